This design comes from an exercise in tuning for small area, a short achievable clock period and few clock cycles per item on the open sky130 flow, not from production work. Where RTL was checked, it was by simulation tests only, not by an equivalence proof against the original. The runs stand in the order in which they began. Some may have run side by side, so a run need not build on the results above it, and the first need not be the original design. The series may have gaps, and a smaller design here may also do less where the tests do not look. Only the layout flow was run in runs 3 to 6, 12, 16 to 18, 21, 22 and 24; the RTL was not checked for function there. Power and IR drop assume default switching activity.

==> flow/design.v <==
package ptpd_pkg;
	localparam int ERROR_BITS    = 12;
	localparam int GAIN_BITS     = 16;
	localparam int AGE_BITS      = 16;
	localparam int DEG_BITS      = 8;
	localparam int FRAC_BITS     = 16;
	localparam int ANGLE_BITS    = DEG_BITS + FRAC_BITS;
	localparam int PULSE_BITS    = 12;
	localparam int CFG_IDX_BITS  = 3;
	localparam int CFG_DATA_BITS = 16;
	localparam int DELTA_BITS    = 22;
	localparam int V_BITS        = 13;
	localparam logic [GAIN_BITS-1:0] RST_GAIN_P_PAN  = 16'd13422;
	localparam logic [GAIN_BITS-1:0] RST_GAIN_D_PAN  = 16'd3355;
	localparam logic [GAIN_BITS-1:0] RST_GAIN_P_TILT = 16'd10066;
	localparam logic [GAIN_BITS-1:0] RST_GAIN_D_TILT = 16'd3355;
	localparam logic [AGE_BITS-1:0]  RST_TIMEOUT     = 16'd300;
	localparam logic [DEG_BITS-1:0]  RST_FLOOR       = 8'd5;
	localparam logic [DEG_BITS-1:0]  RST_CEILING     = 8'd175;
	localparam logic [DEG_BITS-1:0]  RST_ANGLE_DEG   = 8'd90;
endpackage
module ptpd_axis (
	input  logic                                    clk,
	input  logic                                    arst_n,
	input  logic                                    acc,
	input  logic                                    en,
	input  logic                                    track_now,
	input  logic                                    halt_now,
	input  logic                                    upd,
	input  logic signed [ptpd_pkg::ERROR_BITS-1:0]  err,
	input  logic [ptpd_pkg::GAIN_BITS-1:0]          gain_p,
	input  logic [ptpd_pkg::GAIN_BITS-1:0]          gain_d,
	input  logic [ptpd_pkg::DEG_BITS-1:0]           angle_floor,
	input  logic [ptpd_pkg::DEG_BITS-1:0]           angle_ceiling,
	output logic [ptpd_pkg::PULSE_BITS-1:0]         pulse
);
	localparam int EB = ptpd_pkg::ERROR_BITS;
	localparam int AB = ptpd_pkg::ANGLE_BITS;
	localparam int FB = ptpd_pkg::FRAC_BITS;
	localparam int DB = ptpd_pkg::DEG_BITS;
	logic signed [EB-1:0]                  prev_q;
	logic signed [EB-1:0]                  e0_q;
	logic signed [EB:0]                    d0_q;
	logic [ptpd_pkg::DELTA_BITS-1:0]       t1_q;
	logic [AB-1:0]                         angle_q;
	logic [ptpd_pkg::V_BITS-1:0]           v3_q;
	logic [DB-1:0]                         deg3_q;
	logic signed [EB-1:0]                  e_now;
	logic signed [EB:0]                    d_now;
	logic [ptpd_pkg::DELTA_BITS-1:0]       t_now;
	logic [ptpd_pkg::V_BITS-1:0]           v_now;
	assign e_now = track_now ? err : '0;
	assign d_now = track_now ? ({err[EB-1], err} - {prev_q[EB-1], prev_q}) : '0;
	always_ff @(posedge clk or negedge arst_n) begin
		if (!arst_n) begin
			prev_q <= '0;
		end else if (acc && !halt_now) begin
			prev_q <= e_now;
		end
	end
	always_ff @(posedge clk) begin
		if (acc) begin
			e0_q <= e_now;
			d0_q <= d_now;
		end
	end
	ptpd_pd_term u_term (
		.e  (e0_q),
		.d  (d0_q),
		.gp (gain_p),
		.gd (gain_d),
		.t  (t_now)
	);
	always_ff @(posedge clk) begin
		if (en) begin
			t1_q <= t_now;
		end
	end
	logic [AB+1:0] s;
	logic          s_neg;
	logic [8:0]    s_deg;
	logic          below;
	logic          above;
	logic [AB-1:0] a_new;
	assign s     = {2'b00, angle_q} + {{(AB+2-ptpd_pkg::DELTA_BITS){t1_q[ptpd_pkg::DELTA_BITS-1]}}, t1_q};
	assign s_neg = s[AB+1];
	assign s_deg = s[AB:FB];
	assign below = s_neg || (s_deg < {1'b0, angle_floor});
	assign above = !s_neg && ((s_deg > {1'b0, angle_ceiling})
		|| ((s_deg == {1'b0, angle_ceiling}) && (s[FB-1:0] != '0)));
	always_comb begin
		if (angle_floor > angle_ceiling) begin
			a_new = {angle_ceiling, {FB{1'b0}}};
		end else if (below) begin
			a_new = {angle_floor, {FB{1'b0}}};
		end else if (above) begin
			a_new = {angle_ceiling, {FB{1'b0}}};
		end else begin
			a_new = s[AB-1:0];
		end
	end
	always_ff @(posedge clk or negedge arst_n) begin
		if (!arst_n) begin
			angle_q <= {ptpd_pkg::RST_ANGLE_DEG, {FB{1'b0}}};
		end else if (upd) begin
			angle_q <= a_new;
		end
	end
	ptpd_conv1 u_conv1 (
		.dg (angle_q[AB-1:FB]),
		.fr (angle_q[FB-1:0]),
		.v  (v_now)
	);
	always_ff @(posedge clk) begin
		if (en) begin
			v3_q   <= v_now;
			deg3_q <= angle_q[AB-1:FB];
		end
	end
	ptpd_conv2 u_conv2 (
		.v  (v3_q),
		.dg (deg3_q),
		.p  (pulse)
	);
endmodule
module ptpd_ctrl (
	input  logic                              clk,
	input  logic                              arst_n,
	input  logic                              in_valid,
	output logic                              in_ready,
	output logic                              out_valid,
	input  logic                              out_ready,
	input  logic                              stop_press,
	input  logic                              track_ok,
	input  logic [ptpd_pkg::PULSE_BITS-1:0]   pan_new,
	input  logic [ptpd_pkg::PULSE_BITS-1:0]   tilt_new,
	output logic                              acc,
	output logic                              en,
	output logic                              halt_now,
	output logic                              track_now,
	output logic                              upd,
	output logic [ptpd_pkg::PULSE_BITS-1:0]   pan_pulse_us,
	output logic [ptpd_pkg::PULSE_BITS-1:0]   tilt_pulse_us,
	output logic                              tracking_active,
	output logic                              drive_enabled
);
	localparam int PB = ptpd_pkg::PULSE_BITS;
	logic halt_q;
	logic v0_q, v1_q, v2_q, v3_q;
	logic trk0_q, trk1_q, trk2_q, trk3_q;
	logic hlt0_q, hlt1_q, hlt2_q, hlt3_q;
	logic out_v_q, sk_v_q;
	logic hs;
	logic [2*PB+1:0] res_new;
	logic [2*PB+1:0] out_q;
	logic [2*PB+1:0] sk_q;
	assign in_ready  = !sk_v_q;
	assign out_valid = out_v_q;
	assign acc       = in_valid && !sk_v_q;
	assign hs        = out_v_q && out_ready;
	assign en        = !sk_v_q || hs;
	assign halt_now  = halt_q || stop_press;
	assign track_now = !halt_now && track_ok;
	assign upd       = en && v1_q && !hlt1_q;
	always_ff @(posedge clk or negedge arst_n) begin
		if (!arst_n) begin
			halt_q <= 1'b0;
		end else if (acc) begin
			halt_q <= halt_now;
		end
	end
	always_ff @(posedge clk or negedge arst_n) begin
		if (!arst_n) begin
			v0_q <= 1'b0;
			v1_q <= 1'b0;
			v2_q <= 1'b0;
			v3_q <= 1'b0;
		end else if (en) begin
			v0_q <= acc;
			v1_q <= v0_q;
			v2_q <= v1_q;
			v3_q <= v2_q;
		end
	end
	always_ff @(posedge clk) begin
		if (acc) begin
			trk0_q <= track_now;
			hlt0_q <= halt_now;
		end
		if (en) begin
			trk1_q <= trk0_q;
			hlt1_q <= hlt0_q;
			trk2_q <= trk1_q;
			hlt2_q <= hlt1_q;
			trk3_q <= trk2_q;
			hlt3_q <= hlt2_q;
		end
	end
	assign res_new = {pan_new, tilt_new, trk3_q, !hlt3_q};
	always_ff @(posedge clk or negedge arst_n) begin
		if (!arst_n) begin
			out_v_q <= 1'b0;
			sk_v_q  <= 1'b0;
		end else if (sk_v_q) begin
			if (hs) begin
				sk_v_q <= v3_q;
			end
		end else if (out_v_q && !out_ready) begin
			sk_v_q <= v3_q;
		end else begin
			out_v_q <= v3_q;
		end
	end
	always_ff @(posedge clk) begin
		if (!out_v_q || hs) begin
			out_q <= sk_v_q ? sk_q : res_new;
		end
		if (en) begin
			sk_q <= res_new;
		end
	end
	assign pan_pulse_us    = out_q[2*PB+1:PB+2];
	assign tilt_pulse_us   = out_q[PB+1:2];
	assign tracking_active = out_q[1];
	assign drive_enabled   = out_q[0];
endmodule
module ptpd_pd_term (
	input  logic [11:0] e,
	input  logic [12:0] d,
	input  logic [15:0] gp,
	input  logic [15:0] gd,
	output logic [21:0] t
);
	logic w0, w1, w2, w3, w4, w5, w6, w7, w8, w9, w10, w11, w12, w13, w14, w15, w16, w17, w18, w19, w20, w21, w22, w23, w24, w25, w26, w27, w28, w29, w30, w31, w32, w33, w34, w35, w36, w37, w38, w39, w40, w41, w42, w43, w44, w45, w46, w47, w48, w49, w50, w51, w52, w53, w54, w55, w56, w57, w58, w59, w60, w61, w62, w63, w64, w65, w66, w67, w68, w69, w70, w71, w72, w73, w74, w75, w76, w77, w78, w79, w80, w81, w82, w83, w84, w85, w86, w87, w88, w89, w90, w91, w92, w93, w94, w95, w96, w97, w98, w99, w100, w101, w102, w103, w104, w105, w106, w107, w108, w109, w110, w111, w112, w113, w114, w115, w116, w117, w118, w119, w120, w121, w122, w123, w124, w125, w126, w127, w128, w129, w130, w131, w132, w133, w134, w135, w136, w137, w138, w139, w140, w141, w142, w143, w144, w145, w146, w147, w148, w149, w150, w151, w152, w153, w154, w155, w156, w157, w158, w159, w160, w161, w162, w163, w164, w165, w166, w167, w168, w169, w170, w171, w172, w173, w174, w175, w176, w177, w178, w179, w180, w181, w182, w183, w184, w185, w186, w187, w188, w189, w190, w191, w192, w193, w194, w195, w196, w197, w198, w199, w200, w201, w202, w203, w204, w205, w206, w207, w208, w209, w210, w211, w212, w213, w214, w215, w216, w217, w218, w219, w220, w221, w222, w223, w224, w225, w226, w227, w228, w229, w230, w231, w232, w233, w234, w235, w236, w237, w238, w239, w240, w241, w242, w243, w244, w245, w246, w247, w248, w249, w250, w251, w252, w253, w254, w255, w256, w257, w258, w259, w260, w261, w262, w263, w264, w265, w266, w267, w268, w269, w270, w271, w272, w273, w274, w275, w276, w277, w278, w279, w280, w281, w282, w283, w284, w285, w286, w287, w288, w289, w290, w291, w292, w293, w294, w295, w296, w297, w298, w299, w300, w301, w302, w303, w304, w305, w306, w307, w308, w309, w310, w311, w312, w313, w314, w315, w316, w317, w318, w319, w320, w321, w322, w323, w324, w325, w326, w327, w328, w329, w330, w331, w332, w333, w334, w335, w336, w337, w338, w339, w340, w341, w342, w343, w344, w345, w346, w347, w348, w349, w350, w351, w352, w353, w354, w355, w356, w357, w358, w359, w360, w361, w362, w363, w364, w365, w366, w367, w368, w369, w370, w371, w372, w373, w374, w375, w376, w377, w378, w379, w380, w381, w382, w383, w384, w385, w386, w387, w388, w389, w390, w391, w392, w393, w394, w395, w396, w397, w398, w399, w400, w401, w402, w403, w404, w405, w406, w407, w408, w409, w410, w411, w412, w413, w414, w415, w416, w417, w418, w419, w420, w421, w422, w423, w424, w425, w426, w427, w428, w429, w430, w431, w432, w433, w434, w435, w436, w437, w438, w439, w440, w441, w442, w443, w444, w445, w446, w447, w448, w449, w450, w451, w452, w453, w454, w455, w456, w457, w458, w459, w460, w461, w462, w463, w464, w465, w466, w467, w468, w469, w470, w471, w472, w473, w474, w475, w476, w477, w478, w479, w480, w481, w482, w483, w484, w485, w486, w487, w488, w489, w490, w491, w492, w493, w494, w495, w496, w497, w498, w499, w500, w501, w502, w503, w504, w505, w506, w507, w508, w509, w510, w511, w512, w513, w514, w515, w516, w517, w518, w519, w520, w521, w522, w523, w524, w525, w526, w527, w528, w529, w530, w531, w532, w533, w534, w535, w536, w537, w538, w539, w540, w541, w542, w543, w544, w545, w546, w547, w548, w549, w550, w551, w552, w553, w554, w555, w556, w557, w558, w559, w560, w561, w562, w563, w564, w565, w566, w567, w568, w569, w570, w571, w572, w573, w574, w575, w576, w577, w578, w579, w580, w581, w582, w583, w584, w585, w586, w587, w588, w589, w590, w591, w592, w593, w594, w595, w596, w597, w598, w599, w600, w601, w602, w603, w604, w605, w606, w607, w608, w609, w610, w611, w612, w613, w614, w615, w616, w617, w618, w619, w620, w621, w622, w623, w624, w625, w626, w627, w628, w629, w630, w631, w632, w633, w634, w635, w636, w637, w638, w639, w640, w641, w642, w643, w644, w645, w646, w647, w648, w649, w650, w651, w652, w653, w654, w655, w656, w657, w658, w659, w660, w661, w662, w663, w664, w665;
	logic [29:0] tx, ty, ts;
	logic en0, eo0, et0;
	assign en0 = e[1] & ~(e[0] & 1'b0);
	assign eo0 = e[0] ^ 1'b0;
	assign et0 = (e[1] & ~e[0] & ~1'b0) | (~e[1] & e[0] & 1'b0);
	logic en1, eo1, et1;
	assign en1 = e[3] & ~(e[2] & e[1]);
	assign eo1 = e[2] ^ e[1];
	assign et1 = (e[3] & ~e[2] & ~e[1]) | (~e[3] & e[2] & e[1]);
	logic en2, eo2, et2;
	assign en2 = e[5] & ~(e[4] & e[3]);
	assign eo2 = e[4] ^ e[3];
	assign et2 = (e[5] & ~e[4] & ~e[3]) | (~e[5] & e[4] & e[3]);
	logic en3, eo3, et3;
	assign en3 = e[7] & ~(e[6] & e[5]);
	assign eo3 = e[6] ^ e[5];
	assign et3 = (e[7] & ~e[6] & ~e[5]) | (~e[7] & e[6] & e[5]);
	logic en4, eo4, et4;
	assign en4 = e[9] & ~(e[8] & e[7]);
	assign eo4 = e[8] ^ e[7];
	assign et4 = (e[9] & ~e[8] & ~e[7]) | (~e[9] & e[8] & e[7]);
	logic en5, eo5, et5;
	assign en5 = e[11] & ~(e[10] & e[9]);
	assign eo5 = e[10] ^ e[9];
	assign et5 = (e[11] & ~e[10] & ~e[9]) | (~e[11] & e[10] & e[9]);
	logic dn0, do0, dt0;
	assign dn0 = d[1] & ~(d[0] & 1'b0);
	assign do0 = d[0] ^ 1'b0;
	assign dt0 = (d[1] & ~d[0] & ~1'b0) | (~d[1] & d[0] & 1'b0);
	logic dn1, do1, dt1;
	assign dn1 = d[3] & ~(d[2] & d[1]);
	assign do1 = d[2] ^ d[1];
	assign dt1 = (d[3] & ~d[2] & ~d[1]) | (~d[3] & d[2] & d[1]);
	logic dn2, do2, dt2;
	assign dn2 = d[5] & ~(d[4] & d[3]);
	assign do2 = d[4] ^ d[3];
	assign dt2 = (d[5] & ~d[4] & ~d[3]) | (~d[5] & d[4] & d[3]);
	logic dn3, do3, dt3;
	assign dn3 = d[7] & ~(d[6] & d[5]);
	assign do3 = d[6] ^ d[5];
	assign dt3 = (d[7] & ~d[6] & ~d[5]) | (~d[7] & d[6] & d[5]);
	logic dn4, do4, dt4;
	assign dn4 = d[9] & ~(d[8] & d[7]);
	assign do4 = d[8] ^ d[7];
	assign dt4 = (d[9] & ~d[8] & ~d[7]) | (~d[9] & d[8] & d[7]);
	logic dn5, do5, dt5;
	assign dn5 = d[11] & ~(d[10] & d[9]);
	assign do5 = d[10] ^ d[9];
	assign dt5 = (d[11] & ~d[10] & ~d[9]) | (~d[11] & d[10] & d[9]);
	logic dn6, do6, dt6;
	assign dn6 = d[12] & ~(d[12] & d[11]);
	assign do6 = d[12] ^ d[11];
	assign dt6 = (d[12] & ~d[12] & ~d[11]) | (~d[12] & d[12] & d[11]);
	assign w0 = ((eo0 & gp[0])) ^ en0;
	assign w1 = ((eo0 & gp[1]) | (et0 & gp[0])) ^ en0;
	assign w2 = ((eo0 & gp[2]) | (et0 & gp[1])) ^ en0;
	assign w3 = ((eo0 & gp[3]) | (et0 & gp[2])) ^ en0;
	assign w4 = ((eo0 & gp[4]) | (et0 & gp[3])) ^ en0;
	assign w5 = ((eo0 & gp[5]) | (et0 & gp[4])) ^ en0;
	assign w6 = ((eo0 & gp[6]) | (et0 & gp[5])) ^ en0;
	assign w7 = ((eo0 & gp[7]) | (et0 & gp[6])) ^ en0;
	assign w8 = ((eo0 & gp[8]) | (et0 & gp[7])) ^ en0;
	assign w9 = ((eo0 & gp[9]) | (et0 & gp[8])) ^ en0;
	assign w10 = ((eo0 & gp[10]) | (et0 & gp[9])) ^ en0;
	assign w11 = ((eo0 & gp[11]) | (et0 & gp[10])) ^ en0;
	assign w12 = ((eo0 & gp[12]) | (et0 & gp[11])) ^ en0;
	assign w13 = ((eo0 & gp[13]) | (et0 & gp[12])) ^ en0;
	assign w14 = ((eo0 & gp[14]) | (et0 & gp[13])) ^ en0;
	assign w15 = ((eo0 & gp[15]) | (et0 & gp[14])) ^ en0;
	assign w16 = ((et0 & gp[15])) ^ en0;
	assign w17 = ~en0;
	assign w18 = ((eo1 & gp[0])) ^ en1;
	assign w19 = ((eo1 & gp[1]) | (et1 & gp[0])) ^ en1;
	assign w20 = ((eo1 & gp[2]) | (et1 & gp[1])) ^ en1;
	assign w21 = ((eo1 & gp[3]) | (et1 & gp[2])) ^ en1;
	assign w22 = ((eo1 & gp[4]) | (et1 & gp[3])) ^ en1;
	assign w23 = ((eo1 & gp[5]) | (et1 & gp[4])) ^ en1;
	assign w24 = ((eo1 & gp[6]) | (et1 & gp[5])) ^ en1;
	assign w25 = ((eo1 & gp[7]) | (et1 & gp[6])) ^ en1;
	assign w26 = ((eo1 & gp[8]) | (et1 & gp[7])) ^ en1;
	assign w27 = ((eo1 & gp[9]) | (et1 & gp[8])) ^ en1;
	assign w28 = ((eo1 & gp[10]) | (et1 & gp[9])) ^ en1;
	assign w29 = ((eo1 & gp[11]) | (et1 & gp[10])) ^ en1;
	assign w30 = ((eo1 & gp[12]) | (et1 & gp[11])) ^ en1;
	assign w31 = ((eo1 & gp[13]) | (et1 & gp[12])) ^ en1;
	assign w32 = ((eo1 & gp[14]) | (et1 & gp[13])) ^ en1;
	assign w33 = ((eo1 & gp[15]) | (et1 & gp[14])) ^ en1;
	assign w34 = ((et1 & gp[15])) ^ en1;
	assign w35 = ~en1;
	assign w36 = ((eo2 & gp[0])) ^ en2;
	assign w37 = ((eo2 & gp[1]) | (et2 & gp[0])) ^ en2;
	assign w38 = ((eo2 & gp[2]) | (et2 & gp[1])) ^ en2;
	assign w39 = ((eo2 & gp[3]) | (et2 & gp[2])) ^ en2;
	assign w40 = ((eo2 & gp[4]) | (et2 & gp[3])) ^ en2;
	assign w41 = ((eo2 & gp[5]) | (et2 & gp[4])) ^ en2;
	assign w42 = ((eo2 & gp[6]) | (et2 & gp[5])) ^ en2;
	assign w43 = ((eo2 & gp[7]) | (et2 & gp[6])) ^ en2;
	assign w44 = ((eo2 & gp[8]) | (et2 & gp[7])) ^ en2;
	assign w45 = ((eo2 & gp[9]) | (et2 & gp[8])) ^ en2;
	assign w46 = ((eo2 & gp[10]) | (et2 & gp[9])) ^ en2;
	assign w47 = ((eo2 & gp[11]) | (et2 & gp[10])) ^ en2;
	assign w48 = ((eo2 & gp[12]) | (et2 & gp[11])) ^ en2;
	assign w49 = ((eo2 & gp[13]) | (et2 & gp[12])) ^ en2;
	assign w50 = ((eo2 & gp[14]) | (et2 & gp[13])) ^ en2;
	assign w51 = ((eo2 & gp[15]) | (et2 & gp[14])) ^ en2;
	assign w52 = ((et2 & gp[15])) ^ en2;
	assign w53 = ~en2;
	assign w54 = ((eo3 & gp[0])) ^ en3;
	assign w55 = ((eo3 & gp[1]) | (et3 & gp[0])) ^ en3;
	assign w56 = ((eo3 & gp[2]) | (et3 & gp[1])) ^ en3;
	assign w57 = ((eo3 & gp[3]) | (et3 & gp[2])) ^ en3;
	assign w58 = ((eo3 & gp[4]) | (et3 & gp[3])) ^ en3;
	assign w59 = ((eo3 & gp[5]) | (et3 & gp[4])) ^ en3;
	assign w60 = ((eo3 & gp[6]) | (et3 & gp[5])) ^ en3;
	assign w61 = ((eo3 & gp[7]) | (et3 & gp[6])) ^ en3;
	assign w62 = ((eo3 & gp[8]) | (et3 & gp[7])) ^ en3;
	assign w63 = ((eo3 & gp[9]) | (et3 & gp[8])) ^ en3;
	assign w64 = ((eo3 & gp[10]) | (et3 & gp[9])) ^ en3;
	assign w65 = ((eo3 & gp[11]) | (et3 & gp[10])) ^ en3;
	assign w66 = ((eo3 & gp[12]) | (et3 & gp[11])) ^ en3;
	assign w67 = ((eo3 & gp[13]) | (et3 & gp[12])) ^ en3;
	assign w68 = ((eo3 & gp[14]) | (et3 & gp[13])) ^ en3;
	assign w69 = ((eo3 & gp[15]) | (et3 & gp[14])) ^ en3;
	assign w70 = ((et3 & gp[15])) ^ en3;
	assign w71 = ~en3;
	assign w72 = ((eo4 & gp[0])) ^ en4;
	assign w73 = ((eo4 & gp[1]) | (et4 & gp[0])) ^ en4;
	assign w74 = ((eo4 & gp[2]) | (et4 & gp[1])) ^ en4;
	assign w75 = ((eo4 & gp[3]) | (et4 & gp[2])) ^ en4;
	assign w76 = ((eo4 & gp[4]) | (et4 & gp[3])) ^ en4;
	assign w77 = ((eo4 & gp[5]) | (et4 & gp[4])) ^ en4;
	assign w78 = ((eo4 & gp[6]) | (et4 & gp[5])) ^ en4;
	assign w79 = ((eo4 & gp[7]) | (et4 & gp[6])) ^ en4;
	assign w80 = ((eo4 & gp[8]) | (et4 & gp[7])) ^ en4;
	assign w81 = ((eo4 & gp[9]) | (et4 & gp[8])) ^ en4;
	assign w82 = ((eo4 & gp[10]) | (et4 & gp[9])) ^ en4;
	assign w83 = ((eo4 & gp[11]) | (et4 & gp[10])) ^ en4;
	assign w84 = ((eo4 & gp[12]) | (et4 & gp[11])) ^ en4;
	assign w85 = ((eo4 & gp[13]) | (et4 & gp[12])) ^ en4;
	assign w86 = ((eo4 & gp[14]) | (et4 & gp[13])) ^ en4;
	assign w87 = ((eo4 & gp[15]) | (et4 & gp[14])) ^ en4;
	assign w88 = ((et4 & gp[15])) ^ en4;
	assign w89 = ~en4;
	assign w90 = ((eo5 & gp[0])) ^ en5;
	assign w91 = ((eo5 & gp[1]) | (et5 & gp[0])) ^ en5;
	assign w92 = ((eo5 & gp[2]) | (et5 & gp[1])) ^ en5;
	assign w93 = ((eo5 & gp[3]) | (et5 & gp[2])) ^ en5;
	assign w94 = ((eo5 & gp[4]) | (et5 & gp[3])) ^ en5;
	assign w95 = ((eo5 & gp[5]) | (et5 & gp[4])) ^ en5;
	assign w96 = ((eo5 & gp[6]) | (et5 & gp[5])) ^ en5;
	assign w97 = ((eo5 & gp[7]) | (et5 & gp[6])) ^ en5;
	assign w98 = ((eo5 & gp[8]) | (et5 & gp[7])) ^ en5;
	assign w99 = ((eo5 & gp[9]) | (et5 & gp[8])) ^ en5;
	assign w100 = ((eo5 & gp[10]) | (et5 & gp[9])) ^ en5;
	assign w101 = ((eo5 & gp[11]) | (et5 & gp[10])) ^ en5;
	assign w102 = ((eo5 & gp[12]) | (et5 & gp[11])) ^ en5;
	assign w103 = ((eo5 & gp[13]) | (et5 & gp[12])) ^ en5;
	assign w104 = ((eo5 & gp[14]) | (et5 & gp[13])) ^ en5;
	assign w105 = ((eo5 & gp[15]) | (et5 & gp[14])) ^ en5;
	assign w106 = ((et5 & gp[15])) ^ en5;
	assign w107 = ~en5;
	assign w108 = ((do0 & gd[0])) ^ dn0;
	assign w109 = ((do0 & gd[1]) | (dt0 & gd[0])) ^ dn0;
	assign w110 = ((do0 & gd[2]) | (dt0 & gd[1])) ^ dn0;
	assign w111 = ((do0 & gd[3]) | (dt0 & gd[2])) ^ dn0;
	assign w112 = ((do0 & gd[4]) | (dt0 & gd[3])) ^ dn0;
	assign w113 = ((do0 & gd[5]) | (dt0 & gd[4])) ^ dn0;
	assign w114 = ((do0 & gd[6]) | (dt0 & gd[5])) ^ dn0;
	assign w115 = ((do0 & gd[7]) | (dt0 & gd[6])) ^ dn0;
	assign w116 = ((do0 & gd[8]) | (dt0 & gd[7])) ^ dn0;
	assign w117 = ((do0 & gd[9]) | (dt0 & gd[8])) ^ dn0;
	assign w118 = ((do0 & gd[10]) | (dt0 & gd[9])) ^ dn0;
	assign w119 = ((do0 & gd[11]) | (dt0 & gd[10])) ^ dn0;
	assign w120 = ((do0 & gd[12]) | (dt0 & gd[11])) ^ dn0;
	assign w121 = ((do0 & gd[13]) | (dt0 & gd[12])) ^ dn0;
	assign w122 = ((do0 & gd[14]) | (dt0 & gd[13])) ^ dn0;
	assign w123 = ((do0 & gd[15]) | (dt0 & gd[14])) ^ dn0;
	assign w124 = ((dt0 & gd[15])) ^ dn0;
	assign w125 = ~dn0;
	assign w126 = ((do1 & gd[0])) ^ dn1;
	assign w127 = ((do1 & gd[1]) | (dt1 & gd[0])) ^ dn1;
	assign w128 = ((do1 & gd[2]) | (dt1 & gd[1])) ^ dn1;
	assign w129 = ((do1 & gd[3]) | (dt1 & gd[2])) ^ dn1;
	assign w130 = ((do1 & gd[4]) | (dt1 & gd[3])) ^ dn1;
	assign w131 = ((do1 & gd[5]) | (dt1 & gd[4])) ^ dn1;
	assign w132 = ((do1 & gd[6]) | (dt1 & gd[5])) ^ dn1;
	assign w133 = ((do1 & gd[7]) | (dt1 & gd[6])) ^ dn1;
	assign w134 = ((do1 & gd[8]) | (dt1 & gd[7])) ^ dn1;
	assign w135 = ((do1 & gd[9]) | (dt1 & gd[8])) ^ dn1;
	assign w136 = ((do1 & gd[10]) | (dt1 & gd[9])) ^ dn1;
	assign w137 = ((do1 & gd[11]) | (dt1 & gd[10])) ^ dn1;
	assign w138 = ((do1 & gd[12]) | (dt1 & gd[11])) ^ dn1;
	assign w139 = ((do1 & gd[13]) | (dt1 & gd[12])) ^ dn1;
	assign w140 = ((do1 & gd[14]) | (dt1 & gd[13])) ^ dn1;
	assign w141 = ((do1 & gd[15]) | (dt1 & gd[14])) ^ dn1;
	assign w142 = ((dt1 & gd[15])) ^ dn1;
	assign w143 = ~dn1;
	assign w144 = ((do2 & gd[0])) ^ dn2;
	assign w145 = ((do2 & gd[1]) | (dt2 & gd[0])) ^ dn2;
	assign w146 = ((do2 & gd[2]) | (dt2 & gd[1])) ^ dn2;
	assign w147 = ((do2 & gd[3]) | (dt2 & gd[2])) ^ dn2;
	assign w148 = ((do2 & gd[4]) | (dt2 & gd[3])) ^ dn2;
	assign w149 = ((do2 & gd[5]) | (dt2 & gd[4])) ^ dn2;
	assign w150 = ((do2 & gd[6]) | (dt2 & gd[5])) ^ dn2;
	assign w151 = ((do2 & gd[7]) | (dt2 & gd[6])) ^ dn2;
	assign w152 = ((do2 & gd[8]) | (dt2 & gd[7])) ^ dn2;
	assign w153 = ((do2 & gd[9]) | (dt2 & gd[8])) ^ dn2;
	assign w154 = ((do2 & gd[10]) | (dt2 & gd[9])) ^ dn2;
	assign w155 = ((do2 & gd[11]) | (dt2 & gd[10])) ^ dn2;
	assign w156 = ((do2 & gd[12]) | (dt2 & gd[11])) ^ dn2;
	assign w157 = ((do2 & gd[13]) | (dt2 & gd[12])) ^ dn2;
	assign w158 = ((do2 & gd[14]) | (dt2 & gd[13])) ^ dn2;
	assign w159 = ((do2 & gd[15]) | (dt2 & gd[14])) ^ dn2;
	assign w160 = ((dt2 & gd[15])) ^ dn2;
	assign w161 = ~dn2;
	assign w162 = ((do3 & gd[0])) ^ dn3;
	assign w163 = ((do3 & gd[1]) | (dt3 & gd[0])) ^ dn3;
	assign w164 = ((do3 & gd[2]) | (dt3 & gd[1])) ^ dn3;
	assign w165 = ((do3 & gd[3]) | (dt3 & gd[2])) ^ dn3;
	assign w166 = ((do3 & gd[4]) | (dt3 & gd[3])) ^ dn3;
	assign w167 = ((do3 & gd[5]) | (dt3 & gd[4])) ^ dn3;
	assign w168 = ((do3 & gd[6]) | (dt3 & gd[5])) ^ dn3;
	assign w169 = ((do3 & gd[7]) | (dt3 & gd[6])) ^ dn3;
	assign w170 = ((do3 & gd[8]) | (dt3 & gd[7])) ^ dn3;
	assign w171 = ((do3 & gd[9]) | (dt3 & gd[8])) ^ dn3;
	assign w172 = ((do3 & gd[10]) | (dt3 & gd[9])) ^ dn3;
	assign w173 = ((do3 & gd[11]) | (dt3 & gd[10])) ^ dn3;
	assign w174 = ((do3 & gd[12]) | (dt3 & gd[11])) ^ dn3;
	assign w175 = ((do3 & gd[13]) | (dt3 & gd[12])) ^ dn3;
	assign w176 = ((do3 & gd[14]) | (dt3 & gd[13])) ^ dn3;
	assign w177 = ((do3 & gd[15]) | (dt3 & gd[14])) ^ dn3;
	assign w178 = ((dt3 & gd[15])) ^ dn3;
	assign w179 = ~dn3;
	assign w180 = ((do4 & gd[0])) ^ dn4;
	assign w181 = ((do4 & gd[1]) | (dt4 & gd[0])) ^ dn4;
	assign w182 = ((do4 & gd[2]) | (dt4 & gd[1])) ^ dn4;
	assign w183 = ((do4 & gd[3]) | (dt4 & gd[2])) ^ dn4;
	assign w184 = ((do4 & gd[4]) | (dt4 & gd[3])) ^ dn4;
	assign w185 = ((do4 & gd[5]) | (dt4 & gd[4])) ^ dn4;
	assign w186 = ((do4 & gd[6]) | (dt4 & gd[5])) ^ dn4;
	assign w187 = ((do4 & gd[7]) | (dt4 & gd[6])) ^ dn4;
	assign w188 = ((do4 & gd[8]) | (dt4 & gd[7])) ^ dn4;
	assign w189 = ((do4 & gd[9]) | (dt4 & gd[8])) ^ dn4;
	assign w190 = ((do4 & gd[10]) | (dt4 & gd[9])) ^ dn4;
	assign w191 = ((do4 & gd[11]) | (dt4 & gd[10])) ^ dn4;
	assign w192 = ((do4 & gd[12]) | (dt4 & gd[11])) ^ dn4;
	assign w193 = ((do4 & gd[13]) | (dt4 & gd[12])) ^ dn4;
	assign w194 = ((do4 & gd[14]) | (dt4 & gd[13])) ^ dn4;
	assign w195 = ((do4 & gd[15]) | (dt4 & gd[14])) ^ dn4;
	assign w196 = ((dt4 & gd[15])) ^ dn4;
	assign w197 = ~dn4;
	assign w198 = ((do5 & gd[0])) ^ dn5;
	assign w199 = ((do5 & gd[1]) | (dt5 & gd[0])) ^ dn5;
	assign w200 = ((do5 & gd[2]) | (dt5 & gd[1])) ^ dn5;
	assign w201 = ((do5 & gd[3]) | (dt5 & gd[2])) ^ dn5;
	assign w202 = ((do5 & gd[4]) | (dt5 & gd[3])) ^ dn5;
	assign w203 = ((do5 & gd[5]) | (dt5 & gd[4])) ^ dn5;
	assign w204 = ((do5 & gd[6]) | (dt5 & gd[5])) ^ dn5;
	assign w205 = ((do5 & gd[7]) | (dt5 & gd[6])) ^ dn5;
	assign w206 = ((do5 & gd[8]) | (dt5 & gd[7])) ^ dn5;
	assign w207 = ((do5 & gd[9]) | (dt5 & gd[8])) ^ dn5;
	assign w208 = ((do5 & gd[10]) | (dt5 & gd[9])) ^ dn5;
	assign w209 = ((do5 & gd[11]) | (dt5 & gd[10])) ^ dn5;
	assign w210 = ((do5 & gd[12]) | (dt5 & gd[11])) ^ dn5;
	assign w211 = ((do5 & gd[13]) | (dt5 & gd[12])) ^ dn5;
	assign w212 = ((do5 & gd[14]) | (dt5 & gd[13])) ^ dn5;
	assign w213 = ((do5 & gd[15]) | (dt5 & gd[14])) ^ dn5;
	assign w214 = ((dt5 & gd[15])) ^ dn5;
	assign w215 = ~dn5;
	assign w216 = ((do6 & gd[0])) ^ dn6;
	assign w217 = ((do6 & gd[1]) | (dt6 & gd[0])) ^ dn6;
	assign w218 = ((do6 & gd[2]) | (dt6 & gd[1])) ^ dn6;
	assign w219 = ((do6 & gd[3]) | (dt6 & gd[2])) ^ dn6;
	assign w220 = ((do6 & gd[4]) | (dt6 & gd[3])) ^ dn6;
	assign w221 = ((do6 & gd[5]) | (dt6 & gd[4])) ^ dn6;
	assign w222 = ((do6 & gd[6]) | (dt6 & gd[5])) ^ dn6;
	assign w223 = ((do6 & gd[7]) | (dt6 & gd[6])) ^ dn6;
	assign w224 = ((do6 & gd[8]) | (dt6 & gd[7])) ^ dn6;
	assign w225 = ((do6 & gd[9]) | (dt6 & gd[8])) ^ dn6;
	assign w226 = ((do6 & gd[10]) | (dt6 & gd[9])) ^ dn6;
	assign w227 = ((do6 & gd[11]) | (dt6 & gd[10])) ^ dn6;
	assign w228 = ((do6 & gd[12]) | (dt6 & gd[11])) ^ dn6;
	assign w229 = ((do6 & gd[13]) | (dt6 & gd[12])) ^ dn6;
	assign w230 = ((do6 & gd[14]) | (dt6 & gd[13])) ^ dn6;
	assign w231 = ((do6 & gd[15]) | (dt6 & gd[14])) ^ dn6;
	assign w232 = ((dt6 & gd[15])) ^ dn6;
	assign w233 = ~dn6;
	assign w234 = w10 ^ w26;
	assign w235 = w10 & w26;
	assign w236 = w12 ^ w28;
	assign w237 = w12 & w28;
	assign w238 = w13 ^ w29;
	assign w239 = w13 & w29;
	assign w240 = w14 ^ w30;
	assign w241 = w14 & w30;
	assign w242 = w15 ^ w31;
	assign w243 = w15 & w31;
	assign w244 = w16 ^ w32;
	assign w245 = w16 & w32;
	assign w246 = w17 ^ w33;
	assign w247 = w17 & w33;
	assign w248 = w6 ^ w22;
	assign w249 = w6 & w22;
	assign w250 = w8 ^ w24 ^ w40;
	assign w251 = (w8 & w24) | (w8 & w40) | (w24 & w40);
	assign w252 = w56 ^ w72;
	assign w253 = w56 & w72;
	assign w254 = w9 ^ w25 ^ w41;
	assign w255 = (w9 & w25) | (w9 & w41) | (w25 & w41);
	assign w256 = w57 ^ w73;
	assign w257 = w57 & w73;
	assign w258 = w234 ^ w42 ^ w58;
	assign w259 = (w234 & w42) | (w234 & w58) | (w42 & w58);
	assign w260 = w74 ^ w90 ^ en5;
	assign w261 = (w74 & w90) | (w74 & en5) | (w90 & en5);
	assign w262 = w118 ^ w134 ^ w150;
	assign w263 = (w118 & w134) | (w118 & w150) | (w134 & w150);
	assign w264 = w235 ^ w11 ^ w27;
	assign w265 = (w235 & w11) | (w235 & w27) | (w11 & w27);
	assign w266 = w43 ^ w59 ^ w75;
	assign w267 = (w43 & w59) | (w43 & w75) | (w59 & w75);
	assign w268 = w91 ^ w119 ^ w135;
	assign w269 = (w91 & w119) | (w91 & w135) | (w119 & w135);
	assign w270 = w151 ^ w167;
	assign w271 = w151 & w167;
	assign w272 = w236 ^ w44 ^ w60;
	assign w273 = (w236 & w44) | (w236 & w60) | (w44 & w60);
	assign w274 = w76 ^ w92 ^ w120;
	assign w275 = (w76 & w92) | (w76 & w120) | (w92 & w120);
	assign w276 = w136 ^ w152 ^ w168;
	assign w277 = (w136 & w152) | (w136 & w168) | (w152 & w168);
	assign w278 = w184 ^ w200 ^ w216;
	assign w279 = (w184 & w200) | (w184 & w216) | (w200 & w216);
	assign w280 = w237 ^ w238 ^ w45;
	assign w281 = (w237 & w238) | (w237 & w45) | (w238 & w45);
	assign w282 = w61 ^ w77 ^ w93;
	assign w283 = (w61 & w77) | (w61 & w93) | (w77 & w93);
	assign w284 = w121 ^ w137 ^ w153;
	assign w285 = (w121 & w137) | (w121 & w153) | (w137 & w153);
	assign w286 = w169 ^ w185 ^ w201;
	assign w287 = (w169 & w185) | (w169 & w201) | (w185 & w201);
	assign w288 = w239 ^ w240 ^ w46;
	assign w289 = (w239 & w240) | (w239 & w46) | (w240 & w46);
	assign w290 = w62 ^ w78 ^ w94;
	assign w291 = (w62 & w78) | (w62 & w94) | (w78 & w94);
	assign w292 = w122 ^ w138 ^ w154;
	assign w293 = (w122 & w138) | (w122 & w154) | (w138 & w154);
	assign w294 = w170 ^ w186 ^ w202;
	assign w295 = (w170 & w186) | (w170 & w202) | (w186 & w202);
	assign w296 = w241 ^ w242 ^ w47;
	assign w297 = (w241 & w242) | (w241 & w47) | (w242 & w47);
	assign w298 = w63 ^ w79 ^ w95;
	assign w299 = (w63 & w79) | (w63 & w95) | (w79 & w95);
	assign w300 = w123 ^ w139 ^ w155;
	assign w301 = (w123 & w139) | (w123 & w155) | (w139 & w155);
	assign w302 = w171 ^ w187 ^ w203;
	assign w303 = (w171 & w187) | (w171 & w203) | (w187 & w203);
	assign w304 = w243 ^ w244 ^ w48;
	assign w305 = (w243 & w244) | (w243 & w48) | (w244 & w48);
	assign w306 = w64 ^ w80 ^ w96;
	assign w307 = (w64 & w80) | (w64 & w96) | (w80 & w96);
	assign w308 = w124 ^ w140 ^ w156;
	assign w309 = (w124 & w140) | (w124 & w156) | (w140 & w156);
	assign w310 = w172 ^ w188 ^ w204;
	assign w311 = (w172 & w188) | (w172 & w204) | (w188 & w204);
	assign w312 = w245 ^ w246 ^ w49;
	assign w313 = (w245 & w246) | (w245 & w49) | (w246 & w49);
	assign w314 = w65 ^ w81 ^ w97;
	assign w315 = (w65 & w81) | (w65 & w97) | (w81 & w97);
	assign w316 = w125 ^ w141 ^ w157;
	assign w317 = (w125 & w141) | (w125 & w157) | (w141 & w157);
	assign w318 = w173 ^ w189 ^ w205;
	assign w319 = (w173 & w189) | (w173 & w205) | (w189 & w205);
	assign w320 = w247 ^ w34 ^ w50;
	assign w321 = (w247 & w34) | (w247 & w50) | (w34 & w50);
	assign w322 = w66 ^ w82 ^ w98;
	assign w323 = (w66 & w82) | (w66 & w98) | (w82 & w98);
	assign w324 = w142 ^ w158 ^ w174;
	assign w325 = (w142 & w158) | (w142 & w174) | (w158 & w174);
	assign w326 = w190 ^ w206 ^ w222;
	assign w327 = (w190 & w206) | (w190 & w222) | (w206 & w222);
	assign w328 = w35 ^ w51 ^ w67;
	assign w329 = (w35 & w51) | (w35 & w67) | (w51 & w67);
	assign w330 = w83 ^ w99 ^ w143;
	assign w331 = (w83 & w99) | (w83 & w143) | (w99 & w143);
	assign w332 = w159 ^ w175 ^ w191;
	assign w333 = (w159 & w175) | (w159 & w191) | (w175 & w191);
	assign w334 = w207 ^ w223;
	assign w335 = w207 & w223;
	assign w336 = w52 ^ w68 ^ w84;
	assign w337 = (w52 & w68) | (w52 & w84) | (w68 & w84);
	assign w338 = w100 ^ w160 ^ w176;
	assign w339 = (w100 & w160) | (w100 & w176) | (w160 & w176);
	assign w340 = w53 ^ w69 ^ w85;
	assign w341 = (w53 & w69) | (w53 & w85) | (w69 & w85);
	assign w342 = w101 ^ w161;
	assign w343 = w101 & w161;
	assign w344 = w4 ^ w20 ^ w36;
	assign w345 = (w4 & w20) | (w4 & w36) | (w20 & w36);
	assign w346 = w5 ^ w21;
	assign w347 = w5 & w21;
	assign w348 = w248 ^ w38 ^ w54;
	assign w349 = (w248 & w38) | (w248 & w54) | (w38 & w54);
	assign w350 = en3 ^ w114 ^ w130;
	assign w351 = (en3 & w114) | (en3 & w130) | (w114 & w130);
	assign w352 = w249 ^ w7 ^ w23;
	assign w353 = (w249 & w7) | (w249 & w23) | (w7 & w23);
	assign w354 = w39 ^ w55 ^ w115;
	assign w355 = (w39 & w55) | (w39 & w115) | (w55 & w115);
	assign w356 = w131 ^ w147;
	assign w357 = w131 & w147;
	assign w358 = w250 ^ w252 ^ en4;
	assign w359 = (w250 & w252) | (w250 & en4) | (w252 & en4);
	assign w360 = w116 ^ w132 ^ w148;
	assign w361 = (w116 & w132) | (w116 & w148) | (w132 & w148);
	assign w362 = w164 ^ w180 ^ dn4;
	assign w363 = (w164 & w180) | (w164 & dn4) | (w180 & dn4);
	assign w364 = w251 ^ w253 ^ w254;
	assign w365 = (w251 & w253) | (w251 & w254) | (w253 & w254);
	assign w366 = w256 ^ w117 ^ w133;
	assign w367 = (w256 & w117) | (w256 & w133) | (w117 & w133);
	assign w368 = w149 ^ w165 ^ w181;
	assign w369 = (w149 & w165) | (w149 & w181) | (w165 & w181);
	assign w370 = w255 ^ w257 ^ w258;
	assign w371 = (w255 & w257) | (w255 & w258) | (w257 & w258);
	assign w372 = w260 ^ w262 ^ w166;
	assign w373 = (w260 & w262) | (w260 & w166) | (w262 & w166);
	assign w374 = w182 ^ w198 ^ dn5;
	assign w375 = (w182 & w198) | (w182 & dn5) | (w198 & dn5);
	assign w376 = w259 ^ w261 ^ w263;
	assign w377 = (w259 & w261) | (w259 & w263) | (w261 & w263);
	assign w378 = w264 ^ w266 ^ w268;
	assign w379 = (w264 & w266) | (w264 & w268) | (w266 & w268);
	assign w380 = w270 ^ w183 ^ w199;
	assign w381 = (w270 & w183) | (w270 & w199) | (w183 & w199);
	assign w382 = w265 ^ w267 ^ w269;
	assign w383 = (w265 & w267) | (w265 & w269) | (w267 & w269);
	assign w384 = w271 ^ w272 ^ w274;
	assign w385 = (w271 & w272) | (w271 & w274) | (w272 & w274);
	assign w386 = w276 ^ w278 ^ dn6;
	assign w387 = (w276 & w278) | (w276 & dn6) | (w278 & dn6);
	assign w388 = w273 ^ w275 ^ w277;
	assign w389 = (w273 & w275) | (w273 & w277) | (w275 & w277);
	assign w390 = w279 ^ w280 ^ w282;
	assign w391 = (w279 & w280) | (w279 & w282) | (w280 & w282);
	assign w392 = w284 ^ w286 ^ w217;
	assign w393 = (w284 & w286) | (w284 & w217) | (w286 & w217);
	assign w394 = w281 ^ w283 ^ w285;
	assign w395 = (w281 & w283) | (w281 & w285) | (w283 & w285);
	assign w396 = w287 ^ w288 ^ w290;
	assign w397 = (w287 & w288) | (w287 & w290) | (w288 & w290);
	assign w398 = w292 ^ w294 ^ w218;
	assign w399 = (w292 & w294) | (w292 & w218) | (w294 & w218);
	assign w400 = w289 ^ w291 ^ w293;
	assign w401 = (w289 & w291) | (w289 & w293) | (w291 & w293);
	assign w402 = w295 ^ w296 ^ w298;
	assign w403 = (w295 & w296) | (w295 & w298) | (w296 & w298);
	assign w404 = w300 ^ w302 ^ w219;
	assign w405 = (w300 & w302) | (w300 & w219) | (w302 & w219);
	assign w406 = w297 ^ w299 ^ w301;
	assign w407 = (w297 & w299) | (w297 & w301) | (w299 & w301);
	assign w408 = w303 ^ w304 ^ w306;
	assign w409 = (w303 & w304) | (w303 & w306) | (w304 & w306);
	assign w410 = w308 ^ w310 ^ w220;
	assign w411 = (w308 & w310) | (w308 & w220) | (w310 & w220);
	assign w412 = w305 ^ w307 ^ w309;
	assign w413 = (w305 & w307) | (w305 & w309) | (w307 & w309);
	assign w414 = w311 ^ w312 ^ w314;
	assign w415 = (w311 & w312) | (w311 & w314) | (w312 & w314);
	assign w416 = w316 ^ w318 ^ w221;
	assign w417 = (w316 & w318) | (w316 & w221) | (w318 & w221);
	assign w418 = w313 ^ w315 ^ w317;
	assign w419 = (w313 & w315) | (w313 & w317) | (w315 & w317);
	assign w420 = w319 ^ w320 ^ w322;
	assign w421 = (w319 & w320) | (w319 & w322) | (w320 & w322);
	assign w422 = w324 ^ w326 ^ 1'b1;
	assign w423 = (w324 & w326) | (w324 & 1'b1) | (w326 & 1'b1);
	assign w424 = w321 ^ w323 ^ w325;
	assign w425 = (w321 & w323) | (w321 & w325) | (w323 & w325);
	assign w426 = w327 ^ w328 ^ w330;
	assign w427 = (w327 & w328) | (w327 & w330) | (w328 & w330);
	assign w428 = w332 ^ w334 ^ 1'b1;
	assign w429 = (w332 & w334) | (w332 & 1'b1) | (w334 & 1'b1);
	assign w430 = w329 ^ w331 ^ w333;
	assign w431 = (w329 & w331) | (w329 & w333) | (w331 & w333);
	assign w432 = w335 ^ w336 ^ w338;
	assign w433 = (w335 & w336) | (w335 & w338) | (w336 & w338);
	assign w434 = w192 ^ w208 ^ w224;
	assign w435 = (w192 & w208) | (w192 & w224) | (w208 & w224);
	assign w436 = w337 ^ w339 ^ w340;
	assign w437 = (w337 & w339) | (w337 & w340) | (w339 & w340);
	assign w438 = w342 ^ w177 ^ w193;
	assign w439 = (w342 & w177) | (w342 & w193) | (w177 & w193);
	assign w440 = w209 ^ w225 ^ 1'b1;
	assign w441 = (w209 & w225) | (w209 & 1'b1) | (w225 & 1'b1);
	assign w442 = w341 ^ w343 ^ w70;
	assign w443 = (w341 & w343) | (w341 & w70) | (w343 & w70);
	assign w444 = w86 ^ w102 ^ w178;
	assign w445 = (w86 & w102) | (w86 & w178) | (w102 & w178);
	assign w446 = w194 ^ w210 ^ w226;
	assign w447 = (w194 & w210) | (w194 & w226) | (w210 & w226);
	assign w448 = w71 ^ w87 ^ w103;
	assign w449 = (w71 & w87) | (w71 & w103) | (w87 & w103);
	assign w450 = w179 ^ w195 ^ w211;
	assign w451 = (w179 & w195) | (w179 & w211) | (w195 & w211);
	assign w452 = w227 ^ 1'b1;
	assign w453 = w227 & 1'b1;
	assign w454 = w88 ^ w104 ^ w196;
	assign w455 = (w88 & w104) | (w88 & w196) | (w104 & w196);
	assign w456 = w89 ^ w105;
	assign w457 = w89 & w105;
	assign w458 = w2 ^ w18 ^ en1;
	assign w459 = (w2 & w18) | (w2 & en1) | (w18 & en1);
	assign w460 = w3 ^ w19;
	assign w461 = w3 & w19;
	assign w462 = w344 ^ en2 ^ w112;
	assign w463 = (w344 & en2) | (w344 & w112) | (en2 & w112);
	assign w464 = w128 ^ w144;
	assign w465 = w128 & w144;
	assign w466 = w345 ^ w346 ^ w37;
	assign w467 = (w345 & w346) | (w345 & w37) | (w346 & w37);
	assign w468 = w113 ^ w129 ^ w145;
	assign w469 = (w113 & w129) | (w113 & w145) | (w129 & w145);
	assign w470 = w347 ^ w348 ^ w350;
	assign w471 = (w347 & w348) | (w347 & w350) | (w348 & w350);
	assign w472 = w146 ^ w162 ^ dn3;
	assign w473 = (w146 & w162) | (w146 & dn3) | (w162 & dn3);
	assign w474 = w349 ^ w351 ^ w352;
	assign w475 = (w349 & w351) | (w349 & w352) | (w351 & w352);
	assign w476 = w354 ^ w356 ^ w163;
	assign w477 = (w354 & w356) | (w354 & w163) | (w356 & w163);
	assign w478 = w353 ^ w355 ^ w357;
	assign w479 = (w353 & w355) | (w353 & w357) | (w355 & w357);
	assign w480 = w358 ^ w360 ^ w362;
	assign w481 = (w358 & w360) | (w358 & w362) | (w360 & w362);
	assign w482 = w359 ^ w361 ^ w363;
	assign w483 = (w359 & w361) | (w359 & w363) | (w361 & w363);
	assign w484 = w364 ^ w366 ^ w368;
	assign w485 = (w364 & w366) | (w364 & w368) | (w366 & w368);
	assign w486 = w365 ^ w367 ^ w369;
	assign w487 = (w365 & w367) | (w365 & w369) | (w367 & w369);
	assign w488 = w370 ^ w372 ^ w374;
	assign w489 = (w370 & w372) | (w370 & w374) | (w372 & w374);
	assign w490 = w371 ^ w373 ^ w375;
	assign w491 = (w371 & w373) | (w371 & w375) | (w373 & w375);
	assign w492 = w376 ^ w378 ^ w380;
	assign w493 = (w376 & w378) | (w376 & w380) | (w378 & w380);
	assign w494 = w377 ^ w379 ^ w381;
	assign w495 = (w377 & w379) | (w377 & w381) | (w379 & w381);
	assign w496 = w382 ^ w384 ^ w386;
	assign w497 = (w382 & w384) | (w382 & w386) | (w384 & w386);
	assign w498 = w383 ^ w385 ^ w387;
	assign w499 = (w383 & w385) | (w383 & w387) | (w385 & w387);
	assign w500 = w388 ^ w390 ^ w392;
	assign w501 = (w388 & w390) | (w388 & w392) | (w390 & w392);
	assign w502 = w389 ^ w391 ^ w393;
	assign w503 = (w389 & w391) | (w389 & w393) | (w391 & w393);
	assign w504 = w394 ^ w396 ^ w398;
	assign w505 = (w394 & w396) | (w394 & w398) | (w396 & w398);
	assign w506 = w395 ^ w397 ^ w399;
	assign w507 = (w395 & w397) | (w395 & w399) | (w397 & w399);
	assign w508 = w400 ^ w402 ^ w404;
	assign w509 = (w400 & w402) | (w400 & w404) | (w402 & w404);
	assign w510 = w401 ^ w403 ^ w405;
	assign w511 = (w401 & w403) | (w401 & w405) | (w403 & w405);
	assign w512 = w406 ^ w408 ^ w410;
	assign w513 = (w406 & w408) | (w406 & w410) | (w408 & w410);
	assign w514 = w407 ^ w409 ^ w411;
	assign w515 = (w407 & w409) | (w407 & w411) | (w409 & w411);
	assign w516 = w412 ^ w414 ^ w416;
	assign w517 = (w412 & w414) | (w412 & w416) | (w414 & w416);
	assign w518 = w413 ^ w415 ^ w417;
	assign w519 = (w413 & w415) | (w413 & w417) | (w415 & w417);
	assign w520 = w418 ^ w420 ^ w422;
	assign w521 = (w418 & w420) | (w418 & w422) | (w420 & w422);
	assign w522 = w419 ^ w421 ^ w423;
	assign w523 = (w419 & w421) | (w419 & w423) | (w421 & w423);
	assign w524 = w424 ^ w426 ^ w428;
	assign w525 = (w424 & w426) | (w424 & w428) | (w426 & w428);
	assign w526 = w425 ^ w427 ^ w429;
	assign w527 = (w425 & w427) | (w425 & w429) | (w427 & w429);
	assign w528 = w430 ^ w432 ^ w434;
	assign w529 = (w430 & w432) | (w430 & w434) | (w432 & w434);
	assign w530 = w431 ^ w433 ^ w435;
	assign w531 = (w431 & w433) | (w431 & w435) | (w433 & w435);
	assign w532 = w436 ^ w438 ^ w440;
	assign w533 = (w436 & w438) | (w436 & w440) | (w438 & w440);
	assign w534 = w437 ^ w439 ^ w441;
	assign w535 = (w437 & w439) | (w437 & w441) | (w439 & w441);
	assign w536 = w442 ^ w444 ^ w446;
	assign w537 = (w442 & w444) | (w442 & w446) | (w444 & w446);
	assign w538 = w443 ^ w445 ^ w447;
	assign w539 = (w443 & w445) | (w443 & w447) | (w445 & w447);
	assign w540 = w448 ^ w450 ^ w452;
	assign w541 = (w448 & w450) | (w448 & w452) | (w450 & w452);
	assign w542 = w449 ^ w451 ^ w453;
	assign w543 = (w449 & w451) | (w449 & w453) | (w451 & w453);
	assign w544 = w454 ^ w212 ^ w228;
	assign w545 = (w454 & w212) | (w454 & w228) | (w212 & w228);
	assign w546 = w455 ^ w456 ^ w197;
	assign w547 = (w455 & w456) | (w455 & w197) | (w456 & w197);
	assign w548 = w213 ^ w229 ^ 1'b1;
	assign w549 = (w213 & w229) | (w213 & 1'b1) | (w229 & 1'b1);
	assign w550 = w457 ^ w106 ^ w214;
	assign w551 = (w457 & w106) | (w457 & w214) | (w106 & w214);
	assign w552 = w107 ^ w215;
	assign w553 = w107 & w215;
	assign w554 = w0 ^ en0;
	assign w555 = w0 & en0;
	assign w556 = w458 ^ w110;
	assign w557 = w458 & w110;
	assign w558 = w459 ^ w460 ^ w111;
	assign w559 = (w459 & w460) | (w459 & w111) | (w460 & w111);
	assign w560 = w461 ^ w462 ^ w464;
	assign w561 = (w461 & w462) | (w461 & w464) | (w462 & w464);
	assign w562 = w463 ^ w465 ^ w466;
	assign w563 = (w463 & w465) | (w463 & w466) | (w465 & w466);
	assign w564 = w467 ^ w469 ^ w470;
	assign w565 = (w467 & w469) | (w467 & w470) | (w469 & w470);
	assign w566 = w471 ^ w473 ^ w474;
	assign w567 = (w471 & w473) | (w471 & w474) | (w473 & w474);
	assign w568 = w475 ^ w477 ^ w478;
	assign w569 = (w475 & w477) | (w475 & w478) | (w477 & w478);
	assign w570 = w479 ^ w481 ^ w482;
	assign w571 = (w479 & w481) | (w479 & w482) | (w481 & w482);
	assign w572 = w483 ^ w485 ^ w486;
	assign w573 = (w483 & w485) | (w483 & w486) | (w485 & w486);
	assign w574 = w487 ^ w489 ^ w490;
	assign w575 = (w487 & w489) | (w487 & w490) | (w489 & w490);
	assign w576 = w491 ^ w493 ^ w494;
	assign w577 = (w491 & w493) | (w491 & w494) | (w493 & w494);
	assign w578 = w495 ^ w497 ^ w498;
	assign w579 = (w495 & w497) | (w495 & w498) | (w497 & w498);
	assign w580 = w499 ^ w501 ^ w502;
	assign w581 = (w499 & w501) | (w499 & w502) | (w501 & w502);
	assign w582 = w503 ^ w505 ^ w506;
	assign w583 = (w503 & w505) | (w503 & w506) | (w505 & w506);
	assign w584 = w507 ^ w509 ^ w510;
	assign w585 = (w507 & w509) | (w507 & w510) | (w509 & w510);
	assign w586 = w511 ^ w513 ^ w514;
	assign w587 = (w511 & w513) | (w511 & w514) | (w513 & w514);
	assign w588 = w515 ^ w517 ^ w518;
	assign w589 = (w515 & w517) | (w515 & w518) | (w517 & w518);
	assign w590 = w519 ^ w521 ^ w522;
	assign w591 = (w519 & w521) | (w519 & w522) | (w521 & w522);
	assign w592 = w523 ^ w525 ^ w526;
	assign w593 = (w523 & w525) | (w523 & w526) | (w525 & w526);
	assign w594 = w527 ^ w529 ^ w530;
	assign w595 = (w527 & w529) | (w527 & w530) | (w529 & w530);
	assign w596 = w531 ^ w533 ^ w534;
	assign w597 = (w531 & w533) | (w531 & w534) | (w533 & w534);
	assign w598 = w535 ^ w537 ^ w538;
	assign w599 = (w535 & w537) | (w535 & w538) | (w537 & w538);
	assign w600 = w539 ^ w541 ^ w542;
	assign w601 = (w539 & w541) | (w539 & w542) | (w541 & w542);
	assign w602 = w543 ^ w545 ^ w546;
	assign w603 = (w543 & w545) | (w543 & w546) | (w545 & w546);
	assign w604 = w547 ^ w549 ^ w550;
	assign w605 = (w547 & w549) | (w547 & w550) | (w549 & w550);
	assign w606 = w551 ^ w552 ^ w231;
	assign w607 = (w551 & w552) | (w551 & w231) | (w552 & w231);
	assign w608 = w554 ^ w108;
	assign w609 = w554 & w108;
	assign w610 = w555 ^ w1 ^ w109;
	assign w611 = (w555 & w1) | (w555 & w109) | (w1 & w109);
	assign w612 = w556 ^ w126 ^ dn1;
	assign w613 = (w556 & w126) | (w556 & dn1) | (w126 & dn1);
	assign w614 = w557 ^ w558 ^ w127;
	assign w615 = (w557 & w558) | (w557 & w127) | (w558 & w127);
	assign w616 = w559 ^ w560 ^ dn2;
	assign w617 = (w559 & w560) | (w559 & dn2) | (w560 & dn2);
	assign w618 = w561 ^ w562 ^ w468;
	assign w619 = (w561 & w562) | (w561 & w468) | (w562 & w468);
	assign w620 = w563 ^ w564 ^ w472;
	assign w621 = (w563 & w564) | (w563 & w472) | (w564 & w472);
	assign w622 = w565 ^ w566 ^ w476;
	assign w623 = (w565 & w566) | (w565 & w476) | (w566 & w476);
	assign w624 = w567 ^ w568 ^ w480;
	assign w625 = (w567 & w568) | (w567 & w480) | (w568 & w480);
	assign w626 = w569 ^ w570 ^ w484;
	assign w627 = (w569 & w570) | (w569 & w484) | (w570 & w484);
	assign w628 = w571 ^ w572 ^ w488;
	assign w629 = (w571 & w572) | (w571 & w488) | (w572 & w488);
	assign w630 = w573 ^ w574 ^ w492;
	assign w631 = (w573 & w574) | (w573 & w492) | (w574 & w492);
	assign w632 = w575 ^ w576 ^ w496;
	assign w633 = (w575 & w576) | (w575 & w496) | (w576 & w496);
	assign w634 = w577 ^ w578 ^ w500;
	assign w635 = (w577 & w578) | (w577 & w500) | (w578 & w500);
	assign w636 = w579 ^ w580 ^ w504;
	assign w637 = (w579 & w580) | (w579 & w504) | (w580 & w504);
	assign w638 = w581 ^ w582 ^ w508;
	assign w639 = (w581 & w582) | (w581 & w508) | (w582 & w508);
	assign w640 = w583 ^ w584 ^ w512;
	assign w641 = (w583 & w584) | (w583 & w512) | (w584 & w512);
	assign w642 = w585 ^ w586 ^ w516;
	assign w643 = (w585 & w586) | (w585 & w516) | (w586 & w516);
	assign w644 = w587 ^ w588 ^ w520;
	assign w645 = (w587 & w588) | (w587 & w520) | (w588 & w520);
	assign w646 = w589 ^ w590 ^ w524;
	assign w647 = (w589 & w590) | (w589 & w524) | (w590 & w524);
	assign w648 = w591 ^ w592 ^ w528;
	assign w649 = (w591 & w592) | (w591 & w528) | (w592 & w528);
	assign w650 = w593 ^ w594 ^ w532;
	assign w651 = (w593 & w594) | (w593 & w532) | (w594 & w532);
	assign w652 = w595 ^ w596 ^ w536;
	assign w653 = (w595 & w596) | (w595 & w536) | (w596 & w536);
	assign w654 = w597 ^ w598 ^ w540;
	assign w655 = (w597 & w598) | (w597 & w540) | (w598 & w540);
	assign w656 = w599 ^ w600 ^ w544;
	assign w657 = (w599 & w600) | (w599 & w544) | (w600 & w544);
	assign w658 = w601 ^ w602 ^ w548;
	assign w659 = (w601 & w602) | (w601 & w548) | (w602 & w548);
	assign w660 = w603 ^ w604 ^ w230;
	assign w661 = (w603 & w604) | (w603 & w230) | (w604 & w230);
	assign w662 = w605 ^ w606 ^ 1'b1;
	assign w663 = (w605 & w606) | (w605 & 1'b1) | (w606 & 1'b1);
	assign w664 = w607 ^ w553 ^ w232;
	assign w665 = (w607 & w553) | (w607 & w232) | (w553 & w232);
	assign tx = {w665, w663, w661, w659, w657, w655, w653, w651, w649, w647, w645, w643, w641, w639, w637, w635, w633, w631, w629, w627, w625, w623, w621, w619, w617, w615, w613, w611, w609, w608};
	assign ty = {w233, w664, w662, w660, w658, w656, w654, w652, w650, w648, w646, w644, w642, w640, w638, w636, w634, w632, w630, w628, w626, w624, w622, w620, w618, w616, w614, w612, w610, dn0};
	assign ts = tx + ty;
	assign t = ts[29:8];
endmodule
module ptpd_conv1 (
	input  logic [7:0] dg,
	input  logic [15:0] fr,
	output logic [12:0] v
);
	logic w0, w1, w2, w3, w4, w5, w6, w7, w8, w9, w10, w11, w12, w13, w14, w15, w16, w17, w18, w19, w20, w21, w22, w23, w24, w25, w26, w27, w28, w29, w30, w31, w32, w33, w34, w35, w36, w37, w38, w39, w40, w41, w42, w43, w44, w45, w46, w47, w48, w49, w50, w51, w52, w53, w54, w55, w56, w57, w58, w59, w60, w61, w62, w63, w64, w65, w66, w67, w68, w69, w70, w71, w72, w73, w74, w75, w76, w77, w78, w79, w80, w81, w82, w83, w84, w85, w86, w87, w88, w89, w90, w91, w92, w93, w94, w95, w96, w97, w98, w99, w100, w101, w102, w103, w104, w105, w106, w107, w108, w109, w110, w111, w112, w113, w114, w115, w116, w117, w118, w119, w120, w121, w122, w123, w124, w125, w126, w127, w128, w129, w130, w131, w132, w133, w134, w135, w136, w137, w138, w139, w140, w141, w142, w143, w144, w145, w146, w147, w148, w149, w150, w151, w152, w153, w154, w155, w156, w157, w158, w159, w160, w161, w162, w163, w164, w165, w166, w167, w168, w169, w170, w171, w172, w173, w174, w175, w176, w177, w178, w179, w180, w181, w182, w183, w184, w185, w186, w187, w188, w189, w190, w191, w192, w193, w194, w195, w196, w197, w198, w199, w200, w201, w202, w203, w204, w205, w206, w207, w208, w209, w210, w211, w212, w213, w214, w215, w216, w217, w218, w219, w220, w221, w222, w223, w224, w225, w226, w227, w228, w229, w230, w231, w232, w233, w234, w235, w236, w237, w238, w239, w240, w241, w242, w243, w244, w245, w246, w247, w248, w249, w250, w251, w252, w253, w254, w255, w256, w257, w258, w259, w260, w261, w262, w263, w264, w265, w266, w267, w268, w269, w270, w271, w272, w273, w274, w275, w276, w277, w278, w279, w280, w281, w282, w283, w284, w285, w286, w287, w288, w289, w290, w291, w292, w293, w294, w295, w296, w297, w298, w299;
	logic [31:0] tx, ty, ts;
	assign w0 = ~dg[0];
	assign w1 = ~dg[1];
	assign w2 = ~dg[2];
	assign w3 = ~dg[3];
	assign w4 = ~dg[4];
	assign w5 = ~dg[5];
	assign w6 = ~dg[6];
	assign w7 = ~dg[7];
	assign w8 = ~dg[0];
	assign w9 = ~dg[1];
	assign w10 = ~dg[2];
	assign w11 = ~dg[3];
	assign w12 = ~dg[4];
	assign w13 = ~dg[5];
	assign w14 = ~dg[6];
	assign w15 = ~dg[7];
	assign w16 = ~fr[0];
	assign w17 = ~fr[1];
	assign w18 = ~fr[2];
	assign w19 = ~fr[3];
	assign w20 = ~fr[4];
	assign w21 = ~fr[5];
	assign w22 = ~fr[6];
	assign w23 = ~fr[7];
	assign w24 = ~fr[8];
	assign w25 = ~fr[9];
	assign w26 = ~fr[10];
	assign w27 = ~fr[11];
	assign w28 = ~fr[12];
	assign w29 = ~fr[13];
	assign w30 = ~fr[14];
	assign w31 = ~fr[15];
	assign w32 = ~fr[0];
	assign w33 = ~fr[1];
	assign w34 = ~fr[2];
	assign w35 = ~fr[3];
	assign w36 = ~fr[4];
	assign w37 = ~fr[5];
	assign w38 = ~fr[6];
	assign w39 = ~fr[7];
	assign w40 = ~fr[8];
	assign w41 = ~fr[9];
	assign w42 = ~fr[10];
	assign w43 = ~fr[11];
	assign w44 = ~fr[12];
	assign w45 = ~fr[13];
	assign w46 = ~fr[14];
	assign w47 = ~fr[15];
	assign w48 = ~fr[0];
	assign w49 = ~fr[1];
	assign w50 = ~fr[2];
	assign w51 = ~fr[3];
	assign w52 = ~fr[4];
	assign w53 = ~fr[5];
	assign w54 = ~fr[6];
	assign w55 = ~fr[7];
	assign w56 = ~fr[8];
	assign w57 = ~fr[9];
	assign w58 = ~fr[10];
	assign w59 = ~fr[11];
	assign w60 = ~fr[12];
	assign w61 = ~fr[13];
	assign w62 = ~fr[14];
	assign w63 = ~fr[15];
	assign w64 = ~fr[0];
	assign w65 = ~fr[1];
	assign w66 = ~fr[2];
	assign w67 = ~fr[3];
	assign w68 = ~fr[4];
	assign w69 = ~fr[5];
	assign w70 = ~fr[6];
	assign w71 = ~fr[7];
	assign w72 = ~fr[8];
	assign w73 = ~fr[9];
	assign w74 = ~fr[10];
	assign w75 = ~fr[11];
	assign w76 = ~fr[12];
	assign w77 = ~fr[13];
	assign w78 = ~fr[14];
	assign w79 = ~fr[15];
	assign w80 = ~fr[0];
	assign w81 = ~fr[1];
	assign w82 = ~fr[2];
	assign w83 = ~fr[3];
	assign w84 = ~fr[4];
	assign w85 = ~fr[5];
	assign w86 = ~fr[6];
	assign w87 = ~fr[7];
	assign w88 = ~fr[8];
	assign w89 = ~fr[9];
	assign w90 = ~fr[10];
	assign w91 = ~fr[11];
	assign w92 = ~fr[12];
	assign w93 = ~fr[13];
	assign w94 = ~fr[14];
	assign w95 = ~fr[15];
	assign w96 = w28 ^ fr[9];
	assign w97 = w28 & fr[9];
	assign w98 = w29 ^ fr[10];
	assign w99 = w29 & fr[10];
	assign w100 = w30 ^ fr[11] ^ w41;
	assign w101 = (w30 & fr[11]) | (w30 & w41) | (fr[11] & w41);
	assign w102 = w31 ^ fr[12] ^ w42;
	assign w103 = (w31 & fr[12]) | (w31 & w42) | (fr[12] & w42);
	assign w104 = w0 ^ fr[13] ^ w43;
	assign w105 = (w0 & fr[13]) | (w0 & w43) | (fr[13] & w43);
	assign w106 = w1 ^ fr[14] ^ w44;
	assign w107 = (w1 & fr[14]) | (w1 & w44) | (fr[14] & w44);
	assign w108 = w2 ^ fr[15] ^ w45;
	assign w109 = (w2 & fr[15]) | (w2 & w45) | (fr[15] & w45);
	assign w110 = w3 ^ w46;
	assign w111 = w3 & w46;
	assign w112 = w4 ^ w8 ^ w47;
	assign w113 = (w4 & w8) | (w4 & w47) | (w8 & w47);
	assign w114 = w61 ^ w74;
	assign w115 = w61 & w74;
	assign w116 = w5 ^ w9 ^ w62;
	assign w117 = (w5 & w9) | (w5 & w62) | (w9 & w62);
	assign w118 = w75 ^ w89;
	assign w119 = w75 & w89;
	assign w120 = w6 ^ w10 ^ w63;
	assign w121 = (w6 & w10) | (w6 & w63) | (w10 & w63);
	assign w122 = w76 ^ w90;
	assign w123 = w76 & w90;
	assign w124 = w7 ^ w11 ^ dg[0];
	assign w125 = (w7 & w11) | (w7 & dg[0]) | (w11 & dg[0]);
	assign w126 = w23 ^ fr[4];
	assign w127 = w23 & fr[4];
	assign w128 = w24 ^ fr[5];
	assign w129 = w24 & fr[5];
	assign w130 = w25 ^ fr[6];
	assign w131 = w25 & fr[6];
	assign w132 = w26 ^ fr[7] ^ w37;
	assign w133 = (w26 & fr[7]) | (w26 & w37) | (fr[7] & w37);
	assign w134 = w51 ^ w64;
	assign w135 = w51 & w64;
	assign w136 = w27 ^ fr[8] ^ w38;
	assign w137 = (w27 & fr[8]) | (w27 & w38) | (fr[8] & w38);
	assign w138 = w52 ^ w65;
	assign w139 = w52 & w65;
	assign w140 = w96 ^ w39 ^ w53;
	assign w141 = (w96 & w39) | (w96 & w53) | (w39 & w53);
	assign w142 = w66 ^ w80 ^ 1'b1;
	assign w143 = (w66 & w80) | (w66 & 1'b1) | (w80 & 1'b1);
	assign w144 = w97 ^ w98 ^ w40;
	assign w145 = (w97 & w98) | (w97 & w40) | (w98 & w40);
	assign w146 = w54 ^ w67 ^ w81;
	assign w147 = (w54 & w67) | (w54 & w81) | (w67 & w81);
	assign w148 = w99 ^ w100 ^ w55;
	assign w149 = (w99 & w100) | (w99 & w55) | (w100 & w55);
	assign w150 = w68 ^ w82 ^ fr[0];
	assign w151 = (w68 & w82) | (w68 & fr[0]) | (w82 & fr[0]);
	assign w152 = w101 ^ w102 ^ w56;
	assign w153 = (w101 & w102) | (w101 & w56) | (w102 & w56);
	assign w154 = w69 ^ w83 ^ fr[1];
	assign w155 = (w69 & w83) | (w69 & fr[1]) | (w83 & fr[1]);
	assign w156 = w103 ^ w104 ^ w57;
	assign w157 = (w103 & w104) | (w103 & w57) | (w104 & w57);
	assign w158 = w70 ^ w84 ^ fr[2];
	assign w159 = (w70 & w84) | (w70 & fr[2]) | (w84 & fr[2]);
	assign w160 = w105 ^ w106 ^ w58;
	assign w161 = (w105 & w106) | (w105 & w58) | (w106 & w58);
	assign w162 = w71 ^ w85 ^ fr[3];
	assign w163 = (w71 & w85) | (w71 & fr[3]) | (w85 & fr[3]);
	assign w164 = w107 ^ w108 ^ w59;
	assign w165 = (w107 & w108) | (w107 & w59) | (w108 & w59);
	assign w166 = w72 ^ w86 ^ fr[4];
	assign w167 = (w72 & w86) | (w72 & fr[4]) | (w86 & fr[4]);
	assign w168 = w109 ^ w110 ^ w60;
	assign w169 = (w109 & w110) | (w109 & w60) | (w110 & w60);
	assign w170 = w73 ^ w87 ^ fr[5];
	assign w171 = (w73 & w87) | (w73 & fr[5]) | (w87 & fr[5]);
	assign w172 = w111 ^ w112 ^ w114;
	assign w173 = (w111 & w112) | (w111 & w114) | (w112 & w114);
	assign w174 = w88 ^ fr[6] ^ 1'b1;
	assign w175 = (w88 & fr[6]) | (w88 & 1'b1) | (fr[6] & 1'b1);
	assign w176 = w113 ^ w115 ^ w116;
	assign w177 = (w113 & w115) | (w113 & w116) | (w115 & w116);
	assign w178 = w118 ^ fr[7] ^ 1'b1;
	assign w179 = (w118 & fr[7]) | (w118 & 1'b1) | (fr[7] & 1'b1);
	assign w180 = w117 ^ w119 ^ w120;
	assign w181 = (w117 & w119) | (w117 & w120) | (w119 & w120);
	assign w182 = w122 ^ fr[8] ^ 1'b1;
	assign w183 = (w122 & fr[8]) | (w122 & 1'b1) | (fr[8] & 1'b1);
	assign w184 = w121 ^ w123 ^ w124;
	assign w185 = (w121 & w123) | (w121 & w124) | (w123 & w124);
	assign w186 = w77 ^ w91 ^ fr[9];
	assign w187 = (w77 & w91) | (w77 & fr[9]) | (w91 & fr[9]);
	assign w188 = w125 ^ w12 ^ dg[1];
	assign w189 = (w125 & w12) | (w125 & dg[1]) | (w12 & dg[1]);
	assign w190 = w78 ^ w92 ^ fr[10];
	assign w191 = (w78 & w92) | (w78 & fr[10]) | (w92 & fr[10]);
	assign w192 = w13 ^ dg[2] ^ w79;
	assign w193 = (w13 & dg[2]) | (w13 & w79) | (dg[2] & w79);
	assign w194 = w93 ^ fr[11] ^ 1'b1;
	assign w195 = (w93 & fr[11]) | (w93 & 1'b1) | (fr[11] & 1'b1);
	assign w196 = w14 ^ dg[3] ^ w94;
	assign w197 = (w14 & dg[3]) | (w14 & w94) | (dg[3] & w94);
	assign w198 = w15 ^ dg[4] ^ w95;
	assign w199 = (w15 & dg[4]) | (w15 & w95) | (dg[4] & w95);
	assign w200 = w21 ^ fr[2];
	assign w201 = w21 & fr[2];
	assign w202 = w22 ^ fr[3];
	assign w203 = w22 & fr[3];
	assign w204 = w126 ^ w34 ^ w48;
	assign w205 = (w126 & w34) | (w126 & w48) | (w34 & w48);
	assign w206 = w127 ^ w128 ^ w35;
	assign w207 = (w127 & w128) | (w127 & w35) | (w128 & w35);
	assign w208 = w129 ^ w130 ^ w36;
	assign w209 = (w129 & w130) | (w129 & w36) | (w130 & w36);
	assign w210 = w131 ^ w132 ^ w134;
	assign w211 = (w131 & w132) | (w131 & w134) | (w132 & w134);
	assign w212 = w133 ^ w135 ^ w136;
	assign w213 = (w133 & w135) | (w133 & w136) | (w135 & w136);
	assign w214 = w137 ^ w139 ^ w140;
	assign w215 = (w137 & w139) | (w137 & w140) | (w139 & w140);
	assign w216 = w141 ^ w143 ^ w144;
	assign w217 = (w141 & w143) | (w141 & w144) | (w143 & w144);
	assign w218 = w145 ^ w147 ^ w148;
	assign w219 = (w145 & w147) | (w145 & w148) | (w147 & w148);
	assign w220 = w149 ^ w151 ^ w152;
	assign w221 = (w149 & w151) | (w149 & w152) | (w151 & w152);
	assign w222 = w153 ^ w155 ^ w156;
	assign w223 = (w153 & w155) | (w153 & w156) | (w155 & w156);
	assign w224 = w157 ^ w159 ^ w160;
	assign w225 = (w157 & w159) | (w157 & w160) | (w159 & w160);
	assign w226 = w161 ^ w163 ^ w164;
	assign w227 = (w161 & w163) | (w161 & w164) | (w163 & w164);
	assign w228 = w165 ^ w167 ^ w168;
	assign w229 = (w165 & w167) | (w165 & w168) | (w167 & w168);
	assign w230 = w169 ^ w171 ^ w172;
	assign w231 = (w169 & w171) | (w169 & w172) | (w171 & w172);
	assign w232 = w173 ^ w175 ^ w176;
	assign w233 = (w173 & w175) | (w173 & w176) | (w175 & w176);
	assign w234 = w177 ^ w179 ^ w180;
	assign w235 = (w177 & w179) | (w177 & w180) | (w179 & w180);
	assign w236 = w181 ^ w183 ^ w184;
	assign w237 = (w181 & w183) | (w181 & w184) | (w183 & w184);
	assign w238 = w185 ^ w187 ^ w188;
	assign w239 = (w185 & w187) | (w185 & w188) | (w187 & w188);
	assign w240 = w189 ^ w191 ^ w192;
	assign w241 = (w189 & w191) | (w189 & w192) | (w191 & w192);
	assign w242 = w193 ^ w195 ^ w196;
	assign w243 = (w193 & w195) | (w193 & w196) | (w195 & w196);
	assign w244 = w197 ^ w198 ^ fr[13];
	assign w245 = (w197 & w198) | (w197 & fr[13]) | (w198 & fr[13]);
	assign w246 = w199 ^ dg[5] ^ fr[14];
	assign w247 = (w199 & dg[5]) | (w199 & fr[14]) | (dg[5] & fr[14]);
	assign w248 = w200 ^ w32;
	assign w249 = w200 & w32;
	assign w250 = w201 ^ w202 ^ w33;
	assign w251 = (w201 & w202) | (w201 & w33) | (w202 & w33);
	assign w252 = w203 ^ w204 ^ 1'b1;
	assign w253 = (w203 & w204) | (w203 & 1'b1) | (w204 & 1'b1);
	assign w254 = w205 ^ w206 ^ w49;
	assign w255 = (w205 & w206) | (w205 & w49) | (w206 & w49);
	assign w256 = w207 ^ w208 ^ w50;
	assign w257 = (w207 & w208) | (w207 & w50) | (w208 & w50);
	assign w258 = w209 ^ w210 ^ 1'b1;
	assign w259 = (w209 & w210) | (w209 & 1'b1) | (w210 & 1'b1);
	assign w260 = w211 ^ w212 ^ w138;
	assign w261 = (w211 & w212) | (w211 & w138) | (w212 & w138);
	assign w262 = w213 ^ w214 ^ w142;
	assign w263 = (w213 & w214) | (w213 & w142) | (w214 & w142);
	assign w264 = w215 ^ w216 ^ w146;
	assign w265 = (w215 & w216) | (w215 & w146) | (w216 & w146);
	assign w266 = w217 ^ w218 ^ w150;
	assign w267 = (w217 & w218) | (w217 & w150) | (w218 & w150);
	assign w268 = w219 ^ w220 ^ w154;
	assign w269 = (w219 & w220) | (w219 & w154) | (w220 & w154);
	assign w270 = w221 ^ w222 ^ w158;
	assign w271 = (w221 & w222) | (w221 & w158) | (w222 & w158);
	assign w272 = w223 ^ w224 ^ w162;
	assign w273 = (w223 & w224) | (w223 & w162) | (w224 & w162);
	assign w274 = w225 ^ w226 ^ w166;
	assign w275 = (w225 & w226) | (w225 & w166) | (w226 & w166);
	assign w276 = w227 ^ w228 ^ w170;
	assign w277 = (w227 & w228) | (w227 & w170) | (w228 & w170);
	assign w278 = w229 ^ w230 ^ w174;
	assign w279 = (w229 & w230) | (w229 & w174) | (w230 & w174);
	assign w280 = w231 ^ w232 ^ w178;
	assign w281 = (w231 & w232) | (w231 & w178) | (w232 & w178);
	assign w282 = w233 ^ w234 ^ w182;
	assign w283 = (w233 & w234) | (w233 & w182) | (w234 & w182);
	assign w284 = w235 ^ w236 ^ w186;
	assign w285 = (w235 & w236) | (w235 & w186) | (w236 & w186);
	assign w286 = w237 ^ w238 ^ w190;
	assign w287 = (w237 & w238) | (w237 & w190) | (w238 & w190);
	assign w288 = w239 ^ w240 ^ w194;
	assign w289 = (w239 & w240) | (w239 & w194) | (w240 & w194);
	assign w290 = w241 ^ w242 ^ fr[12];
	assign w291 = (w241 & w242) | (w241 & fr[12]) | (w242 & fr[12]);
	assign w292 = w243 ^ w244 ^ 1'b1;
	assign w293 = (w243 & w244) | (w243 & 1'b1) | (w244 & 1'b1);
	assign w294 = w245 ^ w246 ^ 1'b1;
	assign w295 = (w245 & w246) | (w245 & 1'b1) | (w246 & 1'b1);
	assign w296 = w247 ^ dg[6] ^ fr[15];
	assign w297 = (w247 & dg[6]) | (w247 & fr[15]) | (dg[6] & fr[15]);
	assign w298 = dg[7] ^ 1'b1;
	assign w299 = dg[7] & 1'b1;
	assign tx = {w299, w297, w295, w293, w291, w289, w287, w285, w283, w281, w279, w277, w275, w273, w271, w269, w267, w265, w263, w261, w259, w257, w255, w253, w251, w249, w248, w20, w19, w18, w17, w16};
	assign ty = {1'b1, w298, w296, w294, w292, w290, w288, w286, w284, w282, w280, w278, w276, w274, w272, w270, w268, w266, w264, w262, w260, w258, w256, w254, w252, w250, 1'b1, fr[1], fr[0], 1'b0, 1'b0, 1'b1};
	assign ts = tx + ty;
	assign v = ts[31:19];
endmodule
module ptpd_conv2 (
	input  logic [12:0] v,
	input  logic [7:0] dg,
	output logic [11:0] p
);
	logic w0, w1, w2, w3, w4, w5, w6, w7, w8, w9, w10, w11, w12, w13, w14, w15, w16, w17, w18, w19, w20, w21, w22, w23, w24, w25, w26, w27, w28, w29, w30, w31, w32, w33, w34, w35, w36, w37, w38, w39, w40, w41, w42, w43, w44, w45, w46, w47, w48, w49, w50, w51, w52, w53, w54, w55, w56, w57, w58, w59, w60, w61, w62, w63, w64, w65, w66, w67, w68, w69, w70, w71, w72, w73, w74, w75, w76, w77, w78, w79, w80, w81, w82, w83, w84, w85, w86, w87, w88, w89, w90, w91, w92, w93, w94, w95, w96, w97, w98, w99, w100, w101, w102, w103, w104, w105, w106, w107, w108, w109, w110, w111, w112, w113, w114, w115, w116, w117, w118, w119, w120, w121, w122, w123, w124, w125, w126, w127, w128, w129, w130;
	logic [31:0] tx, ty, ts;
	assign w0 = ~v[0];
	assign w1 = ~v[1];
	assign w2 = ~v[2];
	assign w3 = ~v[3];
	assign w4 = ~v[4];
	assign w5 = ~v[5];
	assign w6 = ~v[6];
	assign w7 = ~v[7];
	assign w8 = ~v[8];
	assign w9 = ~v[9];
	assign w10 = ~v[10];
	assign w11 = ~v[11];
	assign w12 = ~v[12];
	assign w13 = ~dg[0];
	assign w14 = ~dg[1];
	assign w15 = ~dg[2];
	assign w16 = ~dg[3];
	assign w17 = ~dg[4];
	assign w18 = ~dg[5];
	assign w19 = ~dg[6];
	assign w20 = ~dg[7];
	assign w21 = ~dg[0];
	assign w22 = ~dg[1];
	assign w23 = ~dg[2];
	assign w24 = ~dg[3];
	assign w25 = ~dg[4];
	assign w26 = ~dg[5];
	assign w27 = ~dg[6];
	assign w28 = ~dg[7];
	assign w29 = v[11] ^ w17;
	assign w30 = v[11] & w17;
	assign w31 = v[12] ^ w18 ^ w24;
	assign w32 = (v[12] & w18) | (v[12] & w24) | (w18 & w24);
	assign w33 = w19 ^ w25;
	assign w34 = w19 & w25;
	assign w35 = w20 ^ w26;
	assign w36 = w20 & w26;
	assign w37 = v[6] ^ v[4];
	assign w38 = v[6] & v[4];
	assign w39 = v[7] ^ v[5];
	assign w40 = v[7] & v[5];
	assign w41 = v[8] ^ v[6] ^ w2;
	assign w42 = (v[8] & v[6]) | (v[8] & w2) | (v[6] & w2);
	assign w43 = v[9] ^ v[7] ^ w3;
	assign w44 = (v[9] & v[7]) | (v[9] & w3) | (v[7] & w3);
	assign w45 = v[10] ^ v[8] ^ w4;
	assign w46 = (v[10] & v[8]) | (v[10] & w4) | (v[8] & w4);
	assign w47 = v[11] ^ v[9] ^ w5;
	assign w48 = (v[11] & v[9]) | (v[11] & w5) | (v[9] & w5);
	assign w49 = v[12] ^ v[10] ^ w6;
	assign w50 = (v[12] & v[10]) | (v[12] & w6) | (v[10] & w6);
	assign w51 = v[11] ^ w7 ^ v[5];
	assign w52 = (v[11] & w7) | (v[11] & v[5]) | (w7 & v[5]);
	assign w53 = v[12] ^ w8 ^ v[6];
	assign w54 = (v[12] & w8) | (v[12] & v[6]) | (w8 & v[6]);
	assign w55 = w9 ^ v[7];
	assign w56 = w9 & v[7];
	assign w57 = w10 ^ v[8];
	assign w58 = w10 & v[8];
	assign w59 = w11 ^ v[9];
	assign w60 = w11 & v[9];
	assign w61 = w12 ^ v[10];
	assign w62 = w12 & v[10];
	assign w63 = v[11] ^ v[6];
	assign w64 = v[11] & v[6];
	assign w65 = v[12] ^ v[7];
	assign w66 = v[12] & v[7];
	assign w67 = v[10] ^ w16;
	assign w68 = v[10] & w16;
	assign w69 = w29 ^ w23 ^ dg[0];
	assign w70 = (w29 & w23) | (w29 & dg[0]) | (w23 & dg[0]);
	assign w71 = w30 ^ w31 ^ dg[1];
	assign w72 = (w30 & w31) | (w30 & dg[1]) | (w31 & dg[1]);
	assign w73 = w32 ^ w33 ^ dg[2];
	assign w74 = (w32 & w33) | (w32 & dg[2]) | (w33 & dg[2]);
	assign w75 = w34 ^ w35 ^ dg[3];
	assign w76 = (w34 & w35) | (w34 & dg[3]) | (w35 & dg[3]);
	assign w77 = w36 ^ w27;
	assign w78 = w36 & w27;
	assign w79 = w37 ^ w0;
	assign w80 = w37 & w0;
	assign w81 = w38 ^ w39 ^ w1;
	assign w82 = (w38 & w39) | (w38 & w1) | (w39 & w1);
	assign w83 = w40 ^ w41 ^ v[0];
	assign w84 = (w40 & w41) | (w40 & v[0]) | (w41 & v[0]);
	assign w85 = w42 ^ w43 ^ v[1];
	assign w86 = (w42 & w43) | (w42 & v[1]) | (w43 & v[1]);
	assign w87 = w44 ^ w45 ^ v[2];
	assign w88 = (w44 & w45) | (w44 & v[2]) | (w45 & v[2]);
	assign w89 = w46 ^ w47 ^ v[3];
	assign w90 = (w46 & w47) | (w46 & v[3]) | (w47 & v[3]);
	assign w91 = w48 ^ w49 ^ v[4];
	assign w92 = (w48 & w49) | (w48 & v[4]) | (w49 & v[4]);
	assign w93 = w50 ^ w51 ^ v[0];
	assign w94 = (w50 & w51) | (w50 & v[0]) | (w51 & v[0]);
	assign w95 = w52 ^ w53 ^ v[1];
	assign w96 = (w52 & w53) | (w52 & v[1]) | (w53 & v[1]);
	assign w97 = w54 ^ w55 ^ v[2];
	assign w98 = (w54 & w55) | (w54 & v[2]) | (w55 & v[2]);
	assign w99 = w56 ^ w57 ^ v[3];
	assign w100 = (w56 & w57) | (w56 & v[3]) | (w57 & v[3]);
	assign w101 = w58 ^ w59 ^ v[4];
	assign w102 = (w58 & w59) | (w58 & v[4]) | (w59 & v[4]);
	assign w103 = w60 ^ w61 ^ v[5];
	assign w104 = (w60 & w61) | (w60 & v[5]) | (w61 & v[5]);
	assign w105 = w62 ^ w63 ^ 1'b1;
	assign w106 = (w62 & w63) | (w62 & 1'b1) | (w63 & 1'b1);
	assign w107 = w64 ^ w65 ^ w13;
	assign w108 = (w64 & w65) | (w64 & w13) | (w65 & w13);
	assign w109 = w66 ^ v[8] ^ w14;
	assign w110 = (w66 & v[8]) | (w66 & w14) | (v[8] & w14);
	assign w111 = v[9] ^ w15 ^ w21;
	assign w112 = (v[9] & w15) | (v[9] & w21) | (w15 & w21);
	assign w113 = w67 ^ w22 ^ 1'b1;
	assign w114 = (w67 & w22) | (w67 & 1'b1) | (w22 & 1'b1);
	assign w115 = w68 ^ w69 ^ 1'b1;
	assign w116 = (w68 & w69) | (w68 & 1'b1) | (w69 & 1'b1);
	assign w117 = w70 ^ w71 ^ 1'b1;
	assign w118 = (w70 & w71) | (w70 & 1'b1) | (w71 & 1'b1);
	assign w119 = w72 ^ w73 ^ 1'b1;
	assign w120 = (w72 & w73) | (w72 & 1'b1) | (w73 & 1'b1);
	assign w121 = w74 ^ w75 ^ 1'b1;
	assign w122 = (w74 & w75) | (w74 & 1'b1) | (w75 & 1'b1);
	assign w123 = w76 ^ w77 ^ dg[4];
	assign w124 = (w76 & w77) | (w76 & dg[4]) | (w77 & dg[4]);
	assign w125 = w78 ^ w28 ^ dg[5];
	assign w126 = (w78 & w28) | (w78 & dg[5]) | (w28 & dg[5]);
	assign w127 = dg[6] ^ 1'b1;
	assign w128 = dg[6] & 1'b1;
	assign w129 = dg[7] ^ 1'b1;
	assign w130 = dg[7] & 1'b1;
	assign tx = {w128, w126, w124, w122, w120, w118, w116, w114, w112, w110, w108, w106, w104, w102, w100, w98, w96, w94, w92, w90, w88, w86, w84, w82, w80, w79, v[5], v[4], v[3], v[2], v[1], v[0]};
	assign ty = {w129, w127, w125, w123, w121, w119, w117, w115, w113, w111, w109, w107, w105, w103, w101, w99, w97, w95, w93, w91, w89, w87, w85, w83, w81, 1'b1, v[3], v[2], v[1], v[0], 1'b0, 1'b0};
	assign ts = tx + ty;
	assign p = ts[31:20];
endmodule
module pan_tilt_pd_tracker (
	input  logic                                    clk,
	input  logic                                    arst_n,
	input  logic                                    cfg_we,
	input  logic [ptpd_pkg::CFG_IDX_BITS-1:0]       cfg_index,
	input  logic [ptpd_pkg::CFG_DATA_BITS-1:0]      cfg_data,
	input  logic                                    in_valid,
	output logic                                    in_ready,
	input  logic signed [ptpd_pkg::ERROR_BITS-1:0]  pan_pixel_error,
	input  logic signed [ptpd_pkg::ERROR_BITS-1:0]  tilt_pixel_error,
	input  logic                                    target_seen,
	input  logic [ptpd_pkg::AGE_BITS-1:0]           link_age_ms,
	input  logic                                    stop_press,
	output logic                                    out_valid,
	input  logic                                    out_ready,
	output logic [ptpd_pkg::PULSE_BITS-1:0]         pan_pulse_us,
	output logic [ptpd_pkg::PULSE_BITS-1:0]         tilt_pulse_us,
	output logic                                    tracking_active,
	output logic                                    drive_enabled
);
	localparam int EB = ptpd_pkg::ERROR_BITS;
	logic [ptpd_pkg::GAIN_BITS-1:0] gain_p_pan_q;
	logic [ptpd_pkg::GAIN_BITS-1:0] gain_d_pan_q;
	logic [ptpd_pkg::GAIN_BITS-1:0] gain_p_tilt_q;
	logic [ptpd_pkg::GAIN_BITS-1:0] gain_d_tilt_q;
	logic [ptpd_pkg::AGE_BITS-1:0]  timeout_q;
	logic [ptpd_pkg::DEG_BITS-1:0]  floor_q;
	logic [ptpd_pkg::DEG_BITS-1:0]  ceiling_q;
	always_ff @(posedge clk or negedge arst_n) begin
		if (!arst_n) begin
			gain_p_pan_q  <= ptpd_pkg::RST_GAIN_P_PAN;
			gain_d_pan_q  <= ptpd_pkg::RST_GAIN_D_PAN;
			gain_p_tilt_q <= ptpd_pkg::RST_GAIN_P_TILT;
			gain_d_tilt_q <= ptpd_pkg::RST_GAIN_D_TILT;
			timeout_q     <= ptpd_pkg::RST_TIMEOUT;
			floor_q       <= ptpd_pkg::RST_FLOOR;
			ceiling_q     <= ptpd_pkg::RST_CEILING;
		end else if (cfg_we) begin
			case (cfg_index)
				3'd0: gain_p_pan_q  <= cfg_data;
				3'd1: gain_d_pan_q  <= cfg_data;
				3'd2: gain_p_tilt_q <= cfg_data;
				3'd3: gain_d_tilt_q <= cfg_data;
				3'd4: timeout_q     <= cfg_data;
				3'd5: floor_q       <= cfg_data[ptpd_pkg::DEG_BITS-1:0];
				3'd6: ceiling_q     <= cfg_data[ptpd_pkg::DEG_BITS-1:0];
				default: ;
			endcase
		end
	end
	logic acc, en, halt_now, track_now, upd, track_ok;
	logic signed [EB-1:0] pan_err;
	logic [ptpd_pkg::PULSE_BITS-1:0] pan_new, tilt_new;
	assign track_ok = target_seen && (link_age_ms <= timeout_q);
	assign pan_err = (pan_pixel_error == {1'b1, {(EB-1){1'b0}}})
		? {1'b0, {(EB-1){1'b1}}} : -pan_pixel_error;
	ptpd_ctrl u_ctrl (
		.clk             (clk),
		.arst_n          (arst_n),
		.in_valid        (in_valid),
		.in_ready        (in_ready),
		.out_valid       (out_valid),
		.out_ready       (out_ready),
		.stop_press      (stop_press),
		.track_ok        (track_ok),
		.pan_new         (pan_new),
		.tilt_new        (tilt_new),
		.acc             (acc),
		.en              (en),
		.halt_now        (halt_now),
		.track_now       (track_now),
		.upd             (upd),
		.pan_pulse_us    (pan_pulse_us),
		.tilt_pulse_us   (tilt_pulse_us),
		.tracking_active (tracking_active),
		.drive_enabled   (drive_enabled)
	);
	ptpd_axis u_pan (
		.clk           (clk),
		.arst_n        (arst_n),
		.acc           (acc),
		.en            (en),
		.track_now     (track_now),
		.halt_now      (halt_now),
		.upd           (upd),
		.err           (pan_err),
		.gain_p        (gain_p_pan_q),
		.gain_d        (gain_d_pan_q),
		.angle_floor   (floor_q),
		.angle_ceiling (ceiling_q),
		.pulse         (pan_new)
	);
	ptpd_axis u_tilt (
		.clk           (clk),
		.arst_n        (arst_n),
		.acc           (acc),
		.en            (en),
		.track_now     (track_now),
		.halt_now      (halt_now),
		.upd           (upd),
		.err           (tilt_pixel_error),
		.gain_p        (gain_p_tilt_q),
		.gain_d        (gain_d_tilt_q),
		.angle_floor   (floor_q),
		.angle_ceiling (ceiling_q),
		.pulse         (tilt_new)
	);
endmodule
==> flow/run.sh <==
#!/bin/bash
# synth_recipe.tcl (not shown) runs the flow's synth.tcl, then flattens the netlist and writes it again
# the make line also repeats each setting of config.mk as NAME=value (left out here)
make -C /OpenROAD-flow-scripts/flow DESIGN_CONFIG=/design/flow/config.mk WORK_HOME=/design/flow/orfs CLKGATE_MAP_FILE= SYNTH_SCRIPT=/design/flow/synth_recipe.tcl finish
==> flow/config.mk <==
export PLATFORM = sky130hd
export DESIGN_NAME = pan_tilt_pd_tracker
export DESIGN_NICKNAME = pan_tilt_pd_tracker
export VERILOG_FILES = /design/flow/design.v
export SDC_FILE = /design/flow/constraint.sdc
export NUM_CORES = 4
export LEC_CHECK = 0
export CAP_MARGIN = 20
export CORE_MARGIN = 2
export CORE_UTILIZATION = 40
export SLEW_MARGIN = 20
==> flow/constraint.sdc <==
create_clock -name core_clock -period 11.0 [get_ports {clk}]
set_input_delay 2.2000 -clock core_clock [delete_from_list [all_inputs] [get_ports {clk}]]
set_output_delay 2.2000 -clock core_clock [all_outputs]
set_load 0.01 [all_outputs]
==> metrics.csv, run 1 <==
metric,value,unit
outcome,finished clean,
clock-sinks,371,
insertion_delay,620,ps
grt_pass1_wl,199000,µm
ant_nets,0,
period_share,67.3,%
tightest_slew,1030,ps
clkTransAtPathRegs,60,ps
crit_fanout,22,
antenna_found_initial,3,
syn_inst,4991,
slew-limit-headroom,31.3,%
vias_per_cell,5.26,
die-height,353,µm
ys.flop_type,edfxtp_1,
multi_input_area,34200,µm²
critPathCaptureType,flop,
antenna_cells,0,
synth-compound-area-share,13.5,%
grt_max_degree,114,
globalRoute.totalOverflow,0,
synth_fp_nets,6104,
synthMuxAreaShare,2.70,%
cts-root-buf,clkbuf_16,
finalClockSkew,35.9,ps
grt_use_total,19.7,%
synth_cell_types,97,
slew_viol_final,0,
gp_congestion,0.912,
maxCapViolCount,0,
drcViolationCount,0,
layout-drive-gt1-share,6.62,%
syn_area_per_cell,9.76,µm²
areaGrowthSynthToFinish,8.31,%
ys_warn_count,3,
pin_count,94,
cp_data_required_time,11340,ps
cts_hold_buf,0,
finalSetupTns,0,ps
period_minus_slack,7410,ps
synth-edff-count,196,
nNetsFinal,6074,
wire_per_inst,18.5,µm
grt_pass1_vias,35601,
synth_simple_gate_area_share,8.45,%
cp.arrival,7740,ps
syn-cell-area,48700,µm²
synthXorXnorAreaFrac,9.59,%
core_area,121000,µm²
cp-start-kind,flop,
post-cts-setup-buffer-count,0,
synth_seq_cells,371,
h-tree-depth,2,
regArea,10300,µm²
synth_comb_area_leader,adder cells,
cts_buffer_depth,3,
portBuffers,93,
min_path_type,reg -> reg,
dieWidth,353,µm
via_count,34821,
cts_tree,done,
hold_viol,0,
hpwl,95800,µm
dr.pass1.iters,6,
rows,128,
cts.repair.resized,0,
synthArstFlopShare,47.2,%
yosysSeqAreaShare,21.2,%
finalSetupViolations,0,
nFillCells,11671,
dieArea,125000,µm²
cts_buffers,44,
drt_iter0_drc,2313,
start_util,40.2,%
drt-total-wl,122000,µm
fmax,135,MHz
synth_fa_ha_area_share,35.9,%
rsz0062_at_grt,no,
worstSetupPathType,reg -> reg,
==> sequential cells by signal, summed over array words and instances (netlist names), 13 cells and up <==
signal / count
u_tilt.v3_q: 13
u_ctrl.out_q: 26
gain_p_tilt_q: 16
u_ctrl.sk_q: 26
u_tilt.d0_q: 13
gain_p_pan_q: 16
gain_d_tilt_q: 16
gain_d_pan_q: 16
u_tilt.t1_q: 22
u_pan.angle_q: 24
timeout_q: 16
u_tilt.angle_q: 24
u_pan.t1_q: 22
u_pan.d0_q: 13
u_pan.v3_q: 13
==> layout by cell type, fill, tap and decap left out, types with 22 or more instances in the layout <==
| master | count |
|---|---|
| a21oi_1 | 160 |
| a211oi_1 | 27 |
| clkdlybuf4s50_1 | 92 |
| nand2_1 | 265 |
| a22oi_1 | 303 |
| nor3_1 | 63 |
| and2_1 | 26 |
| nor2b_1 | 67 |
| o22ai_1 | 28 |
| nand4_1 | 24 |
| dfstp_2 | 49 |
| fa_1 | 582 |
| mux2_2 | 103 |
| or3_1 | 22 |
| xor2_1 | 121 |
| inv_1 | 889 |
| buf_4 | 49 |
| o31ai_1 | 30 |
| clkbuf_16 | 44 |
| nand3_1 | 61 |
| edfxtp_1 | 196 |
| xnor2_1 | 412 |
| o21ai_1 | 40 |
| dfrtp_1 | 126 |
| nor2_1 | 168 |
| o21ai_0 | 131 |
| o21a_1 | 38 |
| ha_1 | 465 |
| nand2b_1 | 56 |
| a21o_1 | 59 |
==> critical path, cell delays in order, from the launching register on <==
cell and delay [ps]:
edfxtp_1 1000, ha_1 600, a22oi_1 190, xor2_1 190, ha_1 310, inv_1 50, fa_1 470, inv_1 50
fa_1 530, inv_1 60, fa_1 390, fa_1 550, inv_1 60, fa_1 450, ha_1 230, or3_1 340
o31a_1 310, a41oi_2 330, a31oi_1 200, a211o_1 320, a21o_1 200, a21oi_1 170, xnor2_1 80
==> final timing paths <==
check                                             start                      endpoint  slack (ps)  cells after the start
max in group asynchronous                        arst_n  u_pan.angle_q[0]$_DFFE_PN0P_        8210                      2
worst max register to register  u_pan.e0_q[1]$_DFFE_PP_      u_pan.t1_q[20]$_DFFE_PN_        3590                     22
worst max-delay path            u_pan.e0_q[1]$_DFFE_PP_      u_pan.t1_q[20]$_DFFE_PN_        3590                     22
worst min-delay path            u_ctrl.trk2_q$_DFFE_PN_       u_ctrl.trk3_q$_DFFE_PN_         430                      0
worst min register to register  u_ctrl.trk2_q$_DFFE_PN_       u_ctrl.trk3_q$_DFFE_PN_         430                      0
min in group asynchronous                        arst_n  gain_d_tilt_q[2]$_DFFE_PN0P_        1520                      1
==> layout make-up <==
type / count / share of cell area (%)
inverter: 902 / 6.43
sequential: 371 / 19.6
multi-input combinational: 3496 / 64.8
clock buffer: 53 / 2.21
tap: 1625 / 3.86
timing repair buffer: 146 / 2.59
clock inverter: 29 / 0.541
==> cell families after synthesis <==
logic type / Yosys count
adders and majority gates: 1047
and+or+nand+nor: 836
DFF: 371
buffers and inverters: 1124
AOI/OAI and AO/OA: 962
xor gates and xnor gates: 533
muxes: 118
==> cell usage after synthesis (6+ instances only) <==
master / instances / area share, %
ha_1: 465 / 12
a32o_1: 10 / 0.21
xor2_1: 121 / 2.2
o31ai_1: 30 / 0.46
or3_1: 22 / 0.28
clkbuf_1: 189 / 1.5
nand2b_1: 57 / 0.73
mux2i_1: 13 / 0.27
nand3b_1: 13 / 0.20
buf_1: 28 / 0.22
dfrtp_1: 126 / 6.5
or2_2: 7 / 0.090
a21o_1: 59 / 0.91
o21ai_1: 40 / 0.41
inv_2: 7 / 0.054
dfstp_2: 49 / 2.6
mux2_2: 103 / 2.4
edfxtp_1: 196 / 12
o211ai_1: 17 / 0.26
a21oi_1: 160 / 1.6
nor2_1: 168 / 1.3
a22oi_1: 303 / 4.7
and3_1: 12 / 0.15
a31oi_1: 13 / 0.17
and2_1: 26 / 0.33
fa_1: 582 / 24
o21ai_0: 131 / 1.3
o21bai_1: 8 / 0.12
a221oi_1: 8 / 0.14
nand2_1: 265 / 2.0
xnor2_1: 412 / 7.4
nor3_1: 65 / 0.67
a21boi_0: 12 / 0.19
nor2b_1: 69 / 0.89
nand4_1: 24 / 0.31
nand3_1: 61 / 0.63
o21a_1: 38 / 0.59
or4_1: 6 / 0.093
a22o_1: 14 / 0.25
nor3b_1: 11 / 0.17
inv_1: 890 / 6.9
a211oi_1: 27 / 0.42
o22ai_1: 28 / 0.36
==> per-layer routing <==
layer,vias up,global-route usage (%),wire (µm)
met5,-,0,13
met4,2,5.07,3000
met3,173,2.91,7870
met2,1067,31.6,55000
met1,17057,28.0,56300
li1,16522,-,-
==> stage by stage <==
step                      std cells  setup slack (ps)  utilization, %  hold WS [ps]  area (µm²)
after global placement         6537              3770            42.3           404       51200
final                          6622              3590            43.5           432       52700
after global routing           6622              3080            43.5           453       52700
after CTS                      6619              3580            43.4           433       52700
after detailed placement       6537              3610            42.3           410       51200
after floorplan                4991              4520               -           400       48700
Testbench counts, summed over its fixed seeds: cycles 3,240, items 3,200.
Power of run 1 is left out: the tool's default activity adds up to more than one toggle a clock period on the data nets, which glitch-free logic cannot reach.
==> run 2, diff against run 1 <==
--- a/flow/config.mk
+++ b/flow/config.mk
@@ -7,5 +7,6 @@
 export LEC_CHECK = 0
 export CAP_MARGIN = 20
 export CORE_MARGIN = 2
-export CORE_UTILIZATION = 40
+export CORE_UTILIZATION = 60
+export SETUP_SLACK_MARGIN = 5
 export SLEW_MARGIN = 20
==> metrics.csv, run 2 <==
metric,value,unit,change
drt-total-wl,123000,µm,+1.1%
synth_top_area_share,23.9,%,unchanged
rows,104,,-19%
antenna_cells,0,,unchanged
crit_fanout,8,,-64%
dieWidth,289,µm,-18%
ys_warn_count,3,,unchanged
via_count,35492,,+1.9%
crit_path_frequent_cell,fa_1,,
pin_count,94,,unchanged
drt_iter0_drc,2243,,-3.0%
dr.pass1.iters,6,,unchanged
tightest_slew,1060,ps,+35.0 ps
layout_common_cells,"inv_1 (871), fa_1 (542), ha_1 (426)",,
outcome,finished clean,,
start_util,60.5,%,+20 points
worstSetupPathType,reg -> reg,,
synth-edff-count,196,,unchanged
grt_use_total,30.0,%,+10 points
crit_buf_inv,6,,+2
syn-cell-area,48700,µm²,unchanged
r2r_end,u_pan.t1_q[21]$_DFFE_PN_,,
cp.arrival,6620,ps,-1120 ps
yosysSeqAreaShare,21.2,%,unchanged
gp_congestion,0.921,,+1.0%
globalRoute.totalOverflow,0,,unchanged
cts_buffer_depth,3,,unchanged
nFillCells,6488,,-44%
grt_pass1_wl,196000,µm,-1.1%
nNetsFinal,6217,,+2.4%
drcViolationCount,0,,unchanged
hpwl,94900,µm,-0.91%
dieArea,83400,µm²,-33%
yosys.area.top_type,fa_1,,
cp_data_required_time,11330,ps,about the same
h-tree-depth,2,,unchanged
grt_pass1_vias,35977,,+1.1%
hold_end,u_ctrl.trk2_q$_DFFE_PN_,,
wire_per_inst,19.9,µm,+7.9%
cts_hold_buf,0,,unchanged
ant_nets,0,,unchanged
rrSetupSlack,4710,ps,+1120 ps
grt_max_degree,71,,-38%
multi_input_area,35400,µm²,+3.6%
cp_top_family,adder cells,,
vias_per_cell,5.72,,+8.8%
areaGrowthSynthToFinish,12.5,%,
min_path_type,reg -> reg,,
hold_viol,0,,unchanged
synth_area_leaders,"fa_1 (24%), edfxtp_1 (12%), ha_1 (12%)",,
maxCapViolCount,0,,unchanged
regArea,10300,µm²,about the same
portBuffers,93,,unchanged
ys.flop_type,edfxtp_1,,
syn_inst,4991,,unchanged
critPathCaptureType,flop,,
period_minus_slack,6290,ps,-1120 ps
reg2regPathDepth,25,,+14%
synth_fp_nets,6104,,unchanged
antenna_found_initial,4,,+1
slew_viol_final,0,,unchanged
hold_path_startpoint,u_ctrl.trk1_q$_DFFE_PN_,,
synthXorXnorAreaFrac,9.59,%,unchanged
cts_buffers,46,,+4.5%
finalClockSkew,35.6,ps,-0.320 ps
reg2reg_from,u_pan.e0_q[1]$_DFFE_PP_,,
cts_tree,done,,
cts-root-buf,clkbuf_16,,
period_share,57.1,%,-10 points
fmax,159,MHz,+18%
synthTopCellsByCount,"inv_1 (890), fa_1 (582), ha_1 (465)",,
final_common_cell,inv_1,,
rsz0062_at_grt,yes,,
slew-limit-headroom,29.2,%,-2.1 points
synth_seq_cells,371,,unchanged
reg_top3,"u_ctrl.out_q x26, u_ctrl.sk_q x26",,
synthMuxAreaShare,2.70,%,unchanged
yosys.cell_count.top_type,inv_1,,
slowest_stage,fa_1,,
core_area,80400,µm²,-34%
cp-start-kind,flop,,
hold_depth,0,,unchanged
synth-compound-area-share,13.5,%,unchanged
slowest_delay,540,ps,-460 ps
synth_simple_gate_area_share,8.45,%,unchanged
finalSetupViolations,0,,unchanged
clkTransAtPathRegs,60,ps,about the same
finalSetupTns,0,ps,unchanged
layout-drive-gt1-share,13.2,%,+6.6 points
synth_comb_area_leader,adder cells,,
synth_fa_ha_area_share,35.9,%,unchanged
die-height,289,µm,-18%
synthArstFlopShare,47.2,%,unchanged
synth_cell_types,97,,unchanged
clock-sinks,371,,unchanged
insertion_delay,610,ps,about the same
syn_area_per_cell,9.76,µm²,unchanged
==> run 2: cells by family (layout without fill, tap and decap cells) <==
group | Yosys count | count (layout)
AO/OA/AOI/OAI | 962 | 962
XOR/XNOR | 533 | 533
adder cells (fa/ha/maj) | 1047 | 1047
buffers and inverters | 1124 | 1275
flip-flops | 371 | 371
multiplexers | 118 | 118
AND/OR/NAND/NOR | 836 | 836
==> run 2: per-layer routing <==
layer	up-vias	wire length [µm]	global-route usage [%]
li1	16840	-	-
met1	17276	53800	41.6
met2	1151	56800	48.2
met3	219	9470	6.19
met4	6	3330	7.81
met5	-	42	0
==> run 2: cell type report <==
type                            instances  share of cell area [%]
Tap cell                             1060                    2.42
Inverter                              902                    6.29
Clock inverter                         26                   0.605
Clock buffer                           60                    2.37
Timing Repair Buffer                  287                    4.83
Multi-Input combinational cell       3496                    64.6
Sequential cell                       371                    18.9
==> run 2: worst max path at each step <==
stage	slack, ps	cells after the start	startpoint	to
floorplan	5000	21	u_pan.e0_q[5]$_DFFE_PP_	u_pan.t1_q[20]$_DFFE_PN_
global placement	3820	19	u_tilt.e0_q[1]$_DFFE_PP_	u_tilt.t1_q[16]$_DFFE_PN_
detailed placement	3720	20	u_pan.e0_q[1]$_DFFE_PP_	u_pan.t1_q[20]$_DFFE_PN_
CTS	4790	23	u_pan.e0_q[2]$_DFFE_PP_	u_pan.t1_q[20]$_DFFE_PN_
global route	4510	25	u_pan.e0_q[1]$_DFFE_PP_	u_pan.t1_q[21]$_DFFE_PN_
finish	4710	25	u_pan.e0_q[1]$_DFFE_PP_	u_pan.t1_q[21]$_DFFE_PN_
==> run 2: per-stage QoR <==
| stage | instance area (µm²) | instances | worst slack [ps] | util, % | hold slack [ps] |
|---|---|---|---|---|---|
| 2_1_floorplan | 48800 | 4991 | 5000 | - | 400 |
| 3_3_place_gp | 50500 | 5966 | 3820 | 62.8 | 403 |
| 3_5_place_dp | 50500 | 5966 | 3720 | 62.8 | 408 |
| 4_1_cts | 53800 | 6156 | 4790 | 66.9 | 391 |
| 5_1_grt | 54800 | 6202 | 4510 | 68.1 | 430 |
| 6_report | 54800 | 6202 | 4710 | 68.1 | 398 |
==> run 2: worst reg2reg max path, stage by stage (launching register included) <==
cell and delay (ps):
edfxtp_1 380, buf_4 160, ha_4 280, buf_4 180
buf_4 140, a22oi_2 200, xor2_1 210, ha_1 300
fa_1 410, fa_1 390, inv_1 90, fa_1 440
fa_1 540, inv_1 50, fa_1 390, ha_1 320
and4_2 280, nand3_1 80, nand2_1 60, a41oi_2 270
buf_4 190, a21oi_2 50, a211o_1 330, nand3_2 100
o21ai_2 60, xnor2_1 120
==> run 2: timing repair <==
action,4_1_cts,5_1_grt
setup buffers,104,45
endpoints found under the setup margin,78,82
gates resized for setup,156,137
pin swaps,55,64
Power of run 2 is left out for the same reason.
==> run 3, diff against run 2 <==
==> flow/design.v (replaced) <==
package ptpd_pkg;
	localparam int ERROR_BITS    = 12;
	localparam int GAIN_BITS     = 16;
	localparam int AGE_BITS      = 16;
	localparam int DEG_BITS      = 8;
	localparam int FRAC_BITS     = 16;
	localparam int ANGLE_BITS    = DEG_BITS + FRAC_BITS;
	localparam int PULSE_BITS    = 12;
	localparam int CFG_IDX_BITS  = 3;
	localparam int CFG_DATA_BITS = 16;
	localparam int DELTA_BITS    = 22;
	localparam int V_BITS        = 13;
	localparam logic [GAIN_BITS-1:0] RST_GAIN_P_PAN  = 16'd13422;
	localparam logic [GAIN_BITS-1:0] RST_GAIN_D_PAN  = 16'd3355;
	localparam logic [GAIN_BITS-1:0] RST_GAIN_P_TILT = 16'd10066;
	localparam logic [GAIN_BITS-1:0] RST_GAIN_D_TILT = 16'd3355;
	localparam logic [AGE_BITS-1:0]  RST_TIMEOUT     = 16'd300;
	localparam logic [DEG_BITS-1:0]  RST_FLOOR       = 8'd5;
	localparam logic [DEG_BITS-1:0]  RST_CEILING     = 8'd175;
	localparam logic [DEG_BITS-1:0]  RST_ANGLE_DEG   = 8'd90;
endpackage
module ptpd_axis (
	input  logic                                    clk,
	input  logic                                    arst_n,
	input  logic                                    acc,
	input  logic                                    en,
	input  logic                                    track_now,
	input  logic                                    halt_now,
	input  logic                                    upd,
	input  logic signed [ptpd_pkg::ERROR_BITS-1:0]  err,
	input  logic [ptpd_pkg::GAIN_BITS:0]            gain_pd,
	input  logic [ptpd_pkg::GAIN_BITS-1:0]          gain_d,
	input  logic [ptpd_pkg::DEG_BITS-1:0]           angle_floor,
	input  logic [ptpd_pkg::DEG_BITS-1:0]           angle_ceiling,
	output logic [ptpd_pkg::PULSE_BITS-1:0]         pulse
);
	localparam int EB = ptpd_pkg::ERROR_BITS;
	localparam int AB = ptpd_pkg::ANGLE_BITS;
	localparam int FB = ptpd_pkg::FRAC_BITS;
	localparam int DB = ptpd_pkg::DEG_BITS;
	localparam int TB = ptpd_pkg::DELTA_BITS;
	logic signed [EB-1:0]        prev_q;
	logic signed [EB-1:0]        e0_q;
	logic signed [EB-1:0]        p0_q;
	logic [TB-1:0]               x1_q;
	logic [TB-1:0]               y1_q;
	logic                        c1_q;
	logic [AB-1:0]               angle_q;
	logic [ptpd_pkg::V_BITS-1:0] v3_q;
	logic [DB-1:0]               deg3_q;
	logic signed [EB-1:0]        e_now;
	logic signed [EB-1:0]        p_now;
	logic [TB-1:0]               x_now;
	logic [TB-1:0]               y_now;
	logic                        c_now;
	logic [ptpd_pkg::V_BITS-1:0] v_now;
	assign e_now = track_now ? err : '0;
	assign p_now = track_now ? prev_q : '0;
	always_ff @(posedge clk or negedge arst_n) begin
		if (!arst_n) begin
			prev_q <= '0;
		end else if (acc && !halt_now) begin
			prev_q <= e_now;
		end
	end
	always_ff @(posedge clk) begin
		if (acc) begin
			e0_q <= e_now;
			p0_q <= p_now;
		end
	end
	ptpd_pd_term u_term (
		.e   (e0_q),
		.p   (p0_q),
		.gpd (gain_pd),
		.gd  (gain_d),
		.xs  (x_now),
		.ys  (y_now),
		.c   (c_now)
	);
	always_ff @(posedge clk) begin
		if (en) begin
			x1_q <= x_now;
			y1_q <= y_now;
			c1_q <= c_now;
		end
	end
	localparam int SB = AB + 3;
	localparam logic [SB-1:0] NBIAS = -(SB'(1) << (TB - 1));
	logic [SB-1:0] a_ext;
	logic [SB-1:0] x_ext;
	logic [SB-1:0] y_ext;
	logic [SB-1:0] p2;
	logic [SB-1:0] q2;
	logic [SB-1:0] c_ext;
	logic [SB-1:0] nlo_ext;
	logic [SB-1:0] nhi_ext;
	logic [SB-1:0] s;
	logic [SB-1:0] s_lo;
	logic [SB-1:0] s_hi;
	logic          below;
	logic          above;
	logic [AB-1:0] a_new;
	assign a_ext   = SB'(angle_q);
	assign x_ext   = SB'(x1_q);
	assign y_ext   = SB'(y1_q);
	assign p2      = a_ext ^ x_ext ^ y_ext;
	assign q2      = ((a_ext & x_ext) | (a_ext & y_ext) | (x_ext & y_ext)) << 1;
	assign c_ext   = SB'(c1_q);
	assign nlo_ext = ~{3'b000, angle_floor, {FB{1'b0}}} + NBIAS + SB'(1);
	assign nhi_ext = ~{3'b000, angle_ceiling, {FB{1'b0}}} + NBIAS;
	assign s       = c_ext + p2 + q2 + NBIAS;
	assign s_lo    = nlo_ext + p2 + q2 + c_ext;
	assign s_hi    = nhi_ext + q2 + p2 + c_ext;
	assign below   = s_lo[SB-1];
	assign above   = !s_hi[SB-1];
	always_comb begin
		if (angle_floor > angle_ceiling) begin
			a_new = {angle_ceiling, {FB{1'b0}}};
		end else if (below) begin
			a_new = {angle_floor, {FB{1'b0}}};
		end else if (above) begin
			a_new = {angle_ceiling, {FB{1'b0}}};
		end else begin
			a_new = s[AB-1:0];
		end
	end
	always_ff @(posedge clk or negedge arst_n) begin
		if (!arst_n) begin
			angle_q <= {ptpd_pkg::RST_ANGLE_DEG, {FB{1'b0}}};
		end else if (upd) begin
			angle_q <= a_new;
		end
	end
	ptpd_conv1 u_conv1 (
		.dg (angle_q[AB-1:FB]),
		.fr (angle_q[FB-1:0]),
		.v  (v_now)
	);
	always_ff @(posedge clk) begin
		if (en) begin
			v3_q   <= v_now;
			deg3_q <= angle_q[AB-1:FB];
		end
	end
	ptpd_conv2 u_conv2 (
		.v  (v3_q),
		.dg (deg3_q),
		.p  (pulse)
	);
endmodule
module ptpd_ctrl (
	input  logic                              clk,
	input  logic                              arst_n,
	input  logic                              in_valid,
	output logic                              in_ready,
	output logic                              out_valid,
	input  logic                              out_ready,
	input  logic                              stop_press,
	input  logic                              track_ok,
	input  logic [ptpd_pkg::PULSE_BITS-1:0]   pan_new,
	input  logic [ptpd_pkg::PULSE_BITS-1:0]   tilt_new,
	output logic                              acc,
	output logic                              en,
	output logic                              halt_now,
	output logic                              track_now,
	output logic                              upd,
	output logic [ptpd_pkg::PULSE_BITS-1:0]   pan_pulse_us,
	output logic [ptpd_pkg::PULSE_BITS-1:0]   tilt_pulse_us,
	output logic                              tracking_active,
	output logic                              drive_enabled
);
	localparam int PB = ptpd_pkg::PULSE_BITS;
	logic halt_q;
	logic v0_q, v1_q, v2_q, v3_q;
	logic trk0_q, trk1_q, trk2_q, trk3_q;
	logic hlt0_q, hlt1_q, hlt2_q, hlt3_q;
	logic out_v_q, sk_v_q;
	logic hs;
	logic [2*PB+1:0] res_new;
	logic [2*PB+1:0] out_q;
	logic [2*PB+1:0] sk_q;
	assign in_ready  = !sk_v_q;
	assign out_valid = out_v_q;
	assign acc       = in_valid && !sk_v_q;
	assign hs        = out_v_q && out_ready;
	assign en        = !sk_v_q;
	assign halt_now  = halt_q || stop_press;
	assign track_now = !halt_now && track_ok;
	assign upd       = en && v1_q && !hlt1_q;
	always_ff @(posedge clk or negedge arst_n) begin
		if (!arst_n) begin
			halt_q <= 1'b0;
		end else if (acc) begin
			halt_q <= halt_now;
		end
	end
	always_ff @(posedge clk or negedge arst_n) begin
		if (!arst_n) begin
			v0_q <= 1'b0;
			v1_q <= 1'b0;
			v2_q <= 1'b0;
			v3_q <= 1'b0;
		end else if (en) begin
			v0_q <= acc;
			v1_q <= v0_q;
			v2_q <= v1_q;
			v3_q <= v2_q;
		end
	end
	always_ff @(posedge clk) begin
		if (acc) begin
			trk0_q <= track_now;
			hlt0_q <= halt_now;
		end
		if (en) begin
			trk1_q <= trk0_q;
			hlt1_q <= hlt0_q;
			trk2_q <= trk1_q;
			hlt2_q <= hlt1_q;
			trk3_q <= trk2_q;
			hlt3_q <= hlt2_q;
		end
	end
	assign res_new = {pan_new, tilt_new, trk3_q, !hlt3_q};
	always_ff @(posedge clk or negedge arst_n) begin
		if (!arst_n) begin
			out_v_q <= 1'b0;
			sk_v_q  <= 1'b0;
		end else if (sk_v_q) begin
			if (hs) begin
				sk_v_q <= 1'b0;
			end
		end else if (out_v_q && !out_ready) begin
			sk_v_q <= v3_q;
		end else begin
			out_v_q <= v3_q;
		end
	end
	always_ff @(posedge clk) begin
		if (!out_v_q || hs) begin
			out_q <= sk_v_q ? sk_q : res_new;
		end
		if (en) begin
			sk_q <= res_new;
		end
	end
	assign pan_pulse_us    = out_q[2*PB+1:PB+2];
	assign tilt_pulse_us   = out_q[PB+1:2];
	assign tracking_active = out_q[1];
	assign drive_enabled   = out_q[0];
endmodule
module ptpd_pd_term (
	input  logic [11:0] e,
	input  logic [11:0] p,
	input  logic [16:0] gpd,
	input  logic [15:0] gd,
	output logic [21:0] xs,
	output logic [21:0] ys,
	output logic c
);
	logic w0, w1, w2, w3, w4, w5, w6, w7, w8, w9, w10, w11, w12, w13, w14, w15, w16, w17, w18, w19, w20, w21, w22, w23, w24, w25, w26, w27, w28, w29, w30, w31, w32, w33, w34, w35, w36, w37, w38, w39, w40, w41, w42, w43, w44, w45, w46, w47, w48, w49, w50, w51, w52, w53, w54, w55, w56, w57, w58, w59, w60, w61, w62, w63, w64, w65, w66, w67, w68, w69, w70, w71, w72, w73, w74, w75, w76, w77, w78, w79, w80, w81, w82, w83, w84, w85, w86, w87, w88, w89, w90, w91, w92, w93, w94, w95, w96, w97, w98, w99, w100, w101, w102, w103, w104, w105, w106, w107, w108, w109, w110, w111, w112, w113, w114, w115, w116, w117, w118, w119, w120, w121, w122, w123, w124, w125, w126, w127, w128, w129, w130, w131, w132, w133, w134, w135, w136, w137, w138, w139, w140, w141, w142, w143, w144, w145, w146, w147, w148, w149, w150, w151, w152, w153, w154, w155, w156, w157, w158, w159, w160, w161, w162, w163, w164, w165, w166, w167, w168, w169, w170, w171, w172, w173, w174, w175, w176, w177, w178, w179, w180, w181, w182, w183, w184, w185, w186, w187, w188, w189, w190, w191, w192, w193, w194, w195, w196, w197, w198, w199, w200, w201, w202, w203, w204, w205, w206, w207, w208, w209, w210, w211, w212, w213, w214, w215, w216, w217, w218, w219, w220, w221, w222, w223, w224, w225, w226, w227, w228, w229, w230, w231, w232, w233, w234, w235, w236, w237, w238, w239, w240, w241, w242, w243, w244, w245, w246, w247, w248, w249, w250, w251, w252, w253, w254, w255, w256, w257, w258, w259, w260, w261, w262, w263, w264, w265, w266, w267, w268, w269, w270, w271, w272, w273, w274, w275, w276, w277, w278, w279, w280, w281, w282, w283, w284, w285, w286, w287, w288, w289, w290, w291, w292, w293, w294, w295, w296, w297, w298, w299, w300, w301, w302, w303, w304, w305, w306, w307, w308, w309, w310, w311, w312, w313, w314, w315, w316, w317, w318, w319, w320, w321, w322, w323, w324, w325, w326, w327, w328, w329, w330, w331, w332, w333, w334, w335, w336, w337, w338, w339, w340, w341, w342, w343, w344, w345, w346, w347, w348, w349, w350, w351, w352, w353, w354, w355, w356, w357, w358, w359, w360, w361, w362, w363, w364, w365, w366, w367, w368, w369, w370, w371, w372, w373, w374, w375, w376, w377, w378, w379, w380, w381, w382, w383, w384, w385, w386, w387, w388, w389, w390, w391, w392, w393, w394, w395, w396, w397, w398, w399, w400, w401, w402, w403, w404, w405, w406, w407, w408, w409, w410, w411, w412, w413, w414, w415, w416, w417, w418, w419, w420, w421, w422, w423, w424, w425, w426, w427, w428, w429, w430, w431, w432, w433, w434, w435, w436, w437, w438, w439, w440, w441, w442, w443, w444, w445, w446, w447, w448, w449, w450, w451, w452, w453, w454, w455, w456, w457, w458, w459, w460, w461, w462, w463, w464, w465, w466, w467, w468, w469, w470, w471, w472, w473, w474, w475, w476, w477, w478, w479, w480, w481, w482, w483, w484, w485, w486, w487, w488, w489, w490, w491, w492, w493, w494, w495, w496, w497, w498, w499, w500, w501, w502, w503, w504, w505, w506, w507, w508, w509, w510, w511, w512, w513, w514, w515, w516, w517, w518, w519, w520, w521, w522, w523, w524, w525, w526, w527, w528, w529, w530, w531, w532, w533, w534, w535, w536, w537, w538, w539, w540, w541, w542, w543, w544, w545, w546, w547, w548, w549, w550, w551, w552, w553, w554, w555, w556, w557, w558, w559, w560, w561, w562, w563, w564, w565, w566, w567, w568, w569, w570, w571, w572, w573, w574, w575, w576, w577, w578, w579, w580, w581, w582, w583, w584, w585, w586, w587, w588, w589, w590, w591, w592, w593, w594, w595, w596, w597, w598, w599, w600, w601, w602, w603, w604, w605, w606, w607, w608, w609;
	logic [29:0] tx, ty;
	logic [8:0] tl;
	logic en0, eo0, et0;
	assign en0 = e[1] & ~(e[0] & 1'b0);
	assign eo0 = e[0] ^ 1'b0;
	assign et0 = (e[1] & ~e[0] & ~1'b0) | (~e[1] & e[0] & 1'b0);
	logic en1, eo1, et1;
	assign en1 = e[3] & ~(e[2] & e[1]);
	assign eo1 = e[2] ^ e[1];
	assign et1 = (e[3] & ~e[2] & ~e[1]) | (~e[3] & e[2] & e[1]);
	logic en2, eo2, et2;
	assign en2 = e[5] & ~(e[4] & e[3]);
	assign eo2 = e[4] ^ e[3];
	assign et2 = (e[5] & ~e[4] & ~e[3]) | (~e[5] & e[4] & e[3]);
	logic en3, eo3, et3;
	assign en3 = e[7] & ~(e[6] & e[5]);
	assign eo3 = e[6] ^ e[5];
	assign et3 = (e[7] & ~e[6] & ~e[5]) | (~e[7] & e[6] & e[5]);
	logic en4, eo4, et4;
	assign en4 = e[9] & ~(e[8] & e[7]);
	assign eo4 = e[8] ^ e[7];
	assign et4 = (e[9] & ~e[8] & ~e[7]) | (~e[9] & e[8] & e[7]);
	logic en5, eo5, et5;
	assign en5 = e[11] & ~(e[10] & e[9]);
	assign eo5 = e[10] ^ e[9];
	assign et5 = (e[11] & ~e[10] & ~e[9]) | (~e[11] & e[10] & e[9]);
	logic pn0, po0, pt0;
	assign pn0 = ~p[1] & (p[0] | 1'b0);
	assign po0 = p[0] ^ 1'b0;
	assign pt0 = (p[1] & ~p[0] & ~1'b0) | (~p[1] & p[0] & 1'b0);
	logic pn1, po1, pt1;
	assign pn1 = ~p[3] & (p[2] | p[1]);
	assign po1 = p[2] ^ p[1];
	assign pt1 = (p[3] & ~p[2] & ~p[1]) | (~p[3] & p[2] & p[1]);
	logic pn2, po2, pt2;
	assign pn2 = ~p[5] & (p[4] | p[3]);
	assign po2 = p[4] ^ p[3];
	assign pt2 = (p[5] & ~p[4] & ~p[3]) | (~p[5] & p[4] & p[3]);
	logic pn3, po3, pt3;
	assign pn3 = ~p[7] & (p[6] | p[5]);
	assign po3 = p[6] ^ p[5];
	assign pt3 = (p[7] & ~p[6] & ~p[5]) | (~p[7] & p[6] & p[5]);
	logic pn4, po4, pt4;
	assign pn4 = ~p[9] & (p[8] | p[7]);
	assign po4 = p[8] ^ p[7];
	assign pt4 = (p[9] & ~p[8] & ~p[7]) | (~p[9] & p[8] & p[7]);
	logic pn5, po5, pt5;
	assign pn5 = ~p[11] & (p[10] | p[9]);
	assign po5 = p[10] ^ p[9];
	assign pt5 = (p[11] & ~p[10] & ~p[9]) | (~p[11] & p[10] & p[9]);
	assign w0 = ((eo0 & gpd[0])) ^ en0;
	assign w1 = ((eo0 & gpd[1]) | (et0 & gpd[0])) ^ en0;
	assign w2 = ((eo0 & gpd[2]) | (et0 & gpd[1])) ^ en0;
	assign w3 = ((eo0 & gpd[3]) | (et0 & gpd[2])) ^ en0;
	assign w4 = ((eo0 & gpd[4]) | (et0 & gpd[3])) ^ en0;
	assign w5 = ((eo0 & gpd[5]) | (et0 & gpd[4])) ^ en0;
	assign w6 = ((eo0 & gpd[6]) | (et0 & gpd[5])) ^ en0;
	assign w7 = ((eo0 & gpd[7]) | (et0 & gpd[6])) ^ en0;
	assign w8 = ((eo0 & gpd[8]) | (et0 & gpd[7])) ^ en0;
	assign w9 = ((eo0 & gpd[9]) | (et0 & gpd[8])) ^ en0;
	assign w10 = ((eo0 & gpd[10]) | (et0 & gpd[9])) ^ en0;
	assign w11 = ((eo0 & gpd[11]) | (et0 & gpd[10])) ^ en0;
	assign w12 = ((eo0 & gpd[12]) | (et0 & gpd[11])) ^ en0;
	assign w13 = ((eo0 & gpd[13]) | (et0 & gpd[12])) ^ en0;
	assign w14 = ((eo0 & gpd[14]) | (et0 & gpd[13])) ^ en0;
	assign w15 = ((eo0 & gpd[15]) | (et0 & gpd[14])) ^ en0;
	assign w16 = ((eo0 & gpd[16]) | (et0 & gpd[15])) ^ en0;
	assign w17 = ((et0 & gpd[16])) ^ en0;
	assign w18 = ~en0;
	assign w19 = ((eo1 & gpd[0])) ^ en1;
	assign w20 = ((eo1 & gpd[1]) | (et1 & gpd[0])) ^ en1;
	assign w21 = ((eo1 & gpd[2]) | (et1 & gpd[1])) ^ en1;
	assign w22 = ((eo1 & gpd[3]) | (et1 & gpd[2])) ^ en1;
	assign w23 = ((eo1 & gpd[4]) | (et1 & gpd[3])) ^ en1;
	assign w24 = ((eo1 & gpd[5]) | (et1 & gpd[4])) ^ en1;
	assign w25 = ((eo1 & gpd[6]) | (et1 & gpd[5])) ^ en1;
	assign w26 = ((eo1 & gpd[7]) | (et1 & gpd[6])) ^ en1;
	assign w27 = ((eo1 & gpd[8]) | (et1 & gpd[7])) ^ en1;
	assign w28 = ((eo1 & gpd[9]) | (et1 & gpd[8])) ^ en1;
	assign w29 = ((eo1 & gpd[10]) | (et1 & gpd[9])) ^ en1;
	assign w30 = ((eo1 & gpd[11]) | (et1 & gpd[10])) ^ en1;
	assign w31 = ((eo1 & gpd[12]) | (et1 & gpd[11])) ^ en1;
	assign w32 = ((eo1 & gpd[13]) | (et1 & gpd[12])) ^ en1;
	assign w33 = ((eo1 & gpd[14]) | (et1 & gpd[13])) ^ en1;
	assign w34 = ((eo1 & gpd[15]) | (et1 & gpd[14])) ^ en1;
	assign w35 = ((eo1 & gpd[16]) | (et1 & gpd[15])) ^ en1;
	assign w36 = ((et1 & gpd[16])) ^ en1;
	assign w37 = ~en1;
	assign w38 = ((eo2 & gpd[0])) ^ en2;
	assign w39 = ((eo2 & gpd[1]) | (et2 & gpd[0])) ^ en2;
	assign w40 = ((eo2 & gpd[2]) | (et2 & gpd[1])) ^ en2;
	assign w41 = ((eo2 & gpd[3]) | (et2 & gpd[2])) ^ en2;
	assign w42 = ((eo2 & gpd[4]) | (et2 & gpd[3])) ^ en2;
	assign w43 = ((eo2 & gpd[5]) | (et2 & gpd[4])) ^ en2;
	assign w44 = ((eo2 & gpd[6]) | (et2 & gpd[5])) ^ en2;
	assign w45 = ((eo2 & gpd[7]) | (et2 & gpd[6])) ^ en2;
	assign w46 = ((eo2 & gpd[8]) | (et2 & gpd[7])) ^ en2;
	assign w47 = ((eo2 & gpd[9]) | (et2 & gpd[8])) ^ en2;
	assign w48 = ((eo2 & gpd[10]) | (et2 & gpd[9])) ^ en2;
	assign w49 = ((eo2 & gpd[11]) | (et2 & gpd[10])) ^ en2;
	assign w50 = ((eo2 & gpd[12]) | (et2 & gpd[11])) ^ en2;
	assign w51 = ((eo2 & gpd[13]) | (et2 & gpd[12])) ^ en2;
	assign w52 = ((eo2 & gpd[14]) | (et2 & gpd[13])) ^ en2;
	assign w53 = ((eo2 & gpd[15]) | (et2 & gpd[14])) ^ en2;
	assign w54 = ((eo2 & gpd[16]) | (et2 & gpd[15])) ^ en2;
	assign w55 = ((et2 & gpd[16])) ^ en2;
	assign w56 = ~en2;
	assign w57 = ((eo3 & gpd[0])) ^ en3;
	assign w58 = ((eo3 & gpd[1]) | (et3 & gpd[0])) ^ en3;
	assign w59 = ((eo3 & gpd[2]) | (et3 & gpd[1])) ^ en3;
	assign w60 = ((eo3 & gpd[3]) | (et3 & gpd[2])) ^ en3;
	assign w61 = ((eo3 & gpd[4]) | (et3 & gpd[3])) ^ en3;
	assign w62 = ((eo3 & gpd[5]) | (et3 & gpd[4])) ^ en3;
	assign w63 = ((eo3 & gpd[6]) | (et3 & gpd[5])) ^ en3;
	assign w64 = ((eo3 & gpd[7]) | (et3 & gpd[6])) ^ en3;
	assign w65 = ((eo3 & gpd[8]) | (et3 & gpd[7])) ^ en3;
	assign w66 = ((eo3 & gpd[9]) | (et3 & gpd[8])) ^ en3;
	assign w67 = ((eo3 & gpd[10]) | (et3 & gpd[9])) ^ en3;
	assign w68 = ((eo3 & gpd[11]) | (et3 & gpd[10])) ^ en3;
	assign w69 = ((eo3 & gpd[12]) | (et3 & gpd[11])) ^ en3;
	assign w70 = ((eo3 & gpd[13]) | (et3 & gpd[12])) ^ en3;
	assign w71 = ((eo3 & gpd[14]) | (et3 & gpd[13])) ^ en3;
	assign w72 = ((eo3 & gpd[15]) | (et3 & gpd[14])) ^ en3;
	assign w73 = ((eo3 & gpd[16]) | (et3 & gpd[15])) ^ en3;
	assign w74 = ((et3 & gpd[16])) ^ en3;
	assign w75 = ~en3;
	assign w76 = ((eo4 & gpd[0])) ^ en4;
	assign w77 = ((eo4 & gpd[1]) | (et4 & gpd[0])) ^ en4;
	assign w78 = ((eo4 & gpd[2]) | (et4 & gpd[1])) ^ en4;
	assign w79 = ((eo4 & gpd[3]) | (et4 & gpd[2])) ^ en4;
	assign w80 = ((eo4 & gpd[4]) | (et4 & gpd[3])) ^ en4;
	assign w81 = ((eo4 & gpd[5]) | (et4 & gpd[4])) ^ en4;
	assign w82 = ((eo4 & gpd[6]) | (et4 & gpd[5])) ^ en4;
	assign w83 = ((eo4 & gpd[7]) | (et4 & gpd[6])) ^ en4;
	assign w84 = ((eo4 & gpd[8]) | (et4 & gpd[7])) ^ en4;
	assign w85 = ((eo4 & gpd[9]) | (et4 & gpd[8])) ^ en4;
	assign w86 = ((eo4 & gpd[10]) | (et4 & gpd[9])) ^ en4;
	assign w87 = ((eo4 & gpd[11]) | (et4 & gpd[10])) ^ en4;
	assign w88 = ((eo4 & gpd[12]) | (et4 & gpd[11])) ^ en4;
	assign w89 = ((eo4 & gpd[13]) | (et4 & gpd[12])) ^ en4;
	assign w90 = ((eo4 & gpd[14]) | (et4 & gpd[13])) ^ en4;
	assign w91 = ((eo4 & gpd[15]) | (et4 & gpd[14])) ^ en4;
	assign w92 = ((eo4 & gpd[16]) | (et4 & gpd[15])) ^ en4;
	assign w93 = ((et4 & gpd[16])) ^ en4;
	assign w94 = ~en4;
	assign w95 = ((eo5 & gpd[0])) ^ en5;
	assign w96 = ((eo5 & gpd[1]) | (et5 & gpd[0])) ^ en5;
	assign w97 = ((eo5 & gpd[2]) | (et5 & gpd[1])) ^ en5;
	assign w98 = ((eo5 & gpd[3]) | (et5 & gpd[2])) ^ en5;
	assign w99 = ((eo5 & gpd[4]) | (et5 & gpd[3])) ^ en5;
	assign w100 = ((eo5 & gpd[5]) | (et5 & gpd[4])) ^ en5;
	assign w101 = ((eo5 & gpd[6]) | (et5 & gpd[5])) ^ en5;
	assign w102 = ((eo5 & gpd[7]) | (et5 & gpd[6])) ^ en5;
	assign w103 = ((eo5 & gpd[8]) | (et5 & gpd[7])) ^ en5;
	assign w104 = ((eo5 & gpd[9]) | (et5 & gpd[8])) ^ en5;
	assign w105 = ((eo5 & gpd[10]) | (et5 & gpd[9])) ^ en5;
	assign w106 = ((eo5 & gpd[11]) | (et5 & gpd[10])) ^ en5;
	assign w107 = ((eo5 & gpd[12]) | (et5 & gpd[11])) ^ en5;
	assign w108 = ((eo5 & gpd[13]) | (et5 & gpd[12])) ^ en5;
	assign w109 = ((eo5 & gpd[14]) | (et5 & gpd[13])) ^ en5;
	assign w110 = ((eo5 & gpd[15]) | (et5 & gpd[14])) ^ en5;
	assign w111 = ((eo5 & gpd[16]) | (et5 & gpd[15])) ^ en5;
	assign w112 = ((et5 & gpd[16])) ^ en5;
	assign w113 = ~en5;
	assign w114 = ((po0 & gd[0])) ^ pn0;
	assign w115 = ((po0 & gd[1]) | (pt0 & gd[0])) ^ pn0;
	assign w116 = ((po0 & gd[2]) | (pt0 & gd[1])) ^ pn0;
	assign w117 = ((po0 & gd[3]) | (pt0 & gd[2])) ^ pn0;
	assign w118 = ((po0 & gd[4]) | (pt0 & gd[3])) ^ pn0;
	assign w119 = ((po0 & gd[5]) | (pt0 & gd[4])) ^ pn0;
	assign w120 = ((po0 & gd[6]) | (pt0 & gd[5])) ^ pn0;
	assign w121 = ((po0 & gd[7]) | (pt0 & gd[6])) ^ pn0;
	assign w122 = ((po0 & gd[8]) | (pt0 & gd[7])) ^ pn0;
	assign w123 = ((po0 & gd[9]) | (pt0 & gd[8])) ^ pn0;
	assign w124 = ((po0 & gd[10]) | (pt0 & gd[9])) ^ pn0;
	assign w125 = ((po0 & gd[11]) | (pt0 & gd[10])) ^ pn0;
	assign w126 = ((po0 & gd[12]) | (pt0 & gd[11])) ^ pn0;
	assign w127 = ((po0 & gd[13]) | (pt0 & gd[12])) ^ pn0;
	assign w128 = ((po0 & gd[14]) | (pt0 & gd[13])) ^ pn0;
	assign w129 = ((po0 & gd[15]) | (pt0 & gd[14])) ^ pn0;
	assign w130 = ((pt0 & gd[15])) ^ pn0;
	assign w131 = ~pn0;
	assign w132 = ((po1 & gd[0])) ^ pn1;
	assign w133 = ((po1 & gd[1]) | (pt1 & gd[0])) ^ pn1;
	assign w134 = ((po1 & gd[2]) | (pt1 & gd[1])) ^ pn1;
	assign w135 = ((po1 & gd[3]) | (pt1 & gd[2])) ^ pn1;
	assign w136 = ((po1 & gd[4]) | (pt1 & gd[3])) ^ pn1;
	assign w137 = ((po1 & gd[5]) | (pt1 & gd[4])) ^ pn1;
	assign w138 = ((po1 & gd[6]) | (pt1 & gd[5])) ^ pn1;
	assign w139 = ((po1 & gd[7]) | (pt1 & gd[6])) ^ pn1;
	assign w140 = ((po1 & gd[8]) | (pt1 & gd[7])) ^ pn1;
	assign w141 = ((po1 & gd[9]) | (pt1 & gd[8])) ^ pn1;
	assign w142 = ((po1 & gd[10]) | (pt1 & gd[9])) ^ pn1;
	assign w143 = ((po1 & gd[11]) | (pt1 & gd[10])) ^ pn1;
	assign w144 = ((po1 & gd[12]) | (pt1 & gd[11])) ^ pn1;
	assign w145 = ((po1 & gd[13]) | (pt1 & gd[12])) ^ pn1;
	assign w146 = ((po1 & gd[14]) | (pt1 & gd[13])) ^ pn1;
	assign w147 = ((po1 & gd[15]) | (pt1 & gd[14])) ^ pn1;
	assign w148 = ((pt1 & gd[15])) ^ pn1;
	assign w149 = ~pn1;
	assign w150 = ((po2 & gd[0])) ^ pn2;
	assign w151 = ((po2 & gd[1]) | (pt2 & gd[0])) ^ pn2;
	assign w152 = ((po2 & gd[2]) | (pt2 & gd[1])) ^ pn2;
	assign w153 = ((po2 & gd[3]) | (pt2 & gd[2])) ^ pn2;
	assign w154 = ((po2 & gd[4]) | (pt2 & gd[3])) ^ pn2;
	assign w155 = ((po2 & gd[5]) | (pt2 & gd[4])) ^ pn2;
	assign w156 = ((po2 & gd[6]) | (pt2 & gd[5])) ^ pn2;
	assign w157 = ((po2 & gd[7]) | (pt2 & gd[6])) ^ pn2;
	assign w158 = ((po2 & gd[8]) | (pt2 & gd[7])) ^ pn2;
	assign w159 = ((po2 & gd[9]) | (pt2 & gd[8])) ^ pn2;
	assign w160 = ((po2 & gd[10]) | (pt2 & gd[9])) ^ pn2;
	assign w161 = ((po2 & gd[11]) | (pt2 & gd[10])) ^ pn2;
	assign w162 = ((po2 & gd[12]) | (pt2 & gd[11])) ^ pn2;
	assign w163 = ((po2 & gd[13]) | (pt2 & gd[12])) ^ pn2;
	assign w164 = ((po2 & gd[14]) | (pt2 & gd[13])) ^ pn2;
	assign w165 = ((po2 & gd[15]) | (pt2 & gd[14])) ^ pn2;
	assign w166 = ((pt2 & gd[15])) ^ pn2;
	assign w167 = ~pn2;
	assign w168 = ((po3 & gd[0])) ^ pn3;
	assign w169 = ((po3 & gd[1]) | (pt3 & gd[0])) ^ pn3;
	assign w170 = ((po3 & gd[2]) | (pt3 & gd[1])) ^ pn3;
	assign w171 = ((po3 & gd[3]) | (pt3 & gd[2])) ^ pn3;
	assign w172 = ((po3 & gd[4]) | (pt3 & gd[3])) ^ pn3;
	assign w173 = ((po3 & gd[5]) | (pt3 & gd[4])) ^ pn3;
	assign w174 = ((po3 & gd[6]) | (pt3 & gd[5])) ^ pn3;
	assign w175 = ((po3 & gd[7]) | (pt3 & gd[6])) ^ pn3;
	assign w176 = ((po3 & gd[8]) | (pt3 & gd[7])) ^ pn3;
	assign w177 = ((po3 & gd[9]) | (pt3 & gd[8])) ^ pn3;
	assign w178 = ((po3 & gd[10]) | (pt3 & gd[9])) ^ pn3;
	assign w179 = ((po3 & gd[11]) | (pt3 & gd[10])) ^ pn3;
	assign w180 = ((po3 & gd[12]) | (pt3 & gd[11])) ^ pn3;
	assign w181 = ((po3 & gd[13]) | (pt3 & gd[12])) ^ pn3;
	assign w182 = ((po3 & gd[14]) | (pt3 & gd[13])) ^ pn3;
	assign w183 = ((po3 & gd[15]) | (pt3 & gd[14])) ^ pn3;
	assign w184 = ((pt3 & gd[15])) ^ pn3;
	assign w185 = ~pn3;
	assign w186 = ((po4 & gd[0])) ^ pn4;
	assign w187 = ((po4 & gd[1]) | (pt4 & gd[0])) ^ pn4;
	assign w188 = ((po4 & gd[2]) | (pt4 & gd[1])) ^ pn4;
	assign w189 = ((po4 & gd[3]) | (pt4 & gd[2])) ^ pn4;
	assign w190 = ((po4 & gd[4]) | (pt4 & gd[3])) ^ pn4;
	assign w191 = ((po4 & gd[5]) | (pt4 & gd[4])) ^ pn4;
	assign w192 = ((po4 & gd[6]) | (pt4 & gd[5])) ^ pn4;
	assign w193 = ((po4 & gd[7]) | (pt4 & gd[6])) ^ pn4;
	assign w194 = ((po4 & gd[8]) | (pt4 & gd[7])) ^ pn4;
	assign w195 = ((po4 & gd[9]) | (pt4 & gd[8])) ^ pn4;
	assign w196 = ((po4 & gd[10]) | (pt4 & gd[9])) ^ pn4;
	assign w197 = ((po4 & gd[11]) | (pt4 & gd[10])) ^ pn4;
	assign w198 = ((po4 & gd[12]) | (pt4 & gd[11])) ^ pn4;
	assign w199 = ((po4 & gd[13]) | (pt4 & gd[12])) ^ pn4;
	assign w200 = ((po4 & gd[14]) | (pt4 & gd[13])) ^ pn4;
	assign w201 = ((po4 & gd[15]) | (pt4 & gd[14])) ^ pn4;
	assign w202 = ((pt4 & gd[15])) ^ pn4;
	assign w203 = ~pn4;
	assign w204 = ((po5 & gd[0])) ^ pn5;
	assign w205 = ((po5 & gd[1]) | (pt5 & gd[0])) ^ pn5;
	assign w206 = ((po5 & gd[2]) | (pt5 & gd[1])) ^ pn5;
	assign w207 = ((po5 & gd[3]) | (pt5 & gd[2])) ^ pn5;
	assign w208 = ((po5 & gd[4]) | (pt5 & gd[3])) ^ pn5;
	assign w209 = ((po5 & gd[5]) | (pt5 & gd[4])) ^ pn5;
	assign w210 = ((po5 & gd[6]) | (pt5 & gd[5])) ^ pn5;
	assign w211 = ((po5 & gd[7]) | (pt5 & gd[6])) ^ pn5;
	assign w212 = ((po5 & gd[8]) | (pt5 & gd[7])) ^ pn5;
	assign w213 = ((po5 & gd[9]) | (pt5 & gd[8])) ^ pn5;
	assign w214 = ((po5 & gd[10]) | (pt5 & gd[9])) ^ pn5;
	assign w215 = ((po5 & gd[11]) | (pt5 & gd[10])) ^ pn5;
	assign w216 = ((po5 & gd[12]) | (pt5 & gd[11])) ^ pn5;
	assign w217 = ((po5 & gd[13]) | (pt5 & gd[12])) ^ pn5;
	assign w218 = ((po5 & gd[14]) | (pt5 & gd[13])) ^ pn5;
	assign w219 = ((po5 & gd[15]) | (pt5 & gd[14])) ^ pn5;
	assign w220 = ((pt5 & gd[15])) ^ pn5;
	assign w221 = ~pn5;
	assign w222 = w10 ^ w27;
	assign w223 = w10 & w27;
	assign w224 = w6 ^ w23;
	assign w225 = w6 & w23;
	assign w226 = w8 ^ w25 ^ w42;
	assign w227 = (w8 & w25) | (w8 & w42) | (w25 & w42);
	assign w228 = w59 ^ w76;
	assign w229 = w59 & w76;
	assign w230 = w9 ^ w26 ^ w43;
	assign w231 = (w9 & w26) | (w9 & w43) | (w26 & w43);
	assign w232 = w60 ^ w77;
	assign w233 = w60 & w77;
	assign w234 = w222 ^ w44 ^ w61;
	assign w235 = (w222 & w44) | (w222 & w61) | (w44 & w61);
	assign w236 = w78 ^ w95 ^ en5;
	assign w237 = (w78 & w95) | (w78 & en5) | (w95 & en5);
	assign w238 = w124 ^ w140 ^ w156;
	assign w239 = (w124 & w140) | (w124 & w156) | (w140 & w156);
	assign w240 = w223 ^ w11 ^ w28;
	assign w241 = (w223 & w11) | (w223 & w28) | (w11 & w28);
	assign w242 = w45 ^ w62 ^ w79;
	assign w243 = (w45 & w62) | (w45 & w79) | (w62 & w79);
	assign w244 = w96 ^ w125 ^ w141;
	assign w245 = (w96 & w125) | (w96 & w141) | (w125 & w141);
	assign w246 = w157 ^ w173;
	assign w247 = w157 & w173;
	assign w248 = w12 ^ w29 ^ w46;
	assign w249 = (w12 & w29) | (w12 & w46) | (w29 & w46);
	assign w250 = w63 ^ w80 ^ w97;
	assign w251 = (w63 & w80) | (w63 & w97) | (w80 & w97);
	assign w252 = w126 ^ w142 ^ w158;
	assign w253 = (w126 & w142) | (w126 & w158) | (w142 & w158);
	assign w254 = w174 ^ w190;
	assign w255 = w174 & w190;
	assign w256 = w13 ^ w30 ^ w47;
	assign w257 = (w13 & w30) | (w13 & w47) | (w30 & w47);
	assign w258 = w64 ^ w81 ^ w98;
	assign w259 = (w64 & w81) | (w64 & w98) | (w81 & w98);
	assign w260 = w127 ^ w143 ^ w159;
	assign w261 = (w127 & w143) | (w127 & w159) | (w143 & w159);
	assign w262 = w175 ^ w191;
	assign w263 = w175 & w191;
	assign w264 = w14 ^ w31 ^ w48;
	assign w265 = (w14 & w31) | (w14 & w48) | (w31 & w48);
	assign w266 = w65 ^ w82 ^ w99;
	assign w267 = (w65 & w82) | (w65 & w99) | (w82 & w99);
	assign w268 = w128 ^ w144 ^ w160;
	assign w269 = (w128 & w144) | (w128 & w160) | (w144 & w160);
	assign w270 = w176 ^ w192;
	assign w271 = w176 & w192;
	assign w272 = w15 ^ w32 ^ w49;
	assign w273 = (w15 & w32) | (w15 & w49) | (w32 & w49);
	assign w274 = w66 ^ w83 ^ w100;
	assign w275 = (w66 & w83) | (w66 & w100) | (w83 & w100);
	assign w276 = w129 ^ w145 ^ w161;
	assign w277 = (w129 & w145) | (w129 & w161) | (w145 & w161);
	assign w278 = w177 ^ w193;
	assign w279 = w177 & w193;
	assign w280 = w16 ^ w33 ^ w50;
	assign w281 = (w16 & w33) | (w16 & w50) | (w33 & w50);
	assign w282 = w67 ^ w84 ^ w101;
	assign w283 = (w67 & w84) | (w67 & w101) | (w84 & w101);
	assign w284 = w130 ^ w146 ^ w162;
	assign w285 = (w130 & w146) | (w130 & w162) | (w146 & w162);
	assign w286 = w178 ^ w194;
	assign w287 = w178 & w194;
	assign w288 = w17 ^ w34 ^ w51;
	assign w289 = (w17 & w34) | (w17 & w51) | (w34 & w51);
	assign w290 = w68 ^ w85 ^ w102;
	assign w291 = (w68 & w85) | (w68 & w102) | (w85 & w102);
	assign w292 = w131 ^ w147 ^ w163;
	assign w293 = (w131 & w147) | (w131 & w163) | (w147 & w163);
	assign w294 = w179 ^ w195 ^ w211;
	assign w295 = (w179 & w195) | (w179 & w211) | (w195 & w211);
	assign w296 = w18 ^ w35 ^ w52;
	assign w297 = (w18 & w35) | (w18 & w52) | (w35 & w52);
	assign w298 = w69 ^ w86 ^ w103;
	assign w299 = (w69 & w86) | (w69 & w103) | (w86 & w103);
	assign w300 = w148 ^ w164 ^ w180;
	assign w301 = (w148 & w164) | (w148 & w180) | (w164 & w180);
	assign w302 = w36 ^ w53 ^ w70;
	assign w303 = (w36 & w53) | (w36 & w70) | (w53 & w70);
	assign w304 = w87 ^ w104 ^ w149;
	assign w305 = (w87 & w104) | (w87 & w149) | (w104 & w149);
	assign w306 = w37 ^ w54 ^ w71;
	assign w307 = (w37 & w54) | (w37 & w71) | (w54 & w71);
	assign w308 = w4 ^ w21 ^ w38;
	assign w309 = (w4 & w21) | (w4 & w38) | (w21 & w38);
	assign w310 = w5 ^ w22;
	assign w311 = w5 & w22;
	assign w312 = w224 ^ w40 ^ w57;
	assign w313 = (w224 & w40) | (w224 & w57) | (w40 & w57);
	assign w314 = en3 ^ w120 ^ w136;
	assign w315 = (en3 & w120) | (en3 & w136) | (w120 & w136);
	assign w316 = w225 ^ w7 ^ w24;
	assign w317 = (w225 & w7) | (w225 & w24) | (w7 & w24);
	assign w318 = w41 ^ w58 ^ w121;
	assign w319 = (w41 & w58) | (w41 & w121) | (w58 & w121);
	assign w320 = w137 ^ w153;
	assign w321 = w137 & w153;
	assign w322 = w226 ^ w228 ^ en4;
	assign w323 = (w226 & w228) | (w226 & en4) | (w228 & en4);
	assign w324 = w122 ^ w138 ^ w154;
	assign w325 = (w122 & w138) | (w122 & w154) | (w138 & w154);
	assign w326 = w170 ^ w186 ^ pn4;
	assign w327 = (w170 & w186) | (w170 & pn4) | (w186 & pn4);
	assign w328 = w227 ^ w229 ^ w230;
	assign w329 = (w227 & w229) | (w227 & w230) | (w229 & w230);
	assign w330 = w232 ^ w123 ^ w139;
	assign w331 = (w232 & w123) | (w232 & w139) | (w123 & w139);
	assign w332 = w155 ^ w171 ^ w187;
	assign w333 = (w155 & w171) | (w155 & w187) | (w171 & w187);
	assign w334 = w231 ^ w233 ^ w234;
	assign w335 = (w231 & w233) | (w231 & w234) | (w233 & w234);
	assign w336 = w236 ^ w238 ^ w172;
	assign w337 = (w236 & w238) | (w236 & w172) | (w238 & w172);
	assign w338 = w188 ^ w204 ^ pn5;
	assign w339 = (w188 & w204) | (w188 & pn5) | (w204 & pn5);
	assign w340 = w235 ^ w237 ^ w239;
	assign w341 = (w235 & w237) | (w235 & w239) | (w237 & w239);
	assign w342 = w240 ^ w242 ^ w244;
	assign w343 = (w240 & w242) | (w240 & w244) | (w242 & w244);
	assign w344 = w246 ^ w189 ^ w205;
	assign w345 = (w246 & w189) | (w246 & w205) | (w189 & w205);
	assign w346 = w241 ^ w243 ^ w245;
	assign w347 = (w241 & w243) | (w241 & w245) | (w243 & w245);
	assign w348 = w247 ^ w248 ^ w250;
	assign w349 = (w247 & w248) | (w247 & w250) | (w248 & w250);
	assign w350 = w252 ^ w254 ^ w206;
	assign w351 = (w252 & w254) | (w252 & w206) | (w254 & w206);
	assign w352 = w249 ^ w251 ^ w253;
	assign w353 = (w249 & w251) | (w249 & w253) | (w251 & w253);
	assign w354 = w255 ^ w256 ^ w258;
	assign w355 = (w255 & w256) | (w255 & w258) | (w256 & w258);
	assign w356 = w260 ^ w262 ^ w207;
	assign w357 = (w260 & w262) | (w260 & w207) | (w262 & w207);
	assign w358 = w257 ^ w259 ^ w261;
	assign w359 = (w257 & w259) | (w257 & w261) | (w259 & w261);
	assign w360 = w263 ^ w264 ^ w266;
	assign w361 = (w263 & w264) | (w263 & w266) | (w264 & w266);
	assign w362 = w268 ^ w270 ^ w208;
	assign w363 = (w268 & w270) | (w268 & w208) | (w270 & w208);
	assign w364 = w265 ^ w267 ^ w269;
	assign w365 = (w265 & w267) | (w265 & w269) | (w267 & w269);
	assign w366 = w271 ^ w272 ^ w274;
	assign w367 = (w271 & w272) | (w271 & w274) | (w272 & w274);
	assign w368 = w276 ^ w278 ^ w209;
	assign w369 = (w276 & w278) | (w276 & w209) | (w278 & w209);
	assign w370 = w273 ^ w275 ^ w277;
	assign w371 = (w273 & w275) | (w273 & w277) | (w275 & w277);
	assign w372 = w279 ^ w280 ^ w282;
	assign w373 = (w279 & w280) | (w279 & w282) | (w280 & w282);
	assign w374 = w284 ^ w286 ^ w210;
	assign w375 = (w284 & w286) | (w284 & w210) | (w286 & w210);
	assign w376 = w281 ^ w283 ^ w285;
	assign w377 = (w281 & w283) | (w281 & w285) | (w283 & w285);
	assign w378 = w287 ^ w288 ^ w290;
	assign w379 = (w287 & w288) | (w287 & w290) | (w288 & w290);
	assign w380 = w292 ^ w294 ^ 1'b1;
	assign w381 = (w292 & w294) | (w292 & 1'b1) | (w294 & 1'b1);
	assign w382 = w289 ^ w291 ^ w293;
	assign w383 = (w289 & w291) | (w289 & w293) | (w291 & w293);
	assign w384 = w295 ^ w296 ^ w298;
	assign w385 = (w295 & w296) | (w295 & w298) | (w296 & w298);
	assign w386 = w300 ^ w196 ^ w212;
	assign w387 = (w300 & w196) | (w300 & w212) | (w196 & w212);
	assign w388 = w297 ^ w299 ^ w301;
	assign w389 = (w297 & w299) | (w297 & w301) | (w299 & w301);
	assign w390 = w302 ^ w304 ^ w165;
	assign w391 = (w302 & w304) | (w302 & w165) | (w304 & w165);
	assign w392 = w181 ^ w197 ^ w213;
	assign w393 = (w181 & w197) | (w181 & w213) | (w197 & w213);
	assign w394 = w303 ^ w305 ^ w306;
	assign w395 = (w303 & w305) | (w303 & w306) | (w305 & w306);
	assign w396 = w88 ^ w105 ^ w166;
	assign w397 = (w88 & w105) | (w88 & w166) | (w105 & w166);
	assign w398 = w182 ^ w198 ^ w214;
	assign w399 = (w182 & w198) | (w182 & w214) | (w198 & w214);
	assign w400 = w307 ^ w55 ^ w72;
	assign w401 = (w307 & w55) | (w307 & w72) | (w55 & w72);
	assign w402 = w89 ^ w106 ^ w167;
	assign w403 = (w89 & w106) | (w89 & w167) | (w106 & w167);
	assign w404 = w183 ^ w199 ^ w215;
	assign w405 = (w183 & w199) | (w183 & w215) | (w199 & w215);
	assign w406 = w56 ^ w73 ^ w90;
	assign w407 = (w56 & w73) | (w56 & w90) | (w73 & w90);
	assign w408 = w107 ^ w184 ^ w200;
	assign w409 = (w107 & w184) | (w107 & w200) | (w184 & w200);
	assign w410 = w74 ^ w91 ^ w108;
	assign w411 = (w74 & w91) | (w74 & w108) | (w91 & w108);
	assign w412 = w2 ^ w19 ^ en1;
	assign w413 = (w2 & w19) | (w2 & en1) | (w19 & en1);
	assign w414 = w3 ^ w20;
	assign w415 = w3 & w20;
	assign w416 = w308 ^ en2 ^ w118;
	assign w417 = (w308 & en2) | (w308 & w118) | (en2 & w118);
	assign w418 = w134 ^ w150;
	assign w419 = w134 & w150;
	assign w420 = w309 ^ w310 ^ w39;
	assign w421 = (w309 & w310) | (w309 & w39) | (w310 & w39);
	assign w422 = w119 ^ w135 ^ w151;
	assign w423 = (w119 & w135) | (w119 & w151) | (w135 & w151);
	assign w424 = w311 ^ w312 ^ w314;
	assign w425 = (w311 & w312) | (w311 & w314) | (w312 & w314);
	assign w426 = w152 ^ w168 ^ pn3;
	assign w427 = (w152 & w168) | (w152 & pn3) | (w168 & pn3);
	assign w428 = w313 ^ w315 ^ w316;
	assign w429 = (w313 & w315) | (w313 & w316) | (w315 & w316);
	assign w430 = w318 ^ w320 ^ w169;
	assign w431 = (w318 & w320) | (w318 & w169) | (w320 & w169);
	assign w432 = w317 ^ w319 ^ w321;
	assign w433 = (w317 & w319) | (w317 & w321) | (w319 & w321);
	assign w434 = w322 ^ w324 ^ w326;
	assign w435 = (w322 & w324) | (w322 & w326) | (w324 & w326);
	assign w436 = w323 ^ w325 ^ w327;
	assign w437 = (w323 & w325) | (w323 & w327) | (w325 & w327);
	assign w438 = w328 ^ w330 ^ w332;
	assign w439 = (w328 & w330) | (w328 & w332) | (w330 & w332);
	assign w440 = w329 ^ w331 ^ w333;
	assign w441 = (w329 & w331) | (w329 & w333) | (w331 & w333);
	assign w442 = w334 ^ w336 ^ w338;
	assign w443 = (w334 & w336) | (w334 & w338) | (w336 & w338);
	assign w444 = w335 ^ w337 ^ w339;
	assign w445 = (w335 & w337) | (w335 & w339) | (w337 & w339);
	assign w446 = w340 ^ w342 ^ w344;
	assign w447 = (w340 & w342) | (w340 & w344) | (w342 & w344);
	assign w448 = w341 ^ w343 ^ w345;
	assign w449 = (w341 & w343) | (w341 & w345) | (w343 & w345);
	assign w450 = w346 ^ w348 ^ w350;
	assign w451 = (w346 & w348) | (w346 & w350) | (w348 & w350);
	assign w452 = w347 ^ w349 ^ w351;
	assign w453 = (w347 & w349) | (w347 & w351) | (w349 & w351);
	assign w454 = w352 ^ w354 ^ w356;
	assign w455 = (w352 & w354) | (w352 & w356) | (w354 & w356);
	assign w456 = w353 ^ w355 ^ w357;
	assign w457 = (w353 & w355) | (w353 & w357) | (w355 & w357);
	assign w458 = w358 ^ w360 ^ w362;
	assign w459 = (w358 & w360) | (w358 & w362) | (w360 & w362);
	assign w460 = w359 ^ w361 ^ w363;
	assign w461 = (w359 & w361) | (w359 & w363) | (w361 & w363);
	assign w462 = w364 ^ w366 ^ w368;
	assign w463 = (w364 & w366) | (w364 & w368) | (w366 & w368);
	assign w464 = w365 ^ w367 ^ w369;
	assign w465 = (w365 & w367) | (w365 & w369) | (w367 & w369);
	assign w466 = w370 ^ w372 ^ w374;
	assign w467 = (w370 & w372) | (w370 & w374) | (w372 & w374);
	assign w468 = w371 ^ w373 ^ w375;
	assign w469 = (w371 & w373) | (w371 & w375) | (w373 & w375);
	assign w470 = w376 ^ w378 ^ w380;
	assign w471 = (w376 & w378) | (w376 & w380) | (w378 & w380);
	assign w472 = w377 ^ w379 ^ w381;
	assign w473 = (w377 & w379) | (w377 & w381) | (w379 & w381);
	assign w474 = w382 ^ w384 ^ w386;
	assign w475 = (w382 & w384) | (w382 & w386) | (w384 & w386);
	assign w476 = w383 ^ w385 ^ w387;
	assign w477 = (w383 & w385) | (w383 & w387) | (w385 & w387);
	assign w478 = w388 ^ w390 ^ w392;
	assign w479 = (w388 & w390) | (w388 & w392) | (w390 & w392);
	assign w480 = w389 ^ w391 ^ w393;
	assign w481 = (w389 & w391) | (w389 & w393) | (w391 & w393);
	assign w482 = w394 ^ w396 ^ w398;
	assign w483 = (w394 & w396) | (w394 & w398) | (w396 & w398);
	assign w484 = w395 ^ w397 ^ w399;
	assign w485 = (w395 & w397) | (w395 & w399) | (w397 & w399);
	assign w486 = w400 ^ w402 ^ w404;
	assign w487 = (w400 & w402) | (w400 & w404) | (w402 & w404);
	assign w488 = w401 ^ w403 ^ w405;
	assign w489 = (w401 & w403) | (w401 & w405) | (w403 & w405);
	assign w490 = w406 ^ w408 ^ w216;
	assign w491 = (w406 & w408) | (w406 & w216) | (w408 & w216);
	assign w492 = w407 ^ w409 ^ w410;
	assign w493 = (w407 & w409) | (w407 & w410) | (w409 & w410);
	assign w494 = w185 ^ w201 ^ w217;
	assign w495 = (w185 & w201) | (w185 & w217) | (w201 & w217);
	assign w496 = w411 ^ w75 ^ w92;
	assign w497 = (w411 & w75) | (w411 & w92) | (w75 & w92);
	assign w498 = w109 ^ w202 ^ w218;
	assign w499 = (w109 & w202) | (w109 & w218) | (w202 & w218);
	assign w500 = w93 ^ w110 ^ w203;
	assign w501 = (w93 & w110) | (w93 & w203) | (w110 & w203);
	assign w502 = w0 ^ en0;
	assign w503 = w0 & en0;
	assign w504 = w412 ^ w116;
	assign w505 = w412 & w116;
	assign w506 = w413 ^ w414 ^ w117;
	assign w507 = (w413 & w414) | (w413 & w117) | (w414 & w117);
	assign w508 = w415 ^ w416 ^ w418;
	assign w509 = (w415 & w416) | (w415 & w418) | (w416 & w418);
	assign w510 = w417 ^ w419 ^ w420;
	assign w511 = (w417 & w419) | (w417 & w420) | (w419 & w420);
	assign w512 = w421 ^ w423 ^ w424;
	assign w513 = (w421 & w423) | (w421 & w424) | (w423 & w424);
	assign w514 = w425 ^ w427 ^ w428;
	assign w515 = (w425 & w427) | (w425 & w428) | (w427 & w428);
	assign w516 = w429 ^ w431 ^ w432;
	assign w517 = (w429 & w431) | (w429 & w432) | (w431 & w432);
	assign w518 = w433 ^ w435 ^ w436;
	assign w519 = (w433 & w435) | (w433 & w436) | (w435 & w436);
	assign w520 = w437 ^ w439 ^ w440;
	assign w521 = (w437 & w439) | (w437 & w440) | (w439 & w440);
	assign w522 = w441 ^ w443 ^ w444;
	assign w523 = (w441 & w443) | (w441 & w444) | (w443 & w444);
	assign w524 = w445 ^ w447 ^ w448;
	assign w525 = (w445 & w447) | (w445 & w448) | (w447 & w448);
	assign w526 = w449 ^ w451 ^ w452;
	assign w527 = (w449 & w451) | (w449 & w452) | (w451 & w452);
	assign w528 = w453 ^ w455 ^ w456;
	assign w529 = (w453 & w455) | (w453 & w456) | (w455 & w456);
	assign w530 = w457 ^ w459 ^ w460;
	assign w531 = (w457 & w459) | (w457 & w460) | (w459 & w460);
	assign w532 = w461 ^ w463 ^ w464;
	assign w533 = (w461 & w463) | (w461 & w464) | (w463 & w464);
	assign w534 = w465 ^ w467 ^ w468;
	assign w535 = (w465 & w467) | (w465 & w468) | (w467 & w468);
	assign w536 = w469 ^ w471 ^ w472;
	assign w537 = (w469 & w471) | (w469 & w472) | (w471 & w472);
	assign w538 = w473 ^ w475 ^ w476;
	assign w539 = (w473 & w475) | (w473 & w476) | (w475 & w476);
	assign w540 = w477 ^ w479 ^ w480;
	assign w541 = (w477 & w479) | (w477 & w480) | (w479 & w480);
	assign w542 = w481 ^ w483 ^ w484;
	assign w543 = (w481 & w483) | (w481 & w484) | (w483 & w484);
	assign w544 = w485 ^ w487 ^ w488;
	assign w545 = (w485 & w487) | (w485 & w488) | (w487 & w488);
	assign w546 = w489 ^ w491 ^ w492;
	assign w547 = (w489 & w491) | (w489 & w492) | (w491 & w492);
	assign w548 = w493 ^ w495 ^ w496;
	assign w549 = (w493 & w495) | (w493 & w496) | (w495 & w496);
	assign w550 = w497 ^ w499 ^ w500;
	assign w551 = (w497 & w499) | (w497 & w500) | (w499 & w500);
	assign w552 = w501 ^ w94 ^ w111;
	assign w553 = (w501 & w94) | (w501 & w111) | (w94 & w111);
	assign w554 = w502 ^ w114;
	assign w555 = w502 & w114;
	assign w556 = w503 ^ w1 ^ w115;
	assign w557 = (w503 & w1) | (w503 & w115) | (w1 & w115);
	assign w558 = w504 ^ w132 ^ pn1;
	assign w559 = (w504 & w132) | (w504 & pn1) | (w132 & pn1);
	assign w560 = w505 ^ w506 ^ w133;
	assign w561 = (w505 & w506) | (w505 & w133) | (w506 & w133);
	assign w562 = w507 ^ w508 ^ pn2;
	assign w563 = (w507 & w508) | (w507 & pn2) | (w508 & pn2);
	assign w564 = w509 ^ w510 ^ w422;
	assign w565 = (w509 & w510) | (w509 & w422) | (w510 & w422);
	assign w566 = w511 ^ w512 ^ w426;
	assign w567 = (w511 & w512) | (w511 & w426) | (w512 & w426);
	assign w568 = w513 ^ w514 ^ w430;
	assign w569 = (w513 & w514) | (w513 & w430) | (w514 & w430);
	assign w570 = w515 ^ w516 ^ w434;
	assign w571 = (w515 & w516) | (w515 & w434) | (w516 & w434);
	assign w572 = w517 ^ w518 ^ w438;
	assign w573 = (w517 & w518) | (w517 & w438) | (w518 & w438);
	assign w574 = w519 ^ w520 ^ w442;
	assign w575 = (w519 & w520) | (w519 & w442) | (w520 & w442);
	assign w576 = w521 ^ w522 ^ w446;
	assign w577 = (w521 & w522) | (w521 & w446) | (w522 & w446);
	assign w578 = w523 ^ w524 ^ w450;
	assign w579 = (w523 & w524) | (w523 & w450) | (w524 & w450);
	assign w580 = w525 ^ w526 ^ w454;
	assign w581 = (w525 & w526) | (w525 & w454) | (w526 & w454);
	assign w582 = w527 ^ w528 ^ w458;
	assign w583 = (w527 & w528) | (w527 & w458) | (w528 & w458);
	assign w584 = w529 ^ w530 ^ w462;
	assign w585 = (w529 & w530) | (w529 & w462) | (w530 & w462);
	assign w586 = w531 ^ w532 ^ w466;
	assign w587 = (w531 & w532) | (w531 & w466) | (w532 & w466);
	assign w588 = w533 ^ w534 ^ w470;
	assign w589 = (w533 & w534) | (w533 & w470) | (w534 & w470);
	assign w590 = w535 ^ w536 ^ w474;
	assign w591 = (w535 & w536) | (w535 & w474) | (w536 & w474);
	assign w592 = w537 ^ w538 ^ w478;
	assign w593 = (w537 & w538) | (w537 & w478) | (w538 & w478);
	assign w594 = w539 ^ w540 ^ w482;
	assign w595 = (w539 & w540) | (w539 & w482) | (w540 & w482);
	assign w596 = w541 ^ w542 ^ w486;
	assign w597 = (w541 & w542) | (w541 & w486) | (w542 & w486);
	assign w598 = w543 ^ w544 ^ w490;
	assign w599 = (w543 & w544) | (w543 & w490) | (w544 & w490);
	assign w600 = w545 ^ w546 ^ w494;
	assign w601 = (w545 & w546) | (w545 & w494) | (w546 & w494);
	assign w602 = w547 ^ w548 ^ w498;
	assign w603 = (w547 & w548) | (w547 & w498) | (w548 & w498);
	assign w604 = w549 ^ w550 ^ w219;
	assign w605 = (w549 & w550) | (w549 & w219) | (w550 & w219);
	assign w606 = w551 ^ w552 ^ w220;
	assign w607 = (w551 & w552) | (w551 & w220) | (w552 & w220);
	assign w608 = w553 ^ w112 ^ w221;
	assign w609 = (w553 & w112) | (w553 & w221) | (w112 & w221);
	assign tx = {1'b0, w609, w607, w605, w603, w601, w599, w597, w595, w593, w591, w589, w587, w585, w583, w581, w579, w577, w575, w573, w571, w569, w567, w565, w563, w561, w559, w557, w555, w554};
	assign ty = {1'b0, w113, w608, w606, w604, w602, w600, w598, w596, w594, w592, w590, w588, w586, w584, w582, w580, w578, w576, w574, w572, w570, w568, w566, w564, w562, w560, w558, w556, pn0};
	assign tl = {1'b0, tx[7:0]} + {1'b0, ty[7:0]};
	assign c  = tl[8];
	assign xs = tx[29:8];
	assign ys = ty[29:8];
endmodule
module ptpd_conv1 (
	input  logic [7:0] dg,
	input  logic [15:0] fr,
	output logic [12:0] v
);
	logic w0, w1, w2, w3, w4, w5, w6, w7, w8, w9, w10, w11, w12, w13, w14, w15, w16, w17, w18, w19, w20, w21, w22, w23, w24, w25, w26, w27, w28, w29, w30, w31, w32, w33, w34, w35, w36, w37, w38, w39, w40, w41, w42, w43, w44, w45, w46, w47, w48, w49, w50, w51, w52, w53, w54, w55, w56, w57, w58, w59, w60, w61, w62, w63, w64, w65, w66, w67, w68, w69, w70, w71, w72, w73, w74, w75, w76, w77, w78, w79, w80, w81, w82, w83, w84, w85, w86, w87, w88, w89, w90, w91, w92, w93, w94, w95, w96, w97, w98, w99, w100, w101, w102, w103, w104, w105, w106, w107, w108, w109, w110, w111, w112, w113, w114, w115, w116, w117, w118, w119, w120, w121, w122, w123, w124, w125, w126, w127, w128, w129, w130, w131, w132, w133, w134, w135, w136, w137, w138, w139, w140, w141, w142, w143, w144, w145, w146, w147, w148, w149, w150, w151, w152, w153, w154, w155, w156, w157, w158, w159, w160, w161, w162, w163, w164, w165, w166, w167, w168, w169, w170, w171, w172, w173, w174, w175, w176, w177, w178, w179, w180, w181, w182, w183, w184, w185, w186, w187, w188, w189, w190, w191, w192, w193, w194, w195, w196, w197, w198, w199, w200, w201, w202, w203, w204, w205, w206, w207, w208, w209, w210, w211, w212, w213, w214, w215, w216, w217, w218, w219, w220, w221, w222, w223, w224, w225, w226, w227, w228, w229, w230, w231, w232, w233, w234, w235, w236, w237, w238, w239, w240, w241, w242, w243, w244, w245, w246, w247, w248, w249, w250, w251, w252, w253, w254, w255, w256, w257, w258, w259, w260, w261, w262, w263, w264, w265, w266, w267, w268, w269, w270, w271, w272, w273, w274, w275, w276, w277, w278, w279, w280, w281, w282, w283, w284, w285, w286, w287, w288, w289, w290, w291, w292, w293, w294, w295, w296, w297, w298, w299;
	logic [31:0] tx, ty, ts;
	assign w0 = ~dg[0];
	assign w1 = ~dg[1];
	assign w2 = ~dg[2];
	assign w3 = ~dg[3];
	assign w4 = ~dg[4];
	assign w5 = ~dg[5];
	assign w6 = ~dg[6];
	assign w7 = ~dg[7];
	assign w8 = ~dg[0];
	assign w9 = ~dg[1];
	assign w10 = ~dg[2];
	assign w11 = ~dg[3];
	assign w12 = ~dg[4];
	assign w13 = ~dg[5];
	assign w14 = ~dg[6];
	assign w15 = ~dg[7];
	assign w16 = ~fr[0];
	assign w17 = ~fr[1];
	assign w18 = ~fr[2];
	assign w19 = ~fr[3];
	assign w20 = ~fr[4];
	assign w21 = ~fr[5];
	assign w22 = ~fr[6];
	assign w23 = ~fr[7];
	assign w24 = ~fr[8];
	assign w25 = ~fr[9];
	assign w26 = ~fr[10];
	assign w27 = ~fr[11];
	assign w28 = ~fr[12];
	assign w29 = ~fr[13];
	assign w30 = ~fr[14];
	assign w31 = ~fr[15];
	assign w32 = ~fr[0];
	assign w33 = ~fr[1];
	assign w34 = ~fr[2];
	assign w35 = ~fr[3];
	assign w36 = ~fr[4];
	assign w37 = ~fr[5];
	assign w38 = ~fr[6];
	assign w39 = ~fr[7];
	assign w40 = ~fr[8];
	assign w41 = ~fr[9];
	assign w42 = ~fr[10];
	assign w43 = ~fr[11];
	assign w44 = ~fr[12];
	assign w45 = ~fr[13];
	assign w46 = ~fr[14];
	assign w47 = ~fr[15];
	assign w48 = ~fr[0];
	assign w49 = ~fr[1];
	assign w50 = ~fr[2];
	assign w51 = ~fr[3];
	assign w52 = ~fr[4];
	assign w53 = ~fr[5];
	assign w54 = ~fr[6];
	assign w55 = ~fr[7];
	assign w56 = ~fr[8];
	assign w57 = ~fr[9];
	assign w58 = ~fr[10];
	assign w59 = ~fr[11];
	assign w60 = ~fr[12];
	assign w61 = ~fr[13];
	assign w62 = ~fr[14];
	assign w63 = ~fr[15];
	assign w64 = ~fr[0];
	assign w65 = ~fr[1];
	assign w66 = ~fr[2];
	assign w67 = ~fr[3];
	assign w68 = ~fr[4];
	assign w69 = ~fr[5];
	assign w70 = ~fr[6];
	assign w71 = ~fr[7];
	assign w72 = ~fr[8];
	assign w73 = ~fr[9];
	assign w74 = ~fr[10];
	assign w75 = ~fr[11];
	assign w76 = ~fr[12];
	assign w77 = ~fr[13];
	assign w78 = ~fr[14];
	assign w79 = ~fr[15];
	assign w80 = ~fr[0];
	assign w81 = ~fr[1];
	assign w82 = ~fr[2];
	assign w83 = ~fr[3];
	assign w84 = ~fr[4];
	assign w85 = ~fr[5];
	assign w86 = ~fr[6];
	assign w87 = ~fr[7];
	assign w88 = ~fr[8];
	assign w89 = ~fr[9];
	assign w90 = ~fr[10];
	assign w91 = ~fr[11];
	assign w92 = ~fr[12];
	assign w93 = ~fr[13];
	assign w94 = ~fr[14];
	assign w95 = ~fr[15];
	assign w96 = w28 ^ fr[9];
	assign w97 = w28 & fr[9];
	assign w98 = w29 ^ fr[10];
	assign w99 = w29 & fr[10];
	assign w100 = w30 ^ fr[11] ^ w41;
	assign w101 = (w30 & fr[11]) | (w30 & w41) | (fr[11] & w41);
	assign w102 = w31 ^ fr[12] ^ w42;
	assign w103 = (w31 & fr[12]) | (w31 & w42) | (fr[12] & w42);
	assign w104 = w0 ^ fr[13] ^ w43;
	assign w105 = (w0 & fr[13]) | (w0 & w43) | (fr[13] & w43);
	assign w106 = w1 ^ fr[14] ^ w44;
	assign w107 = (w1 & fr[14]) | (w1 & w44) | (fr[14] & w44);
	assign w108 = w2 ^ fr[15] ^ w45;
	assign w109 = (w2 & fr[15]) | (w2 & w45) | (fr[15] & w45);
	assign w110 = w3 ^ w46;
	assign w111 = w3 & w46;
	assign w112 = w4 ^ w8 ^ w47;
	assign w113 = (w4 & w8) | (w4 & w47) | (w8 & w47);
	assign w114 = w61 ^ w74;
	assign w115 = w61 & w74;
	assign w116 = w5 ^ w9 ^ w62;
	assign w117 = (w5 & w9) | (w5 & w62) | (w9 & w62);
	assign w118 = w75 ^ w89;
	assign w119 = w75 & w89;
	assign w120 = w6 ^ w10 ^ w63;
	assign w121 = (w6 & w10) | (w6 & w63) | (w10 & w63);
	assign w122 = w76 ^ w90;
	assign w123 = w76 & w90;
	assign w124 = w7 ^ w11 ^ dg[0];
	assign w125 = (w7 & w11) | (w7 & dg[0]) | (w11 & dg[0]);
	assign w126 = w23 ^ fr[4];
	assign w127 = w23 & fr[4];
	assign w128 = w24 ^ fr[5];
	assign w129 = w24 & fr[5];
	assign w130 = w25 ^ fr[6];
	assign w131 = w25 & fr[6];
	assign w132 = w26 ^ fr[7] ^ w37;
	assign w133 = (w26 & fr[7]) | (w26 & w37) | (fr[7] & w37);
	assign w134 = w51 ^ w64;
	assign w135 = w51 & w64;
	assign w136 = w27 ^ fr[8] ^ w38;
	assign w137 = (w27 & fr[8]) | (w27 & w38) | (fr[8] & w38);
	assign w138 = w52 ^ w65;
	assign w139 = w52 & w65;
	assign w140 = w96 ^ w39 ^ w53;
	assign w141 = (w96 & w39) | (w96 & w53) | (w39 & w53);
	assign w142 = w66 ^ w80 ^ 1'b1;
	assign w143 = (w66 & w80) | (w66 & 1'b1) | (w80 & 1'b1);
	assign w144 = w97 ^ w98 ^ w40;
	assign w145 = (w97 & w98) | (w97 & w40) | (w98 & w40);
	assign w146 = w54 ^ w67 ^ w81;
	assign w147 = (w54 & w67) | (w54 & w81) | (w67 & w81);
	assign w148 = w99 ^ w100 ^ w55;
	assign w149 = (w99 & w100) | (w99 & w55) | (w100 & w55);
	assign w150 = w68 ^ w82 ^ fr[0];
	assign w151 = (w68 & w82) | (w68 & fr[0]) | (w82 & fr[0]);
	assign w152 = w101 ^ w102 ^ w56;
	assign w153 = (w101 & w102) | (w101 & w56) | (w102 & w56);
	assign w154 = w69 ^ w83 ^ fr[1];
	assign w155 = (w69 & w83) | (w69 & fr[1]) | (w83 & fr[1]);
	assign w156 = w103 ^ w104 ^ w57;
	assign w157 = (w103 & w104) | (w103 & w57) | (w104 & w57);
	assign w158 = w70 ^ w84 ^ fr[2];
	assign w159 = (w70 & w84) | (w70 & fr[2]) | (w84 & fr[2]);
	assign w160 = w105 ^ w106 ^ w58;
	assign w161 = (w105 & w106) | (w105 & w58) | (w106 & w58);
	assign w162 = w71 ^ w85 ^ fr[3];
	assign w163 = (w71 & w85) | (w71 & fr[3]) | (w85 & fr[3]);
	assign w164 = w107 ^ w108 ^ w59;
	assign w165 = (w107 & w108) | (w107 & w59) | (w108 & w59);
	assign w166 = w72 ^ w86 ^ fr[4];
	assign w167 = (w72 & w86) | (w72 & fr[4]) | (w86 & fr[4]);
	assign w168 = w109 ^ w110 ^ w60;
	assign w169 = (w109 & w110) | (w109 & w60) | (w110 & w60);
	assign w170 = w73 ^ w87 ^ fr[5];
	assign w171 = (w73 & w87) | (w73 & fr[5]) | (w87 & fr[5]);
	assign w172 = w111 ^ w112 ^ w114;
	assign w173 = (w111 & w112) | (w111 & w114) | (w112 & w114);
	assign w174 = w88 ^ fr[6] ^ 1'b1;
	assign w175 = (w88 & fr[6]) | (w88 & 1'b1) | (fr[6] & 1'b1);
	assign w176 = w113 ^ w115 ^ w116;
	assign w177 = (w113 & w115) | (w113 & w116) | (w115 & w116);
	assign w178 = w118 ^ fr[7] ^ 1'b1;
	assign w179 = (w118 & fr[7]) | (w118 & 1'b1) | (fr[7] & 1'b1);
	assign w180 = w117 ^ w119 ^ w120;
	assign w181 = (w117 & w119) | (w117 & w120) | (w119 & w120);
	assign w182 = w122 ^ fr[8] ^ 1'b1;
	assign w183 = (w122 & fr[8]) | (w122 & 1'b1) | (fr[8] & 1'b1);
	assign w184 = w121 ^ w123 ^ w124;
	assign w185 = (w121 & w123) | (w121 & w124) | (w123 & w124);
	assign w186 = w77 ^ w91 ^ fr[9];
	assign w187 = (w77 & w91) | (w77 & fr[9]) | (w91 & fr[9]);
	assign w188 = w125 ^ w12 ^ dg[1];
	assign w189 = (w125 & w12) | (w125 & dg[1]) | (w12 & dg[1]);
	assign w190 = w78 ^ w92 ^ fr[10];
	assign w191 = (w78 & w92) | (w78 & fr[10]) | (w92 & fr[10]);
	assign w192 = w13 ^ dg[2] ^ w79;
	assign w193 = (w13 & dg[2]) | (w13 & w79) | (dg[2] & w79);
	assign w194 = w93 ^ fr[11] ^ 1'b1;
	assign w195 = (w93 & fr[11]) | (w93 & 1'b1) | (fr[11] & 1'b1);
	assign w196 = w14 ^ dg[3] ^ w94;
	assign w197 = (w14 & dg[3]) | (w14 & w94) | (dg[3] & w94);
	assign w198 = w15 ^ dg[4] ^ w95;
	assign w199 = (w15 & dg[4]) | (w15 & w95) | (dg[4] & w95);
	assign w200 = w21 ^ fr[2];
	assign w201 = w21 & fr[2];
	assign w202 = w22 ^ fr[3];
	assign w203 = w22 & fr[3];
	assign w204 = w126 ^ w34 ^ w48;
	assign w205 = (w126 & w34) | (w126 & w48) | (w34 & w48);
	assign w206 = w127 ^ w128 ^ w35;
	assign w207 = (w127 & w128) | (w127 & w35) | (w128 & w35);
	assign w208 = w129 ^ w130 ^ w36;
	assign w209 = (w129 & w130) | (w129 & w36) | (w130 & w36);
	assign w210 = w131 ^ w132 ^ w134;
	assign w211 = (w131 & w132) | (w131 & w134) | (w132 & w134);
	assign w212 = w133 ^ w135 ^ w136;
	assign w213 = (w133 & w135) | (w133 & w136) | (w135 & w136);
	assign w214 = w137 ^ w139 ^ w140;
	assign w215 = (w137 & w139) | (w137 & w140) | (w139 & w140);
	assign w216 = w141 ^ w143 ^ w144;
	assign w217 = (w141 & w143) | (w141 & w144) | (w143 & w144);
	assign w218 = w145 ^ w147 ^ w148;
	assign w219 = (w145 & w147) | (w145 & w148) | (w147 & w148);
	assign w220 = w149 ^ w151 ^ w152;
	assign w221 = (w149 & w151) | (w149 & w152) | (w151 & w152);
	assign w222 = w153 ^ w155 ^ w156;
	assign w223 = (w153 & w155) | (w153 & w156) | (w155 & w156);
	assign w224 = w157 ^ w159 ^ w160;
	assign w225 = (w157 & w159) | (w157 & w160) | (w159 & w160);
	assign w226 = w161 ^ w163 ^ w164;
	assign w227 = (w161 & w163) | (w161 & w164) | (w163 & w164);
	assign w228 = w165 ^ w167 ^ w168;
	assign w229 = (w165 & w167) | (w165 & w168) | (w167 & w168);
	assign w230 = w169 ^ w171 ^ w172;
	assign w231 = (w169 & w171) | (w169 & w172) | (w171 & w172);
	assign w232 = w173 ^ w175 ^ w176;
	assign w233 = (w173 & w175) | (w173 & w176) | (w175 & w176);
	assign w234 = w177 ^ w179 ^ w180;
	assign w235 = (w177 & w179) | (w177 & w180) | (w179 & w180);
	assign w236 = w181 ^ w183 ^ w184;
	assign w237 = (w181 & w183) | (w181 & w184) | (w183 & w184);
	assign w238 = w185 ^ w187 ^ w188;
	assign w239 = (w185 & w187) | (w185 & w188) | (w187 & w188);
	assign w240 = w189 ^ w191 ^ w192;
	assign w241 = (w189 & w191) | (w189 & w192) | (w191 & w192);
	assign w242 = w193 ^ w195 ^ w196;
	assign w243 = (w193 & w195) | (w193 & w196) | (w195 & w196);
	assign w244 = w197 ^ w198 ^ fr[13];
	assign w245 = (w197 & w198) | (w197 & fr[13]) | (w198 & fr[13]);
	assign w246 = w199 ^ dg[5] ^ fr[14];
	assign w247 = (w199 & dg[5]) | (w199 & fr[14]) | (dg[5] & fr[14]);
	assign w248 = w200 ^ w32;
	assign w249 = w200 & w32;
	assign w250 = w201 ^ w202 ^ w33;
	assign w251 = (w201 & w202) | (w201 & w33) | (w202 & w33);
	assign w252 = w203 ^ w204 ^ 1'b1;
	assign w253 = (w203 & w204) | (w203 & 1'b1) | (w204 & 1'b1);
	assign w254 = w205 ^ w206 ^ w49;
	assign w255 = (w205 & w206) | (w205 & w49) | (w206 & w49);
	assign w256 = w207 ^ w208 ^ w50;
	assign w257 = (w207 & w208) | (w207 & w50) | (w208 & w50);
	assign w258 = w209 ^ w210 ^ 1'b1;
	assign w259 = (w209 & w210) | (w209 & 1'b1) | (w210 & 1'b1);
	assign w260 = w211 ^ w212 ^ w138;
	assign w261 = (w211 & w212) | (w211 & w138) | (w212 & w138);
	assign w262 = w213 ^ w214 ^ w142;
	assign w263 = (w213 & w214) | (w213 & w142) | (w214 & w142);
	assign w264 = w215 ^ w216 ^ w146;
	assign w265 = (w215 & w216) | (w215 & w146) | (w216 & w146);
	assign w266 = w217 ^ w218 ^ w150;
	assign w267 = (w217 & w218) | (w217 & w150) | (w218 & w150);
	assign w268 = w219 ^ w220 ^ w154;
	assign w269 = (w219 & w220) | (w219 & w154) | (w220 & w154);
	assign w270 = w221 ^ w222 ^ w158;
	assign w271 = (w221 & w222) | (w221 & w158) | (w222 & w158);
	assign w272 = w223 ^ w224 ^ w162;
	assign w273 = (w223 & w224) | (w223 & w162) | (w224 & w162);
	assign w274 = w225 ^ w226 ^ w166;
	assign w275 = (w225 & w226) | (w225 & w166) | (w226 & w166);
	assign w276 = w227 ^ w228 ^ w170;
	assign w277 = (w227 & w228) | (w227 & w170) | (w228 & w170);
	assign w278 = w229 ^ w230 ^ w174;
	assign w279 = (w229 & w230) | (w229 & w174) | (w230 & w174);
	assign w280 = w231 ^ w232 ^ w178;
	assign w281 = (w231 & w232) | (w231 & w178) | (w232 & w178);
	assign w282 = w233 ^ w234 ^ w182;
	assign w283 = (w233 & w234) | (w233 & w182) | (w234 & w182);
	assign w284 = w235 ^ w236 ^ w186;
	assign w285 = (w235 & w236) | (w235 & w186) | (w236 & w186);
	assign w286 = w237 ^ w238 ^ w190;
	assign w287 = (w237 & w238) | (w237 & w190) | (w238 & w190);
	assign w288 = w239 ^ w240 ^ w194;
	assign w289 = (w239 & w240) | (w239 & w194) | (w240 & w194);
	assign w290 = w241 ^ w242 ^ fr[12];
	assign w291 = (w241 & w242) | (w241 & fr[12]) | (w242 & fr[12]);
	assign w292 = w243 ^ w244 ^ 1'b1;
	assign w293 = (w243 & w244) | (w243 & 1'b1) | (w244 & 1'b1);
	assign w294 = w245 ^ w246 ^ 1'b1;
	assign w295 = (w245 & w246) | (w245 & 1'b1) | (w246 & 1'b1);
	assign w296 = w247 ^ dg[6] ^ fr[15];
	assign w297 = (w247 & dg[6]) | (w247 & fr[15]) | (dg[6] & fr[15]);
	assign w298 = dg[7] ^ 1'b1;
	assign w299 = dg[7] & 1'b1;
	assign tx = {w299, w297, w295, w293, w291, w289, w287, w285, w283, w281, w279, w277, w275, w273, w271, w269, w267, w265, w263, w261, w259, w257, w255, w253, w251, w249, w248, w20, w19, w18, w17, w16};
	assign ty = {1'b1, w298, w296, w294, w292, w290, w288, w286, w284, w282, w280, w278, w276, w274, w272, w270, w268, w266, w264, w262, w260, w258, w256, w254, w252, w250, 1'b1, fr[1], fr[0], 1'b0, 1'b0, 1'b1};
	assign ts = tx + ty;
	assign v = ts[31:19];
endmodule
module ptpd_conv2 (
	input  logic [12:0] v,
	input  logic [7:0] dg,
	output logic [11:0] p
);
	logic w0, w1, w2, w3, w4, w5, w6, w7, w8, w9, w10, w11, w12, w13, w14, w15, w16, w17, w18, w19, w20, w21, w22, w23, w24, w25, w26, w27, w28, w29, w30, w31, w32, w33, w34, w35, w36, w37, w38, w39, w40, w41, w42, w43, w44, w45, w46, w47, w48, w49, w50, w51, w52, w53, w54, w55, w56, w57, w58, w59, w60, w61, w62, w63, w64, w65, w66, w67, w68, w69, w70, w71, w72, w73, w74, w75, w76, w77, w78, w79, w80, w81, w82, w83, w84, w85, w86, w87, w88, w89, w90, w91, w92, w93, w94, w95, w96, w97, w98, w99, w100, w101, w102, w103, w104, w105, w106, w107, w108, w109, w110, w111, w112, w113, w114, w115, w116, w117, w118, w119, w120, w121, w122, w123, w124, w125, w126, w127, w128, w129, w130;
	logic [31:0] tx, ty, ts;
	assign w0 = ~v[0];
	assign w1 = ~v[1];
	assign w2 = ~v[2];
	assign w3 = ~v[3];
	assign w4 = ~v[4];
	assign w5 = ~v[5];
	assign w6 = ~v[6];
	assign w7 = ~v[7];
	assign w8 = ~v[8];
	assign w9 = ~v[9];
	assign w10 = ~v[10];
	assign w11 = ~v[11];
	assign w12 = ~v[12];
	assign w13 = ~dg[0];
	assign w14 = ~dg[1];
	assign w15 = ~dg[2];
	assign w16 = ~dg[3];
	assign w17 = ~dg[4];
	assign w18 = ~dg[5];
	assign w19 = ~dg[6];
	assign w20 = ~dg[7];
	assign w21 = ~dg[0];
	assign w22 = ~dg[1];
	assign w23 = ~dg[2];
	assign w24 = ~dg[3];
	assign w25 = ~dg[4];
	assign w26 = ~dg[5];
	assign w27 = ~dg[6];
	assign w28 = ~dg[7];
	assign w29 = v[11] ^ w17;
	assign w30 = v[11] & w17;
	assign w31 = v[12] ^ w18 ^ w24;
	assign w32 = (v[12] & w18) | (v[12] & w24) | (w18 & w24);
	assign w33 = w19 ^ w25;
	assign w34 = w19 & w25;
	assign w35 = w20 ^ w26;
	assign w36 = w20 & w26;
	assign w37 = v[6] ^ v[4];
	assign w38 = v[6] & v[4];
	assign w39 = v[7] ^ v[5];
	assign w40 = v[7] & v[5];
	assign w41 = v[8] ^ v[6] ^ w2;
	assign w42 = (v[8] & v[6]) | (v[8] & w2) | (v[6] & w2);
	assign w43 = v[9] ^ v[7] ^ w3;
	assign w44 = (v[9] & v[7]) | (v[9] & w3) | (v[7] & w3);
	assign w45 = v[10] ^ v[8] ^ w4;
	assign w46 = (v[10] & v[8]) | (v[10] & w4) | (v[8] & w4);
	assign w47 = v[11] ^ v[9] ^ w5;
	assign w48 = (v[11] & v[9]) | (v[11] & w5) | (v[9] & w5);
	assign w49 = v[12] ^ v[10] ^ w6;
	assign w50 = (v[12] & v[10]) | (v[12] & w6) | (v[10] & w6);
	assign w51 = v[11] ^ w7 ^ v[5];
	assign w52 = (v[11] & w7) | (v[11] & v[5]) | (w7 & v[5]);
	assign w53 = v[12] ^ w8 ^ v[6];
	assign w54 = (v[12] & w8) | (v[12] & v[6]) | (w8 & v[6]);
	assign w55 = w9 ^ v[7];
	assign w56 = w9 & v[7];
	assign w57 = w10 ^ v[8];
	assign w58 = w10 & v[8];
	assign w59 = w11 ^ v[9];
	assign w60 = w11 & v[9];
	assign w61 = w12 ^ v[10];
	assign w62 = w12 & v[10];
	assign w63 = v[11] ^ v[6];
	assign w64 = v[11] & v[6];
	assign w65 = v[12] ^ v[7];
	assign w66 = v[12] & v[7];
	assign w67 = v[10] ^ w16;
	assign w68 = v[10] & w16;
	assign w69 = w29 ^ w23 ^ dg[0];
	assign w70 = (w29 & w23) | (w29 & dg[0]) | (w23 & dg[0]);
	assign w71 = w30 ^ w31 ^ dg[1];
	assign w72 = (w30 & w31) | (w30 & dg[1]) | (w31 & dg[1]);
	assign w73 = w32 ^ w33 ^ dg[2];
	assign w74 = (w32 & w33) | (w32 & dg[2]) | (w33 & dg[2]);
	assign w75 = w34 ^ w35 ^ dg[3];
	assign w76 = (w34 & w35) | (w34 & dg[3]) | (w35 & dg[3]);
	assign w77 = w36 ^ w27;
	assign w78 = w36 & w27;
	assign w79 = w37 ^ w0;
	assign w80 = w37 & w0;
	assign w81 = w38 ^ w39 ^ w1;
	assign w82 = (w38 & w39) | (w38 & w1) | (w39 & w1);
	assign w83 = w40 ^ w41 ^ v[0];
	assign w84 = (w40 & w41) | (w40 & v[0]) | (w41 & v[0]);
	assign w85 = w42 ^ w43 ^ v[1];
	assign w86 = (w42 & w43) | (w42 & v[1]) | (w43 & v[1]);
	assign w87 = w44 ^ w45 ^ v[2];
	assign w88 = (w44 & w45) | (w44 & v[2]) | (w45 & v[2]);
	assign w89 = w46 ^ w47 ^ v[3];
	assign w90 = (w46 & w47) | (w46 & v[3]) | (w47 & v[3]);
	assign w91 = w48 ^ w49 ^ v[4];
	assign w92 = (w48 & w49) | (w48 & v[4]) | (w49 & v[4]);
	assign w93 = w50 ^ w51 ^ v[0];
	assign w94 = (w50 & w51) | (w50 & v[0]) | (w51 & v[0]);
	assign w95 = w52 ^ w53 ^ v[1];
	assign w96 = (w52 & w53) | (w52 & v[1]) | (w53 & v[1]);
	assign w97 = w54 ^ w55 ^ v[2];
	assign w98 = (w54 & w55) | (w54 & v[2]) | (w55 & v[2]);
	assign w99 = w56 ^ w57 ^ v[3];
	assign w100 = (w56 & w57) | (w56 & v[3]) | (w57 & v[3]);
	assign w101 = w58 ^ w59 ^ v[4];
	assign w102 = (w58 & w59) | (w58 & v[4]) | (w59 & v[4]);
	assign w103 = w60 ^ w61 ^ v[5];
	assign w104 = (w60 & w61) | (w60 & v[5]) | (w61 & v[5]);
	assign w105 = w62 ^ w63 ^ 1'b1;
	assign w106 = (w62 & w63) | (w62 & 1'b1) | (w63 & 1'b1);
	assign w107 = w64 ^ w65 ^ w13;
	assign w108 = (w64 & w65) | (w64 & w13) | (w65 & w13);
	assign w109 = w66 ^ v[8] ^ w14;
	assign w110 = (w66 & v[8]) | (w66 & w14) | (v[8] & w14);
	assign w111 = v[9] ^ w15 ^ w21;
	assign w112 = (v[9] & w15) | (v[9] & w21) | (w15 & w21);
	assign w113 = w67 ^ w22 ^ 1'b1;
	assign w114 = (w67 & w22) | (w67 & 1'b1) | (w22 & 1'b1);
	assign w115 = w68 ^ w69 ^ 1'b1;
	assign w116 = (w68 & w69) | (w68 & 1'b1) | (w69 & 1'b1);
	assign w117 = w70 ^ w71 ^ 1'b1;
	assign w118 = (w70 & w71) | (w70 & 1'b1) | (w71 & 1'b1);
	assign w119 = w72 ^ w73 ^ 1'b1;
	assign w120 = (w72 & w73) | (w72 & 1'b1) | (w73 & 1'b1);
	assign w121 = w74 ^ w75 ^ 1'b1;
	assign w122 = (w74 & w75) | (w74 & 1'b1) | (w75 & 1'b1);
	assign w123 = w76 ^ w77 ^ dg[4];
	assign w124 = (w76 & w77) | (w76 & dg[4]) | (w77 & dg[4]);
	assign w125 = w78 ^ w28 ^ dg[5];
	assign w126 = (w78 & w28) | (w78 & dg[5]) | (w28 & dg[5]);
	assign w127 = dg[6] ^ 1'b1;
	assign w128 = dg[6] & 1'b1;
	assign w129 = dg[7] ^ 1'b1;
	assign w130 = dg[7] & 1'b1;
	assign tx = {w128, w126, w124, w122, w120, w118, w116, w114, w112, w110, w108, w106, w104, w102, w100, w98, w96, w94, w92, w90, w88, w86, w84, w82, w80, w79, v[5], v[4], v[3], v[2], v[1], v[0]};
	assign ty = {w129, w127, w125, w123, w121, w119, w117, w115, w113, w111, w109, w107, w105, w103, w101, w99, w97, w95, w93, w91, w89, w87, w85, w83, w81, 1'b1, v[3], v[2], v[1], v[0], 1'b0, 1'b0};
	assign ts = tx + ty;
	assign p = ts[31:20];
endmodule
module pan_tilt_pd_tracker (
	input  logic                                    clk,
	input  logic                                    arst_n,
	input  logic                                    cfg_we,
	input  logic [ptpd_pkg::CFG_IDX_BITS-1:0]       cfg_index,
	input  logic [ptpd_pkg::CFG_DATA_BITS-1:0]      cfg_data,
	input  logic                                    in_valid,
	output logic                                    in_ready,
	input  logic signed [ptpd_pkg::ERROR_BITS-1:0]  pan_pixel_error,
	input  logic signed [ptpd_pkg::ERROR_BITS-1:0]  tilt_pixel_error,
	input  logic                                    target_seen,
	input  logic [ptpd_pkg::AGE_BITS-1:0]           link_age_ms,
	input  logic                                    stop_press,
	output logic                                    out_valid,
	input  logic                                    out_ready,
	output logic [ptpd_pkg::PULSE_BITS-1:0]         pan_pulse_us,
	output logic [ptpd_pkg::PULSE_BITS-1:0]         tilt_pulse_us,
	output logic                                    tracking_active,
	output logic                                    drive_enabled
);
	localparam int EB = ptpd_pkg::ERROR_BITS;
	logic [ptpd_pkg::GAIN_BITS:0]   gain_pd_pan_q;
	logic [ptpd_pkg::GAIN_BITS-1:0] gain_d_pan_q;
	logic [ptpd_pkg::GAIN_BITS:0]   gain_pd_tilt_q;
	logic [ptpd_pkg::GAIN_BITS-1:0] gain_d_tilt_q;
	logic [ptpd_pkg::AGE_BITS-1:0]  timeout_q;
	logic [ptpd_pkg::DEG_BITS-1:0]  floor_q;
	logic [ptpd_pkg::DEG_BITS-1:0]  ceiling_q;
	logic [ptpd_pkg::GAIN_BITS-1:0] gd_sel;
	logic [ptpd_pkg::GAIN_BITS:0]   gpd_sel;
	logic [ptpd_pkg::GAIN_BITS:0]   gpd_base;
	logic [ptpd_pkg::GAIN_BITS:0]   gpd_new;
	assign gd_sel   = cfg_index[1] ? gain_d_tilt_q : gain_d_pan_q;
	assign gpd_sel  = cfg_index[1] ? gain_pd_tilt_q : gain_pd_pan_q;
	assign gpd_base = cfg_index[0] ? (gpd_sel - {1'b0, gd_sel}) : {1'b0, gd_sel};
	assign gpd_new  = {1'b0, cfg_data} + gpd_base;
	always_ff @(posedge clk or negedge arst_n) begin
		if (!arst_n) begin
			gain_pd_pan_q  <= {1'b0, ptpd_pkg::RST_GAIN_P_PAN} + {1'b0, ptpd_pkg::RST_GAIN_D_PAN};
			gain_d_pan_q   <= ptpd_pkg::RST_GAIN_D_PAN;
			gain_pd_tilt_q <= {1'b0, ptpd_pkg::RST_GAIN_P_TILT} + {1'b0, ptpd_pkg::RST_GAIN_D_TILT};
			gain_d_tilt_q  <= ptpd_pkg::RST_GAIN_D_TILT;
			timeout_q     <= ptpd_pkg::RST_TIMEOUT;
			floor_q       <= ptpd_pkg::RST_FLOOR;
			ceiling_q     <= ptpd_pkg::RST_CEILING;
		end else if (cfg_we) begin
			case (cfg_index)
				3'd0: gain_pd_pan_q <= gpd_new;
				3'd1: begin
					gain_pd_pan_q <= gpd_new;
					gain_d_pan_q  <= cfg_data;
				end
				3'd2: gain_pd_tilt_q <= gpd_new;
				3'd3: begin
					gain_pd_tilt_q <= gpd_new;
					gain_d_tilt_q  <= cfg_data;
				end
				3'd4: timeout_q     <= cfg_data;
				3'd5: floor_q       <= cfg_data[ptpd_pkg::DEG_BITS-1:0];
				3'd6: ceiling_q     <= cfg_data[ptpd_pkg::DEG_BITS-1:0];
				default: ;
			endcase
		end
	end
	logic acc, en, halt_now, track_now, upd, track_ok;
	logic signed [EB-1:0] pan_err;
	logic [ptpd_pkg::PULSE_BITS-1:0] pan_new, tilt_new;
	assign track_ok = target_seen && (link_age_ms <= timeout_q);
	assign pan_err = (pan_pixel_error == {1'b1, {(EB-1){1'b0}}})
		? {1'b0, {(EB-1){1'b1}}} : -pan_pixel_error;
	ptpd_ctrl u_ctrl (
		.clk             (clk),
		.arst_n          (arst_n),
		.in_valid        (in_valid),
		.in_ready        (in_ready),
		.out_valid       (out_valid),
		.out_ready       (out_ready),
		.stop_press      (stop_press),
		.track_ok        (track_ok),
		.pan_new         (pan_new),
		.tilt_new        (tilt_new),
		.acc             (acc),
		.en              (en),
		.halt_now        (halt_now),
		.track_now       (track_now),
		.upd             (upd),
		.pan_pulse_us    (pan_pulse_us),
		.tilt_pulse_us   (tilt_pulse_us),
		.tracking_active (tracking_active),
		.drive_enabled   (drive_enabled)
	);
	ptpd_axis u_pan (
		.clk           (clk),
		.arst_n        (arst_n),
		.acc           (acc),
		.en            (en),
		.track_now     (track_now),
		.halt_now      (halt_now),
		.upd           (upd),
		.err           (pan_err),
		.gain_pd       (gain_pd_pan_q),
		.gain_d        (gain_d_pan_q),
		.angle_floor   (floor_q),
		.angle_ceiling (ceiling_q),
		.pulse         (pan_new)
	);
	ptpd_axis u_tilt (
		.clk           (clk),
		.arst_n        (arst_n),
		.acc           (acc),
		.en            (en),
		.track_now     (track_now),
		.halt_now      (halt_now),
		.upd           (upd),
		.err           (tilt_pixel_error),
		.gain_pd       (gain_pd_tilt_q),
		.gain_d        (gain_d_tilt_q),
		.angle_floor   (floor_q),
		.angle_ceiling (ceiling_q),
		.pulse         (tilt_new)
	);
endmodule
--- a/flow/config.mk
+++ b/flow/config.mk
@@ -7,6 +7,5 @@
 export LEC_CHECK = 0
 export CAP_MARGIN = 20
 export CORE_MARGIN = 2
-export CORE_UTILIZATION = 60
-export SETUP_SLACK_MARGIN = 5
+export CORE_UTILIZATION = 40
 export SLEW_MARGIN = 20
==> metrics.csv, run 3 <==
metric,value,unit,change
reg2reg_from,u_tilt.e0_q[7]$_DFFE_PP_,,
finalClockSkew,30.4,ps,-5.20 ps
hold_viol,0,,unchanged
h-tree-depth,2,,unchanged
cp.arrival,7350,ps,+730 ps
grt_max_degree,68,,-4.2%
outcome,finished clean,,
wire_per_inst,18.6,µm,-6.7%
cts.repair.resized,0,,-100%
vias_per_cell,5.22,,-8.8%
core_area,128000,µm²,+59%
synthArstFlopShare,42.9,%,-4.3 points
fmax,148,MHz,-7.1%
drt_iter0_drc,2592,,+16%
hpwl,102000,µm,+7.5%
cts_hold_buf,0,,unchanged
drt-total-wl,128000,µm,+3.5%
drcViolationCount,0,,unchanged
nFillCells,12220,,+88%
syn_inst,5200,,+4.2%
dieArea,131000,µm²,+57%
ant_nets,0,,unchanged
grt_use_total,19.7,%,-10 points
slowest_delay,470,ps,-70 ps
syn_area_per_cell,9.88,µm²,+1.2%
ir_worst_vdd,140,µV,
hold_depth,0,,unchanged
min_path_type,reg -> reg,,
multi_input_area,35200,µm²,-0.49%
final_cells,6874,,+11%
cts-root-buf,clkbuf_16,,
yosysSeqAreaShare,22.0,%,+0.82 points
synthTopCellsByCount,"inv_1 (1046), fa_1 (624), ha_1 (525)",,
grt_pass1_wl,206000,µm,+4.9%
via_count,35892,,+1.1%
hold_end,u_ctrl.trk3_q$_DFFE_PN_,,
reg_top3,"u_ctrl.out_q x26, u_ctrl.sk_q x26",,
clock-sinks,413,,+11%
layout_common_cells,"inv_1 (1045), fa_1 (624), ha_1 (525)",,
power.density,196,nW/µm²,
gp_congestion,0.923,,+0.16%
yosys.cell_count.top_type,inv_1,,
synth_cell_types,86,,-11%
period_minus_slack,6770,ps,+482 ps
maxCapViolCount,0,,unchanged
synth-edff-count,210,,+7.1%
place_inst,6776,,+14%
critPathCaptureType,flop,,
finalSetupViolations,0,,unchanged
crit_fanout,38,,+30
syn-cell-area,51400,µm²,+5.5%
worstSetupPathType,in -> reg,,
ys.flop_type,edfxtp_1,,
pin_count,94,,unchanged
globalRoute.totalOverflow,0,,unchanged
regArea,11300,µm²,+9.5%
synth_top_area_share,24.3,%,+0.39 points
clkTransAtPathRegs,70,ps,about the same
ys_warn_count,3,,unchanged
slew-limit-headroom,26.4,%,-2.9 points
finalSetupTns,0,ps,unchanged
cp_data_required_time,11580,ps,+250 ps
die-height,362,µm,+25%
grt_pass1_vias,36613,,+1.8%
rrSetupSlack,5270,ps,+560 ps
dieWidth,362,µm,+25%
hold_path_startpoint,u_ctrl.trk2_q$_DFFE_PN_,,
p_leak,25.3,nW,
tightest_slew,1100,ps,+41.7 ps
nNetsFinal,6383,,+2.7%
start_util,40.3,%,-20 points
dr.pass1.iters,6,,unchanged
layout-drive-gt1-share,6.37,%,-6.9 points
areaGrowthSynthToFinish,8.47,%,
rsz0062_at_grt,no,,
rows,131,,+26%
period_share,61.5,%,+4.4 points
slew_viol_final,0,,unchanged
r2r_end,u_tilt.y1_q[4]$_DFFE_PN_,,
reg2regPathDepth,12,,-52%
synth_seq_cells,413,,+11%
insertion_delay,650,ps,+40 ps
cts_buffer_depth,3,,unchanged
synth_fp_nets,6415,,+5.1%
slowest_stage,buf_4,,
cts_buffers,51,,+11%
yosys.area.top_type,fa_1,,
cp_cell_sequence,buf_2 -> buf_4 -> mux2_2 -> ha_1 -> nor2b_1 -> o21ai_0 -> a21boi_1 -> o21ai_0 -> a21boi_1 -> or2_2 -> a311oi_1 -> xnor2_1 -> mux2i_1 -> ha_1 -> a21o_1 -> a21oi_1 -> a2bb2oi_1 -> o31ai_1 -> o31ai_1 -> a21boi_0 -> mux2_2,,
antenna_found_initial,0,,-4
synth_area_leaders,"fa_1 (24%), ha_1 (13%), edfxtp_1 (12%)",,
final_common_cell,inv_1,,
cp-start-kind,input pin,,
portBuffers,93,,unchanged
cts_tree,done,,
post-cts-setup-buffer-count,0,,-100%
run 3: layout make-up:
type,instances,area share (%)
sequential,413,20.3
antenna,1,0.00449
tap,1662,3.73
clock buffer,71,2.61
clock inverter,25,0.483
multi-input combinational,3488,63.2
inverter,1062,7.16
timing repair buffer,152,2.48
run 3: cell families (layout without fill, tap and decap cells):
logic type	count (synthesis)	in the layout	synth area share, %
AO/OA/AOI/OAI	1021	1021	13.7
XOR/XNOR	530	530	9.04
flip-flops	413	413	22.0
other	0	1	0
buffers and inverters	1299	1310	9.54
AND/OR/NAND/NOR	684	684	6.38
adder cells (fa/ha/maj)	1149	1149	37.1
multiplexers	104	104	2.21
run 3: how the worst max path moves through the flow:
stage / from / endpoint / cells after the start
global route: cfg_index[1] / gain_pd_tilt_q[16]$_DFFE_PN0P_ / 22
global placement: cfg_index[1] / gain_pd_pan_q[16]$_DFFE_PN0P_ / 22
CTS: cfg_index[1] / gain_pd_tilt_q[14]$_DFFE_PN0P_ / 21
floorplan: cfg_index[1] / gain_pd_tilt_q[16]$_DFFE_PN0P_ / 23
detailed placement: cfg_index[1] / gain_pd_tilt_q[14]$_DFFE_PN0P_ / 21
finish: cfg_index[1] / gain_pd_tilt_q[14]$_DFFE_PN0P_ / 21
run 3: through the flow:
step	utilization (%)	power [W]	instance area [µm²]	setup slack, ps	hold slack [ps]
5_1_grt	43.7	0.0121	55700	3870	420
6_report	43.7	0.0109	55700	4230	397
3_5_place_dp	42.3	0.00922	54000	3730	405
2_1_floorplan	-	0.00722	51400	4130	400
3_3_place_gp	42.3	0.00905	54000	3710	404
4_1_cts	43.7	0.0110	55700	4360	398
run 3: power by group:
part           leakage [nW]  switching (W)  internal (W)
Sequential             4.30       0.000462       0.00226
Combinational          20.2        0.00367       0.00279
Clock                 0.837       0.000727       0.00101
run 3: critical path: cells and delay by family:
family,cells,cell delay [ps]
adders and majority gates,2,640
xor gates and xnor gates,1,160
muxes,3,740
buffers and inverters,2,550
AOI/OAI and AO/OA,11,2560
and+or+nand+nor,2,460
run 3: routing by layer:
metal,share of wire [%],vias to the layer above,routed length (µm),track usage (%)
met5,0,-,0,0
met4,2.6,0,3380,5.65
met3,5.9,177,7530,2.74
met2,44,1078,55700,30.4
met1,48,17561,61200,28.8
li1,-,17076,-,-
==> run 4, diff against run 3 <==
--- a/flow/config.mk
+++ b/flow/config.mk
@@ -7,5 +7,6 @@
 export LEC_CHECK = 0
 export CAP_MARGIN = 20
 export CORE_MARGIN = 2
-export CORE_UTILIZATION = 40
+export CORE_UTILIZATION = 60
+export SETUP_SLACK_MARGIN = 5
 export SLEW_MARGIN = 20
==> metrics.csv, run 4 <==
metric,value,unit,change
outcome,finished clean,,
nFillCells,7118,,-42%
dr.pass1.iters,6,,unchanged
syn-cell-area,51400,µm²,unchanged
grt_pass1_wl,201000,µm,-2.4%
yosys.cell_count.top_type,inv_1,,
syn_area_per_cell,9.88,µm²,unchanged
dieWidth,297,µm,-18%
cp.arrival,6290,ps,-1060 ps
hold_ws,418,ps,+20.7 ps
areaGrowthSynthToFinish,7.44,%,
portBuffers,93,,unchanged
insertion_delay,620,ps,-30 ps
critPathCaptureType,flop,,
pin_count,94,,unchanged
fmax,171,MHz,+16%
period_minus_slack,5830,ps,-936 ps
final_area,55200,µm²,-0.95%
synth-edff-count,210,,unchanged
ys_warn_count,3,,unchanged
wire_per_inst,19.9,µm,+7.1%
drt-total-wl,126000,µm,-1.0%
layout_common_cells,"inv_1 (1045), fa_1 (623), ha_1 (524)",,
synth_fp_nets,6415,,unchanged
finalPower,0.0111,W,+1.4%
nNetsFinal,6384,,+0.016%
die-height,297,µm,-18%
finalSetupViolations,0,,unchanged
rows,107,,-18%
ir_worst_vdd,232,µV,+65%
p_leak,25.4,nW,about the same
synth_area_leaders,"fa_1 (24%), ha_1 (13%), edfxtp_1 (12%)",,
yosys.area.top_type,fa_1,,
reg_top3,"u_ctrl.out_q x26, u_ctrl.sk_q x26",,
drcViolationCount,0,,unchanged
worstSetupPathType,in -> reg,,
h-tree-depth,2,,unchanged
period_share,53.0,%,-8.5 points
grt_pass1_vias,35846,,-2.1%
yosysSeqAreaShare,22.0,%,unchanged
hold_viol,0,,unchanged
dp_slack,4110,ps,+385 ps
ys.flop_type,edfxtp_1,,
clock-sinks,413,,unchanged
dieArea,88000,µm²,-33%
drt_iter0_drc,2661,,+2.7%
vias_per_cell,5.67,,+8.6%
final_common_cell,inv_1,,
min_path_type,reg -> reg,,
rsz0062_at_grt,yes,,
maxCapViolCount,0,,unchanged
gp_congestion,0.919,,-0.38%
via_count,36024,,+0.37%
synth_top_area_share,24.3,%,unchanged
antenna_found_initial,1,,+1
cts-root-buf,clkbuf_16,,
grt_use_total,29.4,%,+9.7 points
hpwl,100000,µm,-1.7%
synthTopCellsByCount,"inv_1 (1046), fa_1 (624), ha_1 (525)",,
cp_data_required_time,11460,ps,-120 ps
layout-drive-gt1-share,6.72,%,+0.35 points
cts_buffer_depth,3,,unchanged
finalSetupTns,0,ps,unchanged
fin_ws,5170,ps,+936 ps
clkTransAtPathRegs,60,ps,about the same
core_area,85000,µm²,-33%
slew-limit-headroom,27.2,%,+0.88 points
dpl-instance-area,53300,µm²,-1.2%
synth_cell_types,86,,unchanged
crit_fanout,7,,-82%
cts_tree,done,,
cts_buffers,50,,-2.0%
cts_hold_buf,0,,unchanged
power.density,201,nW/µm²,+2.4%
grt_max_degree,71,,+4.4%
globalRoute.totalOverflow,0,,unchanged
synthArstFlopShare,42.9,%,unchanged
tightest_slew,1090,ps,-13.1 ps
start_util,60.4,%,+20 points
slew_viol_final,0,,unchanged
cp-start-kind,input pin,,
synth_seq_cells,413,,unchanged
finalClockSkew,33.5,ps,+3.10 ps
ant_nets,0,,unchanged
syn_inst,5200,,unchanged
## run 4: cell counts after synthesis
Identical to the previous run, type by type.
## run 4: logic make-up (layout without fill, tap and decap cells)
kind of cell | Yosys count | count (layout) | share of synthesized area, %
adder cells (fa/ha/maj) | 1149 | 1149 | 37.1
other | 0 | 1 | 0
XOR/XNOR | 530 | 530 | 9.04
AND/OR/NAND/NOR | 684 | 684 | 6.38
flip-flops | 413 | 413 | 22.0
buffers and inverters | 1299 | 1309 | 9.54
AO/OA/AOI/OAI | 1021 | 1021 | 13.7
multiplexers | 104 | 104 | 2.21
## run 4: final cells by class
type | instances | area [µm²] | area share [%]
inverter | 1062 | 3990 | 7.23
tap | 1144 | 1430 | 2.59
clock inverter | 33 | 368 | 0.667
antenna | 1 | 2.50 | 0.00453
clock buffer | 60 | 1340 | 2.43
sequential | 413 | 11300 | 20.5
multi-input combinational | 3488 | 35300 | 64.0
timing repair buffer | 154 | 1430 | 2.60
## run 4: what timing repair did
item	in CTS	in global routing
gates resized for setup	4	8
pin swaps	0	8
setup buffers	0	3
endpoints found under the setup margin	6	8
gates cloned	1	0
## run 4: worst paths after layout
path,from,cells after the start,endpoint,slack [ps]
worst max-delay path,cfg_index[1],22,gain_pd_pan_q[16]$_DFFE_PN0P_,5170
worst min-delay path,u_ctrl.hlt2_q$_DFFE_PN_,0,u_ctrl.hlt3_q$_DFFE_PN_,420
worst max register to register,u_pan.e0_q[7]$_DFFE_PP_,12,u_pan.y1_q[12]$_DFFE_PN_,5260
worst min register to register,u_ctrl.hlt2_q$_DFFE_PN_,0,u_ctrl.hlt3_q$_DFFE_PN_,420
max in group asynchronous,arst_n,3,u_tilt.angle_q[15]$_DFFE_PN0P_,7360
min in group asynchronous,arst_n,1,u_tilt.prev_q[0]$_DFFE_PN0P_,1520
## run 4: stage by stage
step / instances / utilization, %
2_1_floorplan: 5200 / -
3_3_place_gp: 6256 / 62.7
3_5_place_dp: 6256 / 62.7
4_1_cts: 6350 / 64.8
5_1_grt: 6354 / 64.9
6_report: 6355 / 64.9
## run 4: routing by layer
metal  wire [µm]  global-route usage, %  up-vias  part of all wire [%]
li1            -                      -    17053                     -
met3        9470                   5.57      163                   7.5
met1       58600                   43.3    17579                    46
met5           0                      0        -                     0
met4        2930                   7.08        0                   2.3
met2       55500                   45.1     1229                    44
## run 4: power by group
group	switching (W)	internal [W]
logic	0.00375	0.00286
registers	0.000482	0.00226
clock network	0.000719	0.00100
total	0.00495	0.00613
## run 4: critical path: stages
cell	delay, ps
buf_2	130
buf_12	140
buf_4	170
buf_4	190
mux2i_1	240
ha_1	320
nand3_1	110
o21bai_1	120
nor4_2	360
nor2_1	140
xnor2_1	160
mux2i_1	100
ha_1	350
a21o_1	170
a21o_1	200
a21oi_4	220
a2bb2oi_2	150
o31ai_1	110
o31ai_1	290
a21oi_1	130
xnor2_1	170
o21ai_0	90
## Run 5: large edit since run 4, in outline
flow/design.v: 1506 -> 1498 lines; modules unchanged: 3
  ptpd_axis: edited, 130 -> 172 lines, not shown
  ptpd_pd_term: edited, 677 -> 633 lines, shown in part
  pan_tilt_pd_tracker: edited, 122 -> 116 lines
==> module ptpd_pd_term, changes in run 5, first 14 of 626 lines <==
@@ -1,6 +1,10 @@
 module ptpd_pd_term (
-	input  logic [11:0] e,
-	input  logic [11:0] p,
+	input  logic [5:0] e_neg,
+	input  logic [5:0] e_one,
+	input  logic [5:0] e_two,
+	input  logic [5:0] p_neg,
+	input  logic [5:0] p_one,
+	input  logic [5:0] p_two,
 	input  logic [16:0] gpd,
 	input  logic [15:0] gd,
 	output logic [21:0] xs,
@@ -10,276 +14,228 @@
==> module pan_tilt_pd_tracker as of run 5 <==
module pan_tilt_pd_tracker (
	input  logic                                    clk,
	input  logic                                    arst_n,
	input  logic                                    cfg_we,
	input  logic [ptpd_pkg::CFG_IDX_BITS-1:0]       cfg_index,
	input  logic [ptpd_pkg::CFG_DATA_BITS-1:0]      cfg_data,
	input  logic                                    in_valid,
	output logic                                    in_ready,
	input  logic signed [ptpd_pkg::ERROR_BITS-1:0]  pan_pixel_error,
	input  logic signed [ptpd_pkg::ERROR_BITS-1:0]  tilt_pixel_error,
	input  logic                                    target_seen,
	input  logic [ptpd_pkg::AGE_BITS-1:0]           link_age_ms,
	input  logic                                    stop_press,
	output logic                                    out_valid,
	input  logic                                    out_ready,
	output logic [ptpd_pkg::PULSE_BITS-1:0]         pan_pulse_us,
	output logic [ptpd_pkg::PULSE_BITS-1:0]         tilt_pulse_us,
	output logic                                    tracking_active,
	output logic                                    drive_enabled
);
	localparam int EB = ptpd_pkg::ERROR_BITS;
	logic [ptpd_pkg::GAIN_BITS-1:0] gain_p_pan_q;
	logic [ptpd_pkg::GAIN_BITS-1:0] gain_d_pan_q;
	logic [ptpd_pkg::GAIN_BITS-1:0] gain_p_tilt_q;
	logic [ptpd_pkg::GAIN_BITS-1:0] gain_d_tilt_q;
	logic [ptpd_pkg::GAIN_BITS:0]   gain_pd_pan_q;
	logic [ptpd_pkg::GAIN_BITS:0]   gain_pd_tilt_q;
	logic [ptpd_pkg::AGE_BITS-1:0]  timeout_q;
	logic [ptpd_pkg::DEG_BITS-1:0]  floor_q;
	logic [ptpd_pkg::DEG_BITS-1:0]  ceiling_q;
	always_ff @(posedge clk or negedge arst_n) begin
		if (!arst_n) begin
			gain_pd_pan_q  <= {1'b0, ptpd_pkg::RST_GAIN_P_PAN} + {1'b0, ptpd_pkg::RST_GAIN_D_PAN};
			gain_pd_tilt_q <= {1'b0, ptpd_pkg::RST_GAIN_P_TILT} + {1'b0, ptpd_pkg::RST_GAIN_D_TILT};
		end else begin
			gain_pd_pan_q  <= {1'b0, gain_p_pan_q} + {1'b0, gain_d_pan_q};
			gain_pd_tilt_q <= {1'b0, gain_p_tilt_q} + {1'b0, gain_d_tilt_q};
		end
	end
	always_ff @(posedge clk or negedge arst_n) begin
		if (!arst_n) begin
			gain_p_pan_q  <= ptpd_pkg::RST_GAIN_P_PAN;
			gain_d_pan_q  <= ptpd_pkg::RST_GAIN_D_PAN;
			gain_p_tilt_q <= ptpd_pkg::RST_GAIN_P_TILT;
			gain_d_tilt_q <= ptpd_pkg::RST_GAIN_D_TILT;
			timeout_q     <= ptpd_pkg::RST_TIMEOUT;
			floor_q       <= ptpd_pkg::RST_FLOOR;
			ceiling_q     <= ptpd_pkg::RST_CEILING;
		end else if (cfg_we) begin
			case (cfg_index)
				3'd0: gain_p_pan_q  <= cfg_data;
				3'd1: gain_d_pan_q  <= cfg_data;
				3'd2: gain_p_tilt_q <= cfg_data;
				3'd3: gain_d_tilt_q <= cfg_data;
				3'd4: timeout_q     <= cfg_data;
				3'd5: floor_q       <= cfg_data[ptpd_pkg::DEG_BITS-1:0];
				3'd6: ceiling_q     <= cfg_data[ptpd_pkg::DEG_BITS-1:0];
				default: ;
			endcase
		end
	end
	logic acc, en, halt_now, track_now, upd, track_ok;
	logic [ptpd_pkg::PULSE_BITS-1:0] pan_new, tilt_new;
	assign track_ok = target_seen && (link_age_ms <= timeout_q);
	ptpd_ctrl u_ctrl (
		.clk             (clk),
		.arst_n          (arst_n),
		.in_valid        (in_valid),
		.in_ready        (in_ready),
		.out_valid       (out_valid),
		.out_ready       (out_ready),
		.stop_press      (stop_press),
		.track_ok        (track_ok),
		.pan_new         (pan_new),
		.tilt_new        (tilt_new),
		.acc             (acc),
		.en              (en),
		.halt_now        (halt_now),
		.track_now       (track_now),
		.upd             (upd),
		.pan_pulse_us    (pan_pulse_us),
		.tilt_pulse_us   (tilt_pulse_us),
		.tracking_active (tracking_active),
		.drive_enabled   (drive_enabled)
	);
	ptpd_axis #(.NEG(1'b1)) u_pan (
		.clk           (clk),
		.arst_n        (arst_n),
		.acc           (acc),
		.en            (en),
		.track_now     (track_now),
		.halt_now      (halt_now),
		.upd           (upd),
		.err           (pan_pixel_error),
		.gain_pd       (gain_pd_pan_q),
		.gain_d        (gain_d_pan_q),
		.angle_floor   (floor_q),
		.angle_ceiling (ceiling_q),
		.pulse         (pan_new)
	);
	ptpd_axis #(.NEG(1'b0)) u_tilt (
		.clk           (clk),
		.arst_n        (arst_n),
		.acc           (acc),
		.en            (en),
		.track_now     (track_now),
		.halt_now      (halt_now),
		.upd           (upd),
		.err           (tilt_pixel_error),
		.gain_pd       (gain_pd_tilt_q),
		.gain_d        (gain_d_tilt_q),
		.angle_floor   (floor_q),
		.angle_ceiling (ceiling_q),
		.pulse         (tilt_new)
	);
endmodule
==> metrics.csv, run 5 <==
metric,value,unit,change
rrSetupSlack,5750,ps,+490 ps
dr.pass1.iters,6,,unchanged
grt_use_total,29.0,%,-0.42 points
reg_top3,"u_ctrl.out_q x26, u_ctrl.sk_q x26",,
finalSetupTns,0,ps,unchanged
fmax,191,MHz,+11%
critPathCaptureType,flop,,
yosys.cell_count.top_type,inv_1,,
portBuffers,93,,unchanged
final_common_cell,inv_1,,
synthTopCellsByCount,"inv_1 (1012), fa_1 (624), ha_1 (522)",,
drt-total-wl,126000,µm,-0.51%
vias_per_cell,5.74,,+1.2%
globalRoute.totalOverflow,0,,unchanged
h-tree-depth,2,,unchanged
finalSetupViolations,0,,unchanged
drcViolationCount,0,,unchanged
hold_viol,0,,unchanged
dieWidth,298,µm,+0.63%
ant_nets,0,,unchanged
fin_ws,5750,ps,+583 ps
crit_fanout,6,,-1
gp_congestion,0.921,,+0.24%
synth-edff-count,234,,+11%
hpwl,97000,µm,-3.3%
nNetsFinal,6216,,-2.6%
synth_fp_nets,6290,,-1.9%
synth_area_leaders,"fa_1 (24%), edfxtp_1 (14%), ha_1 (13%)",,
dp_slack,5500,ps,+1380 ps
dieArea,89100,µm²,+1.3%
synth_seq_cells,470,,+14%
slew-limit-headroom,25.7,%,-1.5 points
synth_cell_types,91,,+5.8%
cts_buffers,53,,+6.0%
slew_viol_final,0,,unchanged
min_path_type,reg -> reg,,
maxCapViolCount,0,,unchanged
grt_pass1_wl,203000,µm,+1.2%
antenna_found_initial,2,,+1
syn_area_per_cell,10.2,µm²,+3.7%
synthArstFlopShare,44.7,%,+1.8 points
period_share,47.7,%,-5.3 points
outcome,finished clean,,
syn_inst,5078,,-2.3%
final_area,55500,µm²,+0.63%
cp-start-kind,flop,,
hold_ws,405,ps,-12.3 ps
drt_iter0_drc,2868,,+7.8%
cts_hold_buf,0,,unchanged
rows,107,,unchanged
p_leak,25.4,nW,about the same
postLayoutCoreUtil,64.9,%,about the same
synth_top_area_share,24.0,%,-0.31 points
layout-drive-gt1-share,6.30,%,-0.42 points
clock-sinks,470,,+14%
finalClockSkew,30.8,ps,-2.69 ps
yosysSeqAreaShare,24.8,%,+2.7 points
ys.flop_type,edfxtp_1,,
ir_worst_vdd,312,µV,+35%
ys_warn_count,4,,+1
syn-cell-area,52000,µm²,+1.3%
core_area,85500,µm²,+0.63%
via_count,35550,,-1.3%
worstSetupPathType,reg -> reg,,
cts_buffer_depth,3,,unchanged
grt_max_degree,117,,+65%
cp_data_required_time,11360,ps,-100 ps
cts-root-buf,clkbuf_16,,
yosys.area.top_type,fa_1,,
areaGrowthSynthToFinish,6.75,%,
tightest_slew,1110,ps,+22.6 ps
grt_pass1_vias,36750,,+2.5%
cp.arrival,5610,ps,-680 ps
die-height,298,µm,+0.63%
cts.repair.resized,0,,-4
dpl-instance-area,53700,µm²,+0.68%
pin_count,94,,unchanged
cts_tree,done,,
wire_per_inst,20.3,µm,+2.1%
power.density,228,nW/µm²,+14%
start_util,60.8,%,+0.39 points
post-cts-setup-buffer-count,0,,unchanged
period_minus_slack,5250,ps,-583 ps
rsz0062_at_grt,no,,
insertion_delay,640,ps,+20 ps
layout_common_cells,"inv_1 (1012), fa_1 (624), ha_1 (522)",,
clkTransAtPathRegs,60,ps,about the same
## run 5: changes by cell type in the layout (fill, tap and decap cells not counted), sizes merged, moves of 34 or more
cell   before   now
a21oi     164   118
a22oi     324   375
and2       51     9
inv      1060  1026
nand2     273   201
nor3       37    78
o21ai     169   124
## run 5: layout make-up
class                   count  area, µm²
flip-flops and latches    470      12900
clock inverters            31        380
multi-input cells        3329      34400
fillers                  7065      30000
well taps                1144       1430
clock buffers              69       1440
repair buffers            125       1170
diodes                      2       5.00
inverters                1025       3850
## run 5: critical path, cell delays in order (launching register included)
cell	delay (ps)
dfrtp_1	540
inv_1	190
fa_1	510
fa_1	510
inv_1	60
fa_1	530
inv_1	50
fa_1	500
inv_1	40
ha_1	310
a211oi_1	280
nand2_1	110
o311a_1	350
o211ai_1	250
nand3_1	170
a41o_1	290
a21o_1	190
xnor2_1	110
## run 5: power by group
part,switching (W),total (W),internal (W)
clock,0.000753,0.00184,0.00109
sequential,0.000473,0.00315,0.00268
combinational,0.00435,0.00767,0.00332
total,0.00558,0.0127,0.00709
## run 5: path summary, 6_finish.rpt
kind                            depth (start not counted)                                to                           start
worst max-delay path                                   17         u_tilt.v3_q[12]$_DFFE_PN_  u_tilt.angle_q[12]$_DFFE_PN0P_
worst max register to register                         17         u_tilt.v3_q[12]$_DFFE_PN_  u_tilt.angle_q[12]$_DFFE_PN0P_
worst min-delay path                                    0           u_ctrl.hlt1_q$_DFFE_PN_         u_ctrl.hlt0_q$_DFFE_PP_
min in group asynchronous                               1  u_tilt.prev_raw_q[3]$_DFFE_PN0P_                          arst_n
max in group asynchronous                               3      u_pan.angle_q[6]$_DFFE_PN0P_                          arst_n
worst min register to register                          0           u_ctrl.hlt1_q$_DFFE_PN_         u_ctrl.hlt0_q$_DFFE_PP_
## run 5: layer usage
layer | wire length (µm) | part of all wire (%) | vias to the layer above | track usage [%]
met1 | 56600 | 45 | 17442 | 42.2
li1 | - | - | 16608 | -
met2 | 55000 | 44 | 1273 | 43.8
met5 | 0 | 0 | - | 0
met4 | 3550 | 2.8 | 0 | 8.85
met3 | 10600 | 8.4 | 227 | 5.98
## run 5: cells by family (layout without fill, tap and decap cells)
group	count (synthesis)	count (layout)	share of synthesized area [%]
XOR/XNOR	524	524	8.82
other	0	2	0
multiplexers	95	95	2.04
buffers and inverters	1279	1250	9.25
AO/OA/AOI/OAI	905	905	12.3
adder cells (fa/ha/maj)	1146	1146	36.6
flip-flops	470	470	24.8
AND/OR/NAND/NOR	659	659	6.22
## run 5: stage by stage
step / power (W) / cells
global placement: 0.0106 / 6092
global route: 0.0142 / 6193
floorplan: 0.00848 / 5078
finish: 0.0127 / 6195
CTS: 0.0128 / 6192
detailed placement: 0.0109 / 6092
==> run 6, diff against run 5 <==
==> flow/flow/run.sh (new file) <==
#!/bin/bash
set -euo pipefail
MARGIN=7.0
sed -i '/SETUP_SLACK_MARGIN/d' config.mk
echo "export SETUP_SLACK_MARGIN = ${MARGIN}" >> config.mk
bash standard.sh > standard.log 2>&1
==> flow/standard.sh (new file) <==
#!/bin/bash
# synth_recipe.tcl (not shown) runs the flow's synth.tcl, then flattens the netlist and writes it again
# the make line also repeats each setting of config.mk as NAME=value (left out here)
make -C /OpenROAD-flow-scripts/flow DESIGN_CONFIG=/design/flow/config.mk WORK_HOME=/design/flow/orfs CLKGATE_MAP_FILE= SYNTH_SCRIPT=/design/flow/synth_recipe.tcl "${@:-finish}"
--- a/flow/config.mk
+++ b/flow/config.mk
@@ -8,5 +8,5 @@
 export CAP_MARGIN = 20
 export CORE_MARGIN = 2
 export CORE_UTILIZATION = 60
-export SETUP_SLACK_MARGIN = 5
 export SLEW_MARGIN = 20
+export SETUP_SLACK_MARGIN = 7.0
removed: flow/run.sh
==> metrics.csv, run 6 <==
metric,value,unit,change
slowest_stage,fa_1,,
final_common_cell,inv_1,,
outcome,finished clean,,
clock-sinks,470,,unchanged
nNetsFinal,6608,,+6.3%
synth_simple_gate_area_share,6.22,%,unchanged
synth_comb_area_leader,adder cells,,
grt_pass1_vias,38672,,+5.2%
worstSetupPathType,reg -> reg,,
ys.flop_type,edfxtp_1,,
cts_hold_buf,0,,unchanged
grt_max_degree,91,,-22%
layout-drive-gt1-share,22.5,%,+16 points
period_minus_slack,4740,ps,-512 ps
slowest_delay,520,ps,-20 ps
period_share,43.1,%,-4.7 points
synth_seq_cells,470,,unchanged
cts-root-buf,clkbuf_16,,
start_util,60.8,%,unchanged
hpwl,97700,µm,+0.71%
antenna_found_initial,5,,+3
finalSetupViolations,0,,unchanged
grt_use_total,30.7,%,+1.7 points
cp.arrival,5120,ps,-490 ps
min_path_type,reg -> reg,,
maxCapViolCount,0,,unchanged
portBuffers,93,,unchanged
core_area,85500,µm²,unchanged
rsz0062_at_grt,yes,,
gp_congestion,0.909,,-1.3%
cts_tree,done,,
power.density,218,nW/µm²,-4.3%
yosys.cell_count.top_type,inv_1,,
yosys.area.top_type,fa_1,,
dieArea,89100,µm²,unchanged
crit_fanout,3,,-3
h-tree-depth,2,,unchanged
tightest_slew,1410,ps,+298 ps
synth-compound-area-share,12.3,%,unchanged
synth_fp_nets,6290,,unchanged
insertion_delay,620,ps,-20 ps
grt_pass1_wl,216000,µm,+6.0%
layout_common_cells,"inv_1 (932), fa_1 (548), ha_1 (482)",,
fmax,211,MHz,+11%
ir_worst_vdd,356,µV,+14%
syn-cell-area,52000,µm²,unchanged
hold_viol,0,,unchanged
synth-edff-count,234,,unchanged
synth_cell_types,91,,unchanged
ant_nets,0,,unchanged
globalRoute.totalOverflow,0,,unchanged
via_count,37944,,+6.7%
final_area,61700,µm²,+11%
vias_per_cell,5.76,,+0.40%
slew-limit-headroom,5.86,%,-20 points
areaGrowthSynthToFinish,18.6,%,
finalSetupTns,0,ps,unchanged
yosysSeqAreaShare,24.8,%,unchanged
ys_warn_count,4,,unchanged
reg_top3,"u_ctrl.out_q x26, u_ctrl.sk_q x26",,
dieWidth,298,µm,unchanged
cp_cell_sequence,buf_12 -> fa_2 -> fa_1 -> inv_1 -> fa_1 -> inv_2 -> fa_1 -> inv_1 -> ha_2 -> a211oi_4 -> nand2_1 -> o311a_1 -> o211ai_1 -> nand3_1 -> a41o_1 -> a21o_1 -> xnor2_1,,
cp-start-kind,flop,,
synthXorXnorAreaFrac,8.82,%,unchanged
synth_fa_ha_area_share,36.6,%,unchanged
syn_area_per_cell,10.2,µm²,unchanged
dpl-instance-area,54200,µm²,+0.88%
cp_data_required_time,11380,ps,+20 ps
syn_inst,5078,,unchanged
cts_buffers,53,,unchanged
crit_path_frequent_cell,fa_1,,
synthMuxAreaShare,2.04,%,unchanged
clkTransAtPathRegs,70,ps,about the same
wire_per_inst,20.7,µm,+2.1%
synthTopCellsByCount,"inv_1 (1012), fa_1 (624), ha_1 (522)",,
synth_top_area_share,24.0,%,unchanged
drt_iter0_drc,2818,,-1.7%
finalClockSkew,23.4,ps,-7.39 ps
synthArstFlopShare,44.7,%,unchanged
drt-total-wl,137000,µm,+8.5%
critPathCaptureType,flop,,
drcViolationCount,0,,unchanged
die-height,298,µm,unchanged
slew_viol_final,0,,unchanged
synth_area_leaders,"fa_1 (24%), edfxtp_1 (14%), ha_1 (13%)",,
cts_buffer_depth,3,,unchanged
p_leak,27.8,nW,+9.5%
pin_count,94,,unchanged
rows,107,,unchanged
dr.pass1.iters,6,,unchanged
## run 6: cell counts after synthesis
No cell type changed its count.
## run 6: area by class of cell
class	instances	area, µm²
Antenna cell	1	2.50
Clock buffer	78	1580
Clock inverter	22	236
Fill cell	6380	23900
Inverter	1025	3930
Multi-Input combinational cell	3332	36600
Sequential cell	470	13000
Tap cell	1144	1430
Timing Repair Buffer	511	4890
Timing Repair inverter	3	26.3
## run 6: kinds of logic (layout without fill, tap and decap cells)
family	after synthesis	in the layout
DFF	470	470
muxes	95	95
adders and majority gates	1146	1146
buffers and inverters	1279	1639
and+or+nand+nor	659	662
AOI/OAI and AO/OA	905	905
other	0	1
xor gates and xnor gates	524	524
## run 6: stage by stage
step,power (W),setup slack [ps],instances,hold slack (ps),utilization (%)
finish,0.0135,6260,6586,428,72.1
floorplan,0.00854,6470,5078,400,-
global placement,0.0105,5970,6094,404,63.3
detailed placement,0.0109,5960,6094,408,63.3
global route,0.0149,6110,6585,434,72.1
CTS,0.0131,6320,6461,421,69.2
## run 6: routing by layer
metal	share of wire, %	track usage (%)	vias to the layer above
met1	44	44.4	18769
li1	-	-	17385
met5	0	0	-
met4	3.0	9.09	0
met3	7.7	4.94	268
met2	45	47.9	1522
## run 6: worst paths after layout
kind,startpoint,endpoint,slack (ps),cells after the start
min in group asynchronous,arst_n,u_tilt.prev_raw_q[1]$_DFFE_PN0P_,1550,1
max in group asynchronous,arst_n,gain_pd_pan_q[9]$_DFF_PN0_,8010,2
setup / recovery,u_tilt.angle_q[14]$_DFFE_PN0P_,u_tilt.v3_q[12]$_DFFE_PN_,6260,17
setup reg to reg,u_tilt.angle_q[14]$_DFFE_PN0P_,u_tilt.v3_q[12]$_DFFE_PN_,6260,17
hold reg to reg,u_ctrl.trk1_q$_DFFE_PN_,u_ctrl.trk2_q$_DFFE_PN_,430,0
hold / removal,u_ctrl.trk1_q$_DFFE_PN_,u_ctrl.trk2_q$_DFFE_PN_,430,0
## run 6: report_power, final
group	internal, W	leakage (nW)	switching (W)
clock network	0.00109	0.895	0.000759
registers	0.00270	4.76	0.000448
logic	0.00377	22.1	0.00470
## run 6: what timing repair did
| item | in CTS | in global routing |
|---|---|---|
| cloned | 8 | 2 |
| setup buffers | 259 | 122 |
| resized for setup | 228 | 370 |
| pin swaps | 137 | 264 |
| setup endpoints to repair | 236 | 202 |
## run 6: critical path, delay by kind of cell (launching register included)
family                   cells  cell delay (ps)
XOR/XNOR                     1              120
adder cells (fa/ha/maj)      5             2110
flip-flops                   1              440
buffers and inverters        4              280
AND/OR/NAND/NOR              2              270
AO/OA/AOI/OAI                5             1280
==> run 7, diff against run 6 <==
--- a/flow/design.v
+++ b/flow/design.v
@@ -56,21 +56,29 @@
 	endfunction
 	logic [EB-1:0]   prev_raw_q;
 	logic            prev_sat_q;
+	logic            prev_trk_q;
 	logic [ND-1:0]   e_neg_q, e_one_q, e_two_q;
 	logic [ND-1:0]   p_neg_q, p_one_q, p_two_q;
 	logic [TB-1:0]   x1_q;
 	logic [TB-1:0]   y1_q;
 	logic            c1_q;
 	logic [AB-1:0]   angle_q;
-	logic [ptpd_pkg::V_BITS-1:0] v3_q;
+	logic [12:0]     xv3_q, yv3_q;
+	logic            cv3_q;
 	logic [DB-1:0]   deg3_q;
+	logic [11:0]     xp4_q, yp4_q;
+	logic            cp4_q;
 	logic            sat;
 	logic [ND-1:0]   e_neg, e_one, e_two;
 	logic [ND-1:0]   p_neg, p_one, p_two;
 	logic [TB-1:0]   x_now;
 	logic [TB-1:0]   y_now;
 	logic            c_now;
-	logic [ptpd_pkg::V_BITS-1:0] v_now;
+	logic [12:0]     xv_now, yv_now;
+	logic            cv_now;
+	logic [12:0]     v4;
+	logic [11:0]     xp_now, yp_now;
+	logic            cp_now;
 	assign sat = NEG && (err == {1'b1, {(EB-1){1'b0}}});
 	always_comb begin
 		{e_neg, e_one, e_two} = booth(err, NEG);
@@ -78,23 +86,27 @@
 			e_neg[0] = 1'b1;
 			e_one[0] = 1'b1;
 		end
-		e_one = e_one & {ND{track_now}};
-		e_two = e_two & {ND{track_now}};
 		{p_neg, p_one, p_two} = booth(prev_raw_q, !NEG);
 		if (prev_sat_q) begin
 			p_neg[0] = 1'b0;
 			p_one[0] = 1'b1;
 		end
-		p_one = p_one & {ND{track_now}};
-		p_two = p_two & {ND{track_now}};
+		e_one = e_one & {ND{track_now}};
+		e_two = e_two & {ND{track_now}};
+		p_one = p_one & {ND{prev_trk_q && track_now}};
+		p_two = p_two & {ND{prev_trk_q && track_now}};
 	end
 	always_ff @(posedge clk or negedge arst_n) begin
 		if (!arst_n) begin
-			prev_raw_q <= '0;
-			prev_sat_q <= 1'b0;
+			prev_trk_q <= 1'b0;
 		end else if (acc && !halt_now) begin
-			prev_raw_q <= track_now ? err : '0;
-			prev_sat_q <= track_now && sat;
+			prev_trk_q <= track_now;
+		end
+	end
+	always_ff @(posedge clk) begin
+		if (acc && !halt_now) begin
+			prev_raw_q <= err;
+			prev_sat_q <= sat;
 		end
 	end
 	always_ff @(posedge clk) begin
@@ -177,19 +189,34 @@
 	ptpd_conv1 u_conv1 (
 		.dg (angle_q[AB-1:FB]),
 		.fr (angle_q[FB-1:0]),
-		.v  (v_now)
+		.xs (xv_now),
+		.ys (yv_now),
+		.c  (cv_now)
 	);
 	always_ff @(posedge clk) begin
 		if (en) begin
-			v3_q   <= v_now;
+			xv3_q  <= xv_now;
+			yv3_q  <= yv_now;
+			cv3_q  <= cv_now;
 			deg3_q <= angle_q[AB-1:FB];
 		end
 	end
+	assign v4 = xv3_q + yv3_q + 13'(cv3_q);
 	ptpd_conv2 u_conv2 (
-		.v  (v3_q),
+		.v  (v4),
 		.dg (deg3_q),
-		.p  (pulse)
+		.xs (xp_now),
+		.ys (yp_now),
+		.c  (cp_now)
 	);
+	always_ff @(posedge clk) begin
+		if (en) begin
+			xp4_q <= xp_now;
+			yp4_q <= yp_now;
+			cp4_q <= cp_now;
+		end
+	end
+	assign pulse = xp4_q + yp4_q + 12'(cp4_q);
 endmodule
 module ptpd_ctrl (
 	input  logic                              clk,
@@ -214,17 +241,18 @@
 );
 	localparam int PB = ptpd_pkg::PULSE_BITS;
 	logic halt_q;
-	logic v0_q, v1_q, v2_q, v3_q;
-	logic trk0_q, trk1_q, trk2_q, trk3_q;
-	logic hlt0_q, hlt1_q, hlt2_q, hlt3_q;
+	logic v0_q, v1_q, v2_q, v3_q, v4_q;
+	logic trk0_q, trk1_q, trk2_q, trk3_q, trk4_q;
+	logic hlt0_q, hlt1_q, hlt2_q, hlt3_q, hlt4_q;
 	logic out_v_q, sk_v_q;
+	logic in_ready_q;
 	logic hs;
 	logic [2*PB+1:0] res_new;
 	logic [2*PB+1:0] out_q;
 	logic [2*PB+1:0] sk_q;
-	assign in_ready  = !sk_v_q;
+	assign in_ready  = in_ready_q;
 	assign out_valid = out_v_q;
-	assign acc       = in_valid && !sk_v_q;
+	assign acc       = in_valid && in_ready_q;
 	assign hs        = out_v_q && out_ready;
 	assign en        = !sk_v_q;
 	assign halt_now  = halt_q || stop_press;
@@ -243,11 +271,13 @@
 			v1_q <= 1'b0;
 			v2_q <= 1'b0;
 			v3_q <= 1'b0;
+			v4_q <= 1'b0;
 		end else if (en) begin
 			v0_q <= acc;
 			v1_q <= v0_q;
 			v2_q <= v1_q;
 			v3_q <= v2_q;
+			v4_q <= v3_q;
 		end
 	end
 	always_ff @(posedge clk) begin
@@ -262,9 +292,11 @@
 			hlt2_q <= hlt1_q;
 			trk3_q <= trk2_q;
 			hlt3_q <= hlt2_q;
+			trk4_q <= trk3_q;
+			hlt4_q <= hlt3_q;
 		end
 	end
-	assign res_new = {pan_new, tilt_new, trk3_q, !hlt3_q};
+	assign res_new = {pan_new, tilt_new, trk4_q, !hlt4_q};
 	always_ff @(posedge clk or negedge arst_n) begin
 		if (!arst_n) begin
 			out_v_q <= 1'b0;
@@ -274,9 +306,20 @@
 				sk_v_q <= 1'b0;
 			end
 		end else if (out_v_q && !out_ready) begin
-			sk_v_q <= v3_q;
+			sk_v_q <= v4_q;
 		end else begin
-			out_v_q <= v3_q;
+			out_v_q <= v4_q;
+		end
+	end
+	always_ff @(posedge clk or negedge arst_n) begin
+		if (!arst_n) begin
+			in_ready_q <= 1'b1;
+		end else if (sk_v_q) begin
+			if (hs) begin
+				in_ready_q <= 1'b1;
+			end
+		end else if (out_v_q && !out_ready) begin
+			in_ready_q <= !v4_q;
 		end
 	end
 	always_ff @(posedge clk) begin
@@ -928,10 +971,13 @@
 module ptpd_conv1 (
 	input  logic [7:0] dg,
 	input  logic [15:0] fr,
-	output logic [12:0] v
+	output logic [12:0] xs,
+	output logic [12:0] ys,
+	output logic c
 );
 	logic w0, w1, w2, w3, w4, w5, w6, w7, w8, w9, w10, w11, w12, w13, w14, w15, w16, w17, w18, w19, w20, w21, w22, w23, w24, w25, w26, w27, w28, w29, w30, w31, w32, w33, w34, w35, w36, w37, w38, w39, w40, w41, w42, w43, w44, w45, w46, w47, w48, w49, w50, w51, w52, w53, w54, w55, w56, w57, w58, w59, w60, w61, w62, w63, w64, w65, w66, w67, w68, w69, w70, w71, w72, w73, w74, w75, w76, w77, w78, w79, w80, w81, w82, w83, w84, w85, w86, w87, w88, w89, w90, w91, w92, w93, w94, w95, w96, w97, w98, w99, w100, w101, w102, w103, w104, w105, w106, w107, w108, w109, w110, w111, w112, w113, w114, w115, w116, w117, w118, w119, w120, w121, w122, w123, w124, w125, w126, w127, w128, w129, w130, w131, w132, w133, w134, w135, w136, w137, w138, w139, w140, w141, w142, w143, w144, w145, w146, w147, w148, w149, w150, w151, w152, w153, w154, w155, w156, w157, w158, w159, w160, w161, w162, w163, w164, w165, w166, w167, w168, w169, w170, w171, w172, w173, w174, w175, w176, w177, w178, w179, w180, w181, w182, w183, w184, w185, w186, w187, w188, w189, w190, w191, w192, w193, w194, w195, w196, w197, w198, w199, w200, w201, w202, w203, w204, w205, w206, w207, w208, w209, w210, w211, w212, w213, w214, w215, w216, w217, w218, w219, w220, w221, w222, w223, w224, w225, w226, w227, w228, w229, w230, w231, w232, w233, w234, w235, w236, w237, w238, w239, w240, w241, w242, w243, w244, w245, w246, w247, w248, w249, w250, w251, w252, w253, w254, w255, w256, w257, w258, w259, w260, w261, w262, w263, w264, w265, w266, w267, w268, w269, w270, w271, w272, w273, w274, w275, w276, w277, w278, w279, w280, w281, w282, w283, w284, w285, w286, w287, w288, w289, w290, w291, w292, w293, w294, w295, w296, w297, w298, w299;
-	logic [31:0] tx, ty, ts;
+	logic [31:0] tx, ty;
+	logic [19:0] tl;
 	assign w0 = ~dg[0];
 	assign w1 = ~dg[1];
 	assign w2 = ~dg[2];
@@ -1234,16 +1280,21 @@
 	assign w299 = dg[7] & 1'b1;
 	assign tx = {w299, w297, w295, w293, w291, w289, w287, w285, w283, w281, w279, w277, w275, w273, w271, w269, w267, w265, w263, w261, w259, w257, w255, w253, w251, w249, w248, w20, w19, w18, w17, w16};
 	assign ty = {1'b1, w298, w296, w294, w292, w290, w288, w286, w284, w282, w280, w278, w276, w274, w272, w270, w268, w266, w264, w262, w260, w258, w256, w254, w252, w250, 1'b1, fr[1], fr[0], 1'b0, 1'b0, 1'b1};
-	assign ts = tx + ty;
-	assign v = ts[31:19];
+	assign tl = {1'b0, tx[18:0]} + {1'b0, ty[18:0]};
+	assign c  = tl[19];
+	assign xs = tx[31:19];
+	assign ys = ty[31:19];
 endmodule
 module ptpd_conv2 (
 	input  logic [12:0] v,
 	input  logic [7:0] dg,
-	output logic [11:0] p
+	output logic [11:0] xs,
+	output logic [11:0] ys,
+	output logic c
 );
 	logic w0, w1, w2, w3, w4, w5, w6, w7, w8, w9, w10, w11, w12, w13, w14, w15, w16, w17, w18, w19, w20, w21, w22, w23, w24, w25, w26, w27, w28, w29, w30, w31, w32, w33, w34, w35, w36, w37, w38, w39, w40, w41, w42, w43, w44, w45, w46, w47, w48, w49, w50, w51, w52, w53, w54, w55, w56, w57, w58, w59, w60, w61, w62, w63, w64, w65, w66, w67, w68, w69, w70, w71, w72, w73, w74, w75, w76, w77, w78, w79, w80, w81, w82, w83, w84, w85, w86, w87, w88, w89, w90, w91, w92, w93, w94, w95, w96, w97, w98, w99, w100, w101, w102, w103, w104, w105, w106, w107, w108, w109, w110, w111, w112, w113, w114, w115, w116, w117, w118, w119, w120, w121, w122, w123, w124, w125, w126, w127, w128, w129, w130;
-	logic [31:0] tx, ty, ts;
+	logic [31:0] tx, ty;
+	logic [20:0] tl;
 	assign w0 = ~v[0];
 	assign w1 = ~v[1];
 	assign w2 = ~v[2];
@@ -1377,8 +1428,10 @@
 	assign w130 = dg[7] & 1'b1;
 	assign tx = {w128, w126, w124, w122, w120, w118, w116, w114, w112, w110, w108, w106, w104, w102, w100, w98, w96, w94, w92, w90, w88, w86, w84, w82, w80, w79, v[5], v[4], v[3], v[2], v[1], v[0]};
 	assign ty = {w129, w127, w125, w123, w121, w119, w117, w115, w113, w111, w109, w107, w105, w103, w101, w99, w97, w95, w93, w91, w89, w87, w85, w83, w81, 1'b1, v[3], v[2], v[1], v[0], 1'b0, 1'b0};
-	assign ts = tx + ty;
-	assign p = ts[31:20];
+	assign tl = {1'b0, tx[19:0]} + {1'b0, ty[19:0]};
+	assign c  = tl[20];
+	assign xs = tx[31:20];
+	assign ys = ty[31:20];
 endmodule
 module pan_tilt_pd_tracker (
 	input  logic                                    clk,
==> flow/run.sh (new file) <==
#!/bin/bash
# synth_recipe.tcl (not shown) runs the flow's synth.tcl, then flattens the netlist and writes it again
# the make line also repeats each setting of config.mk as NAME=value (left out here)
make -C /OpenROAD-flow-scripts/flow DESIGN_CONFIG=/design/flow/config.mk WORK_HOME=/design/flow/orfs CLKGATE_MAP_FILE= SYNTH_SCRIPT=/design/flow/synth_recipe.tcl finish
--- a/flow/config.mk
+++ b/flow/config.mk
@@ -8,5 +8,5 @@
 export CAP_MARGIN = 20
 export CORE_MARGIN = 2
 export CORE_UTILIZATION = 60
+export SETUP_SLACK_MARGIN = 5
 export SLEW_MARGIN = 20
-export SETUP_SLACK_MARGIN = 7.0
removed: flow/flow/run.sh
removed: flow/standard.sh
==> metrics.csv, run 7 <==
metric,value,unit,change
outcome,finished clean,,
drcViolationCount,0,,unchanged
hold_viol,0,,unchanged
die-height,305,µm,+2.2%
finalSetupTns,0,ps,unchanged
cp.arrival,5440,ps,+320 ps
place_inst,6125,,+0.51%
yosys.area.top_type,fa_1,,
fmax,199,MHz,-5.7%
final_cells,6243,,-5.2%
syn_area_per_cell,10.7,µm²,+4.4%
cts-root-buf,clkbuf_16,,
cts.repair.resized,0,,-100%
finalClockSkew,19.1,ps,-4.26 ps
finalSetupViolations,0,,unchanged
synthTopCellsByCount,"inv_1 (986), fa_1 (620), ha_1 (526)",,
antenna_found_initial,4,,-1
gp_congestion,0.889,,-2.2%
insertion_delay,680,ps,+60 ps
syn-cell-area,54300,µm²,+4.5%
slew-limit-headroom,28.7,%,+23 points
vias_per_cell,5.76,,-0.11%
layout_common_cells,"inv_1 (984), fa_1 (620), ha_1 (526)",,
portBuffers,93,,unchanged
cts_buffers,61,,+15%
synthArstFlopShare,34.2,%,-10 points
maxCapViolCount,0,,unchanged
areaGrowthSynthToFinish,7.05,%,
hold_depth,0,,unchanged
rsz0062_at_grt,no,,
cts_buffer_depth,3,,unchanged
start_util,60.5,%,-0.35 points
drt-total-wl,127000,µm,-7.3%
dpl-instance-area,56000,µm²,+3.4%
wire_per_inst,20.3,µm,-2.2%
synth_fp_nets,6295,,+0.079%
ant_nets,0,,unchanged
cts_tree,done,,
grt_pass1_vias,36918,,-4.5%
cp-start-kind,flop,,
antenna_cells,0,,-1
slew_viol_final,0,,unchanged
dp_slack,5870,ps,-90.1 ps
period_minus_slack,5020,ps,+288 ps
reg2regPathDepth,19,,+2
rrSetupSlack,5980,ps,-290 ps
reg_top3,"u_ctrl.out_q x26, u_ctrl.sk_q x26",,
tightest_slew,1060,ps,-347 ps
pin_count,94,,unchanged
dr.pass1.iters,6,,unchanged
ys_warn_count,4,,unchanged
use_met3,3.65,%,-1.3 points
yosys.cell_count.top_type,inv_1,,
ys.flop_type,edfxtp_1,,
synth_seq_cells,549,,+17%
nFillCells,7320,,+15%
worstSetupPathType,reg -> reg,,
min_path_type,reg -> reg,,
final_area,58200,µm²,-5.7%
grt_use_total,27.8,%,-2.9 points
grt_most_used_layer,met2,,
r2r_end,u_tilt.cp4_q$_DFFE_PN_,,
clkTransAtPathRegs,60,ps,about the same
cp_data_required_time,11410,ps,+30 ps
rows,110,,+2.8%
crit_fanout,8,,+5
clock-sinks,549,,+17%
yosysSeqAreaShare,28.3,%,+3.5 points
use_met1,40.3,%,-4.1 points
drt_iter0_drc,2667,,-5.4%
syn_inst,5083,,+0.098%
hold_path_startpoint,u_ctrl.trk3_q$_DFFE_PN_,,
hold_end,u_ctrl.trk4_q$_DFFE_PN_,,
globalRoute.totalOverflow,0,,unchanged
synth-edff-count,335,,+43%
synth_area_leaders,"fa_1 (23%), edfxtp_1 (19%), ha_1 (12%)",,
cts_hold_buf,0,,unchanged
dieWidth,305,µm,+2.2%
final_common_cell,inv_1,,
reg2reg_from,u_tilt.cv3_q$_DFFE_PN_,,
nNetsFinal,6226,,-5.8%
via_count,35929,,-5.3%
layout-drive-gt1-share,6.87,%,-16 points
hpwl,98400,µm,+0.71%
post-cts-setup-buffer-count,0,,-100%
regArea,15400,µm²,+18%
grt_max_degree,103,,+13%
synth_cell_types,100,,+9.9%
synth_top_area_share,22.8,%,-1.2 points
multi_input_area,34300,µm²,-6.3%
fin_ws,5980,ps,-288 ps
core_area,89900,µm²,+5.1%
period_share,45.7,%,+2.6 points
critPathCaptureType,flop,,
dieArea,93000,µm²,+4.4%
grt_pass1_wl,204000,µm,-5.3%
grt_util_met2,44.4,%,-3.5 points
h-tree-depth,2,,unchanged
[run 7: cell types whose count changed after synthesis, moves of 21 or more]
cell,change
xor2_1,-30
xnor2_1,+41
dfrtp_1,-23
a21o_1,-23
inv_1,-26
edfxtp_1,+101
nand2_1,-21
nand3_1,-22
[run 7: worst max path at each step]
stage	startpoint	to	slack, ps	depth (start not counted)
2_1_floorplan	u_tilt.cv3_q$_DFFE_PN_	u_tilt.cp4_q$_DFFE_PN_	6490	19
3_3_place_gp	link_age_ms[1]	u_tilt.p_two_q[3]$_DFFE_PP_	5960	12
3_5_place_dp	link_age_ms[1]	u_pan.p_one_q[4]$_DFFE_PP_	5870	12
4_1_cts	u_tilt.cv3_q$_DFFE_PN_	u_tilt.cp4_q$_DFFE_PN_	5960	19
5_1_grt	u_tilt.cv3_q$_DFFE_PN_	u_tilt.cp4_q$_DFFE_PN_	5540	19
6_report	u_tilt.cv3_q$_DFFE_PN_	u_tilt.cp4_q$_DFFE_PN_	5980	19
[run 7: critical path, cell delays in order (launching register included)]
cell      delay (ps)
edfxtp_1         350
fa_1             200
inv_1             70
fa_1             460
nor2b_1          120
o21ai_0          100
a21oi_1          270
o211ai_1         140
nand2_1           80
a21oi_1           70
xnor2_1          690
inv_1            150
maj3_1           410
fa_1             430
ha_1             310
a21o_1           170
a211o_1          300
a311o_1          310
o21ai_0           70
a21oi_1           50
[run 7: per-layer routing]
layer  routed length, µm  share of wire (%)
met1               57600                 46
met2               57900                 46
met3                8190                6.5
met4                2810                2.2
met5                   0                  0
[run 7: final cells by class]
| class | count | share of cell area (%) |
|---|---|---|
| Multi-Input combinational cell | 3284 | 58.9 |
| Clock buffer | 82 | 2.97 |
| Inverter | 998 | 6.46 |
| Sequential cell | 549 | 26.4 |
| Clock inverter | 34 | 0.671 |
| Timing Repair Buffer | 120 | 2.01 |
| Tap cell | 1176 | 2.53 |
[run 7: cell families (layout without fill, tap and decap cells)]
group                    count (synthesis)  count (layout)  share of synthesized area [%]
AO/OA/AOI/OAI                          899             899                           11.7
XOR/XNOR                               538             538                           8.74
adder cells (fa/ha/maj)               1148            1148                           35.0
buffers and inverters                 1250            1234                           8.70
flip-flops                             549             549                           28.3
multiplexers                            99              99                           2.05
AND/OR/NAND/NOR                        600             600                           5.54
[run 7: per-stage QoR]
stage	hold WS (ps)	util, %
after floorplan	400	-
after global placement	401	62.3
after detailed placement	406	62.3
after CTS	421	64.7
after global routing	430	64.7
final	419	64.7
Testbench counts for the RTL of run 7, summed over its fixed seeds: cycles 3,248, items 3,200.
Power of run 7 is left out: the tool's default activity adds up to more than one toggle a clock period on the data nets, which glitch-free logic cannot reach.
==> run 8, diff against run 7 <==
==> flow/flow/run.sh (new file) <==
#!/bin/bash
set -euo pipefail
MARGIN=6.2
sed -i '/SETUP_SLACK_MARGIN/d' config.mk
echo "export SETUP_SLACK_MARGIN = ${MARGIN}" >> config.mk
bash standard.sh > standard.log 2>&1
==> flow/standard.sh (new file) <==
#!/bin/bash
# synth_recipe.tcl (not shown) runs the flow's synth.tcl, then flattens the netlist and writes it again
# the make line also repeats each setting of config.mk as NAME=value (left out here)
make -C /OpenROAD-flow-scripts/flow DESIGN_CONFIG=/design/flow/config.mk WORK_HOME=/design/flow/orfs CLKGATE_MAP_FILE= SYNTH_SCRIPT=/design/flow/synth_recipe.tcl "${@:-finish}"
--- a/flow/config.mk
+++ b/flow/config.mk
@@ -8,5 +8,5 @@
 export CAP_MARGIN = 20
 export CORE_MARGIN = 2
 export CORE_UTILIZATION = 60
-export SETUP_SLACK_MARGIN = 5
 export SLEW_MARGIN = 20
+export SETUP_SLACK_MARGIN = 6.2
removed: flow/run.sh
==> metrics.csv, run 8 <==
metric,value,unit,change
synthTopCellsByCount,"inv_1 (986), fa_1 (620), ha_1 (526)",,
nFillCells,7282,,-0.52%
synth_area_leaders,"fa_1 (23%), edfxtp_1 (19%), ha_1 (12%)",,
syn_area_per_cell,10.7,µm²,unchanged
r2r_end,u_tilt.y1_q[4]$_DFFE_PN_,,
rsz0062_at_grt,yes,,
yosys.cell_count.top_type,inv_1,,
hold_path_startpoint,u_ctrl.trk3_q$_DFFE_PN_,,
h-tree-depth,2,,unchanged
start_util,60.5,%,unchanged
maxCapViolCount,0,,unchanged
die-height,305,µm,unchanged
critPathCaptureType,flop,,
antenna_found_initial,4,,unchanged
finalSetupTns,0,ps,unchanged
hold_viol,0,,unchanged
insertion_delay,680,ps,about the same
antenna_cells,0,,unchanged
hold_depth,0,,unchanged
synthXorXnorAreaFrac,8.74,%,unchanged
slowest_delay,740,ps,+50 ps
dieArea,93000,µm²,unchanged
regArea,15400,µm²,unchanged
slew-limit-headroom,28.6,%,-0.11 points
wire_per_inst,20.2,µm,-0.28%
worstSetupPathType,reg -> reg,,
synth_fa_ha_area_share,35.0,%,unchanged
vias_per_cell,5.75,,-0.14%
dieWidth,305,µm,unchanged
fin_ws,6330,ps,+354 ps
ys_warn_count,4,,unchanged
period_minus_slack,4670,ps,-354 ps
rows,110,,unchanged
grt_max_degree,103,,unchanged
slowest_stage,clkinv_1,,
multi_input_area,34500,µm²,+0.67%
period_share,42.5,%,-3.2 points
gp_congestion,0.889,,unchanged
via_count,36044,,+0.32%
slew_viol_final,0,,unchanged
dp_slack,5870,ps,unchanged
synth_seq_cells,549,,unchanged
ys.flop_type,edfxtp_1,,
reg2reg_from,u_tilt.e_neg_q[5]$_DFFE_PP_,,
rrSetupSlack,6330,ps,+350 ps
dr.pass1.iters,6,,unchanged
grt_use_total,27.8,%,about the same
layout_common_cells,"inv_1 (981), fa_1 (617), ha_1 (526)",,
cts-root-buf,clkbuf_16,,
drcViolationCount,0,,unchanged
crit_path_frequent_cell,fa_1,,
drt_iter0_drc,2821,,+5.8%
layout-drive-gt1-share,8.05,%,+1.2 points
hold_ws,419,ps,-0.0160 ps
outcome,finished clean,,
areaGrowthSynthToFinish,7.93,%,
clock-sinks,549,,unchanged
cts_buffer_depth,3,,unchanged
finalClockSkew,16.1,ps,-3.04 ps
cp-start-kind,flop,,
pin_count,94,,unchanged
fmax,214,MHz,+7.6%
cp_cell_sequence,clkinv_1 -> xnor2_1 -> fa_1 -> fa_1 -> fa_1 -> fa_1 -> inv_1 -> fa_1,,
syn_inst,5083,,unchanged
finalSetupViolations,0,,unchanged
cp_data_required_time,11410,ps,about the same
cts_buffers,61,,unchanged
synthMuxAreaShare,2.05,%,unchanged
synth_top_area_share,22.8,%,unchanged
final_common_cell,inv_1,,
synth_simple_gate_area_share,5.54,%,unchanged
cp.arrival,5080,ps,-360 ps
synth-edff-count,335,,unchanged
yosys.area.top_type,fa_1,,
synthArstFlopShare,34.2,%,unchanged
ant_nets,0,,unchanged
clkTransAtPathRegs,60,ps,about the same
grt_pass1_wl,204000,µm,about the same
grt_pass1_vias,36915,,-0.0081%
synth-compound-area-share,11.7,%,unchanged
min_path_type,reg -> reg,,
drt-total-wl,127000,µm,+0.19%
tightest_slew,1070,ps,+1.64 ps
synth_comb_area_leader,adder cells,,
reg2regPathDepth,8,,-11
synth_fp_nets,6295,,unchanged
syn-cell-area,54300,µm²,unchanged
postLayoutCoreUtil,65.3,%,+0.53 points
hold_end,u_ctrl.trk4_q$_DFFE_PN_,,
hpwl,98400,µm,unchanged
cts_tree,done,,
core_area,89900,µm²,unchanged
yosysSeqAreaShare,28.3,%,unchanged
synth_cell_types,100,,unchanged
portBuffers,93,,unchanged
reg_top3,"u_ctrl.out_q x26, u_ctrl.sk_q x26",,
nNetsFinal,6255,,+0.47%
globalRoute.totalOverflow,0,,unchanged
crit_fanout,13,,+5
-- run 8: cell counts after synthesis --
No cell type changed its count.
-- run 8: final cells by class --
type,instances,share of cell area (%)
multi-input cells,3284,58.9
flip-flops and latches,549,26.2
well taps,1176,2.51
repair buffers,149,2.41
clock inverters,34,0.666
clock buffers,82,2.95
inverters,998,6.42
-- run 8: routing by layer --
metal	vias up	global-route usage, %	routed length [µm]
met2	1077	44.4	58000
met4	0	7.40	2940
met3	207	3.65	8250
met1	17992	40.3	57600
li1	16768	-	-
met5	-	0	0
-- run 8: what timing repair did --
item	CTS	global route
setup buffers	0	29
resized for setup	4	41
hold buffers	0	0
endpoints found under the setup margin	2	30
pin swaps	0	18
-- run 8: metrics by stage --
stage                     instances  area (µm²)
final                          6272       58600
after global routing           6272       58600
after CTS                      6241       58100
after detailed placement       6125       56000
after global placement         6125       56000
after floorplan                5083       54300
-- run 8: cell families (layout without fill, tap and decap cells) --
group	after synthesis	in the layout
multiplexers	99	99
buffers and inverters	1250	1263
adder cells (fa/ha/maj)	1148	1148
flip-flops	549	549
AND/OR/NAND/NOR	600	600
AO/OA/AOI/OAI	899	899
XOR/XNOR	538	538
-- run 8: critical path: cells and delay by family (launching register included) --
kind | cells | cell delay, ps
buffers and inverters | 2 | 790
XOR/XNOR | 1 | 370
adder cells (fa/ha/maj) | 5 | 2520
flip-flops | 1 | 710
-- run 8: worst max path at each step --
stage / from / slack, ps / end / cells past startpoint
2_1_floorplan: u_tilt.cv3_q$_DFFE_PN_ / 6490 / u_tilt.cp4_q$_DFFE_PN_ / 19
3_3_place_gp: link_age_ms[1] / 5960 / u_tilt.p_two_q[3]$_DFFE_PP_ / 12
3_5_place_dp: link_age_ms[1] / 5870 / u_pan.p_one_q[4]$_DFFE_PP_ / 12
4_1_cts: u_tilt.cv3_q$_DFFE_PN_ / 6110 / u_tilt.cp4_q$_DFFE_PN_ / 19
5_1_grt: u_tilt.cv3_q$_DFFE_PN_ / 6120 / u_tilt.cp4_q$_DFFE_PN_ / 19
6_report: u_tilt.e_neg_q[5]$_DFFE_PP_ / 6330 / u_tilt.y1_q[4]$_DFFE_PN_ / 8
Power of run 8 is left out for the same reason.
==> run 9, diff against run 8 <==
==> flow/flow/run.sh (replaced) <==
#!/bin/bash
set -euo pipefail
MARGIN=6.8
sed -i '/SETUP_SLACK_MARGIN/d' config.mk
echo "export SETUP_SLACK_MARGIN = ${MARGIN}" >> config.mk
bash standard.sh > standard.log 2>&1
--- a/flow/config.mk
+++ b/flow/config.mk
@@ -9,4 +9,4 @@
 export CORE_MARGIN = 2
 export CORE_UTILIZATION = 60
 export SLEW_MARGIN = 20
-export SETUP_SLACK_MARGIN = 6.2
+export SETUP_SLACK_MARGIN = 6.8
==> metrics.csv, run 9 <==
metric,value,unit,change
outcome,finished clean,,
yosys.cell_count.top_type,inv_1,,
antenna_cells,0,,unchanged
critPathCaptureType,flop,,
vias_per_cell,5.72,,-0.39%
dieWidth,305,µm,unchanged
finalSetupTns,0,ps,unchanged
worstSetupPathType,reg -> reg,,
antenna_found_initial,1,,-3
cts-root-buf,clkbuf_16,,
hpwl,97800,µm,-0.55%
drt_iter0_drc,2934,,+4.0%
rows,110,,unchanged
synth_cell_types,100,,unchanged
cts_tree,done,,
cts_hold_buf,0,,unchanged
core_area,89900,µm²,unchanged
ys_warn_count,4,,unchanged
hold_path_startpoint,u_ctrl.trk3_q$_DFFE_PN_,,
hold_viol,0,,unchanged
cp.arrival,4860,ps,-220 ps
fmax,224,MHz,+4.7%
synthArstFlopShare,34.2,%,unchanged
hold_depth,0,,unchanged
insertion_delay,670,ps,about the same
reg2regPathDepth,21,,+13
final_common_cell,inv_1,,
die-height,305,µm,unchanged
cp_cell_sequence,fa_2 -> inv_2 -> fa_2 -> nor2b_2 -> o21ai_2 -> a21oi_2 -> o211ai_1 -> nand2_1 -> a21oi_4 -> xnor2_4 -> buf_12 -> buf_12 -> xnor2_4 -> xnor2_2 -> fa_1 -> ha_2 -> or3_1 -> o21ai_2 -> a21oi_2 -> a22oi_2 -> a21oi_1,,
synth_area_leaders,"fa_1 (23%), edfxtp_1 (19%), ha_1 (12%)",,
clock-sinks,549,,unchanged
hold_end,u_ctrl.trk4_q$_DFFE_PN_,,
cts_buffers,60,,-1.6%
dieArea,93000,µm²,unchanged
nNetsFinal,6450,,+3.1%
areaGrowthSynthToFinish,12.3,%,
drcViolationCount,0,,unchanged
place_inst,6122,,-0.049%
pin_count,94,,unchanged
synth_fp_nets,6295,,unchanged
slowest_delay,440,ps,-300 ps
finalSetupViolations,0,,unchanged
wire_per_inst,20.2,µm,+0.18%
r2r_end,u_tilt.cp4_q$_DFFE_PN_,,
cp-start-kind,flop,,
slew_viol_final,0,,unchanged
grt_use_total,28.3,%,+0.51 points
syn_inst,5083,,unchanged
synth_top_area_share,22.8,%,unchanged
clkTransAtPathRegs,60,ps,about the same
h-tree-depth,2,,unchanged
final_cells,6466,,+3.1%
rrSetupSlack,6540,ps,+210 ps
yosysSeqAreaShare,28.3,%,unchanged
rsz0062_at_grt,yes,,
finalClockSkew,30.3,ps,+14.2 ps
layout_common_cells,"inv_1 (961), fa_1 (605), ha_1 (518)",,
grt_pass1_wl,208000,µm,+1.7%
slowest_stage,fa_1,,
layout-drive-gt1-share,13.9,%,+5.9 points
reg2reg_from,u_tilt.xv3_q[0]$_DFFE_PN_,,
portBuffers,93,,unchanged
drt-total-wl,131000,µm,+3.3%
slew-limit-headroom,24.7,%,-3.9 points
start_util,60.5,%,unchanged
cp_data_required_time,11400,ps,about the same
reg_top3,"u_ctrl.out_q x26, u_ctrl.sk_q x26",,
tightest_slew,1120,ps,+59.3 ps
grt_pass1_vias,37739,,+2.2%
period_share,40.5,%,-1.9 points
ys.flop_type,edfxtp_1,,
gp_congestion,0.915,,+2.9%
synth-edff-count,335,,unchanged
cts_buffer_depth,3,,unchanged
synthTopCellsByCount,"inv_1 (986), fa_1 (620), ha_1 (526)",,
yosys.area.top_type,fa_1,,
min_path_type,reg -> reg,,
syn-cell-area,54300,µm²,unchanged
synth_seq_cells,549,,unchanged
dr.pass1.iters,8,,+2
grt_max_degree,99,,-3.9%
period_minus_slack,4460,ps,-211 ps
ant_nets,0,,unchanged
via_count,37014,,+2.7%
crit_fanout,5,,-8
syn_area_per_cell,10.7,µm²,unchanged
maxCapViolCount,0,,unchanged
globalRoute.totalOverflow,0,,unchanged
## run 9: cell count changes in the layout (fill, tap and decap cells not counted), moves of 10 or more
cell and change:
buf_6 +10, inv_1 -20, a22oi_1 -11, a22oi_2 +11, fa_1 -12, nor3_1 -10, clkinvlp_4 +11, buf_12 +24
dfrtp_2 +29, dfrtp_1 -29, buf_4 +159, fa_2 +12
## run 9: how the worst max path moves through the flow
stage	start	endpoint	slack, ps	depth (start not counted)
after floorplan	link_age_ms[1]	u_pan.p_two_q[5]$_DFFE_PP_	6800	11
after global placement	link_age_ms[1]	u_pan.p_two_q[2]$_DFFE_PP_	5980	12
after detailed placement	link_age_ms[1]	u_tilt.p_two_q[3]$_DFFE_PP_	5930	12
after CTS	u_tilt.cv3_q$_DFFE_PN_	u_tilt.cp4_q$_DFFE_PN_	6580	21
after global routing	u_tilt.xv3_q[0]$_DFFE_PN_	u_tilt.cp4_q$_DFFE_PN_	6330	21
final	u_tilt.xv3_q[0]$_DFFE_PN_	u_tilt.cp4_q$_DFFE_PN_	6540	21
## run 9: stage by stage
| stage | setup slack [ps] | hold WS (ps) | util (%) | instance area [µm²] |
|---|---|---|---|---|
| finish | 6540 | 420 | 67.9 | 61000 |
| global route | 6330 | 428 | 67.9 | 61000 |
| CTS | 6580 | 420 | 66.1 | 59400 |
| detailed placement | 5930 | 405 | 62.5 | 56200 |
| global placement | 5980 | 403 | 62.5 | 56100 |
| floorplan | 6800 | 400 | - | 54500 |
## run 9: cell type report
class	count	area, µm²
clock inverters	24	248
inverters	998	3830
multi-input cells	3285	35000
clock buffers	90	1840
fillers	7018	28900
well taps	1176	1470
flip-flops and latches	549	15400
repair buffers	344	3240
## run 9: critical path: cells and delay by family (launching register included)
family	cells	cell delay, ps
compound gates	8	1140
xor+xnor	3	500
fa+ha+maj	4	1260
buf+inv	3	330
flops	1	400
simple gates	3	590
## run 9: cells by family (layout without fill, tap and decap cells)
kind of cell               count (synthesis)  in the layout  share of synthesized area (%)
AOI/OAI and AO/OA                        899            900                           11.7
xor gates and xnor gates                 538            538                           8.74
adders and majority gates               1148           1148                           35.0
buffers and inverters                   1250           1456                           8.70
DFF                                      549            549                           28.3
muxes                                     99             99                           2.05
and+or+nand+nor                          600            600                           5.54
## run 9: layer usage
layer	vias to the layer above	wire length, µm	global-route usage (%)
li1	17168	-	-
met2	1218	59600	45.2
met3	239	9010	4.10
met4	0	3610	7.58
met1	18389	58700	40.8
met5	-	0	0
## run 9: timing repair
item | in CTS | in global routing
gates resized for setup | 104 | 87
cloned | 0 | 4
setup buffers | 97 | 128
pin swaps | 66 | 61
endpoints found under the setup margin | 121 | 117
Power of run 9 is left out for the same reason.
==> run 10, diff against run 9 <==
==> flow/flow/run.sh (replaced) <==
#!/bin/bash
set -euo pipefail
MARGIN=6.2
sed -i '/SETUP_SLACK_MARGIN/d' config.mk
echo "export SETUP_SLACK_MARGIN = ${MARGIN}" >> config.mk
bash standard.sh > standard.log 2>&1
--- a/flow/config.mk
+++ b/flow/config.mk
@@ -8,5 +8,6 @@
 export CAP_MARGIN = 20
 export CORE_MARGIN = 2
 export CORE_UTILIZATION = 60
+export CTS_BUF_LIST = sky130_fd_sc_hd__clkbuf_8
 export SLEW_MARGIN = 20
-export SETUP_SLACK_MARGIN = 6.8
+export SETUP_SLACK_MARGIN = 6.2
==> metrics.csv, run 10 <==
metric,value,unit,change
outcome,finished clean,,
finalSetupTns,0,ps,unchanged
reg2reg_from,u_tilt.e_neg_q[5]$_DFFE_PP_,,
syn-cell-area,54300,µm²,unchanged
period_minus_slack,4680,ps,+220 ps
synthArstFlopShare,34.2,%,unchanged
nFillCells,7322,,+4.3%
synthTopCellsByCount,"inv_1 (986), fa_1 (620), ha_1 (526)",,
areaGrowthSynthToFinish,7.65,%,
ys_warn_count,4,,unchanged
syn_area_per_cell,10.7,µm²,unchanged
yosys.cell_count.top_type,inv_1,,
grt_use_total,28.0,%,-0.31 points
drcViolationCount,0,,unchanged
cp.arrival,5160,ps,+300 ps
wire_per_inst,20.1,µm,-0.66%
hold_depth,0,,unchanged
pin_count,94,,unchanged
antenna_found_initial,4,,+3
clkTransAtPathRegs,60,ps,about the same
layout_common_cells,"inv_1 (1022), fa_1 (617), ha_1 (526)",,
slew_viol_final,0,,unchanged
yosysSeqAreaShare,28.3,%,unchanged
insertion_delay,760,ps,+90 ps
core_area,89900,µm²,unchanged
slowest_stage,clkinv_1,,
slowest_delay,740,ps,+300 ps
die-height,305,µm,unchanged
synth_cell_types,100,,unchanged
cp-start-kind,flop,,
rsz0062_at_grt,yes,,
layout-drive-gt1-share,8.50,%,-5.4 points
start_util,60.5,%,unchanged
hpwl,98400,µm,+0.55%
drt_iter0_drc,2704,,-7.8%
worstSetupPathType,reg -> reg,,
final_common_cell,inv_1,,
nNetsFinal,6290,,-2.5%
crit_buf_inv,2,,-1
grt_max_degree,103,,+4.0%
maxCapViolCount,0,,unchanged
rows,110,,unchanged
gp_congestion,0.889,,-2.8%
yosys.area.top_type,fa_1,,
crit_fanout,13,,+8
cts_buffers,99,,+65%
drt-total-wl,128000,µm,-2.5%
fmax,214,MHz,-4.7%
ys.flop_type,edfxtp_1,,
synth_top_area_share,22.8,%,unchanged
dr.pass1.iters,6,,-2
dieWidth,305,µm,unchanged
cp_data_required_time,11480,ps,+80 ps
grt_pass1_wl,205000,µm,-1.2%
ant_nets,0,,unchanged
vias_per_cell,5.73,,about the same
cts_tree,done,,
synth_seq_cells,549,,unchanged
reg_top3,"u_ctrl.out_q x26, u_ctrl.sk_q x26",,
cp_cell_sequence,clkinv_1 -> xnor2_1 -> fa_1 -> fa_1 -> fa_1 -> fa_1 -> inv_1 -> fa_1,,
critPathCaptureType,flop,,
endpoint,u_tilt.y1_q[4]$_DFFE_PN_,,
rrSetupSlack,6320,ps,-220 ps
synth-edff-count,335,,unchanged
syn_inst,5083,,unchanged
period_share,42.5,%,+2.0 points
cts_buffer_depth,3,,unchanged
finalClockSkew,39.2,ps,+8.89 ps
r2r_end,u_tilt.y1_q[4]$_DFFE_PN_,,
slew-limit-headroom,29.5,%,+4.8 points
synth_area_leaders,"fa_1 (23%), edfxtp_1 (19%), ha_1 (12%)",,
cp_top_family,adder cells,,
min_path_type,reg -> reg,,
synth_fp_nets,6295,,unchanged
finalSetupViolations,0,,unchanged
dieArea,93000,µm²,unchanged
cts-root-buf,clkbuf_8,,
reg2regPathDepth,8,,-62%
tightest_slew,1050,ps,-73.0 ps
crit_path_frequent_cell,fa_1,,
hold_viol,0,,unchanged
h-tree-depth,3,,+1
globalRoute.totalOverflow,0,,unchanged
startpoint,u_tilt.e_neg_q[5]$_DFFE_PP_,,
path_depth,8,,-62%
clock-sinks,549,,unchanged
portBuffers,93,,unchanged
grt_pass1_vias,37322,,-1.1%
via_count,36329,,-1.9%
-- run 10: worst register-to-register path: cells and delay by family, from the launching register on --
kind	cells	cell delay, ps
fa+ha+maj	5	2520
flops	1	710
buf+inv	2	800
xor+xnor	1	380
-- run 10: worst min path at each step --
stage	startpoint	to	slack (ps)
2_1_floorplan	u_ctrl.hlt0_q$_DFFE_PP_	u_ctrl.hlt1_q$_DFFE_PN_	400
3_3_place_gp	u_ctrl.trk3_q$_DFFE_PN_	u_ctrl.trk4_q$_DFFE_PN_	400
3_5_place_dp	u_ctrl.trk3_q$_DFFE_PN_	u_ctrl.trk4_q$_DFFE_PN_	410
4_1_cts	u_ctrl.hlt3_q$_DFFE_PN_	u_ctrl.hlt4_q$_DFFE_PN_	410
5_1_grt	u_ctrl.trk3_q$_DFFE_PN_	u_ctrl.trk4_q$_DFFE_PN_	430
6_report	u_ctrl.trk3_q$_DFFE_PN_	u_ctrl.trk4_q$_DFFE_PN_	420
-- run 10: area by class of cell --
| cell class | count | area [µm²] | area share (%) |
|---|---|---|---|
| Timing Repair Buffer | 146 | 1360 | 2.33 |
| Sequential cell | 549 | 15400 | 26.3 |
| Tap cell | 1176 | 1470 | 2.52 |
| Inverter | 998 | 3760 | 6.43 |
| Clock buffer | 114 | 1570 | 2.68 |
| Antenna cell | 5 | 12.5 | 0.0214 |
| Clock inverter | 72 | 444 | 0.759 |
| Multi-Input combinational cell | 3284 | 34500 | 59.0 |
-- run 10: cell families (layout without fill, tap and decap cells) --
logic type	after synthesis	in the layout	synth area share (%)
buffers and inverters	1250	1330	8.70
adders and majority gates	1148	1148	35.0
AOI/OAI and AO/OA	899	899	11.7
and+or+nand+nor	600	600	5.54
DFF	549	549	28.3
xor gates and xnor gates	538	538	8.74
muxes	99	99	2.05
other	0	5	0
-- run 10: layer usage --
metal / share of wire, % / track usage (%) / vias to the layer above
li1: - / - / 16880
met1: 45 / 40.2 / 18097
met2: 46 / 44.5 / 1153
met3: 6.8 / 4.15 / 199
met4: 2.0 / 7.97 / 0
met5: 0 / 0 / -
-- run 10: per-stage QoR --
step                      instances  worst slack (ps)  util, %  area, µm²  hold slack [ps]
after global routing           6343              6150     65.1      58500              430
final                          6344              6320     65.1      58500              419
after global placement         6125              5960     62.3      56000              401
after CTS                      6311              6120     64.6      58000              414
after floorplan                5083              6490        -      54300              400
after detailed placement       6125              5870     62.3      56000              406
-- run 10: what timing repair did --
item | CTS | global route
setup buffers | 0 | 26
pin swaps | 0 | 18
setup endpoints to repair | 2 | 29
resized for setup | 4 | 41
hold buffers | 0 | 0
Power of run 10 is left out for the same reason.
==> run 11, diff against run 10 <==
--- a/flow/config.mk
+++ b/flow/config.mk
@@ -7,7 +7,8 @@
 export LEC_CHECK = 0
 export CAP_MARGIN = 20
 export CORE_MARGIN = 2
-export CORE_UTILIZATION = 60
-export CTS_BUF_LIST = sky130_fd_sc_hd__clkbuf_8
+export CORE_UTILIZATION = 70
+export CTS_BUF_LIST = sky130_fd_sc_hd__clkbuf_4 sky130_fd_sc_hd__clkbuf_8
+export CTS_CLUSTER_SIZE = 30
 export SLEW_MARGIN = 20
 export SETUP_SLACK_MARGIN = 6.2
==> metrics.csv, run 11 <==
metric,value,unit,change
reg_top3,"u_ctrl.out_q x26, u_ctrl.sk_q x26",,
cp-start-kind,flop,,
fmax,217,MHz,+1.5%
finalSetupTns,0,ps,unchanged
final_cells,6182,,-2.6%
antenna_found_initial,1,,-3
synthMuxAreaShare,2.05,%,unchanged
grt_use_total,31.7,%,+3.7 points
slew_viol_final,0,,unchanged
slew-limit-headroom,20.8,%,-8.7 points
synth_fa_ha_area_share,35.0,%,unchanged
synth_simple_gate_area_share,5.54,%,unchanged
globalRoute.totalOverflow,0,,unchanged
clkTransAtPathRegs,70,ps,about the same
ys_warn_count,4,,unchanged
die-height,283,µm,-7.3%
final_common_cell,inv_1,,
ys.flop_type,edfxtp_1,,
areaGrowthSynthToFinish,7.18,%,
met1_length,52200,µm,-9.3%
cts_buffer_depth,3,,unchanged
synth_comb_area_leader,adder cells,,
critPathCaptureType,flop,,
ant_nets,0,,unchanged
nFillCells,5447,,-26%
multi_input_area,34400,µm²,-0.18%
rsz0062_at_grt,yes,,
pin_count,94,,unchanged
drcViolationCount,0,,unchanged
gp_congestion,0.914,,+2.8%
finalClockSkew,29.7,ps,-9.47 ps
grt_max_degree,100,,-2.9%
synth_top_area_share,22.8,%,unchanged
wire_per_inst,19.9,µm,-1.1%
start_util,70.4,%,+9.9 points
outcome,finished clean,,
clock-sinks,549,,unchanged
crit_fanout,17,,+4
period_minus_slack,4610,ps,-70.8 ps
min_path_type,reg -> reg,,
yosys.area.top_type,fa_1,,
dieArea,79900,µm²,-14%
insertion_delay,710,ps,-50 ps
cts-root-buf,clkbuf_8,,
rows,102,,-7.3%
dr.pass1.iters,7,,+1
dieWidth,283,µm,-7.3%
period_share,41.9,%,-0.64 points
cts_buffers,92,,-7.1%
synth-edff-count,335,,unchanged
dr_wl_met3,11500,µm,+33%
top_layer,met4,,
vias_per_cell,5.94,,+3.7%
layout_common_cells,"inv_1 (983), fa_1 (619), ha_1 (526)",,
layout-drive-gt1-share,8.93,%,+0.43 points
nNetsFinal,6275,,-0.24%
cts_tree,done,,
syn_inst,5083,,unchanged
hold_viol,0,,unchanged
synthXorXnorAreaFrac,8.74,%,unchanged
synthTopCellsByCount,"inv_1 (986), fa_1 (620), ha_1 (526)",,
place_inst,5982,,-2.3%
yosysSeqAreaShare,28.3,%,unchanged
cp.arrival,5080,ps,-80 ps
finalSetupViolations,0,,unchanged
synth_area_leaders,"fa_1 (23%), edfxtp_1 (19%), ha_1 (12%)",,
drt_iter0_drc,2844,,+5.2%
regArea,15400,µm²,unchanged
syn_area_per_cell,10.7,µm²,unchanged
yosys.cell_count.top_type,inv_1,,
synth_cell_types,100,,unchanged
worstSetupPathType,reg -> reg,,
tightest_slew,1190,ps,+137 ps
synth_seq_cells,549,,unchanged
synthArstFlopShare,34.2,%,unchanged
h-tree-depth,3,,unchanged
via_count,36713,,+1.1%
grt_pass1_vias,37295,,-0.072%
cp_data_required_time,11470,ps,about the same
drt-total-wl,123000,µm,-3.7%
core_area,77200,µm²,-14%
synth-compound-area-share,11.7,%,unchanged
wl_met2,55800,µm,-4.9%
maxCapViolCount,0,,unchanged
portBuffers,93,,unchanged
syn-cell-area,54300,µm²,unchanged
synth_fp_nets,6295,,unchanged
hpwl,94700,µm,-3.7%
grt_pass1_wl,198000,µm,-3.5%
[run 11: cell counts after synthesis]
No cell type changed its count.
[run 11: what timing repair did]
action | CTS | global route
resized for setup | 4 | 28
setup buffers | 0 | 26
pin swaps | 0 | 8
gates cloned | 0 | 0
setup endpoints to repair | 2 | 13
hold buffers | 0 | 0
[run 11: critical path, cell delays in order, from the launching register on]
cell and delay (ps):
edfxtp_1 860, a22oi_1 230, xnor2_1 290, fa_1 470, fa_1 550, inv_1 50
fa_1 510, inv_1 50, fa_1 450, ha_1 270, o21ai_0 70, nand2b_1 100
a21oi_1 190, nor2b_1 70, o21ai_0 140, nand2b_1 70
[run 11: area by class of cell]
cell class              count  area share (%)
diodes                      1         0.00430
clock buffers             147            3.06
clock inverters            25           0.492
inverters                 998            6.46
multi-input cells        3284            59.1
flip-flops and latches    549            26.4
well taps                1040            2.23
repair buffers            138            2.23
[run 11: path summary, 6_finish.rpt]
path / startpoint / to / slack, ps / depth (start not counted)
min in group asynchronous: arst_n / u_pan.angle_q[0]$_DFFE_PN0P_ / 1470 / 1
max reg2reg: u_tilt.e_two_q[0]$_DFFE_PP_ / u_tilt.c1_q$_DFFE_PN_ / 6390 / 15
min reg2reg: u_ctrl.hlt2_q$_DFFE_PN_ / u_ctrl.hlt3_q$_DFFE_PN_ / 420 / 0
max: u_tilt.e_two_q[0]$_DFFE_PP_ / u_tilt.c1_q$_DFFE_PN_ / 6390 / 15
min: u_ctrl.hlt2_q$_DFFE_PN_ / u_ctrl.hlt3_q$_DFFE_PN_ / 420 / 0
max in group asynchronous: arst_n / gain_p_pan_q[11]$_DFFE_PN0P_ / 7450 / 3
[run 11: cell families (layout without fill, tap and decap cells)]
group / after synthesis / in the layout
AOI/OAI and AO/OA: 899 / 899
xor gates and xnor gates: 538 / 538
adders and majority gates: 1148 / 1148
buffers and inverters: 1250 / 1308
DFF: 549 / 549
muxes: 99 / 99
other: 0 / 1
and+or+nand+nor: 600 / 600
[run 11: per-layer routing]
| layer | up-vias | GRT usage [%] |
|---|---|---|
| li1 | 16814 | - |
| met1 | 18059 | 44.3 |
| met2 | 1532 | 49.8 |
| met3 | 308 | 7.48 |
| met4 | 0 | 9.65 |
| met5 | - | 0 |
[run 11: metrics by stage]
stage	utilization, %	hold WS [ps]	setup WS (ps)	instance area, µm²
floorplan	-	400	6490	54300
global placement	72.2	402	5980	55800
detailed placement	72.2	405	5790	55800
CTS	75.0	419	6220	57900
global route	75.4	429	6160	58200
finish	75.4	418	6390	58200
Power of run 11 is left out for the same reason.
--- run 12: outline of the changes from run 11 ---
flow/design.v: 1551 -> 1817 lines; modules unchanged: 2
  ptpd_axis: edited, 199 -> 199 lines
  ptpd_pd_term: edited, 633 -> 810 lines, shown in part
  ptpd_conv1: edited, 317 -> 404 lines, not shown
  ptpd_conv2: edited, 148 -> 150 lines, not shown
==> module ptpd_axis, changes in run 12 <==
@@ -44,7 +44,7 @@
 	logic [AB-1:0]   angle_q;
 	logic [12:0]     xv3_q, yv3_q;
 	logic            cv3_q;
-	logic [DB-1:0]   deg3_q;
+	logic [11:0]     k3_q;
 	logic [11:0]     xp4_q, yp4_q;
 	logic            cp4_q;
 	logic            sat;
@@ -177,13 +177,13 @@
 			xv3_q  <= xv_now;
 			yv3_q  <= yv_now;
 			cv3_q  <= cv_now;
-			deg3_q <= angle_q[AB-1:FB];
+			k3_q   <= 12'd500 + 12'(angle_q[AB-1:FB]) * 12'd11;
 		end
 	end
 	assign v4 = xv3_q + yv3_q + 13'(cv3_q);
 	ptpd_conv2 u_conv2 (
 		.v  (v4),
-		.dg (deg3_q),
+		.k  (k3_q),
 		.xs (xp_now),
 		.ys (yp_now),
 		.c  (cp_now)
==> module ptpd_pd_term as of run 12, first 13 of 810 lines <==
module ptpd_pd_term (
	input  logic [5:0] e_neg,
	input  logic [5:0] e_one,
	input  logic [5:0] e_two,
	input  logic [5:0] p_neg,
	input  logic [5:0] p_one,
	input  logic [5:0] p_two,
	input  logic [16:0] gpd,
	input  logic [15:0] gd,
	output logic [21:0] xs,
	output logic [21:0] ys,
	output logic c
);
--- a/flow/config.mk
+++ b/flow/config.mk
@@ -7,8 +7,6 @@
 export LEC_CHECK = 0
 export CAP_MARGIN = 20
 export CORE_MARGIN = 2
-export CORE_UTILIZATION = 70
-export CTS_BUF_LIST = sky130_fd_sc_hd__clkbuf_4 sky130_fd_sc_hd__clkbuf_8
-export CTS_CLUSTER_SIZE = 30
+export CORE_UTILIZATION = 60
 export SLEW_MARGIN = 20
 export SETUP_SLACK_MARGIN = 6.2
==> metrics.csv, run 12 <==
metric,value,unit,change
outcome,finished clean,,
cts_buffer_depth,3,,unchanged
layout-drive-gt1-share,8.10,%,-0.83 points
hold_viol,0,,unchanged
synthArstFlopShare,33.6,%,-0.61 points
min_path_type,reg -> reg,,
h-tree-depth,3,,unchanged
drcViolationCount,0,,unchanged
syn_inst,5077,,-0.12%
synth-edff-count,345,,+3.0%
grt_pass1_vias,37089,,-0.55%
insertion_delay,630,ps,-80 ps
core_area,90300,µm²,+17%
period_minus_slack,4780,ps,+166 ps
syn-cell-area,54800,µm²,+0.89%
dieWidth,306,µm,+8.4%
nFillCells,7249,,+33%
slew_viol_final,0,,unchanged
ant_nets,0,,unchanged
reg_top3,"u_ctrl.out_q x26, u_ctrl.sk_q x26",,
synth_seq_cells,559,,+1.8%
crit_fanout,4,,-13
rows,110,,+7.8%
clkTransAtPathRegs,60,ps,about the same
dr.pass1.iters,6,,-1
cp_data_required_time,11360,ps,-110 ps
fin_ws,6220,ps,-166 ps
grt_use_total,27.8,%,-4.0 points
synth_fp_nets,6335,,+0.64%
dieArea,93800,µm²,+17%
pin_count,94,,unchanged
drt_iter0_drc,2572,,-9.6%
drt-total-wl,127000,µm,+3.5%
antenna_cells,0,,-1
areaGrowthSynthToFinish,8.49,%,
synth_top_area_share,23.0,%,+0.16 points
finalClockSkew,26.0,ps,-3.74 ps
hold_path_startpoint,u_ctrl.hlt2_q$_DFFE_PN_,,
antenna_found_initial,2,,+1
synth_area_leaders,"fa_1 (23%), edfxtp_1 (19%), ha_1 (13%)",,
clock-sinks,559,,+1.8%
gp_congestion,0.907,,-0.79%
dr_wl_met3,9610,µm,-17%
cp.arrival,5130,ps,+50 ps
met1_length,57100,µm,+9.3%
reg2reg_from,u_tilt.cv3_q$_DFFE_PN_,,
slew-limit-headroom,19.9,%,-0.85 points
finalSetupViolations,0,,unchanged
wire_per_inst,20.2,µm,+1.8%
finalSetupTns,0,ps,unchanged
vias_per_cell,5.70,,-4.0%
critPathCaptureType,flop,,
grt_pass1_wl,204000,µm,+3.2%
ys_warn_count,4,,unchanged
cp-start-kind,flop,,
cts_buffers,66,,-28%
via_count,35868,,-2.3%
maxCapViolCount,0,,unchanged
cts_tree,done,,
synthTopCellsByCount,"inv_1 (939), fa_1 (630), ha_1 (562)",,
portBuffers,93,,unchanged
globalRoute.totalOverflow,0,,unchanged
grt_max_degree,166,,+66%
nNetsFinal,6317,,+0.67%
yosys.area.top_type,fa_1,,
final_common_cell,inv_1,,
synth_cell_types,84,,-16%
start_util,60.7,%,-9.7 points
yosysSeqAreaShare,28.6,%,+0.30 points
hpwl,96700,µm,+2.1%
cts-root-buf,clkbuf_16,,
yosys.cell_count.top_type,inv_1,,
worstSetupPathType,reg -> reg,,
ys.flop_type,edfxtp_1,,
tightest_slew,1190,ps,+1.82 ps
syn_area_per_cell,10.8,µm²,+1.0%
top_layer,met4,,
wl_met2,58000,µm,+3.9%
rsz0062_at_grt,yes,,
die-height,306,µm,+8.4%
period_share,43.4,%,+1.5 points
dp_slack,5660,ps,-134 ps
fmax,209,MHz,-3.5%
startpoint,u_tilt.cv3_q$_DFFE_PN_,,
layout_common_cells,"inv_1 (932), fa_1 (626), ha_1 (556)",,
[run 12: what timing repair did]
action                     in CTS  in global routing
pin swaps                      41                 30
hold buffers                    0                  0
setup endpoints to repair       7                 37
cloned                          0                  1
setup buffers                  16                 25
resized for setup              44                 28
[run 12: path summary, 6_finish.rpt]
path / cells after the start / to / slack (ps)
hold / removal: 0 / u_ctrl.hlt3_q$_DFFE_PN_ / 420
setup reg to reg: 20 / u_tilt.cp4_q$_DFFE_PN_ / 6220
setup / recovery: 20 / u_tilt.cp4_q$_DFFE_PN_ / 6220
max in group asynchronous: 2 / gain_pd_tilt_q[4]$_DFF_PN0_ / 8290
min in group asynchronous: 1 / u_tilt.angle_q[0]$_DFFE_PN0P_ / 1460
hold reg to reg: 0 / u_ctrl.hlt3_q$_DFFE_PN_ / 420
[run 12: layout make-up]
class / count / area (µm²) / share of cell area [%]
clock buffer: 89 / 1820 / 3.06
clock inverter: 33 / 409 / 0.688
inverter: 951 / 3590 / 6.04
multi-input combinational: 3323 / 35100 / 59.0
sequential: 559 / 15700 / 26.3
tap: 1176 / 1470 / 2.47
timing repair buffer: 158 / 1440 / 2.42
[run 12: layer usage]
| layer | global-route usage, % | up-vias |
|---|---|---|
| met5 | 0.155 | - |
| met4 | 7.02 | 0 |
| met3 | 6.01 | 167 |
| met2 | 43.8 | 1130 |
| met1 | 39.3 | 17729 |
| li1 | - | 16842 |
[run 12: metrics by stage]
step / utilization [%] / hold slack [ps] / cells / cell area (µm²)
final: 65.9 / 421 / 6289 / 59500
after global routing: 65.9 / 433 / 6289 / 59500
after CTS: 65.5 / 423 / 6263 / 59200
after detailed placement: 62.7 / 411 / 6125 / 56600
after global placement: 62.7 / 401 / 6125 / 56600
after floorplan: - / 400 / 5077 / 54900
[run 12: cell families (layout without fill, tap and decap cells)]
group | count (synthesis) | in the layout | share of synthesized area, %
AO/OA/AOI/OAI | 901 | 902 | 11.5
XOR/XNOR | 552 | 552 | 8.82
adder cells (fa/ha/maj) | 1192 | 1192 | 35.8
buffers and inverters | 1196 | 1231 | 8.20
flip-flops | 559 | 559 | 28.6
multiplexers | 99 | 99 | 2.01
AND/OR/NAND/NOR | 578 | 578 | 5.06
[run 12: worst max-delay path, stage by stage (launching register included)]
cell and delay [ps]:
edfxtp_1 400, fa_2 410, a21o_1 180, a21oi_2 170
o21bai_1 100, a21oi_2 180, nor2b_1 80, o2111ai_1 170
nand2_1 140, o41ai_4 470, xnor2_2 230, fa_1 490
fa_1 550, ha_4 220, a21o_1 160, a21oi_2 120
nor2b_1 50, o21ai_1 120, a21boi_1 70, a31oi_1 140
o21ai_1 80
Power of run 12 is left out for the same reason.
==> run 13, diff against run 12 <==
==> flow/design.v: back to that of run 7 <==
==> flow/flow/run.sh (replaced) <==
#!/bin/bash
set -euo pipefail
MARGIN=6.2
sed -i '/SETUP_SLACK_MARGIN/d' config.mk
echo "export SETUP_SLACK_MARGIN = ${MARGIN}" >> config.mk
bash standard.sh synth > synth.log 2>&1
R=orfs/results/${FLOW_PLATFORM}/pan_tilt_pd_tracker/base
cp $R/1_2_yosys.v yosys_netlist_orig.v
python3 flow/fapol.py yosys_netlist_orig.v $R/1_2_yosys.v > fapol.log 2>&1
rm -f $R/1_synth.odb $R/1_synth.sdc
bash standard.sh > standard.log 2>&1
==> flow/flow/fapol.py (new file) <==
#!/usr/bin/env python3
"""Remove inverters around full adders in a Yosys netlist.

A full adder is self-dual: FA(~a, ~b, ~c) = (~cout, ~sum). Where an adder's
inputs mostly come through inverters, or its outputs mostly feed
inverters, the adder is turned to work on the other polarity, which drops
those inverters. Only combinational cells change; registers, ports and
every other cell are left as they are.

usage: fapol.py IN.v OUT.v
"""
import re
import sys
from collections import defaultdict

FA = "sky130_fd_sc_hd__fa_1"
INV_TYPES = re.compile(r"^sky130_fd_sc_hd__(inv|clkinv)_\d+$")
NEW_INV = "sky130_fd_sc_hd__inv_1"

src = open(sys.argv[1]).read()
m = re.search(r"^module\s.*?;\n", src, re.S | re.M)
head_end = m.end()
end = src.rindex("endmodule")
body = src[head_end:end]

cell_re = re.compile(r"^\s*(sky130_fd_sc_hd__\w+)\s+(\S+)\s*\((.*?)\);\s*$", re.S | re.M)
pin_re = re.compile(r"\.(\w+)\(\s*(.*?)\s*\)\s*(?:,|$)", re.S)

decls = []
cells = {}
order = []
pos = 0
other = []
for cm in cell_re.finditer(body):
    other.append(body[pos:cm.start()])
    pos = cm.end()
    typ, name, pins = cm.group(1), cm.group(2), cm.group(3)
    pm = {}
    for p, n in pin_re.findall(pins):
        pm[p] = " ".join(n.split())
    cells[name] = [typ, pm]
    order.append(name)
other.append(body[pos:])
rest = "".join(other)
# anything but cells (wire/input/output declarations, assigns) is kept as is
if re.search(r"\bassign\b", rest):
    ext_assign = set(" ".join(x.split()) for x in re.findall(r"[\\\w][^=;,{}]*", " ".join(re.findall(r"assign\s+(.*?);", rest, re.S))))
else:
    ext_assign = set()

OUTS = {"X", "Y", "Q", "Q_N", "SUM", "COUT", "HI", "LO"}


def is_out(typ, p):
    return p in OUTS


drv = {}
loads = defaultdict(set)
for name, (typ, pm) in cells.items():
    for p, n in pm.items():
        if is_out(typ, p):
            drv[n] = (name, p)
        else:
            loads[n].add((name, p))

# nets seen by the outside: ports and names in assigns
ports = set()
for d in re.findall(r"^\s*(?:input|output|inout)\s+(?:\[[^\]]*\]\s*)?(.*?);", src, re.M):
    ports.add(" ".join(d.split()))


def external(n):
    base = n.split(" [")[0].strip()
    return n in ports or base in ports or n in ext_assign or base in ext_assign or "'" in n


nid = [0]


def new_net():
    nid[0] += 1
    return f"_fapol{nid[0]}_"


new_wires = []


def is_inv(name):
    return name in cells and INV_TYPES.match(cells[name][0]) is not None


def inv_src(n):
    d = drv.get(n)
    if d and is_inv(d[0]):
        return cells[d[0]][1]["A"]
    return None


def inv_of(n):
    """An existing inverter output for net n, if any."""
    for (c, p) in loads.get(n, ()):
        if is_inv(c) and p == "A":
            return cells[c][1]["Y"]
    return None


def gain(fa):
    typ, pm = cells[fa]
    g = 0
    for p in ("A", "B", "CIN"):
        n = pm[p]
        s = inv_src(n)
        if s is not None:
            if len(loads[n]) == 1 and not external(n):
                g += 1
        elif inv_of(n) is None:
            g -= 1
    for p in ("COUT", "SUM"):
        n = pm[p]
        ls = loads.get(n, set())
        invs = [c for (c, q) in ls if is_inv(c)]
        others = [x for x in ls if not is_inv(x[0])]
        g += len(invs)
        if others or external(n):
            g -= 1
    return g


def set_pin(c, p, n):
    old = cells[c][1][p]
    loads[old].discard((c, p))
    cells[c][1][p] = n
    loads[n].add((c, p))


def remove_cell(c):
    typ, pm = cells.pop(c)
    for p, n in pm.items():
        if is_out(typ, p):
            drv.pop(n, None)
        else:
            loads[n].discard((c, p))


def add_inv(a, y):
    name = f"_fapolc{nid[0]}_"
    nid[0] += 1
    cells[name] = [NEW_INV, {"A": a, "Y": y}]
    order.append(name)
    drv[y] = (name, "Y")
    loads[a].add((name, "A"))


def flip(fa):
    typ, pm = cells[fa]
    for p in ("A", "B", "CIN"):
        n = pm[p]
        s = inv_src(n)
        if s is not None:
            set_pin(fa, p, s)
            if not loads[n] and not external(n):
                remove_cell(drv[n][0])
        else:
            z = inv_of(n)
            if z is None:
                z = new_net()
                new_wires.append(z)
                add_inv(n, z)
            set_pin(fa, p, z)
    for p in ("COUT", "SUM"):
        n = pm[p]
        nn = new_net()
        new_wires.append(nn)
        drv.pop(n, None)
        cells[fa][1][p] = nn
        drv[nn] = (fa, p)
        ls = list(loads.get(n, set()))
        for (c, q) in ls:
            if c in cells and is_inv(c):
                y = cells[c][1]["Y"]
                if external(y):
                    # keep the net name: drive it from a buffer-free rename is
                    # not possible, so leave this inverter as a double one
                    continue
                for (c2, q2) in list(loads.get(y, set())):
                    set_pin(c2, q2, nn)
                remove_cell(c)
        rest_loads = [x for x in loads.get(n, set())]
        if rest_loads or external(n):
            add_inv(nn, n)


changed = True
flips = 0
while changed:
    changed = False
    for fa in [c for c in order if c in cells and cells[c][0] == FA]:
        if gain(fa) > 0:
            flip(fa)
            flips += 1
            changed = True

out = [src[:head_end]]
out.append(rest.rstrip("\n") + "\n" if False else "")
# keep declarations, add new wires, then cells
decl_text = rest
out.append(decl_text.rstrip() + "\n")
for w in new_wires:
    out.append(f"  wire {w};\n")
for c in order:
    if c not in cells:
        continue
    typ, pm = cells[c]
    pins = ",\n".join(f"    .{p}({n} )" if n.startswith("\\") else f"    .{p}({n})" for p, n in pm.items())
    out.append(f"  {typ} {c} (\n{pins}\n  );\n")
out.append(src[end:])
open(sys.argv[2], "w").write("".join(out))
ninv = sum(1 for c in cells if is_inv(c))
sys.stderr.write(f"fapol: {flips} adders turned, {ninv} inverters left\n")
--- a/flow/config.mk
+++ b/flow/config.mk
@@ -7,6 +7,8 @@
 export LEC_CHECK = 0
 export CAP_MARGIN = 20
 export CORE_MARGIN = 2
-export CORE_UTILIZATION = 60
+export CORE_UTILIZATION = 70
+export CTS_BUF_LIST = sky130_fd_sc_hd__clkbuf_4 sky130_fd_sc_hd__clkbuf_8
+export CTS_CLUSTER_SIZE = 30
 export SLEW_MARGIN = 20
 export SETUP_SLACK_MARGIN = 6.2
==> metrics.csv, run 13 <==
metric,value,unit,change
outcome,finished clean,,
grt_util_met2,50.4,%,+6.6 points
wire_per_inst,21.0,µm,+3.7%
final_common_cell,inv_1,,
globalRoute.totalOverflow,0,,unchanged
syn_inst,4754,,-6.4%
final_cells,5784,,-8.0%
finalClockSkew,31.3,ps,+5.32 ps
gp_congestion,0.934,,+3.0%
drt_iter0_drc,3006,,+17%
core_area,74800,µm²,-17%
crit_fanout,17,,+13
cts_hold_buf,0,,unchanged
reg2regPathDepth,13,,-35%
cp.arrival,5090,ps,-40 ps
period_minus_slack,4640,ps,-138 ps
hold_ws,425,ps,+4.37 ps
grt_max_degree,103,,-38%
rows,100,,-9.1%
fmax,216,MHz,+3.0%
grt_pass1_wl,196000,µm,-4.0%
reg2reg_from,u_pan.e_two_q[1]$_DFFE_PP_,,
maxCapViolCount,0,,unchanged
synth_fp_nets,5966,,-5.8%
slew-limit-headroom,19.7,%,-0.25 points
drt-total-wl,121000,µm,-4.7%
min_path_type,reg -> reg,,
cp_data_required_time,11450,ps,+90 ps
syn_area_per_cell,11.2,µm²,+3.4%
cts_tree,done,,
via_count,35574,,-0.82%
layout-drive-gt1-share,9.74,%,+1.6 points
finalSetupTns,0,ps,unchanged
vias_per_cell,6.15,,+7.8%
drcViolationCount,0,,unchanged
critPathCaptureType,flop,,
hold_depth,0,,unchanged
rsz0062_at_grt,no,,
pin_count,94,,unchanged
cts-root-buf,clkbuf_8,,
worstSetupPathType,reg -> reg,,
r2r_end,u_pan.c1_q$_DFFE_PN_,,
grt_pass1_vias,36735,,-0.95%
period_share,42.2,%,-1.3 points
areaGrowthSynthToFinish,7.16,%,
hold_path_startpoint,u_ctrl.trk1_q$_DFFE_PN_,,
antenna_found_initial,1,,-1
reg_top3,"u_ctrl.out_q x26, u_ctrl.sk_q x26",,
use_met1,45.3,%,+6.0 points
dieWidth,279,µm,-8.8%
cp-start-kind,flop,,
portBuffers,93,,unchanged
die-height,279,µm,-8.8%
ant_nets,0,,unchanged
ys_warn_count,4,,unchanged
finalSetupViolations,0,,unchanged
clock-sinks,549,,-1.8%
hpwl,93000,µm,-3.9%
dieArea,78100,µm²,-17%
clkTransAtPathRegs,80,ps,+20 ps
tightest_slew,1210,ps,+14.7 ps
cts_buffers,92,,+39%
nNetsFinal,5948,,-5.8%
slew_viol_final,0,,unchanged
cts_buffer_depth,3,,unchanged
syn-cell-area,53100,µm²,-3.1%
grt_most_used_layer,met2,,
hold_end,u_ctrl.trk2_q$_DFFE_PN_,,
rrSetupSlack,6360,ps,+140 ps
h-tree-depth,3,,unchanged
place_inst,5589,,-8.8%
dr.pass1.iters,6,,unchanged
use_met3,6.03,%,+0.023 points
hold_viol,0,,unchanged
start_util,71.0,%,+10 points
grt_use_total,32.0,%,+4.2 points
layout_common_cells,"inv_1 (652), fa_1 (614), ha_1 (522)",,
insertion_delay,720,ps,+90 ps
## run 13: how the worst max path moves through the flow
stage | slack [ps] | startpoint | endpoint
6_report | 6360 | u_pan.e_two_q[1]$_DFFE_PP_ | u_pan.c1_q$_DFFE_PN_
4_1_cts | 6060 | u_tilt.cv3_q$_DFFE_PN_ | u_tilt.cp4_q$_DFFE_PN_
5_1_grt | 6180 | u_tilt.xv3_q[0]$_DFFE_PN_ | u_tilt.cp4_q$_DFFE_PN_
3_3_place_gp | 5950 | u_tilt.cv3_q$_DFFE_PN_ | u_tilt.cp4_q$_DFFE_PN_
3_5_place_dp | 5880 | u_tilt.cv3_q$_DFFE_PN_ | u_tilt.cp4_q$_DFFE_PN_
2_1_floorplan | 6260 | u_tilt.cv3_q$_DFFE_PN_ | u_tilt.cp4_q$_DFFE_PN_
## run 13: per-layer routing
layer | routed length (µm) | part of all wire, %
met5 | 0 | 0
met2 | 55800 | 46
met1 | 51300 | 42
met3 | 10700 | 8.8
met4 | 3520 | 2.9
## run 13: per-stage QoR
step / setup WS (ps) / cell area (µm²) / util (%)
global route: 6180 / 56900 / 76.1
CTS: 6060 / 56500 / 75.6
detailed placement: 5880 / 54500 / 72.8
finish: 6360 / 56900 / 76.1
global placement: 5950 / 54500 / 72.8
floorplan: 6260 / 53100 / -
## run 13: area by class of cell
class	instances	area (µm²)
multi-input cells	3284	34500
fillers	5218	17900
flip-flops and latches	549	15400
inverters	669	2530
clock buffers	140	1720
repair buffers	140	1300
well taps	969	1210
clock inverters	32	274
diodes	1	2.50
## run 13: repair_timing
item / in CTS / in global routing
resized for setup: 4 / 42
hold endpoints to repair: 0 / 0
pin swaps: 1 / 27
setup buffers: 2 / 19
setup endpoints to repair: 2 / 4
## run 13: worst max-delay path, stage by stage, from the launching register on
cell,delay (ps)
edfxtp_1,900
a22oi_1,220
xnor2_1,190
ha_1,280
inv_1,50
fa_1,540
inv_1,60
fa_1,520
fa_1,430
fa_1,470
ha_1,270
nor2b_1,130
o21ai_0,170
nand2b_1,150
Testbench counts for the RTL of run 13, summed over its fixed seeds: cycles 3,248, items 3,200.
Power of run 13 is left out for the same reason.
==> run 14, diff against run 13 <==
--- a/flow/flow/run.sh
+++ b/flow/flow/run.sh
@@ -1,6 +1,6 @@
 #!/bin/bash
 set -euo pipefail
-MARGIN=6.2
+MARGIN=6.6
 sed -i '/SETUP_SLACK_MARGIN/d' config.mk
 echo "export SETUP_SLACK_MARGIN = ${MARGIN}" >> config.mk
 bash standard.sh synth > synth.log 2>&1
--- a/flow/flow/fapol.py
+++ b/flow/flow/fapol.py
@@ -201,6 +201,50 @@
             flips += 1
             changed = True
 
+# half adders with an output nobody reads become a single gate; a carry
+# read only through inverters becomes a nand
+HA = "sky130_fd_sc_hd__ha_1"
+trims = 0
+for c in [x for x in order if x in cells and cells[x][0] == HA]:
+    pm = cells[c][1]
+    s_n, c_n = pm["SUM"], pm["COUT"]
+    s_used = bool(loads.get(s_n)) or external(s_n)
+    c_used = bool(loads.get(c_n)) or external(c_n)
+    a, b = pm["A"], pm["B"]
+    if not s_used:
+        ls = list(loads.get(c_n, set()))
+        if c_used and not external(c_n) and all(is_inv(x) for (x, q) in ls):
+            ys = [cells[x][1]["Y"] for (x, q) in ls]
+            if any(external(y) for y in ys[1:]):
+                continue
+            remove_cell(c)
+            y0 = ys[0]
+            for (x, q) in ls:
+                y = cells[x][1]["Y"]
+                remove_cell(x)
+                if y != y0:
+                    for (c2, q2) in list(loads.get(y, set())):
+                        set_pin(c2, q2, y0)
+            cells[c] = ["sky130_fd_sc_hd__nand2_1", {"A": a, "B": b, "Y": y0}]
+            loads[a].add((c, "A"))
+            loads[b].add((c, "B"))
+            drv[y0] = (c, "Y")
+            trims += 1
+        elif c_used:
+            remove_cell(c)
+            cells[c] = ["sky130_fd_sc_hd__and2_0", {"A": a, "B": b, "X": c_n}]
+            loads[a].add((c, "A"))
+            loads[b].add((c, "B"))
+            drv[c_n] = (c, "X")
+            trims += 1
+    elif not c_used:
+        remove_cell(c)
+        cells[c] = ["sky130_fd_sc_hd__xor2_1", {"A": a, "B": b, "X": s_n}]
+        loads[a].add((c, "A"))
+        loads[b].add((c, "B"))
+        drv[s_n] = (c, "X")
+        trims += 1
+
 out = [src[:head_end]]
 out.append(rest.rstrip("\n") + "\n" if False else "")
 # keep declarations, add new wires, then cells
@@ -217,4 +261,4 @@
 out.append(src[end:])
 open(sys.argv[2], "w").write("".join(out))
 ninv = sum(1 for c in cells if is_inv(c))
-sys.stderr.write(f"fapol: {flips} adders turned, {ninv} inverters left\n")
+sys.stderr.write(f"fapol: {flips} adders turned, {trims} half adders trimmed, {ninv} inverters left\n")
--- a/flow/config.mk
+++ b/flow/config.mk
@@ -11,4 +11,4 @@
 export CTS_BUF_LIST = sky130_fd_sc_hd__clkbuf_4 sky130_fd_sc_hd__clkbuf_8
 export CTS_CLUSTER_SIZE = 30
 export SLEW_MARGIN = 20
-export SETUP_SLACK_MARGIN = 6.2
+export SETUP_SLACK_MARGIN = 6.6
==> metrics.csv, run 14 <==
metric,value,unit,change
outcome,finished clean,,
worstSetupPathType,reg -> reg,,
rrSetupSlack,6350,ps,about the same
hold_end,u_ctrl.hlt4_q$_DFFE_PN_,,
grt_max_degree,130,,+26%
crit_fanout,7,,-10
dieWidth,278,µm,-0.57%
syn_area_per_cell,11.1,µm²,-0.36%
critPathCaptureType,flop,,
clock-sinks,549,,unchanged
reg2reg_from,u_tilt.xv3_q[0]$_DFFE_PN_,,
grt_pass1_vias,37101,,+1.0%
min_path_type,reg -> reg,,
cts_buffer_depth,3,,unchanged
finalSetupViolations,0,,unchanged
rsz0062_at_grt,yes,,
areaGrowthSynthToFinish,8.92,%,
grt_pass1_wl,198000,µm,+0.77%
maxCapViolCount,0,,unchanged
start_util,70.6,%,-0.35 points
cp.arrival,5120,ps,+30 ps
slew-limit-headroom,25.8,%,+6.1 points
finalClockSkew,45.8,ps,+14.5 ps
reg_top3,"u_ctrl.out_q x26, u_ctrl.sk_q x26",,
cp-start-kind,flop,,
dr.pass1.iters,7,,+1
vias_per_cell,6.14,,-0.23%
period_share,42.2,%,+0.082 points
ys_warn_count,4,,unchanged
finalSetupTns,0,ps,unchanged
cts-root-buf,clkbuf_8,,
layout-drive-gt1-share,11.7,%,+2.0 points
slew_viol_final,0,,unchanged
rows,100,,unchanged
grt_use_total,32.6,%,+0.60 points
gp_congestion,0.918,,-1.7%
insertion_delay,740,ps,+20 ps
final_area,57200,µm²,+0.47%
period_minus_slack,4650,ps,+9.05 ps
drt_iter0_drc,2934,,-2.4%
ant_nets,0,,unchanged
hold_viol,0,,unchanged
h-tree-depth,3,,unchanged
final_common_cell,fa_1,,
globalRoute.totalOverflow,0,,unchanged
drt-total-wl,123000,µm,+1.4%
via_count,35676,,+0.29%
reg2regPathDepth,20,,+7
syn_inst,4716,,-0.80%
r2r_end,u_tilt.cp4_q$_DFFE_PN_,,
wire_per_inst,21.2,µm,+0.90%
die-height,278,µm,-0.57%
portBuffers,93,,unchanged
dieArea,77200,µm²,-1.1%
cts_buffers,94,,+2.2%
core_area,74300,µm²,-0.67%
antenna_found_initial,1,,unchanged
hpwl,92600,µm,-0.39%
synth_fp_nets,5864,,-1.7%
drcViolationCount,0,,unchanged
syn-cell-area,52500,µm²,-1.2%
clkTransAtPathRegs,60,ps,-20 ps
cts_tree,done,,
fmax,215,MHz,-0.19%
pin_count,94,,unchanged
tightest_slew,1110,ps,-92.2 ps
nNetsFinal,5912,,-0.61%
hold_path_startpoint,u_ctrl.hlt3_q$_DFFE_PN_,,
cts_hold_buf,0,,unchanged
startpoint,u_tilt.xv3_q[0]$_DFFE_PN_,,
layout_common_cells,"fa_1 (615), inv_1 (610), ha_1 (457)",,
hold_depth,0,,unchanged
dpl-instance-area,53900,µm²,-1.1%
cp_data_required_time,11470,ps,+20 ps
-- run 14: final cells by class --
type                       count  area (µm²)
multi-input combinational   3285       34200
clock inverter                30         420
clock buffer                 146        1750
fill                        4972       17200
inverter                     631        2390
timing repair buffer         203        1830
tap                          969        1210
antenna                        1        2.50
sequential                   549       15400
-- run 14: worst max path at each step --
stage / to / slack, ps / depth (start not counted)
after floorplan: u_tilt.cp4_q$_DFFE_PN_ / 6600 / 19
after CTS: u_tilt.cp4_q$_DFFE_PN_ / 6420 / 19
after detailed placement: u_tilt.e_two_q[1]$_DFFE_PP_ / 5600 / 12
after global routing: u_tilt.cp4_q$_DFFE_PN_ / 6180 / 20
after global placement: u_tilt.p_one_q[1]$_DFFE_PP_ / 5650 / 12
final: u_tilt.cp4_q$_DFFE_PN_ / 6350 / 20
-- run 14: routing by layer --
layer  vias up  GRT usage [%]  share of wire (%)
met5         -              0                  0
met4         0           10.2                2.5
met3       259           6.86                8.4
met2      1493           52.4                 47
met1     17717           44.8                 42
li1      16207              -                  -
-- run 14: worst max-delay path, stage by stage (launching register included) --
cell      delay [ps]
edfxtp_1         400
fa_2             430
fa_2             370
inv_2             70
nor2b_1           40
o21ai_1          180
a21oi_2           90
o211ai_1         260
buf_4            160
nand2_2           60
a21oi_4          210
xnor2_4          220
inv_2             80
maj3_2           340
fa_2             450
ha_2             190
a21o_1           160
a211o_1          300
a311o_1          270
o21ai_1           70
a21oi_1           40
-- run 14: what timing repair did --
item	in CTS	in global routing
setup buffers	58	32
pin swaps	40	38
gates cloned	1	0
setup endpoints to repair	67	62
hold endpoints to repair	0	0
resized for setup	39	41
-- run 14: per-stage QoR --
step	cells	util, %	hold WS [ps]	setup slack [ps]
3_5_place_dp	5546	72.6	412	5600
2_1_floorplan	4716	-	400	6600
6_report	5814	76.9	430	6350
4_1_cts	5781	76.3	426	6420
5_1_grt	5814	76.9	437	6180
3_3_place_gp	5546	72.6	403	5650
Power of run 14 is left out for the same reason.
==> run 15, diff against run 14 <==
--- a/flow/flow/run.sh
+++ b/flow/flow/run.sh
@@ -1,6 +1,6 @@
 #!/bin/bash
 set -euo pipefail
-MARGIN=6.6
+MARGIN=7.0
 sed -i '/SETUP_SLACK_MARGIN/d' config.mk
 echo "export SETUP_SLACK_MARGIN = ${MARGIN}" >> config.mk
 bash standard.sh synth > synth.log 2>&1
--- a/flow/config.mk
+++ b/flow/config.mk
@@ -11,4 +11,4 @@
 export CTS_BUF_LIST = sky130_fd_sc_hd__clkbuf_4 sky130_fd_sc_hd__clkbuf_8
 export CTS_CLUSTER_SIZE = 30
 export SLEW_MARGIN = 20
-export SETUP_SLACK_MARGIN = 6.6
+export SETUP_SLACK_MARGIN = 7.0
==> metrics.csv, run 15 <==
metric,value,unit,change
clkTransAtPathRegs,60,ps,about the same
finalClockSkew,82.9,ps,+37.1 ps
vias_per_cell,6.22,,+1.4%
reg_top3,"u_ctrl.out_q x26, u_ctrl.sk_q x26",,
crit_fanout,7,,unchanged
drcViolationCount,0,,unchanged
syn-cell-area,52500,µm²,unchanged
syn_area_per_cell,11.1,µm²,unchanged
final_cells,6010,,+3.4%
cts_buffer_depth,3,,unchanged
finalSetupTns,0,ps,unchanged
areaGrowthSynthToFinish,15.1,%,
dieWidth,278,µm,unchanged
via_count,37382,,+4.8%
cp.arrival,5070,ps,-50 ps
globalRoute.totalOverflow,0,,unchanged
ant_nets,0,,unchanged
grt_pass1_vias,38231,,+3.0%
die-height,278,µm,unchanged
dieArea,77200,µm²,unchanged
insertion_delay,760,ps,+20 ps
core_area,74300,µm²,unchanged
cp_data_required_time,11470,ps,about the same
nNetsFinal,6104,,+3.2%
hold_viol,0,,unchanged
dp_slack,6070,ps,+478 ps
hpwl,92900,µm,+0.24%
tightest_slew,1080,ps,-33.2 ps
gp_congestion,0.945,,+2.9%
synth_fp_nets,5864,,unchanged
start_util,70.6,%,unchanged
cp_cell_sequence,fa_2 -> fa_2 -> inv_2 -> nor2b_2 -> o21ai_2 -> a21oi_2 -> o211ai_1 -> nand2_1 -> a21oi_4 -> xnor2_4 -> xnor3_1 -> fa_2 -> ha_2 -> a21o_1 -> a211o_1 -> a311o_1 -> o21ai_1 -> a21oi_1,,
critPathCaptureType,flop,,
cp-start-kind,flop,,
cts_tree,done,,
slew_viol_final,0,,unchanged
drt-total-wl,133000,µm,+8.3%
min_path_type,reg -> reg,,
slowest_delay,500,ps,+50 ps
slowest_stage,xnor3_1,,
cts_buffers,96,,+2.1%
portBuffers,93,,unchanged
fmax,217,MHz,+0.96%
h-tree-depth,3,,unchanged
final_common_cell,inv_1,,
period_share,41.8,%,-0.40 points
maxCapViolCount,0,,unchanged
layout-drive-gt1-share,20.0,%,+8.3 points
pin_count,94,,unchanged
layout_common_cells,"inv_1 (597), fa_1 (569), ha_1 (442)",,
crit_path_frequent_cell,fa_2,,
grt_max_degree,138,,+6.2%
grt_use_total,33.8,%,+1.3 points
clock-sinks,549,,unchanged
slew-limit-headroom,27.8,%,+2.0 points
finalSetupViolations,0,,unchanged
fin_ws,6400,ps,+44.4 ps
place_inst,5549,,+0.054%
drt_iter0_drc,3568,,+22%
period_minus_slack,4600,ps,-44.4 ps
rsz0062_at_grt,yes,,
worstSetupPathType,reg -> reg,,
wire_per_inst,22.2,µm,+4.8%
nFillCells,4481,,-9.9%
antenna_found_initial,1,,unchanged
cts-root-buf,clkbuf_8,,
grt_pass1_wl,205000,µm,+3.7%
syn_inst,4716,,unchanged
dr.pass1.iters,7,,unchanged
outcome,finished clean,,
ys_warn_count,4,,unchanged
rows,100,,unchanged
[run 15: through the flow]
stage | util, % | area (µm²) | hold WS [ps]
2_1_floorplan | - | 53000 | 400
3_3_place_gp | 73.0 | 54200 | 402
3_5_place_dp | 73.0 | 54200 | 409
4_1_cts | 78.4 | 58300 | 417
5_1_grt | 81.3 | 60400 | 428
6_report | 81.3 | 60400 | 418
[run 15: final timing paths]
path,end,slack [ps],start,cells after the start
max in group asynchronous,gain_pd_pan_q[9]$_DFF_PN0_,8200,arst_n,2
min reg2reg,u_ctrl.trk2_q$_DFFE_PN_,420,u_ctrl.trk1_q$_DFFE_PN_,0
min,u_ctrl.trk2_q$_DFFE_PN_,420,u_ctrl.trk1_q$_DFFE_PN_,0
max,u_tilt.cp4_q$_DFFE_PN_,6400,u_tilt.xv3_q[0]$_DFFE_PN_,18
min in group asynchronous,gain_pd_tilt_q[1]$_DFF_PN0_,1430,arst_n,1
max reg2reg,u_tilt.cp4_q$_DFFE_PN_,6400,u_tilt.xv3_q[0]$_DFFE_PN_,18
[run 15: cell type report]
cell class | instances | area [µm²] | share of cell area [%]
antenna | 2 | 5.00 | 0.00828
clock buffer | 148 | 1810 | 2.99
clock inverter | 33 | 392 | 0.648
inverter | 631 | 2450 | 4.06
multi-input combinational | 3286 | 35300 | 58.4
sequential | 549 | 15500 | 25.6
tap | 969 | 1210 | 2.01
timing repair buffer | 392 | 3840 | 6.36
[run 15: timing repair]
item / CTS / global route
gates resized for setup: 138 / 204
gates cloned: 1 / 5
pin swaps: 66 / 141
hold buffers: 0 / 0
setup buffers: 145 / 125
setup endpoints to repair: 150 / 135
[run 15: worst max-delay path: cells and delay by family, from the launching register on]
kind / cells / cell delay (ps)
AO/OA/AOI/OAI: 9 / 1610
adder cells (fa/ha/maj): 4 / 1340
XOR/XNOR: 2 / 720
flip-flops: 1 / 400
AND/OR/NAND/NOR: 2 / 190
buffers and inverters: 1 / 70
[run 15: metal layers]
layer / vias to the layer above / GRT usage, % / wire length, µm
li1: 16618 / - / -
met1: 18537 / 46.8 / 54400
met2: 1835 / 54.1 / 62500
met3: 392 / 6.65 / 11800
met4: 0 / 11.3 / 4520
met5: - / 0 / 0
Power of run 15 is left out for the same reason.
==> run 16, diff against run 15 <==
--- a/flow/design.v
+++ b/flow/design.v
@@ -65,7 +65,7 @@
 	logic [AB-1:0]   angle_q;
 	logic [12:0]     xv3_q, yv3_q;
 	logic            cv3_q;
-	logic [DB-1:0]   deg3_q;
+	logic [11:0]     k3_q;
 	logic [11:0]     xp4_q, yp4_q;
 	logic            cp4_q;
 	logic            sat;
@@ -198,13 +198,13 @@
 			xv3_q  <= xv_now;
 			yv3_q  <= yv_now;
 			cv3_q  <= cv_now;
-			deg3_q <= angle_q[AB-1:FB];
+			k3_q   <= 12'd500 + 12'(angle_q[AB-1:FB]) * 12'd11;
 		end
 	end
 	assign v4 = xv3_q + yv3_q + 13'(cv3_q);
 	ptpd_conv2 u_conv2 (
 		.v  (v4),
-		.dg (deg3_q),
+		.k  (k3_q),
 		.xs (xp_now),
 		.ys (yp_now),
 		.c  (cp_now)
@@ -1287,12 +1287,12 @@
 endmodule
 module ptpd_conv2 (
 	input  logic [12:0] v,
-	input  logic [7:0] dg,
+	input  logic [11:0] k,
 	output logic [11:0] xs,
 	output logic [11:0] ys,
 	output logic c
 );
-	logic w0, w1, w2, w3, w4, w5, w6, w7, w8, w9, w10, w11, w12, w13, w14, w15, w16, w17, w18, w19, w20, w21, w22, w23, w24, w25, w26, w27, w28, w29, w30, w31, w32, w33, w34, w35, w36, w37, w38, w39, w40, w41, w42, w43, w44, w45, w46, w47, w48, w49, w50, w51, w52, w53, w54, w55, w56, w57, w58, w59, w60, w61, w62, w63, w64, w65, w66, w67, w68, w69, w70, w71, w72, w73, w74, w75, w76, w77, w78, w79, w80, w81, w82, w83, w84, w85, w86, w87, w88, w89, w90, w91, w92, w93, w94, w95, w96, w97, w98, w99, w100, w101, w102, w103, w104, w105, w106, w107, w108, w109, w110, w111, w112, w113, w114, w115, w116, w117, w118, w119, w120, w121, w122, w123, w124, w125, w126, w127, w128, w129, w130;
+	logic w0, w1, w2, w3, w4, w5, w6, w7, w8, w9, w10, w11, w12, w13, w14, w15, w16, w17, w18, w19, w20, w21, w22, w23, w24, w25, w26, w27, w28, w29, w30, w31, w32, w33, w34, w35, w36, w37, w38, w39, w40, w41, w42, w43, w44, w45, w46, w47, w48, w49, w50, w51, w52, w53, w54, w55, w56, w57, w58, w59, w60, w61, w62, w63, w64, w65, w66, w67, w68, w69, w70, w71, w72, w73, w74, w75, w76, w77, w78, w79, w80, w81, w82, w83, w84, w85, w86, w87, w88, w89, w90, w91, w92, w93, w94, w95, w96, w97, w98, w99, w100, w101, w102, w103, w104;
 	logic [31:0] tx, ty;
 	logic [20:0] tl;
 	assign w0 = ~v[0];
@@ -1308,126 +1308,100 @@
 	assign w10 = ~v[10];
 	assign w11 = ~v[11];
 	assign w12 = ~v[12];
-	assign w13 = ~dg[0];
-	assign w14 = ~dg[1];
-	assign w15 = ~dg[2];
-	assign w16 = ~dg[3];
-	assign w17 = ~dg[4];
-	assign w18 = ~dg[5];
-	assign w19 = ~dg[6];
-	assign w20 = ~dg[7];
-	assign w21 = ~dg[0];
-	assign w22 = ~dg[1];
-	assign w23 = ~dg[2];
-	assign w24 = ~dg[3];
-	assign w25 = ~dg[4];
-	assign w26 = ~dg[5];
-	assign w27 = ~dg[6];
-	assign w28 = ~dg[7];
-	assign w29 = v[11] ^ w17;
-	assign w30 = v[11] & w17;
-	assign w31 = v[12] ^ w18 ^ w24;
-	assign w32 = (v[12] & w18) | (v[12] & w24) | (w18 & w24);
-	assign w33 = w19 ^ w25;
-	assign w34 = w19 & w25;
-	assign w35 = w20 ^ w26;
-	assign w36 = w20 & w26;
-	assign w37 = v[6] ^ v[4];
-	assign w38 = v[6] & v[4];
-	assign w39 = v[7] ^ v[5];
-	assign w40 = v[7] & v[5];
-	assign w41 = v[8] ^ v[6] ^ w2;
-	assign w42 = (v[8] & v[6]) | (v[8] & w2) | (v[6] & w2);
-	assign w43 = v[9] ^ v[7] ^ w3;
-	assign w44 = (v[9] & v[7]) | (v[9] & w3) | (v[7] & w3);
-	assign w45 = v[10] ^ v[8] ^ w4;
-	assign w46 = (v[10] & v[8]) | (v[10] & w4) | (v[8] & w4);
-	assign w47 = v[11] ^ v[9] ^ w5;
-	assign w48 = (v[11] & v[9]) | (v[11] & w5) | (v[9] & w5);
-	assign w49 = v[12] ^ v[10] ^ w6;
-	assign w50 = (v[12] & v[10]) | (v[12] & w6) | (v[10] & w6);
-	assign w51 = v[11] ^ w7 ^ v[5];
-	assign w52 = (v[11] & w7) | (v[11] & v[5]) | (w7 & v[5]);
-	assign w53 = v[12] ^ w8 ^ v[6];
-	assign w54 = (v[12] & w8) | (v[12] & v[6]) | (w8 & v[6]);
-	assign w55 = w9 ^ v[7];
-	assign w56 = w9 & v[7];
-	assign w57 = w10 ^ v[8];
-	assign w58 = w10 & v[8];
-	assign w59 = w11 ^ v[9];
-	assign w60 = w11 & v[9];
-	assign w61 = w12 ^ v[10];
-	assign w62 = w12 & v[10];
-	assign w63 = v[11] ^ v[6];
-	assign w64 = v[11] & v[6];
-	assign w65 = v[12] ^ v[7];
-	assign w66 = v[12] & v[7];
-	assign w67 = v[10] ^ w16;
-	assign w68 = v[10] & w16;
-	assign w69 = w29 ^ w23 ^ dg[0];
-	assign w70 = (w29 & w23) | (w29 & dg[0]) | (w23 & dg[0]);
-	assign w71 = w30 ^ w31 ^ dg[1];
-	assign w72 = (w30 & w31) | (w30 & dg[1]) | (w31 & dg[1]);
-	assign w73 = w32 ^ w33 ^ dg[2];
-	assign w74 = (w32 & w33) | (w32 & dg[2]) | (w33 & dg[2]);
-	assign w75 = w34 ^ w35 ^ dg[3];
-	assign w76 = (w34 & w35) | (w34 & dg[3]) | (w35 & dg[3]);
-	assign w77 = w36 ^ w27;
-	assign w78 = w36 & w27;
-	assign w79 = w37 ^ w0;
-	assign w80 = w37 & w0;
-	assign w81 = w38 ^ w39 ^ w1;
-	assign w82 = (w38 & w39) | (w38 & w1) | (w39 & w1);
-	assign w83 = w40 ^ w41 ^ v[0];
-	assign w84 = (w40 & w41) | (w40 & v[0]) | (w41 & v[0]);
-	assign w85 = w42 ^ w43 ^ v[1];
-	assign w86 = (w42 & w43) | (w42 & v[1]) | (w43 & v[1]);
-	assign w87 = w44 ^ w45 ^ v[2];
-	assign w88 = (w44 & w45) | (w44 & v[2]) | (w45 & v[2]);
-	assign w89 = w46 ^ w47 ^ v[3];
-	assign w90 = (w46 & w47) | (w46 & v[3]) | (w47 & v[3]);
-	assign w91 = w48 ^ w49 ^ v[4];
-	assign w92 = (w48 & w49) | (w48 & v[4]) | (w49 & v[4]);
-	assign w93 = w50 ^ w51 ^ v[0];
-	assign w94 = (w50 & w51) | (w50 & v[0]) | (w51 & v[0]);
-	assign w95 = w52 ^ w53 ^ v[1];
-	assign w96 = (w52 & w53) | (w52 & v[1]) | (w53 & v[1]);
-	assign w97 = w54 ^ w55 ^ v[2];
-	assign w98 = (w54 & w55) | (w54 & v[2]) | (w55 & v[2]);
-	assign w99 = w56 ^ w57 ^ v[3];
-	assign w100 = (w56 & w57) | (w56 & v[3]) | (w57 & v[3]);
-	assign w101 = w58 ^ w59 ^ v[4];
-	assign w102 = (w58 & w59) | (w58 & v[4]) | (w59 & v[4]);
-	assign w103 = w60 ^ w61 ^ v[5];
-	assign w104 = (w60 & w61) | (w60 & v[5]) | (w61 & v[5]);
-	assign w105 = w62 ^ w63 ^ 1'b1;
-	assign w106 = (w62 & w63) | (w62 & 1'b1) | (w63 & 1'b1);
-	assign w107 = w64 ^ w65 ^ w13;
-	assign w108 = (w64 & w65) | (w64 & w13) | (w65 & w13);
-	assign w109 = w66 ^ v[8] ^ w14;
-	assign w110 = (w66 & v[8]) | (w66 & w14) | (v[8] & w14);
-	assign w111 = v[9] ^ w15 ^ w21;
-	assign w112 = (v[9] & w15) | (v[9] & w21) | (w15 & w21);
-	assign w113 = w67 ^ w22 ^ 1'b1;
-	assign w114 = (w67 & w22) | (w67 & 1'b1) | (w22 & 1'b1);
-	assign w115 = w68 ^ w69 ^ 1'b1;
-	assign w116 = (w68 & w69) | (w68 & 1'b1) | (w69 & 1'b1);
-	assign w117 = w70 ^ w71 ^ 1'b1;
-	assign w118 = (w70 & w71) | (w70 & 1'b1) | (w71 & 1'b1);
-	assign w119 = w72 ^ w73 ^ 1'b1;
-	assign w120 = (w72 & w73) | (w72 & 1'b1) | (w73 & 1'b1);
-	assign w121 = w74 ^ w75 ^ 1'b1;
-	assign w122 = (w74 & w75) | (w74 & 1'b1) | (w75 & 1'b1);
-	assign w123 = w76 ^ w77 ^ dg[4];
-	assign w124 = (w76 & w77) | (w76 & dg[4]) | (w77 & dg[4]);
-	assign w125 = w78 ^ w28 ^ dg[5];
-	assign w126 = (w78 & w28) | (w78 & dg[5]) | (w28 & dg[5]);
-	assign w127 = dg[6] ^ 1'b1;
-	assign w128 = dg[6] & 1'b1;
-	assign w129 = dg[7] ^ 1'b1;
-	assign w130 = dg[7] & 1'b1;
-	assign tx = {w128, w126, w124, w122, w120, w118, w116, w114, w112, w110, w108, w106, w104, w102, w100, w98, w96, w94, w92, w90, w88, w86, w84, w82, w80, w79, v[5], v[4], v[3], v[2], v[1], v[0]};
-	assign ty = {w129, w127, w125, w123, w121, w119, w117, w115, w113, w111, w109, w107, w105, w103, w101, w99, w97, w95, w93, w91, w89, w87, w85, w83, w81, 1'b1, v[3], v[2], v[1], v[0], 1'b0, 1'b0};
+	assign w13 = v[6] ^ v[4];
+	assign w14 = v[6] & v[4];
+	assign w15 = v[7] ^ v[5];
+	assign w16 = v[7] & v[5];
+	assign w17 = v[8] ^ v[6] ^ w2;
+	assign w18 = (v[8] & v[6]) | (v[8] & w2) | (v[6] & w2);
+	assign w19 = v[9] ^ v[7] ^ w3;
+	assign w20 = (v[9] & v[7]) | (v[9] & w3) | (v[7] & w3);
+	assign w21 = v[10] ^ v[8] ^ w4;
+	assign w22 = (v[10] & v[8]) | (v[10] & w4) | (v[8] & w4);
+	assign w23 = v[11] ^ v[9] ^ w5;
+	assign w24 = (v[11] & v[9]) | (v[11] & w5) | (v[9] & w5);
+	assign w25 = v[12] ^ v[10] ^ w6;
+	assign w26 = (v[12] & v[10]) | (v[12] & w6) | (v[10] & w6);
+	assign w27 = v[11] ^ w7 ^ v[5];
+	assign w28 = (v[11] & w7) | (v[11] & v[5]) | (w7 & v[5]);
+	assign w29 = v[12] ^ w8 ^ v[6];
+	assign w30 = (v[12] & w8) | (v[12] & v[6]) | (w8 & v[6]);
+	assign w31 = w9 ^ v[7];
+	assign w32 = w9 & v[7];
+	assign w33 = w10 ^ v[8];
+	assign w34 = w10 & v[8];
+	assign w35 = w11 ^ v[9];
+	assign w36 = w11 & v[9];
+	assign w37 = w12 ^ v[10];
+	assign w38 = w12 & v[10];
+	assign w39 = v[11] ^ v[6];
+	assign w40 = v[11] & v[6];
+	assign w41 = v[12] ^ v[7] ^ k[0];
+	assign w42 = (v[12] & v[7]) | (v[12] & k[0]) | (v[7] & k[0]);
+	assign w43 = v[8] ^ k[1];
+	assign w44 = v[8] & k[1];
+	assign w45 = v[9] ^ k[2];
+	assign w46 = v[9] & k[2];
+	assign w47 = v[10] ^ k[3];
+	assign w48 = v[10] & k[3];
+	assign w49 = v[11] ^ k[4];
+	assign w50 = v[11] & k[4];
+	assign w51 = v[12] ^ k[5];
+	assign w52 = v[12] & k[5];
+	assign w53 = w13 ^ w0;
+	assign w54 = w13 & w0;
+	assign w55 = w14 ^ w15 ^ w1;
+	assign w56 = (w14 & w15) | (w14 & w1) | (w15 & w1);
+	assign w57 = w16 ^ w17 ^ v[0];
+	assign w58 = (w16 & w17) | (w16 & v[0]) | (w17 & v[0]);
+	assign w59 = w18 ^ w19 ^ v[1];
+	assign w60 = (w18 & w19) | (w18 & v[1]) | (w19 & v[1]);
+	assign w61 = w20 ^ w21 ^ v[2];
+	assign w62 = (w20 & w21) | (w20 & v[2]) | (w21 & v[2]);
+	assign w63 = w22 ^ w23 ^ v[3];
+	assign w64 = (w22 & w23) | (w22 & v[3]) | (w23 & v[3]);
+	assign w65 = w24 ^ w25 ^ v[4];
+	assign w66 = (w24 & w25) | (w24 & v[4]) | (w25 & v[4]);
+	assign w67 = w26 ^ w27 ^ v[0];
+	assign w68 = (w26 & w27) | (w26 & v[0]) | (w27 & v[0]);
+	assign w69 = w28 ^ w29 ^ v[1];
+	assign w70 = (w28 & w29) | (w28 & v[1]) | (w29 & v[1]);
+	assign w71 = w30 ^ w31 ^ v[2];
+	assign w72 = (w30 & w31) | (w30 & v[2]) | (w31 & v[2]);
+	assign w73 = w32 ^ w33 ^ v[3];
+	assign w74 = (w32 & w33) | (w32 & v[3]) | (w33 & v[3]);
+	assign w75 = w34 ^ w35 ^ v[4];
+	assign w76 = (w34 & w35) | (w34 & v[4]) | (w35 & v[4]);
+	assign w77 = w36 ^ w37 ^ v[5];
+	assign w78 = (w36 & w37) | (w36 & v[5]) | (w37 & v[5]);
+	assign w79 = w38 ^ w39 ^ 1'b1;
+	assign w80 = (w38 & w39) | (w38 & 1'b1) | (w39 & 1'b1);
+	assign w81 = w40 ^ w41 ^ 1'b1;
+	assign w82 = (w40 & w41) | (w40 & 1'b1) | (w41 & 1'b1);
+	assign w83 = w42 ^ w43 ^ 1'b1;
+	assign w84 = (w42 & w43) | (w42 & 1'b1) | (w43 & 1'b1);
+	assign w85 = w44 ^ w45 ^ 1'b1;
+	assign w86 = (w44 & w45) | (w44 & 1'b1) | (w45 & 1'b1);
+	assign w87 = w46 ^ w47 ^ 1'b1;
+	assign w88 = (w46 & w47) | (w46 & 1'b1) | (w47 & 1'b1);
+	assign w89 = w48 ^ w49 ^ 1'b1;
+	assign w90 = (w48 & w49) | (w48 & 1'b1) | (w49 & 1'b1);
+	assign w91 = w50 ^ w51 ^ 1'b1;
+	assign w92 = (w50 & w51) | (w50 & 1'b1) | (w51 & 1'b1);
+	assign w93 = w52 ^ k[6] ^ 1'b1;
+	assign w94 = (w52 & k[6]) | (w52 & 1'b1) | (k[6] & 1'b1);
+	assign w95 = k[7] ^ 1'b1;
+	assign w96 = k[7] & 1'b1;
+	assign w97 = k[8] ^ 1'b1;
+	assign w98 = k[8] & 1'b1;
+	assign w99 = k[9] ^ 1'b1;
+	assign w100 = k[9] & 1'b1;
+	assign w101 = k[10] ^ 1'b1;
+	assign w102 = k[10] & 1'b1;
+	assign w103 = k[11] ^ 1'b1;
+	assign w104 = k[11] & 1'b1;
+	assign tx = {w102, w100, w98, w96, w94, w92, w90, w88, w86, w84, w82, w80, w78, w76, w74, w72, w70, w68, w66, w64, w62, w60, w58, w56, w54, w53, v[5], v[4], v[3], v[2], v[1], v[0]};
+	assign ty = {w103, w101, w99, w97, w95, w93, w91, w89, w87, w85, w83, w81, w79, w77, w75, w73, w71, w69, w67, w65, w63, w61, w59, w57, w55, 1'b1, v[3], v[2], v[1], v[0], 1'b0, 1'b0};
 	assign tl = {1'b0, tx[19:0]} + {1'b0, ty[19:0]};
 	assign c  = tl[20];
 	assign xs = tx[31:20];
--- a/flow/flow/run.sh
+++ b/flow/flow/run.sh
@@ -1,6 +1,6 @@
 #!/bin/bash
 set -euo pipefail
-MARGIN=7.0
+MARGIN=6.6
 sed -i '/SETUP_SLACK_MARGIN/d' config.mk
 echo "export SETUP_SLACK_MARGIN = ${MARGIN}" >> config.mk
 bash standard.sh synth > synth.log 2>&1
--- a/flow/config.mk
+++ b/flow/config.mk
@@ -11,4 +11,4 @@
 export CTS_BUF_LIST = sky130_fd_sc_hd__clkbuf_4 sky130_fd_sc_hd__clkbuf_8
 export CTS_CLUSTER_SIZE = 30
 export SLEW_MARGIN = 20
-export SETUP_SLACK_MARGIN = 7.0
+export SETUP_SLACK_MARGIN = 6.6
==> metrics.csv, run 16 <==
metric,value,unit,change
finalSetupTns,0,ps,unchanged
nNetsFinal,6106,,+0.033%
syn_inst,4833,,+2.5%
final_common_cell,inv_1,,
dr.pass1.iters,6,,-1
reg2reg_from,u_tilt.cv3_q$_DFFE_PN_,,
hold_path_startpoint,u_ctrl.trk1_q$_DFFE_PN_,,
portBuffers,93,,unchanged
rows,101,,+1.0%
period_minus_slack,4780,ps,+180 ps
slew_viol_final,0,,unchanged
die-height,280,µm,+0.91%
slowest_delay,550,ps,+50 ps
synth_fp_nets,6019,,+2.6%
finalSetupViolations,0,,unchanged
vias_per_cell,6.12,,-1.6%
cts_tree,done,,
drcViolationCount,0,,unchanged
dieWidth,280,µm,+0.91%
cts-root-buf,clkbuf_8,,
layout_common_cells,"inv_1 (625), fa_1 (615), ha_1 (496)",,
nFillCells,5106,,+14%
start_util,70.5,%,-0.11 points
syn-cell-area,53500,µm²,+1.9%
grt_max_degree,97,,-30%
syn_area_per_cell,11.1,µm²,-0.60%
grt_pass1_vias,37781,,-1.2%
hpwl,94200,µm,+1.4%
cts_hold_buf,0,,unchanged
finalClockSkew,49.6,ps,-33.2 ps
period_share,43.5,%,+1.6 points
layout-drive-gt1-share,12.2,%,-7.8 points
wire_per_inst,21.0,µm,-5.3%
rsz0062_at_grt,yes,,
cp-start-kind,flop,,
via_count,36607,,-2.1%
tightest_slew,976,ps,-104 ps
ant_nets,0,,unchanged
gp_congestion,0.929,,-1.7%
worstSetupPathType,reg -> reg,,
grt_pass1_wl,201000,µm,-2.2%
clkTransAtPathRegs,60,ps,about the same
crit_fanout,5,,-2
cts_buffer_depth,3,,unchanged
reg_top3,"u_ctrl.out_q x26, u_ctrl.sk_q x26",,
core_area,75800,µm²,+2.0%
cts_buffers,95,,-1.0%
maxCapViolCount,0,,unchanged
critPathCaptureType,flop,,
outcome,finished clean,,
clock-sinks,559,,+1.8%
cp.arrival,5240,ps,+170 ps
areaGrowthSynthToFinish,9.68,%,
slew-limit-headroom,34.9,%,+7.1 points
antenna_found_initial,3,,+2
slowest_stage,fa_1,,
grt_use_total,32.6,%,-1.2 points
h-tree-depth,3,,unchanged
drt-total-wl,126000,µm,-5.7%
pin_count,94,,unchanged
cp_data_required_time,11450,ps,-20 ps
globalRoute.totalOverflow,0,,unchanged
fmax,209,MHz,-3.8%
ys_warn_count,4,,unchanged
hold_viol,0,,unchanged
insertion_delay,710,ps,-50 ps
cp_cell_sequence,fa_2 -> a21o_1 -> a21oi_2 -> nor2b_1 -> o41ai_2 -> o21bai_1 -> xnor2_2 -> inv_1 -> fa_1 -> fa_1 -> ha_1 -> a2111oi_2 -> o21ai_1 -> a211o_1 -> a21oi_2 -> o21ai_1,,
startpoint,u_tilt.cv3_q$_DFFE_PN_,,
min_path_type,reg -> reg,,
drt_iter0_drc,2468,,-31%
dieArea,78600,µm²,+1.8%
## run 16: layout make-up
cell class	instances	area, µm²	share of cell area (%)
tap	978	1220	2.09
clock buffer	138	1740	2.97
sequential	559	15700	26.8
inverter	654	2490	4.25
clock inverter	42	427	0.728
antenna	1	2.50	0.00427
timing repair buffer	235	2160	3.69
multi-input combinational	3375	34900	59.5
## run 16: metrics by stage
step	hold slack, ps	area (µm²)	util [%]	std cells	setup slack (ps)
after floorplan	400	53600	-	4833	6370
after global placement	404	55000	72.6	5685	5190
after detailed placement	413	55000	72.6	5685	5130
after CTS	430	57900	76.4	5932	6220
after global routing	433	58600	77.3	5982	5950
final	425	58600	77.3	5982	6220
## run 16: timing repair
item / 4_1_cts / 5_1_grt
setup buffers: 67 / 49
setup endpoints to repair: 131 / 80
endpoints found under the hold margin: 0 / 0
resized for setup: 42 / 67
pin swaps: 25 / 28
## run 16: final timing paths
kind / end / slack (ps) / depth (start not counted)
max in group asynchronous: gain_pd_pan_q[4]$_DFF_PN0_ / 7630 / 3
worst min-delay path: u_ctrl.trk2_q$_DFFE_PN_ / 420 / 0
worst max-delay path: u_tilt.cp4_q$_DFFE_PN_ / 6220 / 16
worst max register to register: u_tilt.cp4_q$_DFFE_PN_ / 6220 / 16
min in group asynchronous: u_tilt.angle_q[1]$_DFFE_PN0P_ / 1430 / 1
worst min register to register: u_ctrl.trk2_q$_DFFE_PN_ / 420 / 0
## run 16: worst max-delay path: cells and delay by family, from the launching register on
kind                       cells  cell delay (ps)
AOI/OAI and AO/OA              9             1840
xor gates and xnor gates       1              250
buffers and inverters          1              180
adders and majority gates      4             1760
and+or+nand+nor                1              100
DFF                            1              410
## run 16: layer usage
layer | vias to the layer above | GRT usage (%) | wire length, µm
met5 | - | 0 | 0
met4 | 0 | 9.95 | 3400
met3 | 291 | 6.77 | 11200
met2 | 1629 | 52.8 | 59200
met1 | 18055 | 44.8 | 51800
li1 | 16632 | - | -
Power of run 16 is left out for the same reason.
==> run 17, diff against run 16 <==
--- a/flow/design.v
+++ b/flow/design.v
@@ -27,6 +27,7 @@
 	input  logic                                    acc,
 	input  logic                                    en,
 	input  logic                                    track_now,
+	input  logic                                    track_s0,
 	input  logic                                    halt_now,
 	input  logic                                    upd,
 	input  logic signed [ptpd_pkg::ERROR_BITS-1:0]  err,
@@ -91,10 +92,8 @@
 			p_neg[0] = 1'b0;
 			p_one[0] = 1'b1;
 		end
-		e_one = e_one & {ND{track_now}};
-		e_two = e_two & {ND{track_now}};
-		p_one = p_one & {ND{prev_trk_q && track_now}};
-		p_two = p_two & {ND{prev_trk_q && track_now}};
+		p_one = p_one & {ND{prev_trk_q}};
+		p_two = p_two & {ND{prev_trk_q}};
 	end
 	always_ff @(posedge clk or negedge arst_n) begin
 		if (!arst_n) begin
@@ -126,8 +125,8 @@
 		.p_neg (p_neg_q),
 		.p_one (p_one_q),
 		.p_two (p_two_q),
-		.gpd   (gain_pd),
-		.gd    (gain_d),
+		.gpd   (gain_pd & {(ptpd_pkg::GAIN_BITS+1){track_s0}}),
+		.gd    (gain_d & {ptpd_pkg::GAIN_BITS{track_s0}}),
 		.xs    (x_now),
 		.ys    (y_now),
 		.c     (c_now)
@@ -233,6 +232,7 @@
 	output logic                              en,
 	output logic                              halt_now,
 	output logic                              track_now,
+	output logic                              track_s0,
 	output logic                              upd,
 	output logic [ptpd_pkg::PULSE_BITS-1:0]   pan_pulse_us,
 	output logic [ptpd_pkg::PULSE_BITS-1:0]   tilt_pulse_us,
@@ -257,6 +257,7 @@
 	assign en        = !sk_v_q;
 	assign halt_now  = halt_q || stop_press;
 	assign track_now = !halt_now && track_ok;
+	assign track_s0  = trk0_q;
 	assign upd       = en && v1_q && !hlt1_q;
 	always_ff @(posedge clk or negedge arst_n) begin
 		if (!arst_n) begin
@@ -1468,7 +1469,7 @@
 			endcase
 		end
 	end
-	logic acc, en, halt_now, track_now, upd, track_ok;
+	logic acc, en, halt_now, track_now, track_s0, upd, track_ok;
 	logic [ptpd_pkg::PULSE_BITS-1:0] pan_new, tilt_new;
 	assign track_ok = target_seen && (link_age_ms <= timeout_q);
 	ptpd_ctrl u_ctrl (
@@ -1486,6 +1487,7 @@
 		.en              (en),
 		.halt_now        (halt_now),
 		.track_now       (track_now),
+		.track_s0        (track_s0),
 		.upd             (upd),
 		.pan_pulse_us    (pan_pulse_us),
 		.tilt_pulse_us   (tilt_pulse_us),
@@ -1498,6 +1500,7 @@
 		.acc           (acc),
 		.en            (en),
 		.track_now     (track_now),
+		.track_s0      (track_s0),
 		.halt_now      (halt_now),
 		.upd           (upd),
 		.err           (pan_pixel_error),
@@ -1513,6 +1516,7 @@
 		.acc           (acc),
 		.en            (en),
 		.track_now     (track_now),
+		.track_s0      (track_s0),
 		.halt_now      (halt_now),
 		.upd           (upd),
 		.err           (tilt_pixel_error),
==> metrics.csv, run 17 <==
metric,value,unit,change
cts_hold_buf,0,,unchanged
slew-limit-headroom,29.1,%,-5.8 points
clock-sinks,559,,unchanged
rsz0062_at_grt,yes,,
hold_viol,0,,unchanged
dieWidth,285,µm,+1.6%
met1_length,55700,µm,+7.5%
synth_fp_nets,6370,,+5.8%
pin_count,94,,unchanged
regArea,15700,µm²,unchanged
ant_nets,0,,unchanged
finalClockSkew,51.4,ps,+1.81 ps
maxCapViolCount,0,,unchanged
areaGrowthSynthToFinish,9.34,%,
h-tree-depth,3,,unchanged
slowest_delay,560,ps,about the same
nNetsFinal,6418,,+5.1%
syn_area_per_cell,10.7,µm²,-3.6%
slew_viol_final,0,,unchanged
dr.pass1.iters,6,,unchanged
fmax,204,MHz,-2.4%
cts_buffers,95,,unchanged
gp_congestion,0.918,,-1.1%
antenna_found_initial,1,,-2
vias_per_cell,5.98,,-2.2%
insertion_delay,730,ps,+20 ps
tightest_slew,1060,ps,+87.1 ps
wl_met2,61200,µm,+3.2%
drcViolationCount,0,,unchanged
slowest_stage,fa_1,,
core_area,78600,µm²,+3.7%
period_minus_slack,4900,ps,+117 ps
syn_inst,5182,,+7.2%
cp_data_required_time,11440,ps,about the same
drt_iter0_drc,3061,,+24%
finalSetupViolations,0,,unchanged
layout-drive-gt1-share,11.7,%,-0.56 points
critPathCaptureType,flop,,
final_common_cell,inv_1,,
start_util,70.3,%,-0.21 points
drt-total-wl,133000,µm,+5.6%
outcome,finished clean,,
globalRoute.totalOverflow,0,,unchanged
cts_tree,done,,
grt_pass1_vias,39082,,+3.4%
cp_top_family,compound AO/OA/AOI/OAI gates,,
crit_buf_inv,4,,+3
dr_wl_met3,11700,µm,+4.7%
crit_path_frequent_cell,o21ai_2,,
worstSetupPathType,reg -> reg,,
die-height,285,µm,+1.6%
top_layer,met4,,
hpwl,97700,µm,+3.8%
cp_cell_sequence,fa_2 -> fa_2 -> inv_2 -> nor2b_1 -> o21ai_2 -> a21boi_2 -> o21ai_2 -> a21oi_2 -> o2111ai_2 -> buf_4 -> nand3b_1 -> xor2_4 -> buf_6 -> buf_6 -> xnor2_2 -> fa_1 -> ha_4 -> a21o_1 -> a21oi_4 -> o21ai_2 -> a2111oi_4 -> o21ai_1,,
wire_per_inst,20.9,µm,-0.68%
grt_pass1_wl,211000,µm,+5.2%
min_path_type,reg -> reg,,
crit_fanout,5,,unchanged
layout_common_cells,"inv_1 (651), fa_1 (611), nand2_1 (586)",,
multi_input_area,36500,µm²,+4.6%
dieArea,81200,µm²,+3.3%
finalSetupTns,0,ps,unchanged
nFillCells,5421,,+6.2%
portBuffers,93,,unchanged
ys_warn_count,4,,unchanged
syn-cell-area,55300,µm²,+3.4%
cp-start-kind,flop,,
cts-root-buf,clkbuf_8,,
rows,103,,+2.0%
grt_use_total,33.0,%,+0.34 points
via_count,38068,,+4.0%
cp.arrival,5340,ps,+100 ps
reg_top3,"u_ctrl.out_q x26, u_ctrl.sk_q x26",,
cts_buffer_depth,3,,unchanged
grt_max_degree,172,,+77%
period_share,44.5,%,+1.1 points
clkTransAtPathRegs,60,ps,about the same
## run 17: worst reg2reg max path, delay by kind of cell (launching register included)
| family | cells | cell delay, ps |
|---|---|---|
| xor gates and xnor gates | 2 | 390 |
| buffers and inverters | 4 | 460 |
| and+or+nand+nor | 2 | 230 |
| adders and majority gates | 4 | 1540 |
| AOI/OAI and AO/OA | 10 | 1630 |
| DFF | 1 | 400 |
## run 17: path summary, 6_finish.rpt
check | slack (ps) | to | start | cells past startpoint
max in group asynchronous | 8290 | gain_pd_pan_q[4]$_DFF_PN0_ | arst_n | 2
max reg2reg | 6100 | u_pan.cp4_q$_DFFE_PN_ | u_pan.xv3_q[0]$_DFFE_PN_ | 22
min in group asynchronous | 1350 | u_tilt.angle_q[2]$_DFFE_PN0P_ | arst_n | 1
min | 420 | u_ctrl.trk3_q$_DFFE_PN_ | u_ctrl.trk2_q$_DFFE_PN_ | 0
max | 6100 | u_pan.cp4_q$_DFFE_PN_ | u_pan.xv3_q[0]$_DFFE_PN_ | 22
min reg2reg | 420 | u_ctrl.trk3_q$_DFFE_PN_ | u_ctrl.trk2_q$_DFFE_PN_ | 0
## run 17: final cells by class
type / count / share of cell area, %
Antenna cell: 1 / 0.00414
Tap cell: 1050 / 2.17
Timing Repair Buffer: 233 / 3.76
Clock buffer: 136 / 2.81
Clock inverter: 41 / 0.673
Sequential cell: 559 / 26.0
Inverter: 671 / 4.21
Multi-Input combinational cell: 3670 / 60.4
## run 17: timing repair
action,CTS,global route
gates cloned,4,3
resized for setup,65,58
setup buffers,63,45
pin swaps,50,36
endpoints found under the setup margin,73,43
## run 17: through the flow
step | setup slack, ps | util (%) | cells | hold WS (ps) | cell area (µm²)
floorplan | 6370 | - | 5182 | 400 | 55300
global placement | 5790 | 72.1 | 6066 | 402 | 56700
detailed placement | 5720 | 72.2 | 6067 | 407 | 56700
CTS | 6320 | 76.0 | 6311 | 420 | 59800
global route | 5940 | 76.9 | 6361 | 431 | 60400
finish | 6100 | 76.9 | 6361 | 418 | 60400
## run 17: metal layers
layer	vias to the layer above	global-route usage (%)
met5	-	0
met4	0	10.2
met3	298	6.98
met2	1590	52.7
met1	18668	45.7
li1	17512	-
Power of run 17 is left out for the same reason.
==> run 18, diff against run 17 <==
--- a/flow/design.v
+++ b/flow/design.v
@@ -27,7 +27,7 @@
 	input  logic                                    acc,
 	input  logic                                    en,
 	input  logic                                    track_now,
-	input  logic                                    track_s0,
+	input  logic                                    track_s1,
 	input  logic                                    halt_now,
 	input  logic                                    upd,
 	input  logic signed [ptpd_pkg::ERROR_BITS-1:0]  err,
@@ -125,8 +125,8 @@
 		.p_neg (p_neg_q),
 		.p_one (p_one_q),
 		.p_two (p_two_q),
-		.gpd   (gain_pd & {(ptpd_pkg::GAIN_BITS+1){track_s0}}),
-		.gd    (gain_d & {ptpd_pkg::GAIN_BITS{track_s0}}),
+		.gpd   (gain_pd),
+		.gd    (gain_d),
 		.xs    (x_now),
 		.ys    (y_now),
 		.c     (c_now)
@@ -155,11 +155,11 @@
 	logic          above;
 	logic [AB-1:0] a_new;
 	assign a_ext   = SB'(angle_q);
-	assign x_ext   = SB'(x1_q);
-	assign y_ext   = SB'(y1_q);
+	assign x_ext   = SB'(track_s1 ? x1_q : TB'(1) << (TB - 1));
+	assign y_ext   = SB'(y1_q & {TB{track_s1}});
 	assign p2      = a_ext ^ x_ext ^ y_ext;
 	assign q2      = ((a_ext & x_ext) | (a_ext & y_ext) | (x_ext & y_ext)) << 1;
-	assign c_ext   = SB'(c1_q);
+	assign c_ext   = SB'(c1_q && track_s1);
 	assign nlo_ext = ~{3'b000, angle_floor, {FB{1'b0}}} + NBIAS + SB'(1);
 	assign nhi_ext = ~{3'b000, angle_ceiling, {FB{1'b0}}} + NBIAS;
 	assign s       = c_ext + p2 + q2 + NBIAS;
@@ -232,7 +232,7 @@
 	output logic                              en,
 	output logic                              halt_now,
 	output logic                              track_now,
-	output logic                              track_s0,
+	output logic                              track_s1,
 	output logic                              upd,
 	output logic [ptpd_pkg::PULSE_BITS-1:0]   pan_pulse_us,
 	output logic [ptpd_pkg::PULSE_BITS-1:0]   tilt_pulse_us,
@@ -257,7 +257,7 @@
 	assign en        = !sk_v_q;
 	assign halt_now  = halt_q || stop_press;
 	assign track_now = !halt_now && track_ok;
-	assign track_s0  = trk0_q;
+	assign track_s1  = trk1_q;
 	assign upd       = en && v1_q && !hlt1_q;
 	always_ff @(posedge clk or negedge arst_n) begin
 		if (!arst_n) begin
@@ -1469,7 +1469,7 @@
 			endcase
 		end
 	end
-	logic acc, en, halt_now, track_now, track_s0, upd, track_ok;
+	logic acc, en, halt_now, track_now, track_s1, upd, track_ok;
 	logic [ptpd_pkg::PULSE_BITS-1:0] pan_new, tilt_new;
 	assign track_ok = target_seen && (link_age_ms <= timeout_q);
 	ptpd_ctrl u_ctrl (
@@ -1487,7 +1487,7 @@
 		.en              (en),
 		.halt_now        (halt_now),
 		.track_now       (track_now),
-		.track_s0        (track_s0),
+		.track_s1        (track_s1),
 		.upd             (upd),
 		.pan_pulse_us    (pan_pulse_us),
 		.tilt_pulse_us   (tilt_pulse_us),
@@ -1500,7 +1500,7 @@
 		.acc           (acc),
 		.en            (en),
 		.track_now     (track_now),
-		.track_s0      (track_s0),
+		.track_s1      (track_s1),
 		.halt_now      (halt_now),
 		.upd           (upd),
 		.err           (pan_pixel_error),
@@ -1516,7 +1516,7 @@
 		.acc           (acc),
 		.en            (en),
 		.track_now     (track_now),
-		.track_s0      (track_s0),
+		.track_s1      (track_s1),
 		.halt_now      (halt_now),
 		.upd           (upd),
 		.err           (tilt_pixel_error),
==> metrics.csv, run 18 <==
metric,value,unit,change
worstSetupPathType,reg -> reg,,
critPathCaptureType,flop,,
final_area,59000,µm²,-2.3%
reg2regPathDepth,20,,-9.1%
slew_viol_final,0,,unchanged
syn_area_per_cell,11.0,µm²,+2.7%
outcome,finished clean,,
cts_buffer_depth,3,,unchanged
clkTransAtPathRegs,70,ps,about the same
multi_input_area,35500,µm²,-2.8%
nNetsFinal,6187,,-3.6%
cts_hold_buf,0,,unchanged
dieWidth,282,µm,-1.1%
drt_iter0_drc,3180,,+3.9%
reg2reg_from,u_pan.xv3_q[0]$_DFFE_PN_,,
hpwl,94300,µm,-3.5%
cts_tree,done,,
r2r_end,u_pan.cp4_q$_DFFE_PN_,,
period_minus_slack,5060,ps,+158 ps
crit_fanout,4,,-1
maxCapViolCount,0,,unchanged
start_util,71.0,%,+0.66 points
startpoint,u_pan.xv3_q[0]$_DFFE_PN_,,
synth_fp_nets,6126,,-3.8%
cp-start-kind,flop,,
fmax,198,MHz,-3.1%
grt_max_degree,139,,-19%
gp_congestion,0.961,,+4.6%
antenna_found_initial,3,,+2
slew-limit-headroom,22.8,%,-6.4 points
globalRoute.totalOverflow,0,,unchanged
drt-total-wl,126000,µm,-4.8%
clock-sinks,559,,unchanged
areaGrowthSynthToFinish,9.19,%,
regArea,15700,µm²,about the same
tightest_slew,1160,ps,+95.7 ps
syn-cell-area,54100,µm²,-2.2%
cp_data_required_time,11460,ps,+20 ps
endpoint,u_pan.cp4_q$_DFFE_PN_,,
hold_viol,0,,unchanged
syn_inst,4936,,-4.7%
portBuffers,93,,unchanged
ys_warn_count,4,,unchanged
period_share,46.0,%,+1.4 points
die-height,282,µm,-1.1%
reg_top3,"u_ctrl.out_q x26, u_ctrl.sk_q x26",,
core_area,76200,µm²,-3.1%
finalSetupViolations,0,,unchanged
rrSetupSlack,5940,ps,-160 ps
insertion_delay,740,ps,about the same
via_count,36988,,-2.8%
cp.arrival,5520,ps,+180 ps
grt_pass1_wl,200000,µm,-5.2%
h-tree-depth,3,,unchanged
cts-root-buf,clkbuf_8,,
finalSetupTns,0,ps,unchanged
grt_pass1_vias,37792,,-3.3%
cts_buffers,95,,unchanged
grt_use_total,32.2,%,-0.78 points
wire_per_inst,20.7,µm,-0.82%
rows,101,,-1.9%
dr.pass1.iters,8,,+2
min_path_type,reg -> reg,,
nFillCells,5077,,-6.3%
ant_nets,0,,unchanged
layout_common_cells,"inv_1 (627), fa_1 (619), ha_1 (492)",,
final_common_cell,inv_1,,
finalClockSkew,43.9,ps,-7.52 ps
layout-drive-gt1-share,11.5,%,-0.20 points
drcViolationCount,0,,unchanged
dieArea,79500,µm²,-2.1%
rsz0062_at_grt,yes,,
pin_count,94,,unchanged
vias_per_cell,6.05,,+1.2%
dpl-instance-area,55600,µm²,-2.0%
==> run 18: timing repair <==
action | 4_1_cts | 5_1_grt
resized for setup | 36 | 91
pin swaps | 22 | 34
cloned | 0 | 1
setup buffers | 66 | 37
setup endpoints to repair | 87 | 78
==> run 18: per-stage QoR <==
step           util (%)  hold WS (ps)  setup slack, ps  instances
2_1_floorplan         -           400             6040       4936
3_3_place_gp       72.9           402             5740       5826
3_5_place_dp       72.9           407             5650       5826
4_1_cts            76.5           412             5960       6070
5_1_grt            77.5           424             5650       6109
6_report           77.5           419             5940       6109
==> run 18: layer usage <==
metal / global-route usage, % / vias up / part of all wire, % / wire length [µm]
li1: - / 16857 / - / -
met1: 44.5 / 18263 / 42 / 52500
met3: 7.13 / 274 / 8.9 / 11300
met5: 0 / - / 0 / 0
met2: 51.4 / 1594 / 47 / 59400
met4: 9.62 / 0 / 2.5 / 3210
==> run 18: how the worst min path moves through the flow <==
stage / start / to / slack (ps) / depth (start not counted)
after floorplan: u_ctrl.hlt0_q$_DFFE_PP_ / u_ctrl.hlt1_q$_DFFE_PN_ / 400 / 0
after global placement: u_ctrl.hlt3_q$_DFFE_PN_ / u_ctrl.hlt4_q$_DFFE_PN_ / 400 / 0
after detailed placement: u_ctrl.trk3_q$_DFFE_PN_ / u_ctrl.trk4_q$_DFFE_PN_ / 410 / 0
after CTS: u_ctrl.trk3_q$_DFFE_PN_ / u_ctrl.trk4_q$_DFFE_PN_ / 410 / 0
after global routing: u_ctrl.trk3_q$_DFFE_PN_ / u_ctrl.trk4_q$_DFFE_PN_ / 420 / 0
final: u_ctrl.trk3_q$_DFFE_PN_ / u_ctrl.trk4_q$_DFFE_PN_ / 420 / 0
==> run 18: worst max-delay path, stage by stage (launching register included) <==
cell and delay (ps):
edfxtp_1 410, fa_2 420, a21o_1 180, a21oi_2 170, nor2b_1 90, o41ai_2 420, o21ai_2 130, o41ai_4 380
buf_4 180, xnor2_1 220, inv_1 130, xnor2_1 230, fa_1 450, ha_1 320, a21oi_1 140, o22ai_1 90
o21ai_1 140, nand2b_1 90, a2111oi_2 280, o41ai_1 130, a31o_2 210
==> run 18: cell type report <==
cell class                 instances  share of cell area (%)
antenna                            1                 0.00424
clock buffer                     129                    2.71
clock inverter                    49                   0.793
inverter                         656                    4.23
multi-input combinational       3466                    60.1
sequential                       559                    26.6
tap                             1030                    2.18
timing repair buffer             219                    3.43
Power of run 18 is left out for the same reason.
==> run 19, diff against run 18 <==
==> flow/design.v: back to that of run 7 <==
--- a/flow/flow/fapol.py
+++ b/flow/flow/fapol.py
@@ -201,50 +201,6 @@
             flips += 1
             changed = True
 
-# half adders with an output nobody reads become a single gate; a carry
-# read only through inverters becomes a nand
-HA = "sky130_fd_sc_hd__ha_1"
-trims = 0
-for c in [x for x in order if x in cells and cells[x][0] == HA]:
-    pm = cells[c][1]
-    s_n, c_n = pm["SUM"], pm["COUT"]
-    s_used = bool(loads.get(s_n)) or external(s_n)
-    c_used = bool(loads.get(c_n)) or external(c_n)
-    a, b = pm["A"], pm["B"]
-    if not s_used:
-        ls = list(loads.get(c_n, set()))
-        if c_used and not external(c_n) and all(is_inv(x) for (x, q) in ls):
-            ys = [cells[x][1]["Y"] for (x, q) in ls]
-            if any(external(y) for y in ys[1:]):
-                continue
-            remove_cell(c)
-            y0 = ys[0]
-            for (x, q) in ls:
-                y = cells[x][1]["Y"]
-                remove_cell(x)
-                if y != y0:
-                    for (c2, q2) in list(loads.get(y, set())):
-                        set_pin(c2, q2, y0)
-            cells[c] = ["sky130_fd_sc_hd__nand2_1", {"A": a, "B": b, "Y": y0}]
-            loads[a].add((c, "A"))
-            loads[b].add((c, "B"))
-            drv[y0] = (c, "Y")
-            trims += 1
-        elif c_used:
-            remove_cell(c)
-            cells[c] = ["sky130_fd_sc_hd__and2_0", {"A": a, "B": b, "X": c_n}]
-            loads[a].add((c, "A"))
-            loads[b].add((c, "B"))
-            drv[c_n] = (c, "X")
-            trims += 1
-    elif not c_used:
-        remove_cell(c)
-        cells[c] = ["sky130_fd_sc_hd__xor2_1", {"A": a, "B": b, "X": s_n}]
-        loads[a].add((c, "A"))
-        loads[b].add((c, "B"))
-        drv[s_n] = (c, "X")
-        trims += 1
-
 out = [src[:head_end]]
 out.append(rest.rstrip("\n") + "\n" if False else "")
 # keep declarations, add new wires, then cells
@@ -261,4 +217,4 @@
 out.append(src[end:])
 open(sys.argv[2], "w").write("".join(out))
 ninv = sum(1 for c in cells if is_inv(c))
-sys.stderr.write(f"fapol: {flips} adders turned, {trims} half adders trimmed, {ninv} inverters left\n")
+sys.stderr.write(f"fapol: {flips} adders turned, {ninv} inverters left\n")
==> metrics.csv, run 19 <==
metric,value,unit,change
outcome,finished clean,,
reg2reg_from,u_pan.cv3_q$_DFFE_PN_,,
antenna_found_initial,2,,-1
clock-sinks,549,,-1.8%
nFillCells,4954,,-2.4%
startpoint,u_pan.cv3_q$_DFFE_PN_,,
portBuffers,93,,unchanged
rsz0062_at_grt,yes,,
syn_inst,4754,,-3.7%
place_inst,5587,,-4.1%
tightest_slew,1120,ps,-39.0 ps
h-tree-depth,3,,unchanged
die-height,279,µm,-0.89%
cts-root-buf,clkbuf_8,,
period_minus_slack,4460,ps,-593 ps
cts_buffer_depth,3,,unchanged
syn-cell-area,53100,µm²,-1.8%
hpwl,93200,µm,-1.1%
finalSetupTns,0,ps,unchanged
via_count,35944,,-2.8%
wire_per_inst,21.2,µm,+2.5%
cp.arrival,4910,ps,-610 ps
regArea,15400,µm²,-2.0%
cts_tree,done,,
vias_per_cell,6.15,,+1.5%
grt_most_used_layer,met2,,
finalClockSkew,31.1,ps,-12.8 ps
worstSetupPathType,reg -> reg,,
pin_count,94,,unchanged
use_met1,45.3,%,+0.76 points
dieArea,78100,µm²,-1.8%
fmax,224,MHz,+13%
grt_use_total,32.6,%,+0.41 points
grt_pass1_wl,200000,µm,-0.18%
reg2regPathDepth,18,,-10%
drt_iter0_drc,3005,,-5.5%
cts_hold_buf,0,,unchanged
min_path_type,reg -> reg,,
grt_util_met2,52.4,%,+1.0 points
hold_viol,0,,unchanged
slew-limit-headroom,25.4,%,+2.6 points
critPathCaptureType,flop,,
drt-total-wl,124000,µm,-1.9%
cp_data_required_time,11440,ps,-20 ps
grt_max_degree,100,,-28%
multi_input_area,34600,µm²,-2.3%
final_cells,5846,,-4.3%
final_common_cell,inv_1,,
ant_nets,0,,unchanged
reg_top3,"u_ctrl.out_q x26, u_ctrl.sk_q x26",,
cp-start-kind,flop,,
gp_congestion,0.947,,-1.4%
core_area,74800,µm²,-1.8%
maxCapViolCount,0,,unchanged
rrSetupSlack,6540,ps,+590 ps
clkTransAtPathRegs,60,ps,about the same
ys_warn_count,4,,unchanged
globalRoute.totalOverflow,0,,unchanged
layout_common_cells,"inv_1 (649), fa_1 (613), ha_1 (523)",,
endpoint,u_pan.cp4_q$_DFFE_PN_,,
syn_area_per_cell,11.2,µm²,+2.0%
r2r_end,u_pan.cp4_q$_DFFE_PN_,,
cts_buffers,91,,-4.2%
period_share,40.6,%,-5.4 points
crit_fanout,6,,+2
grt_pass1_vias,37329,,-1.2%
hold_ws,418,ps,-1.23 ps
slew_viol_final,0,,unchanged
rows,100,,-0.99%
drcViolationCount,0,,unchanged
use_met3,7.08,%,-0.054 points
areaGrowthSynthToFinish,8.70,%,
synth_fp_nets,5966,,-2.6%
finalSetupViolations,0,,unchanged
dr.pass1.iters,7,,-1
start_util,71.0,%,about the same
layout-drive-gt1-share,11.5,%,+0.065 points
nNetsFinal,6009,,-2.9%
insertion_delay,720,ps,-20 ps
dieWidth,279,µm,-0.89%
[run 19: cell count changes in the layout (fill, tap and decap cells not counted), moves of 16 or more]
cell and change:
nand2_1 -65, ha_1 +31, nand2b_1 -24, and2_0 -18, o21ai_0 -23, nor3_1 +30, inv_1 +22, nand3_1 -16
xnor2_1 -18, and2_1 -96, buf_6 -20, o22ai_1 -22
[run 19: worst min-delay path by stage]
stage	cells past startpoint	start	to	slack, ps
2_1_floorplan	0	u_ctrl.hlt0_q$_DFFE_PP_	u_ctrl.hlt1_q$_DFFE_PN_	400
3_3_place_gp	0	u_ctrl.trk1_q$_DFFE_PN_	u_ctrl.trk2_q$_DFFE_PN_	400
3_5_place_dp	0	u_ctrl.trk1_q$_DFFE_PN_	u_ctrl.trk2_q$_DFFE_PN_	420
4_1_cts	0	u_ctrl.trk3_q$_DFFE_PN_	u_ctrl.trk4_q$_DFFE_PN_	420
5_1_grt	0	u_ctrl.trk1_q$_DFFE_PN_	u_ctrl.trk2_q$_DFFE_PN_	430
6_report	0	u_ctrl.trk3_q$_DFFE_PN_	u_ctrl.trk4_q$_DFFE_PN_	420
[run 19: through the flow]
step | utilization (%) | worst slack [ps] | area (µm²)
after floorplan | - | 6600 | 53200
after CTS | 76.4 | 6460 | 57200
after global routing | 77.1 | 6320 | 57700
after global placement | 72.9 | 5950 | 54600
final | 77.1 | 6540 | 57700
after detailed placement | 72.9 | 5860 | 54600
[run 19: final cells by class]
cell class / instances / share of cell area (%)
diodes: 1 / 0.00434
clock buffers: 141 / 2.97
clock inverters: 31 / 0.574
inverters: 669 / 4.41
multi-input cells: 3284 / 60.0
flip-flops and latches: 549 / 26.7
well taps: 969 / 2.10
repair buffers: 202 / 3.27
[run 19: critical path: stages (launching register included)]
cell and delay, ps:
edfxtp_1 400, fa_2 420, a21o_1 210, a21oi_2 190, o21ai_2 80, a31o_2 260
nand4_1 110, nand3b_1 170, xor2_4 230, buf_4 160, ha_1 270, inv_1 50
fa_1 410, ha_1 320, a21o_1 190, a211o_1 270, a311o_1 320, o21ai_0 70
a21oi_1 60
[run 19: repair_timing]
action,in CTS,in global routing
setup buffers,49,36
pin swaps,37,36
hold endpoints to repair,0,0
gates resized for setup,28,57
setup endpoints to repair,41,77
[run 19: layer usage]
metal	wire, µm	share of wire (%)
met3	11300	9.1
met4	3280	2.6
met2	57800	47
met5	0	0
met1	51600	42
Testbench counts for the RTL of run 19, summed over its fixed seeds: cycles 3,248, items 3,200.
Power of run 19 is left out for the same reason.
==> run 20, diff against run 19 <==
--- a/flow/config.mk
+++ b/flow/config.mk
@@ -7,8 +7,9 @@
 export LEC_CHECK = 0
 export CAP_MARGIN = 20
 export CORE_MARGIN = 2
-export CORE_UTILIZATION = 70
+export CORE_UTILIZATION = 75
 export CTS_BUF_LIST = sky130_fd_sc_hd__clkbuf_4 sky130_fd_sc_hd__clkbuf_8
 export CTS_CLUSTER_SIZE = 30
+export PLACE_DENSITY = 0.8
 export SLEW_MARGIN = 20
 export SETUP_SLACK_MARGIN = 6.6
==> metrics.csv, run 20 <==
metric,value,unit,change
outcome,finished clean,,
hold_ws,404,ps,-14.0 ps
vias_per_cell,6.28,,+2.1%
finalSetupTns,0,ps,unchanged
hpwl,94400,µm,+1.2%
grt_use_total,35.1,%,+2.5 points
dr.pass1.iters,7,,unchanged
die-height,270,µm,-3.3%
clock-sinks,549,,unchanged
ant_nets,0,,unchanged
synth_fp_nets,5966,,unchanged
cp-start-kind,flop,,
h-tree-depth,3,,unchanged
cp_data_required_time,11460,ps,+20 ps
rows,97,,-3.0%
rsz0062_at_grt,yes,,
cts_tree,done,,
nNetsFinal,6034,,+0.42%
layout-drive-gt1-share,12.0,%,+0.48 points
antenna_found_initial,1,,-1
syn_inst,4754,,unchanged
maxCapViolCount,0,,unchanged
worstSetupPathType,reg -> reg,,
globalRoute.totalOverflow,0,,unchanged
fin_ws,6470,ps,-69.4 ps
fmax,221,MHz,-1.5%
period_share,41.2,%,+0.63 points
grt_pass1_wl,202000,µm,+1.3%
crit_path_frequent_cell,a21oi_1,,
insertion_delay,720,ps,about the same
grt_max_degree,100,,unchanged
cts_buffer_depth,3,,unchanged
cp.arrival,4990,ps,+80 ps
layout_common_cells,"inv_1 (648), fa_1 (615), ha_1 (524)",,
crit_buf_inv,2,,unchanged
critPathCaptureType,flop,,
syn_area_per_cell,11.2,µm²,unchanged
tightest_slew,1110,ps,-8.21 ps
cts_buffers,89,,-2.2%
place_inst,5557,,-0.54%
dieWidth,270,µm,-3.3%
slowest_stage,fa_1,,
period_minus_slack,4530,ps,+69.4 ps
clkTransAtPathRegs,60,ps,about the same
cp_top_family,adder cells,,
final_common_cell,inv_1,,
start_util,75.8,%,+4.9 points
slowest_delay,440,ps,+20 ps
drcViolationCount,0,,unchanged
slew-limit-headroom,25.9,%,+0.55 points
hold_viol,0,,unchanged
cts_hold_buf,0,,unchanged
gp_congestion,0.959,,+1.3%
grt_pass1_vias,38065,,+2.0%
reg_top3,"u_ctrl.out_q x26, u_ctrl.sk_q x26",,
drt_iter0_drc,3343,,+11%
syn-cell-area,53100,µm²,unchanged
nFillCells,4151,,-16%
crit_fanout,3,,-3
final_cells,5839,,-0.12%
via_count,36648,,+2.0%
cts-root-buf,clkbuf_8,,
ys_warn_count,4,,unchanged
min_path_type,reg -> reg,,
pin_count,94,,unchanged
areaGrowthSynthToFinish,8.65,%,about the same
drt-total-wl,126000,µm,+2.0%
finalClockSkew,52.4,ps,+21.3 ps
wire_per_inst,21.7,µm,+2.1%
cp_cell_sequence,fa_2 -> fa_2 -> inv_2 -> nor2b_1 -> o21ai_2 -> a21oi_2 -> o211ai_1 -> a21oi_1 -> nor3_2 -> xor2_2 -> xnor2_2 -> buf_4 -> xnor2_2 -> fa_1 -> ha_1 -> or3_1 -> o21ai_0 -> a21oi_1 -> a22oi_1 -> a21oi_1,,
dp_slack,5920,ps,+60.6 ps
finalSetupViolations,0,,unchanged
slew_viol_final,0,,unchanged
core_area,70000,µm²,-6.4%
portBuffers,93,,unchanged
dieArea,72900,µm²,-6.6%
[run 20: path summary, 6_finish.rpt]
kind | cells after the start | to | slack (ps) | startpoint
hold reg to reg | 0 | u_ctrl.hlt3_q$_DFFE_PN_ | 400 | u_ctrl.hlt2_q$_DFFE_PN_
setup reg to reg | 20 | u_tilt.cp4_q$_DFFE_PN_ | 6470 | u_tilt.cv3_q$_DFFE_PN_
min in group asynchronous | 1 | gain_pd_tilt_q[4]$_DFF_PN0_ | 1410 | arst_n
max in group asynchronous | 2 | u_ctrl.sk_v_q$_DFF_PN0_ | 8300 | arst_n
setup / recovery | 20 | u_tilt.cp4_q$_DFFE_PN_ | 6470 | u_tilt.cv3_q$_DFFE_PN_
hold / removal | 0 | u_ctrl.hlt3_q$_DFFE_PN_ | 400 | u_ctrl.hlt2_q$_DFFE_PN_
[run 20: layout make-up]
cell class / count / area (µm²) / area share [%]
multi-input cells: 3284 / 34600 / 60.0
inverters: 669 / 2550 / 4.41
diodes: 1 / 2.50 / 0.00434
clock buffers: 137 / 1640 / 2.85
well taps: 940 / 1180 / 2.04
repair buffers: 229 / 2050 / 3.56
clock inverters: 30 / 241 / 0.419
flip-flops and latches: 549 / 15400 / 26.7
[run 20: metrics by stage]
| stage | area, µm² | util, % |
|---|---|---|
| global placement | 54500 | 77.8 |
| global route | 57700 | 82.4 |
| floorplan | 53200 | - |
| finish | 57700 | 82.4 |
| CTS | 57100 | 81.5 |
| detailed placement | 54500 | 77.8 |
[run 20: what timing repair did]
action	4_1_cts	5_1_grt
setup buffers	64	49
pin swaps	33	23
resized for setup	36	51
endpoints found under the setup margin	38	58
[run 20: per-layer routing]
metal | vias to the layer above | GRT usage (%) | routed length, µm
met5 | - | 0 | 0
met4 | 0 | 12.1 | 4300
met3 | 404 | 7.87 | 12200
met2 | 1839 | 56.0 | 59100
met1 | 18069 | 47.9 | 50900
li1 | 16336 | - | -
[run 20: worst reg2reg max path, cell delays in order (launching register included)]
cell	delay, ps
edfxtp_1	410
fa_2	420
fa_2	340
inv_2	70
nor2b_1	50
o21ai_2	150
a21oi_2	90
o211ai_1	210
a21oi_1	140
nor3_2	200
xor2_2	300
xnor2_2	130
buf_4	160
xnor2_2	170
fa_1	440
ha_1	230
or3_1	360
o21ai_0	80
a21oi_1	70
a22oi_1	190
a21oi_1	80
Power of run 20 is left out for the same reason.
==> run 21, diff against run 20 <==
--- a/flow/design.v
+++ b/flow/design.v
@@ -63,8 +63,7 @@
 	logic [TB-1:0]   y1_q;
 	logic            c1_q;
 	logic [AB-1:0]   angle_q;
-	logic [12:0]     xv3_q, yv3_q;
-	logic            cv3_q;
+	logic [12:0]     v3_q;
 	logic [DB-1:0]   deg3_q;
 	logic [11:0]     xp4_q, yp4_q;
 	logic            cp4_q;
@@ -74,9 +73,7 @@
 	logic [TB-1:0]   x_now;
 	logic [TB-1:0]   y_now;
 	logic            c_now;
-	logic [12:0]     xv_now, yv_now;
-	logic            cv_now;
-	logic [12:0]     v4;
+	logic [12:0]     v_now;
 	logic [11:0]     xp_now, yp_now;
 	logic            cp_now;
 	assign sat = NEG && (err == {1'b1, {(EB-1){1'b0}}});
@@ -189,21 +186,16 @@
 	ptpd_conv1 u_conv1 (
 		.dg (angle_q[AB-1:FB]),
 		.fr (angle_q[FB-1:0]),
-		.xs (xv_now),
-		.ys (yv_now),
-		.c  (cv_now)
+		.v  (v_now)
 	);
 	always_ff @(posedge clk) begin
 		if (en) begin
-			xv3_q  <= xv_now;
-			yv3_q  <= yv_now;
-			cv3_q  <= cv_now;
+			v3_q   <= v_now;
 			deg3_q <= angle_q[AB-1:FB];
 		end
 	end
-	assign v4 = xv3_q + yv3_q + 13'(cv3_q);
 	ptpd_conv2 u_conv2 (
-		.v  (v4),
+		.v  (v3_q),
 		.dg (deg3_q),
 		.xs (xp_now),
 		.ys (yp_now),
@@ -971,13 +963,10 @@
 module ptpd_conv1 (
 	input  logic [7:0] dg,
 	input  logic [15:0] fr,
-	output logic [12:0] xs,
-	output logic [12:0] ys,
-	output logic c
+	output logic [12:0] v
 );
 	logic w0, w1, w2, w3, w4, w5, w6, w7, w8, w9, w10, w11, w12, w13, w14, w15, w16, w17, w18, w19, w20, w21, w22, w23, w24, w25, w26, w27, w28, w29, w30, w31, w32, w33, w34, w35, w36, w37, w38, w39, w40, w41, w42, w43, w44, w45, w46, w47, w48, w49, w50, w51, w52, w53, w54, w55, w56, w57, w58, w59, w60, w61, w62, w63, w64, w65, w66, w67, w68, w69, w70, w71, w72, w73, w74, w75, w76, w77, w78, w79, w80, w81, w82, w83, w84, w85, w86, w87, w88, w89, w90, w91, w92, w93, w94, w95, w96, w97, w98, w99, w100, w101, w102, w103, w104, w105, w106, w107, w108, w109, w110, w111, w112, w113, w114, w115, w116, w117, w118, w119, w120, w121, w122, w123, w124, w125, w126, w127, w128, w129, w130, w131, w132, w133, w134, w135, w136, w137, w138, w139, w140, w141, w142, w143, w144, w145, w146, w147, w148, w149, w150, w151, w152, w153, w154, w155, w156, w157, w158, w159, w160, w161, w162, w163, w164, w165, w166, w167, w168, w169, w170, w171, w172, w173, w174, w175, w176, w177, w178, w179, w180, w181, w182, w183, w184, w185, w186, w187, w188, w189, w190, w191, w192, w193, w194, w195, w196, w197, w198, w199, w200, w201, w202, w203, w204, w205, w206, w207, w208, w209, w210, w211, w212, w213, w214, w215, w216, w217, w218, w219, w220, w221, w222, w223, w224, w225, w226, w227, w228, w229, w230, w231, w232, w233, w234, w235, w236, w237, w238, w239, w240, w241, w242, w243, w244, w245, w246, w247, w248, w249, w250, w251, w252, w253, w254, w255, w256, w257, w258, w259, w260, w261, w262, w263, w264, w265, w266, w267, w268, w269, w270, w271, w272, w273, w274, w275, w276, w277, w278, w279, w280, w281, w282, w283, w284, w285, w286, w287, w288, w289, w290, w291, w292, w293, w294, w295, w296, w297, w298, w299;
-	logic [31:0] tx, ty;
-	logic [19:0] tl;
+	logic [31:0] tx, ty, ts;
 	assign w0 = ~dg[0];
 	assign w1 = ~dg[1];
 	assign w2 = ~dg[2];
@@ -1280,10 +1269,8 @@
 	assign w299 = dg[7] & 1'b1;
 	assign tx = {w299, w297, w295, w293, w291, w289, w287, w285, w283, w281, w279, w277, w275, w273, w271, w269, w267, w265, w263, w261, w259, w257, w255, w253, w251, w249, w248, w20, w19, w18, w17, w16};
 	assign ty = {1'b1, w298, w296, w294, w292, w290, w288, w286, w284, w282, w280, w278, w276, w274, w272, w270, w268, w266, w264, w262, w260, w258, w256, w254, w252, w250, 1'b1, fr[1], fr[0], 1'b0, 1'b0, 1'b1};
-	assign tl = {1'b0, tx[18:0]} + {1'b0, ty[18:0]};
-	assign c  = tl[19];
-	assign xs = tx[31:19];
-	assign ys = ty[31:19];
+	assign ts = tx + ty;
+	assign v = ts[31:19];
 endmodule
 module ptpd_conv2 (
 	input  logic [12:0] v,
--- a/flow/flow/fapol.py
+++ b/flow/flow/fapol.py
@@ -201,6 +201,50 @@
             flips += 1
             changed = True
 
+# half adders with an output nobody reads become a single gate; a carry
+# read only through inverters becomes a nand
+HA = "sky130_fd_sc_hd__ha_1"
+trims = 0
+for c in [x for x in order if x in cells and cells[x][0] == HA]:
+    pm = cells[c][1]
+    s_n, c_n = pm["SUM"], pm["COUT"]
+    s_used = bool(loads.get(s_n)) or external(s_n)
+    c_used = bool(loads.get(c_n)) or external(c_n)
+    a, b = pm["A"], pm["B"]
+    if not s_used:
+        ls = list(loads.get(c_n, set()))
+        if c_used and not external(c_n) and all(is_inv(x) for (x, q) in ls):
+            ys = [cells[x][1]["Y"] for (x, q) in ls]
+            if any(external(y) for y in ys[1:]):
+                continue
+            remove_cell(c)
+            y0 = ys[0]
+            for (x, q) in ls:
+                y = cells[x][1]["Y"]
+                remove_cell(x)
+                if y != y0:
+                    for (c2, q2) in list(loads.get(y, set())):
+                        set_pin(c2, q2, y0)
+            cells[c] = ["sky130_fd_sc_hd__nand2_1", {"A": a, "B": b, "Y": y0}]
+            loads[a].add((c, "A"))
+            loads[b].add((c, "B"))
+            drv[y0] = (c, "Y")
+            trims += 1
+        elif c_used:
+            remove_cell(c)
+            cells[c] = ["sky130_fd_sc_hd__and2_0", {"A": a, "B": b, "X": c_n}]
+            loads[a].add((c, "A"))
+            loads[b].add((c, "B"))
+            drv[c_n] = (c, "X")
+            trims += 1
+    elif not c_used:
+        remove_cell(c)
+        cells[c] = ["sky130_fd_sc_hd__xor2_1", {"A": a, "B": b, "X": s_n}]
+        loads[a].add((c, "A"))
+        loads[b].add((c, "B"))
+        drv[s_n] = (c, "X")
+        trims += 1
+
 out = [src[:head_end]]
 out.append(rest.rstrip("\n") + "\n" if False else "")
 # keep declarations, add new wires, then cells
@@ -217,4 +261,4 @@
 out.append(src[end:])
 open(sys.argv[2], "w").write("".join(out))
 ninv = sum(1 for c in cells if is_inv(c))
-sys.stderr.write(f"fapol: {flips} adders turned, {ninv} inverters left\n")
+sys.stderr.write(f"fapol: {flips} adders turned, {trims} half adders trimmed, {ninv} inverters left\n")
--- a/flow/config.mk
+++ b/flow/config.mk
@@ -7,9 +7,8 @@
 export LEC_CHECK = 0
 export CAP_MARGIN = 20
 export CORE_MARGIN = 2
-export CORE_UTILIZATION = 75
+export CORE_UTILIZATION = 70
 export CTS_BUF_LIST = sky130_fd_sc_hd__clkbuf_4 sky130_fd_sc_hd__clkbuf_8
 export CTS_CLUSTER_SIZE = 30
-export PLACE_DENSITY = 0.8
 export SLEW_MARGIN = 20
 export SETUP_SLACK_MARGIN = 6.6
==> metrics.csv, run 21 <==
metric,value,unit,change
outcome,finished clean,,
rsz0062_at_grt,yes,,
dieWidth,274,µm,+1.6%
cts_buffer_depth,3,,unchanged
ant_nets,0,,unchanged
core_area,72700,µm²,+3.8%
finalSetupTns,0,ps,unchanged
cp-start-kind,flop,,
critPathCaptureType,flop,,
hpwl,92200,µm,-2.3%
cts-root-buf,clkbuf_8,,
syn_inst,4635,,-2.5%
vias_per_cell,6.12,,-2.5%
crit_fanout,4,,+1
slew-limit-headroom,23.2,%,-2.7 points
finalClockSkew,61.0,ps,+8.63 ps
grt_max_degree,114,,+14%
cts_hold_buf,0,,unchanged
syn-cell-area,51200,µm²,-3.6%
clkTransAtPathRegs,60,ps,about the same
reg2regPathDepth,17,,-15%
hold_depth,0,,unchanged
syn_area_per_cell,11.0,µm²,-1.1%
grt_pass1_vias,36430,,-4.3%
drt-total-wl,127000,µm,+0.69%
period_minus_slack,4940,ps,+403 ps
reg_top3,"u_ctrl.out_q x26, u_ctrl.sk_q x26",,
place_inst,5462,,-1.7%
clock-sinks,525,,-4.4%
start_util,70.4,%,-5.4 points
final_common_cell,fa_1,,
fmax,203,MHz,-8.2%
layout_common_cells,"fa_1 (621), inv_1 (580), ha_1 (447)",,
h-tree-depth,3,,unchanged
die-height,274,µm,+1.6%
dieArea,75300,µm²,+3.2%
globalRoute.totalOverflow,0,,unchanged
final_cells,5817,,-0.38%
synth_fp_nets,5791,,-2.9%
cts_tree,done,,
ys_warn_count,4,,unchanged
insertion_delay,730,ps,about the same
portBuffers,93,,unchanged
dr.pass1.iters,6,,-1
tightest_slew,1150,ps,+40.6 ps
wire_per_inst,21.9,µm,+1.1%
drcViolationCount,0,,unchanged
worstSetupPathType,reg -> reg,,
hold_viol,0,,unchanged
period_share,44.9,%,+3.7 points
cp.arrival,5470,ps,+480 ps
rows,99,,+2.1%
finalSetupViolations,0,,unchanged
grt_pass1_wl,198000,µm,-1.9%
grt_use_total,34.0,%,-1.1 points
pin_count,94,,unchanged
areaGrowthSynthToFinish,11.5,%,
maxCapViolCount,0,,unchanged
antenna_found_initial,4,,+3
min_path_type,reg -> reg,,
cp_data_required_time,11530,ps,+70 ps
gp_congestion,0.934,,-2.6%
cts_buffers,89,,unchanged
via_count,35615,,-2.8%
layout-drive-gt1-share,14.3,%,+2.2 points
slew_viol_final,0,,unchanged
nNetsFinal,5937,,-1.6%
drt_iter0_drc,2947,,-12%
==> run 21: final timing paths <==
kind                                           startpoint                             to  slack, ps
setup / recovery           u_tilt.angle_q[13]$_DFFE_PN0P_      u_tilt.v3_q[12]$_DFFE_PN_       6060
hold / removal                    u_ctrl.trk3_q$_DFFE_PN_        u_ctrl.trk4_q$_DFFE_PN_        420
setup reg to reg           u_tilt.angle_q[13]$_DFFE_PN0P_      u_tilt.v3_q[12]$_DFFE_PN_       6060
hold reg to reg                   u_ctrl.trk3_q$_DFFE_PN_        u_ctrl.trk4_q$_DFFE_PN_        420
max in group asynchronous                          arst_n  u_pan.angle_q[11]$_DFFE_PN0P_       8000
min in group asynchronous                          arst_n   gain_p_tilt_q[0]$_DFFE_PN0P_       1600
==> run 21: cell type report <==
class | count | area [µm²]
Tap cell | 959 | 1200
Multi-Input combinational cell | 3258 | 34100
Sequential cell | 525 | 14700
Antenna cell | 2 | 5.00
Clock inverter | 27 | 278
Timing Repair Buffer | 297 | 2830
Clock buffer | 139 | 1680
Fill cell | 4638 | 15600
Inverter | 610 | 2340
==> run 21: stage by stage <==
| stage | utilization, % | hold slack (ps) | worst slack [ps] | instance area, µm² |
|---|---|---|---|---|
| final | 78.5 | 418 | 6060 | 57100 |
| after global routing | 78.5 | 440 | 5940 | 57100 |
| after CTS | 76.8 | 420 | 6070 | 55800 |
| after detailed placement | 72.4 | 405 | 5630 | 52600 |
| after global placement | 72.4 | 405 | 5660 | 52600 |
| after floorplan | - | 400 | 6170 | 51300 |
==> run 21: layer usage <==
layer | vias to the layer above | wire (µm) | track usage, %
li1 | 16079 | - | -
met1 | 17579 | 53100 | 47.6
met2 | 1671 | 59200 | 53.0
met3 | 286 | 11400 | 7.72
met4 | 0 | 3630 | 11.0
met5 | - | 0 | 0
==> run 21: timing repair <==
item	in CTS	in global routing
resized for setup	89	95
pin swaps	50	71
gates cloned	2	3
setup buffers	98	83
setup endpoints to repair	137	68
==> run 21: worst max-delay path: stages, from the launching register on <==
cell	delay, ps
dfrtp_2	410
clkinv_4	90
fa_1	550
fa_1	430
fa_1	490
inv_1	50
fa_1	530
ha_4	220
a21o_1	180
a21o_2	210
a21oi_4	170
a31o_4	190
a31oi_4	40
a41o_1	250
a41o_1	210
o41a_1	390
and4_4	220
nor3_2	160
Power of run 21 is left out for the same reason.
==> run 22, diff against run 21 <==
--- a/flow/design.v
+++ b/flow/design.v
@@ -27,6 +27,7 @@
 	input  logic                                    acc,
 	input  logic                                    en,
 	input  logic                                    track_now,
+	input  logic                                    track_s1,
 	input  logic                                    halt_now,
 	input  logic                                    upd,
 	input  logic signed [ptpd_pkg::ERROR_BITS-1:0]  err,
@@ -63,7 +64,8 @@
 	logic [TB-1:0]   y1_q;
 	logic            c1_q;
 	logic [AB-1:0]   angle_q;
-	logic [12:0]     v3_q;
+	logic [12:0]     xv3_q, yv3_q;
+	logic            cv3_q;
 	logic [DB-1:0]   deg3_q;
 	logic [11:0]     xp4_q, yp4_q;
 	logic            cp4_q;
@@ -73,7 +75,9 @@
 	logic [TB-1:0]   x_now;
 	logic [TB-1:0]   y_now;
 	logic            c_now;
-	logic [12:0]     v_now;
+	logic [12:0]     xv_now, yv_now;
+	logic            cv_now;
+	logic [12:0]     v4;
 	logic [11:0]     xp_now, yp_now;
 	logic            cp_now;
 	assign sat = NEG && (err == {1'b1, {(EB-1){1'b0}}});
@@ -88,10 +92,8 @@
 			p_neg[0] = 1'b0;
 			p_one[0] = 1'b1;
 		end
-		e_one = e_one & {ND{track_now}};
-		e_two = e_two & {ND{track_now}};
-		p_one = p_one & {ND{prev_trk_q && track_now}};
-		p_two = p_two & {ND{prev_trk_q && track_now}};
+		p_one = p_one & {ND{prev_trk_q}};
+		p_two = p_two & {ND{prev_trk_q}};
 	end
 	always_ff @(posedge clk or negedge arst_n) begin
 		if (!arst_n) begin
@@ -153,11 +155,11 @@
 	logic          above;
 	logic [AB-1:0] a_new;
 	assign a_ext   = SB'(angle_q);
-	assign x_ext   = SB'(x1_q);
-	assign y_ext   = SB'(y1_q);
+	assign x_ext   = SB'(track_s1 ? x1_q : TB'(1) << (TB - 1));
+	assign y_ext   = SB'(y1_q & {TB{track_s1}});
 	assign p2      = a_ext ^ x_ext ^ y_ext;
 	assign q2      = ((a_ext & x_ext) | (a_ext & y_ext) | (x_ext & y_ext)) << 1;
-	assign c_ext   = SB'(c1_q);
+	assign c_ext   = SB'(c1_q && track_s1);
 	assign nlo_ext = ~{3'b000, angle_floor, {FB{1'b0}}} + NBIAS + SB'(1);
 	assign nhi_ext = ~{3'b000, angle_ceiling, {FB{1'b0}}} + NBIAS;
 	assign s       = c_ext + p2 + q2 + NBIAS;
@@ -186,16 +188,21 @@
 	ptpd_conv1 u_conv1 (
 		.dg (angle_q[AB-1:FB]),
 		.fr (angle_q[FB-1:0]),
-		.v  (v_now)
+		.xs (xv_now),
+		.ys (yv_now),
+		.c  (cv_now)
 	);
 	always_ff @(posedge clk) begin
 		if (en) begin
-			v3_q   <= v_now;
+			xv3_q  <= xv_now;
+			yv3_q  <= yv_now;
+			cv3_q  <= cv_now;
 			deg3_q <= angle_q[AB-1:FB];
 		end
 	end
+	assign v4 = xv3_q + yv3_q + 13'(cv3_q);
 	ptpd_conv2 u_conv2 (
-		.v  (v3_q),
+		.v  (v4),
 		.dg (deg3_q),
 		.xs (xp_now),
 		.ys (yp_now),
@@ -225,6 +232,7 @@
 	output logic                              en,
 	output logic                              halt_now,
 	output logic                              track_now,
+	output logic                              track_s1,
 	output logic                              upd,
 	output logic [ptpd_pkg::PULSE_BITS-1:0]   pan_pulse_us,
 	output logic [ptpd_pkg::PULSE_BITS-1:0]   tilt_pulse_us,
@@ -249,6 +257,7 @@
 	assign en        = !sk_v_q;
 	assign halt_now  = halt_q || stop_press;
 	assign track_now = !halt_now && track_ok;
+	assign track_s1  = trk1_q;
 	assign upd       = en && v1_q && !hlt1_q;
 	always_ff @(posedge clk or negedge arst_n) begin
 		if (!arst_n) begin
@@ -963,10 +972,13 @@
 module ptpd_conv1 (
 	input  logic [7:0] dg,
 	input  logic [15:0] fr,
-	output logic [12:0] v
+	output logic [12:0] xs,
+	output logic [12:0] ys,
+	output logic c
 );
 	logic w0, w1, w2, w3, w4, w5, w6, w7, w8, w9, w10, w11, w12, w13, w14, w15, w16, w17, w18, w19, w20, w21, w22, w23, w24, w25, w26, w27, w28, w29, w30, w31, w32, w33, w34, w35, w36, w37, w38, w39, w40, w41, w42, w43, w44, w45, w46, w47, w48, w49, w50, w51, w52, w53, w54, w55, w56, w57, w58, w59, w60, w61, w62, w63, w64, w65, w66, w67, w68, w69, w70, w71, w72, w73, w74, w75, w76, w77, w78, w79, w80, w81, w82, w83, w84, w85, w86, w87, w88, w89, w90, w91, w92, w93, w94, w95, w96, w97, w98, w99, w100, w101, w102, w103, w104, w105, w106, w107, w108, w109, w110, w111, w112, w113, w114, w115, w116, w117, w118, w119, w120, w121, w122, w123, w124, w125, w126, w127, w128, w129, w130, w131, w132, w133, w134, w135, w136, w137, w138, w139, w140, w141, w142, w143, w144, w145, w146, w147, w148, w149, w150, w151, w152, w153, w154, w155, w156, w157, w158, w159, w160, w161, w162, w163, w164, w165, w166, w167, w168, w169, w170, w171, w172, w173, w174, w175, w176, w177, w178, w179, w180, w181, w182, w183, w184, w185, w186, w187, w188, w189, w190, w191, w192, w193, w194, w195, w196, w197, w198, w199, w200, w201, w202, w203, w204, w205, w206, w207, w208, w209, w210, w211, w212, w213, w214, w215, w216, w217, w218, w219, w220, w221, w222, w223, w224, w225, w226, w227, w228, w229, w230, w231, w232, w233, w234, w235, w236, w237, w238, w239, w240, w241, w242, w243, w244, w245, w246, w247, w248, w249, w250, w251, w252, w253, w254, w255, w256, w257, w258, w259, w260, w261, w262, w263, w264, w265, w266, w267, w268, w269, w270, w271, w272, w273, w274, w275, w276, w277, w278, w279, w280, w281, w282, w283, w284, w285, w286, w287, w288, w289, w290, w291, w292, w293, w294, w295, w296, w297, w298, w299;
-	logic [31:0] tx, ty, ts;
+	logic [31:0] tx, ty;
+	logic [19:0] tl;
 	assign w0 = ~dg[0];
 	assign w1 = ~dg[1];
 	assign w2 = ~dg[2];
@@ -1269,8 +1281,10 @@
 	assign w299 = dg[7] & 1'b1;
 	assign tx = {w299, w297, w295, w293, w291, w289, w287, w285, w283, w281, w279, w277, w275, w273, w271, w269, w267, w265, w263, w261, w259, w257, w255, w253, w251, w249, w248, w20, w19, w18, w17, w16};
 	assign ty = {1'b1, w298, w296, w294, w292, w290, w288, w286, w284, w282, w280, w278, w276, w274, w272, w270, w268, w266, w264, w262, w260, w258, w256, w254, w252, w250, 1'b1, fr[1], fr[0], 1'b0, 1'b0, 1'b1};
-	assign ts = tx + ty;
-	assign v = ts[31:19];
+	assign tl = {1'b0, tx[18:0]} + {1'b0, ty[18:0]};
+	assign c  = tl[19];
+	assign xs = tx[31:19];
+	assign ys = ty[31:19];
 endmodule
 module ptpd_conv2 (
 	input  logic [12:0] v,
@@ -1481,7 +1495,7 @@
 			endcase
 		end
 	end
-	logic acc, en, halt_now, track_now, upd, track_ok;
+	logic acc, en, halt_now, track_now, track_s1, upd, track_ok;
 	logic [ptpd_pkg::PULSE_BITS-1:0] pan_new, tilt_new;
 	assign track_ok = target_seen && (link_age_ms <= timeout_q);
 	ptpd_ctrl u_ctrl (
@@ -1499,6 +1513,7 @@
 		.en              (en),
 		.halt_now        (halt_now),
 		.track_now       (track_now),
+		.track_s1        (track_s1),
 		.upd             (upd),
 		.pan_pulse_us    (pan_pulse_us),
 		.tilt_pulse_us   (tilt_pulse_us),
@@ -1511,6 +1526,7 @@
 		.acc           (acc),
 		.en            (en),
 		.track_now     (track_now),
+		.track_s1      (track_s1),
 		.halt_now      (halt_now),
 		.upd           (upd),
 		.err           (pan_pixel_error),
@@ -1526,6 +1542,7 @@
 		.acc           (acc),
 		.en            (en),
 		.track_now     (track_now),
+		.track_s1      (track_s1),
 		.halt_now      (halt_now),
 		.upd           (upd),
 		.err           (tilt_pixel_error),
==> metrics.csv, run 22 <==
metric,value,unit,change
areaGrowthSynthToFinish,9.24,%,
reg_top3,"u_ctrl.out_q x26, u_ctrl.sk_q x26",,
h-tree-depth,3,,unchanged
nNetsFinal,6002,,+1.1%
ys_warn_count,4,,unchanged
grt_pass1_wl,196000,µm,-1.2%
crit_fanout,9,,+5
die-height,279,µm,+1.6%
cp.arrival,5190,ps,-280 ps
hpwl,93400,µm,+1.3%
drcViolationCount,0,,unchanged
outcome,finished clean,,
wire_per_inst,20.9,µm,-4.3%
maxCapViolCount,0,,unchanged
rows,100,,+1.0%
finalSetupViolations,0,,unchanged
grt_use_total,32.0,%,-1.9 points
cp-start-kind,flop,,
slew-limit-headroom,28.2,%,+5.0 points
worstSetupPathType,reg -> reg,,
rsz0062_at_grt,yes,,
dr.pass1.iters,6,,unchanged
grt_max_degree,100,,-12%
syn-cell-area,52800,µm²,+3.2%
layout_common_cells,"fa_1 (615), inv_1 (612), ha_1 (456)",,
via_count,36124,,+1.4%
synth_fp_nets,5944,,+2.6%
hold_viol,0,,unchanged
slew_viol_final,0,,unchanged
grt_pass1_vias,36743,,+0.86%
multi_input_area,34700,µm²,+1.8%
reg2regPathDepth,20,,+3
gp_congestion,0.934,,unchanged
vias_per_cell,6.12,,about the same
tightest_slew,1080,ps,-75.4 ps
min_path_type,reg -> reg,,
period_share,42.9,%,-2.0 points
drt-total-wl,124000,µm,-3.0%
fmax,212,MHz,+4.7%
syn_inst,4792,,+3.4%
period_minus_slack,4720,ps,-221 ps
syn_area_per_cell,11.0,µm²,-0.16%
cts_buffer_depth,3,,unchanged
dieArea,77700,µm²,+3.2%
cts_hold_buf,0,,unchanged
layout-drive-gt1-share,12.0,%,-2.3 points
clock-sinks,549,,+4.6%
core_area,74600,µm²,+2.6%
regArea,15400,µm²,+4.8%
insertion_delay,740,ps,about the same
ant_nets,0,,unchanged
cts_buffers,91,,+2.2%
cp_data_required_time,11470,ps,-60 ps
nFillCells,4932,,+6.3%
dieWidth,279,µm,+1.6%
cts_tree,done,,
critPathCaptureType,flop,,
globalRoute.totalOverflow,0,,unchanged
finalSetupTns,0,ps,unchanged
portBuffers,93,,unchanged
pin_count,94,,unchanged
hold_depth,0,,unchanged
final_common_cell,fa_1,,
cts-root-buf,clkbuf_8,,
drt_iter0_drc,3294,,+12%
finalClockSkew,35.5,ps,-25.5 ps
antenna_found_initial,1,,-3
start_util,70.9,%,+0.45 points
clkTransAtPathRegs,70,ps,about the same
## run 22: worst max-delay path: stages, from the launching register on
cell	delay (ps)
edfxtp_1	400
fa_2	420
fa_2	350
inv_2	70
nor2b_1	50
o21ai_2	150
a21boi_2	120
o41ai_2	270
o21ai_1	160
nor2_1	130
xnor2_1	130
buf_4	200
xnor2_2	140
xnor2_1	160
fa_1	440
ha_1	330
a21o_1	160
a211o_1	330
a2111oi_4	290
o21a_1	140
o21ai_1	50
## run 22: timing repair
item / in CTS / in global routing
cloned: 0 / 3
setup endpoints to repair: 68 / 80
pin swaps: 19 / 21
resized for setup: 36 / 83
setup buffers: 46 / 52
## run 22: per-stage QoR
step                      worst slack [ps]  std cells  utilization, %  hold slack (ps)  instance area [µm²]
after floorplan                       6370       4792               -              400                53000
after global placement                6110       5625            72.9              401                54300
after detailed placement              6040       5625            72.9              412                54300
after CTS                             6240       5841            76.3              422                56900
after global routing                  6060       5897            77.4              438                57700
final                                 6280       5898            77.4              416                57700
## run 22: per-layer routing
metal / vias up / GRT usage [%] / wire (µm)
met5: - / 0.188 / 0
met4: 0 / 9.46 / 3120
met3: 272 / 6.60 / 11300
met2: 1623 / 50.5 / 57000
met1: 17819 / 45.4 / 52100
li1: 16410 / - / -
## run 22: final timing paths
path	startpoint	endpoint	slack [ps]
max	u_tilt.cv3_q$_DFFE_PN_	u_tilt.cp4_q$_DFFE_PN_	6280
min	u_ctrl.hlt3_q$_DFFE_PN_	u_ctrl.hlt4_q$_DFFE_PN_	420
max reg2reg	u_tilt.cv3_q$_DFFE_PN_	u_tilt.cp4_q$_DFFE_PN_	6280
min reg2reg	u_ctrl.hlt3_q$_DFFE_PN_	u_ctrl.hlt4_q$_DFFE_PN_	420
max in group asynchronous	arst_n	u_pan.angle_q[12]$_DFFE_PN0P_	8260
min in group asynchronous	arst_n	gain_p_tilt_q[0]$_DFFE_PN0P_	1400
## run 22: cell type report
| type | count | share of cell area [%] |
|---|---|---|
| well taps | 969 | 2.10 |
| flip-flops and latches | 549 | 26.7 |
| multi-input cells | 3356 | 60.1 |
| repair buffers | 216 | 3.47 |
| diodes | 2 | 0.00867 |
| clock buffers | 137 | 2.94 |
| clock inverters | 33 | 0.483 |
| inverters | 636 | 4.21 |
Power of run 22 is left out for the same reason.
==> run 23, diff against run 22 <==
==> flow/design.v: back to that of run 7 <==
--- a/flow/flow/run.sh
+++ b/flow/flow/run.sh
@@ -1,6 +1,6 @@
 #!/bin/bash
 set -euo pipefail
-MARGIN=6.6
+MARGIN=6.8
 sed -i '/SETUP_SLACK_MARGIN/d' config.mk
 echo "export SETUP_SLACK_MARGIN = ${MARGIN}" >> config.mk
 bash standard.sh synth > synth.log 2>&1
--- a/flow/flow/fapol.py
+++ b/flow/flow/fapol.py
@@ -201,50 +201,6 @@
             flips += 1
             changed = True
 
-# half adders with an output nobody reads become a single gate; a carry
-# read only through inverters becomes a nand
-HA = "sky130_fd_sc_hd__ha_1"
-trims = 0
-for c in [x for x in order if x in cells and cells[x][0] == HA]:
-    pm = cells[c][1]
-    s_n, c_n = pm["SUM"], pm["COUT"]
-    s_used = bool(loads.get(s_n)) or external(s_n)
-    c_used = bool(loads.get(c_n)) or external(c_n)
-    a, b = pm["A"], pm["B"]
-    if not s_used:
-        ls = list(loads.get(c_n, set()))
-        if c_used and not external(c_n) and all(is_inv(x) for (x, q) in ls):
-            ys = [cells[x][1]["Y"] for (x, q) in ls]
-            if any(external(y) for y in ys[1:]):
-                continue
-            remove_cell(c)
-            y0 = ys[0]
-            for (x, q) in ls:
-                y = cells[x][1]["Y"]
-                remove_cell(x)
-                if y != y0:
-                    for (c2, q2) in list(loads.get(y, set())):
-                        set_pin(c2, q2, y0)
-            cells[c] = ["sky130_fd_sc_hd__nand2_1", {"A": a, "B": b, "Y": y0}]
-            loads[a].add((c, "A"))
-            loads[b].add((c, "B"))
-            drv[y0] = (c, "Y")
-            trims += 1
-        elif c_used:
-            remove_cell(c)
-            cells[c] = ["sky130_fd_sc_hd__and2_0", {"A": a, "B": b, "X": c_n}]
-            loads[a].add((c, "A"))
-            loads[b].add((c, "B"))
-            drv[c_n] = (c, "X")
-            trims += 1
-    elif not c_used:
-        remove_cell(c)
-        cells[c] = ["sky130_fd_sc_hd__xor2_1", {"A": a, "B": b, "X": s_n}]
-        loads[a].add((c, "A"))
-        loads[b].add((c, "B"))
-        drv[s_n] = (c, "X")
-        trims += 1
-
 out = [src[:head_end]]
 out.append(rest.rstrip("\n") + "\n" if False else "")
 # keep declarations, add new wires, then cells
@@ -261,4 +217,4 @@
 out.append(src[end:])
 open(sys.argv[2], "w").write("".join(out))
 ninv = sum(1 for c in cells if is_inv(c))
-sys.stderr.write(f"fapol: {flips} adders turned, {trims} half adders trimmed, {ninv} inverters left\n")
+sys.stderr.write(f"fapol: {flips} adders turned, {ninv} inverters left\n")
--- a/flow/config.mk
+++ b/flow/config.mk
@@ -11,4 +11,4 @@
 export CTS_BUF_LIST = sky130_fd_sc_hd__clkbuf_4 sky130_fd_sc_hd__clkbuf_8
 export CTS_CLUSTER_SIZE = 30
 export SLEW_MARGIN = 20
-export SETUP_SLACK_MARGIN = 6.6
+export SETUP_SLACK_MARGIN = 6.8
==> metrics.csv, run 23 <==
metric,value,unit,change
outcome,finished clean,,
multi_input_area,34900,µm²,+0.57%
pin_count,94,,unchanged
layout_common_cells,"inv_1 (642), fa_1 (604), ha_1 (519)",,
via_count,36507,,+1.1%
slowest_delay,510,ps,+70 ps
core_area,74800,µm²,+0.34%
dieWidth,279,µm,+0.24%
ant_nets,0,,unchanged
cts_buffer_depth,3,,unchanged
areaGrowthSynthToFinish,10.9,%,
die-height,279,µm,+0.24%
h-tree-depth,3,,unchanged
cts-root-buf,clkbuf_8,,
worstSetupPathType,reg -> reg,,
crit_path_frequent_cell,fa_2,,
reg_top3,"u_ctrl.out_q x26, u_ctrl.sk_q x26",,
maxCapViolCount,0,,unchanged
layout-drive-gt1-share,14.1,%,+2.1 points
regArea,15400,µm²,+0.13%
rsz0062_at_grt,yes,,
cts_tree,done,,
syn-cell-area,53100,µm²,+0.49%
clkTransAtPathRegs,60,ps,about the same
grt_max_degree,111,,+11%
cp.arrival,4970,ps,-220 ps
insertion_delay,720,ps,-20 ps
finalSetupTns,0,ps,unchanged
tightest_slew,1130,ps,+58.1 ps
slew_viol_final,0,,unchanged
nNetsFinal,6083,,+1.3%
vias_per_cell,6.17,,+0.68%
clock-sinks,549,,unchanged
finalClockSkew,40.5,ps,+5.02 ps
wire_per_inst,21.6,µm,+3.2%
drt_iter0_drc,3053,,-7.3%
final_common_cell,inv_1,,
drcViolationCount,0,,unchanged
cp_data_required_time,11430,ps,-40 ps
hpwl,93200,µm,-0.14%
drt-total-wl,128000,µm,+3.6%
portBuffers,93,,unchanged
cp_cell_sequence,fa_2 -> fa_2 -> inv_2 -> nor2b_2 -> o21ai_2 -> a21oi_2 -> o211ai_1 -> nand2_1 -> a21oi_4 -> xnor2_4 -> xnor3_1 -> fa_2 -> ha_2 -> a21o_1 -> a211o_1 -> a311o_1 -> o21ai_1 -> a21oi_1,,
cp-start-kind,flop,,
antenna_found_initial,2,,+1
slew-limit-headroom,24.4,%,-3.9 points
nFillCells,4853,,-1.6%
grt_use_total,32.8,%,+0.71 points
finalSetupViolations,0,,unchanged
min_path_type,reg -> reg,,
cts_buffers,92,,+1.1%
dr.pass1.iters,6,,unchanged
globalRoute.totalOverflow,0,,unchanged
period_minus_slack,4540,ps,-177 ps
rows,100,,unchanged
ys_warn_count,4,,unchanged
crit_buf_inv,1,,-1
grt_pass1_vias,37463,,+2.0%
grt_pass1_wl,200000,µm,+2.2%
slowest_stage,xnor3_1,,
start_util,71.0,%,+0.11 points
gp_congestion,0.940,,+0.63%
crit_fanout,7,,-2
hold_viol,0,,unchanged
cp_top_family,compound AO/OA/AOI/OAI gates,,
period_share,41.3,%,-1.6 points
dieArea,78100,µm²,+0.48%
syn_inst,4754,,-0.79%
critPathCaptureType,flop,,
syn_area_per_cell,11.2,µm²,+1.3%
fmax,220,MHz,+3.9%
synth_fp_nets,5966,,+0.37%
==> run 23: stage by stage <==
step	utilization, %	setup slack, ps	cells	hold WS, ps	area [µm²]
floorplan	-	6760	4754	400	53300
global placement	73.0	5990	5585	401	54700
detailed placement	73.0	5890	5585	406	54700
CTS	77.1	6430	5832	411	57700
global route	78.7	6260	5920	414	58900
finish	78.7	6460	5920	411	58900
==> run 23: worst register-to-register path: cells and delay by family, from the launching register on <==
kind,cells,cell delay [ps]
AND/OR/NAND/NOR,2,200
buffers and inverters,1,70
AO/OA/AOI/OAI,9,1590
adder cells (fa/ha/maj),4,1310
XOR/XNOR,2,720
flip-flops,1,400
==> run 23: per-layer routing <==
metal	up-vias	global-route usage [%]	routed length, µm
met2	1648	52.0	60000
met1	18107	45.6	52900
met5	-	0	58
met3	305	6.97	11100
met4	2	10.5	3920
li1	16445	-	-
==> run 23: final cells by class <==
| type | instances | area share (%) |
|---|---|---|
| multi-input combinational | 3284 | 59.3 |
| sequential | 549 | 26.2 |
| timing repair buffer | 275 | 4.48 |
| inverter | 669 | 4.37 |
| clock buffer | 140 | 2.95 |
| tap | 969 | 2.06 |
| clock inverter | 33 | 0.669 |
| antenna | 1 | 0.00425 |
==> run 23: what timing repair did <==
| action | CTS | global route |
|---|---|---|
| setup buffers | 74 | 83 |
| cloned | 0 | 3 |
| setup endpoints to repair | 95 | 91 |
| hold buffers | 0 | 0 |
| pin swaps | 32 | 51 |
| resized for setup | 55 | 98 |
==> run 23: final timing paths <==
path                            slack, ps  cells past startpoint                     endpoint                       from
worst max-delay path                 6460                     18       u_tilt.cp4_q$_DFFE_PN_  u_tilt.xv3_q[0]$_DFFE_PN_
worst min register to register        410                      0      u_ctrl.hlt4_q$_DFFE_PN_    u_ctrl.hlt3_q$_DFFE_PN_
min in group asynchronous            1580                      1  gain_pd_tilt_q[1]$_DFF_PN0_                     arst_n
max in group asynchronous            7760                      2   gain_pd_pan_q[5]$_DFF_PN0_                     arst_n
worst max register to register       6460                     18       u_tilt.cp4_q$_DFFE_PN_  u_tilt.xv3_q[0]$_DFFE_PN_
worst min-delay path                  410                      0      u_ctrl.hlt4_q$_DFFE_PN_    u_ctrl.hlt3_q$_DFFE_PN_
Testbench counts for the RTL of run 23, summed over its fixed seeds: cycles 3,248, items 3,200.
Power of run 23 is left out for the same reason.
==> run 24, diff against run 23 <==
--- a/flow/design.v
+++ b/flow/design.v
@@ -63,7 +63,8 @@
 	logic [TB-1:0]   y1_q;
 	logic            c1_q;
 	logic [AB-1:0]   angle_q;
-	logic [12:0]     xv3_q, yv3_q;
+	logic [6:0]      vl3_q;
+	logic [5:0]      xv3_q, yv3_q;
 	logic            cv3_q;
 	logic [DB-1:0]   deg3_q;
 	logic [11:0]     xp4_q, yp4_q;
@@ -74,7 +75,8 @@
 	logic [TB-1:0]   x_now;
 	logic [TB-1:0]   y_now;
 	logic            c_now;
-	logic [12:0]     xv_now, yv_now;
+	logic [6:0]      vl_now;
+	logic [5:0]      xv_now, yv_now;
 	logic            cv_now;
 	logic [12:0]     v4;
 	logic [11:0]     xp_now, yp_now;
@@ -189,19 +191,21 @@
 	ptpd_conv1 u_conv1 (
 		.dg (angle_q[AB-1:FB]),
 		.fr (angle_q[FB-1:0]),
+		.s  (vl_now),
 		.xs (xv_now),
 		.ys (yv_now),
 		.c  (cv_now)
 	);
 	always_ff @(posedge clk) begin
 		if (en) begin
+			vl3_q  <= vl_now;
 			xv3_q  <= xv_now;
 			yv3_q  <= yv_now;
 			cv3_q  <= cv_now;
 			deg3_q <= angle_q[AB-1:FB];
 		end
 	end
-	assign v4 = xv3_q + yv3_q + 13'(cv3_q);
+	assign v4 = {xv3_q + yv3_q + 6'(cv3_q), vl3_q};
 	ptpd_conv2 u_conv2 (
 		.v  (v4),
 		.dg (deg3_q),
@@ -971,13 +975,14 @@
 module ptpd_conv1 (
 	input  logic [7:0] dg,
 	input  logic [15:0] fr,
-	output logic [12:0] xs,
-	output logic [12:0] ys,
+	output logic [6:0] s,
+	output logic [5:0] xs,
+	output logic [5:0] ys,
 	output logic c
 );
 	logic w0, w1, w2, w3, w4, w5, w6, w7, w8, w9, w10, w11, w12, w13, w14, w15, w16, w17, w18, w19, w20, w21, w22, w23, w24, w25, w26, w27, w28, w29, w30, w31, w32, w33, w34, w35, w36, w37, w38, w39, w40, w41, w42, w43, w44, w45, w46, w47, w48, w49, w50, w51, w52, w53, w54, w55, w56, w57, w58, w59, w60, w61, w62, w63, w64, w65, w66, w67, w68, w69, w70, w71, w72, w73, w74, w75, w76, w77, w78, w79, w80, w81, w82, w83, w84, w85, w86, w87, w88, w89, w90, w91, w92, w93, w94, w95, w96, w97, w98, w99, w100, w101, w102, w103, w104, w105, w106, w107, w108, w109, w110, w111, w112, w113, w114, w115, w116, w117, w118, w119, w120, w121, w122, w123, w124, w125, w126, w127, w128, w129, w130, w131, w132, w133, w134, w135, w136, w137, w138, w139, w140, w141, w142, w143, w144, w145, w146, w147, w148, w149, w150, w151, w152, w153, w154, w155, w156, w157, w158, w159, w160, w161, w162, w163, w164, w165, w166, w167, w168, w169, w170, w171, w172, w173, w174, w175, w176, w177, w178, w179, w180, w181, w182, w183, w184, w185, w186, w187, w188, w189, w190, w191, w192, w193, w194, w195, w196, w197, w198, w199, w200, w201, w202, w203, w204, w205, w206, w207, w208, w209, w210, w211, w212, w213, w214, w215, w216, w217, w218, w219, w220, w221, w222, w223, w224, w225, w226, w227, w228, w229, w230, w231, w232, w233, w234, w235, w236, w237, w238, w239, w240, w241, w242, w243, w244, w245, w246, w247, w248, w249, w250, w251, w252, w253, w254, w255, w256, w257, w258, w259, w260, w261, w262, w263, w264, w265, w266, w267, w268, w269, w270, w271, w272, w273, w274, w275, w276, w277, w278, w279, w280, w281, w282, w283, w284, w285, w286, w287, w288, w289, w290, w291, w292, w293, w294, w295, w296, w297, w298, w299;
 	logic [31:0] tx, ty;
-	logic [19:0] tl;
+	logic [26:0] tl;
 	assign w0 = ~dg[0];
 	assign w1 = ~dg[1];
 	assign w2 = ~dg[2];
@@ -1280,10 +1285,11 @@
 	assign w299 = dg[7] & 1'b1;
 	assign tx = {w299, w297, w295, w293, w291, w289, w287, w285, w283, w281, w279, w277, w275, w273, w271, w269, w267, w265, w263, w261, w259, w257, w255, w253, w251, w249, w248, w20, w19, w18, w17, w16};
 	assign ty = {1'b1, w298, w296, w294, w292, w290, w288, w286, w284, w282, w280, w278, w276, w274, w272, w270, w268, w266, w264, w262, w260, w258, w256, w254, w252, w250, 1'b1, fr[1], fr[0], 1'b0, 1'b0, 1'b1};
-	assign tl = {1'b0, tx[18:0]} + {1'b0, ty[18:0]};
-	assign c  = tl[19];
-	assign xs = tx[31:19];
-	assign ys = ty[31:19];
+	assign tl = {1'b0, tx[25:0]} + {1'b0, ty[25:0]};
+	assign s  = tl[25:19];
+	assign c  = tl[26];
+	assign xs = tx[31:26];
+	assign ys = ty[31:26];
 endmodule
 module ptpd_conv2 (
 	input  logic [12:0] v,
--- a/flow/flow/run.sh
+++ b/flow/flow/run.sh
@@ -1,6 +1,6 @@
 #!/bin/bash
 set -euo pipefail
-MARGIN=6.8
+MARGIN=6.6
 sed -i '/SETUP_SLACK_MARGIN/d' config.mk
 echo "export SETUP_SLACK_MARGIN = ${MARGIN}" >> config.mk
 bash standard.sh synth > synth.log 2>&1
--- a/flow/config.mk
+++ b/flow/config.mk
@@ -11,4 +11,4 @@
 export CTS_BUF_LIST = sky130_fd_sc_hd__clkbuf_4 sky130_fd_sc_hd__clkbuf_8
 export CTS_CLUSTER_SIZE = 30
 export SLEW_MARGIN = 20
-export SETUP_SLACK_MARGIN = 6.8
+export SETUP_SLACK_MARGIN = 6.6
==> metrics.csv, run 24 <==
metric,value,unit,change
dr.pass1.iters,9,,+3
fmax,219,MHz,-0.71%
outcome,finished clean,,
antenna_found_initial,1,,-1
cts_buffer_depth,3,,unchanged
cts-root-buf,clkbuf_8,,
cp_data_required_time,11460,ps,+30 ps
critPathCaptureType,flop,,
syn-cell-area,52500,µm²,-1.2%
via_count,36300,,-0.57%
reg_top3,"u_ctrl.out_q x26, u_ctrl.sk_q x26",,
grt_use_total,33.5,%,+0.70 points
layout-drive-gt1-share,12.8,%,-1.3 points
ant_nets,0,,unchanged
crit_fanout,7,,unchanged
vias_per_cell,6.16,,about the same
h-tree-depth,3,,unchanged
cts_tree,done,,
slew-limit-headroom,30.9,%,+6.6 points
rrSetupSlack,6430,ps,-30 ps
hold_ws,418,ps,+7.18 ps
finalSetupViolations,0,,unchanged
core_area,74300,µm²,-0.67%
syn_inst,4748,,-0.13%
cp.arrival,5030,ps,+60 ps
pin_count,94,,unchanged
gp_congestion,0.941,,about the same
layout_common_cells,"inv_1 (669), fa_1 (616), ha_1 (512)",,
hpwl,94600,µm,+1.4%
period_share,41.6,%,+0.30 points
syn_area_per_cell,11.1,µm²,-1.1%
grt_max_degree,96,,-14%
min_path_type,reg -> reg,,
rsz0062_at_grt,yes,,
nNetsFinal,6065,,-0.30%
grt_pass1_vias,37503,,+0.11%
grt_pass1_wl,202000,µm,+0.81%
cp-start-kind,flop,,
cts_hold_buf,0,,unchanged
worstSetupPathType,reg -> reg,,
maxCapViolCount,0,,unchanged
cts_buffers,91,,-1.1%
wire_per_inst,21.7,µm,+0.29%
portBuffers,93,,unchanged
hold_viol,0,,unchanged
start_util,70.6,%,-0.36 points
final_common_cell,inv_1,,
areaGrowthSynthToFinish,9.78,%,
insertion_delay,710,ps,about the same
globalRoute.totalOverflow,0,,unchanged
synth_fp_nets,5968,,+0.034%
finalSetupTns,0,ps,unchanged
drt-total-wl,128000,µm,-0.19%
drcViolationCount,0,,unchanged
drt_iter0_drc,3669,,+20%
slew_viol_final,0,,unchanged
ys_warn_count,4,,unchanged
die-height,278,µm,-0.58%
dieArea,77200,µm²,-1.2%
tightest_slew,1040,ps,-98.5 ps
finalClockSkew,46.6,ps,+6.11 ps
dieWidth,278,µm,-0.58%
rows,100,,unchanged
clkTransAtPathRegs,60,ps,about the same
clock-sinks,535,,-2.6%
period_minus_slack,4570,ps,+32.5 ps
[run 24: metal layers]
layer  share of wire, %  up-vias  GRT usage (%)  wire length [µm]
met4                3.9        0           12.2              4960
met3                8.4      392           6.33             10800
met1                 42    17950           46.0             53100
met2                 46     1673           53.5             58900
met5                  0        -              0                 0
li1                   -    16285              -                 -
[run 24: worst paths after layout]
kind                       cells after the start                            from                            to
setup / recovery                              14  u_tilt.angle_q[15]$_DFFE_PN0P_     u_tilt.vl3_q[6]$_DFFE_PN_
setup reg to reg                              14  u_tilt.angle_q[15]$_DFFE_PN0P_     u_tilt.vl3_q[6]$_DFFE_PN_
min in group asynchronous                      1                          arst_n   gain_pd_tilt_q[8]$_DFF_PN0_
max in group asynchronous                      2                          arst_n  u_pan.angle_q[5]$_DFFE_PN0P_
hold / removal                                 0         u_ctrl.hlt3_q$_DFFE_PN_       u_ctrl.hlt4_q$_DFFE_PN_
hold reg to reg                                0         u_ctrl.hlt3_q$_DFFE_PN_       u_ctrl.hlt4_q$_DFFE_PN_
[run 24: repair_timing]
item                                    CTS  global route
cloned                                    2             1
resized for setup                        91            69
endpoints found under the setup margin  149            71
pin swaps                                52            61
setup buffers                            83            46
[run 24: stage by stage]
stage,cells,util [%],worst slack [ps],cell area (µm²)
2_1_floorplan,4748,-,6560,52500
3_3_place_gp,5588,72.6,5170,53900
3_5_place_dp,5588,72.6,5100,53900
4_1_cts,5843,76.7,6400,57000
5_1_grt,5892,77.5,6280,57600
6_report,5892,77.5,6430,57600
[run 24: final cells by class]
cell class	count	area, µm²
tap	969	1210
fill	4964	16700
antenna	1	2.50
multi-input combinational	3258	34400
inverter	710	2730
clock inverter	46	457
timing repair buffer	247	2210
sequential	535	15000
clock buffer	124	1570
timing repair inverter	2	12.5
[run 24: critical path: stages (launching register included)]
cell and delay [ps]:
dfrtp_2 430, buf_4 150, buf_4 140, fa_1 530, inv_1 50, fa_1 530
fa_1 450, fa_1 470, ha_1 450, nand3_2 150, a2111oi_4 270, a311oi_4 90
a2111oi_4 390, o21ai_1 120, o31a_1 120
Power of run 24 is left out for the same reason.
==> run 25, diff against run 24 <==
--- a/flow/design.v
+++ b/flow/design.v
@@ -63,8 +63,8 @@
 	logic [TB-1:0]   y1_q;
 	logic            c1_q;
 	logic [AB-1:0]   angle_q;
-	logic [6:0]      vl3_q;
-	logic [5:0]      xv3_q, yv3_q;
+	logic [3:0]      vl3_q;
+	logic [8:0]      xv3_q, yv3_q;
 	logic            cv3_q;
 	logic [DB-1:0]   deg3_q;
 	logic [11:0]     xp4_q, yp4_q;
@@ -75,8 +75,8 @@
 	logic [TB-1:0]   x_now;
 	logic [TB-1:0]   y_now;
 	logic            c_now;
-	logic [6:0]      vl_now;
-	logic [5:0]      xv_now, yv_now;
+	logic [3:0]      vl_now;
+	logic [8:0]      xv_now, yv_now;
 	logic            cv_now;
 	logic [12:0]     v4;
 	logic [11:0]     xp_now, yp_now;
@@ -205,7 +205,7 @@
 			deg3_q <= angle_q[AB-1:FB];
 		end
 	end
-	assign v4 = {xv3_q + yv3_q + 6'(cv3_q), vl3_q};
+	assign v4 = {xv3_q + yv3_q + 9'(cv3_q), vl3_q};
 	ptpd_conv2 u_conv2 (
 		.v  (v4),
 		.dg (deg3_q),
@@ -975,14 +975,14 @@
 module ptpd_conv1 (
 	input  logic [7:0] dg,
 	input  logic [15:0] fr,
-	output logic [6:0] s,
-	output logic [5:0] xs,
-	output logic [5:0] ys,
+	output logic [3:0] s,
+	output logic [8:0] xs,
+	output logic [8:0] ys,
 	output logic c
 );
 	logic w0, w1, w2, w3, w4, w5, w6, w7, w8, w9, w10, w11, w12, w13, w14, w15, w16, w17, w18, w19, w20, w21, w22, w23, w24, w25, w26, w27, w28, w29, w30, w31, w32, w33, w34, w35, w36, w37, w38, w39, w40, w41, w42, w43, w44, w45, w46, w47, w48, w49, w50, w51, w52, w53, w54, w55, w56, w57, w58, w59, w60, w61, w62, w63, w64, w65, w66, w67, w68, w69, w70, w71, w72, w73, w74, w75, w76, w77, w78, w79, w80, w81, w82, w83, w84, w85, w86, w87, w88, w89, w90, w91, w92, w93, w94, w95, w96, w97, w98, w99, w100, w101, w102, w103, w104, w105, w106, w107, w108, w109, w110, w111, w112, w113, w114, w115, w116, w117, w118, w119, w120, w121, w122, w123, w124, w125, w126, w127, w128, w129, w130, w131, w132, w133, w134, w135, w136, w137, w138, w139, w140, w141, w142, w143, w144, w145, w146, w147, w148, w149, w150, w151, w152, w153, w154, w155, w156, w157, w158, w159, w160, w161, w162, w163, w164, w165, w166, w167, w168, w169, w170, w171, w172, w173, w174, w175, w176, w177, w178, w179, w180, w181, w182, w183, w184, w185, w186, w187, w188, w189, w190, w191, w192, w193, w194, w195, w196, w197, w198, w199, w200, w201, w202, w203, w204, w205, w206, w207, w208, w209, w210, w211, w212, w213, w214, w215, w216, w217, w218, w219, w220, w221, w222, w223, w224, w225, w226, w227, w228, w229, w230, w231, w232, w233, w234, w235, w236, w237, w238, w239, w240, w241, w242, w243, w244, w245, w246, w247, w248, w249, w250, w251, w252, w253, w254, w255, w256, w257, w258, w259, w260, w261, w262, w263, w264, w265, w266, w267, w268, w269, w270, w271, w272, w273, w274, w275, w276, w277, w278, w279, w280, w281, w282, w283, w284, w285, w286, w287, w288, w289, w290, w291, w292, w293, w294, w295, w296, w297, w298, w299;
 	logic [31:0] tx, ty;
-	logic [26:0] tl;
+	logic [23:0] tl;
 	assign w0 = ~dg[0];
 	assign w1 = ~dg[1];
 	assign w2 = ~dg[2];
@@ -1285,11 +1285,11 @@
 	assign w299 = dg[7] & 1'b1;
 	assign tx = {w299, w297, w295, w293, w291, w289, w287, w285, w283, w281, w279, w277, w275, w273, w271, w269, w267, w265, w263, w261, w259, w257, w255, w253, w251, w249, w248, w20, w19, w18, w17, w16};
 	assign ty = {1'b1, w298, w296, w294, w292, w290, w288, w286, w284, w282, w280, w278, w276, w274, w272, w270, w268, w266, w264, w262, w260, w258, w256, w254, w252, w250, 1'b1, fr[1], fr[0], 1'b0, 1'b0, 1'b1};
-	assign tl = {1'b0, tx[25:0]} + {1'b0, ty[25:0]};
-	assign s  = tl[25:19];
-	assign c  = tl[26];
-	assign xs = tx[31:26];
-	assign ys = ty[31:26];
+	assign tl = {1'b0, tx[22:0]} + {1'b0, ty[22:0]};
+	assign s  = tl[22:19];
+	assign c  = tl[23];
+	assign xs = tx[31:23];
+	assign ys = ty[31:23];
 endmodule
 module ptpd_conv2 (
 	input  logic [12:0] v,
==> metrics.csv, run 25 <==
metric,value,unit,change
slew-limit-headroom,23.5,%,-7.5 points
fmax,225,MHz,+2.7%
synth_fp_nets,5915,,-0.89%
via_count,35055,,-3.4%
grt_max_degree,94,,-2.1%
syn-cell-area,52400,µm²,about the same
cp-start-kind,flop,,
multi_input_area,34200,µm²,-0.55%
worstSetupPathType,reg -> reg,,
vias_per_cell,6.04,,-2.0%
cts_buffers,91,,unchanged
finalSetupViolations,0,,unchanged
drt-total-wl,121000,µm,-5.0%
period_share,40.5,%,-1.1 points
clock-sinks,541,,+1.1%
cp_cell_sequence,inv_2 -> ha_1 -> fa_1 -> fa_1 -> fa_1 -> ha_1 -> a211o_1 -> a2111oi_2 -> a21o_1 -> nand3_2 -> o2111ai_2 -> a21boi_2 -> or2_2,,
crit_buf_inv,1,,-2
cts_buffer_depth,3,,unchanged
crit_path_frequent_cell,fa_1,,
hold_viol,0,,unchanged
cp_data_required_time,11450,ps,about the same
gp_congestion,0.946,,+0.52%
antenna_found_initial,2,,+1
period_minus_slack,4450,ps,-122 ps
reg_top3,"u_ctrl.out_q x26, u_ctrl.sk_q x26",,
outcome,finished clean,,
dr.pass1.iters,6,,-3
layout_common_cells,"inv_1 (661), fa_1 (615), ha_1 (521)",,
grt_pass1_vias,36060,,-3.8%
syn_inst,4699,,-1.0%
final_area,57300,µm²,-0.56%
tightest_slew,1150,ps,+112 ps
finalSetupTns,0,ps,unchanged
clkTransAtPathRegs,60,ps,about the same
nFillCells,4956,,-0.16%
syn_area_per_cell,11.2,µm²,+0.99%
final_common_cell,inv_1,,
regArea,15200,µm²,+1.2%
drcViolationCount,0,,unchanged
die-height,278,µm,about the same
layout-drive-gt1-share,12.3,%,-0.58 points
dieArea,77100,µm²,about the same
rsz0062_at_grt,yes,,
min_path_type,reg -> reg,,
slowest_delay,570,ps,+40 ps
core_area,74300,µm²,unchanged
globalRoute.totalOverflow,0,,unchanged
dpl-instance-area,53900,µm²,about the same
rows,100,,unchanged
cts_tree,done,,
critPathCaptureType,flop,,
grt_pass1_wl,194000,µm,-3.9%
cp.arrival,4900,ps,-130 ps
cts_hold_buf,0,,unchanged
wire_per_inst,20.9,µm,-3.6%
maxCapViolCount,0,,unchanged
h-tree-depth,3,,unchanged
drt_iter0_drc,2754,,-25%
finalClockSkew,41.6,ps,-5.01 ps
ant_nets,0,,unchanged
portBuffers,93,,unchanged
pin_count,94,,unchanged
cts-root-buf,clkbuf_8,,
crit_fanout,5,,-2
cp_top_family,adder cells,,
slowest_stage,fa_1,,
areaGrowthSynthToFinish,9.23,%,
insertion_delay,730,ps,+20 ps
nNetsFinal,5976,,-1.5%
start_util,70.6,%,about the same
hpwl,92100,µm,-2.7%
grt_use_total,32.0,%,-1.4 points
dieWidth,278,µm,about the same
slew_viol_final,0,,unchanged
ys_warn_count,4,,unchanged
run 25: per-layer routing:
layer | vias up | track usage, % | share of wire, %
li1 | 16077 | - | -
met1 | 17326 | 45.0 | 42
met2 | 1404 | 50.8 | 46
met3 | 246 | 6.86 | 9.0
met4 | 2 | 9.04 | 2.4
met5 | - | 0 | 0.011
run 25: area by class of cell:
cell class	count	area share, %
clock inverter	35	0.660
antenna	1	0.00437
tap	969	2.12
clock buffer	135	2.86
multi-input combinational	3223	59.8
inverter	688	4.61
sequential	541	26.5
timing repair buffer	215	3.49
run 25: final timing paths:
path	start	endpoint	slack, ps	cells after the start
worst min-delay path	u_ctrl.trk2_q$_DFFE_PN_	u_ctrl.trk3_q$_DFFE_PN_	420	0
worst min register to register	u_ctrl.trk2_q$_DFFE_PN_	u_ctrl.trk3_q$_DFFE_PN_	420	0
min in group asynchronous	arst_n	gain_pd_tilt_q[1]$_DFF_PN0_	1410	1
worst max register to register	u_tilt.angle_q[12]$_DFFE_PN0P_	u_tilt.cv3_q$_DFFE_PN_	6550	13
max in group asynchronous	arst_n	u_pan.angle_q[9]$_DFFE_PN0P_	8300	2
worst max-delay path	u_tilt.angle_q[12]$_DFFE_PN0P_	u_tilt.cv3_q$_DFFE_PN_	6550	13
run 25: what timing repair did:
| action | in CTS | in global routing |
|---|---|---|
| pin swaps | 26 | 36 |
| setup endpoints to repair | 55 | 102 |
| setup buffers | 48 | 51 |
| resized for setup | 62 | 71 |
run 25: per-stage QoR:
stage          setup slack [ps]  utilization [%]  instances  hold WS [ps]
6_report                   6550             77.1       5807           422
4_1_cts                    6490             76.1       5754           424
2_1_floorplan              6610                -       4699           400
5_1_grt                    6420             77.1       5807           431
3_3_place_gp               5930             72.5       5536           402
3_5_place_dp               5900             72.5       5536           407
Testbench counts for the RTL of run 25, summed over its fixed seeds: cycles 3,248, items 3,200.
Power of run 25 is left out for the same reason.
==> run 26, diff against run 25 <==
--- a/flow/flow/run.sh
+++ b/flow/flow/run.sh
@@ -1,6 +1,6 @@
 #!/bin/bash
 set -euo pipefail
-MARGIN=6.6
+MARGIN=6.8
 sed -i '/SETUP_SLACK_MARGIN/d' config.mk
 echo "export SETUP_SLACK_MARGIN = ${MARGIN}" >> config.mk
 bash standard.sh synth > synth.log 2>&1
--- a/flow/flow/fapol.py
+++ b/flow/flow/fapol.py
@@ -201,6 +201,50 @@
             flips += 1
             changed = True
 
+# half adders with an output nobody reads become a single gate; a carry
+# read only through inverters becomes a nand
+HA = "sky130_fd_sc_hd__ha_1"
+trims = 0
+for c in [x for x in order if x in cells and cells[x][0] == HA]:
+    pm = cells[c][1]
+    s_n, c_n = pm["SUM"], pm["COUT"]
+    s_used = bool(loads.get(s_n)) or external(s_n)
+    c_used = bool(loads.get(c_n)) or external(c_n)
+    a, b = pm["A"], pm["B"]
+    if not s_used:
+        ls = list(loads.get(c_n, set()))
+        if c_used and not external(c_n) and all(is_inv(x) for (x, q) in ls):
+            ys = [cells[x][1]["Y"] for (x, q) in ls]
+            if any(external(y) for y in ys[1:]):
+                continue
+            remove_cell(c)
+            y0 = ys[0]
+            for (x, q) in ls:
+                y = cells[x][1]["Y"]
+                remove_cell(x)
+                if y != y0:
+                    for (c2, q2) in list(loads.get(y, set())):
+                        set_pin(c2, q2, y0)
+            cells[c] = ["sky130_fd_sc_hd__nand2_1", {"A": a, "B": b, "Y": y0}]
+            loads[a].add((c, "A"))
+            loads[b].add((c, "B"))
+            drv[y0] = (c, "Y")
+            trims += 1
+        elif c_used:
+            remove_cell(c)
+            cells[c] = ["sky130_fd_sc_hd__and2_0", {"A": a, "B": b, "X": c_n}]
+            loads[a].add((c, "A"))
+            loads[b].add((c, "B"))
+            drv[c_n] = (c, "X")
+            trims += 1
+    elif not c_used:
+        remove_cell(c)
+        cells[c] = ["sky130_fd_sc_hd__xor2_1", {"A": a, "B": b, "X": s_n}]
+        loads[a].add((c, "A"))
+        loads[b].add((c, "B"))
+        drv[s_n] = (c, "X")
+        trims += 1
+
 out = [src[:head_end]]
 out.append(rest.rstrip("\n") + "\n" if False else "")
 # keep declarations, add new wires, then cells
@@ -217,4 +261,4 @@
 out.append(src[end:])
 open(sys.argv[2], "w").write("".join(out))
 ninv = sum(1 for c in cells if is_inv(c))
-sys.stderr.write(f"fapol: {flips} adders turned, {ninv} inverters left\n")
+sys.stderr.write(f"fapol: {flips} adders turned, {trims} half adders trimmed, {ninv} inverters left\n")
--- a/flow/config.mk
+++ b/flow/config.mk
@@ -11,4 +11,4 @@
 export CTS_BUF_LIST = sky130_fd_sc_hd__clkbuf_4 sky130_fd_sc_hd__clkbuf_8
 export CTS_CLUSTER_SIZE = 30
 export SLEW_MARGIN = 20
-export SETUP_SLACK_MARGIN = 6.6
+export SETUP_SLACK_MARGIN = 6.8
==> metrics.csv, run 26 <==
metric,value,unit,change
ant_nets,0,,unchanged
layout-drive-gt1-share,15.2,%,+2.9 points
slew_viol_final,0,,unchanged
syn_inst,4660,,-0.83%
period_minus_slack,4370,ps,-75.4 ps
layout_common_cells,"inv_1 (618), fa_1 (605), ha_1 (452)",,
grt_most_used_layer,met2,,
insertion_delay,740,ps,about the same
finalSetupTns,0,ps,unchanged
dieArea,76200,µm²,-1.2%
via_count,36072,,+2.9%
dpl-instance-area,53300,µm²,-1.0%
hpwl,91600,µm,-0.45%
grt_pass1_wl,199000,µm,+2.4%
period_share,39.8,%,-0.69 points
use_met1,46.2,%,+1.2 points
cp_cell_sequence,fa_2 -> fa_2 -> a21oi_2 -> o21bai_4 -> a21oi_2 -> o21bai_2 -> a21o_1 -> a21oi_4 -> xnor2_2 -> ha_1 -> xor2_2 -> fa_1 -> inv_1 -> ha_2 -> a211oi_2 -> a21oi_1 -> o41a_1,,
nNetsFinal,5955,,-0.35%
grt_util_met2,52.6,%,+1.8 points
rrSetupSlack,6630,ps,+80 ps
syn_area_per_cell,11.1,µm²,-0.38%
outcome,finished clean,,
cts_hold_buf,0,,unchanged
place_inst,5490,,-0.83%
wire_per_inst,21.6,µm,+3.3%
cp_data_required_time,11460,ps,about the same
antenna_found_initial,4,,+2
drcViolationCount,0,,unchanged
globalRoute.totalOverflow,0,,unchanged
clkTransAtPathRegs,60,ps,about the same
maxCapViolCount,0,,unchanged
cts-root-buf,clkbuf_8,,
h-tree-depth,3,,unchanged
crit_buf_inv,1,,unchanged
finalSetupViolations,0,,unchanged
slowest_delay,500,ps,-70 ps
grt_use_total,33.2,%,+1.1 points
crit_fanout,2,,-3
fin_ws,6630,ps,+75.4 ps
final_common_cell,inv_1,,
min_path_type,reg -> reg,,
tightest_slew,1320,ps,+168 ps
dp_slack,5320,ps,-585 ps
worstSetupPathType,reg -> reg,,
cp_top_family,adder cells,,
grt_max_degree,134,,+43%
cts_buffer_depth,3,,unchanged
dr.pass1.iters,19,,+13
rows,99,,-1.0%
cts_buffers,91,,unchanged
grt_pass1_vias,36847,,+2.2%
critPathCaptureType,flop,,
hold_viol,0,,unchanged
cp-start-kind,flop,,
portBuffers,93,,unchanged
syn-cell-area,51800,µm²,-1.2%
cp.arrival,4830,ps,-70 ps
start_util,70.9,%,+0.33 points
clock-sinks,541,,unchanged
areaGrowthSynthToFinish,11.5,%,
reg_top3,"u_ctrl.out_q x26, u_ctrl.sk_q x26",,
drt-total-wl,126000,µm,+3.9%
drt_iter0_drc,3180,,+15%
finalClockSkew,37.8,ps,-3.83 ps
vias_per_cell,6.17,,+2.3%
ys_warn_count,4,,unchanged
synth_fp_nets,5810,,-1.8%
fmax,229,MHz,+1.7%
die-height,276,µm,-0.60%
slew-limit-headroom,12.0,%,-11 points
nFillCells,4668,,-5.8%
final_cells,5843,,+0.62%
dieWidth,276,µm,-0.60%
core_area,73100,µm²,-1.7%
rsz0062_at_grt,yes,,
slowest_stage,fa_1,,
pin_count,94,,unchanged
final_area,57800,µm²,+0.86%
cts_tree,done,,
gp_congestion,0.925,,-2.2%
use_met3,6.82,%,-0.045 points
[run 26: worst paths after layout]
check                                   startpoint                           end  cells past startpoint
max reg2reg                  u_pan.cv3_q$_DFFE_PN_         u_pan.cp4_q$_DFFE_PN_                     17
max in group asynchronous                   arst_n    gain_pd_pan_q[5]$_DFF_PN0_                      2
max                          u_pan.cv3_q$_DFFE_PN_         u_pan.cp4_q$_DFFE_PN_                     17
min in group asynchronous                   arst_n  gain_d_tilt_q[2]$_DFFE_PN0P_                      1
min reg2reg                u_ctrl.trk1_q$_DFFE_PN_       u_ctrl.trk2_q$_DFFE_PN_                      0
min                        u_ctrl.trk1_q$_DFFE_PN_       u_ctrl.trk2_q$_DFFE_PN_                      0
[run 26: metal layers]
| layer | up-vias | share of wire [%] |
|---|---|---|
| met5 | - | 0.010 |
| met4 | 2 | 3.3 |
| met3 | 318 | 9.2 |
| met2 | 1700 | 46 |
| met1 | 17895 | 41 |
| li1 | 16157 | - |
[run 26: cell type report]
class | instances | area (µm²) | area share (%)
flip-flops and latches | 541 | 15200 | 26.3
clock inverters | 32 | 299 | 0.518
multi-input cells | 3224 | 34100 | 58.9
inverters | 649 | 2500 | 4.33
diodes | 1 | 2.50 | 0.00433
clock buffers | 139 | 1730 | 2.99
well taps | 959 | 1200 | 2.08
repair buffers | 298 | 2800 | 4.85
[run 26: what timing repair did]
action	CTS	global route
pin swaps	67	66
gates cloned	1	2
resized for setup	95	96
endpoints found under the setup margin	162	115
setup buffers	104	73
[run 26: per-stage QoR]
step / utilization [%] / hold slack (ps)
after floorplan: - / 400
after global placement: 73.0 / 401
after detailed placement: 73.0 / 406
after CTS: 77.5 / 404
after global routing: 79.1 / 425
final: 79.1 / 411
Power of run 26 is left out for the same reason.
==> run 27, diff against run 26 <==
--- a/flow/flow/run.sh
+++ b/flow/flow/run.sh
@@ -1,6 +1,6 @@
 #!/bin/bash
 set -euo pipefail
-MARGIN=6.8
+MARGIN=6.6
 sed -i '/SETUP_SLACK_MARGIN/d' config.mk
 echo "export SETUP_SLACK_MARGIN = ${MARGIN}" >> config.mk
 bash standard.sh synth > synth.log 2>&1
--- a/flow/config.mk
+++ b/flow/config.mk
@@ -11,4 +11,4 @@
 export CTS_BUF_LIST = sky130_fd_sc_hd__clkbuf_4 sky130_fd_sc_hd__clkbuf_8
 export CTS_CLUSTER_SIZE = 30
 export SLEW_MARGIN = 20
-export SETUP_SLACK_MARGIN = 6.8
+export SETUP_SLACK_MARGIN = 6.6
==> metrics.csv, run 27 <==
metric,value,unit,change
slowest_stage,fa_1,,
antenna_found_initial,2,,-2
fmax,226,MHz,-1.3%
period_share,40.3,%,+0.52 points
cp.arrival,4870,ps,+40 ps
syn_area_per_cell,11.1,µm²,unchanged
portBuffers,93,,unchanged
die-height,276,µm,unchanged
finalClockSkew,40.7,ps,+2.94 ps
globalRoute.totalOverflow,0,,unchanged
maxCapViolCount,0,,unchanged
crit_buf_inv,1,,unchanged
cp_top_family,adder cells,,
via_count,35311,,-2.1%
cts-root-buf,clkbuf_8,,
clock-sinks,541,,unchanged
tightest_slew,1120,ps,-197 ps
cp_cell_sequence,fa_1 -> fa_1 -> inv_2 -> fa_1 -> fa_1 -> ha_1 -> a21o_1 -> a21o_1 -> a21o_1 -> a21o_1 -> nor3_2 -> o211ai_1 -> a31o_2 -> a21oi_4 -> o21bai_1,,
layout-drive-gt1-share,12.8,%,-2.4 points
dieArea,76200,µm²,unchanged
pin_count,94,,unchanged
areaGrowthSynthToFinish,9.64,%,
syn_inst,4660,,unchanged
cp-start-kind,flop,,
final_area,56800,µm²,-1.7%
synth_fp_nets,5810,,unchanged
wire_per_inst,21.2,µm,-1.6%
gp_congestion,0.914,,-1.1%
critPathCaptureType,flop,,
core_area,73100,µm²,unchanged
drcViolationCount,0,,unchanged
cts_tree,done,,
reg_top3,"u_ctrl.out_q x26, u_ctrl.sk_q x26",,
finalSetupTns,0,ps,unchanged
vias_per_cell,6.11,,-0.97%
cts_buffer_depth,3,,unchanged
hold_viol,0,,unchanged
grt_use_total,32.4,%,-0.76 points
final_cells,5776,,-1.1%
fin_ws,6570,ps,-57.5 ps
regArea,15200,µm²,-0.13%
dpl-instance-area,53300,µm²,-0.15%
final_common_cell,inv_1,,
syn-cell-area,51800,µm²,unchanged
hpwl,91300,µm,-0.40%
cts_buffers,92,,+1.1%
ant_nets,0,,unchanged
cp_data_required_time,11440,ps,-20 ps
slowest_delay,540,ps,+40 ps
slew_viol_final,0,,unchanged
nFillCells,4849,,+3.9%
dr.pass1.iters,22,,+3
dp_slack,5740,ps,+424 ps
ys_warn_count,4,,unchanged
place_inst,5489,,-0.018%
rsz0062_at_grt,yes,,
drt_iter0_drc,3080,,-3.1%
slew-limit-headroom,25.4,%,+13 points
insertion_delay,730,ps,about the same
grt_pass1_wl,195000,µm,-2.0%
nNetsFinal,5889,,-1.1%
grt_pass1_vias,36086,,-2.1%
clkTransAtPathRegs,60,ps,about the same
layout_common_cells,"inv_1 (615), fa_1 (613), ha_1 (453)",,
min_path_type,reg -> reg,,
multi_input_area,33800,µm²,-0.83%
rows,99,,unchanged
finalSetupViolations,0,,unchanged
drt-total-wl,123000,µm,-2.8%
period_minus_slack,4430,ps,+57.5 ps
cts_hold_buf,0,,unchanged
grt_max_degree,120,,-10%
worstSetupPathType,reg -> reg,,
h-tree-depth,3,,unchanged
crit_fanout,3,,+1
dieWidth,276,µm,unchanged
outcome,finished clean,,
start_util,70.9,%,unchanged
run 27: cell count changes in the layout (fill, tap and decap cells not counted), sizes merged:
cell	change
clkdlybuf4s50	+1
clkinvlp	+2
dlygate4sd2	+1
inv	-9
a31oi	-1
buf	-68
bufinv	+5
clkinv	+11
dlymetal6s2s	-1
clkbuf	-8
run 27: cell type report:
cell class	instances	share of cell area, %
clock inverters	41	0.786
well taps	959	2.11
diodes	1	0.00440
repair buffers	232	3.71
clock buffers	130	2.82
inverters	649	4.41
flip-flops and latches	541	26.7
multi-input cells	3223	59.5
run 27: per-layer routing:
| metal | vias up | share of wire (%) | GRT usage [%] | wire [µm] |
|---|---|---|---|---|
| met5 | - | 0.011 | 0 | 13 |
| met4 | 2 | 2.7 | 9.30 | 3300 |
| met3 | 258 | 9.4 | 7.93 | 11600 |
| met2 | 1515 | 46 | 50.9 | 56500 |
| met1 | 17527 | 42 | 45.3 | 51300 |
| li1 | 16009 | - | - | - |
run 27: per-stage QoR:
step           hold WS (ps)  util [%]
2_1_floorplan           400         -
3_5_place_dp            405      72.9
4_1_cts                 414      76.7
3_3_place_gp            402      72.9
6_report                415      77.7
5_1_grt                 423      77.7
run 27: final timing paths:
path	endpoint	cells after the start	start	slack [ps]
max in group asynchronous	u_tilt.angle_q[9]$_DFFE_PN0P_	2	arst_n	7780
worst max-delay path	u_pan.cv3_q$_DFFE_PN_	15	u_pan.angle_q[15]$_DFFE_PN0P_	6570
worst min register to register	u_ctrl.trk2_q$_DFFE_PN_	0	u_ctrl.trk1_q$_DFFE_PN_	410
worst max register to register	u_pan.cv3_q$_DFFE_PN_	15	u_pan.angle_q[15]$_DFFE_PN0P_	6570
min in group asynchronous	gain_pd_tilt_q[4]$_DFF_PN0_	1	arst_n	1580
worst min-delay path	u_ctrl.trk2_q$_DFFE_PN_	0	u_ctrl.trk1_q$_DFFE_PN_	410
run 27: what timing repair did:
action                                  in CTS  in global routing
setup buffers                               58                 56
endpoints found under the setup margin      96                104
pin swaps                                   26                 68
gates resized for setup                     60                 84
Power of run 27 is left out for the same reason.

==> what the ideal ports hide <==
The flow's constraints put no driver on any port. The routed layouts listed below were extracted and timed again, unchanged, in two steps.
Step 1 sets driving cells, clkbuf_16 on the clock port and buf_2 on the other inputs (assumed; they add their load-dependent delay and slew).
Step 2 also shifts input and output timing later by t, the mid clock arrival at the registers, as if the neighbouring blocks saw the same clock.
Slacks: ideal / step 1 / step 2; pairs: ideal / step 1.
| run | t, ns | setup WS [ns] | cell pins on the clock port's net |
|---|---|---|---|
| run 1 | 0.659 | 3.593 / 3.593 / 3.593 | 1 |
| run 2 | 0.663 | 4.715 / 4.715 / 4.577 | 1 |
| run 3 | 0.702 | 4.233 / 4.275 / 3.573 | 1 |
| run 4 | 0.671 | 5.169 / 5.217 / 4.546 | 1 |
| run 5 | 0.690 | 5.752 / 5.752 / 5.451 | 1 |
| run 6 | 0.681 | 6.264 / 6.264 / 6.264 | 1 |
| run 7 | 0.744 | 5.976 / 5.976 / 5.876 | 1 |
| run 8 | 0.744 | 6.329 / 6.329 / 5.863 | 1 |
| run 9 | 0.727 | 6.540 / 6.540 / 6.219 | 1 |
| run 10 | 0.822 | 6.320 / 6.320 / 5.856 | 1 |
| run 11 | 0.762 | 6.390 / 6.390 / 5.760 | 1 |
| run 12 | 0.692 | 6.225 / 6.225 / 5.759 | 1 |
| run 13 | 0.774 | 6.362 / 6.362 / 5.848 | 1 |
| run 14 | 0.787 | 6.353 / 6.353 / 5.976 | 1 |
| run 15 | 0.785 | 6.398 / 6.398 / 6.223 | 1 |
| run 16 | 0.754 | 6.217 / 6.217 / 6.001 | 1 |
| run 17 | 0.770 | 6.100 / 6.100 / 6.100 | 1 |
| run 18 | 0.784 | 5.943 / 5.943 / 5.943 | 1 |
| run 19 | 0.769 | 6.536 / 6.536 / 5.944 | 1 |
| run 20 | 0.764 | 6.466 / 6.466 / 5.967 | 1 |
| run 21 | 0.768 | 6.063 / 6.063 / 5.941 | 1 |
| run 22 | 0.773 | 6.283 / 6.283 / 6.283 | 1 |
| run 23 | 0.762 | 6.461 / 6.461 / 6.153 | 1 |
| run 24 | 0.754 | 6.428 / 6.428 / 6.113 | 1 |
| run 25 | 0.770 | 6.550 / 6.550 / 6.006 | 1 |
| run 26 | 0.785 | 6.625 / 6.625 / 6.084 | 1 |
| run 27 | 0.776 | 6.568 / 6.568 / 5.968 | 1 |
After both steps setup and hold are still met in every run listed. The setup slack of run 3, which loses most, moves by +0.042 ns with the drivers and by -0.660 ns with both steps.
